What follows belongs to an exercise in optimizing a design on an open flow for small area, a short achievable clock period and few clock cycles per item; a production flow would make more cautious choices. Where RTL was checked, it was by simulation tests only, not by an equivalence proof against the original. The runs stand in the order in which they began. Some may have run side by side, so a run need not build on the results above it, and the first need not be the original design. The series may have gaps, and a smaller design here may also do less where the tests do not look. No functional check of the RTL was part of runs 2 to 4 and 10.

==> flow/design.v <==
package matvec_pkg;
  typedef enum logic [1:0] {
    MV_PLAIN = 2'd0,
    MV_BIAS  = 2'd1,
    MV_INNOV = 2'd2,
    MV_RSVD  = 2'd3
  } mv_mode_t;
endpackage
module matvec_engine_mac_lane (
  input  logic [63:0] a,      
  input  logic [31:0] one,    
  input  logic [31:0] two,    
  input  logic [31:0] neg,    
  input  logic [15:0] bb,     
  output logic [25:0] row0,
  output logic [25:0] row1,
  output logic [7:0] lo0,
  output logic [7:0] lo1
);
  logic p1;
  logic p2;
  logic p3;
  logic p4;
  logic p5;
  logic p6;
  logic p7;
  logic p8;
  logic p9;
  logic p10;
  logic p11;
  logic p12;
  logic p13;
  logic p14;
  logic p15;
  logic p16;
  logic p17;
  logic p18;
  logic p19;
  logic p20;
  logic p21;
  logic p22;
  logic p23;
  logic p24;
  logic p25;
  logic p26;
  logic p27;
  logic p28;
  logic p29;
  logic p30;
  logic p31;
  logic p32;
  logic p33;
  logic p34;
  logic p35;
  logic p36;
  logic p37;
  logic p38;
  logic p39;
  logic p40;
  logic p41;
  logic p42;
  logic p43;
  logic p44;
  logic p45;
  logic p46;
  logic p47;
  logic p48;
  logic p49;
  logic p50;
  logic p51;
  logic p52;
  logic p53;
  logic p54;
  logic p55;
  logic p56;
  logic p57;
  logic p58;
  logic p59;
  logic p60;
  logic p61;
  logic p62;
  logic p63;
  logic p64;
  logic p65;
  logic p66;
  logic p67;
  logic p68;
  logic p69;
  logic p70;
  logic p71;
  logic p72;
  logic p73;
  logic p74;
  logic p75;
  logic p76;
  logic p77;
  logic p78;
  logic p79;
  logic p80;
  logic p81;
  logic p82;
  logic p83;
  logic p84;
  logic p85;
  logic p86;
  logic p87;
  logic p88;
  logic p89;
  logic p90;
  logic p91;
  logic p92;
  logic p93;
  logic p94;
  logic p95;
  logic p96;
  logic p97;
  logic p98;
  logic p99;
  logic p100;
  logic p101;
  logic p102;
  logic p103;
  logic p104;
  logic p105;
  logic p106;
  logic p107;
  logic p108;
  logic p109;
  logic p110;
  logic p111;
  logic p112;
  logic p113;
  logic p114;
  logic p115;
  logic p116;
  logic p117;
  logic p118;
  logic p119;
  logic p120;
  logic p121;
  logic p122;
  logic p123;
  logic p124;
  logic p125;
  logic p126;
  logic p127;
  logic p128;
  logic p129;
  logic p130;
  logic p131;
  logic p132;
  logic p133;
  logic p134;
  logic p135;
  logic p136;
  logic p137;
  logic p138;
  logic p139;
  logic p140;
  logic p141;
  logic p142;
  logic p143;
  logic p144;
  logic p145;
  logic p146;
  logic p147;
  logic p148;
  logic p149;
  logic p150;
  logic p151;
  logic p152;
  logic p153;
  logic p154;
  logic p155;
  logic p156;
  logic p157;
  logic p158;
  logic p159;
  logic p160;
  logic p161;
  logic p162;
  logic p163;
  logic p164;
  logic p165;
  logic p166;
  logic p167;
  logic p168;
  logic p169;
  logic p170;
  logic p171;
  logic p172;
  logic p173;
  logic p174;
  logic p175;
  logic p176;
  logic p177;
  logic p178;
  logic p179;
  logic p180;
  logic p181;
  logic p182;
  logic p183;
  logic p184;
  logic p185;
  logic p186;
  logic p187;
  logic p188;
  logic p189;
  logic p190;
  logic p191;
  logic p192;
  logic p193;
  logic p194;
  logic p195;
  logic p196;
  logic p197;
  logic p198;
  logic p199;
  logic p200;
  logic p201;
  logic p202;
  logic p203;
  logic p204;
  logic p205;
  logic p206;
  logic p207;
  logic p208;
  logic p209;
  logic p210;
  logic p211;
  logic p212;
  logic p213;
  logic p214;
  logic p215;
  logic p216;
  logic p217;
  logic p218;
  logic p219;
  logic p220;
  logic p221;
  logic p222;
  logic p223;
  logic p224;
  logic p225;
  logic p226;
  logic p227;
  logic p228;
  logic p229;
  logic p230;
  logic p231;
  logic p232;
  logic p233;
  logic p234;
  logic p235;
  logic p236;
  logic p237;
  logic p238;
  logic p239;
  logic p240;
  logic p241;
  logic p242;
  logic p243;
  logic p244;
  logic p245;
  logic p246;
  logic p247;
  logic p248;
  logic p249;
  logic p250;
  logic p251;
  logic p252;
  logic p253;
  logic p254;
  logic p255;
  logic p256;
  logic p257;
  logic p258;
  logic p259;
  logic p260;
  logic p261;
  logic p262;
  logic p263;
  logic p264;
  logic p265;
  logic p266;
  logic p267;
  logic p268;
  logic p269;
  logic p270;
  logic p271;
  logic p272;
  logic p273;
  logic p274;
  logic p275;
  logic p276;
  logic p277;
  logic p278;
  logic p279;
  logic p280;
  logic p281;
  logic p282;
  logic p283;
  logic p284;
  logic p285;
  logic p286;
  logic p287;
  logic p288;
  logic p289;
  logic p290;
  logic p291;
  logic p292;
  logic p293;
  logic p294;
  logic p295;
  logic p296;
  logic p297;
  logic p298;
  logic p299;
  logic p300;
  logic p301;
  logic p302;
  logic p303;
  logic p304;
  logic p305;
  logic p306;
  logic p307;
  logic p308;
  logic p309;
  logic p310;
  logic p311;
  logic p312;
  logic p313;
  logic p314;
  logic p315;
  logic p316;
  logic p317;
  logic p318;
  logic p319;
  logic p320;
  logic p321;
  logic p322;
  logic p323;
  logic p324;
  logic p325;
  logic p326;
  logic p327;
  logic p328;
  logic p329;
  logic p330;
  logic p331;
  logic p332;
  logic p333;
  logic p334;
  logic p335;
  logic p336;
  logic p337;
  logic p338;
  logic p339;
  logic p340;
  logic p341;
  logic p342;
  logic p343;
  logic p344;
  logic p345;
  logic p346;
  logic p347;
  logic p348;
  logic p349;
  logic p350;
  logic p351;
  logic p352;
  logic p353;
  logic p354;
  logic p355;
  logic p356;
  logic p357;
  logic p358;
  logic p359;
  logic p360;
  logic p361;
  logic p362;
  logic p363;
  logic p364;
  logic p365;
  logic p366;
  logic p367;
  logic p368;
  logic p369;
  logic p370;
  logic p371;
  logic p372;
  logic p373;
  logic p374;
  logic p375;
  logic p376;
  logic p377;
  logic p378;
  logic p379;
  logic p380;
  logic p381;
  logic p382;
  logic p383;
  logic p384;
  logic p385;
  logic p386;
  logic p387;
  logic p388;
  logic p389;
  logic p390;
  logic p391;
  logic p392;
  logic p393;
  logic p394;
  logic p395;
  logic p396;
  logic p397;
  logic p398;
  logic p399;
  logic p400;
  logic p401;
  logic p402;
  logic p403;
  logic p404;
  logic p405;
  logic p406;
  logic p407;
  logic p408;
  logic p409;
  logic p410;
  logic p411;
  logic p412;
  logic p413;
  logic p414;
  logic p415;
  logic p416;
  logic p417;
  logic p418;
  logic p419;
  logic p420;
  logic p421;
  logic p422;
  logic p423;
  logic p424;
  logic p425;
  logic p426;
  logic p427;
  logic p428;
  logic p429;
  logic p430;
  logic p431;
  logic p432;
  logic p433;
  logic p434;
  logic p435;
  logic p436;
  logic p437;
  logic p438;
  logic p439;
  logic p440;
  logic p441;
  logic p442;
  logic p443;
  logic p444;
  logic p445;
  logic p446;
  logic p447;
  logic p448;
  logic p449;
  logic p450;
  logic p451;
  logic p452;
  logic p453;
  logic p454;
  logic p455;
  logic p456;
  logic p457;
  logic p458;
  logic p459;
  logic p460;
  logic p461;
  logic p462;
  logic p463;
  logic p464;
  logic p465;
  logic p466;
  logic p467;
  logic p468;
  logic p469;
  logic p470;
  logic p471;
  logic p472;
  logic p473;
  logic p474;
  logic p475;
  logic p476;
  logic p477;
  logic p478;
  logic p479;
  logic p480;
  logic p481;
  logic p482;
  logic p483;
  logic p484;
  logic p485;
  logic p486;
  logic p487;
  logic p488;
  logic p489;
  logic p490;
  logic p491;
  logic p492;
  logic p493;
  logic p494;
  logic p495;
  logic p496;
  logic p497;
  logic p498;
  logic p499;
  logic p500;
  logic p501;
  logic p502;
  logic p503;
  logic p504;
  logic p505;
  logic p506;
  logic p507;
  logic p508;
  logic p509;
  logic p510;
  logic p511;
  logic p512;
  logic p513;
  logic p514;
  logic p515;
  logic p516;
  logic p517;
  logic p518;
  logic p519;
  logic p520;
  logic p521;
  logic p522;
  logic p523;
  logic p524;
  logic p525;
  logic p526;
  logic p527;
  logic p528;
  logic p529;
  logic p530;
  logic p531;
  logic p532;
  logic p533;
  logic p534;
  logic p535;
  logic p536;
  logic p537;
  logic p538;
  logic p539;
  logic p540;
  logic p541;
  logic p542;
  logic p543;
  logic p544;
  logic p545;
  logic s546;
  logic c547;
  logic s548;
  logic c549;
  logic s550;
  logic c551;
  logic s552;
  logic c553;
  logic s554;
  logic c555;
  logic s556;
  logic c557;
  logic s558;
  logic c559;
  logic s560;
  logic c561;
  logic s562;
  logic c563;
  logic s564;
  logic c565;
  logic s566;
  logic c567;
  logic s568;
  logic c569;
  logic s570;
  logic c571;
  logic s572;
  logic c573;
  logic s574;
  logic c575;
  logic s576;
  logic c577;
  logic s578;
  logic c579;
  logic s580;
  logic c581;
  logic s582;
  logic c583;
  logic s584;
  logic c585;
  logic s586;
  logic c587;
  logic s588;
  logic c589;
  logic s590;
  logic c591;
  logic s592;
  logic c593;
  logic s594;
  logic c595;
  logic s596;
  logic c597;
  logic s598;
  logic c599;
  logic s600;
  logic c601;
  logic s602;
  logic c603;
  logic s604;
  logic c605;
  logic s606;
  logic c607;
  logic s608;
  logic c609;
  logic s610;
  logic c611;
  logic s612;
  logic c613;
  logic s614;
  logic c615;
  logic s616;
  logic c617;
  logic s618;
  logic c619;
  logic s620;
  logic c621;
  logic s622;
  logic c623;
  logic s624;
  logic c625;
  logic s626;
  logic c627;
  logic s628;
  logic c629;
  logic s630;
  logic c631;
  logic s632;
  logic c633;
  logic s634;
  logic c635;
  logic s636;
  logic c637;
  logic s638;
  logic c639;
  logic s640;
  logic c641;
  logic s642;
  logic c643;
  logic s644;
  logic c645;
  logic s646;
  logic c647;
  logic s648;
  logic c649;
  logic s650;
  logic c651;
  logic s652;
  logic c653;
  logic s654;
  logic c655;
  logic s656;
  logic c657;
  logic s658;
  logic c659;
  logic s660;
  logic c661;
  logic s662;
  logic c663;
  logic s664;
  logic c665;
  logic s666;
  logic c667;
  logic s668;
  logic c669;
  logic s670;
  logic c671;
  logic s672;
  logic c673;
  logic s674;
  logic c675;
  logic s676;
  logic c677;
  logic s678;
  logic c679;
  logic s680;
  logic c681;
  logic s682;
  logic c683;
  logic s684;
  logic c685;
  logic s686;
  logic c687;
  logic s688;
  logic c689;
  logic s690;
  logic c691;
  logic s692;
  logic c693;
  logic s694;
  logic c695;
  logic s696;
  logic c697;
  logic s698;
  logic c699;
  logic s700;
  logic c701;
  logic s702;
  logic c703;
  logic s704;
  logic c705;
  logic s706;
  logic c707;
  logic s708;
  logic c709;
  logic s710;
  logic c711;
  logic s712;
  logic c713;
  logic s714;
  logic c715;
  logic s716;
  logic c717;
  logic s718;
  logic c719;
  logic s720;
  logic c721;
  logic s722;
  logic c723;
  logic s724;
  logic c725;
  logic s726;
  logic c727;
  logic s728;
  logic c729;
  logic s730;
  logic c731;
  logic s732;
  logic c733;
  logic s734;
  logic c735;
  logic s736;
  logic c737;
  logic s738;
  logic c739;
  logic s740;
  logic c741;
  logic s742;
  logic c743;
  logic s744;
  logic c745;
  logic s746;
  logic c747;
  logic s748;
  logic c749;
  logic s750;
  logic c751;
  logic s752;
  logic c753;
  logic s754;
  logic c755;
  logic s756;
  logic c757;
  logic s758;
  logic c759;
  logic s760;
  logic c761;
  logic s762;
  logic c763;
  logic s764;
  logic c765;
  logic s766;
  logic c767;
  logic s768;
  logic c769;
  logic s770;
  logic c771;
  logic s772;
  logic c773;
  logic s774;
  logic c775;
  logic s776;
  logic c777;
  logic s778;
  logic c779;
  logic s780;
  logic c781;
  logic s782;
  logic c783;
  logic s784;
  logic c785;
  logic s786;
  logic c787;
  logic s788;
  logic c789;
  logic s790;
  logic c791;
  logic s792;
  logic c793;
  logic s794;
  logic c795;
  logic s796;
  logic c797;
  logic s798;
  logic c799;
  logic s800;
  logic c801;
  logic s802;
  logic c803;
  logic s804;
  logic c805;
  logic s806;
  logic c807;
  logic s808;
  logic c809;
  logic s810;
  logic c811;
  logic s812;
  logic c813;
  logic s814;
  logic c815;
  logic s816;
  logic c817;
  logic s818;
  logic c819;
  logic s820;
  logic c821;
  logic s822;
  logic c823;
  logic s824;
  logic c825;
  logic s826;
  logic c827;
  logic s828;
  logic c829;
  logic s830;
  logic c831;
  logic s832;
  logic c833;
  logic s834;
  logic c835;
  logic s836;
  logic c837;
  logic s838;
  logic c839;
  logic s840;
  logic c841;
  logic s842;
  logic c843;
  logic s844;
  logic c845;
  logic s846;
  logic c847;
  logic s848;
  logic c849;
  logic s850;
  logic c851;
  logic s852;
  logic c853;
  logic s854;
  logic c855;
  logic s856;
  logic c857;
  logic s858;
  logic c859;
  logic s860;
  logic c861;
  logic s862;
  logic c863;
  logic s864;
  logic c865;
  logic s866;
  logic c867;
  logic s868;
  logic c869;
  logic s870;
  logic c871;
  logic s872;
  logic c873;
  logic s874;
  logic c875;
  logic s876;
  logic c877;
  logic s878;
  logic c879;
  logic s880;
  logic c881;
  logic s882;
  logic c883;
  logic s884;
  logic c885;
  logic s886;
  logic c887;
  logic s888;
  logic c889;
  logic s890;
  logic c891;
  logic s892;
  logic c893;
  logic s894;
  logic c895;
  logic s896;
  logic c897;
  logic s898;
  logic c899;
  logic s900;
  logic c901;
  logic s902;
  logic c903;
  logic s904;
  logic c905;
  logic s906;
  logic c907;
  logic s908;
  logic c909;
  logic s910;
  logic c911;
  logic s912;
  logic c913;
  logic s914;
  logic c915;
  logic s916;
  logic c917;
  logic s918;
  logic c919;
  logic s920;
  logic c921;
  logic s922;
  logic c923;
  logic s924;
  logic c925;
  logic s926;
  logic c927;
  logic s928;
  logic c929;
  logic s930;
  logic c931;
  logic s932;
  logic c933;
  logic s934;
  logic c935;
  logic s936;
  logic c937;
  logic s938;
  logic c939;
  logic s940;
  logic c941;
  logic s942;
  logic c943;
  logic s944;
  logic c945;
  logic s946;
  logic c947;
  logic s948;
  logic c949;
  logic s950;
  logic c951;
  logic s952;
  logic c953;
  logic s954;
  logic c955;
  logic s956;
  logic c957;
  logic s958;
  logic c959;
  logic s960;
  logic c961;
  logic s962;
  logic c963;
  logic s964;
  logic c965;
  logic s966;
  logic c967;
  logic s968;
  logic c969;
  logic s970;
  logic c971;
  logic s972;
  logic c973;
  logic s974;
  logic c975;
  logic s976;
  logic c977;
  logic s978;
  logic c979;
  logic s980;
  logic c981;
  logic s982;
  logic c983;
  logic s984;
  logic c985;
  logic s986;
  logic c987;
  logic s988;
  logic c989;
  logic s990;
  logic c991;
  logic s992;
  logic c993;
  logic s994;
  logic c995;
  logic s996;
  logic c997;
  logic s998;
  logic c999;
  logic s1000;
  logic c1001;
  logic s1002;
  logic c1003;
  logic s1004;
  logic c1005;
  logic s1006;
  logic c1007;
  logic s1008;
  logic c1009;
  logic s1010;
  logic c1011;
  logic s1012;
  logic c1013;
  logic s1014;
  logic c1015;
  logic s1016;
  logic c1017;
  logic s1018;
  logic c1019;
  logic s1020;
  logic c1021;
  logic s1022;
  logic c1023;
  logic s1024;
  logic c1025;
  logic s1026;
  logic c1027;
  logic s1028;
  logic c1029;
  logic s1030;
  logic c1031;
  logic s1032;
  logic c1033;
  logic s1034;
  logic c1035;
  logic s1036;
  logic c1037;
  logic s1038;
  logic c1039;
  logic s1040;
  logic c1041;
  logic s1042;
  logic c1043;
  logic s1044;
  logic c1045;
  logic s1046;
  logic c1047;
  logic s1048;
  logic c1049;
  logic s1050;
  logic c1051;
  logic s1052;
  logic c1053;
  logic s1054;
  logic c1055;
  logic s1056;
  logic c1057;
  logic s1058;
  logic c1059;
  logic s1060;
  logic c1061;
  logic s1062;
  logic c1063;
  logic s1064;
  logic c1065;
  logic s1066;
  logic c1067;
  logic s1068;
  logic c1069;
  logic s1070;
  logic c1071;
  logic s1072;
  logic c1073;
  logic s1074;
  logic c1075;
  logic s1076;
  logic c1077;
  logic s1078;
  logic c1079;
  logic s1080;
  logic c1081;
  logic s1082;
  logic c1083;
  logic s1084;
  logic c1085;
  logic s1086;
  logic c1087;
  logic s1088;
  logic c1089;
  logic s1090;
  logic c1091;
  logic s1092;
  logic c1093;
  logic s1094;
  logic c1095;
  logic s1096;
  logic c1097;
  logic s1098;
  logic c1099;
  logic s1100;
  logic c1101;
  logic s1102;
  logic c1103;
  logic s1104;
  logic c1105;
  logic s1106;
  logic c1107;
  logic s1108;
  logic c1109;
  logic s1110;
  logic c1111;
  logic s1112;
  logic c1113;
  logic s1114;
  logic c1115;
  logic s1116;
  logic c1117;
  logic s1118;
  logic c1119;
  logic s1120;
  logic c1121;
  logic s1122;
  logic c1123;
  logic s1124;
  logic c1125;
  logic s1126;
  logic c1127;
  logic s1128;
  logic c1129;
  logic s1130;
  logic c1131;
  logic s1132;
  logic c1133;
  logic s1134;
  logic c1135;
  logic s1136;
  logic c1137;
  logic s1138;
  logic c1139;
  logic s1140;
  logic c1141;
  logic s1142;
  logic c1143;
  logic s1144;
  logic c1145;
  logic s1146;
  logic c1147;
  logic s1148;
  logic c1149;
  logic s1150;
  logic c1151;
  logic s1152;
  logic c1153;
  logic s1154;
  logic c1155;
  logic s1156;
  logic c1157;
  logic s1158;
  logic c1159;
  logic s1160;
  logic c1161;
  logic s1162;
  logic c1163;
  logic s1164;
  logic c1165;
  logic s1166;
  logic c1167;
  logic s1168;
  logic c1169;
  logic s1170;
  logic c1171;
  logic s1172;
  logic c1173;
  logic s1174;
  logic c1175;
  logic s1176;
  logic c1177;
  logic s1178;
  logic c1179;
  logic s1180;
  logic c1181;
  logic s1182;
  logic c1183;
  logic s1184;
  logic c1185;
  logic s1186;
  logic c1187;
  logic s1188;
  logic c1189;
  logic s1190;
  logic c1191;
  logic s1192;
  logic c1193;
  logic s1194;
  logic c1195;
  logic s1196;
  logic c1197;
  logic s1198;
  logic c1199;
  logic s1200;
  logic c1201;
  logic s1202;
  logic c1203;
  logic s1204;
  logic c1205;
  logic s1206;
  logic c1207;
  logic s1208;
  logic c1209;
  logic s1210;
  logic c1211;
  logic s1212;
  logic c1213;
  logic s1214;
  logic c1215;
  logic s1216;
  logic c1217;
  logic s1218;
  logic c1219;
  logic s1220;
  logic c1221;
  logic s1222;
  logic c1223;
  logic s1224;
  logic c1225;
  logic s1226;
  logic c1227;
  logic s1228;
  logic c1229;
  logic s1230;
  logic c1231;
  logic s1232;
  logic c1233;
  logic s1234;
  logic c1235;
  logic s1236;
  logic c1237;
  logic s1238;
  logic c1239;
  logic s1240;
  logic c1241;
  logic s1242;
  logic c1243;
  logic s1244;
  logic c1245;
  logic s1246;
  logic c1247;
  logic s1248;
  logic c1249;
  logic s1250;
  logic c1251;
  logic s1252;
  logic c1253;
  logic s1254;
  logic c1255;
  logic s1256;
  logic c1257;
  logic s1258;
  logic c1259;
  logic s1260;
  logic c1261;
  logic s1262;
  logic c1263;
  logic s1264;
  logic c1265;
  logic s1266;
  logic c1267;
  logic s1268;
  logic c1269;
  logic s1270;
  logic c1271;
  logic s1272;
  logic c1273;
  logic s1274;
  logic c1275;
  logic s1276;
  logic c1277;
  logic s1278;
  logic c1279;
  logic s1280;
  logic c1281;
  logic s1282;
  logic c1283;
  logic s1284;
  logic c1285;
  logic s1286;
  logic c1287;
  logic s1288;
  logic c1289;
  logic s1290;
  logic c1291;
  logic s1292;
  logic c1293;
  logic s1294;
  logic c1295;
  logic s1296;
  logic c1297;
  logic s1298;
  logic c1299;
  logic s1300;
  logic c1301;
  logic s1302;
  logic c1303;
  logic s1304;
  logic c1305;
  logic s1306;
  logic c1307;
  logic s1308;
  logic c1309;
  logic s1310;
  logic c1311;
  logic s1312;
  logic c1313;
  logic s1314;
  logic c1315;
  logic s1316;
  logic c1317;
  logic s1318;
  logic c1319;
  logic s1320;
  logic c1321;
  logic s1322;
  logic c1323;
  logic s1324;
  logic c1325;
  logic s1326;
  logic c1327;
  logic s1328;
  logic c1329;
  logic s1330;
  logic c1331;
  logic s1332;
  logic c1333;
  logic s1334;
  logic c1335;
  logic s1336;
  logic c1337;
  logic s1338;
  logic c1339;
  logic s1340;
  logic c1341;
  logic s1342;
  logic c1343;
  logic s1344;
  logic c1345;
  logic s1346;
  logic c1347;
  logic s1348;
  logic c1349;
  logic s1350;
  logic c1351;
  logic s1352;
  logic c1353;
  logic s1354;
  logic c1355;
  logic s1356;
  logic c1357;
  logic s1358;
  logic c1359;
  logic s1360;
  logic c1361;
  logic s1362;
  logic c1363;
  logic s1364;
  logic c1365;
  logic s1366;
  logic c1367;
  logic s1368;
  logic c1369;
  logic s1370;
  logic c1371;
  logic s1372;
  logic c1373;
  logic s1374;
  logic c1375;
  logic s1376;
  logic c1377;
  logic s1378;
  logic c1379;
  logic s1380;
  logic c1381;
  logic s1382;
  logic c1383;
  logic s1384;
  logic c1385;
  logic s1386;
  logic c1387;
  logic s1388;
  logic c1389;
  logic s1390;
  logic c1391;
  logic s1392;
  logic c1393;
  logic s1394;
  logic c1395;
  logic s1396;
  logic c1397;
  logic s1398;
  logic c1399;
  logic s1400;
  logic c1401;
  logic s1402;
  logic c1403;
  logic s1404;
  logic c1405;
  logic s1406;
  logic c1407;
  logic s1408;
  logic c1409;
  logic s1410;
  logic c1411;
  logic s1412;
  logic c1413;
  logic s1414;
  logic c1415;
  logic s1416;
  logic c1417;
  logic s1418;
  logic c1419;
  logic s1420;
  logic c1421;
  logic s1422;
  logic c1423;
  logic s1424;
  logic c1425;
  logic s1426;
  logic c1427;
  logic s1428;
  logic c1429;
  logic s1430;
  logic c1431;
  logic s1432;
  logic c1433;
  logic s1434;
  logic c1435;
  logic s1436;
  logic c1437;
  logic s1438;
  logic c1439;
  logic s1440;
  logic c1441;
  logic s1442;
  logic c1443;
  logic s1444;
  logic c1445;
  logic s1446;
  logic c1447;
  logic s1448;
  logic c1449;
  logic s1450;
  logic c1451;
  logic s1452;
  logic c1453;
  logic s1454;
  logic c1455;
  logic s1456;
  logic c1457;
  logic s1458;
  logic c1459;
  logic s1460;
  logic c1461;
  logic s1462;
  logic c1463;
  logic s1464;
  logic c1465;
  logic s1466;
  logic c1467;
  logic s1468;
  logic c1469;
  logic s1470;
  logic c1471;
  logic s1472;
  logic c1473;
  logic s1474;
  logic c1475;
  logic s1476;
  logic c1477;
  logic s1478;
  logic c1479;
  logic s1480;
  logic c1481;
  logic s1482;
  logic c1483;
  logic s1484;
  logic c1485;
  logic s1486;
  logic c1487;
  logic s1488;
  logic c1489;
  logic s1490;
  logic c1491;
  logic s1492;
  logic c1493;
  logic s1494;
  logic c1495;
  logic s1496;
  logic c1497;
  logic s1498;
  logic c1499;
  logic s1500;
  logic c1501;
  logic s1502;
  logic c1503;
  logic s1504;
  logic c1505;
  logic s1506;
  logic c1507;
  logic s1508;
  logic c1509;
  logic s1510;
  logic c1511;
  logic s1512;
  logic c1513;
  logic s1514;
  logic c1515;
  logic s1516;
  logic c1517;
  logic s1518;
  logic c1519;
  logic s1520;
  logic c1521;
  logic s1522;
  logic c1523;
  logic s1524;
  logic c1525;
  logic s1526;
  logic c1527;
  logic s1528;
  logic c1529;
  logic s1530;
  logic c1531;
  logic s1532;
  logic c1533;
  logic s1534;
  logic c1535;
  logic s1536;
  logic c1537;
  logic s1538;
  logic c1539;
  logic s1540;
  logic c1541;
  logic s1542;
  logic c1543;
  logic s1544;
  logic c1545;
  logic s1546;
  logic c1547;
  logic s1548;
  logic c1549;
  logic s1550;
  logic c1551;
  logic s1552;
  logic c1553;
  logic s1554;
  logic c1555;
  logic s1556;
  logic c1557;
  logic s1558;
  logic c1559;
  logic s1560;
  logic c1561;
  logic s1562;
  logic c1563;
  logic s1564;
  logic c1565;
  logic s1566;
  logic c1567;
  logic s1568;
  logic c1569;
  logic s1570;
  logic c1571;
  logic s1572;
  logic c1573;
  logic s1574;
  logic c1575;
  logic s1576;
  logic c1577;
  logic s1578;
  logic c1579;
  logic s1580;
  logic c1581;
  logic s1582;
  logic c1583;
  logic s1584;
  logic c1585;
  logic s1586;
  logic c1587;
  logic s1588;
  logic c1589;
  logic s1590;
  logic c1591;
  logic s1592;
  logic c1593;
  logic s1594;
  logic c1595;
  logic s1596;
  logic c1597;
  logic s1598;
  logic c1599;
  logic s1600;
  logic c1601;
  logic s1602;
  logic c1603;
  logic s1604;
  logic c1605;
  logic s1606;
  logic c1607;
  logic s1608;
  logic c1609;
  logic s1610;
  logic c1611;
  logic s1612;
  logic c1613;
  logic s1614;
  logic c1615;
  logic s1616;
  logic c1617;
  logic s1618;
  logic c1619;
  logic s1620;
  logic c1621;
  logic s1622;
  logic c1623;
  logic s1624;
  logic c1625;
  logic s1626;
  logic c1627;
  logic s1628;
  logic c1629;
  logic s1630;
  logic c1631;
  logic s1632;
  logic c1633;
  logic s1634;
  logic c1635;
  logic s1636;
  logic c1637;
  logic s1638;
  logic c1639;
  assign p1 = (one[0] & a[0]) ^ neg[0];
  assign p2 = ((one[0] & a[1]) | (two[0] & a[0])) ^ neg[0];
  assign p3 = ((one[0] & a[2]) | (two[0] & a[1])) ^ neg[0];
  assign p4 = ((one[0] & a[3]) | (two[0] & a[2])) ^ neg[0];
  assign p5 = ((one[0] & a[4]) | (two[0] & a[3])) ^ neg[0];
  assign p6 = ((one[0] & a[5]) | (two[0] & a[4])) ^ neg[0];
  assign p7 = ((one[0] & a[6]) | (two[0] & a[5])) ^ neg[0];
  assign p8 = ((one[0] & a[7]) | (two[0] & a[6])) ^ neg[0];
  assign p9 = ((one[0] & a[8]) | (two[0] & a[7])) ^ neg[0];
  assign p10 = ((one[0] & a[9]) | (two[0] & a[8])) ^ neg[0];
  assign p11 = ((one[0] & a[10]) | (two[0] & a[9])) ^ neg[0];
  assign p12 = ((one[0] & a[11]) | (two[0] & a[10])) ^ neg[0];
  assign p13 = ((one[0] & a[12]) | (two[0] & a[11])) ^ neg[0];
  assign p14 = ((one[0] & a[13]) | (two[0] & a[12])) ^ neg[0];
  assign p15 = ((one[0] & a[14]) | (two[0] & a[13])) ^ neg[0];
  assign p16 = ((one[0] & a[15]) | (two[0] & a[14])) ^ neg[0];
  assign p17 = ~((a[15] & (one[0] | two[0])) ^ neg[0]);
  assign p18 = (one[1] & a[0]) ^ neg[1];
  assign p19 = ((one[1] & a[1]) | (two[1] & a[0])) ^ neg[1];
  assign p20 = ((one[1] & a[2]) | (two[1] & a[1])) ^ neg[1];
  assign p21 = ((one[1] & a[3]) | (two[1] & a[2])) ^ neg[1];
  assign p22 = ((one[1] & a[4]) | (two[1] & a[3])) ^ neg[1];
  assign p23 = ((one[1] & a[5]) | (two[1] & a[4])) ^ neg[1];
  assign p24 = ((one[1] & a[6]) | (two[1] & a[5])) ^ neg[1];
  assign p25 = ((one[1] & a[7]) | (two[1] & a[6])) ^ neg[1];
  assign p26 = ((one[1] & a[8]) | (two[1] & a[7])) ^ neg[1];
  assign p27 = ((one[1] & a[9]) | (two[1] & a[8])) ^ neg[1];
  assign p28 = ((one[1] & a[10]) | (two[1] & a[9])) ^ neg[1];
  assign p29 = ((one[1] & a[11]) | (two[1] & a[10])) ^ neg[1];
  assign p30 = ((one[1] & a[12]) | (two[1] & a[11])) ^ neg[1];
  assign p31 = ((one[1] & a[13]) | (two[1] & a[12])) ^ neg[1];
  assign p32 = ((one[1] & a[14]) | (two[1] & a[13])) ^ neg[1];
  assign p33 = ((one[1] & a[15]) | (two[1] & a[14])) ^ neg[1];
  assign p34 = ~((a[15] & (one[1] | two[1])) ^ neg[1]);
  assign p35 = (one[2] & a[0]) ^ neg[2];
  assign p36 = ((one[2] & a[1]) | (two[2] & a[0])) ^ neg[2];
  assign p37 = ((one[2] & a[2]) | (two[2] & a[1])) ^ neg[2];
  assign p38 = ((one[2] & a[3]) | (two[2] & a[2])) ^ neg[2];
  assign p39 = ((one[2] & a[4]) | (two[2] & a[3])) ^ neg[2];
  assign p40 = ((one[2] & a[5]) | (two[2] & a[4])) ^ neg[2];
  assign p41 = ((one[2] & a[6]) | (two[2] & a[5])) ^ neg[2];
  assign p42 = ((one[2] & a[7]) | (two[2] & a[6])) ^ neg[2];
  assign p43 = ((one[2] & a[8]) | (two[2] & a[7])) ^ neg[2];
  assign p44 = ((one[2] & a[9]) | (two[2] & a[8])) ^ neg[2];
  assign p45 = ((one[2] & a[10]) | (two[2] & a[9])) ^ neg[2];
  assign p46 = ((one[2] & a[11]) | (two[2] & a[10])) ^ neg[2];
  assign p47 = ((one[2] & a[12]) | (two[2] & a[11])) ^ neg[2];
  assign p48 = ((one[2] & a[13]) | (two[2] & a[12])) ^ neg[2];
  assign p49 = ((one[2] & a[14]) | (two[2] & a[13])) ^ neg[2];
  assign p50 = ((one[2] & a[15]) | (two[2] & a[14])) ^ neg[2];
  assign p51 = ~((a[15] & (one[2] | two[2])) ^ neg[2]);
  assign p52 = (one[3] & a[0]) ^ neg[3];
  assign p53 = ((one[3] & a[1]) | (two[3] & a[0])) ^ neg[3];
  assign p54 = ((one[3] & a[2]) | (two[3] & a[1])) ^ neg[3];
  assign p55 = ((one[3] & a[3]) | (two[3] & a[2])) ^ neg[3];
  assign p56 = ((one[3] & a[4]) | (two[3] & a[3])) ^ neg[3];
  assign p57 = ((one[3] & a[5]) | (two[3] & a[4])) ^ neg[3];
  assign p58 = ((one[3] & a[6]) | (two[3] & a[5])) ^ neg[3];
  assign p59 = ((one[3] & a[7]) | (two[3] & a[6])) ^ neg[3];
  assign p60 = ((one[3] & a[8]) | (two[3] & a[7])) ^ neg[3];
  assign p61 = ((one[3] & a[9]) | (two[3] & a[8])) ^ neg[3];
  assign p62 = ((one[3] & a[10]) | (two[3] & a[9])) ^ neg[3];
  assign p63 = ((one[3] & a[11]) | (two[3] & a[10])) ^ neg[3];
  assign p64 = ((one[3] & a[12]) | (two[3] & a[11])) ^ neg[3];
  assign p65 = ((one[3] & a[13]) | (two[3] & a[12])) ^ neg[3];
  assign p66 = ((one[3] & a[14]) | (two[3] & a[13])) ^ neg[3];
  assign p67 = ((one[3] & a[15]) | (two[3] & a[14])) ^ neg[3];
  assign p68 = ~((a[15] & (one[3] | two[3])) ^ neg[3]);
  assign p69 = (one[4] & a[0]) ^ neg[4];
  assign p70 = ((one[4] & a[1]) | (two[4] & a[0])) ^ neg[4];
  assign p71 = ((one[4] & a[2]) | (two[4] & a[1])) ^ neg[4];
  assign p72 = ((one[4] & a[3]) | (two[4] & a[2])) ^ neg[4];
  assign p73 = ((one[4] & a[4]) | (two[4] & a[3])) ^ neg[4];
  assign p74 = ((one[4] & a[5]) | (two[4] & a[4])) ^ neg[4];
  assign p75 = ((one[4] & a[6]) | (two[4] & a[5])) ^ neg[4];
  assign p76 = ((one[4] & a[7]) | (two[4] & a[6])) ^ neg[4];
  assign p77 = ((one[4] & a[8]) | (two[4] & a[7])) ^ neg[4];
  assign p78 = ((one[4] & a[9]) | (two[4] & a[8])) ^ neg[4];
  assign p79 = ((one[4] & a[10]) | (two[4] & a[9])) ^ neg[4];
  assign p80 = ((one[4] & a[11]) | (two[4] & a[10])) ^ neg[4];
  assign p81 = ((one[4] & a[12]) | (two[4] & a[11])) ^ neg[4];
  assign p82 = ((one[4] & a[13]) | (two[4] & a[12])) ^ neg[4];
  assign p83 = ((one[4] & a[14]) | (two[4] & a[13])) ^ neg[4];
  assign p84 = ((one[4] & a[15]) | (two[4] & a[14])) ^ neg[4];
  assign p85 = ~((a[15] & (one[4] | two[4])) ^ neg[4]);
  assign p86 = (one[5] & a[0]) ^ neg[5];
  assign p87 = ((one[5] & a[1]) | (two[5] & a[0])) ^ neg[5];
  assign p88 = ((one[5] & a[2]) | (two[5] & a[1])) ^ neg[5];
  assign p89 = ((one[5] & a[3]) | (two[5] & a[2])) ^ neg[5];
  assign p90 = ((one[5] & a[4]) | (two[5] & a[3])) ^ neg[5];
  assign p91 = ((one[5] & a[5]) | (two[5] & a[4])) ^ neg[5];
  assign p92 = ((one[5] & a[6]) | (two[5] & a[5])) ^ neg[5];
  assign p93 = ((one[5] & a[7]) | (two[5] & a[6])) ^ neg[5];
  assign p94 = ((one[5] & a[8]) | (two[5] & a[7])) ^ neg[5];
  assign p95 = ((one[5] & a[9]) | (two[5] & a[8])) ^ neg[5];
  assign p96 = ((one[5] & a[10]) | (two[5] & a[9])) ^ neg[5];
  assign p97 = ((one[5] & a[11]) | (two[5] & a[10])) ^ neg[5];
  assign p98 = ((one[5] & a[12]) | (two[5] & a[11])) ^ neg[5];
  assign p99 = ((one[5] & a[13]) | (two[5] & a[12])) ^ neg[5];
  assign p100 = ((one[5] & a[14]) | (two[5] & a[13])) ^ neg[5];
  assign p101 = ((one[5] & a[15]) | (two[5] & a[14])) ^ neg[5];
  assign p102 = ~((a[15] & (one[5] | two[5])) ^ neg[5]);
  assign p103 = (one[6] & a[0]) ^ neg[6];
  assign p104 = ((one[6] & a[1]) | (two[6] & a[0])) ^ neg[6];
  assign p105 = ((one[6] & a[2]) | (two[6] & a[1])) ^ neg[6];
  assign p106 = ((one[6] & a[3]) | (two[6] & a[2])) ^ neg[6];
  assign p107 = ((one[6] & a[4]) | (two[6] & a[3])) ^ neg[6];
  assign p108 = ((one[6] & a[5]) | (two[6] & a[4])) ^ neg[6];
  assign p109 = ((one[6] & a[6]) | (two[6] & a[5])) ^ neg[6];
  assign p110 = ((one[6] & a[7]) | (two[6] & a[6])) ^ neg[6];
  assign p111 = ((one[6] & a[8]) | (two[6] & a[7])) ^ neg[6];
  assign p112 = ((one[6] & a[9]) | (two[6] & a[8])) ^ neg[6];
  assign p113 = ((one[6] & a[10]) | (two[6] & a[9])) ^ neg[6];
  assign p114 = ((one[6] & a[11]) | (two[6] & a[10])) ^ neg[6];
  assign p115 = ((one[6] & a[12]) | (two[6] & a[11])) ^ neg[6];
  assign p116 = ((one[6] & a[13]) | (two[6] & a[12])) ^ neg[6];
  assign p117 = ((one[6] & a[14]) | (two[6] & a[13])) ^ neg[6];
  assign p118 = ((one[6] & a[15]) | (two[6] & a[14])) ^ neg[6];
  assign p119 = ~((a[15] & (one[6] | two[6])) ^ neg[6]);
  assign p120 = (one[7] & a[0]) ^ neg[7];
  assign p121 = ((one[7] & a[1]) | (two[7] & a[0])) ^ neg[7];
  assign p122 = ((one[7] & a[2]) | (two[7] & a[1])) ^ neg[7];
  assign p123 = ((one[7] & a[3]) | (two[7] & a[2])) ^ neg[7];
  assign p124 = ((one[7] & a[4]) | (two[7] & a[3])) ^ neg[7];
  assign p125 = ((one[7] & a[5]) | (two[7] & a[4])) ^ neg[7];
  assign p126 = ((one[7] & a[6]) | (two[7] & a[5])) ^ neg[7];
  assign p127 = ((one[7] & a[7]) | (two[7] & a[6])) ^ neg[7];
  assign p128 = ((one[7] & a[8]) | (two[7] & a[7])) ^ neg[7];
  assign p129 = ((one[7] & a[9]) | (two[7] & a[8])) ^ neg[7];
  assign p130 = ((one[7] & a[10]) | (two[7] & a[9])) ^ neg[7];
  assign p131 = ((one[7] & a[11]) | (two[7] & a[10])) ^ neg[7];
  assign p132 = ((one[7] & a[12]) | (two[7] & a[11])) ^ neg[7];
  assign p133 = ((one[7] & a[13]) | (two[7] & a[12])) ^ neg[7];
  assign p134 = ((one[7] & a[14]) | (two[7] & a[13])) ^ neg[7];
  assign p135 = ((one[7] & a[15]) | (two[7] & a[14])) ^ neg[7];
  assign p136 = ~((a[15] & (one[7] | two[7])) ^ neg[7]);
  assign p137 = (one[8] & a[16]) ^ neg[8];
  assign p138 = ((one[8] & a[17]) | (two[8] & a[16])) ^ neg[8];
  assign p139 = ((one[8] & a[18]) | (two[8] & a[17])) ^ neg[8];
  assign p140 = ((one[8] & a[19]) | (two[8] & a[18])) ^ neg[8];
  assign p141 = ((one[8] & a[20]) | (two[8] & a[19])) ^ neg[8];
  assign p142 = ((one[8] & a[21]) | (two[8] & a[20])) ^ neg[8];
  assign p143 = ((one[8] & a[22]) | (two[8] & a[21])) ^ neg[8];
  assign p144 = ((one[8] & a[23]) | (two[8] & a[22])) ^ neg[8];
  assign p145 = ((one[8] & a[24]) | (two[8] & a[23])) ^ neg[8];
  assign p146 = ((one[8] & a[25]) | (two[8] & a[24])) ^ neg[8];
  assign p147 = ((one[8] & a[26]) | (two[8] & a[25])) ^ neg[8];
  assign p148 = ((one[8] & a[27]) | (two[8] & a[26])) ^ neg[8];
  assign p149 = ((one[8] & a[28]) | (two[8] & a[27])) ^ neg[8];
  assign p150 = ((one[8] & a[29]) | (two[8] & a[28])) ^ neg[8];
  assign p151 = ((one[8] & a[30]) | (two[8] & a[29])) ^ neg[8];
  assign p152 = ((one[8] & a[31]) | (two[8] & a[30])) ^ neg[8];
  assign p153 = ~((a[31] & (one[8] | two[8])) ^ neg[8]);
  assign p154 = (one[9] & a[16]) ^ neg[9];
  assign p155 = ((one[9] & a[17]) | (two[9] & a[16])) ^ neg[9];
  assign p156 = ((one[9] & a[18]) | (two[9] & a[17])) ^ neg[9];
  assign p157 = ((one[9] & a[19]) | (two[9] & a[18])) ^ neg[9];
  assign p158 = ((one[9] & a[20]) | (two[9] & a[19])) ^ neg[9];
  assign p159 = ((one[9] & a[21]) | (two[9] & a[20])) ^ neg[9];
  assign p160 = ((one[9] & a[22]) | (two[9] & a[21])) ^ neg[9];
  assign p161 = ((one[9] & a[23]) | (two[9] & a[22])) ^ neg[9];
  assign p162 = ((one[9] & a[24]) | (two[9] & a[23])) ^ neg[9];
  assign p163 = ((one[9] & a[25]) | (two[9] & a[24])) ^ neg[9];
  assign p164 = ((one[9] & a[26]) | (two[9] & a[25])) ^ neg[9];
  assign p165 = ((one[9] & a[27]) | (two[9] & a[26])) ^ neg[9];
  assign p166 = ((one[9] & a[28]) | (two[9] & a[27])) ^ neg[9];
  assign p167 = ((one[9] & a[29]) | (two[9] & a[28])) ^ neg[9];
  assign p168 = ((one[9] & a[30]) | (two[9] & a[29])) ^ neg[9];
  assign p169 = ((one[9] & a[31]) | (two[9] & a[30])) ^ neg[9];
  assign p170 = ~((a[31] & (one[9] | two[9])) ^ neg[9]);
  assign p171 = (one[10] & a[16]) ^ neg[10];
  assign p172 = ((one[10] & a[17]) | (two[10] & a[16])) ^ neg[10];
  assign p173 = ((one[10] & a[18]) | (two[10] & a[17])) ^ neg[10];
  assign p174 = ((one[10] & a[19]) | (two[10] & a[18])) ^ neg[10];
  assign p175 = ((one[10] & a[20]) | (two[10] & a[19])) ^ neg[10];
  assign p176 = ((one[10] & a[21]) | (two[10] & a[20])) ^ neg[10];
  assign p177 = ((one[10] & a[22]) | (two[10] & a[21])) ^ neg[10];
  assign p178 = ((one[10] & a[23]) | (two[10] & a[22])) ^ neg[10];
  assign p179 = ((one[10] & a[24]) | (two[10] & a[23])) ^ neg[10];
  assign p180 = ((one[10] & a[25]) | (two[10] & a[24])) ^ neg[10];
  assign p181 = ((one[10] & a[26]) | (two[10] & a[25])) ^ neg[10];
  assign p182 = ((one[10] & a[27]) | (two[10] & a[26])) ^ neg[10];
  assign p183 = ((one[10] & a[28]) | (two[10] & a[27])) ^ neg[10];
  assign p184 = ((one[10] & a[29]) | (two[10] & a[28])) ^ neg[10];
  assign p185 = ((one[10] & a[30]) | (two[10] & a[29])) ^ neg[10];
  assign p186 = ((one[10] & a[31]) | (two[10] & a[30])) ^ neg[10];
  assign p187 = ~((a[31] & (one[10] | two[10])) ^ neg[10]);
  assign p188 = (one[11] & a[16]) ^ neg[11];
  assign p189 = ((one[11] & a[17]) | (two[11] & a[16])) ^ neg[11];
  assign p190 = ((one[11] & a[18]) | (two[11] & a[17])) ^ neg[11];
  assign p191 = ((one[11] & a[19]) | (two[11] & a[18])) ^ neg[11];
  assign p192 = ((one[11] & a[20]) | (two[11] & a[19])) ^ neg[11];
  assign p193 = ((one[11] & a[21]) | (two[11] & a[20])) ^ neg[11];
  assign p194 = ((one[11] & a[22]) | (two[11] & a[21])) ^ neg[11];
  assign p195 = ((one[11] & a[23]) | (two[11] & a[22])) ^ neg[11];
  assign p196 = ((one[11] & a[24]) | (two[11] & a[23])) ^ neg[11];
  assign p197 = ((one[11] & a[25]) | (two[11] & a[24])) ^ neg[11];
  assign p198 = ((one[11] & a[26]) | (two[11] & a[25])) ^ neg[11];
  assign p199 = ((one[11] & a[27]) | (two[11] & a[26])) ^ neg[11];
  assign p200 = ((one[11] & a[28]) | (two[11] & a[27])) ^ neg[11];
  assign p201 = ((one[11] & a[29]) | (two[11] & a[28])) ^ neg[11];
  assign p202 = ((one[11] & a[30]) | (two[11] & a[29])) ^ neg[11];
  assign p203 = ((one[11] & a[31]) | (two[11] & a[30])) ^ neg[11];
  assign p204 = ~((a[31] & (one[11] | two[11])) ^ neg[11]);
  assign p205 = (one[12] & a[16]) ^ neg[12];
  assign p206 = ((one[12] & a[17]) | (two[12] & a[16])) ^ neg[12];
  assign p207 = ((one[12] & a[18]) | (two[12] & a[17])) ^ neg[12];
  assign p208 = ((one[12] & a[19]) | (two[12] & a[18])) ^ neg[12];
  assign p209 = ((one[12] & a[20]) | (two[12] & a[19])) ^ neg[12];
  assign p210 = ((one[12] & a[21]) | (two[12] & a[20])) ^ neg[12];
  assign p211 = ((one[12] & a[22]) | (two[12] & a[21])) ^ neg[12];
  assign p212 = ((one[12] & a[23]) | (two[12] & a[22])) ^ neg[12];
  assign p213 = ((one[12] & a[24]) | (two[12] & a[23])) ^ neg[12];
  assign p214 = ((one[12] & a[25]) | (two[12] & a[24])) ^ neg[12];
  assign p215 = ((one[12] & a[26]) | (two[12] & a[25])) ^ neg[12];
  assign p216 = ((one[12] & a[27]) | (two[12] & a[26])) ^ neg[12];
  assign p217 = ((one[12] & a[28]) | (two[12] & a[27])) ^ neg[12];
  assign p218 = ((one[12] & a[29]) | (two[12] & a[28])) ^ neg[12];
  assign p219 = ((one[12] & a[30]) | (two[12] & a[29])) ^ neg[12];
  assign p220 = ((one[12] & a[31]) | (two[12] & a[30])) ^ neg[12];
  assign p221 = ~((a[31] & (one[12] | two[12])) ^ neg[12]);
  assign p222 = (one[13] & a[16]) ^ neg[13];
  assign p223 = ((one[13] & a[17]) | (two[13] & a[16])) ^ neg[13];
  assign p224 = ((one[13] & a[18]) | (two[13] & a[17])) ^ neg[13];
  assign p225 = ((one[13] & a[19]) | (two[13] & a[18])) ^ neg[13];
  assign p226 = ((one[13] & a[20]) | (two[13] & a[19])) ^ neg[13];
  assign p227 = ((one[13] & a[21]) | (two[13] & a[20])) ^ neg[13];
  assign p228 = ((one[13] & a[22]) | (two[13] & a[21])) ^ neg[13];
  assign p229 = ((one[13] & a[23]) | (two[13] & a[22])) ^ neg[13];
  assign p230 = ((one[13] & a[24]) | (two[13] & a[23])) ^ neg[13];
  assign p231 = ((one[13] & a[25]) | (two[13] & a[24])) ^ neg[13];
  assign p232 = ((one[13] & a[26]) | (two[13] & a[25])) ^ neg[13];
  assign p233 = ((one[13] & a[27]) | (two[13] & a[26])) ^ neg[13];
  assign p234 = ((one[13] & a[28]) | (two[13] & a[27])) ^ neg[13];
  assign p235 = ((one[13] & a[29]) | (two[13] & a[28])) ^ neg[13];
  assign p236 = ((one[13] & a[30]) | (two[13] & a[29])) ^ neg[13];
  assign p237 = ((one[13] & a[31]) | (two[13] & a[30])) ^ neg[13];
  assign p238 = ~((a[31] & (one[13] | two[13])) ^ neg[13]);
  assign p239 = (one[14] & a[16]) ^ neg[14];
  assign p240 = ((one[14] & a[17]) | (two[14] & a[16])) ^ neg[14];
  assign p241 = ((one[14] & a[18]) | (two[14] & a[17])) ^ neg[14];
  assign p242 = ((one[14] & a[19]) | (two[14] & a[18])) ^ neg[14];
  assign p243 = ((one[14] & a[20]) | (two[14] & a[19])) ^ neg[14];
  assign p244 = ((one[14] & a[21]) | (two[14] & a[20])) ^ neg[14];
  assign p245 = ((one[14] & a[22]) | (two[14] & a[21])) ^ neg[14];
  assign p246 = ((one[14] & a[23]) | (two[14] & a[22])) ^ neg[14];
  assign p247 = ((one[14] & a[24]) | (two[14] & a[23])) ^ neg[14];
  assign p248 = ((one[14] & a[25]) | (two[14] & a[24])) ^ neg[14];
  assign p249 = ((one[14] & a[26]) | (two[14] & a[25])) ^ neg[14];
  assign p250 = ((one[14] & a[27]) | (two[14] & a[26])) ^ neg[14];
  assign p251 = ((one[14] & a[28]) | (two[14] & a[27])) ^ neg[14];
  assign p252 = ((one[14] & a[29]) | (two[14] & a[28])) ^ neg[14];
  assign p253 = ((one[14] & a[30]) | (two[14] & a[29])) ^ neg[14];
  assign p254 = ((one[14] & a[31]) | (two[14] & a[30])) ^ neg[14];
  assign p255 = ~((a[31] & (one[14] | two[14])) ^ neg[14]);
  assign p256 = (one[15] & a[16]) ^ neg[15];
  assign p257 = ((one[15] & a[17]) | (two[15] & a[16])) ^ neg[15];
  assign p258 = ((one[15] & a[18]) | (two[15] & a[17])) ^ neg[15];
  assign p259 = ((one[15] & a[19]) | (two[15] & a[18])) ^ neg[15];
  assign p260 = ((one[15] & a[20]) | (two[15] & a[19])) ^ neg[15];
  assign p261 = ((one[15] & a[21]) | (two[15] & a[20])) ^ neg[15];
  assign p262 = ((one[15] & a[22]) | (two[15] & a[21])) ^ neg[15];
  assign p263 = ((one[15] & a[23]) | (two[15] & a[22])) ^ neg[15];
  assign p264 = ((one[15] & a[24]) | (two[15] & a[23])) ^ neg[15];
  assign p265 = ((one[15] & a[25]) | (two[15] & a[24])) ^ neg[15];
  assign p266 = ((one[15] & a[26]) | (two[15] & a[25])) ^ neg[15];
  assign p267 = ((one[15] & a[27]) | (two[15] & a[26])) ^ neg[15];
  assign p268 = ((one[15] & a[28]) | (two[15] & a[27])) ^ neg[15];
  assign p269 = ((one[15] & a[29]) | (two[15] & a[28])) ^ neg[15];
  assign p270 = ((one[15] & a[30]) | (two[15] & a[29])) ^ neg[15];
  assign p271 = ((one[15] & a[31]) | (two[15] & a[30])) ^ neg[15];
  assign p272 = ~((a[31] & (one[15] | two[15])) ^ neg[15]);
  assign p273 = (one[16] & a[32]) ^ neg[16];
  assign p274 = ((one[16] & a[33]) | (two[16] & a[32])) ^ neg[16];
  assign p275 = ((one[16] & a[34]) | (two[16] & a[33])) ^ neg[16];
  assign p276 = ((one[16] & a[35]) | (two[16] & a[34])) ^ neg[16];
  assign p277 = ((one[16] & a[36]) | (two[16] & a[35])) ^ neg[16];
  assign p278 = ((one[16] & a[37]) | (two[16] & a[36])) ^ neg[16];
  assign p279 = ((one[16] & a[38]) | (two[16] & a[37])) ^ neg[16];
  assign p280 = ((one[16] & a[39]) | (two[16] & a[38])) ^ neg[16];
  assign p281 = ((one[16] & a[40]) | (two[16] & a[39])) ^ neg[16];
  assign p282 = ((one[16] & a[41]) | (two[16] & a[40])) ^ neg[16];
  assign p283 = ((one[16] & a[42]) | (two[16] & a[41])) ^ neg[16];
  assign p284 = ((one[16] & a[43]) | (two[16] & a[42])) ^ neg[16];
  assign p285 = ((one[16] & a[44]) | (two[16] & a[43])) ^ neg[16];
  assign p286 = ((one[16] & a[45]) | (two[16] & a[44])) ^ neg[16];
  assign p287 = ((one[16] & a[46]) | (two[16] & a[45])) ^ neg[16];
  assign p288 = ((one[16] & a[47]) | (two[16] & a[46])) ^ neg[16];
  assign p289 = ~((a[47] & (one[16] | two[16])) ^ neg[16]);
  assign p290 = (one[17] & a[32]) ^ neg[17];
  assign p291 = ((one[17] & a[33]) | (two[17] & a[32])) ^ neg[17];
  assign p292 = ((one[17] & a[34]) | (two[17] & a[33])) ^ neg[17];
  assign p293 = ((one[17] & a[35]) | (two[17] & a[34])) ^ neg[17];
  assign p294 = ((one[17] & a[36]) | (two[17] & a[35])) ^ neg[17];
  assign p295 = ((one[17] & a[37]) | (two[17] & a[36])) ^ neg[17];
  assign p296 = ((one[17] & a[38]) | (two[17] & a[37])) ^ neg[17];
  assign p297 = ((one[17] & a[39]) | (two[17] & a[38])) ^ neg[17];
  assign p298 = ((one[17] & a[40]) | (two[17] & a[39])) ^ neg[17];
  assign p299 = ((one[17] & a[41]) | (two[17] & a[40])) ^ neg[17];
  assign p300 = ((one[17] & a[42]) | (two[17] & a[41])) ^ neg[17];
  assign p301 = ((one[17] & a[43]) | (two[17] & a[42])) ^ neg[17];
  assign p302 = ((one[17] & a[44]) | (two[17] & a[43])) ^ neg[17];
  assign p303 = ((one[17] & a[45]) | (two[17] & a[44])) ^ neg[17];
  assign p304 = ((one[17] & a[46]) | (two[17] & a[45])) ^ neg[17];
  assign p305 = ((one[17] & a[47]) | (two[17] & a[46])) ^ neg[17];
  assign p306 = ~((a[47] & (one[17] | two[17])) ^ neg[17]);
  assign p307 = (one[18] & a[32]) ^ neg[18];
  assign p308 = ((one[18] & a[33]) | (two[18] & a[32])) ^ neg[18];
  assign p309 = ((one[18] & a[34]) | (two[18] & a[33])) ^ neg[18];
  assign p310 = ((one[18] & a[35]) | (two[18] & a[34])) ^ neg[18];
  assign p311 = ((one[18] & a[36]) | (two[18] & a[35])) ^ neg[18];
  assign p312 = ((one[18] & a[37]) | (two[18] & a[36])) ^ neg[18];
  assign p313 = ((one[18] & a[38]) | (two[18] & a[37])) ^ neg[18];
  assign p314 = ((one[18] & a[39]) | (two[18] & a[38])) ^ neg[18];
  assign p315 = ((one[18] & a[40]) | (two[18] & a[39])) ^ neg[18];
  assign p316 = ((one[18] & a[41]) | (two[18] & a[40])) ^ neg[18];
  assign p317 = ((one[18] & a[42]) | (two[18] & a[41])) ^ neg[18];
  assign p318 = ((one[18] & a[43]) | (two[18] & a[42])) ^ neg[18];
  assign p319 = ((one[18] & a[44]) | (two[18] & a[43])) ^ neg[18];
  assign p320 = ((one[18] & a[45]) | (two[18] & a[44])) ^ neg[18];
  assign p321 = ((one[18] & a[46]) | (two[18] & a[45])) ^ neg[18];
  assign p322 = ((one[18] & a[47]) | (two[18] & a[46])) ^ neg[18];
  assign p323 = ~((a[47] & (one[18] | two[18])) ^ neg[18]);
  assign p324 = (one[19] & a[32]) ^ neg[19];
  assign p325 = ((one[19] & a[33]) | (two[19] & a[32])) ^ neg[19];
  assign p326 = ((one[19] & a[34]) | (two[19] & a[33])) ^ neg[19];
  assign p327 = ((one[19] & a[35]) | (two[19] & a[34])) ^ neg[19];
  assign p328 = ((one[19] & a[36]) | (two[19] & a[35])) ^ neg[19];
  assign p329 = ((one[19] & a[37]) | (two[19] & a[36])) ^ neg[19];
  assign p330 = ((one[19] & a[38]) | (two[19] & a[37])) ^ neg[19];
  assign p331 = ((one[19] & a[39]) | (two[19] & a[38])) ^ neg[19];
  assign p332 = ((one[19] & a[40]) | (two[19] & a[39])) ^ neg[19];
  assign p333 = ((one[19] & a[41]) | (two[19] & a[40])) ^ neg[19];
  assign p334 = ((one[19] & a[42]) | (two[19] & a[41])) ^ neg[19];
  assign p335 = ((one[19] & a[43]) | (two[19] & a[42])) ^ neg[19];
  assign p336 = ((one[19] & a[44]) | (two[19] & a[43])) ^ neg[19];
  assign p337 = ((one[19] & a[45]) | (two[19] & a[44])) ^ neg[19];
  assign p338 = ((one[19] & a[46]) | (two[19] & a[45])) ^ neg[19];
  assign p339 = ((one[19] & a[47]) | (two[19] & a[46])) ^ neg[19];
  assign p340 = ~((a[47] & (one[19] | two[19])) ^ neg[19]);
  assign p341 = (one[20] & a[32]) ^ neg[20];
  assign p342 = ((one[20] & a[33]) | (two[20] & a[32])) ^ neg[20];
  assign p343 = ((one[20] & a[34]) | (two[20] & a[33])) ^ neg[20];
  assign p344 = ((one[20] & a[35]) | (two[20] & a[34])) ^ neg[20];
  assign p345 = ((one[20] & a[36]) | (two[20] & a[35])) ^ neg[20];
  assign p346 = ((one[20] & a[37]) | (two[20] & a[36])) ^ neg[20];
  assign p347 = ((one[20] & a[38]) | (two[20] & a[37])) ^ neg[20];
  assign p348 = ((one[20] & a[39]) | (two[20] & a[38])) ^ neg[20];
  assign p349 = ((one[20] & a[40]) | (two[20] & a[39])) ^ neg[20];
  assign p350 = ((one[20] & a[41]) | (two[20] & a[40])) ^ neg[20];
  assign p351 = ((one[20] & a[42]) | (two[20] & a[41])) ^ neg[20];
  assign p352 = ((one[20] & a[43]) | (two[20] & a[42])) ^ neg[20];
  assign p353 = ((one[20] & a[44]) | (two[20] & a[43])) ^ neg[20];
  assign p354 = ((one[20] & a[45]) | (two[20] & a[44])) ^ neg[20];
  assign p355 = ((one[20] & a[46]) | (two[20] & a[45])) ^ neg[20];
  assign p356 = ((one[20] & a[47]) | (two[20] & a[46])) ^ neg[20];
  assign p357 = ~((a[47] & (one[20] | two[20])) ^ neg[20]);
  assign p358 = (one[21] & a[32]) ^ neg[21];
  assign p359 = ((one[21] & a[33]) | (two[21] & a[32])) ^ neg[21];
  assign p360 = ((one[21] & a[34]) | (two[21] & a[33])) ^ neg[21];
  assign p361 = ((one[21] & a[35]) | (two[21] & a[34])) ^ neg[21];
  assign p362 = ((one[21] & a[36]) | (two[21] & a[35])) ^ neg[21];
  assign p363 = ((one[21] & a[37]) | (two[21] & a[36])) ^ neg[21];
  assign p364 = ((one[21] & a[38]) | (two[21] & a[37])) ^ neg[21];
  assign p365 = ((one[21] & a[39]) | (two[21] & a[38])) ^ neg[21];
  assign p366 = ((one[21] & a[40]) | (two[21] & a[39])) ^ neg[21];
  assign p367 = ((one[21] & a[41]) | (two[21] & a[40])) ^ neg[21];
  assign p368 = ((one[21] & a[42]) | (two[21] & a[41])) ^ neg[21];
  assign p369 = ((one[21] & a[43]) | (two[21] & a[42])) ^ neg[21];
  assign p370 = ((one[21] & a[44]) | (two[21] & a[43])) ^ neg[21];
  assign p371 = ((one[21] & a[45]) | (two[21] & a[44])) ^ neg[21];
  assign p372 = ((one[21] & a[46]) | (two[21] & a[45])) ^ neg[21];
  assign p373 = ((one[21] & a[47]) | (two[21] & a[46])) ^ neg[21];
  assign p374 = ~((a[47] & (one[21] | two[21])) ^ neg[21]);
  assign p375 = (one[22] & a[32]) ^ neg[22];
  assign p376 = ((one[22] & a[33]) | (two[22] & a[32])) ^ neg[22];
  assign p377 = ((one[22] & a[34]) | (two[22] & a[33])) ^ neg[22];
  assign p378 = ((one[22] & a[35]) | (two[22] & a[34])) ^ neg[22];
  assign p379 = ((one[22] & a[36]) | (two[22] & a[35])) ^ neg[22];
  assign p380 = ((one[22] & a[37]) | (two[22] & a[36])) ^ neg[22];
  assign p381 = ((one[22] & a[38]) | (two[22] & a[37])) ^ neg[22];
  assign p382 = ((one[22] & a[39]) | (two[22] & a[38])) ^ neg[22];
  assign p383 = ((one[22] & a[40]) | (two[22] & a[39])) ^ neg[22];
  assign p384 = ((one[22] & a[41]) | (two[22] & a[40])) ^ neg[22];
  assign p385 = ((one[22] & a[42]) | (two[22] & a[41])) ^ neg[22];
  assign p386 = ((one[22] & a[43]) | (two[22] & a[42])) ^ neg[22];
  assign p387 = ((one[22] & a[44]) | (two[22] & a[43])) ^ neg[22];
  assign p388 = ((one[22] & a[45]) | (two[22] & a[44])) ^ neg[22];
  assign p389 = ((one[22] & a[46]) | (two[22] & a[45])) ^ neg[22];
  assign p390 = ((one[22] & a[47]) | (two[22] & a[46])) ^ neg[22];
  assign p391 = ~((a[47] & (one[22] | two[22])) ^ neg[22]);
  assign p392 = (one[23] & a[32]) ^ neg[23];
  assign p393 = ((one[23] & a[33]) | (two[23] & a[32])) ^ neg[23];
  assign p394 = ((one[23] & a[34]) | (two[23] & a[33])) ^ neg[23];
  assign p395 = ((one[23] & a[35]) | (two[23] & a[34])) ^ neg[23];
  assign p396 = ((one[23] & a[36]) | (two[23] & a[35])) ^ neg[23];
  assign p397 = ((one[23] & a[37]) | (two[23] & a[36])) ^ neg[23];
  assign p398 = ((one[23] & a[38]) | (two[23] & a[37])) ^ neg[23];
  assign p399 = ((one[23] & a[39]) | (two[23] & a[38])) ^ neg[23];
  assign p400 = ((one[23] & a[40]) | (two[23] & a[39])) ^ neg[23];
  assign p401 = ((one[23] & a[41]) | (two[23] & a[40])) ^ neg[23];
  assign p402 = ((one[23] & a[42]) | (two[23] & a[41])) ^ neg[23];
  assign p403 = ((one[23] & a[43]) | (two[23] & a[42])) ^ neg[23];
  assign p404 = ((one[23] & a[44]) | (two[23] & a[43])) ^ neg[23];
  assign p405 = ((one[23] & a[45]) | (two[23] & a[44])) ^ neg[23];
  assign p406 = ((one[23] & a[46]) | (two[23] & a[45])) ^ neg[23];
  assign p407 = ((one[23] & a[47]) | (two[23] & a[46])) ^ neg[23];
  assign p408 = ~((a[47] & (one[23] | two[23])) ^ neg[23]);
  assign p409 = (one[24] & a[48]) ^ neg[24];
  assign p410 = ((one[24] & a[49]) | (two[24] & a[48])) ^ neg[24];
  assign p411 = ((one[24] & a[50]) | (two[24] & a[49])) ^ neg[24];
  assign p412 = ((one[24] & a[51]) | (two[24] & a[50])) ^ neg[24];
  assign p413 = ((one[24] & a[52]) | (two[24] & a[51])) ^ neg[24];
  assign p414 = ((one[24] & a[53]) | (two[24] & a[52])) ^ neg[24];
  assign p415 = ((one[24] & a[54]) | (two[24] & a[53])) ^ neg[24];
  assign p416 = ((one[24] & a[55]) | (two[24] & a[54])) ^ neg[24];
  assign p417 = ((one[24] & a[56]) | (two[24] & a[55])) ^ neg[24];
  assign p418 = ((one[24] & a[57]) | (two[24] & a[56])) ^ neg[24];
  assign p419 = ((one[24] & a[58]) | (two[24] & a[57])) ^ neg[24];
  assign p420 = ((one[24] & a[59]) | (two[24] & a[58])) ^ neg[24];
  assign p421 = ((one[24] & a[60]) | (two[24] & a[59])) ^ neg[24];
  assign p422 = ((one[24] & a[61]) | (two[24] & a[60])) ^ neg[24];
  assign p423 = ((one[24] & a[62]) | (two[24] & a[61])) ^ neg[24];
  assign p424 = ((one[24] & a[63]) | (two[24] & a[62])) ^ neg[24];
  assign p425 = ~((a[63] & (one[24] | two[24])) ^ neg[24]);
  assign p426 = (one[25] & a[48]) ^ neg[25];
  assign p427 = ((one[25] & a[49]) | (two[25] & a[48])) ^ neg[25];
  assign p428 = ((one[25] & a[50]) | (two[25] & a[49])) ^ neg[25];
  assign p429 = ((one[25] & a[51]) | (two[25] & a[50])) ^ neg[25];
  assign p430 = ((one[25] & a[52]) | (two[25] & a[51])) ^ neg[25];
  assign p431 = ((one[25] & a[53]) | (two[25] & a[52])) ^ neg[25];
  assign p432 = ((one[25] & a[54]) | (two[25] & a[53])) ^ neg[25];
  assign p433 = ((one[25] & a[55]) | (two[25] & a[54])) ^ neg[25];
  assign p434 = ((one[25] & a[56]) | (two[25] & a[55])) ^ neg[25];
  assign p435 = ((one[25] & a[57]) | (two[25] & a[56])) ^ neg[25];
  assign p436 = ((one[25] & a[58]) | (two[25] & a[57])) ^ neg[25];
  assign p437 = ((one[25] & a[59]) | (two[25] & a[58])) ^ neg[25];
  assign p438 = ((one[25] & a[60]) | (two[25] & a[59])) ^ neg[25];
  assign p439 = ((one[25] & a[61]) | (two[25] & a[60])) ^ neg[25];
  assign p440 = ((one[25] & a[62]) | (two[25] & a[61])) ^ neg[25];
  assign p441 = ((one[25] & a[63]) | (two[25] & a[62])) ^ neg[25];
  assign p442 = ~((a[63] & (one[25] | two[25])) ^ neg[25]);
  assign p443 = (one[26] & a[48]) ^ neg[26];
  assign p444 = ((one[26] & a[49]) | (two[26] & a[48])) ^ neg[26];
  assign p445 = ((one[26] & a[50]) | (two[26] & a[49])) ^ neg[26];
  assign p446 = ((one[26] & a[51]) | (two[26] & a[50])) ^ neg[26];
  assign p447 = ((one[26] & a[52]) | (two[26] & a[51])) ^ neg[26];
  assign p448 = ((one[26] & a[53]) | (two[26] & a[52])) ^ neg[26];
  assign p449 = ((one[26] & a[54]) | (two[26] & a[53])) ^ neg[26];
  assign p450 = ((one[26] & a[55]) | (two[26] & a[54])) ^ neg[26];
  assign p451 = ((one[26] & a[56]) | (two[26] & a[55])) ^ neg[26];
  assign p452 = ((one[26] & a[57]) | (two[26] & a[56])) ^ neg[26];
  assign p453 = ((one[26] & a[58]) | (two[26] & a[57])) ^ neg[26];
  assign p454 = ((one[26] & a[59]) | (two[26] & a[58])) ^ neg[26];
  assign p455 = ((one[26] & a[60]) | (two[26] & a[59])) ^ neg[26];
  assign p456 = ((one[26] & a[61]) | (two[26] & a[60])) ^ neg[26];
  assign p457 = ((one[26] & a[62]) | (two[26] & a[61])) ^ neg[26];
  assign p458 = ((one[26] & a[63]) | (two[26] & a[62])) ^ neg[26];
  assign p459 = ~((a[63] & (one[26] | two[26])) ^ neg[26]);
  assign p460 = (one[27] & a[48]) ^ neg[27];
  assign p461 = ((one[27] & a[49]) | (two[27] & a[48])) ^ neg[27];
  assign p462 = ((one[27] & a[50]) | (two[27] & a[49])) ^ neg[27];
  assign p463 = ((one[27] & a[51]) | (two[27] & a[50])) ^ neg[27];
  assign p464 = ((one[27] & a[52]) | (two[27] & a[51])) ^ neg[27];
  assign p465 = ((one[27] & a[53]) | (two[27] & a[52])) ^ neg[27];
  assign p466 = ((one[27] & a[54]) | (two[27] & a[53])) ^ neg[27];
  assign p467 = ((one[27] & a[55]) | (two[27] & a[54])) ^ neg[27];
  assign p468 = ((one[27] & a[56]) | (two[27] & a[55])) ^ neg[27];
  assign p469 = ((one[27] & a[57]) | (two[27] & a[56])) ^ neg[27];
  assign p470 = ((one[27] & a[58]) | (two[27] & a[57])) ^ neg[27];
  assign p471 = ((one[27] & a[59]) | (two[27] & a[58])) ^ neg[27];
  assign p472 = ((one[27] & a[60]) | (two[27] & a[59])) ^ neg[27];
  assign p473 = ((one[27] & a[61]) | (two[27] & a[60])) ^ neg[27];
  assign p474 = ((one[27] & a[62]) | (two[27] & a[61])) ^ neg[27];
  assign p475 = ((one[27] & a[63]) | (two[27] & a[62])) ^ neg[27];
  assign p476 = ~((a[63] & (one[27] | two[27])) ^ neg[27]);
  assign p477 = (one[28] & a[48]) ^ neg[28];
  assign p478 = ((one[28] & a[49]) | (two[28] & a[48])) ^ neg[28];
  assign p479 = ((one[28] & a[50]) | (two[28] & a[49])) ^ neg[28];
  assign p480 = ((one[28] & a[51]) | (two[28] & a[50])) ^ neg[28];
  assign p481 = ((one[28] & a[52]) | (two[28] & a[51])) ^ neg[28];
  assign p482 = ((one[28] & a[53]) | (two[28] & a[52])) ^ neg[28];
  assign p483 = ((one[28] & a[54]) | (two[28] & a[53])) ^ neg[28];
  assign p484 = ((one[28] & a[55]) | (two[28] & a[54])) ^ neg[28];
  assign p485 = ((one[28] & a[56]) | (two[28] & a[55])) ^ neg[28];
  assign p486 = ((one[28] & a[57]) | (two[28] & a[56])) ^ neg[28];
  assign p487 = ((one[28] & a[58]) | (two[28] & a[57])) ^ neg[28];
  assign p488 = ((one[28] & a[59]) | (two[28] & a[58])) ^ neg[28];
  assign p489 = ((one[28] & a[60]) | (two[28] & a[59])) ^ neg[28];
  assign p490 = ((one[28] & a[61]) | (two[28] & a[60])) ^ neg[28];
  assign p491 = ((one[28] & a[62]) | (two[28] & a[61])) ^ neg[28];
  assign p492 = ((one[28] & a[63]) | (two[28] & a[62])) ^ neg[28];
  assign p493 = ~((a[63] & (one[28] | two[28])) ^ neg[28]);
  assign p494 = (one[29] & a[48]) ^ neg[29];
  assign p495 = ((one[29] & a[49]) | (two[29] & a[48])) ^ neg[29];
  assign p496 = ((one[29] & a[50]) | (two[29] & a[49])) ^ neg[29];
  assign p497 = ((one[29] & a[51]) | (two[29] & a[50])) ^ neg[29];
  assign p498 = ((one[29] & a[52]) | (two[29] & a[51])) ^ neg[29];
  assign p499 = ((one[29] & a[53]) | (two[29] & a[52])) ^ neg[29];
  assign p500 = ((one[29] & a[54]) | (two[29] & a[53])) ^ neg[29];
  assign p501 = ((one[29] & a[55]) | (two[29] & a[54])) ^ neg[29];
  assign p502 = ((one[29] & a[56]) | (two[29] & a[55])) ^ neg[29];
  assign p503 = ((one[29] & a[57]) | (two[29] & a[56])) ^ neg[29];
  assign p504 = ((one[29] & a[58]) | (two[29] & a[57])) ^ neg[29];
  assign p505 = ((one[29] & a[59]) | (two[29] & a[58])) ^ neg[29];
  assign p506 = ((one[29] & a[60]) | (two[29] & a[59])) ^ neg[29];
  assign p507 = ((one[29] & a[61]) | (two[29] & a[60])) ^ neg[29];
  assign p508 = ((one[29] & a[62]) | (two[29] & a[61])) ^ neg[29];
  assign p509 = ((one[29] & a[63]) | (two[29] & a[62])) ^ neg[29];
  assign p510 = ~((a[63] & (one[29] | two[29])) ^ neg[29]);
  assign p511 = (one[30] & a[48]) ^ neg[30];
  assign p512 = ((one[30] & a[49]) | (two[30] & a[48])) ^ neg[30];
  assign p513 = ((one[30] & a[50]) | (two[30] & a[49])) ^ neg[30];
  assign p514 = ((one[30] & a[51]) | (two[30] & a[50])) ^ neg[30];
  assign p515 = ((one[30] & a[52]) | (two[30] & a[51])) ^ neg[30];
  assign p516 = ((one[30] & a[53]) | (two[30] & a[52])) ^ neg[30];
  assign p517 = ((one[30] & a[54]) | (two[30] & a[53])) ^ neg[30];
  assign p518 = ((one[30] & a[55]) | (two[30] & a[54])) ^ neg[30];
  assign p519 = ((one[30] & a[56]) | (two[30] & a[55])) ^ neg[30];
  assign p520 = ((one[30] & a[57]) | (two[30] & a[56])) ^ neg[30];
  assign p521 = ((one[30] & a[58]) | (two[30] & a[57])) ^ neg[30];
  assign p522 = ((one[30] & a[59]) | (two[30] & a[58])) ^ neg[30];
  assign p523 = ((one[30] & a[60]) | (two[30] & a[59])) ^ neg[30];
  assign p524 = ((one[30] & a[61]) | (two[30] & a[60])) ^ neg[30];
  assign p525 = ((one[30] & a[62]) | (two[30] & a[61])) ^ neg[30];
  assign p526 = ((one[30] & a[63]) | (two[30] & a[62])) ^ neg[30];
  assign p527 = ~((a[63] & (one[30] | two[30])) ^ neg[30]);
  assign p528 = (one[31] & a[48]) ^ neg[31];
  assign p529 = ((one[31] & a[49]) | (two[31] & a[48])) ^ neg[31];
  assign p530 = ((one[31] & a[50]) | (two[31] & a[49])) ^ neg[31];
  assign p531 = ((one[31] & a[51]) | (two[31] & a[50])) ^ neg[31];
  assign p532 = ((one[31] & a[52]) | (two[31] & a[51])) ^ neg[31];
  assign p533 = ((one[31] & a[53]) | (two[31] & a[52])) ^ neg[31];
  assign p534 = ((one[31] & a[54]) | (two[31] & a[53])) ^ neg[31];
  assign p535 = ((one[31] & a[55]) | (two[31] & a[54])) ^ neg[31];
  assign p536 = ((one[31] & a[56]) | (two[31] & a[55])) ^ neg[31];
  assign p537 = ((one[31] & a[57]) | (two[31] & a[56])) ^ neg[31];
  assign p538 = ((one[31] & a[58]) | (two[31] & a[57])) ^ neg[31];
  assign p539 = ((one[31] & a[59]) | (two[31] & a[58])) ^ neg[31];
  assign p540 = ((one[31] & a[60]) | (two[31] & a[59])) ^ neg[31];
  assign p541 = ((one[31] & a[61]) | (two[31] & a[60])) ^ neg[31];
  assign p542 = ((one[31] & a[62]) | (two[31] & a[61])) ^ neg[31];
  assign p543 = ((one[31] & a[63]) | (two[31] & a[62])) ^ neg[31];
  assign p544 = ~((a[63] & (one[31] | two[31])) ^ neg[31]);
  assign p545 = ~bb[15];
  assign s546 = neg[0] ^ neg[8] ^ neg[16];
  assign c547 = (neg[0] & neg[8]) | (neg[0] & neg[16]) | (neg[8] & neg[16]);
  assign s548 = neg[24] ^ p1 ^ p137;
  assign c549 = (neg[24] & p1) | (neg[24] & p137) | (p1 & p137);
  assign s550 = p273 ^ p409 ^ s546;
  assign c551 = (p273 & p409) | (p273 & s546) | (p409 & s546);
  assign s552 = p2 ^ p138 ^ p274;
  assign c553 = (p2 & p138) | (p2 & p274) | (p138 & p274);
  assign s554 = p410 ^ c547 ^ c549;
  assign c555 = (p410 & c547) | (p410 & c549) | (c547 & c549);
  assign s556 = s552 ^ c551;
  assign c557 = s552 & c551;
  assign s558 = neg[1] ^ neg[9] ^ neg[17];
  assign c559 = (neg[1] & neg[9]) | (neg[1] & neg[17]) | (neg[9] & neg[17]);
  assign s560 = neg[25] ^ p3 ^ p18;
  assign c561 = (neg[25] & p3) | (neg[25] & p18) | (p3 & p18);
  assign s562 = p139 ^ p154 ^ p275;
  assign c563 = (p139 & p154) | (p139 & p275) | (p154 & p275);
  assign s564 = p290 ^ p411 ^ p426;
  assign c565 = (p290 & p411) | (p290 & p426) | (p411 & p426);
  assign s566 = s558 ^ c553 ^ s560;
  assign c567 = (s558 & c553) | (s558 & s560) | (c553 & s560);
  assign s568 = s562 ^ s564 ^ c555;
  assign c569 = (s562 & s564) | (s562 & c555) | (s564 & c555);
  assign s570 = s566 ^ c557;
  assign c571 = s566 & c557;
  assign s572 = p4 ^ p19 ^ p140;
  assign c573 = (p4 & p19) | (p4 & p140) | (p19 & p140);
  assign s574 = p155 ^ p276 ^ p291;
  assign c575 = (p155 & p276) | (p155 & p291) | (p276 & p291);
  assign s576 = p412 ^ p427 ^ c559;
  assign c577 = (p412 & p427) | (p412 & c559) | (p427 & c559);
  assign s578 = c561 ^ c563 ^ c565;
  assign c579 = (c561 & c563) | (c561 & c565) | (c563 & c565);
  assign s580 = s572 ^ s574 ^ s576;
  assign c581 = (s572 & s574) | (s572 & s576) | (s574 & s576);
  assign s582 = c567 ^ s578 ^ s580;
  assign c583 = (c567 & s578) | (c567 & s580) | (s578 & s580);
  assign s584 = c571 ^ c569;
  assign c585 = c571 & c569;
  assign s586 = neg[2] ^ neg[10] ^ neg[18];
  assign c587 = (neg[2] & neg[10]) | (neg[2] & neg[18]) | (neg[10] & neg[18]);
  assign s588 = neg[26] ^ p5 ^ p20;
  assign c589 = (neg[26] & p5) | (neg[26] & p20) | (p5 & p20);
  assign s590 = p35 ^ p141 ^ p156;
  assign c591 = (p35 & p141) | (p35 & p156) | (p141 & p156);
  assign s592 = p171 ^ p277 ^ p292;
  assign c593 = (p171 & p277) | (p171 & p292) | (p277 & p292);
  assign s594 = p307 ^ p413 ^ p428;
  assign c595 = (p307 & p413) | (p307 & p428) | (p413 & p428);
  assign s596 = p443 ^ s586 ^ c573;
  assign c597 = (p443 & s586) | (p443 & c573) | (s586 & c573);
  assign s598 = c575 ^ s588 ^ s590;
  assign c599 = (c575 & s588) | (c575 & s590) | (s588 & s590);
  assign s600 = s592 ^ s594 ^ c577;
  assign c601 = (s592 & s594) | (s592 & c577) | (s594 & c577);
  assign s602 = c579 ^ s596 ^ s598;
  assign c603 = (c579 & s596) | (c579 & s598) | (s596 & s598);
  assign s604 = c581 ^ s600 ^ s602;
  assign c605 = (c581 & s600) | (c581 & s602) | (s600 & s602);
  assign s606 = c583 ^ c585;
  assign c607 = c583 & c585;
  assign s608 = p6 ^ p21 ^ p36;
  assign c609 = (p6 & p21) | (p6 & p36) | (p21 & p36);
  assign s610 = p142 ^ p157 ^ p172;
  assign c611 = (p142 & p157) | (p142 & p172) | (p157 & p172);
  assign s612 = p278 ^ p293 ^ p308;
  assign c613 = (p278 & p293) | (p278 & p308) | (p293 & p308);
  assign s614 = p414 ^ p429 ^ p444;
  assign c615 = (p414 & p429) | (p414 & p444) | (p429 & p444);
  assign s616 = c587 ^ c589 ^ c591;
  assign c617 = (c587 & c589) | (c587 & c591) | (c589 & c591);
  assign s618 = c593 ^ c595 ^ s608;
  assign c619 = (c593 & c595) | (c593 & s608) | (c595 & s608);
  assign s620 = s610 ^ s612 ^ s614;
  assign c621 = (s610 & s612) | (s610 & s614) | (s612 & s614);
  assign s622 = c597 ^ c599 ^ s616;
  assign c623 = (c597 & c599) | (c597 & s616) | (c599 & s616);
  assign s624 = s618 ^ s620 ^ c601;
  assign c625 = (s618 & s620) | (s618 & c601) | (s620 & c601);
  assign s626 = c603 ^ s622 ^ s624;
  assign c627 = (c603 & s622) | (c603 & s624) | (s622 & s624);
  assign s628 = c605 ^ c607;
  assign c629 = c605 & c607;
  assign s630 = neg[3] ^ neg[11] ^ neg[19];
  assign c631 = (neg[3] & neg[11]) | (neg[3] & neg[19]) | (neg[11] & neg[19]);
  assign s632 = neg[27] ^ p7 ^ p22;
  assign c633 = (neg[27] & p7) | (neg[27] & p22) | (p7 & p22);
  assign s634 = p37 ^ p52 ^ p143;
  assign c635 = (p37 & p52) | (p37 & p143) | (p52 & p143);
  assign s636 = p158 ^ p173 ^ p188;
  assign c637 = (p158 & p173) | (p158 & p188) | (p173 & p188);
  assign s638 = p279 ^ p294 ^ p309;
  assign c639 = (p279 & p294) | (p279 & p309) | (p294 & p309);
  assign s640 = p324 ^ p415 ^ p430;
  assign c641 = (p324 & p415) | (p324 & p430) | (p415 & p430);
  assign s642 = p445 ^ p460 ^ s630;
  assign c643 = (p445 & p460) | (p445 & s630) | (p460 & s630);
  assign s644 = c609 ^ c611 ^ c613;
  assign c645 = (c609 & c611) | (c609 & c613) | (c611 & c613);
  assign s646 = c615 ^ s632 ^ s634;
  assign c647 = (c615 & s632) | (c615 & s634) | (s632 & s634);
  assign s648 = s636 ^ s638 ^ s640;
  assign c649 = (s636 & s638) | (s636 & s640) | (s638 & s640);
  assign s650 = s642 ^ c617 ^ c619;
  assign c651 = (s642 & c617) | (s642 & c619) | (c617 & c619);
  assign s652 = c621 ^ s644 ^ s646;
  assign c653 = (c621 & s644) | (c621 & s646) | (s644 & s646);
  assign s654 = s648 ^ c623 ^ s650;
  assign c655 = (s648 & c623) | (s648 & s650) | (c623 & s650);
  assign s656 = s652 ^ c625 ^ s654;
  assign c657 = (s652 & c625) | (s652 & s654) | (c625 & s654);
  assign s658 = c627 ^ s656;
  assign c659 = c627 & s656;
  assign s660 = 1'b1 ^ p8 ^ p23;
  assign c661 = (1'b1 & p8) | (1'b1 & p23) | (p8 & p23);
  assign s662 = p38 ^ p53 ^ p144;
  assign c663 = (p38 & p53) | (p38 & p144) | (p53 & p144);
  assign s664 = p159 ^ p174 ^ p189;
  assign c665 = (p159 & p174) | (p159 & p189) | (p174 & p189);
  assign s666 = p280 ^ p295 ^ p310;
  assign c667 = (p280 & p295) | (p280 & p310) | (p295 & p310);
  assign s668 = p325 ^ p416 ^ p431;
  assign c669 = (p325 & p416) | (p325 & p431) | (p416 & p431);
  assign s670 = p446 ^ p461 ^ c631;
  assign c671 = (p446 & p461) | (p446 & c631) | (p461 & c631);
  assign s672 = c633 ^ c635 ^ c637;
  assign c673 = (c633 & c635) | (c633 & c637) | (c635 & c637);
  assign s674 = c639 ^ c641 ^ s660;
  assign c675 = (c639 & c641) | (c639 & s660) | (c641 & s660);
  assign s676 = s662 ^ s664 ^ s666;
  assign c677 = (s662 & s664) | (s662 & s666) | (s664 & s666);
  assign s678 = s668 ^ c643 ^ s670;
  assign c679 = (s668 & c643) | (s668 & s670) | (c643 & s670);
  assign s680 = c645 ^ c647 ^ c649;
  assign c681 = (c645 & c647) | (c645 & c649) | (c647 & c649);
  assign s682 = s672 ^ s674 ^ s676;
  assign c683 = (s672 & s674) | (s672 & s676) | (s674 & s676);
  assign s684 = s678 ^ c651 ^ c653;
  assign c685 = (s678 & c651) | (s678 & c653) | (c651 & c653);
  assign s686 = s680 ^ s682 ^ c655;
  assign c687 = (s680 & s682) | (s680 & c655) | (s682 & c655);
  assign s688 = s684 ^ c657 ^ s686;
  assign c689 = (s684 & c657) | (s684 & s686) | (c657 & s686);
  assign s690 = bb[0] ^ neg[4] ^ neg[12];
  assign c691 = (bb[0] & neg[4]) | (bb[0] & neg[12]) | (neg[4] & neg[12]);
  assign s692 = neg[20] ^ neg[28] ^ p9;
  assign c693 = (neg[20] & neg[28]) | (neg[20] & p9) | (neg[28] & p9);
  assign s694 = p24 ^ p39 ^ p54;
  assign c695 = (p24 & p39) | (p24 & p54) | (p39 & p54);
  assign s696 = p69 ^ p145 ^ p160;
  assign c697 = (p69 & p145) | (p69 & p160) | (p145 & p160);
  assign s698 = p175 ^ p190 ^ p205;
  assign c699 = (p175 & p190) | (p175 & p205) | (p190 & p205);
  assign s700 = p281 ^ p296 ^ p311;
  assign c701 = (p281 & p296) | (p281 & p311) | (p296 & p311);
  assign s702 = p326 ^ p341 ^ p417;
  assign c703 = (p326 & p341) | (p326 & p417) | (p341 & p417);
  assign s704 = p432 ^ p447 ^ p462;
  assign c705 = (p432 & p447) | (p432 & p462) | (p447 & p462);
  assign s706 = p477 ^ s690 ^ c661;
  assign c707 = (p477 & s690) | (p477 & c661) | (s690 & c661);
  assign s708 = c663 ^ c665 ^ c667;
  assign c709 = (c663 & c665) | (c663 & c667) | (c665 & c667);
  assign s710 = c669 ^ s692 ^ s694;
  assign c711 = (c669 & s692) | (c669 & s694) | (s692 & s694);
  assign s712 = s696 ^ s698 ^ s700;
  assign c713 = (s696 & s698) | (s696 & s700) | (s698 & s700);
  assign s714 = s702 ^ s704 ^ c671;
  assign c715 = (s702 & s704) | (s702 & c671) | (s704 & c671);
  assign s716 = c673 ^ c675 ^ c677;
  assign c717 = (c673 & c675) | (c673 & c677) | (c675 & c677);
  assign s718 = s706 ^ s708 ^ s710;
  assign c719 = (s706 & s708) | (s706 & s710) | (s708 & s710);
  assign s720 = s712 ^ c679 ^ s714;
  assign c721 = (s712 & c679) | (s712 & s714) | (c679 & s714);
  assign s722 = c681 ^ c683 ^ s716;
  assign c723 = (c681 & c683) | (c681 & s716) | (c683 & s716);
  assign s724 = s718 ^ s720 ^ c685;
  assign c725 = (s718 & s720) | (s718 & c685) | (s720 & c685);
  assign s726 = s722 ^ c687 ^ s724;
  assign c727 = (s722 & c687) | (s722 & s724) | (c687 & s724);
  assign s728 = bb[1] ^ p10 ^ p25;
  assign c729 = (bb[1] & p10) | (bb[1] & p25) | (p10 & p25);
  assign s730 = p40 ^ p55 ^ p70;
  assign c731 = (p40 & p55) | (p40 & p70) | (p55 & p70);
  assign s732 = p146 ^ p161 ^ p176;
  assign c733 = (p146 & p161) | (p146 & p176) | (p161 & p176);
  assign s734 = p191 ^ p206 ^ p282;
  assign c735 = (p191 & p206) | (p191 & p282) | (p206 & p282);
  assign s736 = p297 ^ p312 ^ p327;
  assign c737 = (p297 & p312) | (p297 & p327) | (p312 & p327);
  assign s738 = p342 ^ p418 ^ p433;
  assign c739 = (p342 & p418) | (p342 & p433) | (p418 & p433);
  assign s740 = p448 ^ p463 ^ p478;
  assign c741 = (p448 & p463) | (p448 & p478) | (p463 & p478);
  assign s742 = c691 ^ c693 ^ c695;
  assign c743 = (c691 & c693) | (c691 & c695) | (c693 & c695);
  assign s744 = c697 ^ c699 ^ c701;
  assign c745 = (c697 & c699) | (c697 & c701) | (c699 & c701);
  assign s746 = c703 ^ c705 ^ s728;
  assign c747 = (c703 & c705) | (c703 & s728) | (c705 & s728);
  assign s748 = s730 ^ s732 ^ s734;
  assign c749 = (s730 & s732) | (s730 & s734) | (s732 & s734);
  assign s750 = s736 ^ s738 ^ s740;
  assign c751 = (s736 & s738) | (s736 & s740) | (s738 & s740);
  assign s752 = c707 ^ c709 ^ c711;
  assign c753 = (c707 & c709) | (c707 & c711) | (c709 & c711);
  assign s754 = c713 ^ s742 ^ s744;
  assign c755 = (c713 & s742) | (c713 & s744) | (s742 & s744);
  assign s756 = s746 ^ s748 ^ s750;
  assign c757 = (s746 & s748) | (s746 & s750) | (s748 & s750);
  assign s758 = c715 ^ c717 ^ c719;
  assign c759 = (c715 & c717) | (c715 & c719) | (c717 & c719);
  assign s760 = s752 ^ s754 ^ s756;
  assign c761 = (s752 & s754) | (s752 & s756) | (s754 & s756);
  assign s762 = c721 ^ c723 ^ s758;
  assign c763 = (c721 & c723) | (c721 & s758) | (c723 & s758);
  assign s764 = s760 ^ c725 ^ s762;
  assign c765 = (s760 & c725) | (s760 & s762) | (c725 & s762);
  assign s766 = bb[2] ^ neg[5] ^ neg[13];
  assign c767 = (bb[2] & neg[5]) | (bb[2] & neg[13]) | (neg[5] & neg[13]);
  assign s768 = neg[21] ^ neg[29] ^ p11;
  assign c769 = (neg[21] & neg[29]) | (neg[21] & p11) | (neg[29] & p11);
  assign s770 = p26 ^ p41 ^ p56;
  assign c771 = (p26 & p41) | (p26 & p56) | (p41 & p56);
  assign s772 = p71 ^ p86 ^ p147;
  assign c773 = (p71 & p86) | (p71 & p147) | (p86 & p147);
  assign s774 = p162 ^ p177 ^ p192;
  assign c775 = (p162 & p177) | (p162 & p192) | (p177 & p192);
  assign s776 = p207 ^ p222 ^ p283;
  assign c777 = (p207 & p222) | (p207 & p283) | (p222 & p283);
  assign s778 = p298 ^ p313 ^ p328;
  assign c779 = (p298 & p313) | (p298 & p328) | (p313 & p328);
  assign s780 = p343 ^ p358 ^ p419;
  assign c781 = (p343 & p358) | (p343 & p419) | (p358 & p419);
  assign s782 = p434 ^ p449 ^ p464;
  assign c783 = (p434 & p449) | (p434 & p464) | (p449 & p464);
  assign s784 = p479 ^ p494 ^ s766;
  assign c785 = (p479 & p494) | (p479 & s766) | (p494 & s766);
  assign s786 = c729 ^ c731 ^ c733;
  assign c787 = (c729 & c731) | (c729 & c733) | (c731 & c733);
  assign s788 = c735 ^ c737 ^ c739;
  assign c789 = (c735 & c737) | (c735 & c739) | (c737 & c739);
  assign s790 = c741 ^ s768 ^ s770;
  assign c791 = (c741 & s768) | (c741 & s770) | (s768 & s770);
  assign s792 = s772 ^ s774 ^ s776;
  assign c793 = (s772 & s774) | (s772 & s776) | (s774 & s776);
  assign s794 = s778 ^ s780 ^ s782;
  assign c795 = (s778 & s780) | (s778 & s782) | (s780 & s782);
  assign s796 = s784 ^ c743 ^ c745;
  assign c797 = (s784 & c743) | (s784 & c745) | (c743 & c745);
  assign s798 = c747 ^ c749 ^ c751;
  assign c799 = (c747 & c749) | (c747 & c751) | (c749 & c751);
  assign s800 = s786 ^ s788 ^ s790;
  assign c801 = (s786 & s788) | (s786 & s790) | (s788 & s790);
  assign s802 = s792 ^ s794 ^ c753;
  assign c803 = (s792 & s794) | (s792 & c753) | (s794 & c753);
  assign s804 = c755 ^ c757 ^ s796;
  assign c805 = (c755 & c757) | (c755 & s796) | (c757 & s796);
  assign s806 = s798 ^ s800 ^ c759;
  assign c807 = (s798 & s800) | (s798 & c759) | (s800 & c759);
  assign s808 = c761 ^ s802 ^ s804;
  assign c809 = (c761 & s802) | (c761 & s804) | (s802 & s804);
  assign s810 = c763 ^ s806 ^ s808;
  assign c811 = (c763 & s806) | (c763 & s808) | (s806 & s808);
  assign s812 = bb[3] ^ p12 ^ p27;
  assign c813 = (bb[3] & p12) | (bb[3] & p27) | (p12 & p27);
  assign s814 = p42 ^ p57 ^ p72;
  assign c815 = (p42 & p57) | (p42 & p72) | (p57 & p72);
  assign s816 = p87 ^ p148 ^ p163;
  assign c817 = (p87 & p148) | (p87 & p163) | (p148 & p163);
  assign s818 = p178 ^ p193 ^ p208;
  assign c819 = (p178 & p193) | (p178 & p208) | (p193 & p208);
  assign s820 = p223 ^ p284 ^ p299;
  assign c821 = (p223 & p284) | (p223 & p299) | (p284 & p299);
  assign s822 = p314 ^ p329 ^ p344;
  assign c823 = (p314 & p329) | (p314 & p344) | (p329 & p344);
  assign s824 = p359 ^ p420 ^ p435;
  assign c825 = (p359 & p420) | (p359 & p435) | (p420 & p435);
  assign s826 = p450 ^ p465 ^ p480;
  assign c827 = (p450 & p465) | (p450 & p480) | (p465 & p480);
  assign s828 = p495 ^ c767 ^ c769;
  assign c829 = (p495 & c767) | (p495 & c769) | (c767 & c769);
  assign s830 = c771 ^ c773 ^ c775;
  assign c831 = (c771 & c773) | (c771 & c775) | (c773 & c775);
  assign s832 = c777 ^ c779 ^ c781;
  assign c833 = (c777 & c779) | (c777 & c781) | (c779 & c781);
  assign s834 = c783 ^ s812 ^ s814;
  assign c835 = (c783 & s812) | (c783 & s814) | (s812 & s814);
  assign s836 = s816 ^ s818 ^ s820;
  assign c837 = (s816 & s818) | (s816 & s820) | (s818 & s820);
  assign s838 = s822 ^ s824 ^ s826;
  assign c839 = (s822 & s824) | (s822 & s826) | (s824 & s826);
  assign s840 = c785 ^ c787 ^ c789;
  assign c841 = (c785 & c787) | (c785 & c789) | (c787 & c789);
  assign s842 = c791 ^ c793 ^ c795;
  assign c843 = (c791 & c793) | (c791 & c795) | (c793 & c795);
  assign s844 = s828 ^ s830 ^ s832;
  assign c845 = (s828 & s830) | (s828 & s832) | (s830 & s832);
  assign s846 = s834 ^ s836 ^ s838;
  assign c847 = (s834 & s836) | (s834 & s838) | (s836 & s838);
  assign s848 = c797 ^ c799 ^ c801;
  assign c849 = (c797 & c799) | (c797 & c801) | (c799 & c801);
  assign s850 = s840 ^ s842 ^ s844;
  assign c851 = (s840 & s842) | (s840 & s844) | (s842 & s844);
  assign s852 = s846 ^ c803 ^ c805;
  assign c853 = (s846 & c803) | (s846 & c805) | (c803 & c805);
  assign s854 = s848 ^ s850 ^ c807;
  assign c855 = (s848 & s850) | (s848 & c807) | (s850 & c807);
  assign s856 = c809 ^ s852 ^ c811;
  assign c857 = (c809 & s852) | (c809 & c811) | (s852 & c811);
  assign s858 = bb[4] ^ neg[6] ^ neg[14];
  assign c859 = (bb[4] & neg[6]) | (bb[4] & neg[14]) | (neg[6] & neg[14]);
  assign s860 = neg[22] ^ neg[30] ^ p13;
  assign c861 = (neg[22] & neg[30]) | (neg[22] & p13) | (neg[30] & p13);
  assign s862 = p28 ^ p43 ^ p58;
  assign c863 = (p28 & p43) | (p28 & p58) | (p43 & p58);
  assign s864 = p73 ^ p88 ^ p103;
  assign c865 = (p73 & p88) | (p73 & p103) | (p88 & p103);
  assign s866 = p149 ^ p164 ^ p179;
  assign c867 = (p149 & p164) | (p149 & p179) | (p164 & p179);
  assign s868 = p194 ^ p209 ^ p224;
  assign c869 = (p194 & p209) | (p194 & p224) | (p209 & p224);
  assign s870 = p239 ^ p285 ^ p300;
  assign c871 = (p239 & p285) | (p239 & p300) | (p285 & p300);
  assign s872 = p315 ^ p330 ^ p345;
  assign c873 = (p315 & p330) | (p315 & p345) | (p330 & p345);
  assign s874 = p360 ^ p375 ^ p421;
  assign c875 = (p360 & p375) | (p360 & p421) | (p375 & p421);
  assign s876 = p436 ^ p451 ^ p466;
  assign c877 = (p436 & p451) | (p436 & p466) | (p451 & p466);
  assign s878 = p481 ^ p496 ^ p511;
  assign c879 = (p481 & p496) | (p481 & p511) | (p496 & p511);
  assign s880 = s858 ^ c813 ^ c815;
  assign c881 = (s858 & c813) | (s858 & c815) | (c813 & c815);
  assign s882 = c817 ^ c819 ^ c821;
  assign c883 = (c817 & c819) | (c817 & c821) | (c819 & c821);
  assign s884 = c823 ^ c825 ^ c827;
  assign c885 = (c823 & c825) | (c823 & c827) | (c825 & c827);
  assign s886 = s860 ^ s862 ^ s864;
  assign c887 = (s860 & s862) | (s860 & s864) | (s862 & s864);
  assign s888 = s866 ^ s868 ^ s870;
  assign c889 = (s866 & s868) | (s866 & s870) | (s868 & s870);
  assign s890 = s872 ^ s874 ^ s876;
  assign c891 = (s872 & s874) | (s872 & s876) | (s874 & s876);
  assign s892 = s878 ^ c829 ^ c831;
  assign c893 = (s878 & c829) | (s878 & c831) | (c829 & c831);
  assign s894 = c833 ^ c835 ^ c837;
  assign c895 = (c833 & c835) | (c833 & c837) | (c835 & c837);
  assign s896 = c839 ^ s880 ^ s882;
  assign c897 = (c839 & s880) | (c839 & s882) | (s880 & s882);
  assign s898 = s884 ^ s886 ^ s888;
  assign c899 = (s884 & s886) | (s884 & s888) | (s886 & s888);
  assign s900 = s890 ^ c841 ^ c843;
  assign c901 = (s890 & c841) | (s890 & c843) | (c841 & c843);
  assign s902 = c845 ^ c847 ^ s892;
  assign c903 = (c845 & c847) | (c845 & s892) | (c847 & s892);
  assign s904 = s894 ^ s896 ^ s898;
  assign c905 = (s894 & s896) | (s894 & s898) | (s896 & s898);
  assign s906 = c849 ^ c851 ^ s900;
  assign c907 = (c849 & c851) | (c849 & s900) | (c851 & s900);
  assign s908 = s902 ^ s904 ^ c853;
  assign c909 = (s902 & s904) | (s902 & c853) | (s904 & c853);
  assign s910 = s906 ^ c855 ^ s908;
  assign c911 = (s906 & c855) | (s906 & s908) | (c855 & s908);
  assign s912 = bb[5] ^ p14 ^ p29;
  assign c913 = (bb[5] & p14) | (bb[5] & p29) | (p14 & p29);
  assign s914 = p44 ^ p59 ^ p74;
  assign c915 = (p44 & p59) | (p44 & p74) | (p59 & p74);
  assign s916 = p89 ^ p104 ^ p150;
  assign c917 = (p89 & p104) | (p89 & p150) | (p104 & p150);
  assign s918 = p165 ^ p180 ^ p195;
  assign c919 = (p165 & p180) | (p165 & p195) | (p180 & p195);
  assign s920 = p210 ^ p225 ^ p240;
  assign c921 = (p210 & p225) | (p210 & p240) | (p225 & p240);
  assign s922 = p286 ^ p301 ^ p316;
  assign c923 = (p286 & p301) | (p286 & p316) | (p301 & p316);
  assign s924 = p331 ^ p346 ^ p361;
  assign c925 = (p331 & p346) | (p331 & p361) | (p346 & p361);
  assign s926 = p376 ^ p422 ^ p437;
  assign c927 = (p376 & p422) | (p376 & p437) | (p422 & p437);
  assign s928 = p452 ^ p467 ^ p482;
  assign c929 = (p452 & p467) | (p452 & p482) | (p467 & p482);
  assign s930 = p497 ^ p512 ^ c859;
  assign c931 = (p497 & p512) | (p497 & c859) | (p512 & c859);
  assign s932 = c861 ^ c863 ^ c865;
  assign c933 = (c861 & c863) | (c861 & c865) | (c863 & c865);
  assign s934 = c867 ^ c869 ^ c871;
  assign c935 = (c867 & c869) | (c867 & c871) | (c869 & c871);
  assign s936 = c873 ^ c875 ^ c877;
  assign c937 = (c873 & c875) | (c873 & c877) | (c875 & c877);
  assign s938 = c879 ^ s912 ^ s914;
  assign c939 = (c879 & s912) | (c879 & s914) | (s912 & s914);
  assign s940 = s916 ^ s918 ^ s920;
  assign c941 = (s916 & s918) | (s916 & s920) | (s918 & s920);
  assign s942 = s922 ^ s924 ^ s926;
  assign c943 = (s922 & s924) | (s922 & s926) | (s924 & s926);
  assign s944 = s928 ^ s930 ^ c881;
  assign c945 = (s928 & s930) | (s928 & c881) | (s930 & c881);
  assign s946 = c883 ^ c885 ^ c887;
  assign c947 = (c883 & c885) | (c883 & c887) | (c885 & c887);
  assign s948 = c889 ^ c891 ^ s932;
  assign c949 = (c889 & c891) | (c889 & s932) | (c891 & s932);
  assign s950 = s934 ^ s936 ^ s938;
  assign c951 = (s934 & s936) | (s934 & s938) | (s936 & s938);
  assign s952 = s940 ^ s942 ^ c893;
  assign c953 = (s940 & s942) | (s940 & c893) | (s942 & c893);
  assign s954 = c895 ^ c897 ^ c899;
  assign c955 = (c895 & c897) | (c895 & c899) | (c897 & c899);
  assign s956 = s944 ^ s946 ^ s948;
  assign c957 = (s944 & s946) | (s944 & s948) | (s946 & s948);
  assign s958 = s950 ^ c901 ^ c903;
  assign c959 = (s950 & c901) | (s950 & c903) | (c901 & c903);
  assign s960 = c905 ^ s952 ^ s954;
  assign c961 = (c905 & s952) | (c905 & s954) | (s952 & s954);
  assign s962 = s956 ^ c907 ^ s958;
  assign c963 = (s956 & c907) | (s956 & s958) | (c907 & s958);
  assign s964 = s960 ^ c909 ^ s962;
  assign c965 = (s960 & c909) | (s960 & s962) | (c909 & s962);
  assign s966 = bb[6] ^ neg[7] ^ neg[15];
  assign c967 = (bb[6] & neg[7]) | (bb[6] & neg[15]) | (neg[7] & neg[15]);
  assign s968 = neg[23] ^ neg[31] ^ p15;
  assign c969 = (neg[23] & neg[31]) | (neg[23] & p15) | (neg[31] & p15);
  assign s970 = p30 ^ p45 ^ p60;
  assign c971 = (p30 & p45) | (p30 & p60) | (p45 & p60);
  assign s972 = p75 ^ p90 ^ p105;
  assign c973 = (p75 & p90) | (p75 & p105) | (p90 & p105);
  assign s974 = p120 ^ p151 ^ p166;
  assign c975 = (p120 & p151) | (p120 & p166) | (p151 & p166);
  assign s976 = p181 ^ p196 ^ p211;
  assign c977 = (p181 & p196) | (p181 & p211) | (p196 & p211);
  assign s978 = p226 ^ p241 ^ p256;
  assign c979 = (p226 & p241) | (p226 & p256) | (p241 & p256);
  assign s980 = p287 ^ p302 ^ p317;
  assign c981 = (p287 & p302) | (p287 & p317) | (p302 & p317);
  assign s982 = p332 ^ p347 ^ p362;
  assign c983 = (p332 & p347) | (p332 & p362) | (p347 & p362);
  assign s984 = p377 ^ p392 ^ p423;
  assign c985 = (p377 & p392) | (p377 & p423) | (p392 & p423);
  assign s986 = p438 ^ p453 ^ p468;
  assign c987 = (p438 & p453) | (p438 & p468) | (p453 & p468);
  assign s988 = p483 ^ p498 ^ p513;
  assign c989 = (p483 & p498) | (p483 & p513) | (p498 & p513);
  assign s990 = p528 ^ s966 ^ c913;
  assign c991 = (p528 & s966) | (p528 & c913) | (s966 & c913);
  assign s992 = c915 ^ c917 ^ c919;
  assign c993 = (c915 & c917) | (c915 & c919) | (c917 & c919);
  assign s994 = c921 ^ c923 ^ c925;
  assign c995 = (c921 & c923) | (c921 & c925) | (c923 & c925);
  assign s996 = c927 ^ c929 ^ s968;
  assign c997 = (c927 & c929) | (c927 & s968) | (c929 & s968);
  assign s998 = s970 ^ s972 ^ s974;
  assign c999 = (s970 & s972) | (s970 & s974) | (s972 & s974);
  assign s1000 = s976 ^ s978 ^ s980;
  assign c1001 = (s976 & s978) | (s976 & s980) | (s978 & s980);
  assign s1002 = s982 ^ s984 ^ s986;
  assign c1003 = (s982 & s984) | (s982 & s986) | (s984 & s986);
  assign s1004 = s988 ^ c931 ^ c933;
  assign c1005 = (s988 & c931) | (s988 & c933) | (c931 & c933);
  assign s1006 = c935 ^ c937 ^ c939;
  assign c1007 = (c935 & c937) | (c935 & c939) | (c937 & c939);
  assign s1008 = c941 ^ c943 ^ s990;
  assign c1009 = (c941 & c943) | (c941 & s990) | (c943 & s990);
  assign s1010 = s992 ^ s994 ^ s996;
  assign c1011 = (s992 & s994) | (s992 & s996) | (s994 & s996);
  assign s1012 = s998 ^ s1000 ^ s1002;
  assign c1013 = (s998 & s1000) | (s998 & s1002) | (s1000 & s1002);
  assign s1014 = c945 ^ c947 ^ c949;
  assign c1015 = (c945 & c947) | (c945 & c949) | (c947 & c949);
  assign s1016 = c951 ^ s1004 ^ s1006;
  assign c1017 = (c951 & s1004) | (c951 & s1006) | (s1004 & s1006);
  assign s1018 = s1008 ^ s1010 ^ s1012;
  assign c1019 = (s1008 & s1010) | (s1008 & s1012) | (s1010 & s1012);
  assign s1020 = c953 ^ c955 ^ c957;
  assign c1021 = (c953 & c955) | (c953 & c957) | (c955 & c957);
  assign s1022 = s1014 ^ s1016 ^ s1018;
  assign c1023 = (s1014 & s1016) | (s1014 & s1018) | (s1016 & s1018);
  assign s1024 = c959 ^ c961 ^ s1020;
  assign c1025 = (c959 & c961) | (c959 & s1020) | (c961 & s1020);
  assign s1026 = s1022 ^ c963 ^ s1024;
  assign c1027 = (s1022 & c963) | (s1022 & s1024) | (c963 & s1024);
  assign s1028 = bb[7] ^ p16 ^ p31;
  assign c1029 = (bb[7] & p16) | (bb[7] & p31) | (p16 & p31);
  assign s1030 = p46 ^ p61 ^ p76;
  assign c1031 = (p46 & p61) | (p46 & p76) | (p61 & p76);
  assign s1032 = p91 ^ p106 ^ p121;
  assign c1033 = (p91 & p106) | (p91 & p121) | (p106 & p121);
  assign s1034 = p152 ^ p167 ^ p182;
  assign c1035 = (p152 & p167) | (p152 & p182) | (p167 & p182);
  assign s1036 = p197 ^ p212 ^ p227;
  assign c1037 = (p197 & p212) | (p197 & p227) | (p212 & p227);
  assign s1038 = p242 ^ p257 ^ p288;
  assign c1039 = (p242 & p257) | (p242 & p288) | (p257 & p288);
  assign s1040 = p303 ^ p318 ^ p333;
  assign c1041 = (p303 & p318) | (p303 & p333) | (p318 & p333);
  assign s1042 = p348 ^ p363 ^ p378;
  assign c1043 = (p348 & p363) | (p348 & p378) | (p363 & p378);
  assign s1044 = p393 ^ p424 ^ p439;
  assign c1045 = (p393 & p424) | (p393 & p439) | (p424 & p439);
  assign s1046 = p454 ^ p469 ^ p484;
  assign c1047 = (p454 & p469) | (p454 & p484) | (p469 & p484);
  assign s1048 = p499 ^ p514 ^ p529;
  assign c1049 = (p499 & p514) | (p499 & p529) | (p514 & p529);
  assign s1050 = c967 ^ c969 ^ c971;
  assign c1051 = (c967 & c969) | (c967 & c971) | (c969 & c971);
  assign s1052 = c973 ^ c975 ^ c977;
  assign c1053 = (c973 & c975) | (c973 & c977) | (c975 & c977);
  assign s1054 = c979 ^ c981 ^ c983;
  assign c1055 = (c979 & c981) | (c979 & c983) | (c981 & c983);
  assign s1056 = c985 ^ c987 ^ c989;
  assign c1057 = (c985 & c987) | (c985 & c989) | (c987 & c989);
  assign s1058 = s1028 ^ s1030 ^ s1032;
  assign c1059 = (s1028 & s1030) | (s1028 & s1032) | (s1030 & s1032);
  assign s1060 = s1034 ^ s1036 ^ s1038;
  assign c1061 = (s1034 & s1036) | (s1034 & s1038) | (s1036 & s1038);
  assign s1062 = s1040 ^ s1042 ^ s1044;
  assign c1063 = (s1040 & s1042) | (s1040 & s1044) | (s1042 & s1044);
  assign s1064 = s1046 ^ s1048 ^ c991;
  assign c1065 = (s1046 & s1048) | (s1046 & c991) | (s1048 & c991);
  assign s1066 = c993 ^ c995 ^ c997;
  assign c1067 = (c993 & c995) | (c993 & c997) | (c995 & c997);
  assign s1068 = c999 ^ c1001 ^ c1003;
  assign c1069 = (c999 & c1001) | (c999 & c1003) | (c1001 & c1003);
  assign s1070 = s1050 ^ s1052 ^ s1054;
  assign c1071 = (s1050 & s1052) | (s1050 & s1054) | (s1052 & s1054);
  assign s1072 = s1056 ^ s1058 ^ s1060;
  assign c1073 = (s1056 & s1058) | (s1056 & s1060) | (s1058 & s1060);
  assign s1074 = s1062 ^ c1005 ^ c1007;
  assign c1075 = (s1062 & c1005) | (s1062 & c1007) | (c1005 & c1007);
  assign s1076 = c1009 ^ c1011 ^ c1013;
  assign c1077 = (c1009 & c1011) | (c1009 & c1013) | (c1011 & c1013);
  assign s1078 = s1064 ^ s1066 ^ s1068;
  assign c1079 = (s1064 & s1066) | (s1064 & s1068) | (s1066 & s1068);
  assign s1080 = s1070 ^ s1072 ^ c1015;
  assign c1081 = (s1070 & s1072) | (s1070 & c1015) | (s1072 & c1015);
  assign s1082 = c1017 ^ c1019 ^ s1074;
  assign c1083 = (c1017 & c1019) | (c1017 & s1074) | (c1019 & s1074);
  assign s1084 = s1076 ^ s1078 ^ c1021;
  assign c1085 = (s1076 & s1078) | (s1076 & c1021) | (s1078 & c1021);
  assign s1086 = c1023 ^ s1080 ^ s1082;
  assign c1087 = (c1023 & s1080) | (c1023 & s1082) | (s1080 & s1082);
  assign s1088 = c1025 ^ s1084 ^ s1086;
  assign c1089 = (c1025 & s1084) | (c1025 & s1086) | (s1084 & s1086);
  assign s1090 = bb[8] ^ p17 ^ p32;
  assign c1091 = (bb[8] & p17) | (bb[8] & p32) | (p17 & p32);
  assign s1092 = p47 ^ p62 ^ p77;
  assign c1093 = (p47 & p62) | (p47 & p77) | (p62 & p77);
  assign s1094 = p92 ^ p107 ^ p122;
  assign c1095 = (p92 & p107) | (p92 & p122) | (p107 & p122);
  assign s1096 = p153 ^ p168 ^ p183;
  assign c1097 = (p153 & p168) | (p153 & p183) | (p168 & p183);
  assign s1098 = p198 ^ p213 ^ p228;
  assign c1099 = (p198 & p213) | (p198 & p228) | (p213 & p228);
  assign s1100 = p243 ^ p258 ^ p289;
  assign c1101 = (p243 & p258) | (p243 & p289) | (p258 & p289);
  assign s1102 = p304 ^ p319 ^ p334;
  assign c1103 = (p304 & p319) | (p304 & p334) | (p319 & p334);
  assign s1104 = p349 ^ p364 ^ p379;
  assign c1105 = (p349 & p364) | (p349 & p379) | (p364 & p379);
  assign s1106 = p394 ^ p425 ^ p440;
  assign c1107 = (p394 & p425) | (p394 & p440) | (p425 & p440);
  assign s1108 = p455 ^ p470 ^ p485;
  assign c1109 = (p455 & p470) | (p455 & p485) | (p470 & p485);
  assign s1110 = p500 ^ p515 ^ p530;
  assign c1111 = (p500 & p515) | (p500 & p530) | (p515 & p530);
  assign s1112 = c1029 ^ c1031 ^ c1033;
  assign c1113 = (c1029 & c1031) | (c1029 & c1033) | (c1031 & c1033);
  assign s1114 = c1035 ^ c1037 ^ c1039;
  assign c1115 = (c1035 & c1037) | (c1035 & c1039) | (c1037 & c1039);
  assign s1116 = c1041 ^ c1043 ^ c1045;
  assign c1117 = (c1041 & c1043) | (c1041 & c1045) | (c1043 & c1045);
  assign s1118 = c1047 ^ c1049 ^ s1090;
  assign c1119 = (c1047 & c1049) | (c1047 & s1090) | (c1049 & s1090);
  assign s1120 = s1092 ^ s1094 ^ s1096;
  assign c1121 = (s1092 & s1094) | (s1092 & s1096) | (s1094 & s1096);
  assign s1122 = s1098 ^ s1100 ^ s1102;
  assign c1123 = (s1098 & s1100) | (s1098 & s1102) | (s1100 & s1102);
  assign s1124 = s1104 ^ s1106 ^ s1108;
  assign c1125 = (s1104 & s1106) | (s1104 & s1108) | (s1106 & s1108);
  assign s1126 = s1110 ^ c1051 ^ c1053;
  assign c1127 = (s1110 & c1051) | (s1110 & c1053) | (c1051 & c1053);
  assign s1128 = c1055 ^ c1057 ^ c1059;
  assign c1129 = (c1055 & c1057) | (c1055 & c1059) | (c1057 & c1059);
  assign s1130 = c1061 ^ c1063 ^ s1112;
  assign c1131 = (c1061 & c1063) | (c1061 & s1112) | (c1063 & s1112);
  assign s1132 = s1114 ^ s1116 ^ s1118;
  assign c1133 = (s1114 & s1116) | (s1114 & s1118) | (s1116 & s1118);
  assign s1134 = s1120 ^ s1122 ^ s1124;
  assign c1135 = (s1120 & s1122) | (s1120 & s1124) | (s1122 & s1124);
  assign s1136 = c1065 ^ c1067 ^ c1069;
  assign c1137 = (c1065 & c1067) | (c1065 & c1069) | (c1067 & c1069);
  assign s1138 = c1071 ^ c1073 ^ s1126;
  assign c1139 = (c1071 & c1073) | (c1071 & s1126) | (c1073 & s1126);
  assign s1140 = s1128 ^ s1130 ^ s1132;
  assign c1141 = (s1128 & s1130) | (s1128 & s1132) | (s1130 & s1132);
  assign s1142 = s1134 ^ c1075 ^ c1077;
  assign c1143 = (s1134 & c1075) | (s1134 & c1077) | (c1075 & c1077);
  assign s1144 = c1079 ^ s1136 ^ s1138;
  assign c1145 = (c1079 & s1136) | (c1079 & s1138) | (s1136 & s1138);
  assign s1146 = s1140 ^ c1081 ^ c1083;
  assign c1147 = (s1140 & c1081) | (s1140 & c1083) | (c1081 & c1083);
  assign s1148 = s1142 ^ s1144 ^ c1085;
  assign c1149 = (s1142 & s1144) | (s1142 & c1085) | (s1144 & c1085);
  assign s1150 = c1087 ^ s1146 ^ c1089;
  assign c1151 = (c1087 & s1146) | (c1087 & c1089) | (s1146 & c1089);
  assign s1152 = bb[9] ^ p33 ^ p48;
  assign c1153 = (bb[9] & p33) | (bb[9] & p48) | (p33 & p48);
  assign s1154 = p63 ^ p78 ^ p93;
  assign c1155 = (p63 & p78) | (p63 & p93) | (p78 & p93);
  assign s1156 = p108 ^ p123 ^ p169;
  assign c1157 = (p108 & p123) | (p108 & p169) | (p123 & p169);
  assign s1158 = p184 ^ p199 ^ p214;
  assign c1159 = (p184 & p199) | (p184 & p214) | (p199 & p214);
  assign s1160 = p229 ^ p244 ^ p259;
  assign c1161 = (p229 & p244) | (p229 & p259) | (p244 & p259);
  assign s1162 = p305 ^ p320 ^ p335;
  assign c1163 = (p305 & p320) | (p305 & p335) | (p320 & p335);
  assign s1164 = p350 ^ p365 ^ p380;
  assign c1165 = (p350 & p365) | (p350 & p380) | (p365 & p380);
  assign s1166 = p395 ^ p441 ^ p456;
  assign c1167 = (p395 & p441) | (p395 & p456) | (p441 & p456);
  assign s1168 = p471 ^ p486 ^ p501;
  assign c1169 = (p471 & p486) | (p471 & p501) | (p486 & p501);
  assign s1170 = p516 ^ p531 ^ c1091;
  assign c1171 = (p516 & p531) | (p516 & c1091) | (p531 & c1091);
  assign s1172 = c1093 ^ c1095 ^ c1097;
  assign c1173 = (c1093 & c1095) | (c1093 & c1097) | (c1095 & c1097);
  assign s1174 = c1099 ^ c1101 ^ c1103;
  assign c1175 = (c1099 & c1101) | (c1099 & c1103) | (c1101 & c1103);
  assign s1176 = c1105 ^ c1107 ^ c1109;
  assign c1177 = (c1105 & c1107) | (c1105 & c1109) | (c1107 & c1109);
  assign s1178 = c1111 ^ s1152 ^ s1154;
  assign c1179 = (c1111 & s1152) | (c1111 & s1154) | (s1152 & s1154);
  assign s1180 = s1156 ^ s1158 ^ s1160;
  assign c1181 = (s1156 & s1158) | (s1156 & s1160) | (s1158 & s1160);
  assign s1182 = s1162 ^ s1164 ^ s1166;
  assign c1183 = (s1162 & s1164) | (s1162 & s1166) | (s1164 & s1166);
  assign s1184 = s1168 ^ c1113 ^ c1115;
  assign c1185 = (s1168 & c1113) | (s1168 & c1115) | (c1113 & c1115);
  assign s1186 = c1117 ^ c1119 ^ c1121;
  assign c1187 = (c1117 & c1119) | (c1117 & c1121) | (c1119 & c1121);
  assign s1188 = c1123 ^ c1125 ^ s1170;
  assign c1189 = (c1123 & c1125) | (c1123 & s1170) | (c1125 & s1170);
  assign s1190 = s1172 ^ s1174 ^ s1176;
  assign c1191 = (s1172 & s1174) | (s1172 & s1176) | (s1174 & s1176);
  assign s1192 = s1178 ^ s1180 ^ s1182;
  assign c1193 = (s1178 & s1180) | (s1178 & s1182) | (s1180 & s1182);
  assign s1194 = c1127 ^ c1129 ^ c1131;
  assign c1195 = (c1127 & c1129) | (c1127 & c1131) | (c1129 & c1131);
  assign s1196 = c1133 ^ c1135 ^ s1184;
  assign c1197 = (c1133 & c1135) | (c1133 & s1184) | (c1135 & s1184);
  assign s1198 = s1186 ^ s1188 ^ s1190;
  assign c1199 = (s1186 & s1188) | (s1186 & s1190) | (s1188 & s1190);
  assign s1200 = s1192 ^ c1137 ^ c1139;
  assign c1201 = (s1192 & c1137) | (s1192 & c1139) | (c1137 & c1139);
  assign s1202 = c1141 ^ s1194 ^ s1196;
  assign c1203 = (c1141 & s1194) | (c1141 & s1196) | (s1194 & s1196);
  assign s1204 = s1198 ^ c1143 ^ c1145;
  assign c1205 = (s1198 & c1143) | (s1198 & c1145) | (c1143 & c1145);
  assign s1206 = s1200 ^ s1202 ^ c1147;
  assign c1207 = (s1200 & s1202) | (s1200 & c1147) | (s1202 & c1147);
  assign s1208 = s1204 ^ c1149 ^ s1206;
  assign c1209 = (s1204 & c1149) | (s1204 & s1206) | (c1149 & s1206);
  assign s1210 = 1'b1 ^ bb[10] ^ p34;
  assign c1211 = (1'b1 & bb[10]) | (1'b1 & p34) | (bb[10] & p34);
  assign s1212 = p49 ^ p64 ^ p79;
  assign c1213 = (p49 & p64) | (p49 & p79) | (p64 & p79);
  assign s1214 = p94 ^ p109 ^ p124;
  assign c1215 = (p94 & p109) | (p94 & p124) | (p109 & p124);
  assign s1216 = p170 ^ p185 ^ p200;
  assign c1217 = (p170 & p185) | (p170 & p200) | (p185 & p200);
  assign s1218 = p215 ^ p230 ^ p245;
  assign c1219 = (p215 & p230) | (p215 & p245) | (p230 & p245);
  assign s1220 = p260 ^ p306 ^ p321;
  assign c1221 = (p260 & p306) | (p260 & p321) | (p306 & p321);
  assign s1222 = p336 ^ p351 ^ p366;
  assign c1223 = (p336 & p351) | (p336 & p366) | (p351 & p366);
  assign s1224 = p381 ^ p396 ^ p442;
  assign c1225 = (p381 & p396) | (p381 & p442) | (p396 & p442);
  assign s1226 = p457 ^ p472 ^ p487;
  assign c1227 = (p457 & p472) | (p457 & p487) | (p472 & p487);
  assign s1228 = p502 ^ p517 ^ p532;
  assign c1229 = (p502 & p517) | (p502 & p532) | (p517 & p532);
  assign s1230 = c1153 ^ c1155 ^ c1157;
  assign c1231 = (c1153 & c1155) | (c1153 & c1157) | (c1155 & c1157);
  assign s1232 = c1159 ^ c1161 ^ c1163;
  assign c1233 = (c1159 & c1161) | (c1159 & c1163) | (c1161 & c1163);
  assign s1234 = c1165 ^ c1167 ^ c1169;
  assign c1235 = (c1165 & c1167) | (c1165 & c1169) | (c1167 & c1169);
  assign s1236 = s1210 ^ s1212 ^ s1214;
  assign c1237 = (s1210 & s1212) | (s1210 & s1214) | (s1212 & s1214);
  assign s1238 = s1216 ^ s1218 ^ s1220;
  assign c1239 = (s1216 & s1218) | (s1216 & s1220) | (s1218 & s1220);
  assign s1240 = s1222 ^ s1224 ^ s1226;
  assign c1241 = (s1222 & s1224) | (s1222 & s1226) | (s1224 & s1226);
  assign s1242 = s1228 ^ c1171 ^ c1173;
  assign c1243 = (s1228 & c1171) | (s1228 & c1173) | (c1171 & c1173);
  assign s1244 = c1175 ^ c1177 ^ c1179;
  assign c1245 = (c1175 & c1177) | (c1175 & c1179) | (c1177 & c1179);
  assign s1246 = c1181 ^ c1183 ^ s1230;
  assign c1247 = (c1181 & c1183) | (c1181 & s1230) | (c1183 & s1230);
  assign s1248 = s1232 ^ s1234 ^ s1236;
  assign c1249 = (s1232 & s1234) | (s1232 & s1236) | (s1234 & s1236);
  assign s1250 = s1238 ^ s1240 ^ c1185;
  assign c1251 = (s1238 & s1240) | (s1238 & c1185) | (s1240 & c1185);
  assign s1252 = c1187 ^ c1189 ^ c1191;
  assign c1253 = (c1187 & c1189) | (c1187 & c1191) | (c1189 & c1191);
  assign s1254 = c1193 ^ s1242 ^ s1244;
  assign c1255 = (c1193 & s1242) | (c1193 & s1244) | (s1242 & s1244);
  assign s1256 = s1246 ^ s1248 ^ c1195;
  assign c1257 = (s1246 & s1248) | (s1246 & c1195) | (s1248 & c1195);
  assign s1258 = c1197 ^ c1199 ^ s1250;
  assign c1259 = (c1197 & c1199) | (c1197 & s1250) | (c1199 & s1250);
  assign s1260 = s1252 ^ s1254 ^ c1201;
  assign c1261 = (s1252 & s1254) | (s1252 & c1201) | (s1254 & c1201);
  assign s1262 = c1203 ^ s1256 ^ s1258;
  assign c1263 = (c1203 & s1256) | (c1203 & s1258) | (s1256 & s1258);
  assign s1264 = c1205 ^ s1260 ^ s1262;
  assign c1265 = (c1205 & s1260) | (c1205 & s1262) | (s1260 & s1262);
  assign s1266 = c1207 ^ s1264;
  assign c1267 = c1207 & s1264;
  assign s1268 = 1'b1 ^ bb[11] ^ p50;
  assign c1269 = (1'b1 & bb[11]) | (1'b1 & p50) | (bb[11] & p50);
  assign s1270 = p65 ^ p80 ^ p95;
  assign c1271 = (p65 & p80) | (p65 & p95) | (p80 & p95);
  assign s1272 = p110 ^ p125 ^ p186;
  assign c1273 = (p110 & p125) | (p110 & p186) | (p125 & p186);
  assign s1274 = p201 ^ p216 ^ p231;
  assign c1275 = (p201 & p216) | (p201 & p231) | (p216 & p231);
  assign s1276 = p246 ^ p261 ^ p322;
  assign c1277 = (p246 & p261) | (p246 & p322) | (p261 & p322);
  assign s1278 = p337 ^ p352 ^ p367;
  assign c1279 = (p337 & p352) | (p337 & p367) | (p352 & p367);
  assign s1280 = p382 ^ p397 ^ p458;
  assign c1281 = (p382 & p397) | (p382 & p458) | (p397 & p458);
  assign s1282 = p473 ^ p488 ^ p503;
  assign c1283 = (p473 & p488) | (p473 & p503) | (p488 & p503);
  assign s1284 = p518 ^ p533 ^ c1211;
  assign c1285 = (p518 & p533) | (p518 & c1211) | (p533 & c1211);
  assign s1286 = c1213 ^ c1215 ^ c1217;
  assign c1287 = (c1213 & c1215) | (c1213 & c1217) | (c1215 & c1217);
  assign s1288 = c1219 ^ c1221 ^ c1223;
  assign c1289 = (c1219 & c1221) | (c1219 & c1223) | (c1221 & c1223);
  assign s1290 = c1225 ^ c1227 ^ c1229;
  assign c1291 = (c1225 & c1227) | (c1225 & c1229) | (c1227 & c1229);
  assign s1292 = s1268 ^ s1270 ^ s1272;
  assign c1293 = (s1268 & s1270) | (s1268 & s1272) | (s1270 & s1272);
  assign s1294 = s1274 ^ s1276 ^ s1278;
  assign c1295 = (s1274 & s1276) | (s1274 & s1278) | (s1276 & s1278);
  assign s1296 = s1280 ^ s1282 ^ c1231;
  assign c1297 = (s1280 & s1282) | (s1280 & c1231) | (s1282 & c1231);
  assign s1298 = c1233 ^ c1235 ^ c1237;
  assign c1299 = (c1233 & c1235) | (c1233 & c1237) | (c1235 & c1237);
  assign s1300 = c1239 ^ c1241 ^ s1284;
  assign c1301 = (c1239 & c1241) | (c1239 & s1284) | (c1241 & s1284);
  assign s1302 = s1286 ^ s1288 ^ s1290;
  assign c1303 = (s1286 & s1288) | (s1286 & s1290) | (s1288 & s1290);
  assign s1304 = s1292 ^ s1294 ^ c1243;
  assign c1305 = (s1292 & s1294) | (s1292 & c1243) | (s1294 & c1243);
  assign s1306 = c1245 ^ c1247 ^ c1249;
  assign c1307 = (c1245 & c1247) | (c1245 & c1249) | (c1247 & c1249);
  assign s1308 = s1296 ^ s1298 ^ s1300;
  assign c1309 = (s1296 & s1298) | (s1296 & s1300) | (s1298 & s1300);
  assign s1310 = s1302 ^ c1251 ^ c1253;
  assign c1311 = (s1302 & c1251) | (s1302 & c1253) | (c1251 & c1253);
  assign s1312 = c1255 ^ s1304 ^ s1306;
  assign c1313 = (c1255 & s1304) | (c1255 & s1306) | (s1304 & s1306);
  assign s1314 = s1308 ^ c1257 ^ c1259;
  assign c1315 = (s1308 & c1257) | (s1308 & c1259) | (c1257 & c1259);
  assign s1316 = s1310 ^ s1312 ^ c1261;
  assign c1317 = (s1310 & s1312) | (s1310 & c1261) | (s1312 & c1261);
  assign s1318 = c1263 ^ s1314 ^ c1265;
  assign c1319 = (c1263 & s1314) | (c1263 & c1265) | (s1314 & c1265);
  assign s1320 = s1316 ^ c1267;
  assign c1321 = s1316 & c1267;
  assign s1322 = bb[12] ^ p51 ^ p66;
  assign c1323 = (bb[12] & p51) | (bb[12] & p66) | (p51 & p66);
  assign s1324 = p81 ^ p96 ^ p111;
  assign c1325 = (p81 & p96) | (p81 & p111) | (p96 & p111);
  assign s1326 = p126 ^ p187 ^ p202;
  assign c1327 = (p126 & p187) | (p126 & p202) | (p187 & p202);
  assign s1328 = p217 ^ p232 ^ p247;
  assign c1329 = (p217 & p232) | (p217 & p247) | (p232 & p247);
  assign s1330 = p262 ^ p323 ^ p338;
  assign c1331 = (p262 & p323) | (p262 & p338) | (p323 & p338);
  assign s1332 = p353 ^ p368 ^ p383;
  assign c1333 = (p353 & p368) | (p353 & p383) | (p368 & p383);
  assign s1334 = p398 ^ p459 ^ p474;
  assign c1335 = (p398 & p459) | (p398 & p474) | (p459 & p474);
  assign s1336 = p489 ^ p504 ^ p519;
  assign c1337 = (p489 & p504) | (p489 & p519) | (p504 & p519);
  assign s1338 = p534 ^ c1269 ^ c1271;
  assign c1339 = (p534 & c1269) | (p534 & c1271) | (c1269 & c1271);
  assign s1340 = c1273 ^ c1275 ^ c1277;
  assign c1341 = (c1273 & c1275) | (c1273 & c1277) | (c1275 & c1277);
  assign s1342 = c1279 ^ c1281 ^ c1283;
  assign c1343 = (c1279 & c1281) | (c1279 & c1283) | (c1281 & c1283);
  assign s1344 = s1322 ^ s1324 ^ s1326;
  assign c1345 = (s1322 & s1324) | (s1322 & s1326) | (s1324 & s1326);
  assign s1346 = s1328 ^ s1330 ^ s1332;
  assign c1347 = (s1328 & s1330) | (s1328 & s1332) | (s1330 & s1332);
  assign s1348 = s1334 ^ s1336 ^ c1285;
  assign c1349 = (s1334 & s1336) | (s1334 & c1285) | (s1336 & c1285);
  assign s1350 = c1287 ^ c1289 ^ c1291;
  assign c1351 = (c1287 & c1289) | (c1287 & c1291) | (c1289 & c1291);
  assign s1352 = c1293 ^ c1295 ^ s1338;
  assign c1353 = (c1293 & c1295) | (c1293 & s1338) | (c1295 & s1338);
  assign s1354 = s1340 ^ s1342 ^ s1344;
  assign c1355 = (s1340 & s1342) | (s1340 & s1344) | (s1342 & s1344);
  assign s1356 = s1346 ^ c1297 ^ c1299;
  assign c1357 = (s1346 & c1297) | (s1346 & c1299) | (c1297 & c1299);
  assign s1358 = c1301 ^ c1303 ^ s1348;
  assign c1359 = (c1301 & c1303) | (c1301 & s1348) | (c1303 & s1348);
  assign s1360 = s1350 ^ s1352 ^ s1354;
  assign c1361 = (s1350 & s1352) | (s1350 & s1354) | (s1352 & s1354);
  assign s1362 = c1305 ^ c1307 ^ c1309;
  assign c1363 = (c1305 & c1307) | (c1305 & c1309) | (c1307 & c1309);
  assign s1364 = s1356 ^ s1358 ^ s1360;
  assign c1365 = (s1356 & s1358) | (s1356 & s1360) | (s1358 & s1360);
  assign s1366 = c1311 ^ c1313 ^ s1362;
  assign c1367 = (c1311 & c1313) | (c1311 & s1362) | (c1313 & s1362);
  assign s1368 = s1364 ^ c1315 ^ s1366;
  assign c1369 = (s1364 & c1315) | (s1364 & s1366) | (c1315 & s1366);
  assign s1370 = c1317 ^ s1368 ^ c1319;
  assign c1371 = (c1317 & s1368) | (c1317 & c1319) | (s1368 & c1319);
  assign s1372 = 1'b1 ^ bb[13] ^ p67;
  assign c1373 = (1'b1 & bb[13]) | (1'b1 & p67) | (bb[13] & p67);
  assign s1374 = p82 ^ p97 ^ p112;
  assign c1375 = (p82 & p97) | (p82 & p112) | (p97 & p112);
  assign s1376 = p127 ^ p203 ^ p218;
  assign c1377 = (p127 & p203) | (p127 & p218) | (p203 & p218);
  assign s1378 = p233 ^ p248 ^ p263;
  assign c1379 = (p233 & p248) | (p233 & p263) | (p248 & p263);
  assign s1380 = p339 ^ p354 ^ p369;
  assign c1381 = (p339 & p354) | (p339 & p369) | (p354 & p369);
  assign s1382 = p384 ^ p399 ^ p475;
  assign c1383 = (p384 & p399) | (p384 & p475) | (p399 & p475);
  assign s1384 = p490 ^ p505 ^ p520;
  assign c1385 = (p490 & p505) | (p490 & p520) | (p505 & p520);
  assign s1386 = p535 ^ c1323 ^ c1325;
  assign c1387 = (p535 & c1323) | (p535 & c1325) | (c1323 & c1325);
  assign s1388 = c1327 ^ c1329 ^ c1331;
  assign c1389 = (c1327 & c1329) | (c1327 & c1331) | (c1329 & c1331);
  assign s1390 = c1333 ^ c1335 ^ c1337;
  assign c1391 = (c1333 & c1335) | (c1333 & c1337) | (c1335 & c1337);
  assign s1392 = s1372 ^ s1374 ^ s1376;
  assign c1393 = (s1372 & s1374) | (s1372 & s1376) | (s1374 & s1376);
  assign s1394 = s1378 ^ s1380 ^ s1382;
  assign c1395 = (s1378 & s1380) | (s1378 & s1382) | (s1380 & s1382);
  assign s1396 = s1384 ^ c1339 ^ c1341;
  assign c1397 = (s1384 & c1339) | (s1384 & c1341) | (c1339 & c1341);
  assign s1398 = c1343 ^ c1345 ^ c1347;
  assign c1399 = (c1343 & c1345) | (c1343 & c1347) | (c1345 & c1347);
  assign s1400 = s1386 ^ s1388 ^ s1390;
  assign c1401 = (s1386 & s1388) | (s1386 & s1390) | (s1388 & s1390);
  assign s1402 = s1392 ^ s1394 ^ c1349;
  assign c1403 = (s1392 & s1394) | (s1392 & c1349) | (s1394 & c1349);
  assign s1404 = c1351 ^ c1353 ^ c1355;
  assign c1405 = (c1351 & c1353) | (c1351 & c1355) | (c1353 & c1355);
  assign s1406 = s1396 ^ s1398 ^ s1400;
  assign c1407 = (s1396 & s1398) | (s1396 & s1400) | (s1398 & s1400);
  assign s1408 = c1357 ^ c1359 ^ c1361;
  assign c1409 = (c1357 & c1359) | (c1357 & c1361) | (c1359 & c1361);
  assign s1410 = s1402 ^ s1404 ^ s1406;
  assign c1411 = (s1402 & s1404) | (s1402 & s1406) | (s1404 & s1406);
  assign s1412 = c1363 ^ c1365 ^ s1408;
  assign c1413 = (c1363 & c1365) | (c1363 & s1408) | (c1365 & s1408);
  assign s1414 = s1410 ^ c1367 ^ s1412;
  assign c1415 = (s1410 & c1367) | (s1410 & s1412) | (c1367 & s1412);
  assign s1416 = c1369 ^ s1414;
  assign c1417 = c1369 & s1414;
  assign s1418 = bb[14] ^ p68 ^ p83;
  assign c1419 = (bb[14] & p68) | (bb[14] & p83) | (p68 & p83);
  assign s1420 = p98 ^ p113 ^ p128;
  assign c1421 = (p98 & p113) | (p98 & p128) | (p113 & p128);
  assign s1422 = p204 ^ p219 ^ p234;
  assign c1423 = (p204 & p219) | (p204 & p234) | (p219 & p234);
  assign s1424 = p249 ^ p264 ^ p340;
  assign c1425 = (p249 & p264) | (p249 & p340) | (p264 & p340);
  assign s1426 = p355 ^ p370 ^ p385;
  assign c1427 = (p355 & p370) | (p355 & p385) | (p370 & p385);
  assign s1428 = p400 ^ p476 ^ p491;
  assign c1429 = (p400 & p476) | (p400 & p491) | (p476 & p491);
  assign s1430 = p506 ^ p521 ^ p536;
  assign c1431 = (p506 & p521) | (p506 & p536) | (p521 & p536);
  assign s1432 = c1373 ^ c1375 ^ c1377;
  assign c1433 = (c1373 & c1375) | (c1373 & c1377) | (c1375 & c1377);
  assign s1434 = c1379 ^ c1381 ^ c1383;
  assign c1435 = (c1379 & c1381) | (c1379 & c1383) | (c1381 & c1383);
  assign s1436 = c1385 ^ s1418 ^ s1420;
  assign c1437 = (c1385 & s1418) | (c1385 & s1420) | (s1418 & s1420);
  assign s1438 = s1422 ^ s1424 ^ s1426;
  assign c1439 = (s1422 & s1424) | (s1422 & s1426) | (s1424 & s1426);
  assign s1440 = s1428 ^ s1430 ^ c1387;
  assign c1441 = (s1428 & s1430) | (s1428 & c1387) | (s1430 & c1387);
  assign s1442 = c1389 ^ c1391 ^ c1393;
  assign c1443 = (c1389 & c1391) | (c1389 & c1393) | (c1391 & c1393);
  assign s1444 = c1395 ^ s1432 ^ s1434;
  assign c1445 = (c1395 & s1432) | (c1395 & s1434) | (s1432 & s1434);
  assign s1446 = s1436 ^ s1438 ^ c1397;
  assign c1447 = (s1436 & s1438) | (s1436 & c1397) | (s1438 & c1397);
  assign s1448 = c1399 ^ c1401 ^ s1440;
  assign c1449 = (c1399 & c1401) | (c1399 & s1440) | (c1401 & s1440);
  assign s1450 = s1442 ^ s1444 ^ c1403;
  assign c1451 = (s1442 & s1444) | (s1442 & c1403) | (s1444 & c1403);
  assign s1452 = c1405 ^ c1407 ^ s1446;
  assign c1453 = (c1405 & c1407) | (c1405 & s1446) | (c1407 & s1446);
  assign s1454 = s1448 ^ c1409 ^ c1411;
  assign c1455 = (s1448 & c1409) | (s1448 & c1411) | (c1409 & c1411);
  assign s1456 = s1450 ^ s1452 ^ c1413;
  assign c1457 = (s1450 & s1452) | (s1450 & c1413) | (s1452 & c1413);
  assign s1458 = s1454 ^ c1415 ^ s1456;
  assign c1459 = (s1454 & c1415) | (s1454 & s1456) | (c1415 & s1456);
  assign s1460 = p545 ^ p84 ^ p99;
  assign c1461 = (p545 & p84) | (p545 & p99) | (p84 & p99);
  assign s1462 = p114 ^ p129 ^ p220;
  assign c1463 = (p114 & p129) | (p114 & p220) | (p129 & p220);
  assign s1464 = p235 ^ p250 ^ p265;
  assign c1465 = (p235 & p250) | (p235 & p265) | (p250 & p265);
  assign s1466 = p356 ^ p371 ^ p386;
  assign c1467 = (p356 & p371) | (p356 & p386) | (p371 & p386);
  assign s1468 = p401 ^ p492 ^ p507;
  assign c1469 = (p401 & p492) | (p401 & p507) | (p492 & p507);
  assign s1470 = p522 ^ p537 ^ c1419;
  assign c1471 = (p522 & p537) | (p522 & c1419) | (p537 & c1419);
  assign s1472 = c1421 ^ c1423 ^ c1425;
  assign c1473 = (c1421 & c1423) | (c1421 & c1425) | (c1423 & c1425);
  assign s1474 = c1427 ^ c1429 ^ c1431;
  assign c1475 = (c1427 & c1429) | (c1427 & c1431) | (c1429 & c1431);
  assign s1476 = s1460 ^ s1462 ^ s1464;
  assign c1477 = (s1460 & s1462) | (s1460 & s1464) | (s1462 & s1464);
  assign s1478 = s1466 ^ s1468 ^ c1433;
  assign c1479 = (s1466 & s1468) | (s1466 & c1433) | (s1468 & c1433);
  assign s1480 = c1435 ^ c1437 ^ c1439;
  assign c1481 = (c1435 & c1437) | (c1435 & c1439) | (c1437 & c1439);
  assign s1482 = s1470 ^ s1472 ^ s1474;
  assign c1483 = (s1470 & s1472) | (s1470 & s1474) | (s1472 & s1474);
  assign s1484 = s1476 ^ c1441 ^ c1443;
  assign c1485 = (s1476 & c1441) | (s1476 & c1443) | (c1441 & c1443);
  assign s1486 = c1445 ^ s1478 ^ s1480;
  assign c1487 = (c1445 & s1478) | (c1445 & s1480) | (s1478 & s1480);
  assign s1488 = s1482 ^ c1447 ^ c1449;
  assign c1489 = (s1482 & c1447) | (s1482 & c1449) | (c1447 & c1449);
  assign s1490 = s1484 ^ s1486 ^ c1451;
  assign c1491 = (s1484 & s1486) | (s1484 & c1451) | (s1486 & c1451);
  assign s1492 = c1453 ^ s1488 ^ c1455;
  assign c1493 = (c1453 & s1488) | (c1453 & c1455) | (s1488 & c1455);
  assign s1494 = s1490 ^ c1457 ^ s1492;
  assign c1495 = (s1490 & c1457) | (s1490 & s1492) | (c1457 & s1492);
  assign s1496 = p85 ^ p100 ^ p115;
  assign c1497 = (p85 & p100) | (p85 & p115) | (p100 & p115);
  assign s1498 = p130 ^ p221 ^ p236;
  assign c1499 = (p130 & p221) | (p130 & p236) | (p221 & p236);
  assign s1500 = p251 ^ p266 ^ p357;
  assign c1501 = (p251 & p266) | (p251 & p357) | (p266 & p357);
  assign s1502 = p372 ^ p387 ^ p402;
  assign c1503 = (p372 & p387) | (p372 & p402) | (p387 & p402);
  assign s1504 = p493 ^ p508 ^ p523;
  assign c1505 = (p493 & p508) | (p493 & p523) | (p508 & p523);
  assign s1506 = p538 ^ c1461 ^ c1463;
  assign c1507 = (p538 & c1461) | (p538 & c1463) | (c1461 & c1463);
  assign s1508 = c1465 ^ c1467 ^ c1469;
  assign c1509 = (c1465 & c1467) | (c1465 & c1469) | (c1467 & c1469);
  assign s1510 = s1496 ^ s1498 ^ s1500;
  assign c1511 = (s1496 & s1498) | (s1496 & s1500) | (s1498 & s1500);
  assign s1512 = s1502 ^ s1504 ^ c1471;
  assign c1513 = (s1502 & s1504) | (s1502 & c1471) | (s1504 & c1471);
  assign s1514 = c1473 ^ c1475 ^ c1477;
  assign c1515 = (c1473 & c1475) | (c1473 & c1477) | (c1475 & c1477);
  assign s1516 = s1506 ^ s1508 ^ s1510;
  assign c1517 = (s1506 & s1508) | (s1506 & s1510) | (s1508 & s1510);
  assign s1518 = c1479 ^ c1481 ^ c1483;
  assign c1519 = (c1479 & c1481) | (c1479 & c1483) | (c1481 & c1483);
  assign s1520 = s1512 ^ s1514 ^ s1516;
  assign c1521 = (s1512 & s1514) | (s1512 & s1516) | (s1514 & s1516);
  assign s1522 = c1485 ^ c1487 ^ s1518;
  assign c1523 = (c1485 & c1487) | (c1485 & s1518) | (c1487 & s1518);
  assign s1524 = s1520 ^ c1489 ^ s1522;
  assign c1525 = (s1520 & c1489) | (s1520 & s1522) | (c1489 & s1522);
  assign s1526 = c1491 ^ s1524 ^ c1493;
  assign c1527 = (c1491 & s1524) | (c1491 & c1493) | (s1524 & c1493);
  assign s1528 = 1'b1 ^ p101 ^ p116;
  assign c1529 = (1'b1 & p101) | (1'b1 & p116) | (p101 & p116);
  assign s1530 = p131 ^ p237 ^ p252;
  assign c1531 = (p131 & p237) | (p131 & p252) | (p237 & p252);
  assign s1532 = p267 ^ p373 ^ p388;
  assign c1533 = (p267 & p373) | (p267 & p388) | (p373 & p388);
  assign s1534 = p403 ^ p509 ^ p524;
  assign c1535 = (p403 & p509) | (p403 & p524) | (p509 & p524);
  assign s1536 = p539 ^ c1497 ^ c1499;
  assign c1537 = (p539 & c1497) | (p539 & c1499) | (c1497 & c1499);
  assign s1538 = c1501 ^ c1503 ^ c1505;
  assign c1539 = (c1501 & c1503) | (c1501 & c1505) | (c1503 & c1505);
  assign s1540 = s1528 ^ s1530 ^ s1532;
  assign c1541 = (s1528 & s1530) | (s1528 & s1532) | (s1530 & s1532);
  assign s1542 = s1534 ^ c1507 ^ c1509;
  assign c1543 = (s1534 & c1507) | (s1534 & c1509) | (c1507 & c1509);
  assign s1544 = c1511 ^ s1536 ^ s1538;
  assign c1545 = (c1511 & s1536) | (c1511 & s1538) | (s1536 & s1538);
  assign s1546 = s1540 ^ c1513 ^ c1515;
  assign c1547 = (s1540 & c1513) | (s1540 & c1515) | (c1513 & c1515);
  assign s1548 = c1517 ^ s1542 ^ s1544;
  assign c1549 = (c1517 & s1542) | (c1517 & s1544) | (s1542 & s1544);
  assign s1550 = c1519 ^ c1521 ^ s1546;
  assign c1551 = (c1519 & c1521) | (c1519 & s1546) | (c1521 & s1546);
  assign s1552 = s1548 ^ c1523 ^ s1550;
  assign c1553 = (s1548 & c1523) | (s1548 & s1550) | (c1523 & s1550);
  assign s1554 = c1525 ^ s1552;
  assign c1555 = c1525 & s1552;
  assign s1556 = p102 ^ p117 ^ p132;
  assign c1557 = (p102 & p117) | (p102 & p132) | (p117 & p132);
  assign s1558 = p238 ^ p253 ^ p268;
  assign c1559 = (p238 & p253) | (p238 & p268) | (p253 & p268);
  assign s1560 = p374 ^ p389 ^ p404;
  assign c1561 = (p374 & p389) | (p374 & p404) | (p389 & p404);
  assign s1562 = p510 ^ p525 ^ p540;
  assign c1563 = (p510 & p525) | (p510 & p540) | (p525 & p540);
  assign s1564 = c1529 ^ c1531 ^ c1533;
  assign c1565 = (c1529 & c1531) | (c1529 & c1533) | (c1531 & c1533);
  assign s1566 = c1535 ^ s1556 ^ s1558;
  assign c1567 = (c1535 & s1556) | (c1535 & s1558) | (s1556 & s1558);
  assign s1568 = s1560 ^ s1562 ^ c1537;
  assign c1569 = (s1560 & s1562) | (s1560 & c1537) | (s1562 & c1537);
  assign s1570 = c1539 ^ c1541 ^ s1564;
  assign c1571 = (c1539 & c1541) | (c1539 & s1564) | (c1541 & s1564);
  assign s1572 = s1566 ^ c1543 ^ c1545;
  assign c1573 = (s1566 & c1543) | (s1566 & c1545) | (c1543 & c1545);
  assign s1574 = s1568 ^ s1570 ^ c1547;
  assign c1575 = (s1568 & s1570) | (s1568 & c1547) | (s1570 & c1547);
  assign s1576 = c1549 ^ s1572 ^ c1551;
  assign c1577 = (c1549 & s1572) | (c1549 & c1551) | (s1572 & c1551);
  assign s1578 = s1574 ^ c1553 ^ s1576;
  assign c1579 = (s1574 & c1553) | (s1574 & s1576) | (c1553 & s1576);
  assign s1580 = 1'b1 ^ p118 ^ p133;
  assign c1581 = (1'b1 & p118) | (1'b1 & p133) | (p118 & p133);
  assign s1582 = p254 ^ p269 ^ p390;
  assign c1583 = (p254 & p269) | (p254 & p390) | (p269 & p390);
  assign s1584 = p405 ^ p526 ^ p541;
  assign c1585 = (p405 & p526) | (p405 & p541) | (p526 & p541);
  assign s1586 = c1557 ^ c1559 ^ c1561;
  assign c1587 = (c1557 & c1559) | (c1557 & c1561) | (c1559 & c1561);
  assign s1588 = c1563 ^ s1580 ^ s1582;
  assign c1589 = (c1563 & s1580) | (c1563 & s1582) | (s1580 & s1582);
  assign s1590 = s1584 ^ c1565 ^ c1567;
  assign c1591 = (s1584 & c1565) | (s1584 & c1567) | (c1565 & c1567);
  assign s1592 = s1586 ^ s1588 ^ c1569;
  assign c1593 = (s1586 & s1588) | (s1586 & c1569) | (s1588 & c1569);
  assign s1594 = c1571 ^ s1590 ^ c1573;
  assign c1595 = (c1571 & s1590) | (c1571 & c1573) | (s1590 & c1573);
  assign s1596 = s1592 ^ c1575 ^ s1594;
  assign c1597 = (s1592 & c1575) | (s1592 & s1594) | (c1575 & s1594);
  assign s1598 = c1577 ^ s1596;
  assign c1599 = c1577 & s1596;
  assign s1600 = p119 ^ p134 ^ p255;
  assign c1601 = (p119 & p134) | (p119 & p255) | (p134 & p255);
  assign s1602 = p270 ^ p391 ^ p406;
  assign c1603 = (p270 & p391) | (p270 & p406) | (p391 & p406);
  assign s1604 = p527 ^ p542 ^ c1581;
  assign c1605 = (p527 & p542) | (p527 & c1581) | (p542 & c1581);
  assign s1606 = c1583 ^ c1585 ^ s1600;
  assign c1607 = (c1583 & c1585) | (c1583 & s1600) | (c1585 & s1600);
  assign s1608 = s1602 ^ c1587 ^ c1589;
  assign c1609 = (s1602 & c1587) | (s1602 & c1589) | (c1587 & c1589);
  assign s1610 = s1604 ^ s1606 ^ c1591;
  assign c1611 = (s1604 & s1606) | (s1604 & c1591) | (s1606 & c1591);
  assign s1612 = s1608 ^ c1593 ^ s1610;
  assign c1613 = (s1608 & c1593) | (s1608 & s1610) | (c1593 & s1610);
  assign s1614 = c1595 ^ s1612 ^ c1597;
  assign c1615 = (c1595 & s1612) | (c1595 & c1597) | (s1612 & c1597);
  assign s1616 = 1'b1 ^ p135 ^ p271;
  assign c1617 = (1'b1 & p135) | (1'b1 & p271) | (p135 & p271);
  assign s1618 = p407 ^ p543 ^ c1601;
  assign c1619 = (p407 & p543) | (p407 & c1601) | (p543 & c1601);
  assign s1620 = c1603 ^ s1616 ^ c1605;
  assign c1621 = (c1603 & s1616) | (c1603 & c1605) | (s1616 & c1605);
  assign s1622 = c1607 ^ s1618 ^ c1609;
  assign c1623 = (c1607 & s1618) | (c1607 & c1609) | (s1618 & c1609);
  assign s1624 = s1620 ^ c1611 ^ s1622;
  assign c1625 = (s1620 & c1611) | (s1620 & s1622) | (c1611 & s1622);
  assign s1626 = c1613 ^ s1624;
  assign c1627 = c1613 & s1624;
  assign s1628 = p136 ^ p272 ^ p408;
  assign c1629 = (p136 & p272) | (p136 & p408) | (p272 & p408);
  assign s1630 = p544 ^ c1617 ^ s1628;
  assign c1631 = (p544 & c1617) | (p544 & s1628) | (c1617 & s1628);
  assign s1632 = c1619 ^ s1630 ^ c1621;
  assign c1633 = (c1619 & s1630) | (c1619 & c1621) | (s1630 & c1621);
  assign s1634 = c1623 ^ s1632 ^ c1625;
  assign c1635 = (c1623 & s1632) | (c1623 & c1625) | (s1632 & c1625);
  assign s1636 = 1'b1 ^ c1629 ^ c1631;
  assign c1637 = (1'b1 & c1629) | (1'b1 & c1631) | (c1629 & c1631);
  assign s1638 = s1636 ^ c1633;
  assign c1639 = s1636 & c1633;
  assign row0[0] = c689;
  assign row0[1] = c727;
  assign row0[2] = c765;
  assign row0[3] = s854;
  assign row0[4] = c857;
  assign row0[5] = c911;
  assign row0[6] = c965;
  assign row0[7] = c1027;
  assign row0[8] = s1148;
  assign row0[9] = c1151;
  assign row0[10] = c1209;
  assign row0[11] = s1318;
  assign row0[12] = c1321;
  assign row0[13] = c1371;
  assign row0[14] = c1417;
  assign row0[15] = c1459;
  assign row0[16] = c1495;
  assign row0[17] = c1527;
  assign row0[18] = c1555;
  assign row0[19] = c1579;
  assign row0[20] = c1599;
  assign row0[21] = c1615;
  assign row0[22] = c1627;
  assign row0[23] = c1635;
  assign row0[24] = c1637;
  assign row0[25] = 1'b1;
  assign row1[0] = s726;
  assign row1[1] = s764;
  assign row1[2] = s810;
  assign row1[3] = s856;
  assign row1[4] = s910;
  assign row1[5] = s964;
  assign row1[6] = s1026;
  assign row1[7] = s1088;
  assign row1[8] = s1150;
  assign row1[9] = s1208;
  assign row1[10] = s1266;
  assign row1[11] = s1320;
  assign row1[12] = s1370;
  assign row1[13] = s1416;
  assign row1[14] = s1458;
  assign row1[15] = s1494;
  assign row1[16] = s1526;
  assign row1[17] = s1554;
  assign row1[18] = s1578;
  assign row1[19] = s1598;
  assign row1[20] = s1614;
  assign row1[21] = s1626;
  assign row1[22] = s1634;
  assign row1[23] = s1638;
  assign row1[24] = c1639;
  assign row1[25] = 1'b0;
  assign lo0[0] = s548;
  assign lo0[1] = s554;
  assign lo0[2] = s568;
  assign lo0[3] = s582;
  assign lo0[4] = s604;
  assign lo0[5] = s626;
  assign lo0[6] = c629;
  assign lo0[7] = c659;
  assign lo1[0] = s550;
  assign lo1[1] = s556;
  assign lo1[2] = s570;
  assign lo1[3] = s584;
  assign lo1[4] = s606;
  assign lo1[5] = s628;
  assign lo1[6] = s658;
  assign lo1[7] = s688;
endmodule
module matvec_engine
#(
  parameter int DATA_WIDTH = 16,
  parameter int FRAC_BITS  = 8,
  parameter int ROWS       = 4,
  parameter int COLS       = 4
) (
  input  logic                                     clk,
  input  logic                                     rst_n,
  input  logic                                     in_valid,
  output logic                                     in_ready,
  input  logic [1:0]                               mode,
  input  logic [ROWS-1:0][COLS-1:0][DATA_WIDTH-1:0] mat,
  input  logic [COLS-1:0][DATA_WIDTH-1:0]          vec,
  input  logic [ROWS-1:0][DATA_WIDTH-1:0]          bias,
  input  logic                                     abort,
  output logic [ROWS-1:0][DATA_WIDTH-1:0]          out,
  output logic [ROWS-1:0]                          out_sat,
  output logic                                     out_valid,
  input  logic                                     out_ready,
  output logic                                     busy
);
  localparam int HI_W = 26;    
  logic v;
  logic sub, use_bias;
  assign in_ready  = !v || out_ready;
  assign out_valid = v;
  assign busy      = v;
  always_ff @(posedge clk or negedge rst_n) begin
    if (!rst_n)        v <= 1'b0;
    else if (abort)    v <= 1'b0;
    else if (in_ready) v <= in_valid;
  end
  assign sub      = (mode == matvec_pkg::MV_INNOV);
  assign use_bias = (mode == matvec_pkg::MV_BIAS) || (mode == matvec_pkg::MV_INNOV);
  logic [COLS*8-1:0] one, two, neg;
  for (genvar c = 0; c < COLS; c++) begin : g_enc
    logic [16:0] xe;
    assign xe = {vec[c], 1'b0};
    for (genvar i = 0; i < 8; i++) begin : g_dig
      assign one[c*8+i] = xe[2*i+1] ^ xe[2*i];
      assign two[c*8+i] = (xe[2*i+2] & ~xe[2*i+1] & ~xe[2*i]) | (~xe[2*i+2] & xe[2*i+1] & xe[2*i]);
      assign neg[c*8+i] = xe[2*i+2] ^ sub;
    end
  end
  for (genvar r = 0; r < ROWS; r++) begin : g_row
    logic [HI_W-1:0] row0, row1, hi0_q, hi1_q;
    logic [7:0]      lo0, lo1;
    logic            c8, c8_q;
    logic [HI_W-1:0] q;
    logic            ovf;
    matvec_engine_mac_lane u_lane (
      .a   (mat[r]),
      .one (one),
      .two (two),
      .neg (neg),
      .bb  (use_bias ? bias[r] : 16'd0),
      .row0(row0),
      .row1(row1),
      .lo0 (lo0),
      .lo1 (lo1)
    );
    assign c8 = ({1'b0, lo0} + {1'b0, lo1}) >> 8;
    always_ff @(posedge clk) begin
      if (in_ready) begin
        hi0_q <= row0;
        hi1_q <= row1;
        c8_q  <= c8;
      end
    end
    assign q   = hi0_q + hi1_q + {{(HI_W-1){1'b0}}, c8_q};
    assign ovf = !((&q[HI_W-1:15]) || !(|q[HI_W-1:15]));
    assign out[r]     = ovf ? {q[HI_W-1], {15{!q[HI_W-1]}}} : q[15:0];
    assign out_sat[r] = ovf;
  end
endmodule
==> flow/run.sh <==
#!/bin/bash
# synth_recipe.tcl (not shown) runs the flow's synth.tcl, then flattens the netlist and writes it again
# the make line also repeats each setting of config.mk as NAME=value (left out here)
make -C /OpenROAD-flow-scripts/flow DESIGN_CONFIG=/design/flow/config.mk WORK_HOME=/design/flow/orfs CLKGATE_MAP_FILE= SYNTH_SCRIPT=/design/flow/synth_recipe.tcl finish
==> flow/config.mk <==
export PLATFORM = sky130hd
export DESIGN_NAME = matvec_engine
export DESIGN_NICKNAME = matvec_engine
export VERILOG_FILES = /design/flow/design.v
export SDC_FILE = /design/flow/constraint.sdc
export NUM_CORES = 4
export LEC_CHECK = 0
export CAP_MARGIN = 20
export CORE_MARGIN = 2
export CORE_UTILIZATION = 40
export SLEW_MARGIN = 20
==> flow/constraint.sdc <==
create_clock -name core_clock -period 11.0 [get_ports {clk}]
set_input_delay 2.2000 -clock core_clock [delete_from_list [all_inputs] [get_ports {clk}]]
set_output_delay 2.2000 -clock core_clock [all_outputs]
set_load 0.01 [all_outputs]
==> results of run 1 <==
## cell type report
cell class	instances	share of cell area, %
clock buffers	34	0.670
well taps	3552	3.69
inverters	2074	6.47
multi-input cells	8489	75.5
diodes	38	0.0790
clock inverters	22	0.252
repair buffers	1067	8.25
flip-flops and latches	205	5.11
## worst max path at each step
stage	end	slack, ns
floorplan	in_ready	1.62
CTS	g_row[0].hi1_q[14]	1.87
global placement	g_row[0].hi1_q[14]	1.23
detailed placement	g_row[0].hi1_q[14]	1.16
global route	g_row[0].hi1_q[14]	1.64
finish	g_row[0].hi1_q[14]	1.62
## registers in the layout, summed over array words and instances, names as in the netlist
name,cells
g_row.hi0_q,100
g_row.hi1_q,100
g_row.c8_q,4
v,1
## cells in the final DEF, fill, tap and decap left out, types with 20 or more instances in the layout
| cell | n |
|---|---|
| sky130_fd_sc_hd__a21o_1 | 23 |
| sky130_fd_sc_hd__a21oi_1 | 140 |
| sky130_fd_sc_hd__a22oi_1 | 1700 |
| sky130_fd_sc_hd__a31oi_1 | 20 |
| sky130_fd_sc_hd__buf_12 | 67 |
| sky130_fd_sc_hd__buf_2 | 28 |
| sky130_fd_sc_hd__buf_4 | 541 |
| sky130_fd_sc_hd__clkbuf_16 | 31 |
| sky130_fd_sc_hd__clkdlybuf4s50_1 | 424 |
| sky130_fd_sc_hd__diode_2 | 38 |
| sky130_fd_sc_hd__edfxtp_1 | 204 |
| sky130_fd_sc_hd__fa_1 | 2080 |
| sky130_fd_sc_hd__ha_1 | 208 |
| sky130_fd_sc_hd__inv_1 | 2066 |
| sky130_fd_sc_hd__mux2i_1 | 37 |
| sky130_fd_sc_hd__nand2_1 | 472 |
| sky130_fd_sc_hd__nand2b_1 | 268 |
| sky130_fd_sc_hd__nand3_1 | 216 |
| sky130_fd_sc_hd__nand4_1 | 30 |
| sky130_fd_sc_hd__nor2_1 | 114 |
| sky130_fd_sc_hd__nor2b_1 | 39 |
| sky130_fd_sc_hd__nor3_1 | 36 |
| sky130_fd_sc_hd__o211ai_1 | 20 |
| sky130_fd_sc_hd__o21a_1 | 37 |
| sky130_fd_sc_hd__o21ai_0 | 381 |
| sky130_fd_sc_hd__o21ai_1 | 25 |
| sky130_fd_sc_hd__o21ai_4 | 28 |
| sky130_fd_sc_hd__xnor2_1 | 1495 |
| sky130_fd_sc_hd__xor2_1 | 820 |
| sky130_fd_sc_hd__xor2_4 | 53 |
## worst reg2reg max path: stages (launching register included)
cell,delay (ns)
sky130_fd_sc_hd__dfrtp_1,0.42
sky130_fd_sc_hd__nand2b_4,0.46
sky130_fd_sc_hd__buf_4,0.76
## metrics by stage
stage | hold slack (ns) | util [%] | cells | cell area [um^2]
final | 1.05 | 45.0 | 15500 | 120000
after global routing | 1.12 | 44.9 | 15500 | 120000
after CTS | 1.07 | 44.9 | 15400 | 120000
after detailed placement | 1.05 | 44.5 | 15400 | 119000
after global placement | 1.02 | 44.5 | 15400 | 119000
after floorplan | 1.90 | - | 11900 | 108000
## Yosys cell counts (20+ instances only)
cell                          n  area (um^2)
sky130_fd_sc_hd__nor3_1      36          180
sky130_fd_sc_hd__mux2i_1     37          370
sky130_fd_sc_hd__xor2_1     874         7650
sky130_fd_sc_hd__a31oi_1     20          125
sky130_fd_sc_hd__ha_1       209         2620
sky130_fd_sc_hd__o21ai_1     52          260
sky130_fd_sc_hd__nand4_1     30          188
sky130_fd_sc_hd__nor2_1     114          428
sky130_fd_sc_hd__a21o_1      23          173
sky130_fd_sc_hd__nand2b_1   269         1680
sky130_fd_sc_hd__clkbuf_1   932         3500
sky130_fd_sc_hd__nand2_1    472         1770
sky130_fd_sc_hd__a21oi_1    140          701
sky130_fd_sc_hd__buf_2       24          120
sky130_fd_sc_hd__o211ai_1    20          150
sky130_fd_sc_hd__xnor2_1   1504        13200
sky130_fd_sc_hd__o21a_1      37          278
sky130_fd_sc_hd__nor2b_1     43          269
sky130_fd_sc_hd__o21ai_0    382         1910
sky130_fd_sc_hd__nand3_1    216         1080
sky130_fd_sc_hd__edfxtp_1   204         6130
sky130_fd_sc_hd__fa_1      2080        41600
sky130_fd_sc_hd__buf_1      120          450
sky130_fd_sc_hd__a22oi_1   1700        12800
sky130_fd_sc_hd__inv_1     2068         7760
## per-layer routing
layer | vias up | global-route usage, % | wire (um)
li1 | 37900 | - | -
met1 | 49400 | 57.2 | 231000
met2 | 7868 | 58.0 | 233000
met3 | 1815 | 19.5 | 92300
met4 | 80 | 26.3 | 44900
met5 | - | 0.386 | 642
## logic make-up after synthesis
family | count (synthesis) | synth area share [%]
AOI/OAI and AO/OA | 2492 | 16.2
xor gates and xnor gates | 2379 | 19.4
adders and majority gates | 2308 | 41.3
buffers and inverters | 3173 | 11.2
DFF | 205 | 5.72
muxes | 39 | 0.365
and+or+nand+nor | 1271 | 5.85
==> flow_summary.toml, run 1 <==
[timing]
tightestPinTransition_ns = 1.38
report.final.hold_viol_count = 0
final.setup.worst_slack_ns = 1.62
rsz0062_at_grt = "false"
layout_min_cycle_time_ns = 9.38
max_freq_mhz = 107
worst_clock_skew_ns = 0.0414
finalSetupTns_ns = 0
timing.final.setup_violations = 0
min_period_over_period_pct = 85.3
drv_slew = 0
timing.max_slew.rel_slack_pct = 7.53

[clock_tree]
cts-buffers-inserted = 30
htreeDepth = 1
clock_tree_from_tritoncts = "built"
insertion_delay_ns = 0.70
postCtsHoldBufs = 0
clock-root-buffer = "sky130_fd_sc_hd__clkbuf_16"
cts_setup_buffers = 0
cts.repair.resized = 0
clkSinkCount = 205
clk_transition_reported_paths_ns = 0.06
clockBufferDepth = 3

[synthesis]
synthDistinctLibCells = 97
ys.flop_type = "sky130_fd_sc_hd__edfxtp_1"
yosysWarningCount = 1
ys_ff_latch = 205
synth_async_sr_flop_share_pct = 0.488
syn_area_mm2 = 0.108
seq_area_frac_synth_pct = 5.72
post_synth_edffs = 204
post_synth.cell_area_avg_um2 = 9.07
postSynthCellCount = 11900
postSynthNetCount = 14500

[worst_setup_path]
crit_fanout = 21
startpoint_type = "primary input"
delay_heaviest_family_cp = "adder cells"
reg2regPathDepth = 2
crit_path_top_delay_cell = "sky130_fd_sc_hd__clkdlybuf4s50_1"
worstReg2RegEnd = "g_row[3].hi0_q[19]"
crit_top_cell = "sky130_fd_sc_hd__fa_1"
timing.critical_path.required_ns = 11.40
slowest_delay_ns = 1.11
timing.critical_path.cells = "clkdlybuf4s50_1, nand2_1, o21ai_4, buf_4, a22oi_1, xnor2_1, fa_1, fa_1, fa_1, fa_1, fa_1, fa_1, fa_1, inv_1, fa_1"
crit_path_dat_ns = 9.78
crit_type = "primary input to register"
worstSetupPathDepth = 15
buffering_stage_count_on_the_worst_path_with_inverters_included = 3
reg2reg_from = "v"
crit_path_start = "vec[5]"
worst-r2r-setup-slack_ns = 8.80
critical_path.endpoint_type = "register"

[job]
number_of_violations_of_the_max_capacitance_limit = 0

[global_route]
grt_use_total_pct = 43.6
antenna_found_initial = 80
maximum_number_of_pins_on_one_net_before_global_route_repair = 106
number_of_global_route_vias_before_repair = 97500
wire_length_of_the_first_global_routing_pass_mm = 818
grt-ovfl-total = 0

[outcome]
run_status = "finished clean"

[layout]
layout.area.seq_mm2 = 0.00615
layout-drive-gt1-share_pct = 7.06
final.fill_count = 26200
finish.net_count = 14500
flow.area_growth_from_synthesis_pct = 11.9
multi_input_combinational_cell_area_mm2 = 0.0909

[floorplan]
placementRows = 190
die_height_um = 523
floorplan.die.width_um = 523
start_util_pct = 40.2
design.die.area_mm2 = 0.273
core_mm2 = 0.268
num_io_pins = 462

[hold_path]
hold_path.class = "register to register"
worstHoldEndpoint = "g_row[2].hi0_q[22]"
worst_hold_path.num_cells = 1
hold_wc_startpoint = "v"

[drt]
wirelength_mm = 602
detailedRoute.firstPassIterationCount = 9
postRouteAntennaNets = 0
num_vias = 97000
detail_route.wl_per_cell_um = 38.9
remaining_drc_errors = 0
drt_iter0_drc = 14600
drt-vias-per-instance = 6.27

[placed_design]
io_buffers = 461
detailedPlacementHpwl_mm = 474
place_ws_ns = 1.16
routabilityCongestion = 1.06
Testbench counts, summed over its fixed seeds: cycles 808, items 800.
Power of run 1 is left out: the tool's default activity adds up to more than one toggle a clock period on the data nets, which glitch-free logic cannot reach.
==> run 2: too many edits to list; what changed since run 1 <==
flow/design.v: 3442 -> 3040 lines; modules unchanged: 0
  matvec_engine_mac_lane: edited, 3358 -> 2816 lines, shown in part
  matvec_engine_mac_fin: new, 136 lines
  matvec_engine: edited, 76 -> 80 lines
==> module matvec_engine_mac_lane, changes in run 2, first 58 of 1813 lines <==
@@ -5,6 +5,5 @@
   input  logic [31:0] neg,    
   input  logic [15:0] bb,     
-  output logic [25:0] row0,
-  output logic [25:0] row1,
+  output logic [77:0] rows,   
   output logic [7:0] lo0,
   output logic [7:0] lo1
@@ -1621,32 +1620,4 @@
   logic s1610;
   logic c1611;
-  logic s1612;
-  logic c1613;
-  logic s1614;
-  logic c1615;
-  logic s1616;
-  logic c1617;
-  logic s1618;
-  logic c1619;
-  logic s1620;
-  logic c1621;
-  logic s1622;
-  logic c1623;
-  logic s1624;
-  logic c1625;
-  logic s1626;
-  logic c1627;
-  logic s1628;
-  logic c1629;
-  logic s1630;
-  logic c1631;
-  logic s1632;
-  logic c1633;
-  logic s1634;
-  logic c1635;
-  logic s1636;
-  logic c1637;
-  logic s1638;
-  logic c1639;
   assign p1 = (one[0] & a[0]) ^ neg[0];
   assign p2 = ((one[0] & a[1]) | (two[0] & a[0])) ^ neg[0];
@@ -2194,1150 +2165,637 @@
   assign p544 = ~((a[63] & (one[31] | two[31])) ^ neg[31]);
   assign p545 = ~bb[15];
-  assign s546 = neg[0] ^ neg[8] ^ neg[16];
-  assign c547 = (neg[0] & neg[8]) | (neg[0] & neg[16]) | (neg[8] & neg[16]);
-  assign s548 = neg[24] ^ p1 ^ p137;
-  assign c549 = (neg[24] & p1) | (neg[24] & p137) | (p1 & p137);
-  assign s550 = p273 ^ p409 ^ s546;
-  assign c551 = (p273 & p409) | (p273 & s546) | (p409 & s546);
-  assign s552 = p2 ^ p138 ^ p274;
-  assign c553 = (p2 & p138) | (p2 & p274) | (p138 & p274);
-  assign s554 = p410 ^ c547 ^ c549;
-  assign c555 = (p410 & c547) | (p410 & c549) | (c547 & c549);
+  assign {c547, s546} = {1'b0, neg[0]} + {1'b0, neg[8]} + {1'b0, neg[16]};
+  assign {c549, s548} = {1'b0, neg[24]} + {1'b0, p1} + {1'b0, p137};
+  assign {c551, s550} = {1'b0, p273} + {1'b0, p409} + {1'b0, s546};
+  assign {c553, s552} = {1'b0, p2} + {1'b0, p138} + {1'b0, p274};
==> module matvec_engine_mac_fin as of run 2 <==
module matvec_engine_mac_fin (
  input  logic [77:0] r,
  output logic [25:0] f0,
  output logic [25:0] f1
);
  logic t1;
  logic u1;
  logic t2;
  logic u2;
  logic t3;
  logic u3;
  logic t4;
  logic u4;
  logic t5;
  logic u5;
  logic t6;
  logic u6;
  logic t7;
  logic u7;
  logic t8;
  logic u8;
  logic t9;
  logic u9;
  logic t10;
  logic u10;
  logic t11;
  logic u11;
  logic t12;
  logic u12;
  logic t13;
  logic u13;
  logic t14;
  logic u14;
  logic t15;
  logic u15;
  logic t16;
  logic u16;
  logic t17;
  logic u17;
  logic t18;
  logic u18;
  logic t19;
  logic u19;
  logic t20;
  logic u20;
  logic t21;
  logic u21;
  logic t22;
  logic u22;
  logic t23;
  logic u23;
  logic t24;
  logic u24;
  logic t25;
  logic u25;
  logic t26;
  logic u26;
  assign {u1, t1} = {1'b0, r[0]} + {1'b0, r[26]} + {1'b0, r[52]};
  assign {u2, t2} = {1'b0, r[1]} + {1'b0, r[27]} + {1'b0, r[53]};
  assign {u3, t3} = {1'b0, r[2]} + {1'b0, r[28]} + {1'b0, r[54]};
  assign {u4, t4} = {1'b0, r[3]} + {1'b0, r[29]} + {1'b0, r[55]};
  assign {u5, t5} = {1'b0, r[4]} + {1'b0, r[30]} + {1'b0, r[56]};
  assign {u6, t6} = {1'b0, r[5]} + {1'b0, r[31]} + {1'b0, r[57]};
  assign {u7, t7} = {1'b0, r[6]} + {1'b0, r[32]} + {1'b0, r[58]};
  assign {u8, t8} = {1'b0, r[7]} + {1'b0, r[33]} + {1'b0, r[59]};
  assign {u9, t9} = {1'b0, r[8]} + {1'b0, r[34]} + {1'b0, r[60]};
  assign {u10, t10} = {1'b0, r[9]} + {1'b0, r[35]} + {1'b0, r[61]};
  assign {u11, t11} = {1'b0, r[10]} + {1'b0, r[36]} + {1'b0, r[62]};
  assign {u12, t12} = {1'b0, r[11]} + {1'b0, r[37]} + {1'b0, r[63]};
  assign {u13, t13} = {1'b0, r[12]} + {1'b0, r[38]} + {1'b0, r[64]};
  assign {u14, t14} = {1'b0, r[13]} + {1'b0, r[39]} + {1'b0, r[65]};
  assign {u15, t15} = {1'b0, r[14]} + {1'b0, r[40]} + {1'b0, r[66]};
  assign {u16, t16} = {1'b0, r[15]} + {1'b0, r[41]} + {1'b0, r[67]};
  assign {u17, t17} = {1'b0, r[16]} + {1'b0, r[42]} + {1'b0, r[68]};
  assign {u18, t18} = {1'b0, r[17]} + {1'b0, r[43]} + {1'b0, r[69]};
  assign {u19, t19} = {1'b0, r[18]} + {1'b0, r[44]} + {1'b0, r[70]};
  assign {u20, t20} = {1'b0, r[19]} + {1'b0, r[45]} + {1'b0, r[71]};
  assign {u21, t21} = {1'b0, r[20]} + {1'b0, r[46]} + {1'b0, r[72]};
  assign {u22, t22} = {1'b0, r[21]} + {1'b0, r[47]} + {1'b0, r[73]};
  assign {u23, t23} = {1'b0, r[22]} + {1'b0, r[48]} + {1'b0, r[74]};
  assign {u24, t24} = {1'b0, r[23]} + {1'b0, r[49]} + {1'b0, r[75]};
  assign {u25, t25} = {1'b0, r[24]} + {1'b0, r[50]} + {1'b0, r[76]};
  assign {u26, t26} = {1'b0, r[25]} + {1'b0, r[51]} + {1'b0, r[77]};
  assign f0[0] = t1;
  assign f0[1] = u1;
  assign f0[2] = u2;
  assign f0[3] = u3;
  assign f0[4] = u4;
  assign f0[5] = u5;
  assign f0[6] = u6;
  assign f0[7] = u7;
  assign f0[8] = u8;
  assign f0[9] = u9;
  assign f0[10] = u10;
  assign f0[11] = u11;
  assign f0[12] = u12;
  assign f0[13] = u13;
  assign f0[14] = u14;
  assign f0[15] = u15;
  assign f0[16] = u16;
  assign f0[17] = u17;
  assign f0[18] = u18;
  assign f0[19] = u19;
  assign f0[20] = u20;
  assign f0[21] = u21;
  assign f0[22] = u22;
  assign f0[23] = u23;
  assign f0[24] = u24;
  assign f0[25] = u25;
  assign f1[0] = 1'b0;
  assign f1[1] = t2;
  assign f1[2] = t3;
  assign f1[3] = t4;
  assign f1[4] = t5;
  assign f1[5] = t6;
  assign f1[6] = t7;
  assign f1[7] = t8;
  assign f1[8] = t9;
  assign f1[9] = t10;
  assign f1[10] = t11;
  assign f1[11] = t12;
  assign f1[12] = t13;
  assign f1[13] = t14;
  assign f1[14] = t15;
  assign f1[15] = t16;
  assign f1[16] = t17;
  assign f1[17] = t18;
  assign f1[18] = t19;
  assign f1[19] = t20;
  assign f1[20] = t21;
  assign f1[21] = t22;
  assign f1[22] = t23;
  assign f1[23] = t24;
  assign f1[24] = t25;
  assign f1[25] = t26;
endmodule
==> module matvec_engine, changes in run 2 <==
@@ -21,5 +21,6 @@
   output logic                                     busy
 );
-  localparam int HI_W = 26;    
+  localparam int HI_W    = 26;    
+  localparam int CS_ROWS = 3;   
   logic v;
   logic sub, use_bias;
@@ -45,9 +46,9 @@
   end
   for (genvar r = 0; r < ROWS; r++) begin : g_row
-    logic [HI_W-1:0] row0, row1, hi0_q, hi1_q;
-    logic [7:0]      lo0, lo1;
-    logic            c8, c8_q;
-    logic [HI_W-1:0] q;
-    logic            ovf;
+    logic [CS_ROWS*HI_W-1:0] rows, rows_q;
+    logic [7:0]              lo0, lo1;
+    logic                    c8, c8_q;
+    logic [HI_W-1:0]         f0, f1, q;
+    logic                    ovf;
     matvec_engine_mac_lane u_lane (
       .a   (mat[r]),
@@ -56,6 +57,5 @@
       .neg (neg),
       .bb  (use_bias ? bias[r] : 16'd0),
-      .row0(row0),
-      .row1(row1),
+      .rows(rows),
       .lo0 (lo0),
       .lo1 (lo1)
@@ -64,10 +64,14 @@
     always_ff @(posedge clk) begin
       if (in_ready) begin
-        hi0_q <= row0;
-        hi1_q <= row1;
-        c8_q  <= c8;
+        rows_q <= rows;
+        c8_q   <= c8;
       end
     end
-    assign q   = hi0_q + hi1_q + {{(HI_W-1){1'b0}}, c8_q};
+    matvec_engine_mac_fin u_fin (
+      .r (rows_q),
+      .f0(f0),
+      .f1(f1)
+    );
+    assign q   = f0 + f1 + {{(HI_W-1){1'b0}}, c8_q};
     assign ovf = !((&q[HI_W-1:15]) || !(|q[HI_W-1:15]));
     assign out[r]     = ovf ? {q[HI_W-1], {15{!q[HI_W-1]}}} : q[15:0];
==> run 2 against run 1 <==
Net effect: final cell count shrank 10%; sequential share of layout area grew 2.5 points; flip-flop and latch count up 92; first-iteration DRC count is 4.0% lower; count of clock-buffer cells in the layout up 13; synthesized cell count shrank 11%; register-to-register slack got worse by 1.5 ns; still clean on timing, DRC and antenna; critical path depth is the same; non-clock buffer count down 139.
==> flow_summary.toml, run 2 <==
[layout]
max_flop_register = "g_row.rows_q"
utilization_pct = 44.5
final.fill_count = 24900
layout.area.seq_mm2 = 0.00891
most-common-layout-cells = "sky130_fd_sc_hd__fa_1 (2084), sky130_fd_sc_hd__xor2_1 (1720), sky130_fd_sc_hd__a22oi_1 (1683)"
largest_register_ff_count = 288
layout-drive-gt1-share_pct = 6.76
multi_input_combinational_cell_area_mm2 = 0.0911
flow.area_growth_from_synthesis_pct = 10.9
mostFrequentLayoutCell = "sky130_fd_sc_hd__fa_1"
finish.net_count = 13000

[drt]
drt-vias-per-instance = 6.72
wirelength_mm = 576
drt_iter0_drc = 14100
postRouteAntennaNets = 0
detail_route.wl_per_cell_um = 41.6
remaining_drc_errors = 0
detailedRoute.firstPassIterationCount = 8
num_vias = 93200

[synthesis]
synth_top_cell_by_area = "sky130_fd_sc_hd__fa_1"
ys_ff_latch = 297
ys.flop_type = "sky130_fd_sc_hd__edfxtp_1"
yosysWarningCount = 1
synth_async_sr_flop_share_pct = 0.337
post_synth_edffs = 296
synth.cells.most_frequent = "sky130_fd_sc_hd__fa_1 (2084), sky130_fd_sc_hd__xor2_1 (1778), sky130_fd_sc_hd__a22oi_1 (1683)"
synth.top_cell.area_share_pct = 39.3
syn_area_mm2 = 0.106
postSynthNetCount = 13300
seq_area_frac_synth_pct = 8.39
netlist_top_cells_area = "sky130_fd_sc_hd__fa_1 (39%), sky130_fd_sc_hd__xor2_1 (15%), sky130_fd_sc_hd__a22oi_1 (12%)"
post-synth-top-count-cell = "sky130_fd_sc_hd__fa_1"
synthDistinctLibCells = 84
post_synth.cell_area_avg_um2 = 10.0
postSynthCellCount = 10600

[clock_tree]
cts_setup_buffers = 0
clk_transition_reported_paths_ns = 0.08
htreeDepth = 2
cts-buffers-inserted = 43
clkSinkCount = 297
clock-root-buffer = "sky130_fd_sc_hd__clkbuf_16"
postCtsHoldBufs = 0
clock_tree_from_tritoncts = "built"
cts.repair.resized = 0
clockBufferDepth = 3
insertion_delay_ns = 0.73

[hold_path]
hold_path.class = "register to register"
worst_hold_path.num_cells = 1

[worst_setup_path]
buffering_stage_count_on_the_worst_path_with_inverters_included = 2
timing.critical_path.required_ns = 8.80
delay_heaviest_family_cp = "compound AO/OA/AOI/OAI gates"
crit_path_top_delay_cell = "sky130_fd_sc_hd__mux2i_1"
crit_fanout = 12
slowest_delay_ns = 1.08
crit_type = "register to primary output"
startpoint_type = "register"
reg2regPathDepth = 4
critical_path.endpoint_type = "primary output"
crit_path_dat_ns = 7.22
timing.critical_path.cells = "fa_1, ha_1, inv_1, fa_1, nor2b_1, o31ai_1, a21oi_1, a21bo_2, a21oi_1, mux2i_1, nand2_1, nor4_2, or2_2, o21ai_0, clkdlybuf4s50_1"
worstSetupPathDepth = 15

[floorplan]
num_io_pins = 462
design.die.area_mm2 = 0.270
core_mm2 = 0.265
floorplan.die.width_um = 519
start_util_pct = 40.1
die_height_um = 519
placementRows = 189

[timing]
tightestPinTransition_ns = 1.38
layout_min_cycle_time_ns = 9.42
finalSetupTns_ns = 0
report.final.hold_viol_count = 0
worst_clock_skew_ns = 0.0253
rsz0062_at_grt = "false"
drv_slew = 0
min_period_over_period_pct = 85.7
final.setup.worst_slack_ns = 1.58
max_freq_mhz = 106
timing.final.setup_violations = 0
timing.max_slew.rel_slack_pct = 7.89

[global_route]
number_of_global_route_vias_before_repair = 97000
grt_use_total_pct = 42.1
grt-ovfl-total = 0
maximum_number_of_pins_on_one_net_before_global_route_repair = 100
wire_length_of_the_first_global_routing_pass_mm = 792
antenna_found_initial = 108

[job]
number_of_violations_of_the_max_capacitance_limit = 0

[placed_design]
detailedPlacementHpwl_mm = 414
place_ws_ns = 1.54
io_buffers = 461
routabilityCongestion = 1.03

[outcome]
run_status = "finished clean"
run 2: cell types whose count changed after synthesis, moves of 48 or more:
cell,change
sky130_fd_sc_hd__buf_1,+48
sky130_fd_sc_hd__o21ai_0,-122
sky130_fd_sc_hd__nand3_1,-193
sky130_fd_sc_hd__nand2_1,-202
sky130_fd_sc_hd__nor3b_1,+202
sky130_fd_sc_hd__xnor2_1,-706
sky130_fd_sc_hd__xor2_1,+904
sky130_fd_sc_hd__a21oi_1,+170
sky130_fd_sc_hd__clkbuf_1,+135
sky130_fd_sc_hd__nand2b_1,-197
sky130_fd_sc_hd__edfxtp_1,+92
sky130_fd_sc_hd__inv_1,-1375
sky130_fd_sc_hd__ha_1,+52
run 2: per-layer routing:
metal  track usage (%)  share of wire [%]  up-vias
met5             0.658               0.15        -
li1                  -                  -    34600
met1              51.7                 36    47600
met4              27.5                7.9      108
met2              56.8                 39     8533
met3              22.4                 17     2437
run 2: cell families (layout without fill, tap and decap cells):
| logic type | count (synthesis) | count (layout) | share of synthesized area, % |
|---|---|---|---|
| DFF | 297 | 297 | 8.39 |
| muxes | 24 | 24 | 0.230 |
| xor gates and xnor gates | 2576 | 2576 | 21.2 |
| adders and majority gates | 2345 | 2345 | 42.4 |
| and+or+nand+nor | 852 | 852 | 4.36 |
| buffers and inverters | 1984 | 1704 | 7.10 |
| AOI/OAI and AO/OA | 2494 | 2494 | 16.3 |
| other | 0 | 47 | 0 |
run 2: per-stage QoR:
step	cell area (um^2)	hold WS (ns)	cells
after floorplan	106000	1.90	10600
after global placement	116000	0.949	13700
after detailed placement	116000	0.975	13700
after CTS	118000	0.984	13800
after global routing	118000	0.988	13900
final	118000	0.914	13900
run 2: final timing paths:
| path | from | to | slack, ns |
|---|---|---|---|
| min in group asynchronous | rst_n | v | 1.63 |
| min | v | g_row[3].rows_q[30] | 0.91 |
| max | g_row[0].rows_q[0] | out[1] | 1.58 |
| max in group asynchronous | rst_n | v | 9.28 |
| min reg2reg | v | g_row[3].rows_q[30] | 0.91 |
| max reg2reg | v | g_row[2].rows_q[30] | 7.30 |
run 2: layout make-up:
class / instances / area share, %
multi-input cells: 8291 / 77.4
repair buffers: 928 / 7.81
flip-flops and latches: 297 / 7.57
well taps: 3533 / 3.75
inverters: 699 / 2.25
clock buffers: 47 / 0.927
clock inverters: 30 / 0.227
diodes: 47 / 0.0999
Power of run 2 is left out for the same reason.
==> run 3, diff against run 2 <==
--- a/flow/config.mk
+++ b/flow/config.mk
@@ -9,3 +9,4 @@
 export CORE_MARGIN = 2
 export CORE_UTILIZATION = 40
+export SETUP_SLACK_MARGIN = 3
 export SLEW_MARGIN = 20
==> run 3 against run 2 <==
Net effect: synthesized area is the same; wire length rose by 1.6%; flip-flop and latch count stayed put; still clean; critical path depth is 1 higher; first-iteration DRC count grew 9.4%; die area unchanged; synthesized cell count is the same; hold slack better by 0.16 ns; utilization is 0.31 points higher; sequential share of layout area decreased by 0.053 points; count of clock-buffer cells in the layout up 7.
==> flow_summary.toml, run 3 <==
[clock_tree]
postCtsHoldBufs = 0
insertion_delay_ns = 0.73
clock-root-buffer = "sky130_fd_sc_hd__clkbuf_16"
clockBufferDepth = 3
clock_tree_from_tritoncts = "built"
htreeDepth = 2
clk_transition_reported_paths_ns = 0.06
clkSinkCount = 297
cts-buffers-inserted = 44

[synthesis]
synthDistinctLibCells = 84
post-synth-top-count-cell = "sky130_fd_sc_hd__fa_1"
seq_area_frac_synth_pct = 8.39
syn_area_mm2 = 0.106
ys_ff_latch = 297
netlist_top_cells_area = "sky130_fd_sc_hd__fa_1 (39%), sky130_fd_sc_hd__xor2_1 (15%), sky130_fd_sc_hd__a22oi_1 (12%)"
post_synth.cell_area_avg_um2 = 10.0
yosysWarningCount = 1
synth.top_cell.area_share_pct = 39.3
synth_async_sr_flop_share_pct = 0.337
postSynthNetCount = 13300
synth.cells.most_frequent = "sky130_fd_sc_hd__fa_1 (2084), sky130_fd_sc_hd__xor2_1 (1778), sky130_fd_sc_hd__a22oi_1 (1683)"
post_synth_edffs = 296
ys.flop_type = "sky130_fd_sc_hd__edfxtp_1"
postSynthCellCount = 10600
synth_top_cell_by_area = "sky130_fd_sc_hd__fa_1"

[layout]
final.fill_count = 24900
finish.net_count = 13100
layout-drive-gt1-share_pct = 7.40
mostFrequentLayoutCell = "sky130_fd_sc_hd__fa_1"
max_flop_register = "g_row.rows_q"
flow.area_growth_from_synthesis_pct = 11.7
most-common-layout-cells = "sky130_fd_sc_hd__fa_1 (2084), sky130_fd_sc_hd__xor2_1 (1718), sky130_fd_sc_hd__a22oi_1 (1683)"
postLayoutCellArea_mm2 = 0.119
largest_register_ff_count = 288

[global_route]
maximum_number_of_pins_on_one_net_before_global_route_repair = 117
grt-ovfl-total = 0
antenna_found_initial = 95
grt_use_total_pct = 42.5
wire_length_of_the_first_global_routing_pass_mm = 800
number_of_global_route_vias_before_repair = 97200

[timing]
timing.max_slew.rel_slack_pct = 10.9
timing.final.setup_violations = 0
drv_slew = 0
layout_min_cycle_time_ns = 7.96
max_freq_mhz = 126
worst_clock_skew_ns = 0.0266
rsz0062_at_grt = "true"
min_period_over_period_pct = 72.3
tightestPinTransition_ns = 1.33
finalSetupTns_ns = 0
report.final.hold_viol_count = 0

[floorplan]
core_mm2 = 0.265
start_util_pct = 40.1
floorplan.die.width_um = 519
num_io_pins = 462
design.die.area_mm2 = 0.270
die_height_um = 519
placementRows = 189

[placed_design]
io_buffers = 461
postPlaceCellArea_mm2 = 0.116
detailedPlacementHpwl_mm = 412
routabilityCongestion = 1.02

[drt]
drt-vias-per-instance = 6.77
num_vias = 94400
drt_iter0_drc = 15400
postRouteAntennaNets = 0
wirelength_mm = 585
remaining_drc_errors = 0
detail_route.wl_per_cell_um = 42.0
detailedRoute.firstPassIterationCount = 10

[outcome]
run_status = "finished clean"

[hold_path]
hold_path.class = "register to register"

[worst_setup_path]
startpoint_type = "primary input"
crit_path_dat_ns = 8.44
crit_fanout = 6
crit_type = "primary input to register"
worst-r2r-setup-slack_ns = 7.18
critical_path.endpoint_type = "register"
timing.critical_path.required_ns = 11.48

[job]
number_of_violations_of_the_max_capacitance_limit = 0
[run 3: worst paths after layout]
| kind | startpoint | endpoint | cells after the start |
|---|---|---|---|
| setup / recovery | mode[1] | g_row[0].rows_q[34] | 16 |
| hold / removal | v | g_row[1].rows_q[17] | 1 |
| setup reg to reg | v | g_row[0].rows_q[74] | 5 |
| hold reg to reg | v | g_row[1].rows_q[17] | 1 |
| max in group asynchronous | rst_n | v | 1 |
| min in group asynchronous | rst_n | v | 1 |
[run 3: cells by family after synthesis]
kind of cell / count (synthesis) / share of synthesized area (%)
muxes: 24 / 0.230
AOI/OAI and AO/OA: 2494 / 16.3
DFF: 297 / 8.39
buffers and inverters: 1984 / 7.10
xor gates and xnor gates: 2576 / 21.2
adders and majority gates: 2345 / 42.4
and+or+nand+nor: 852 / 4.36
[run 3: metrics by stage]
stage	instances	setup WS (ns)	utilization, %	hold WS (ns)
after detailed placement	13700	1.60	43.9	1.05
final	13900	3.04	44.8	1.07
after global placement	13700	1.57	43.8	1.02
after floorplan	10600	2.99	-	1.90
after CTS	13900	3.01	44.6	1.09
after global routing	13900	2.98	44.8	1.14
[run 3: cell type report]
type	instances	area (um^2)	area share [%]
clock inverters	26	299	0.252
inverters	699	2670	2.25
well taps	3533	4420	3.73
flip-flops and latches	297	8910	7.52
multi-input cells	8293	91300	77.0
repair buffers	989	9740	8.21
clock buffers	54	1160	0.978
diodes	45	113	0.0950
[run 3: metal layers]
metal  vias up  global-route usage (%)  routed length [um]  part of all wire, %
met2      9191                    56.3              225000                   38
li1      34700                       -                   -                    -
met1     47700                    52.5              208000                   35
met3      2678                    23.5              103000                   18
met5         -                   0.605                1040                 0.18
met4       104                    27.8               48300                  8.2
[run 3: repair_timing]
| action | 4_1_cts | 5_1_grt |
|---|---|---|
| pin swaps | 11 | 13 |
| setup buffers | 36 | 30 |
| setup endpoints to repair | 189 | 102 |
| resized for setup | 20 | 43 |
| gates cloned | 1 | 3 |
[run 3: critical path, stage by stage]
cell and delay [ns]:
sky130_fd_sc_hd__clkdlybuf4s50_1 0.50, sky130_fd_sc_hd__ha_4 0.16, sky130_fd_sc_hd__buf_12 0.19, sky130_fd_sc_hd__buf_4 0.27, sky130_fd_sc_hd__buf_4 0.24, sky130_fd_sc_hd__xor2_4 0.27
sky130_fd_sc_hd__and2_1 0.78, sky130_fd_sc_hd__buf_4 0.33, sky130_fd_sc_hd__xnor2_1 0.37, sky130_fd_sc_hd__fa_1 0.58, sky130_fd_sc_hd__fa_1 0.52, sky130_fd_sc_hd__fa_1 0.46
sky130_fd_sc_hd__fa_1 0.51, sky130_fd_sc_hd__fa_1 0.46, sky130_fd_sc_hd__fa_1 0.52, sky130_fd_sc_hd__inv_1 0.04
Power of run 3 is left out for the same reason.
==> run 4, diff against run 3 <==
==> flow/flow/run.sh (new file) <==
#!/bin/bash
# Own layout flow: the standard synthesis, then full adders re-polarised
# (fapol.py removes the inverters synthesis leaves between adder cells), then
# the standard layout of that netlist. Each tool logs to its own file here.
set -euo pipefail
R=orfs/results/${FLOW_PLATFORM}/matvec_engine/base
bash standard.sh synth > synth.log 2>&1
cp "$R/1_2_yosys.v" "$R/1_2_yosys_std.v"
python3 flow/fapol.py "$R/1_2_yosys_std.v" "$R/1_2_yosys.v" > fapol.log 2>&1
bash standard.sh ${FLOW_MAKE_VARS:-} finish > layout.log 2>&1
==> flow/flow/fapol.py (new file) <==
#!/usr/bin/env python3
"""Re-choose the polarity of full-adder cells in a flat gate netlist.

A full adder is self-dual: FA(~a,~b,~c) = (~sum, ~cout). Synthesis leaves
inverters between adders of a carry-save tree; this script removes every
inverter, chooses for each fa cell whether it works on true or complemented
signals so that as few nets as possible need a complement, and adds one
inverter per net whose complement is still needed.

usage: fapol.py IN.v OUT.v
"""
import re
import sys
import random

src = open(sys.argv[1]).read()
m = re.search(r'^\s*sky130_fd_sc_hd__\w+\s', src, re.M)
head, body = src[:m.start()], src[m.start():]
end = body.rindex('endmodule')
body, tail = body[:end], body[end:]

inst_re = re.compile(r'\s*(sky130_fd_sc_hd__\w+)\s+(\\\S+ |\S+)\s*\((.*?)\);\n', re.S)
pin_re = re.compile(r'\.(\w+)\(\s*(\\\S+ |[^()\s]+)\s*\)')
cells = []
pos = 0
for mm in inst_re.finditer(body):
    assert mm.start() == pos, body[pos:pos + 200]
    pos = mm.end()
    pins = [(p, n.strip() if not n.startswith('\\') else n) for p, n in pin_re.findall(mm.group(3))]
    cells.append([mm.group(1), mm.group(2), pins])
assert body[pos:].strip() == '', body[pos:pos + 200]

OUTP = {'X', 'Y', 'Q', 'Q_N', 'COUT', 'SUM', 'HI', 'LO'}
isinv = lambda t: re.match(r'sky130_fd_sc_hd__(clk)?inv_\d+$', t) is not None
isfa = lambda t: re.match(r'sky130_fd_sc_hd__fa_\d+$', t) is not None

ports = set()
for d, rng, names in re.findall(r'^\s*(input|output|inout)\s*(\[[^\]]*\])?\s*([^;]+);', head, re.M):
    for n in names.split(','):
        n = n.strip()
        if rng:
            hi, lo = map(int, rng[1:-1].split(':'))
            for i in range(min(hi, lo), max(hi, lo) + 1):
                ports.add(f"{n}[{i}]")
        ports.add(n)

inv_of = {}   # inverter output net -> input net
for t, n, pins in cells:
    if isinv(t):
        d = dict(pins)
        if d['Y'] not in ports:
            inv_of[d['Y']] = d['A']


def lit(net):
    p = 0
    while net in inv_of:
        net = inv_of[net]
        p ^= 1
    return net, p


fas = [i for i, c in enumerate(cells) if isfa(c[0])]
fa_out = {}   # net -> fa index driving it
for i in fas:
    for p, n in cells[i][2]:
        if p in OUTP:
            fa_out[n] = i
flip = {i: 0 for i in fas}

# loads: list of (cell index, pin, base net, pol) for every input pin of a kept cell
loads = []
for ci, (t, n, pins) in enumerate(cells):
    if isinv(t) and dict(pins)['Y'] in inv_of:
        continue
    for p, net in pins:
        if p in OUTP:
            continue
        b, pol = lit(net)
        loads.append((ci, p, b, pol))
net_loads = {}
for li, (ci, p, b, pol) in enumerate(loads):
    net_loads.setdefault(b, []).append(li)
cell_loads = {}
for li, (ci, p, b, pol) in enumerate(loads):
    cell_loads.setdefault(ci, []).append(li)


def need(li):
    ci, p, b, pol = loads[li]
    ph = flip.get(fa_out.get(b, -1), 0)
    return pol ^ ph ^ (flip[ci] if ci in flip else 0)


def net_cost(b):
    return 1 if any(need(li) for li in net_loads.get(b, [])) else 0


def local_cost(i):
    nets = set(loads[li][2] for li in cell_loads.get(i, []))
    for p, n in cells[i][2]:
        if p in OUTP:
            nets.add(n)
    return sum(net_cost(b) for b in nets), nets


def total():
    return sum(net_cost(b) for b in net_loads)


# output ports driven by a net: the port net itself is the base net, so a
# flipped driver would need an inverter; model ports as loads with pol 0
for pn in ports:
    if pn in fa_out:
        pass  # handled: a port net's value is read via its own name below

before = total()
# decide flips in reverse topological order: each fa takes the polarity its
# (already decided) loads prefer; xor2/xnor2 drivers can swap for free
XSWAP = {'sky130_fd_sc_hd__xor2_1': ('sky130_fd_sc_hd__xnor2_1', 'Y'),
         'sky130_fd_sc_hd__xnor2_1': ('sky130_fd_sc_hd__xor2_1', 'X')}
xdrv = {}
for ci, (t, n, pins) in enumerate(cells):
    if t in XSWAP:
        for p, net in pins:
            if p in OUTP and net not in ports:
                xdrv[net] = ci
                flip[ci] = 0
drv_of = dict(fa_out)
drv_of.update(xdrv)
# graph edges: driver cell -> load cell (through base nets)
succ = {}
for li, (ci, p, b, pol) in enumerate(loads):
    d = drv_of.get(b)
    if d is not None:
        succ.setdefault(d, set()).add(ci)
order = []
seen = set()
import sys as _s
_s.setrecursionlimit(100000)
def dfs(u):
    seen.add(u)
    for v in succ.get(u, ()):
        if v not in seen:
            dfs(v)
    order.append(u)
for u in list(flip):
    if u not in seen:
        dfs(u)
# order: sinks first (post-order)
def out_nets(i):
    return [n for p, n in cells[i][2] if p in OUTP]
def ph_of(b):
    d = drv_of.get(b, -1)
    return flip.get(d, 0)
def need2(li):
    ci, p, b, pol = loads[li]
    lf = flip[ci] if (ci in flip and isfa(cells[ci][0])) else 0
    return pol ^ ph_of(b) ^ lf
need = need2
for i in order:
    if i not in flip:
        continue
    if any(n in ports for n in out_nets(i)):
        continue
    best = None
    for f in (0, 1):
        flip[i] = f
        c = 0
        for n in out_nets(i):
            c += 1 if any(need2(li) for li in net_loads.get(n, [])) else 0
        if best is None or c < best[0]:
            best = (c, f)
    flip[i] = best[1]
after = sum(1 if any(need2(li) for li in net_loads.get(b, [])) else 0 for b in net_loads)

# rewrite: drop removed inverters, reconnect loads, add one inverter per net
new_inv = {}
out_cells = []
for ci, (t, n, pins) in enumerate(cells):
    if isinv(t) and dict(pins)['Y'] in inv_of:
        continue
    np = []
    for p, net in pins:
        if p in OUTP:
            np.append((p, net))
            continue
        b, pol = lit(net)
        want = pol ^ ph_of(b) ^ (flip[ci] if (ci in flip and isfa(t)) else 0)
        if want:
            if b not in new_inv:
                new_inv[b] = f"_fapol_n{len(new_inv)}_"
            np.append((p, new_inv[b]))
        else:
            np.append((p, b))
    if ci in xdrv.values() and flip.get(ci):
        t2, op = XSWAP[t]
        np = [(op if p in OUTP else p, net) for p, net in np]
        t = t2
    out_cells.append((t, n, np))
for b, nn in new_inv.items():
    out_cells.append(('sky130_fd_sc_hd__inv_1', f"_fapol_i{nn[7:]}", [('A', b), ('Y', nn)]))

# nets that were inverter outputs and are now undriven must not be read
used = set(net for t, n, pins in out_cells for p, net in pins)
with open(sys.argv[2], 'w') as f:
    f.write(head)
    for nn in new_inv.values():
        f.write(f"  wire {nn};\n")
    for t, n, pins in out_cells:
        f.write(f"  {t} {n} (\n")
        f.write(",\n".join(f"    .{p}({net})" for p, net in pins))
        f.write("\n  );\n")
    f.write(tail)
ninv0 = sum(1 for c in cells if isinv(c[0]))
ninv1 = sum(1 for c in out_cells if isinv(c[0]))
nflip = sum(flip.values())
nx = sum(1 for i in xdrv.values() if flip.get(i))
print(f"fapol: {len(fas)} fa cells, {nflip} flipped ({nx} xor/xnor swapped); inverters {ninv0} -> {ninv1} (nets needing complement {before} -> {after})", file=sys.stderr)
==> flow/standard.sh (new file) <==
#!/bin/bash
# synth_recipe.tcl (not shown) runs the flow's synth.tcl, then flattens the netlist and writes it again
# the make line also repeats each setting of config.mk as NAME=value (left out here)
make -C /OpenROAD-flow-scripts/flow DESIGN_CONFIG=/design/flow/config.mk WORK_HOME=/design/flow/orfs CLKGATE_MAP_FILE= SYNTH_SCRIPT=/design/flow/synth_recipe.tcl "${@:-finish}"
removed: flow/run.sh
==> run 4 against run 3 <==
Net effect: setup slack got worse by 0.076 ns; utilization increased by 0.14 points; synthesized cell count decreased by 5.1%; maximum frequency decreased by 0.94%; via count decreased by 1.4%; register-to-register slack improved by 0.06 ns; critical path type unchanged; synthesized area decreased by 1.9%; wire length increased by 3.1%; sequential share of layout area increased by 0.13 points; first-iteration DRC count decreased by 4.3%; non-clock buffer count decreased by 34.
==> flow_summary.toml, run 4 <==
[worst_setup_path]
buffering_stage_count_on_the_worst_path_with_inverters_included = 5
crit_fanout = 12
crit_path_dat_ns = 8.46
delay_heaviest_family_cp = "adder cells"
crit_path_top_delay_cell = "sky130_fd_sc_hd__xor2_4"
crit_type = "primary input to register"
slowest_delay_ns = 0.67
critical_path.endpoint_type = "register"
startpoint_type = "primary input"
timing.critical_path.cells = "clkdlybuf4s50_1, inv_1, ha_4, buf_12, buf_4, xor2_4, buf_4, xnor2_1, fa_1, fa_1, fa_1, fa_1, fa_1, fa_1, fa_1"
crit_top_cell = "sky130_fd_sc_hd__fa_1"
timing.critical_path.required_ns = 11.43

[global_route]
grt_use_total_pct = 44.9
wire_length_of_the_first_global_routing_pass_mm = 813
antenna_found_initial = 123
maximum_number_of_pins_on_one_net_before_global_route_repair = 82
number_of_global_route_vias_before_repair = 95300
grt-ovfl-total = 0

[synthesis]
postSynthCellCount = 10000
syn_area_mm2 = 0.104
yosysWarningCount = 1
postSynthNetCount = 12800
post_synth.cell_area_avg_um2 = 10.4

[floorplan]
placementRows = 187
floorplan.die.width_um = 514
num_io_pins = 462
core_mm2 = 0.259
die_height_um = 514
start_util_pct = 40.2
design.die.area_mm2 = 0.264

[timing]
min_period_over_period_pct = 73.0
drv_slew = 0
rsz0062_at_grt = "false"
timing.max_slew.rel_slack_pct = 8.92
timing.final.setup_violations = 0
report.final.hold_viol_count = 0
max_freq_mhz = 125
finalSetupTns_ns = 0
layout_min_cycle_time_ns = 8.03
tightestPinTransition_ns = 1.37
worst_clock_skew_ns = 0.0320

[hold_path]
hold_path.class = "register to register"

[layout]
layout.area.seq_mm2 = 0.00891
largest_register_ff_count = 288
mostFrequentLayoutCell = "sky130_fd_sc_hd__fa_1"
finish.net_count = 12500
layout-drive-gt1-share_pct = 7.96
multi_input_combinational_cell_area_mm2 = 0.0914
flow.area_growth_from_synthesis_pct = 11.9
most-common-layout-cells = "sky130_fd_sc_hd__fa_1 (2082), sky130_fd_sc_hd__a22oi_1 (1683), sky130_fd_sc_hd__xnor2_1 (1626)"
final.fill_count = 24200
max_flop_register = "g_row.rows_q"

[clock_tree]
postCtsHoldBufs = 0
clock_tree_from_tritoncts = "built"
cts-buffers-inserted = 44
htreeDepth = 2
clock-root-buffer = "sky130_fd_sc_hd__clkbuf_16"
clockBufferDepth = 3
clk_transition_reported_paths_ns = 0.07
insertion_delay_ns = 0.71
clkSinkCount = 297

[placed_design]
routabilityCongestion = 1.04
detailedPlacementHpwl_mm = 433
io_buffers = 461

[outcome]
run_status = "finished clean"

[drt]
wirelength_mm = 604
drt-vias-per-instance = 6.98
drt_iter0_drc = 14700
detailedRoute.firstPassIterationCount = 9
postRouteAntennaNets = 0
detail_route.wl_per_cell_um = 45.3
remaining_drc_errors = 0
num_vias = 93000

[job]
number_of_violations_of_the_max_capacitance_limit = 0
==> run 4: routing by layer <==
metal / routed length (um) / up-vias / global-route usage (%)
li1: - / 33700 / -
met1: 206000 / 47700 / 52.5
met2: 245000 / 8872 / 63.0
met3: 90400 / 2764 / 20.1
met4: 61000 / 54 / 36.1
met5: 1260 / - / 2.01
==> run 4: what timing repair did <==
item,CTS,global route
pin swaps,10,17
setup endpoints to repair,193,122
gates resized for setup,28,67
setup buffers,23,40
cloned,1,4
==> run 4: final cells by class <==
type	instances	area share (%)
clock inverter	31	0.311
inverter	160	0.548
timing repair buffer	955	8.15
tap	3402	3.65
multi-input combinational	8294	78.4
clock buffer	49	0.997
antenna	139	0.298
sequential	297	7.65
==> run 4: final timing paths <==
kind	start	to	slack, ns	cells past startpoint
min in group asynchronous	rst_n	v	1.62	1
max in group asynchronous	rst_n	v	9.29	1
worst min register to register	v	g_row[3].rows_q[0]	1.33	1
worst max-delay path	mode[0]	g_row[3].rows_q[62]	2.97	15
worst max register to register	v	g_row[2].rows_q[22]	7.24	4
worst min-delay path	v	g_row[3].rows_q[0]	1.33	1
==> run 4: per-stage QoR <==
stage / instances / area (um^2) / util, % / setup WS [ns] / hold slack, ns
after detailed placement: 13000 / 114000 / 43.8 / 1.45 / 1.26
after global placement: 13000 / 113000 / 43.8 / 1.26 / 1.25
after floorplan: 10000 / 104000 / - / 3.03 / 1.90
final: 13300 / 117000 / 45.0 / 2.97 / 1.33
after CTS: 13100 / 115000 / 44.5 / 3.00 / 1.28
after global routing: 13300 / 116000 / 44.9 / 2.98 / 1.35
Power of run 4 is left out for the same reason.
==> run 5, diff against run 4 <==
--- a/flow/design.v
+++ b/flow/design.v
@@ -6,4 +6,5 @@
     MV_RSVD  = 2'd3
   } mv_mode_t;
+  localparam int CS_BITS = 73;
 endpackage
 module matvec_engine_mac_lane (
@@ -13,5 +14,5 @@
   input  logic [31:0] neg,    
   input  logic [15:0] bb,     
-  output logic [77:0] rows,   
+  output logic [72:0] cs,
   output logic [7:0] lo0,
   output logic [7:0] lo1
@@ -1604,28 +1605,4 @@
   logic s1586;
   logic c1587;
-  logic s1588;
-  logic c1589;
-  logic s1590;
-  logic c1591;
-  logic s1592;
-  logic c1593;
-  logic s1594;
-  logic c1595;
-  logic s1596;
-  logic c1597;
-  logic s1598;
-  logic c1599;
-  logic s1600;
-  logic c1601;
-  logic s1602;
-  logic c1603;
-  logic s1604;
-  logic c1605;
-  logic s1606;
-  logic c1607;
-  logic s1608;
-  logic c1609;
-  logic s1610;
-  logic c1611;
   assign p1 = (one[0] & a[0]) ^ neg[0];
   assign p2 = ((one[0] & a[1]) | (two[0] & a[0])) ^ neg[0];
@@ -2178,6 +2155,5 @@
   assign {c553, s552} = {1'b0, p2} + {1'b0, p138} + {1'b0, p274};
   assign {c555, s554} = {1'b0, p410} + {1'b0, c547} + {1'b0, c549};
-  assign s556 = s552 ^ c551;
-  assign c557 = s552 & c551;
+  assign {c557, s556} = {1'b0, s552} + {1'b0, c551};
   assign {c559, s558} = {1'b0, neg[1]} + {1'b0, neg[9]} + {1'b0, neg[17]};
   assign {c561, s560} = {1'b0, neg[25]} + {1'b0, p3} + {1'b0, p18};
@@ -2186,6 +2162,5 @@
   assign {c567, s566} = {1'b0, s558} + {1'b0, c553} + {1'b0, s560};
   assign {c569, s568} = {1'b0, s562} + {1'b0, s564} + {1'b0, c555};
-  assign s570 = s566 ^ c557;
-  assign c571 = s566 & c557;
+  assign {c571, s570} = {1'b0, s566} + {1'b0, c557};
   assign {c573, s572} = {1'b0, p4} + {1'b0, p19} + {1'b0, p140};
   assign {c575, s574} = {1'b0, p155} + {1'b0, p276} + {1'b0, p291};
@@ -2194,6 +2169,5 @@
   assign {c581, s580} = {1'b0, s572} + {1'b0, s574} + {1'b0, s576};
   assign {c583, s582} = {1'b0, c567} + {1'b0, s578} + {1'b0, s580};
-  assign s584 = c571 ^ c569;
-  assign c585 = c571 & c569;
+  assign {c585, s584} = {1'b0, c571} + {1'b0, c569};
   assign {c587, s586} = {1'b0, neg[2]} + {1'b0, neg[10]} + {1'b0, neg[18]};
   assign {c589, s588} = {1'b0, neg[26]} + {1'b0, p5} + {1'b0, p20};
@@ -2206,6 +2180,5 @@
   assign {c603, s602} = {1'b0, c579} + {1'b0, s596} + {1'b0, s598};
   assign {c605, s604} = {1'b0, c581} + {1'b0, s600} + {1'b0, s602};
-  assign s606 = c583 ^ c585;
-  assign c607 = c583 & c585;
+  assign {c607, s606} = {1'b0, c583} + {1'b0, c585};
   assign {c609, s608} = {1'b0, p6} + {1'b0, p21} + {1'b0, p36};
   assign {c611, s610} = {1'b0, p142} + {1'b0, p157} + {1'b0, p172};
@@ -2218,6 +2191,5 @@
   assign {c625, s624} = {1'b0, s618} + {1'b0, s620} + {1'b0, c601};
   assign {c627, s626} = {1'b0, c603} + {1'b0, s622} + {1'b0, s624};
-  assign s628 = c605 ^ c607;
-  assign c629 = c605 & c607;
+  assign {c629, s628} = {1'b0, c605} + {1'b0, c607};
   assign {c631, s630} = {1'b0, neg[3]} + {1'b0, neg[11]} + {1'b0, neg[19]};
   assign {c633, s632} = {1'b0, neg[27]} + {1'b0, p7} + {1'b0, p22};
@@ -2234,6 +2206,5 @@
   assign {c655, s654} = {1'b0, s648} + {1'b0, c623} + {1'b0, s650};
   assign {c657, s656} = {1'b0, s652} + {1'b0, c625} + {1'b0, s654};
-  assign s658 = c627 ^ s656;
-  assign c659 = c627 & s656;
+  assign {c659, s658} = {1'b0, c627} + {1'b0, s656};
   assign {c661, s660} = {1'b0, 1'b1} + {1'b0, p8} + {1'b0, p23};
   assign {c663, s662} = {1'b0, p38} + {1'b0, p53} + {1'b0, p144};
@@ -2269,6 +2240,5 @@
   assign {c723, s722} = {1'b0, c681} + {1'b0, c683} + {1'b0, s716};
   assign {c725, s724} = {1'b0, s718} + {1'b0, s720} + {1'b0, c685};
-  assign s726 = s722 ^ c687;
-  assign c727 = s722 & c687;
+  assign {c727, s726} = {1'b0, s722} + {1'b0, c687} + {1'b0, s724};
   assign {c729, s728} = {1'b0, bb[1]} + {1'b0, p10} + {1'b0, p25};
   assign {c731, s730} = {1'b0, p40} + {1'b0, p55} + {1'b0, p70};
@@ -2289,6 +2259,5 @@
   assign {c761, s760} = {1'b0, s752} + {1'b0, s754} + {1'b0, s756};
   assign {c763, s762} = {1'b0, c721} + {1'b0, c723} + {1'b0, s758};
-  assign s764 = s760 ^ c725;
-  assign c765 = s760 & c725;
+  assign {c765, s764} = {1'b0, s760} + {1'b0, c725} + {1'b0, s762};
   assign {c767, s766} = {1'b0, bb[2]} + {1'b0, neg[5]} + {1'b0, neg[13]};
   assign {c769, s768} = {1'b0, neg[21]} + {1'b0, neg[29]} + {1'b0, p11};
@@ -2313,6 +2282,5 @@
   assign {c807, s806} = {1'b0, s798} + {1'b0, s800} + {1'b0, c759};
   assign {c809, s808} = {1'b0, c761} + {1'b0, s802} + {1'b0, s804};
-  assign s810 = c763 ^ s806;
-  assign c811 = c763 & s806;
+  assign {c811, s810} = {1'b0, c763} + {1'b0, s806} + {1'b0, s808};
   assign {c813, s812} = {1'b0, bb[3]} + {1'b0, p12} + {1'b0, p27};
   assign {c815, s814} = {1'b0, p42} + {1'b0, p57} + {1'b0, p72};
@@ -2337,473 +2305,443 @@
   assign {c853, s852} = {1'b0, s846} + {1'b0, c803} + {1'b0, c805};
   assign {c855, s854} = {1'b0, s848} + {1'b0, s850} + {1'b0, c807};
-  assign s856 = c809 ^ s852;
-  assign c857 = c809 & s852;
-  assign {c859, s858} = {1'b0, bb[4]} + {1'b0, neg[6]} + {1'b0, neg[14]};
-  assign {c861, s860} = {1'b0, neg[22]} + {1'b0, neg[30]} + {1'b0, p13};
-  assign {c863, s862} = {1'b0, p28} + {1'b0, p43} + {1'b0, p58};
-  assign {c865, s864} = {1'b0, p73} + {1'b0, p88} + {1'b0, p103};
-  assign {c867, s866} = {1'b0, p149} + {1'b0, p164} + {1'b0, p179};
-  assign {c869, s868} = {1'b0, p194} + {1'b0, p209} + {1'b0, p224};
-  assign {c871, s870} = {1'b0, p239} + {1'b0, p285} + {1'b0, p300};
-  assign {c873, s872} = {1'b0, p315} + {1'b0, p330} + {1'b0, p345};
-  assign {c875, s874} = {1'b0, p360} + {1'b0, p375} + {1'b0, p421};
-  assign {c877, s876} = {1'b0, p436} + {1'b0, p451} + {1'b0, p466};
-  assign {c879, s878} = {1'b0, p481} + {1'b0, p496} + {1'b0, p511};
-  assign {c881, s880} = {1'b0, s858} + {1'b0, c813} + {1'b0, c815};
-  assign {c883, s882} = {1'b0, c817} + {1'b0, c819} + {1'b0, c821};
-  assign {c885, s884} = {1'b0, c823} + {1'b0, c825} + {1'b0, c827};
-  assign {c887, s886} = {1'b0, s860} + {1'b0, s862} + {1'b0, s864};
-  assign {c889, s888} = {1'b0, s866} + {1'b0, s868} + {1'b0, s870};
-  assign {c891, s890} = {1'b0, s872} + {1'b0, s874} + {1'b0, s876};
-  assign {c893, s892} = {1'b0, s878} + {1'b0, c829} + {1'b0, c831};
-  assign {c895, s894} = {1'b0, c833} + {1'b0, c835} + {1'b0, c837};
-  assign {c897, s896} = {1'b0, c839} + {1'b0, s880} + {1'b0, s882};
-  assign {c899, s898} = {1'b0, s884} + {1'b0, s886} + {1'b0, s888};
-  assign {c901, s900} = {1'b0, s890} + {1'b0, c841} + {1'b0, c843};
-  assign {c903, s902} = {1'b0, c845} + {1'b0, c847} + {1'b0, s892};
-  assign {c905, s904} = {1'b0, s894} + {1'b0, s896} + {1'b0, s898};
-  assign {c907, s906} = {1'b0, c849} + {1'b0, c851} + {1'b0, s900};
-  assign {c909, s908} = {1'b0, s902} + {1'b0, s904} + {1'b0, c853};
-  assign s910 = s906 ^ c857;
-  assign c911 = s906 & c857;
-  assign {c913, s912} = {1'b0, bb[5]} + {1'b0, p14} + {1'b0, p29};
-  assign {c915, s914} = {1'b0, p44} + {1'b0, p59} + {1'b0, p74};
-  assign {c917, s916} = {1'b0, p89} + {1'b0, p104} + {1'b0, p150};
-  assign {c919, s918} = {1'b0, p165} + {1'b0, p180} + {1'b0, p195};
-  assign {c921, s920} = {1'b0, p210} + {1'b0, p225} + {1'b0, p240};
-  assign {c923, s922} = {1'b0, p286} + {1'b0, p301} + {1'b0, p316};
-  assign {c925, s924} = {1'b0, p331} + {1'b0, p346} + {1'b0, p361};
-  assign {c927, s926} = {1'b0, p376} + {1'b0, p422} + {1'b0, p437};
-  assign {c929, s928} = {1'b0, p452} + {1'b0, p467} + {1'b0, p482};
-  assign {c931, s930} = {1'b0, p497} + {1'b0, p512} + {1'b0, c859};
-  assign {c933, s932} = {1'b0, c861} + {1'b0, c863} + {1'b0, c865};
-  assign {c935, s934} = {1'b0, c867} + {1'b0, c869} + {1'b0, c871};
-  assign {c937, s936} = {1'b0, c873} + {1'b0, c875} + {1'b0, c877};
-  assign {c939, s938} = {1'b0, c879} + {1'b0, s912} + {1'b0, s914};
-  assign {c941, s940} = {1'b0, s916} + {1'b0, s918} + {1'b0, s920};
-  assign {c943, s942} = {1'b0, s922} + {1'b0, s924} + {1'b0, s926};
-  assign {c945, s944} = {1'b0, s928} + {1'b0, s930} + {1'b0, c881};
-  assign {c947, s946} = {1'b0, c883} + {1'b0, c885} + {1'b0, c887};
-  assign {c949, s948} = {1'b0, c889} + {1'b0, c891} + {1'b0, s932};
-  assign {c951, s950} = {1'b0, s934} + {1'b0, s936} + {1'b0, s938};
-  assign {c953, s952} = {1'b0, s940} + {1'b0, s942} + {1'b0, c893};
-  assign {c955, s954} = {1'b0, c895} + {1'b0, c897} + {1'b0, c899};
-  assign {c957, s956} = {1'b0, s944} + {1'b0, s946} + {1'b0, s948};
-  assign {c959, s958} = {1'b0, s950} + {1'b0, c901} + {1'b0, c903};
-  assign {c961, s960} = {1'b0, c905} + {1'b0, s952} + {1'b0, s954};
-  assign {c963, s962} = {1'b0, s956} + {1'b0, c907} + {1'b0, s958};
-  assign s964 = s960 ^ c909;
-  assign c965 = s960 & c909;
-  assign {c967, s966} = {1'b0, bb[6]} + {1'b0, neg[7]} + {1'b0, neg[15]};
-  assign {c969, s968} = {1'b0, neg[23]} + {1'b0, neg[31]} + {1'b0, p15};
-  assign {c971, s970} = {1'b0, p30} + {1'b0, p45} + {1'b0, p60};
-  assign {c973, s972} = {1'b0, p75} + {1'b0, p90} + {1'b0, p105};
-  assign {c975, s974} = {1'b0, p120} + {1'b0, p151} + {1'b0, p166};
-  assign {c977, s976} = {1'b0, p181} + {1'b0, p196} + {1'b0, p211};
-  assign {c979, s978} = {1'b0, p226} + {1'b0, p241} + {1'b0, p256};
-  assign {c981, s980} = {1'b0, p287} + {1'b0, p302} + {1'b0, p317};
-  assign {c983, s982} = {1'b0, p332} + {1'b0, p347} + {1'b0, p362};
-  assign {c985, s984} = {1'b0, p377} + {1'b0, p392} + {1'b0, p423};
-  assign {c987, s986} = {1'b0, p438} + {1'b0, p453} + {1'b0, p468};
-  assign {c989, s988} = {1'b0, p483} + {1'b0, p498} + {1'b0, p513};
-  assign {c991, s990} = {1'b0, p528} + {1'b0, s966} + {1'b0, c913};
-  assign {c993, s992} = {1'b0, c915} + {1'b0, c917} + {1'b0, c919};
-  assign {c995, s994} = {1'b0, c921} + {1'b0, c923} + {1'b0, c925};
-  assign {c997, s996} = {1'b0, c927} + {1'b0, c929} + {1'b0, s968};
-  assign {c999, s998} = {1'b0, s970} + {1'b0, s972} + {1'b0, s974};
-  assign {c1001, s1000} = {1'b0, s976} + {1'b0, s978} + {1'b0, s980};
-  assign {c1003, s1002} = {1'b0, s982} + {1'b0, s984} + {1'b0, s986};
-  assign {c1005, s1004} = {1'b0, s988} + {1'b0, c931} + {1'b0, c933};
-  assign {c1007, s1006} = {1'b0, c935} + {1'b0, c937} + {1'b0, c939};
-  assign {c1009, s1008} = {1'b0, c941} + {1'b0, c943} + {1'b0, s990};
-  assign {c1011, s1010} = {1'b0, s992} + {1'b0, s994} + {1'b0, s996};
-  assign {c1013, s1012} = {1'b0, s998} + {1'b0, s1000} + {1'b0, s1002};
-  assign {c1015, s1014} = {1'b0, c945} + {1'b0, c947} + {1'b0, c949};
-  assign {c1017, s1016} = {1'b0, c951} + {1'b0, s1004} + {1'b0, s1006};
-  assign {c1019, s1018} = {1'b0, s1008} + {1'b0, s1010} + {1'b0, s1012};
-  assign {c1021, s1020} = {1'b0, c953} + {1'b0, c955} + {1'b0, c957};
-  assign {c1023, s1022} = {1'b0, s1014} + {1'b0, s1016} + {1'b0, s1018};
-  assign {c1025, s1024} = {1'b0, c959} + {1'b0, c961} + {1'b0, s1020};
-  assign s1026 = s1022 ^ c963;
-  assign c1027 = s1022 & c963;
-  assign {c1029, s1028} = {1'b0, bb[7]} + {1'b0, p16} + {1'b0, p31};
-  assign {c1031, s1030} = {1'b0, p46} + {1'b0, p61} + {1'b0, p76};
-  assign {c1033, s1032} = {1'b0, p91} + {1'b0, p106} + {1'b0, p121};
-  assign {c1035, s1034} = {1'b0, p152} + {1'b0, p167} + {1'b0, p182};
-  assign {c1037, s1036} = {1'b0, p197} + {1'b0, p212} + {1'b0, p227};
-  assign {c1039, s1038} = {1'b0, p242} + {1'b0, p257} + {1'b0, p288};
-  assign {c1041, s1040} = {1'b0, p303} + {1'b0, p318} + {1'b0, p333};
-  assign {c1043, s1042} = {1'b0, p348} + {1'b0, p363} + {1'b0, p378};
-  assign {c1045, s1044} = {1'b0, p393} + {1'b0, p424} + {1'b0, p439};
-  assign {c1047, s1046} = {1'b0, p454} + {1'b0, p469} + {1'b0, p484};
-  assign {c1049, s1048} = {1'b0, p499} + {1'b0, p514} + {1'b0, p529};
-  assign {c1051, s1050} = {1'b0, c967} + {1'b0, c969} + {1'b0, c971};
-  assign {c1053, s1052} = {1'b0, c973} + {1'b0, c975} + {1'b0, c977};
-  assign {c1055, s1054} = {1'b0, c979} + {1'b0, c981} + {1'b0, c983};
-  assign {c1057, s1056} = {1'b0, c985} + {1'b0, c987} + {1'b0, c989};
-  assign {c1059, s1058} = {1'b0, s1028} + {1'b0, s1030} + {1'b0, s1032};
-  assign {c1061, s1060} = {1'b0, s1034} + {1'b0, s1036} + {1'b0, s1038};
-  assign {c1063, s1062} = {1'b0, s1040} + {1'b0, s1042} + {1'b0, s1044};
-  assign {c1065, s1064} = {1'b0, s1046} + {1'b0, s1048} + {1'b0, c991};
-  assign {c1067, s1066} = {1'b0, c993} + {1'b0, c995} + {1'b0, c997};
-  assign {c1069, s1068} = {1'b0, c999} + {1'b0, c1001} + {1'b0, c1003};
-  assign {c1071, s1070} = {1'b0, s1050} + {1'b0, s1052} + {1'b0, s1054};
-  assign {c1073, s1072} = {1'b0, s1056} + {1'b0, s1058} + {1'b0, s1060};
-  assign {c1075, s1074} = {1'b0, s1062} + {1'b0, c1005} + {1'b0, c1007};
-  assign {c1077, s1076} = {1'b0, c1009} + {1'b0, c1011} + {1'b0, c1013};
-  assign {c1079, s1078} = {1'b0, s1064} + {1'b0, s1066} + {1'b0, s1068};
-  assign {c1081, s1080} = {1'b0, s1070} + {1'b0, s1072} + {1'b0, c1015};
-  assign {c1083, s1082} = {1'b0, c1017} + {1'b0, c1019} + {1'b0, s1074};
-  assign {c1085, s1084} = {1'b0, s1076} + {1'b0, s1078} + {1'b0, c1021};
-  assign {c1087, s1086} = {1'b0, c1023} + {1'b0, s1080} + {1'b0, s1082};
-  assign s1088 = c1025 ^ s1084;
-  assign c1089 = c1025 & s1084;
-  assign {c1091, s1090} = {1'b0, bb[8]} + {1'b0, p17} + {1'b0, p32};
-  assign {c1093, s1092} = {1'b0, p47} + {1'b0, p62} + {1'b0, p77};
-  assign {c1095, s1094} = {1'b0, p92} + {1'b0, p107} + {1'b0, p122};
-  assign {c1097, s1096} = {1'b0, p153} + {1'b0, p168} + {1'b0, p183};
-  assign {c1099, s1098} = {1'b0, p198} + {1'b0, p213} + {1'b0, p228};
-  assign {c1101, s1100} = {1'b0, p243} + {1'b0, p258} + {1'b0, p289};
-  assign {c1103, s1102} = {1'b0, p304} + {1'b0, p319} + {1'b0, p334};
-  assign {c1105, s1104} = {1'b0, p349} + {1'b0, p364} + {1'b0, p379};
-  assign {c1107, s1106} = {1'b0, p394} + {1'b0, p425} + {1'b0, p440};
-  assign {c1109, s1108} = {1'b0, p455} + {1'b0, p470} + {1'b0, p485};
-  assign {c1111, s1110} = {1'b0, p500} + {1'b0, p515} + {1'b0, p530};
-  assign {c1113, s1112} = {1'b0, c1029} + {1'b0, c1031} + {1'b0, c1033};
-  assign {c1115, s1114} = {1'b0, c1035} + {1'b0, c1037} + {1'b0, c1039};
-  assign {c1117, s1116} = {1'b0, c1041} + {1'b0, c1043} + {1'b0, c1045};
-  assign {c1119, s1118} = {1'b0, c1047} + {1'b0, c1049} + {1'b0, s1090};
-  assign {c1121, s1120} = {1'b0, s1092} + {1'b0, s1094} + {1'b0, s1096};
-  assign {c1123, s1122} = {1'b0, s1098} + {1'b0, s1100} + {1'b0, s1102};
-  assign {c1125, s1124} = {1'b0, s1104} + {1'b0, s1106} + {1'b0, s1108};
-  assign {c1127, s1126} = {1'b0, s1110} + {1'b0, c1051} + {1'b0, c1053};
-  assign {c1129, s1128} = {1'b0, c1055} + {1'b0, c1057} + {1'b0, c1059};
-  assign {c1131, s1130} = {1'b0, c1061} + {1'b0, c1063} + {1'b0, s1112};
-  assign {c1133, s1132} = {1'b0, s1114} + {1'b0, s1116} + {1'b0, s1118};
-  assign {c1135, s1134} = {1'b0, s1120} + {1'b0, s1122} + {1'b0, s1124};
-  assign {c1137, s1136} = {1'b0, c1065} + {1'b0, c1067} + {1'b0, c1069};
-  assign {c1139, s1138} = {1'b0, c1071} + {1'b0, c1073} + {1'b0, s1126};
-  assign {c1141, s1140} = {1'b0, s1128} + {1'b0, s1130} + {1'b0, s1132};
-  assign {c1143, s1142} = {1'b0, s1134} + {1'b0, c1075} + {1'b0, c1077};
-  assign {c1145, s1144} = {1'b0, c1079} + {1'b0, s1136} + {1'b0, s1138};
-  assign {c1147, s1146} = {1'b0, s1140} + {1'b0, c1081} + {1'b0, c1083};
-  assign {c1149, s1148} = {1'b0, s1142} + {1'b0, s1144} + {1'b0, c1085};
-  assign s1150 = c1087 ^ s1146;
-  assign c1151 = c1087 & s1146;
-  assign {c1153, s1152} = {1'b0, bb[9]} + {1'b0, p33} + {1'b0, p48};
-  assign {c1155, s1154} = {1'b0, p63} + {1'b0, p78} + {1'b0, p93};
-  assign {c1157, s1156} = {1'b0, p108} + {1'b0, p123} + {1'b0, p169};
-  assign {c1159, s1158} = {1'b0, p184} + {1'b0, p199} + {1'b0, p214};
-  assign {c1161, s1160} = {1'b0, p229} + {1'b0, p244} + {1'b0, p259};
-  assign {c1163, s1162} = {1'b0, p305} + {1'b0, p320} + {1'b0, p335};
-  assign {c1165, s1164} = {1'b0, p350} + {1'b0, p365} + {1'b0, p380};
-  assign {c1167, s1166} = {1'b0, p395} + {1'b0, p441} + {1'b0, p456};
-  assign {c1169, s1168} = {1'b0, p471} + {1'b0, p486} + {1'b0, p501};
-  assign {c1171, s1170} = {1'b0, p516} + {1'b0, p531} + {1'b0, c1091};
-  assign {c1173, s1172} = {1'b0, c1093} + {1'b0, c1095} + {1'b0, c1097};
-  assign {c1175, s1174} = {1'b0, c1099} + {1'b0, c1101} + {1'b0, c1103};
-  assign {c1177, s1176} = {1'b0, c1105} + {1'b0, c1107} + {1'b0, c1109};
-  assign {c1179, s1178} = {1'b0, c1111} + {1'b0, s1152} + {1'b0, s1154};
-  assign {c1181, s1180} = {1'b0, s1156} + {1'b0, s1158} + {1'b0, s1160};
-  assign {c1183, s1182} = {1'b0, s1162} + {1'b0, s1164} + {1'b0, s1166};
-  assign {c1185, s1184} = {1'b0, s1168} + {1'b0, c1113} + {1'b0, c1115};
-  assign {c1187, s1186} = {1'b0, c1117} + {1'b0, c1119} + {1'b0, c1121};
-  assign {c1189, s1188} = {1'b0, c1123} + {1'b0, c1125} + {1'b0, s1170};
-  assign {c1191, s1190} = {1'b0, s1172} + {1'b0, s1174} + {1'b0, s1176};
-  assign {c1193, s1192} = {1'b0, s1178} + {1'b0, s1180} + {1'b0, s1182};
-  assign {c1195, s1194} = {1'b0, c1127} + {1'b0, c1129} + {1'b0, c1131};
-  assign {c1197, s1196} = {1'b0, c1133} + {1'b0, c1135} + {1'b0, s1184};
-  assign {c1199, s1198} = {1'b0, s1186} + {1'b0, s1188} + {1'b0, s1190};
-  assign {c1201, s1200} = {1'b0, s1192} + {1'b0, c1137} + {1'b0, c1139};
-  assign {c1203, s1202} = {1'b0, c1141} + {1'b0, s1194} + {1'b0, s1196};
-  assign {c1205, s1204} = {1'b0, s1198} + {1'b0, c1143} + {1'b0, c1145};
-  assign {c1207, s1206} = {1'b0, s1200} + {1'b0, s1202} + {1'b0, c1147};
-  assign s1208 = s1204 ^ c1151;
-  assign c1209 = s1204 & c1151;
-  assign {c1211, s1210} = {1'b0, 1'b1} + {1'b0, bb[10]} + {1'b0, p34};
-  assign {c1213, s1212} = {1'b0, p49} + {1'b0, p64} + {1'b0, p79};
-  assign {c1215, s1214} = {1'b0, p94} + {1'b0, p109} + {1'b0, p124};
-  assign {c1217, s1216} = {1'b0, p170} + {1'b0, p185} + {1'b0, p200};
-  assign {c1219, s1218} = {1'b0, p215} + {1'b0, p230} + {1'b0, p245};
-  assign {c1221, s1220} = {1'b0, p260} + {1'b0, p306} + {1'b0, p321};
-  assign {c1223, s1222} = {1'b0, p336} + {1'b0, p351} + {1'b0, p366};
-  assign {c1225, s1224} = {1'b0, p381} + {1'b0, p396} + {1'b0, p442};
-  assign {c1227, s1226} = {1'b0, p457} + {1'b0, p472} + {1'b0, p487};
-  assign {c1229, s1228} = {1'b0, p502} + {1'b0, p517} + {1'b0, p532};
-  assign {c1231, s1230} = {1'b0, c1153} + {1'b0, c1155} + {1'b0, c1157};
-  assign {c1233, s1232} = {1'b0, c1159} + {1'b0, c1161} + {1'b0, c1163};
-  assign {c1235, s1234} = {1'b0, c1165} + {1'b0, c1167} + {1'b0, c1169};
-  assign {c1237, s1236} = {1'b0, s1210} + {1'b0, s1212} + {1'b0, s1214};
-  assign {c1239, s1238} = {1'b0, s1216} + {1'b0, s1218} + {1'b0, s1220};
-  assign {c1241, s1240} = {1'b0, s1222} + {1'b0, s1224} + {1'b0, s1226};
-  assign {c1243, s1242} = {1'b0, s1228} + {1'b0, c1171} + {1'b0, c1173};
-  assign {c1245, s1244} = {1'b0, c1175} + {1'b0, c1177} + {1'b0, c1179};
-  assign {c1247, s1246} = {1'b0, c1181} + {1'b0, c1183} + {1'b0, s1230};
-  assign {c1249, s1248} = {1'b0, s1232} + {1'b0, s1234} + {1'b0, s1236};
-  assign {c1251, s1250} = {1'b0, s1238} + {1'b0, s1240} + {1'b0, c1185};
-  assign {c1253, s1252} = {1'b0, c1187} + {1'b0, c1189} + {1'b0, c1191};
-  assign {c1255, s1254} = {1'b0, c1193} + {1'b0, s1242} + {1'b0, s1244};
-  assign {c1257, s1256} = {1'b0, s1246} + {1'b0, s1248} + {1'b0, c1195};
-  assign {c1259, s1258} = {1'b0, c1197} + {1'b0, c1199} + {1'b0, s1250};
-  assign {c1261, s1260} = {1'b0, s1252} + {1'b0, s1254} + {1'b0, c1201};
-  assign {c1263, s1262} = {1'b0, c1203} + {1'b0, s1256} + {1'b0, s1258};
-  assign {c1265, s1264} = {1'b0, c1205} + {1'b0, s1260} + {1'b0, s1262};
-  assign {c1267, s1266} = {1'b0, 1'b1} + {1'b0, bb[11]} + {1'b0, p50};
-  assign {c1269, s1268} = {1'b0, p65} + {1'b0, p80} + {1'b0, p95};
-  assign {c1271, s1270} = {1'b0, p110} + {1'b0, p125} + {1'b0, p186};
-  assign {c1273, s1272} = {1'b0, p201} + {1'b0, p216} + {1'b0, p231};
-  assign {c1275, s1274} = {1'b0, p246} + {1'b0, p261} + {1'b0, p322};
-  assign {c1277, s1276} = {1'b0, p337} + {1'b0, p352} + {1'b0, p367};
-  assign {c1279, s1278} = {1'b0, p382} + {1'b0, p397} + {1'b0, p458};
-  assign {c1281, s1280} = {1'b0, p473} + {1'b0, p488} + {1'b0, p503};
-  assign {c1283, s1282} = {1'b0, p518} + {1'b0, p533} + {1'b0, c1211};
-  assign {c1285, s1284} = {1'b0, c1213} + {1'b0, c1215} + {1'b0, c1217};
-  assign {c1287, s1286} = {1'b0, c1219} + {1'b0, c1221} + {1'b0, c1223};
-  assign {c1289, s1288} = {1'b0, c1225} + {1'b0, c1227} + {1'b0, c1229};
-  assign {c1291, s1290} = {1'b0, s1266} + {1'b0, s1268} + {1'b0, s1270};
-  assign {c1293, s1292} = {1'b0, s1272} + {1'b0, s1274} + {1'b0, s1276};
-  assign {c1295, s1294} = {1'b0, s1278} + {1'b0, s1280} + {1'b0, c1231};
-  assign {c1297, s1296} = {1'b0, c1233} + {1'b0, c1235} + {1'b0, c1237};
-  assign {c1299, s1298} = {1'b0, c1239} + {1'b0, c1241} + {1'b0, s1282};
-  assign {c1301, s1300} = {1'b0, s1284} + {1'b0, s1286} + {1'b0, s1288};
-  assign {c1303, s1302} = {1'b0, s1290} + {1'b0, s1292} + {1'b0, c1243};
-  assign {c1305, s1304} = {1'b0, c1245} + {1'b0, c1247} + {1'b0, c1249};
-  assign {c1307, s1306} = {1'b0, s1294} + {1'b0, s1296} + {1'b0, s1298};
-  assign {c1309, s1308} = {1'b0, s1300} + {1'b0, c1251} + {1'b0, c1253};
-  assign {c1311, s1310} = {1'b0, c1255} + {1'b0, s1302} + {1'b0, s1304};
-  assign {c1313, s1312} = {1'b0, s1306} + {1'b0, c1257} + {1'b0, c1259};
-  assign {c1315, s1314} = {1'b0, s1308} + {1'b0, s1310} + {1'b0, c1261};
-  assign s1316 = c1263 ^ s1312;
-  assign c1317 = c1263 & s1312;
-  assign {c1319, s1318} = {1'b0, bb[12]} + {1'b0, p51} + {1'b0, p66};
-  assign {c1321, s1320} = {1'b0, p81} + {1'b0, p96} + {1'b0, p111};
-  assign {c1323, s1322} = {1'b0, p126} + {1'b0, p187} + {1'b0, p202};
-  assign {c1325, s1324} = {1'b0, p217} + {1'b0, p232} + {1'b0, p247};
-  assign {c1327, s1326} = {1'b0, p262} + {1'b0, p323} + {1'b0, p338};
-  assign {c1329, s1328} = {1'b0, p353} + {1'b0, p368} + {1'b0, p383};
-  assign {c1331, s1330} = {1'b0, p398} + {1'b0, p459} + {1'b0, p474};
-  assign {c1333, s1332} = {1'b0, p489} + {1'b0, p504} + {1'b0, p519};
-  assign {c1335, s1334} = {1'b0, p534} + {1'b0, c1267} + {1'b0, c1269};
-  assign {c1337, s1336} = {1'b0, c1271} + {1'b0, c1273} + {1'b0, c1275};
-  assign {c1339, s1338} = {1'b0, c1277} + {1'b0, c1279} + {1'b0, c1281};
-  assign {c1341, s1340} = {1'b0, s1318} + {1'b0, s1320} + {1'b0, s1322};
-  assign {c1343, s1342} = {1'b0, s1324} + {1'b0, s1326} + {1'b0, s1328};
-  assign {c1345, s1344} = {1'b0, s1330} + {1'b0, s1332} + {1'b0, c1283};
-  assign {c1347, s1346} = {1'b0, c1285} + {1'b0, c1287} + {1'b0, c1289};
-  assign {c1349, s1348} = {1'b0, c1291} + {1'b0, c1293} + {1'b0, s1334};
-  assign {c1351, s1350} = {1'b0, s1336} + {1'b0, s1338} + {1'b0, s1340};
-  assign {c1353, s1352} = {1'b0, s1342} + {1'b0, c1295} + {1'b0, c1297};
-  assign {c1355, s1354} = {1'b0, c1299} + {1'b0, c1301} + {1'b0, s1344};
-  assign {c1357, s1356} = {1'b0, s1346} + {1'b0, s1348} + {1'b0, s1350};
-  assign {c1359, s1358} = {1'b0, c1303} + {1'b0, c1305} + {1'b0, c1307};
-  assign {c1361, s1360} = {1'b0, s1352} + {1'b0, s1354} + {1'b0, s1356};
-  assign {c1363, s1362} = {1'b0, c1309} + {1'b0, c1311} + {1'b0, s1358};
-  assign {c1365, s1364} = {1'b0, s1360} + {1'b0, c1313} + {1'b0, s1362};
-  assign {c1367, s1366} = {1'b0, 1'b1} + {1'b0, bb[13]} + {1'b0, p67};
-  assign {c1369, s1368} = {1'b0, p82} + {1'b0, p97} + {1'b0, p112};
-  assign {c1371, s1370} = {1'b0, p127} + {1'b0, p203} + {1'b0, p218};
-  assign {c1373, s1372} = {1'b0, p233} + {1'b0, p248} + {1'b0, p263};
-  assign {c1375, s1374} = {1'b0, p339} + {1'b0, p354} + {1'b0, p369};
-  assign {c1377, s1376} = {1'b0, p384} + {1'b0, p399} + {1'b0, p475};
-  assign {c1379, s1378} = {1'b0, p490} + {1'b0, p505} + {1'b0, p520};
-  assign {c1381, s1380} = {1'b0, p535} + {1'b0, c1319} + {1'b0, c1321};
-  assign {c1383, s1382} = {1'b0, c1323} + {1'b0, c1325} + {1'b0, c1327};
-  assign {c1385, s1384} = {1'b0, c1329} + {1'b0, c1331} + {1'b0, c1333};
-  assign {c1387, s1386} = {1'b0, s1366} + {1'b0, s1368} + {1'b0, s1370};
-  assign {c1389, s1388} = {1'b0, s1372} + {1'b0, s1374} + {1'b0, s1376};
-  assign {c1391, s1390} = {1'b0, s1378} + {1'b0, c1335} + {1'b0, c1337};
-  assign {c1393, s1392} = {1'b0, c1339} + {1'b0, c1341} + {1'b0, c1343};
-  assign {c1395, s1394} = {1'b0, s1380} + {1'b0, s1382} + {1'b0, s1384};
-  assign {c1397, s1396} = {1'b0, s1386} + {1'b0, s1388} + {1'b0, c1345};
+  assign {c857, s856} = {1'b0, bb[4]} + {1'b0, neg[6]} + {1'b0, neg[14]};
+  assign {c859, s858} = {1'b0, neg[22]} + {1'b0, neg[30]} + {1'b0, p13};
+  assign {c861, s860} = {1'b0, p28} + {1'b0, p43} + {1'b0, p58};
+  assign {c863, s862} = {1'b0, p73} + {1'b0, p88} + {1'b0, p103};
+  assign {c865, s864} = {1'b0, p149} + {1'b0, p164} + {1'b0, p179};
+  assign {c867, s866} = {1'b0, p194} + {1'b0, p209} + {1'b0, p224};
+  assign {c869, s868} = {1'b0, p239} + {1'b0, p285} + {1'b0, p300};
+  assign {c871, s870} = {1'b0, p315} + {1'b0, p330} + {1'b0, p345};
+  assign {c873, s872} = {1'b0, p360} + {1'b0, p375} + {1'b0, p421};
+  assign {c875, s874} = {1'b0, p436} + {1'b0, p451} + {1'b0, p466};
+  assign {c877, s876} = {1'b0, p481} + {1'b0, p496} + {1'b0, p511};
+  assign {c879, s878} = {1'b0, s856} + {1'b0, c813} + {1'b0, c815};
+  assign {c881, s880} = {1'b0, c817} + {1'b0, c819} + {1'b0, c821};
+  assign {c883, s882} = {1'b0, c823} + {1'b0, c825} + {1'b0, c827};
+  assign {c885, s884} = {1'b0, s858} + {1'b0, s860} + {1'b0, s862};
+  assign {c887, s886} = {1'b0, s864} + {1'b0, s866} + {1'b0, s868};
+  assign {c889, s888} = {1'b0, s870} + {1'b0, s872} + {1'b0, s874};
+  assign {c891, s890} = {1'b0, s876} + {1'b0, c829} + {1'b0, c831};
+  assign {c893, s892} = {1'b0, c833} + {1'b0, c835} + {1'b0, c837};
+  assign {c895, s894} = {1'b0, c839} + {1'b0, s878} + {1'b0, s880};
+  assign {c897, s896} = {1'b0, s882} + {1'b0, s884} + {1'b0, s886};
+  assign {c899, s898} = {1'b0, s888} + {1'b0, c841} + {1'b0, c843};
+  assign {c901, s900} = {1'b0, c845} + {1'b0, c847} + {1'b0, s890};
+  assign {c903, s902} = {1'b0, s892} + {1'b0, s894} + {1'b0, s896};
+  assign {c905, s904} = {1'b0, c849} + {1'b0, c851} + {1'b0, s898};
+  assign {c907, s906} = {1'b0, s900} + {1'b0, s902} + {1'b0, c853};
+  assign {c909, s908} = {1'b0, bb[5]} + {1'b0, p14} + {1'b0, p29};
+  assign {c911, s910} = {1'b0, p44} + {1'b0, p59} + {1'b0, p74};
+  assign {c913, s912} = {1'b0, p89} + {1'b0, p104} + {1'b0, p150};
+  assign {c915, s914} = {1'b0, p165} + {1'b0, p180} + {1'b0, p195};
+  assign {c917, s916} = {1'b0, p210} + {1'b0, p225} + {1'b0, p240};
+  assign {c919, s918} = {1'b0, p286} + {1'b0, p301} + {1'b0, p316};
+  assign {c921, s920} = {1'b0, p331} + {1'b0, p346} + {1'b0, p361};
+  assign {c923, s922} = {1'b0, p376} + {1'b0, p422} + {1'b0, p437};
+  assign {c925, s924} = {1'b0, p452} + {1'b0, p467} + {1'b0, p482};
+  assign {c927, s926} = {1'b0, p497} + {1'b0, p512} + {1'b0, c857};
+  assign {c929, s928} = {1'b0, c859} + {1'b0, c861} + {1'b0, c863};
+  assign {c931, s930} = {1'b0, c865} + {1'b0, c867} + {1'b0, c869};
+  assign {c933, s932} = {1'b0, c871} + {1'b0, c873} + {1'b0, c875};
+  assign {c935, s934} = {1'b0, c877} + {1'b0, s908} + {1'b0, s910};
+  assign {c937, s936} = {1'b0, s912} + {1'b0, s914} + {1'b0, s916};
+  assign {c939, s938} = {1'b0, s918} + {1'b0, s920} + {1'b0, s922};
+  assign {c941, s940} = {1'b0, s924} + {1'b0, s926} + {1'b0, c879};
+  assign {c943, s942} = {1'b0, c881} + {1'b0, c883} + {1'b0, c885};
+  assign {c945, s944} = {1'b0, c887} + {1'b0, c889} + {1'b0, s928};
+  assign {c947, s946} = {1'b0, s930} + {1'b0, s932} + {1'b0, s934};
+  assign {c949, s948} = {1'b0, s936} + {1'b0, s938} + {1'b0, c891};
+  assign {c951, s950} = {1'b0, c893} + {1'b0, c895} + {1'b0, c897};
+  assign {c953, s952} = {1'b0, s940} + {1'b0, s942} + {1'b0, s944};
+  assign {c955, s954} = {1'b0, s946} + {1'b0, c899} + {1'b0, c901};
+  assign {c957, s956} = {1'b0, c903} + {1'b0, s948} + {1'b0, s950};
+  assign {c959, s958} = {1'b0, s952} + {1'b0, c905} + {1'b0, s954};
+  assign {c961, s960} = {1'b0, bb[6]} + {1'b0, neg[7]} + {1'b0, neg[15]};
+  assign {c963, s962} = {1'b0, neg[23]} + {1'b0, neg[31]} + {1'b0, p15};
+  assign {c965, s964} = {1'b0, p30} + {1'b0, p45} + {1'b0, p60};
+  assign {c967, s966} = {1'b0, p75} + {1'b0, p90} + {1'b0, p105};
+  assign {c969, s968} = {1'b0, p120} + {1'b0, p151} + {1'b0, p166};
+  assign {c971, s970} = {1'b0, p181} + {1'b0, p196} + {1'b0, p211};
+  assign {c973, s972} = {1'b0, p226} + {1'b0, p241} + {1'b0, p256};
+  assign {c975, s974} = {1'b0, p287} + {1'b0, p302} + {1'b0, p317};
+  assign {c977, s976} = {1'b0, p332} + {1'b0, p347} + {1'b0, p362};
+  assign {c979, s978} = {1'b0, p377} + {1'b0, p392} + {1'b0, p423};
+  assign {c981, s980} = {1'b0, p438} + {1'b0, p453} + {1'b0, p468};
+  assign {c983, s982} = {1'b0, p483} + {1'b0, p498} + {1'b0, p513};
+  assign {c985, s984} = {1'b0, p528} + {1'b0, s960} + {1'b0, c909};
+  assign {c987, s986} = {1'b0, c911} + {1'b0, c913} + {1'b0, c915};
+  assign {c989, s988} = {1'b0, c917} + {1'b0, c919} + {1'b0, c921};
+  assign {c991, s990} = {1'b0, c923} + {1'b0, c925} + {1'b0, s962};
+  assign {c993, s992} = {1'b0, s964} + {1'b0, s966} + {1'b0, s968};
+  assign {c995, s994} = {1'b0, s970} + {1'b0, s972} + {1'b0, s974};
+  assign {c997, s996} = {1'b0, s976} + {1'b0, s978} + {1'b0, s980};
+  assign {c999, s998} = {1'b0, s982} + {1'b0, c927} + {1'b0, c929};
+  assign {c1001, s1000} = {1'b0, c931} + {1'b0, c933} + {1'b0, c935};
+  assign {c1003, s1002} = {1'b0, c937} + {1'b0, c939} + {1'b0, s984};
+  assign {c1005, s1004} = {1'b0, s986} + {1'b0, s988} + {1'b0, s990};
+  assign {c1007, s1006} = {1'b0, s992} + {1'b0, s994} + {1'b0, s996};
+  assign {c1009, s1008} = {1'b0, c941} + {1'b0, c943} + {1'b0, c945};
+  assign {c1011, s1010} = {1'b0, c947} + {1'b0, s998} + {1'b0, s1000};
+  assign {c1013, s1012} = {1'b0, s1002} + {1'b0, s1004} + {1'b0, s1006};
+  assign {c1015, s1014} = {1'b0, c949} + {1'b0, c951} + {1'b0, c953};
+  assign {c1017, s1016} = {1'b0, s1008} + {1'b0, s1010} + {1'b0, s1012};
+  assign {c1019, s1018} = {1'b0, c955} + {1'b0, c957} + {1'b0, s1014};
+  assign {c1021, s1020} = {1'b0, bb[7]} + {1'b0, p16} + {1'b0, p31};
+  assign {c1023, s1022} = {1'b0, p46} + {1'b0, p61} + {1'b0, p76};
+  assign {c1025, s1024} = {1'b0, p91} + {1'b0, p106} + {1'b0, p121};
+  assign {c1027, s1026} = {1'b0, p152} + {1'b0, p167} + {1'b0, p182};
+  assign {c1029, s1028} = {1'b0, p197} + {1'b0, p212} + {1'b0, p227};
+  assign {c1031, s1030} = {1'b0, p242} + {1'b0, p257} + {1'b0, p288};
+  assign {c1033, s1032} = {1'b0, p303} + {1'b0, p318} + {1'b0, p333};
+  assign {c1035, s1034} = {1'b0, p348} + {1'b0, p363} + {1'b0, p378};
+  assign {c1037, s1036} = {1'b0, p393} + {1'b0, p424} + {1'b0, p439};
+  assign {c1039, s1038} = {1'b0, p454} + {1'b0, p469} + {1'b0, p484};
+  assign {c1041, s1040} = {1'b0, p499} + {1'b0, p514} + {1'b0, p529};
+  assign {c1043, s1042} = {1'b0, c961} + {1'b0, c963} + {1'b0, c965};
+  assign {c1045, s1044} = {1'b0, c967} + {1'b0, c969} + {1'b0, c971};
+  assign {c1047, s1046} = {1'b0, c973} + {1'b0, c975} + {1'b0, c977};
+  assign {c1049, s1048} = {1'b0, c979} + {1'b0, c981} + {1'b0, c983};
+  assign {c1051, s1050} = {1'b0, s1020} + {1'b0, s1022} + {1'b0, s1024};
+  assign {c1053, s1052} = {1'b0, s1026} + {1'b0, s1028} + {1'b0, s1030};
+  assign {c1055, s1054} = {1'b0, s1032} + {1'b0, s1034} + {1'b0, s1036};
+  assign {c1057, s1056} = {1'b0, s1038} + {1'b0, s1040} + {1'b0, c985};
+  assign {c1059, s1058} = {1'b0, c987} + {1'b0, c989} + {1'b0, c991};
+  assign {c1061, s1060} = {1'b0, c993} + {1'b0, c995} + {1'b0, c997};
+  assign {c1063, s1062} = {1'b0, s1042} + {1'b0, s1044} + {1'b0, s1046};
+  assign {c1065, s1064} = {1'b0, s1048} + {1'b0, s1050} + {1'b0, s1052};
+  assign {c1067, s1066} = {1'b0, s1054} + {1'b0, c999} + {1'b0, c1001};
+  assign {c1069, s1068} = {1'b0, c1003} + {1'b0, c1005} + {1'b0, c1007};
+  assign {c1071, s1070} = {1'b0, s1056} + {1'b0, s1058} + {1'b0, s1060};
+  assign {c1073, s1072} = {1'b0, s1062} + {1'b0, s1064} + {1'b0, c1009};
+  assign {c1075, s1074} = {1'b0, c1011} + {1'b0, c1013} + {1'b0, s1066};
+  assign {c1077, s1076} = {1'b0, s1068} + {1'b0, s1070} + {1'b0, c1015};
+  assign {c1079, s1078} = {1'b0, c1017} + {1'b0, s1072} + {1'b0, s1074};
+  assign {c1081, s1080} = {1'b0, bb[8]} + {1'b0, p17} + {1'b0, p32};
+  assign {c1083, s1082} = {1'b0, p47} + {1'b0, p62} + {1'b0, p77};
+  assign {c1085, s1084} = {1'b0, p92} + {1'b0, p107} + {1'b0, p122};
+  assign {c1087, s1086} = {1'b0, p153} + {1'b0, p168} + {1'b0, p183};
+  assign {c1089, s1088} = {1'b0, p198} + {1'b0, p213} + {1'b0, p228};
+  assign {c1091, s1090} = {1'b0, p243} + {1'b0, p258} + {1'b0, p289};
+  assign {c1093, s1092} = {1'b0, p304} + {1'b0, p319} + {1'b0, p334};
+  assign {c1095, s1094} = {1'b0, p349} + {1'b0, p364} + {1'b0, p379};
+  assign {c1097, s1096} = {1'b0, p394} + {1'b0, p425} + {1'b0, p440};
+  assign {c1099, s1098} = {1'b0, p455} + {1'b0, p470} + {1'b0, p485};
+  assign {c1101, s1100} = {1'b0, p500} + {1'b0, p515} + {1'b0, p530};
+  assign {c1103, s1102} = {1'b0, c1021} + {1'b0, c1023} + {1'b0, c1025};
+  assign {c1105, s1104} = {1'b0, c1027} + {1'b0, c1029} + {1'b0, c1031};
+  assign {c1107, s1106} = {1'b0, c1033} + {1'b0, c1035} + {1'b0, c1037};
+  assign {c1109, s1108} = {1'b0, c1039} + {1'b0, c1041} + {1'b0, s1080};
+  assign {c1111, s1110} = {1'b0, s1082} + {1'b0, s1084} + {1'b0, s1086};
+  assign {c1113, s1112} = {1'b0, s1088} + {1'b0, s1090} + {1'b0, s1092};
+  assign {c1115, s1114} = {1'b0, s1094} + {1'b0, s1096} + {1'b0, s1098};
+  assign {c1117, s1116} = {1'b0, s1100} + {1'b0, c1043} + {1'b0, c1045};
+  assign {c1119, s1118} = {1'b0, c1047} + {1'b0, c1049} + {1'b0, c1051};
+  assign {c1121, s1120} = {1'b0, c1053} + {1'b0, c1055} + {1'b0, s1102};
+  assign {c1123, s1122} = {1'b0, s1104} + {1'b0, s1106} + {1'b0, s1108};
+  assign {c1125, s1124} = {1'b0, s1110} + {1'b0, s1112} + {1'b0, s1114};
+  assign {c1127, s1126} = {1'b0, c1057} + {1'b0, c1059} + {1'b0, c1061};
+  assign {c1129, s1128} = {1'b0, c1063} + {1'b0, c1065} + {1'b0, s1116};
+  assign {c1131, s1130} = {1'b0, s1118} + {1'b0, s1120} + {1'b0, s1122};
+  assign {c1133, s1132} = {1'b0, s1124} + {1'b0, c1067} + {1'b0, c1069};
+  assign {c1135, s1134} = {1'b0, c1071} + {1'b0, s1126} + {1'b0, s1128};
+  assign {c1137, s1136} = {1'b0, s1130} + {1'b0, c1073} + {1'b0, c1075};
+  assign {c1139, s1138} = {1'b0, bb[9]} + {1'b0, p33} + {1'b0, p48};
+  assign {c1141, s1140} = {1'b0, p63} + {1'b0, p78} + {1'b0, p93};
+  assign {c1143, s1142} = {1'b0, p108} + {1'b0, p123} + {1'b0, p169};
+  assign {c1145, s1144} = {1'b0, p184} + {1'b0, p199} + {1'b0, p214};
+  assign {c1147, s1146} = {1'b0, p229} + {1'b0, p244} + {1'b0, p259};
+  assign {c1149, s1148} = {1'b0, p305} + {1'b0, p320} + {1'b0, p335};
+  assign {c1151, s1150} = {1'b0, p350} + {1'b0, p365} + {1'b0, p380};
+  assign {c1153, s1152} = {1'b0, p395} + {1'b0, p441} + {1'b0, p456};
+  assign {c1155, s1154} = {1'b0, p471} + {1'b0, p486} + {1'b0, p501};
+  assign {c1157, s1156} = {1'b0, p516} + {1'b0, p531} + {1'b0, c1081};
+  assign {c1159, s1158} = {1'b0, c1083} + {1'b0, c1085} + {1'b0, c1087};
+  assign {c1161, s1160} = {1'b0, c1089} + {1'b0, c1091} + {1'b0, c1093};
+  assign {c1163, s1162} = {1'b0, c1095} + {1'b0, c1097} + {1'b0, c1099};
+  assign {c1165, s1164} = {1'b0, c1101} + {1'b0, s1138} + {1'b0, s1140};
+  assign {c1167, s1166} = {1'b0, s1142} + {1'b0, s1144} + {1'b0, s1146};
+  assign {c1169, s1168} = {1'b0, s1148} + {1'b0, s1150} + {1'b0, s1152};
+  assign {c1171, s1170} = {1'b0, s1154} + {1'b0, c1103} + {1'b0, c1105};
+  assign {c1173, s1172} = {1'b0, c1107} + {1'b0, c1109} + {1'b0, c1111};
+  assign {c1175, s1174} = {1'b0, c1113} + {1'b0, c1115} + {1'b0, s1156};
+  assign {c1177, s1176} = {1'b0, s1158} + {1'b0, s1160} + {1'b0, s1162};
+  assign {c1179, s1178} = {1'b0, s1164} + {1'b0, s1166} + {1'b0, s1168};
+  assign {c1181, s1180} = {1'b0, c1117} + {1'b0, c1119} + {1'b0, c1121};
+  assign {c1183, s1182} = {1'b0, c1123} + {1'b0, c1125} + {1'b0, s1170};
+  assign {c1185, s1184} = {1'b0, s1172} + {1'b0, s1174} + {1'b0, s1176};
+  assign {c1187, s1186} = {1'b0, s1178} + {1'b0, c1127} + {1'b0, c1129};
+  assign {c1189, s1188} = {1'b0, c1131} + {1'b0, s1180} + {1'b0, s1182};
+  assign {c1191, s1190} = {1'b0, s1184} + {1'b0, c1133} + {1'b0, c1135};
+  assign {c1193, s1192} = {1'b0, 1'b1} + {1'b0, bb[10]} + {1'b0, p34};
+  assign {c1195, s1194} = {1'b0, p49} + {1'b0, p64} + {1'b0, p79};
+  assign {c1197, s1196} = {1'b0, p94} + {1'b0, p109} + {1'b0, p124};
+  assign {c1199, s1198} = {1'b0, p170} + {1'b0, p185} + {1'b0, p200};
+  assign {c1201, s1200} = {1'b0, p215} + {1'b0, p230} + {1'b0, p245};
+  assign {c1203, s1202} = {1'b0, p260} + {1'b0, p306} + {1'b0, p321};
+  assign {c1205, s1204} = {1'b0, p336} + {1'b0, p351} + {1'b0, p366};
+  assign {c1207, s1206} = {1'b0, p381} + {1'b0, p396} + {1'b0, p442};
+  assign {c1209, s1208} = {1'b0, p457} + {1'b0, p472} + {1'b0, p487};
+  assign {c1211, s1210} = {1'b0, p502} + {1'b0, p517} + {1'b0, p532};
+  assign {c1213, s1212} = {1'b0, c1139} + {1'b0, c1141} + {1'b0, c1143};
+  assign {c1215, s1214} = {1'b0, c1145} + {1'b0, c1147} + {1'b0, c1149};
+  assign {c1217, s1216} = {1'b0, c1151} + {1'b0, c1153} + {1'b0, c1155};
+  assign {c1219, s1218} = {1'b0, s1192} + {1'b0, s1194} + {1'b0, s1196};
+  assign {c1221, s1220} = {1'b0, s1198} + {1'b0, s1200} + {1'b0, s1202};
+  assign {c1223, s1222} = {1'b0, s1204} + {1'b0, s1206} + {1'b0, s1208};
+  assign {c1225, s1224} = {1'b0, s1210} + {1'b0, c1157} + {1'b0, c1159};
+  assign {c1227, s1226} = {1'b0, c1161} + {1'b0, c1163} + {1'b0, c1165};
+  assign {c1229, s1228} = {1'b0, c1167} + {1'b0, c1169} + {1'b0, s1212};
+  assign {c1231, s1230} = {1'b0, s1214} + {1'b0, s1216} + {1'b0, s1218};
+  assign {c1233, s1232} = {1'b0, s1220} + {1'b0, s1222} + {1'b0, c1171};
+  assign {c1235, s1234} = {1'b0, c1173} + {1'b0, c1175} + {1'b0, c1177};
+  assign {c1237, s1236} = {1'b0, c1179} + {1'b0, s1224} + {1'b0, s1226};
+  assign {c1239, s1238} = {1'b0, s1228} + {1'b0, s1230} + {1'b0, c1181};
+  assign {c1241, s1240} = {1'b0, c1183} + {1'b0, c1185} + {1'b0, s1232};
+  assign {c1243, s1242} = {1'b0, s1234} + {1'b0, s1236} + {1'b0, c1187};
+  assign {c1245, s1244} = {1'b0, c1189} + {1'b0, s1238} + {1'b0, s1240};
+  assign {c1247, s1246} = {1'b0, 1'b1} + {1'b0, bb[11]} + {1'b0, p50};
+  assign {c1249, s1248} = {1'b0, p65} + {1'b0, p80} + {1'b0, p95};
+  assign {c1251, s1250} = {1'b0, p110} + {1'b0, p125} + {1'b0, p186};
+  assign {c1253, s1252} = {1'b0, p201} + {1'b0, p216} + {1'b0, p231};
+  assign {c1255, s1254} = {1'b0, p246} + {1'b0, p261} + {1'b0, p322};
+  assign {c1257, s1256} = {1'b0, p337} + {1'b0, p352} + {1'b0, p367};
+  assign {c1259, s1258} = {1'b0, p382} + {1'b0, p397} + {1'b0, p458};
+  assign {c1261, s1260} = {1'b0, p473} + {1'b0, p488} + {1'b0, p503};
+  assign {c1263, s1262} = {1'b0, p518} + {1'b0, p533} + {1'b0, c1193};
+  assign {c1265, s1264} = {1'b0, c1195} + {1'b0, c1197} + {1'b0, c1199};
+  assign {c1267, s1266} = {1'b0, c1201} + {1'b0, c1203} + {1'b0, c1205};
+  assign {c1269, s1268} = {1'b0, c1207} + {1'b0, c1209} + {1'b0, c1211};
+  assign {c1271, s1270} = {1'b0, s1246} + {1'b0, s1248} + {1'b0, s1250};
+  assign {c1273, s1272} = {1'b0, s1252} + {1'b0, s1254} + {1'b0, s1256};
+  assign {c1275, s1274} = {1'b0, s1258} + {1'b0, s1260} + {1'b0, c1213};
+  assign {c1277, s1276} = {1'b0, c1215} + {1'b0, c1217} + {1'b0, c1219};
+  assign {c1279, s1278} = {1'b0, c1221} + {1'b0, c1223} + {1'b0, s1262};
+  assign {c1281, s1280} = {1'b0, s1264} + {1'b0, s1266} + {1'b0, s1268};
+  assign {c1283, s1282} = {1'b0, s1270} + {1'b0, s1272} + {1'b0, c1225};
+  assign {c1285, s1284} = {1'b0, c1227} + {1'b0, c1229} + {1'b0, c1231};
+  assign {c1287, s1286} = {1'b0, s1274} + {1'b0, s1276} + {1'b0, s1278};
+  assign {c1289, s1288} = {1'b0, s1280} + {1'b0, c1233} + {1'b0, c1235};
+  assign {c1291, s1290} = {1'b0, c1237} + {1'b0, s1282} + {1'b0, s1284};
+  assign {c1293, s1292} = {1'b0, s1286} + {1'b0, c1239} + {1'b0, c1241};
+  assign {c1295, s1294} = {1'b0, bb[12]} + {1'b0, p51} + {1'b0, p66};
+  assign {c1297, s1296} = {1'b0, p81} + {1'b0, p96} + {1'b0, p111};
+  assign {c1299, s1298} = {1'b0, p126} + {1'b0, p187} + {1'b0, p202};
+  assign {c1301, s1300} = {1'b0, p217} + {1'b0, p232} + {1'b0, p247};
+  assign {c1303, s1302} = {1'b0, p262} + {1'b0, p323} + {1'b0, p338};
+  assign {c1305, s1304} = {1'b0, p353} + {1'b0, p368} + {1'b0, p383};
+  assign {c1307, s1306} = {1'b0, p398} + {1'b0, p459} + {1'b0, p474};
+  assign {c1309, s1308} = {1'b0, p489} + {1'b0, p504} + {1'b0, p519};
+  assign {c1311, s1310} = {1'b0, p534} + {1'b0, c1247} + {1'b0, c1249};
+  assign {c1313, s1312} = {1'b0, c1251} + {1'b0, c1253} + {1'b0, c1255};
+  assign {c1315, s1314} = {1'b0, c1257} + {1'b0, c1259} + {1'b0, c1261};
+  assign {c1317, s1316} = {1'b0, s1294} + {1'b0, s1296} + {1'b0, s1298};
+  assign {c1319, s1318} = {1'b0, s1300} + {1'b0, s1302} + {1'b0, s1304};
+  assign {c1321, s1320} = {1'b0, s1306} + {1'b0, s1308} + {1'b0, c1263};
+  assign {c1323, s1322} = {1'b0, c1265} + {1'b0, c1267} + {1'b0, c1269};
+  assign {c1325, s1324} = {1'b0, c1271} + {1'b0, c1273} + {1'b0, s1310};
+  assign {c1327, s1326} = {1'b0, s1312} + {1'b0, s1314} + {1'b0, s1316};
+  assign {c1329, s1328} = {1'b0, s1318} + {1'b0, c1275} + {1'b0, c1277};
+  assign {c1331, s1330} = {1'b0, c1279} + {1'b0, c1281} + {1'b0, s1320};
+  assign {c1333, s1332} = {1'b0, s1322} + {1'b0, s1324} + {1'b0, s1326};
+  assign {c1335, s1334} = {1'b0, c1283} + {1'b0, c1285} + {1'b0, c1287};
+  assign {c1337, s1336} = {1'b0, s1328} + {1'b0, s1330} + {1'b0, s1332};
+  assign {c1339, s1338} = {1'b0, c1289} + {1'b0, c1291} + {1'b0, s1334};
+  assign {c1341, s1340} = {1'b0, 1'b1} + {1'b0, bb[13]} + {1'b0, p67};
+  assign {c1343, s1342} = {1'b0, p82} + {1'b0, p97} + {1'b0, p112};
+  assign {c1345, s1344} = {1'b0, p127} + {1'b0, p203} + {1'b0, p218};
+  assign {c1347, s1346} = {1'b0, p233} + {1'b0, p248} + {1'b0, p263};
+  assign {c1349, s1348} = {1'b0, p339} + {1'b0, p354} + {1'b0, p369};
+  assign {c1351, s1350} = {1'b0, p384} + {1'b0, p399} + {1'b0, p475};
+  assign {c1353, s1352} = {1'b0, p490} + {1'b0, p505} + {1'b0, p520};
+  assign {c1355, s1354} = {1'b0, p535} + {1'b0, c1295} + {1'b0, c1297};
+  assign {c1357, s1356} = {1'b0, c1299} + {1'b0, c1301} + {1'b0, c1303};
+  assign {c1359, s1358} = {1'b0, c1305} + {1'b0, c1307} + {1'b0, c1309};
+  assign {c1361, s1360} = {1'b0, s1340} + {1'b0, s1342} + {1'b0, s1344};
+  assign {c1363, s1362} = {1'b0, s1346} + {1'b0, s1348} + {1'b0, s1350};
+  assign {c1365, s1364} = {1'b0, s1352} + {1'b0, c1311} + {1'b0, c1313};
+  assign {c1367, s1366} = {1'b0, c1315} + {1'b0, c1317} + {1'b0, c1319};
+  assign {c1369, s1368} = {1'b0, s1354} + {1'b0, s1356} + {1'b0, s1358};
+  assign {c1371, s1370} = {1'b0, s1360} + {1'b0, s1362} + {1'b0, c1321};
+  assign {c1373, s1372} = {1'b0, c1323} + {1'b0, c1325} + {1'b0, c1327};
+  assign {c1375, s1374} = {1'b0, s1364} + {1'b0, s1366} + {1'b0, s1368};
+  assign {c1377, s1376} = {1'b0, c1329} + {1'b0, c1331} + {1'b0, c1333};
+  assign {c1379, s1378} = {1'b0, s1370} + {1'b0, s1372} + {1'b0, s1374};
+  assign {c1381, s1380} = {1'b0, c1335} + {1'b0, c1337} + {1'b0, s1376};
+  assign {c1383, s1382} = {1'b0, bb[14]} + {1'b0, p68} + {1'b0, p83};
+  assign {c1385, s1384} = {1'b0, p98} + {1'b0, p113} + {1'b0, p128};
+  assign {c1387, s1386} = {1'b0, p204} + {1'b0, p219} + {1'b0, p234};
+  assign {c1389, s1388} = {1'b0, p249} + {1'b0, p264} + {1'b0, p340};
+  assign {c1391, s1390} = {1'b0, p355} + {1'b0, p370} + {1'b0, p385};
+  assign {c1393, s1392} = {1'b0, p400} + {1'b0, p476} + {1'b0, p491};
+  assign {c1395, s1394} = {1'b0, p506} + {1'b0, p521} + {1'b0, p536};
+  assign {c1397, s1396} = {1'b0, c1341} + {1'b0, c1343} + {1'b0, c1345};
   assign {c1399, s1398} = {1'b0, c1347} + {1'b0, c1349} + {1'b0, c1351};
-  assign {c1401, s1400} = {1'b0, s1390} + {1'b0, s1392} + {1'b0, s1394};
-  assign {c1403, s1402} = {1'b0, c1353} + {1'b0, c1355} + {1'b0, c1357};
-  assign {c1405, s1404} = {1'b0, s1396} + {1'b0, s1398} + {1'b0, s1400};
-  assign {c1407, s1406} = {1'b0, c1359} + {1'b0, c1361} + {1'b0, s1402};
-  assign s1408 = s1404 ^ c1363;
-  assign c1409 = s1404 & c1363;
-  assign {c1411, s1410} = {1'b0, bb[14]} + {1'b0, p68} + {1'b0, p83};
-  assign {c1413, s1412} = {1'b0, p98} + {1'b0, p113} + {1'b0, p128};
-  assign {c1415, s1414} = {1'b0, p204} + {1'b0, p219} + {1'b0, p234};
-  assign {c1417, s1416} = {1'b0, p249} + {1'b0, p264} + {1'b0, p340};
-  assign {c1419, s1418} = {1'b0, p355} + {1'b0, p370} + {1'b0, p385};
-  assign {c1421, s1420} = {1'b0, p400} + {1'b0, p476} + {1'b0, p491};
-  assign {c1423, s1422} = {1'b0, p506} + {1'b0, p521} + {1'b0, p536};
-  assign {c1425, s1424} = {1'b0, c1367} + {1'b0, c1369} + {1'b0, c1371};
-  assign {c1427, s1426} = {1'b0, c1373} + {1'b0, c1375} + {1'b0, c1377};
-  assign {c1429, s1428} = {1'b0, c1379} + {1'b0, s1410} + {1'b0, s1412};
-  assign {c1431, s1430} = {1'b0, s1414} + {1'b0, s1416} + {1'b0, s1418};
-  assign {c1433, s1432} = {1'b0, s1420} + {1'b0, s1422} + {1'b0, c1381};
-  assign {c1435, s1434} = {1'b0, c1383} + {1'b0, c1385} + {1'b0, c1387};
-  assign {c1437, s1436} = {1'b0, c1389} + {1'b0, s1424} + {1'b0, s1426};
-  assign {c1439, s1438} = {1'b0, s1428} + {1'b0, s1430} + {1'b0, c1391};
-  assign {c1441, s1440} = {1'b0, c1393} + {1'b0, c1395} + {1'b0, s1432};
-  assign {c1443, s1442} = {1'b0, s1434} + {1'b0, s1436} + {1'b0, c1397};
-  assign {c1445, s1444} = {1'b0, c1399} + {1'b0, c1401} + {1'b0, s1438};
-  assign {c1447, s1446} = {1'b0, s1440} + {1'b0, c1403} + {1'b0, c1405};
-  assign {c1449, s1448} = {1'b0, s1442} + {1'b0, s1444} + {1'b0, c1407};
-  assign {c1451, s1450} = {1'b0, p545} + {1'b0, p84} + {1'b0, p99};
-  assign {c1453, s1452} = {1'b0, p114} + {1'b0, p129} + {1'b0, p220};
-  assign {c1455, s1454} = {1'b0, p235} + {1'b0, p250} + {1'b0, p265};
-  assign {c1457, s1456} = {1'b0, p356} + {1'b0, p371} + {1'b0, p386};
-  assign {c1459, s1458} = {1'b0, p401} + {1'b0, p492} + {1'b0, p507};
-  assign {c1461, s1460} = {1'b0, p522} + {1'b0, p537} + {1'b0, c1411};
-  assign {c1463, s1462} = {1'b0, c1413} + {1'b0, c1415} + {1'b0, c1417};
-  assign {c1465, s1464} = {1'b0, c1419} + {1'b0, c1421} + {1'b0, c1423};
-  assign {c1467, s1466} = {1'b0, s1450} + {1'b0, s1452} + {1'b0, s1454};
-  assign {c1469, s1468} = {1'b0, s1456} + {1'b0, s1458} + {1'b0, c1425};
-  assign {c1471, s1470} = {1'b0, c1427} + {1'b0, c1429} + {1'b0, c1431};
-  assign {c1473, s1472} = {1'b0, s1460} + {1'b0, s1462} + {1'b0, s1464};
-  assign {c1475, s1474} = {1'b0, s1466} + {1'b0, c1433} + {1'b0, c1435};
-  assign {c1477, s1476} = {1'b0, c1437} + {1'b0, s1468} + {1'b0, s1470};
-  assign {c1479, s1478} = {1'b0, s1472} + {1'b0, c1439} + {1'b0, c1441};
-  assign {c1481, s1480} = {1'b0, s1474} + {1'b0, s1476} + {1'b0, c1443};
-  assign {c1483, s1482} = {1'b0, c1445} + {1'b0, s1478} + {1'b0, c1447};
-  assign {c1485, s1484} = {1'b0, p85} + {1'b0, p100} + {1'b0, p115};
-  assign {c1487, s1486} = {1'b0, p130} + {1'b0, p221} + {1'b0, p236};
-  assign {c1489, s1488} = {1'b0, p251} + {1'b0, p266} + {1'b0, p357};
-  assign {c1491, s1490} = {1'b0, p372} + {1'b0, p387} + {1'b0, p402};
-  assign {c1493, s1492} = {1'b0, p493} + {1'b0, p508} + {1'b0, p523};
-  assign {c1495, s1494} = {1'b0, p538} + {1'b0, c1451} + {1'b0, c1453};
-  assign {c1497, s1496} = {1'b0, c1455} + {1'b0, c1457} + {1'b0, c1459};
-  assign {c1499, s1498} = {1'b0, s1484} + {1'b0, s1486} + {1'b0, s1488};
-  assign {c1501, s1500} = {1'b0, s1490} + {1'b0, s1492} + {1'b0, c1461};
-  assign {c1503, s1502} = {1'b0, c1463} + {1'b0, c1465} + {1'b0, c1467};
-  assign {c1505, s1504} = {1'b0, s1494} + {1'b0, s1496} + {1'b0, s1498};
-  assign {c1507, s1506} = {1'b0, c1469} + {1'b0, c1471} + {1'b0, c1473};
-  assign {c1509, s1508} = {1'b0, s1500} + {1'b0, s1502} + {1'b0, s1504};
-  assign {c1511, s1510} = {1'b0, c1475} + {1'b0, c1477} + {1'b0, s1506};
-  assign {c1513, s1512} = {1'b0, s1508} + {1'b0, c1479} + {1'b0, s1510};
-  assign {c1515, s1514} = {1'b0, 1'b1} + {1'b0, p101} + {1'b0, p116};
-  assign {c1517, s1516} = {1'b0, p131} + {1'b0, p237} + {1'b0, p252};
-  assign {c1519, s1518} = {1'b0, p267} + {1'b0, p373} + {1'b0, p388};
-  assign {c1521, s1520} = {1'b0, p403} + {1'b0, p509} + {1'b0, p524};
-  assign {c1523, s1522} = {1'b0, p539} + {1'b0, c1485} + {1'b0, c1487};
-  assign {c1525, s1524} = {1'b0, c1489} + {1'b0, c1491} + {1'b0, c1493};
-  assign {c1527, s1526} = {1'b0, s1514} + {1'b0, s1516} + {1'b0, s1518};
-  assign {c1529, s1528} = {1'b0, s1520} + {1'b0, c1495} + {1'b0, c1497};
-  assign {c1531, s1530} = {1'b0, c1499} + {1'b0, s1522} + {1'b0, s1524};
-  assign {c1533, s1532} = {1'b0, s1526} + {1'b0, c1501} + {1'b0, c1503};
-  assign {c1535, s1534} = {1'b0, c1505} + {1'b0, s1528} + {1'b0, s1530};
-  assign {c1537, s1536} = {1'b0, c1507} + {1'b0, c1509} + {1'b0, s1532};
-  assign s1538 = s1534 ^ c1511;
-  assign c1539 = s1534 & c1511;
-  assign {c1541, s1540} = {1'b0, p102} + {1'b0, p117} + {1'b0, p132};
-  assign {c1543, s1542} = {1'b0, p238} + {1'b0, p253} + {1'b0, p268};
-  assign {c1545, s1544} = {1'b0, p374} + {1'b0, p389} + {1'b0, p404};
-  assign {c1547, s1546} = {1'b0, p510} + {1'b0, p525} + {1'b0, p540};
-  assign {c1549, s1548} = {1'b0, c1515} + {1'b0, c1517} + {1'b0, c1519};
-  assign {c1551, s1550} = {1'b0, c1521} + {1'b0, s1540} + {1'b0, s1542};
-  assign {c1553, s1552} = {1'b0, s1544} + {1'b0, s1546} + {1'b0, c1523};
-  assign {c1555, s1554} = {1'b0, c1525} + {1'b0, c1527} + {1'b0, s1548};
-  assign {c1557, s1556} = {1'b0, s1550} + {1'b0, c1529} + {1'b0, c1531};
-  assign {c1559, s1558} = {1'b0, s1552} + {1'b0, s1554} + {1'b0, c1533};
-  assign {c1561, s1560} = {1'b0, c1535} + {1'b0, s1556} + {1'b0, c1537};
-  assign {c1563, s1562} = {1'b0, 1'b1} + {1'b0, p118} + {1'b0, p133};
-  assign {c1565, s1564} = {1'b0, p254} + {1'b0, p269} + {1'b0, p390};
-  assign {c1567, s1566} = {1'b0, p405} + {1'b0, p526} + {1'b0, p541};
-  assign {c1569, s1568} = {1'b0, c1541} + {1'b0, c1543} + {1'b0, c1545};
-  assign {c1571, s1570} = {1'b0, c1547} + {1'b0, s1562} + {1'b0, s1564};
-  assign {c1573, s1572} = {1'b0, s1566} + {1'b0, c1549} + {1'b0, c1551};
-  assign {c1575, s1574} = {1'b0, s1568} + {1'b0, s1570} + {1'b0, c1553};
-  assign {c1577, s1576} = {1'b0, c1555} + {1'b0, s1572} + {1'b0, c1557};
-  assign s1578 = s1574 ^ c1559;
-  assign c1579 = s1574 & c1559;
-  assign {c1581, s1580} = {1'b0, p119} + {1'b0, p134} + {1'b0, p255};
-  assign {c1583, s1582} = {1'b0, p270} + {1'b0, p391} + {1'b0, p406};
-  assign {c1585, s1584} = {1'b0, p527} + {1'b0, p542} + {1'b0, c1563};
-  assign {c1587, s1586} = {1'b0, c1565} + {1'b0, c1567} + {1'b0, s1580};
-  assign {c1589, s1588} = {1'b0, s1582} + {1'b0, c1569} + {1'b0, c1571};
-  assign {c1591, s1590} = {1'b0, s1584} + {1'b0, s1586} + {1'b0, c1573};
-  assign {c1593, s1592} = {1'b0, s1588} + {1'b0, c1575} + {1'b0, s1590};
-  assign {c1595, s1594} = {1'b0, 1'b1} + {1'b0, p135} + {1'b0, p271};
-  assign {c1597, s1596} = {1'b0, p407} + {1'b0, p543} + {1'b0, c1581};
-  assign {c1599, s1598} = {1'b0, c1583} + {1'b0, s1594} + {1'b0, c1585};
-  assign {c1601, s1600} = {1'b0, c1587} + {1'b0, s1596} + {1'b0, c1589};
-  assign s1602 = s1598 ^ c1591;
-  assign c1603 = s1598 & c1591;
-  assign {c1605, s1604} = {1'b0, p136} + {1'b0, p272} + {1'b0, p408};
-  assign {c1607, s1606} = {1'b0, p544} + {1'b0, c1595} + {1'b0, s1604};
-  assign {c1609, s1608} = {1'b0, c1597} + {1'b0, s1606} + {1'b0, c1599};
-  assign s1610 = 1'b1 ^ c1605;
-  assign c1611 = 1'b1 & c1605;
-  assign rows[0] = s724;
-  assign rows[1] = s762;
-  assign rows[2] = s808;
-  assign rows[3] = c811;
-  assign rows[4] = c855;
-  assign rows[5] = s962;
-  assign rows[6] = s1024;
-  assign rows[7] = s1086;
-  assign rows[8] = c1089;
-  assign rows[9] = c1149;
-  assign rows[10] = c1207;
-  assign rows[11] = c1265;
-  assign rows[12] = c1317;
-  assign rows[13] = s1406;
-  assign rows[14] = s1446;
-  assign rows[15] = s1480;
-  assign rows[16] = c1481;
-  assign rows[17] = s1536;
-  assign rows[18] = s1558;
-  assign rows[19] = s1576;
-  assign rows[20] = c1577;
-  assign rows[21] = s1600;
-  assign rows[22] = c1601;
-  assign rows[23] = c1607;
-  assign rows[24] = c1611;
-  assign rows[25] = 1'b1;
-  assign rows[26] = c689;
-  assign rows[27] = c727;
-  assign rows[28] = c765;
-  assign rows[29] = s854;
-  assign rows[30] = s908;
-  assign rows[31] = c911;
-  assign rows[32] = c965;
-  assign rows[33] = c1027;
-  assign rows[34] = s1148;
-  assign rows[35] = s1206;
-  assign rows[36] = c1209;
-  assign rows[37] = s1314;
-  assign rows[38] = c1315;
-  assign rows[39] = c1365;
-  assign rows[40] = c1409;
-  assign rows[41] = c1449;
-  assign rows[42] = c1483;
-  assign rows[43] = c1513;
-  assign rows[44] = c1539;
-  assign rows[45] = c1561;
-  assign rows[46] = c1579;
-  assign rows[47] = c1593;
-  assign rows[48] = c1603;
-  assign rows[49] = c1609;
-  assign rows[50] = 1'b0;
-  assign rows[51] = 1'b0;
-  assign rows[52] = s726;
-  assign rows[53] = s764;
-  assign rows[54] = s810;
-  assign rows[55] = s856;
-  assign rows[56] = s910;
-  assign rows[57] = s964;
-  assign rows[58] = s1026;
-  assign rows[59] = s1088;
-  assign rows[60] = s1150;
-  assign rows[61] = s1208;
-  assign rows[62] = s1264;
-  assign rows[63] = s1316;
-  assign rows[64] = s1364;
-  assign rows[65] = s1408;
-  assign rows[66] = s1448;
-  assign rows[67] = s1482;
-  assign rows[68] = s1512;
-  assign rows[69] = s1538;
-  assign rows[70] = s1560;
-  assign rows[71] = s1578;
-  assign rows[72] = s1592;
-  assign rows[73] = s1602;
-  assign rows[74] = s1608;
-  assign rows[75] = s1610;
-  assign rows[76] = 1'b0;
-  assign rows[77] = 1'b0;
+  assign {c1401, s1400} = {1'b0, c1353} + {1'b0, s1382} + {1'b0, s1384};
+  assign {c1403, s1402} = {1'b0, s1386} + {1'b0, s1388} + {1'b0, s1390};
+  assign {c1405, s1404} = {1'b0, s1392} + {1'b0, s1394} + {1'b0, c1355};
+  assign {c1407, s1406} = {1'b0, c1357} + {1'b0, c1359} + {1'b0, c1361};
+  assign {c1409, s1408} = {1'b0, c1363} + {1'b0, s1396} + {1'b0, s1398};
+  assign {c1411, s1410} = {1'b0, s1400} + {1'b0, s1402} + {1'b0, c1365};
+  assign {c1413, s1412} = {1'b0, c1367} + {1'b0, c1369} + {1'b0, s1404};
+  assign {c1415, s1414} = {1'b0, s1406} + {1'b0, s1408} + {1'b0, c1371};
+  assign {c1417, s1416} = {1'b0, c1373} + {1'b0, c1375} + {1'b0, s1410};
+  assign {c1419, s1418} = {1'b0, s1412} + {1'b0, c1377} + {1'b0, c1379};
+  assign {c1421, s1420} = {1'b0, p545} + {1'b0, p84} + {1'b0, p99};
+  assign {c1423, s1422} = {1'b0, p114} + {1'b0, p129} + {1'b0, p220};
+  assign {c1425, s1424} = {1'b0, p235} + {1'b0, p250} + {1'b0, p265};
+  assign {c1427, s1426} = {1'b0, p356} + {1'b0, p371} + {1'b0, p386};
+  assign {c1429, s1428} = {1'b0, p401} + {1'b0, p492} + {1'b0, p507};
+  assign {c1431, s1430} = {1'b0, p522} + {1'b0, p537} + {1'b0, c1383};
+  assign {c1433, s1432} = {1'b0, c1385} + {1'b0, c1387} + {1'b0, c1389};
+  assign {c1435, s1434} = {1'b0, c1391} + {1'b0, c1393} + {1'b0, c1395};
+  assign {c1437, s1436} = {1'b0, s1420} + {1'b0, s1422} + {1'b0, s1424};
+  assign {c1439, s1438} = {1'b0, s1426} + {1'b0, s1428} + {1'b0, c1397};
+  assign {c1441, s1440} = {1'b0, c1399} + {1'b0, c1401} + {1'b0, c1403};
+  assign {c1443, s1442} = {1'b0, s1430} + {1'b0, s1432} + {1'b0, s1434};
+  assign {c1445, s1444} = {1'b0, s1436} + {1'b0, c1405} + {1'b0, c1407};
+  assign {c1447, s1446} = {1'b0, c1409} + {1'b0, s1438} + {1'b0, s1440};
+  assign {c1449, s1448} = {1'b0, s1442} + {1'b0, c1411} + {1'b0, c1413};
+  assign {c1451, s1450} = {1'b0, s1444} + {1'b0, s1446} + {1'b0, c1415};
+  assign {c1453, s1452} = {1'b0, p85} + {1'b0, p100} + {1'b0, p115};
+  assign {c1455, s1454} = {1'b0, p130} + {1'b0, p221} + {1'b0, p236};
+  assign {c1457, s1456} = {1'b0, p251} + {1'b0, p266} + {1'b0, p357};
+  assign {c1459, s1458} = {1'b0, p372} + {1'b0, p387} + {1'b0, p402};
+  assign {c1461, s1460} = {1'b0, p493} + {1'b0, p508} + {1'b0, p523};
+  assign {c1463, s1462} = {1'b0, p538} + {1'b0, c1421} + {1'b0, c1423};
+  assign {c1465, s1464} = {1'b0, c1425} + {1'b0, c1427} + {1'b0, c1429};
+  assign {c1467, s1466} = {1'b0, s1452} + {1'b0, s1454} + {1'b0, s1456};
+  assign {c1469, s1468} = {1'b0, s1458} + {1'b0, s1460} + {1'b0, c1431};
+  assign {c1471, s1470} = {1'b0, c1433} + {1'b0, c1435} + {1'b0, c1437};
+  assign {c1473, s1472} = {1'b0, s1462} + {1'b0, s1464} + {1'b0, s1466};
+  assign {c1475, s1474} = {1'b0, c1439} + {1'b0, c1441} + {1'b0, c1443};
+  assign {c1477, s1476} = {1'b0, s1468} + {1'b0, s1470} + {1'b0, s1472};
+  assign {c1479, s1478} = {1'b0, c1445} + {1'b0, c1447} + {1'b0, s1474};
+  assign {c1481, s1480} = {1'b0, s1476} + {1'b0, c1449} + {1'b0, s1478};
+  assign {c1483, s1482} = {1'b0, 1'b1} + {1'b0, p101} + {1'b0, p116};
+  assign {c1485, s1484} = {1'b0, p131} + {1'b0, p237} + {1'b0, p252};
+  assign {c1487, s1486} = {1'b0, p267} + {1'b0, p373} + {1'b0, p388};
+  assign {c1489, s1488} = {1'b0, p403} + {1'b0, p509} + {1'b0, p524};
+  assign {c1491, s1490} = {1'b0, p539} + {1'b0, c1453} + {1'b0, c1455};
+  assign {c1493, s1492} = {1'b0, c1457} + {1'b0, c1459} + {1'b0, c1461};
+  assign {c1495, s1494} = {1'b0, s1482} + {1'b0, s1484} + {1'b0, s1486};
+  assign {c1497, s1496} = {1'b0, s1488} + {1'b0, c1463} + {1'b0, c1465};
+  assign {c1499, s1498} = {1'b0, c1467} + {1'b0, s1490} + {1'b0, s1492};
+  assign {c1501, s1500} = {1'b0, s1494} + {1'b0, c1469} + {1'b0, c1471};
+  assign {c1503, s1502} = {1'b0, c1473} + {1'b0, s1496} + {1'b0, s1498};
+  assign {c1505, s1504} = {1'b0, c1475} + {1'b0, c1477} + {1'b0, s1500};
+  assign {c1507, s1506} = {1'b0, s1502} + {1'b0, c1479} + {1'b0, s1504};
+  assign {c1509, s1508} = {1'b0, p102} + {1'b0, p117} + {1'b0, p132};
+  assign {c1511, s1510} = {1'b0, p238} + {1'b0, p253} + {1'b0, p268};
+  assign {c1513, s1512} = {1'b0, p374} + {1'b0, p389} + {1'b0, p404};
+  assign {c1515, s1514} = {1'b0, p510} + {1'b0, p525} + {1'b0, p540};
+  assign {c1517, s1516} = {1'b0, c1483} + {1'b0, c1485} + {1'b0, c1487};
+  assign {c1519, s1518} = {1'b0, c1489} + {1'b0, s1508} + {1'b0, s1510};
+  assign {c1521, s1520} = {1'b0, s1512} + {1'b0, s1514} + {1'b0, c1491};
+  assign {c1523, s1522} = {1'b0, c1493} + {1'b0, c1495} + {1'b0, s1516};
+  assign {c1525, s1524} = {1'b0, s1518} + {1'b0, c1497} + {1'b0, c1499};
+  assign {c1527, s1526} = {1'b0, s1520} + {1'b0, s1522} + {1'b0, c1501};
+  assign {c1529, s1528} = {1'b0, c1503} + {1'b0, s1524} + {1'b0, c1505};
+  assign {c1531, s1530} = {1'b0, 1'b1} + {1'b0, p118} + {1'b0, p133};
+  assign {c1533, s1532} = {1'b0, p254} + {1'b0, p269} + {1'b0, p390};
+  assign {c1535, s1534} = {1'b0, p405} + {1'b0, p526} + {1'b0, p541};
+  assign {c1537, s1536} = {1'b0, c1509} + {1'b0, c1511} + {1'b0, c1513};
+  assign {c1539, s1538} = {1'b0, c1515} + {1'b0, s1530} + {1'b0, s1532};
+  assign {c1541, s1540} = {1'b0, s1534} + {1'b0, c1517} + {1'b0, c1519};
+  assign {c1543, s1542} = {1'b0, s1536} + {1'b0, s1538} + {1'b0, c1521};
+  assign {c1545, s1544} = {1'b0, c1523} + {1'b0, s1540} + {1'b0, c1525};
+  assign {c1547, s1546} = {1'b0, s1542} + {1'b0, c1527} + {1'b0, s1544};
+  assign {c1549, s1548} = {1'b0, p119} + {1'b0, p134} + {1'b0, p255};
+  assign {c1551, s1550} = {1'b0, p270} + {1'b0, p391} + {1'b0, p406};
+  assign {c1553, s1552} = {1'b0, p527} + {1'b0, p542} + {1'b0, c1531};
+  assign {c1555, s1554} = {1'b0, c1533} + {1'b0, c1535} + {1'b0, s1548};
+  assign {c1557, s1556} = {1'b0, s1550} + {1'b0, c1537} + {1'b0, c1539};
+  assign {c1559, s1558} = {1'b0, s1552} + {1'b0, s1554} + {1'b0, c1541};
+  assign {c1561, s1560} = {1'b0, s1556} + {1'b0, c1543} + {1'b0, s1558};
+  assign {c1563, s1562} = {1'b0, c1545} + {1'b0, s1560};
+  assign {c1565, s1564} = {1'b0, 1'b1} + {1'b0, p135} + {1'b0, p271};
+  assign {c1567, s1566} = {1'b0, p407} + {1'b0, p543} + {1'b0, c1549};
+  assign {c1569, s1568} = {1'b0, c1551} + {1'b0, s1564} + {1'b0, c1553};
+  assign {c1571, s1570} = {1'b0, c1555} + {1'b0, s1566} + {1'b0, c1557};
+  assign {c1573, s1572} = {1'b0, s1568} + {1'b0, c1559} + {1'b0, s1570};
+  assign {c1575, s1574} = {1'b0, c1561} + {1'b0, s1572};
+  assign {c1577, s1576} = {1'b0, p136} + {1'b0, p272} + {1'b0, p408};
+  assign {c1579, s1578} = {1'b0, p544} + {1'b0, c1565} + {1'b0, s1576};
+  assign {c1581, s1580} = {1'b0, c1567} + {1'b0, s1578} + {1'b0, c1569};
+  assign {c1583, s1582} = {1'b0, c1571} + {1'b0, s1580} + {1'b0, c1573};
+  assign {c1585, s1584} = {1'b0, 1'b1} + {1'b0, c1577} + {1'b0, c1579};
+  assign {c1587, s1586} = {1'b0, s1584} + {1'b0, c1581};
+  assign cs[0] = c689;
+  assign cs[1] = s726;
+  assign cs[2] = c727;
+  assign cs[3] = s764;
+  assign cs[4] = c765;
+  assign cs[5] = s810;
+  assign cs[6] = c809;
+  assign cs[7] = s852;
+  assign cs[8] = c811;
+  assign cs[9] = s854;
+  assign cs[10] = s904;
+  assign cs[11] = c855;
+  assign cs[12] = s906;
+  assign cs[13] = s956;
+  assign cs[14] = c907;
+  assign cs[15] = s958;
+  assign cs[16] = s1016;
+  assign cs[17] = c959;
+  assign cs[18] = s1018;
+  assign cs[19] = c1019;
+  assign cs[20] = s1076;
+  assign cs[21] = s1078;
+  assign cs[22] = s1132;
+  assign cs[23] = s1134;
+  assign cs[24] = c1077;
+  assign cs[25] = c1079;
+  assign cs[26] = s1136;
+  assign cs[27] = s1186;
+  assign cs[28] = s1188;
+  assign cs[29] = c1137;
+  assign cs[30] = s1190;
+  assign cs[31] = c1191;
+  assign cs[32] = s1242;
+  assign cs[33] = s1244;
+  assign cs[34] = s1288;
+  assign cs[35] = s1290;
+  assign cs[36] = c1243;
+  assign cs[37] = c1245;
+  assign cs[38] = s1292;
+  assign cs[39] = s1336;
+  assign cs[40] = c1293;
+  assign cs[41] = s1338;
+  assign cs[42] = s1378;
+  assign cs[43] = c1339;
+  assign cs[44] = s1380;
+  assign cs[45] = s1414;
+  assign cs[46] = s1416;
+  assign cs[47] = c1381;
+  assign cs[48] = s1418;
+  assign cs[49] = c1417;
+  assign cs[50] = s1448;
+  assign cs[51] = c1419;
+  assign cs[52] = s1450;
+  assign cs[53] = c1451;
+  assign cs[54] = s1480;
+  assign cs[55] = c1481;
+  assign cs[56] = s1506;
+  assign cs[57] = s1526;
+  assign cs[58] = c1507;
+  assign cs[59] = s1528;
+  assign cs[60] = c1529;
+  assign cs[61] = s1546;
+  assign cs[62] = s1562;
+  assign cs[63] = c1547;
+  assign cs[64] = c1563;
+  assign cs[65] = s1574;
+  assign cs[66] = c1575;
+  assign cs[67] = s1582;
+  assign cs[68] = s1586;
+  assign cs[69] = c1583;
+  assign cs[70] = c1585;
+  assign cs[71] = c1587;
+  assign cs[72] = 1'b1;
   assign lo0[0] = s548;
   assign lo0[1] = s554;
@@ -2824,138 +2762,174 @@
 endmodule
 module matvec_engine_mac_fin (
-  input  logic [77:0] r,
+  input  logic [72:0] r,
   output logic [25:0] f0,
   output logic [25:0] f1
 );
-  logic t1;
-  logic u1;
-  logic t2;
-  logic u2;
-  logic t3;
-  logic u3;
-  logic t4;
-  logic u4;
-  logic t5;
-  logic u5;
-  logic t6;
-  logic u6;
-  logic t7;
-  logic u7;
-  logic t8;
-  logic u8;
-  logic t9;
-  logic u9;
-  logic t10;
-  logic u10;
-  logic t11;
-  logic u11;
-  logic t12;
-  logic u12;
-  logic t13;
-  logic u13;
-  logic t14;
-  logic u14;
-  logic t15;
-  logic u15;
-  logic t16;
-  logic u16;
-  logic t17;
-  logic u17;
-  logic t18;
-  logic u18;
-  logic t19;
-  logic u19;
-  logic t20;
-  logic u20;
-  logic t21;
-  logic u21;
-  logic t22;
-  logic u22;
-  logic t23;
-  logic u23;
-  logic t24;
-  logic u24;
-  logic t25;
-  logic u25;
-  logic t26;
-  logic u26;
-  assign {u1, t1} = {1'b0, r[0]} + {1'b0, r[26]} + {1'b0, r[52]};
-  assign {u2, t2} = {1'b0, r[1]} + {1'b0, r[27]} + {1'b0, r[53]};
-  assign {u3, t3} = {1'b0, r[2]} + {1'b0, r[28]} + {1'b0, r[54]};
-  assign {u4, t4} = {1'b0, r[3]} + {1'b0, r[29]} + {1'b0, r[55]};
-  assign {u5, t5} = {1'b0, r[4]} + {1'b0, r[30]} + {1'b0, r[56]};
-  assign {u6, t6} = {1'b0, r[5]} + {1'b0, r[31]} + {1'b0, r[57]};
-  assign {u7, t7} = {1'b0, r[6]} + {1'b0, r[32]} + {1'b0, r[58]};
-  assign {u8, t8} = {1'b0, r[7]} + {1'b0, r[33]} + {1'b0, r[59]};
-  assign {u9, t9} = {1'b0, r[8]} + {1'b0, r[34]} + {1'b0, r[60]};
-  assign {u10, t10} = {1'b0, r[9]} + {1'b0, r[35]} + {1'b0, r[61]};
-  assign {u11, t11} = {1'b0, r[10]} + {1'b0, r[36]} + {1'b0, r[62]};
-  assign {u12, t12} = {1'b0, r[11]} + {1'b0, r[37]} + {1'b0, r[63]};
-  assign {u13, t13} = {1'b0, r[12]} + {1'b0, r[38]} + {1'b0, r[64]};
-  assign {u14, t14} = {1'b0, r[13]} + {1'b0, r[39]} + {1'b0, r[65]};
-  assign {u15, t15} = {1'b0, r[14]} + {1'b0, r[40]} + {1'b0, r[66]};
-  assign {u16, t16} = {1'b0, r[15]} + {1'b0, r[41]} + {1'b0, r[67]};
-  assign {u17, t17} = {1'b0, r[16]} + {1'b0, r[42]} + {1'b0, r[68]};
-  assign {u18, t18} = {1'b0, r[17]} + {1'b0, r[43]} + {1'b0, r[69]};
-  assign {u19, t19} = {1'b0, r[18]} + {1'b0, r[44]} + {1'b0, r[70]};
-  assign {u20, t20} = {1'b0, r[19]} + {1'b0, r[45]} + {1'b0, r[71]};
-  assign {u21, t21} = {1'b0, r[20]} + {1'b0, r[46]} + {1'b0, r[72]};
-  assign {u22, t22} = {1'b0, r[21]} + {1'b0, r[47]} + {1'b0, r[73]};
-  assign {u23, t23} = {1'b0, r[22]} + {1'b0, r[48]} + {1'b0, r[74]};
-  assign {u24, t24} = {1'b0, r[23]} + {1'b0, r[49]} + {1'b0, r[75]};
-  assign {u25, t25} = {1'b0, r[24]} + {1'b0, r[50]} + {1'b0, r[76]};
-  assign {u26, t26} = {1'b0, r[25]} + {1'b0, r[51]} + {1'b0, r[77]};
-  assign f0[0] = t1;
-  assign f0[1] = u1;
-  assign f0[2] = u2;
-  assign f0[3] = u3;
-  assign f0[4] = u4;
-  assign f0[5] = u5;
-  assign f0[6] = u6;
-  assign f0[7] = u7;
-  assign f0[8] = u8;
-  assign f0[9] = u9;
-  assign f0[10] = u10;
-  assign f0[11] = u11;
-  assign f0[12] = u12;
-  assign f0[13] = u13;
-  assign f0[14] = u14;
-  assign f0[15] = u15;
-  assign f0[16] = u16;
-  assign f0[17] = u17;
-  assign f0[18] = u18;
-  assign f0[19] = u19;
-  assign f0[20] = u20;
-  assign f0[21] = u21;
-  assign f0[22] = u22;
-  assign f0[23] = u23;
-  assign f0[24] = u24;
-  assign f0[25] = u25;
-  assign f1[0] = 1'b0;
-  assign f1[1] = t2;
-  assign f1[2] = t3;
-  assign f1[3] = t4;
-  assign f1[4] = t5;
-  assign f1[5] = t6;
-  assign f1[6] = t7;
-  assign f1[7] = t8;
-  assign f1[8] = t9;
-  assign f1[9] = t10;
-  assign f1[10] = t11;
-  assign f1[11] = t12;
-  assign f1[12] = t13;
-  assign f1[13] = t14;
-  assign f1[14] = t15;
-  assign f1[15] = t16;
-  assign f1[16] = t17;
-  assign f1[17] = t18;
-  assign f1[18] = t19;
-  assign f1[19] = t20;
-  assign f1[20] = t21;
-  assign f1[21] = t22;
-  assign f1[22] = t23;
-  assign f1[23] = t24;
-  assign f1[24] = t25;
-  assign f1[25] = t26;
+  logic s1;
+  logic c2;
+  logic s3;
+  logic c4;
+  logic s5;
+  logic c6;
+  logic s7;
+  logic c8;
+  logic s9;
+  logic c10;
+  logic s11;
+  logic c12;
+  logic s13;
+  logic c14;
+  logic s15;
+  logic c16;
+  logic s17;
+  logic c18;
+  logic s19;
+  logic c20;
+  logic s21;
+  logic c22;
+  logic s23;
+  logic c24;
+  logic s25;
+  logic c26;
+  logic s27;
+  logic c28;
+  logic s29;
+  logic c30;
+  logic s31;
+  logic c32;
+  logic s33;
+  logic c34;
+  logic s35;
+  logic c36;
+  logic s37;
+  logic c38;
+  logic s39;
+  logic c40;
+  logic s41;
+  logic c42;
+  logic s43;
+  logic c44;
+  logic s45;
+  logic c46;
+  logic s47;
+  logic c48;
+  logic s49;
+  logic c50;
+  logic s51;
+  logic c52;
+  logic s53;
+  logic c54;
+  logic s55;
+  logic c56;
+  logic s57;
+  logic c58;
+  logic s59;
+  logic c60;
+  logic s61;
+  logic c62;
+  logic s63;
+  logic c64;
+  logic s65;
+  logic c66;
+  logic s67;
+  logic c68;
+  logic s69;
+  logic c70;
+  logic s71;
+  logic c72;
+  logic s73;
+  logic c74;
+  logic s75;
+  logic c76;
+  assign {c2, s1} = {1'b0, r[22]} + {1'b0, r[23]};
+  assign {c4, s3} = {1'b0, r[27]} + {1'b0, r[28]};
+  assign {c6, s5} = {1'b0, r[34]} + {1'b0, r[35]};
+  assign {c8, s7} = {1'b0, r[6]} + {1'b0, r[7]};
+  assign {c10, s9} = {1'b0, r[10]} + {1'b0, r[11]};
+  assign {c12, s11} = {1'b0, r[13]} + {1'b0, r[14]};
+  assign {c14, s13} = {1'b0, r[16]} + {1'b0, r[17]};
+  assign {c16, s15} = {1'b0, r[19]} + {1'b0, r[20]};
+  assign {c18, s17} = {1'b0, r[24]} + {1'b0, r[25]} + {1'b0, r[26]};
+  assign {c20, s19} = {1'b0, r[29]} + {1'b0, r[30]} + {1'b0, c2};
+  assign {c22, s21} = {1'b0, r[31]} + {1'b0, r[32]} + {1'b0, r[33]};
+  assign {c24, s23} = {1'b0, r[36]} + {1'b0, r[37]} + {1'b0, r[38]};
+  assign {c26, s25} = {1'b0, r[39]} + {1'b0, r[40]} + {1'b0, r[41]};
+  assign {c28, s27} = {1'b0, r[42]} + {1'b0, r[43]};
+  assign {c30, s29} = {1'b0, r[45]} + {1'b0, r[46]} + {1'b0, r[47]};
+  assign {c32, s31} = {1'b0, r[49]} + {1'b0, r[50]} + {1'b0, r[51]};
+  assign {c34, s33} = {1'b0, r[8]} + {1'b0, r[9]};
+  assign {c36, s35} = {1'b0, r[12]} + {1'b0, c8} + {1'b0, s9};
+  assign {c38, s37} = {1'b0, r[15]} + {1'b0, c10} + {1'b0, s11};
+  assign {c40, s39} = {1'b0, r[18]} + {1'b0, c12} + {1'b0, s13};
+  assign {c42, s41} = {1'b0, r[21]} + {1'b0, c14} + {1'b0, s15};
+  assign {c44, s43} = {1'b0, s1} + {1'b0, c16} + {1'b0, s17};
+  assign {c46, s45} = {1'b0, s3} + {1'b0, c18} + {1'b0, s19};
+  assign {c48, s47} = {1'b0, c4} + {1'b0, s21} + {1'b0, c20};
+  assign {c50, s49} = {1'b0, s5} + {1'b0, c22} + {1'b0, s23};
+  assign {c52, s51} = {1'b0, c6} + {1'b0, c24} + {1'b0, s25};
+  assign {c54, s53} = {1'b0, r[44]} + {1'b0, s27} + {1'b0, c26};
+  assign {c56, s55} = {1'b0, r[48]} + {1'b0, c28} + {1'b0, s29};
+  assign {c58, s57} = {1'b0, r[52]} + {1'b0, c30} + {1'b0, s31};
+  assign {c60, s59} = {1'b0, r[53]} + {1'b0, r[54]} + {1'b0, c32};
+  assign {c62, s61} = {1'b0, r[55]} + {1'b0, r[56]};
+  assign {c64, s63} = {1'b0, r[57]} + {1'b0, r[58]} + {1'b0, r[59]};
+  assign {c66, s65} = {1'b0, r[60]} + {1'b0, r[61]};
+  assign {c68, s67} = {1'b0, r[62]} + {1'b0, r[63]};
+  assign {c70, s69} = {1'b0, r[64]} + {1'b0, r[65]};
+  assign {c72, s71} = {1'b0, r[66]} + {1'b0, r[67]};
+  assign {c74, s73} = {1'b0, r[68]} + {1'b0, r[69]};
+  assign {c76, s75} = {1'b0, r[70]} + {1'b0, r[71]};
+  assign f0[0] = r[0];
+  assign f0[1] = r[2];
+  assign f0[2] = r[4];
+  assign f0[3] = s7;
+  assign f0[4] = c34;
+  assign f0[5] = c36;
+  assign f0[6] = c38;
+  assign f0[7] = c40;
+  assign f0[8] = c42;
+  assign f0[9] = c44;
+  assign f0[10] = c46;
+  assign f0[11] = c48;
+  assign f0[12] = c50;
+  assign f0[13] = c52;
+  assign f0[14] = c54;
+  assign f0[15] = c56;
+  assign f0[16] = c58;
+  assign f0[17] = c60;
+  assign f0[18] = c62;
+  assign f0[19] = c64;
+  assign f0[20] = c66;
+  assign f0[21] = c68;
+  assign f0[22] = c70;
+  assign f0[23] = c72;
+  assign f0[24] = c74;
+  assign f0[25] = r[72];
+  assign f1[0] = r[1];
+  assign f1[1] = r[3];
+  assign f1[2] = r[5];
+  assign f1[3] = s33;
+  assign f1[4] = s35;
+  assign f1[5] = s37;
+  assign f1[6] = s39;
+  assign f1[7] = s41;
+  assign f1[8] = s43;
+  assign f1[9] = s45;
+  assign f1[10] = s47;
+  assign f1[11] = s49;
+  assign f1[12] = s51;
+  assign f1[13] = s53;
+  assign f1[14] = s55;
+  assign f1[15] = s57;
+  assign f1[16] = s59;
+  assign f1[17] = s61;
+  assign f1[18] = s63;
+  assign f1[19] = s65;
+  assign f1[20] = s67;
+  assign f1[21] = s69;
+  assign f1[22] = s71;
+  assign f1[23] = s73;
+  assign f1[24] = s75;
+  assign f1[25] = c76;
 endmodule
 module matvec_engine
@@ -2981,19 +2955,36 @@
   output logic                                     busy
 );
-  localparam int HI_W    = 26;    
-  localparam int CS_ROWS = 3;   
-  logic v;
+  localparam int HI_W = 26;    
+  logic va, vb, vc;    
+  logic adv;           
   logic sub, use_bias;
-  assign in_ready  = !v || out_ready;
-  assign out_valid = v;
-  assign busy      = v;
+  function automatic logic sum_is(input logic [10:0] a, input logic [10:0] b, input logic [10:0] k);
+    logic [10:0] x, y;
+    x = a ^ b ^ ~k;
+    y = {(a[9:0] & b[9:0]) | (a[9:0] & ~k[9:0]) | (b[9:0] & ~k[9:0]), 1'b0};
+    sum_is = &(x ^ y);
+  endfunction
+  assign adv       = !vc || out_ready;
+  assign in_ready  = adv;
+  assign out_valid = vc;
+  assign busy      = va || vb || vc;
   always_ff @(posedge clk or negedge rst_n) begin
-    if (!rst_n)        v <= 1'b0;
-    else if (abort)    v <= 1'b0;
-    else if (in_ready) v <= in_valid;
+    if (!rst_n) begin
+      va <= 1'b0;
+      vb <= 1'b0;
+      vc <= 1'b0;
+    end else if (abort) begin
+      va <= 1'b0;
+      vb <= 1'b0;
+      vc <= 1'b0;
+    end else if (adv) begin
+      va <= in_valid;
+      vb <= va;
+      vc <= vb;
+    end
   end
   assign sub      = (mode == matvec_pkg::MV_INNOV);
   assign use_bias = (mode == matvec_pkg::MV_BIAS) || (mode == matvec_pkg::MV_INNOV);
-  logic [COLS*8-1:0] one, two, neg;
+  logic [COLS*8-1:0] one, two, neg, one_q, two_q, neg_q;
   for (genvar c = 0; c < COLS; c++) begin : g_enc
     logic [16:0] xe;
@@ -3005,17 +2996,26 @@
     end
   end
+  logic [ROWS-1:0][COLS-1:0][DATA_WIDTH-1:0] mat_q;
+  logic [ROWS-1:0][DATA_WIDTH-1:0]           bb_q;
+  always_ff @(posedge clk) begin
+    if (adv) begin
+      mat_q <= mat;
+      one_q <= one;
+      two_q <= two;
+      neg_q <= neg;
+      bb_q  <= use_bias ? bias : '0;
+    end
+  end
   for (genvar r = 0; r < ROWS; r++) begin : g_row
-    logic [CS_ROWS*HI_W-1:0] rows, rows_q;
-    logic [7:0]              lo0, lo1;
-    logic                    c8, c8_q;
-    logic [HI_W-1:0]         f0, f1, q;
-    logic                    ovf;
+    logic [matvec_pkg::CS_BITS-1:0] cs, cs_q;
+    logic [7:0]                     lo0, lo1;
+    logic                           c8, c8_q;
     matvec_engine_mac_lane u_lane (
-      .a   (mat[r]),
-      .one (one),
-      .two (two),
-      .neg (neg),
-      .bb  (use_bias ? bias[r] : 16'd0),
-      .rows(rows),
+      .a   (mat_q[r]),
+      .one (one_q),
+      .two (two_q),
+      .neg (neg_q),
+      .bb  (bb_q[r]),
+      .cs  (cs),
       .lo0 (lo0),
       .lo1 (lo1)
@@ -3023,18 +3023,35 @@
     assign c8 = ({1'b0, lo0} + {1'b0, lo1}) >> 8;
     always_ff @(posedge clk) begin
-      if (in_ready) begin
-        rows_q <= rows;
-        c8_q   <= c8;
+      if (adv) begin
+        cs_q <= cs;
+        c8_q <= c8;
       end
     end
+    logic [HI_W-1:0] f0, f1;
     matvec_engine_mac_fin u_fin (
-      .r (rows_q),
+      .r (cs_q),
       .f0(f0),
       .f1(f1)
     );
-    assign q   = f0 + f1 + {{(HI_W-1){1'b0}}, c8_q};
-    assign ovf = !((&q[HI_W-1:15]) || !(|q[HI_W-1:15]));
-    assign out[r]     = ovf ? {q[HI_W-1], {15{!q[HI_W-1]}}} : q[15:0];
-    assign out_sat[r] = ovf;
+    logic [14:0] ql;
+    logic        c15, sgn0, sgn1, sgn, ovf;
+    logic [10:0] ha, hb;
+    logic        eq0, eqm1, eqm2;
+    assign {c15, ql} = {1'b0, f0[14:0]} + {1'b0, f1[14:0]} + {15'd0, c8_q};
+    assign ha = f0[HI_W-1:15];
+    assign hb = f1[HI_W-1:15];
+    assign eq0  = sum_is(ha, hb, 11'h000);
+    assign eqm1 = sum_is(ha, hb, 11'h7FF);
+    assign eqm2 = sum_is(ha, hb, 11'h7FE);
+    assign ovf  = c15 ? !(eqm1 || eqm2) : !(eq0 || eqm1);
+    assign sgn0 = (ha + hb) >> 10;
+    assign sgn1 = (ha + hb + 11'd1) >> 10;
+    assign sgn  = c15 ? sgn1 : sgn0;
+    always_ff @(posedge clk) begin
+      if (adv) begin
+        out[r]     <= ovf ? {sgn, {15{!sgn}}} : {ha[0] ^ hb[0] ^ c15, ql};
+        out_sat[r] <= ovf;
+      end
+    end
   end
 endmodule
==> flow/flow/run.sh (replaced) <==
#!/bin/bash
# Own layout flow: the standard synthesis; then fapol.py re-polarises the
# full adders (removing the inverters synthesis leaves between adder cells);
# then the standard layout of that netlist, with plain buffers (instead of
# delay buffers) on the ports. Each tool logs to its own file here.
set -euo pipefail
R=orfs/results/${FLOW_PLATFORM}/matvec_engine/base
bash standard.sh synth > synth.log 2>&1
cp "$R/1_2_yosys.v" "$R/1_2_yosys_std.v"
python3 flow/fapol.py "$R/1_2_yosys_std.v" "$R/1_2_yosys.v" > fapol.log 2>&1
bash standard.sh "BUFFER_PORTS_ARGS=-buffer_cell sky130_fd_sc_hd__buf_1" SETUP_SLACK_MARGIN=6 finish > layout.log 2>&1
--- a/flow/config.mk
+++ b/flow/config.mk
@@ -9,4 +9,3 @@
 export CORE_MARGIN = 2
 export CORE_UTILIZATION = 40
-export SETUP_SLACK_MARGIN = 3
 export SLEW_MARGIN = 20
==> run 5 against run 4 <==
Net effect: wire length decreased by 7.5%; register-to-register slack got worse by 1.4 ns; critical endpoint is now g_row[3].cs_q[18]; utilization decreased by 0.34 points; still clean; non-clock buffer count increased by 64.
==> flow_summary.toml, run 5 <==
[outcome]
run_status = "finished clean"

[worst_setup_path]
delay_heaviest_family_cp = "adder cells"
crit_path_top_delay_cell = "sky130_fd_sc_hd__fa_1"
crit_type = "register to register"
crit_top_cell = "sky130_fd_sc_hd__fa_1"
crit_fanout = 6
critical_path.endpoint_type = "register"
slowest_delay_ns = 0.78
crit_path_dat_ns = 5.72
timing.critical_path.required_ns = 11.61
timing.critical_path.cells = "buf_12, buf_4, a22oi_1, xnor2_1, fa_1, fa_1, fa_1, fa_1, fa_1, fa_1"
buffering_stage_count_on_the_worst_path_with_inverters_included = 2
startpoint_type = "register"

[placed_design]
routabilityCongestion = 1.02
place_ws_ns = 4.28
io_buffers = 461
postPlaceCellArea_mm2 = 0.121
detailedPlacementHpwl_mm = 378

[floorplan]
floorplan.die.width_um = 543
start_util_pct = 40.2
core_mm2 = 0.288
placementRows = 197
num_io_pins = 462
design.die.area_mm2 = 0.294
die_height_um = 543

[layout]
largest_register_ff_count = 288
most-common-layout-cells = "sky130_fd_sc_hd__fa_1 (2125), sky130_fd_sc_hd__a22oi_1 (1907), sky130_fd_sc_hd__xnor2_1 (1528)"
layout-drive-gt1-share_pct = 8.06
mostFrequentLayoutCell = "sky130_fd_sc_hd__fa_1"
postLayoutCellArea_mm2 = 0.129
flow.area_growth_from_synthesis_pct = 10.9
finish.net_count = 12600
max_flop_register = "g_row.cs_q"

[clock_tree]
insertion_delay_ns = 0.91
htreeDepth = 3
cts-buffers-inserted = 104
clkSinkCount = 779
clock_tree_from_tritoncts = "built"
clock-root-buffer = "sky130_fd_sc_hd__clkbuf_16"
clk_transition_reported_paths_ns = 0.06
clockBufferDepth = 4

[drt]
drt_iter0_drc = 16000
wirelength_mm = 559
postRouteAntennaNets = 0
remaining_drc_errors = 0
detail_route.wl_per_cell_um = 40.8
detailedRoute.firstPassIterationCount = 8
drt-vias-per-instance = 6.78
num_vias = 92800

[synthesis]
syn_area_mm2 = 0.116
post_synth.cell_area_avg_um2 = 11.7
postSynthNetCount = 12800
postSynthCellCount = 9944
yosysWarningCount = 1

[hold_path]
hold_path.class = "register to register"

[timing]
timing.max_slew.rel_slack_pct = 17.4
min_period_over_period_pct = 46.5
report.final.hold_viol_count = 0
holdWs_ns = 0.554
worst_clock_skew_ns = 0.0740
drv_slew = 0
max_freq_mhz = 196
finalSetupTns_ns = 0
rsz0062_at_grt = "true"
final.setup.worst_slack_ns = 5.89
timing.final.setup_violations = 0
tightestPinTransition_ns = 1.24
layout_min_cycle_time_ns = 5.11

[global_route]
maximum_number_of_pins_on_one_net_before_global_route_repair = 179
wire_length_of_the_first_global_routing_pass_mm = 755
grt-ovfl-total = 0
antenna_found_initial = 32
grt_use_total_pct = 36.6
number_of_global_route_vias_before_repair = 95900

[job]
number_of_violations_of_the_max_capacitance_limit = 0
[run 5: cell types whose count changed in the layout (fill, tap and decap cells not counted), moves of 116 or more]
| cell | delta |
|---|---|
| sky130_fd_sc_hd__edfxtp_1 | +480 |
| sky130_fd_sc_hd__a22oi_1 | +224 |
| sky130_fd_sc_hd__buf_1 | +460 |
| sky130_fd_sc_hd__a21oi_1 | -254 |
| sky130_fd_sc_hd__inv_1 | +116 |
| sky130_fd_sc_hd__nor3b_1 | -202 |
| sky130_fd_sc_hd__diode_2 | -123 |
| sky130_fd_sc_hd__clkdlybuf4s50_1 | -401 |
[run 5: final timing paths]
check | slack [ns] | cells after the start | start | to
hold / removal | 0.55 | 2 | vb | vc
setup / recovery | 5.89 | 10 | two_q[0] | g_row[3].cs_q[18]
min in group asynchronous | 1.16 | 1 | rst_n | vb
max in group asynchronous | 9.68 | 1 | rst_n | vc
setup reg to reg | 5.89 | 10 | two_q[0] | g_row[3].cs_q[18]
hold reg to reg | 0.55 | 2 | vb | vc
[run 5: through the flow]
stage | instances | util (%)
6_report | 13700 | 44.6
5_1_grt | 13700 | 44.6
4_1_cts | 13600 | 43.8
3_5_place_dp | 13300 | 41.9
3_3_place_gp | 13300 | 41.8
2_1_floorplan | 9944 | -
[run 5: worst register-to-register path: stages, from the launching register on]
cell and delay (ns):
sky130_fd_sc_hd__edfxtp_1 0.44, sky130_fd_sc_hd__buf_12 0.18, sky130_fd_sc_hd__buf_4 0.22, sky130_fd_sc_hd__a22oi_1 0.54
sky130_fd_sc_hd__xnor2_1 0.23, sky130_fd_sc_hd__fa_1 0.78, sky130_fd_sc_hd__fa_1 0.52, sky130_fd_sc_hd__fa_1 0.43
sky130_fd_sc_hd__fa_1 0.47, sky130_fd_sc_hd__fa_1 0.48, sky130_fd_sc_hd__fa_1 0.54
[run 5: final cells by class]
| class | instances | area (um^2) |
|---|---|---|
| antenna | 16 | 40.0 |
| clock buffer | 122 | 2690 |
| clock inverter | 67 | 613 |
| fill | 26500 | 160000 |
| inverter | 279 | 1170 |
| multi-input combinational | 7632 | 87100 |
| sequential | 779 | 23400 |
| tap | 3781 | 4730 |
| timing repair buffer | 1019 | 8930 |
| timing repair inverter | 2 | 20.0 |
[run 5: layer usage]
| layer | GRT usage [%] | part of all wire (%) |
|---|---|---|
| met5 | 0.477 | 0.082 |
| met4 | 25.8 | 9.5 |
| met3 | 17.1 | 17 |
| met2 | 50.2 | 39 |
| met1 | 45.0 | 34 |
[run 5: repair_timing]
item / in CTS / in global routing
hold buffers: 0 / 0
pin swaps: 4 / 20
gates cloned: 12 / 21
setup buffers: 74 / 96
endpoints found under the setup margin: 281 / 128
resized for setup: 269 / 182
Testbench counts for the RTL of run 5, summed over its fixed seeds: cycles 824, items 800.
Power of run 5 is left out for the same reason.
==> run 6, diff against run 5 <==
--- a/flow/design.v
+++ b/flow/design.v
@@ -6,5 +6,5 @@
     MV_RSVD  = 2'd3
   } mv_mode_t;
-  localparam int CS_BITS = 73;
+  localparam int CS_BITS = 89;
 endpackage
 module matvec_engine_mac_lane (
@@ -14,7 +14,5 @@
   input  logic [31:0] neg,    
   input  logic [15:0] bb,     
-  output logic [72:0] cs,
-  output logic [7:0] lo0,
-  output logic [7:0] lo1
+  output logic [88:0] cs
 );
   logic p1;
@@ -2671,98 +2669,98 @@
   assign {c1585, s1584} = {1'b0, 1'b1} + {1'b0, c1577} + {1'b0, c1579};
   assign {c1587, s1586} = {1'b0, s1584} + {1'b0, c1581};
-  assign cs[0] = c689;
-  assign cs[1] = s726;
-  assign cs[2] = c727;
-  assign cs[3] = s764;
-  assign cs[4] = c765;
-  assign cs[5] = s810;
-  assign cs[6] = c809;
-  assign cs[7] = s852;
-  assign cs[8] = c811;
-  assign cs[9] = s854;
-  assign cs[10] = s904;
-  assign cs[11] = c855;
-  assign cs[12] = s906;
-  assign cs[13] = s956;
-  assign cs[14] = c907;
-  assign cs[15] = s958;
-  assign cs[16] = s1016;
-  assign cs[17] = c959;
-  assign cs[18] = s1018;
-  assign cs[19] = c1019;
-  assign cs[20] = s1076;
-  assign cs[21] = s1078;
-  assign cs[22] = s1132;
-  assign cs[23] = s1134;
-  assign cs[24] = c1077;
-  assign cs[25] = c1079;
-  assign cs[26] = s1136;
-  assign cs[27] = s1186;
-  assign cs[28] = s1188;
-  assign cs[29] = c1137;
-  assign cs[30] = s1190;
-  assign cs[31] = c1191;
-  assign cs[32] = s1242;
-  assign cs[33] = s1244;
-  assign cs[34] = s1288;
-  assign cs[35] = s1290;
-  assign cs[36] = c1243;
-  assign cs[37] = c1245;
-  assign cs[38] = s1292;
-  assign cs[39] = s1336;
-  assign cs[40] = c1293;
-  assign cs[41] = s1338;
-  assign cs[42] = s1378;
-  assign cs[43] = c1339;
-  assign cs[44] = s1380;
-  assign cs[45] = s1414;
-  assign cs[46] = s1416;
-  assign cs[47] = c1381;
-  assign cs[48] = s1418;
-  assign cs[49] = c1417;
-  assign cs[50] = s1448;
-  assign cs[51] = c1419;
-  assign cs[52] = s1450;
-  assign cs[53] = c1451;
-  assign cs[54] = s1480;
-  assign cs[55] = c1481;
-  assign cs[56] = s1506;
-  assign cs[57] = s1526;
-  assign cs[58] = c1507;
-  assign cs[59] = s1528;
-  assign cs[60] = c1529;
-  assign cs[61] = s1546;
-  assign cs[62] = s1562;
-  assign cs[63] = c1547;
-  assign cs[64] = c1563;
-  assign cs[65] = s1574;
-  assign cs[66] = c1575;
-  assign cs[67] = s1582;
-  assign cs[68] = s1586;
-  assign cs[69] = c1583;
-  assign cs[70] = c1585;
-  assign cs[71] = c1587;
-  assign cs[72] = 1'b1;
-  assign lo0[0] = s548;
-  assign lo0[1] = s554;
-  assign lo0[2] = s568;
-  assign lo0[3] = s582;
-  assign lo0[4] = s604;
-  assign lo0[5] = s626;
-  assign lo0[6] = c629;
-  assign lo0[7] = c659;
-  assign lo1[0] = s550;
-  assign lo1[1] = s556;
-  assign lo1[2] = s570;
-  assign lo1[3] = s584;
-  assign lo1[4] = s606;
-  assign lo1[5] = s628;
-  assign lo1[6] = s658;
-  assign lo1[7] = s688;
+  assign cs[0] = s548;
+  assign cs[1] = s550;
+  assign cs[2] = s554;
+  assign cs[3] = s556;
+  assign cs[4] = s570;
+  assign cs[5] = s568;
+  assign cs[6] = s582;
+  assign cs[7] = s584;
+  assign cs[8] = s604;
+  assign cs[9] = s606;
+  assign cs[10] = s626;
+  assign cs[11] = s628;
+  assign cs[12] = c629;
+  assign cs[13] = s658;
+  assign cs[14] = c659;
+  assign cs[15] = s688;
+  assign cs[16] = c689;
+  assign cs[17] = s726;
+  assign cs[18] = c727;
+  assign cs[19] = s764;
+  assign cs[20] = c765;
+  assign cs[21] = s810;
+  assign cs[22] = c809;
+  assign cs[23] = s852;
+  assign cs[24] = c811;
+  assign cs[25] = s854;
+  assign cs[26] = s904;
+  assign cs[27] = c855;
+  assign cs[28] = s906;
+  assign cs[29] = s956;
+  assign cs[30] = c907;
+  assign cs[31] = s958;
+  assign cs[32] = s1016;
+  assign cs[33] = c959;
+  assign cs[34] = s1018;
+  assign cs[35] = c1019;
+  assign cs[36] = s1076;
+  assign cs[37] = s1078;
+  assign cs[38] = s1132;
+  assign cs[39] = s1134;
+  assign cs[40] = c1077;
+  assign cs[41] = c1079;
+  assign cs[42] = s1136;
+  assign cs[43] = s1186;
+  assign cs[44] = s1188;
+  assign cs[45] = c1137;
+  assign cs[46] = s1190;
+  assign cs[47] = c1191;
+  assign cs[48] = s1242;
+  assign cs[49] = s1244;
+  assign cs[50] = s1288;
+  assign cs[51] = s1290;
+  assign cs[52] = c1243;
+  assign cs[53] = c1245;
+  assign cs[54] = s1292;
+  assign cs[55] = s1336;
+  assign cs[56] = c1293;
+  assign cs[57] = s1338;
+  assign cs[58] = s1378;
+  assign cs[59] = c1339;
+  assign cs[60] = s1380;
+  assign cs[61] = s1414;
+  assign cs[62] = s1416;
+  assign cs[63] = c1381;
+  assign cs[64] = s1418;
+  assign cs[65] = c1417;
+  assign cs[66] = s1448;
+  assign cs[67] = c1419;
+  assign cs[68] = s1450;
+  assign cs[69] = c1451;
+  assign cs[70] = s1480;
+  assign cs[71] = c1481;
+  assign cs[72] = s1506;
+  assign cs[73] = s1526;
+  assign cs[74] = c1507;
+  assign cs[75] = s1528;
+  assign cs[76] = c1529;
+  assign cs[77] = s1546;
+  assign cs[78] = s1562;
+  assign cs[79] = c1547;
+  assign cs[80] = c1563;
+  assign cs[81] = s1574;
+  assign cs[82] = c1575;
+  assign cs[83] = s1582;
+  assign cs[84] = s1586;
+  assign cs[85] = c1583;
+  assign cs[86] = c1585;
+  assign cs[87] = c1587;
+  assign cs[88] = 1'b1;
 endmodule
 module matvec_engine_mac_fin (
-  input  logic [72:0] r,
-  output logic [25:0] f0,
-  output logic [25:0] f1
+  input  logic [88:0] r,
+  output logic [33:0] f0,
+  output logic [33:0] f1
 );
   logic s1;
@@ -2842,25 +2840,25 @@
   logic s75;
   logic c76;
-  assign {c2, s1} = {1'b0, r[22]} + {1'b0, r[23]};
-  assign {c4, s3} = {1'b0, r[27]} + {1'b0, r[28]};
-  assign {c6, s5} = {1'b0, r[34]} + {1'b0, r[35]};
-  assign {c8, s7} = {1'b0, r[6]} + {1'b0, r[7]};
-  assign {c10, s9} = {1'b0, r[10]} + {1'b0, r[11]};
-  assign {c12, s11} = {1'b0, r[13]} + {1'b0, r[14]};
-  assign {c14, s13} = {1'b0, r[16]} + {1'b0, r[17]};
-  assign {c16, s15} = {1'b0, r[19]} + {1'b0, r[20]};
-  assign {c18, s17} = {1'b0, r[24]} + {1'b0, r[25]} + {1'b0, r[26]};
-  assign {c20, s19} = {1'b0, r[29]} + {1'b0, r[30]} + {1'b0, c2};
-  assign {c22, s21} = {1'b0, r[31]} + {1'b0, r[32]} + {1'b0, r[33]};
-  assign {c24, s23} = {1'b0, r[36]} + {1'b0, r[37]} + {1'b0, r[38]};
-  assign {c26, s25} = {1'b0, r[39]} + {1'b0, r[40]} + {1'b0, r[41]};
-  assign {c28, s27} = {1'b0, r[42]} + {1'b0, r[43]};
-  assign {c30, s29} = {1'b0, r[45]} + {1'b0, r[46]} + {1'b0, r[47]};
-  assign {c32, s31} = {1'b0, r[49]} + {1'b0, r[50]} + {1'b0, r[51]};
-  assign {c34, s33} = {1'b0, r[8]} + {1'b0, r[9]};
-  assign {c36, s35} = {1'b0, r[12]} + {1'b0, c8} + {1'b0, s9};
-  assign {c38, s37} = {1'b0, r[15]} + {1'b0, c10} + {1'b0, s11};
-  assign {c40, s39} = {1'b0, r[18]} + {1'b0, c12} + {1'b0, s13};
-  assign {c42, s41} = {1'b0, r[21]} + {1'b0, c14} + {1'b0, s15};
+  assign {c2, s1} = {1'b0, r[38]} + {1'b0, r[39]};
+  assign {c4, s3} = {1'b0, r[43]} + {1'b0, r[44]};
+  assign {c6, s5} = {1'b0, r[50]} + {1'b0, r[51]};
+  assign {c8, s7} = {1'b0, r[22]} + {1'b0, r[23]};
+  assign {c10, s9} = {1'b0, r[26]} + {1'b0, r[27]};
+  assign {c12, s11} = {1'b0, r[29]} + {1'b0, r[30]};
+  assign {c14, s13} = {1'b0, r[32]} + {1'b0, r[33]};
+  assign {c16, s15} = {1'b0, r[35]} + {1'b0, r[36]};
+  assign {c18, s17} = {1'b0, r[40]} + {1'b0, r[41]} + {1'b0, r[42]};
+  assign {c20, s19} = {1'b0, r[45]} + {1'b0, r[46]} + {1'b0, c2};
+  assign {c22, s21} = {1'b0, r[47]} + {1'b0, r[48]} + {1'b0, r[49]};
+  assign {c24, s23} = {1'b0, r[52]} + {1'b0, r[53]} + {1'b0, r[54]};
+  assign {c26, s25} = {1'b0, r[55]} + {1'b0, r[56]} + {1'b0, r[57]};
+  assign {c28, s27} = {1'b0, r[58]} + {1'b0, r[59]};
+  assign {c30, s29} = {1'b0, r[61]} + {1'b0, r[62]} + {1'b0, r[63]};
+  assign {c32, s31} = {1'b0, r[65]} + {1'b0, r[66]} + {1'b0, r[67]};
+  assign {c34, s33} = {1'b0, r[24]} + {1'b0, r[25]};
+  assign {c36, s35} = {1'b0, r[28]} + {1'b0, c8} + {1'b0, s9};
+  assign {c38, s37} = {1'b0, r[31]} + {1'b0, c10} + {1'b0, s11};
+  assign {c40, s39} = {1'b0, r[34]} + {1'b0, c12} + {1'b0, s13};
+  assign {c42, s41} = {1'b0, r[37]} + {1'b0, c14} + {1'b0, s15};
   assign {c44, s43} = {1'b0, s1} + {1'b0, c16} + {1'b0, s17};
   assign {c46, s45} = {1'b0, s3} + {1'b0, c18} + {1'b0, s19};
@@ -2868,68 +2866,84 @@
   assign {c50, s49} = {1'b0, s5} + {1'b0, c22} + {1'b0, s23};
   assign {c52, s51} = {1'b0, c6} + {1'b0, c24} + {1'b0, s25};
-  assign {c54, s53} = {1'b0, r[44]} + {1'b0, s27} + {1'b0, c26};
-  assign {c56, s55} = {1'b0, r[48]} + {1'b0, c28} + {1'b0, s29};
-  assign {c58, s57} = {1'b0, r[52]} + {1'b0, c30} + {1'b0, s31};
-  assign {c60, s59} = {1'b0, r[53]} + {1'b0, r[54]} + {1'b0, c32};
-  assign {c62, s61} = {1'b0, r[55]} + {1'b0, r[56]};
-  assign {c64, s63} = {1'b0, r[57]} + {1'b0, r[58]} + {1'b0, r[59]};
-  assign {c66, s65} = {1'b0, r[60]} + {1'b0, r[61]};
-  assign {c68, s67} = {1'b0, r[62]} + {1'b0, r[63]};
-  assign {c70, s69} = {1'b0, r[64]} + {1'b0, r[65]};
-  assign {c72, s71} = {1'b0, r[66]} + {1'b0, r[67]};
-  assign {c74, s73} = {1'b0, r[68]} + {1'b0, r[69]};
-  assign {c76, s75} = {1'b0, r[70]} + {1'b0, r[71]};
+  assign {c54, s53} = {1'b0, r[60]} + {1'b0, s27} + {1'b0, c26};
+  assign {c56, s55} = {1'b0, r[64]} + {1'b0, c28} + {1'b0, s29};
+  assign {c58, s57} = {1'b0, r[68]} + {1'b0, c30} + {1'b0, s31};
+  assign {c60, s59} = {1'b0, r[69]} + {1'b0, r[70]} + {1'b0, c32};
+  assign {c62, s61} = {1'b0, r[71]} + {1'b0, r[72]};
+  assign {c64, s63} = {1'b0, r[73]} + {1'b0, r[74]} + {1'b0, r[75]};
+  assign {c66, s65} = {1'b0, r[76]} + {1'b0, r[77]};
+  assign {c68, s67} = {1'b0, r[78]} + {1'b0, r[79]};
+  assign {c70, s69} = {1'b0, r[80]} + {1'b0, r[81]};
+  assign {c72, s71} = {1'b0, r[82]} + {1'b0, r[83]};
+  assign {c74, s73} = {1'b0, r[84]} + {1'b0, r[85]};
+  assign {c76, s75} = {1'b0, r[86]} + {1'b0, r[87]};
   assign f0[0] = r[0];
   assign f0[1] = r[2];
   assign f0[2] = r[4];
-  assign f0[3] = s7;
-  assign f0[4] = c34;
-  assign f0[5] = c36;
-  assign f0[6] = c38;
-  assign f0[7] = c40;
-  assign f0[8] = c42;
-  assign f0[9] = c44;
-  assign f0[10] = c46;
-  assign f0[11] = c48;
-  assign f0[12] = c50;
-  assign f0[13] = c52;
-  assign f0[14] = c54;
-  assign f0[15] = c56;
-  assign f0[16] = c58;
-  assign f0[17] = c60;
-  assign f0[18] = c62;
-  assign f0[19] = c64;
-  assign f0[20] = c66;
-  assign f0[21] = c68;
-  assign f0[22] = c70;
-  assign f0[23] = c72;
-  assign f0[24] = c74;
-  assign f0[25] = r[72];
+  assign f0[3] = r[6];
+  assign f0[4] = r[8];
+  assign f0[5] = r[10];
+  assign f0[6] = r[12];
+  assign f0[7] = r[14];
+  assign f0[8] = r[16];
+  assign f0[9] = r[18];
+  assign f0[10] = r[20];
+  assign f0[11] = s7;
+  assign f0[12] = c34;
+  assign f0[13] = c36;
+  assign f0[14] = c38;
+  assign f0[15] = c40;
+  assign f0[16] = c42;
+  assign f0[17] = c44;
+  assign f0[18] = c46;
+  assign f0[19] = c48;
+  assign f0[20] = c50;
+  assign f0[21] = c52;
+  assign f0[22] = c54;
+  assign f0[23] = c56;
+  assign f0[24] = c58;
+  assign f0[25] = c60;
+  assign f0[26] = c62;
+  assign f0[27] = c64;
+  assign f0[28] = c66;
+  assign f0[29] = c68;
+  assign f0[30] = c70;
+  assign f0[31] = c72;
+  assign f0[32] = c74;
+  assign f0[33] = r[88];
   assign f1[0] = r[1];
   assign f1[1] = r[3];
   assign f1[2] = r[5];
-  assign f1[3] = s33;
-  assign f1[4] = s35;
-  assign f1[5] = s37;
-  assign f1[6] = s39;
-  assign f1[7] = s41;
-  assign f1[8] = s43;
-  assign f1[9] = s45;
-  assign f1[10] = s47;
-  assign f1[11] = s49;
-  assign f1[12] = s51;
-  assign f1[13] = s53;
-  assign f1[14] = s55;
-  assign f1[15] = s57;
-  assign f1[16] = s59;
-  assign f1[17] = s61;
-  assign f1[18] = s63;
-  assign f1[19] = s65;
-  assign f1[20] = s67;
-  assign f1[21] = s69;
-  assign f1[22] = s71;
-  assign f1[23] = s73;
-  assign f1[24] = s75;
-  assign f1[25] = c76;
+  assign f1[3] = r[7];
+  assign f1[4] = r[9];
+  assign f1[5] = r[11];
+  assign f1[6] = r[13];
+  assign f1[7] = r[15];
+  assign f1[8] = r[17];
+  assign f1[9] = r[19];
+  assign f1[10] = r[21];
+  assign f1[11] = s33;
+  assign f1[12] = s35;
+  assign f1[13] = s37;
+  assign f1[14] = s39;
+  assign f1[15] = s41;
+  assign f1[16] = s43;
+  assign f1[17] = s45;
+  assign f1[18] = s47;
+  assign f1[19] = s49;
+  assign f1[20] = s51;
+  assign f1[21] = s53;
+  assign f1[22] = s55;
+  assign f1[23] = s57;
+  assign f1[24] = s59;
+  assign f1[25] = s61;
+  assign f1[26] = s63;
+  assign f1[27] = s65;
+  assign f1[28] = s67;
+  assign f1[29] = s69;
+  assign f1[30] = s71;
+  assign f1[31] = s73;
+  assign f1[32] = s75;
+  assign f1[33] = c76;
 endmodule
 module matvec_engine
@@ -2955,8 +2969,14 @@
   output logic                                     busy
 );
-  localparam int HI_W = 26;    
-  logic va, vb, vc;    
-  logic adv;           
+  localparam int ACC_W = 34;   
+  logic       va, vb;        
+  logic [1:0] nq;            
+  logic [1:0] rp, wp;        
+  logic       accept, xfer;
   logic sub, use_bias;
+  logic [2:0][ROWS*DATA_WIDTH-1:0] q_out;
+  logic [2:0][ROWS-1:0]            q_sat;
+  logic [ROWS-1:0][DATA_WIDTH-1:0] res_out;
+  logic [ROWS-1:0]                 res_sat;
   function automatic logic sum_is(input logic [10:0] a, input logic [10:0] b, input logic [10:0] k);
     logic [10:0] x, y;
@@ -2965,21 +2985,38 @@
     sum_is = &(x ^ y);
   endfunction
-  assign adv       = !vc || out_ready;
-  assign in_ready  = adv;
-  assign out_valid = vc;
-  assign busy      = va || vb || vc;
+  assign out_valid = (nq != 2'd0);
+  assign in_ready  = (({2'b0, va} + {2'b0, vb} + {1'b0, nq}) < 3'd3) || (out_valid && out_ready);
+  assign busy      = va || vb || (nq != 2'd0);
+  assign accept    = in_valid && in_ready && !abort;
+  assign xfer      = out_valid && out_ready && !abort;
+  assign out       = q_out[rp];
+  assign out_sat   = q_sat[rp];
   always_ff @(posedge clk or negedge rst_n) begin
     if (!rst_n) begin
       va <= 1'b0;
       vb <= 1'b0;
-      vc <= 1'b0;
+      nq <= 2'd0;
+      rp <= 2'd0;
+      wp <= 2'd0;
     end else if (abort) begin
       va <= 1'b0;
       vb <= 1'b0;
-      vc <= 1'b0;
-    end else if (adv) begin
-      va <= in_valid;
+      nq <= 2'd0;
+      rp <= 2'd0;
+      wp <= 2'd0;
+    end else begin
+      va <= accept;
       vb <= va;
-      vc <= vb;
+      nq <= nq + {1'b0, vb} - {1'b0, xfer};
+      if (vb)   wp <= (wp == 2'd2) ? 2'd0 : wp + 2'd1;
+      if (xfer) rp <= (rp == 2'd2) ? 2'd0 : rp + 2'd1;
+    end
+  end
+  for (genvar e = 0; e < 3; e++) begin : g_q
+    always_ff @(posedge clk) begin
+      if (vb && (wp == 2'(e))) begin
+        q_out[e] <= res_out;
+        q_sat[e] <= res_sat;
+      end
     end
   end
@@ -2999,16 +3036,12 @@
   logic [ROWS-1:0][DATA_WIDTH-1:0]           bb_q;
   always_ff @(posedge clk) begin
-    if (adv) begin
-      mat_q <= mat;
-      one_q <= one;
-      two_q <= two;
-      neg_q <= neg;
-      bb_q  <= use_bias ? bias : '0;
-    end
+    mat_q <= mat;
+    one_q <= one;
+    two_q <= two;
+    neg_q <= neg;
+    bb_q  <= use_bias ? bias : '0;
   end
   for (genvar r = 0; r < ROWS; r++) begin : g_row
     logic [matvec_pkg::CS_BITS-1:0] cs, cs_q;
-    logic [7:0]                     lo0, lo1;
-    logic                           c8, c8_q;
     matvec_engine_mac_lane u_lane (
       .a   (mat_q[r]),
@@ -3017,16 +3050,8 @@
       .neg (neg_q),
       .bb  (bb_q[r]),
-      .cs  (cs),
-      .lo0 (lo0),
-      .lo1 (lo1)
+      .cs  (cs)
     );
-    assign c8 = ({1'b0, lo0} + {1'b0, lo1}) >> 8;
-    always_ff @(posedge clk) begin
-      if (adv) begin
-        cs_q <= cs;
-        c8_q <= c8;
-      end
-    end
-    logic [HI_W-1:0] f0, f1;
+    always_ff @(posedge clk) cs_q <= cs;
+    logic [ACC_W-1:0] f0, f1;
     matvec_engine_mac_fin u_fin (
       .r (cs_q),
@@ -3035,10 +3060,11 @@
     );
     logic [14:0] ql;
+    logic [7:0]  frac;
     logic        c15, sgn0, sgn1, sgn, ovf;
     logic [10:0] ha, hb;
     logic        eq0, eqm1, eqm2;
-    assign {c15, ql} = {1'b0, f0[14:0]} + {1'b0, f1[14:0]} + {15'd0, c8_q};
-    assign ha = f0[HI_W-1:15];
-    assign hb = f1[HI_W-1:15];
+    assign {c15, ql, frac} = {1'b0, f0[22:0]} + {1'b0, f1[22:0]};
+    assign ha = f0[ACC_W-1:23];
+    assign hb = f1[ACC_W-1:23];
     assign eq0  = sum_is(ha, hb, 11'h000);
     assign eqm1 = sum_is(ha, hb, 11'h7FF);
@@ -3048,10 +3074,6 @@
     assign sgn1 = (ha + hb + 11'd1) >> 10;
     assign sgn  = c15 ? sgn1 : sgn0;
-    always_ff @(posedge clk) begin
-      if (adv) begin
-        out[r]     <= ovf ? {sgn, {15{!sgn}}} : {ha[0] ^ hb[0] ^ c15, ql};
-        out_sat[r] <= ovf;
-      end
-    end
+    assign res_out[r] = ovf ? {sgn, {15{!sgn}}} : {ha[0] ^ hb[0] ^ c15, ql};
+    assign res_sat[r] = ovf;
   end
 endmodule
==> run 6 against run 5 <==
Net effect: still clean on timing, DRC and antenna; setup slack worse by 0.023 ns; final cell count is 2.3% higher; wire length is 10% higher; register-to-register slack worse by 0.02 ns; non-clock buffer count is 157 lower; synthesized cell count is 4.0% higher; global-route usage is 4.5 points higher; first-iteration DRC count is 9.3% lower; clock skew is 0.010 ns higher; count of clock-buffer cells in the layout is 45 higher; sequential share of layout area is 0.81 points lower; synthesized area is 0.53% lower; critical path type unchanged.
==> flow_summary.toml, run 6 <==
[layout]
final.fill_count = 26600
mostFrequentLayoutCell = "sky130_fd_sc_hd__fa_1"
largest_register_ff_count = 352
layout.area.seq_mm2 = 0.0220
flow.area_growth_from_synthesis_pct = 9.76
most-common-layout-cells = "sky130_fd_sc_hd__fa_1 (2126), sky130_fd_sc_hd__a22oi_1 (1923), sky130_fd_sc_hd__xnor2_1 (1540)"
max_flop_register = "g_row.cs_q"
layout-drive-gt1-share_pct = 8.19
postLayoutCellArea_mm2 = 0.127
multi_input_combinational_cell_area_mm2 = 0.0882
fin_cells = 14000
finish.net_count = 12900

[floorplan]
core_mm2 = 0.288
floorplan.die.width_um = 541
die_height_um = 541
start_util_pct = 40.1
num_io_pins = 462
placementRows = 197
design.die.area_mm2 = 0.293

[timing]
tightestPinTransition_ns = 1.32
rsz0062_at_grt = "true"
max_freq_mhz = 195
worst_clock_skew_ns = 0.0843
report.final.hold_viol_count = 0
timing.final.setup_violations = 0
drv_slew = 0
finalSetupTns_ns = 0
min_period_over_period_pct = 46.7
layout_min_cycle_time_ns = 5.13
timing.max_slew.rel_slack_pct = 11.8

[drt]
detail_route.wl_per_cell_um = 43.9
drt-vias-per-instance = 6.68
postRouteAntennaNets = 0
routed_wl_met3_mm = 96.9
drt_iter0_drc = 14500
num_vias = 93600
wl_met2_mm = 245
remaining_drc_errors = 0
met1_length_mm = 210
top_signal_layer_used = "met5"
wirelength_mm = 615
detailedRoute.firstPassIterationCount = 11

[clock_tree]
postCtsHoldBufs = 0
clk_transition_reported_paths_ns = 0.06
insertion_delay_ns = 0.91
clkSinkCount = 980
clock-root-buffer = "sky130_fd_sc_hd__clkbuf_16"
clock_tree_from_tritoncts = "built"
cts-buffers-inserted = 137
htreeDepth = 4
clockBufferDepth = 4

[hold_path]
hold_path.class = "register to register"

[synthesis]
syn_area_mm2 = 0.115
yosysWarningCount = 1
postSynthNetCount = 13200
post_synth.cell_area_avg_um2 = 11.2
postSynthCellCount = 10300

[global_route]
wire_length_of_the_first_global_routing_pass_mm = 827
grt_use_total_pct = 41.1
antenna_found_initial = 70
maximum_number_of_pins_on_one_net_before_global_route_repair = 70
grt-ovfl-total = 0
number_of_global_route_vias_before_repair = 98200

[placed_design]
routabilityCongestion = 1.04
io_buffers = 461
postPlaceCellArea_mm2 = 0.120
detailedPlacementHpwl_mm = 432
placed_cells_incl_taps = 13700

[worst_setup_path]
timing.critical_path.required_ns = 11.74
startpoint_type = "register"
crit_type = "register to register"
crit_path_dat_ns = 5.87
critical_path.endpoint_type = "register"
crit_fanout = 40

[outcome]
run_status = "finished clean"

[job]
number_of_violations_of_the_max_capacitance_limit = 0
==> run 6: changes by cell type in the layout (fill, tap and decap cells not counted), sizes merged, moves of 11 or more <==
cell / change
a21o: +27
a21oi: +13
buf: -125
clkbuf: +22
dfxtp: +768
diode: +36
edfxtp: -572
inv: -19
mux2i: +34
nand2: +67
nand2b: -13
nand4: +16
o211ai: -11
o21ai: +98
==> run 6: layout make-up <==
type / instances / share of cell area [%]
multi-input cells: 7827 / 69.6
flip-flops and latches: 980 / 17.4
repair buffers: 862 / 4.66
well taps: 3781 / 3.73
clock buffers: 167 / 2.92
clock inverters: 80 / 0.809
inverters: 259 / 0.807
diodes: 52 / 0.103
==> run 6: final timing paths <==
kind,startpoint,endpoint,slack [ns],cells after the start
max in group asynchronous,rst_n,rp[1],9.37,1
hold / removal,va,vb,0.59,1
setup / recovery,one_q[17],g_row[0].cs_q[57],5.87,10
setup reg to reg,one_q[17],g_row[0].cs_q[57],5.87,10
min in group asynchronous,rst_n,nq[0],1.27,1
hold reg to reg,va,vb,0.59,1
==> run 6: repair_timing <==
item	CTS	global route
pin swaps	1	1
setup buffers	19	38
gates resized for setup	203	142
endpoints found under the setup margin	441	186
==> run 6: metal layers <==
| layer | global-route usage (%) | up-vias |
|---|---|---|
| met2 | 57.1 | 8779 |
| met4 | 32.5 | 50 |
| met1 | 47.8 | 47700 |
| li1 | - | 34400 |
| met3 | 20.3 | 2756 |
| met5 | 1.28 | - |
==> run 6: through the flow <==
step           utilization (%)  hold WS [ns]  worst slack [ns]
3_3_place_gp              41.7         0.548              4.40
4_1_cts                   43.7         0.590              5.96
3_5_place_dp              41.7         0.558              4.97
2_1_floorplan                -         0.520              6.19
6_report                  44.0         0.587              5.87
5_1_grt                   44.0         0.614              5.87
==> run 6: critical path, cell delays in order, from the launching register on <==
cell and delay [ns]:
sky130_fd_sc_hd__dfxtp_2 0.34, sky130_fd_sc_hd__buf_6 0.41, sky130_fd_sc_hd__buf_12 0.33, sky130_fd_sc_hd__o21ai_0 0.25, sky130_fd_sc_hd__xor2_2 0.32, sky130_fd_sc_hd__fa_1 0.51, sky130_fd_sc_hd__fa_1 0.49, sky130_fd_sc_hd__fa_1 0.57
sky130_fd_sc_hd__fa_1 0.49, sky130_fd_sc_hd__fa_1 0.52, sky130_fd_sc_hd__fa_1 0.47
Testbench counts for the RTL of run 6, summed over its fixed seeds: cycles 824, items 800.
Power of run 6 is not shown: the default activity estimate is doubtful for this run.
==> run 7, diff against run 6 <==
--- a/flow/config.mk
+++ b/flow/config.mk
@@ -8,4 +8,5 @@
 export CAP_MARGIN = 20
 export CORE_MARGIN = 2
-export CORE_UTILIZATION = 40
+export CORE_UTILIZATION = 55
+export PLACE_DENSITY = 0.65
 export SLEW_MARGIN = 20
==> run 7 against run 6 <==
Net effect: still clean on timing, DRC and antenna; count of clock-buffer cells in the layout fell by 28; register-to-register slack improved by 0.04 ns; final area fell by 1.7%; first-iteration DRC count rose by 10%; sequential share of layout area rose by 0.28 points; die area fell by 27%; via count rose by 2.1%; critical path depth fell by 2; critical endpoint is now g_row[3].cs_q[34]; highest routed layer unchanged.
==> flow_summary.toml, run 7 <==
[layout]
mostFrequentLayoutCell = "sky130_fd_sc_hd__fa_1"
finish.net_count = 12800
layout-drive-gt1-share_pct = 7.45
final.fill_count = 17400
layout.area.seq_mm2 = 0.0220
largest_register_ff_count = 352
most-common-layout-cells = "sky130_fd_sc_hd__fa_1 (2126), sky130_fd_sc_hd__a22oi_1 (1923), sky130_fd_sc_hd__xnor2_1 (1537)"
max_flop_register = "g_row.cs_q"
multi_input_combinational_cell_area_mm2 = 0.0882
flow.area_growth_from_synthesis_pct = 7.92
utilization_pct = 59.6

[floorplan]
floorplan.die.width_um = 462
core_mm2 = 0.209
placementRows = 168
start_util_pct = 55.2
design.die.area_mm2 = 0.214
num_io_pins = 462
die_height_um = 462

[synthesis]
yosysWarningCount = 1
postSynthNetCount = 13200
post_synth.cell_area_avg_um2 = 11.2
postSynthCellCount = 10300
syn_area_mm2 = 0.115

[worst_setup_path]
crit_type = "register to register"
critical_path.endpoint_type = "register"
buffering_stage_count_on_the_worst_path_with_inverters_included = 1
slowest_delay_ns = 0.86
delay_heaviest_family_cp = "adder cells"
crit_top_cell = "sky130_fd_sc_hd__fa_1"
timing.critical_path.required_ns = 11.75
crit_path_top_delay_cell = "sky130_fd_sc_hd__dfxtp_4"
crit_fanout = 39
timing.critical_path.cells = "buf_6, xnor2_1, fa_1, fa_1, fa_1, fa_1, fa_1, fa_1"
crit_path_dat_ns = 5.84
startpoint_type = "register"

[drt]
detailedRoute.firstPassIterationCount = 11
detail_route.wl_per_cell_um = 45.0
postRouteAntennaNets = 0
drt_iter0_drc = 16000
num_vias = 95600
wirelength_mm = 585
drt-vias-per-instance = 7.36
remaining_drc_errors = 0

[timing]
tightestPinTransition_ns = 1.32
min_period_over_period_pct = 46.3
layout_min_cycle_time_ns = 5.09
finalSetupTns_ns = 0
timing.max_slew.rel_slack_pct = 11.8
rsz0062_at_grt = "false"
report.final.hold_viol_count = 0
max_freq_mhz = 196
drv_slew = 0
worst_clock_skew_ns = 0.0932
timing.final.setup_violations = 0

[placed_design]
detailedPlacementHpwl_mm = 408
io_buffers = 461
routabilityCongestion = 1.08

[global_route]
maximum_number_of_pins_on_one_net_before_global_route_repair = 69
wire_length_of_the_first_global_routing_pass_mm = 795
number_of_global_route_vias_before_repair = 98400
grt-ovfl-total = 0
grt_use_total_pct = 54.5
antenna_found_initial = 66

[clock_tree]
clock_tree_from_tritoncts = "built"
htreeDepth = 3
clock-root-buffer = "sky130_fd_sc_hd__clkbuf_16"
postCtsHoldBufs = 0
clockBufferDepth = 3
clkSinkCount = 980
insertion_delay_ns = 0.88
cts-buffers-inserted = 113
clk_transition_reported_paths_ns = 0.06

[job]
number_of_violations_of_the_max_capacitance_limit = 0

[outcome]
run_status = "finished clean"

[hold_path]
hold_path.class = "register to register"
## run 7: cell types whose count changed in the layout (fill, tap and decap cells not counted), moves of 5 or more
cell | previous run | this run
sky130_fd_sc_hd__clkinvlp_4 | 19 | 11
sky130_fd_sc_hd__bufinv_16 | 17 | 22
sky130_fd_sc_hd__clkinv_4 | 12 | 7
sky130_fd_sc_hd__clkinv_16 | 1 | 7
sky130_fd_sc_hd__dfxtp_2 | 70 | 54
sky130_fd_sc_hd__buf_12 | 34 | 20
sky130_fd_sc_hd__clkbuf_16 | 139 | 114
sky130_fd_sc_hd__buf_6 | 79 | 73
sky130_fd_sc_hd__diode_2 | 52 | 71
sky130_fd_sc_hd__dfxtp_1 | 647 | 662
sky130_fd_sc_hd__buf_4 | 235 | 223
## run 7: area by class of cell
cell class | count | share of cell area [%]
Clock inverter | 76 | 0.960
Multi-Input combinational cell | 7827 | 70.8
Clock buffer | 139 | 2.45
Timing Repair Buffer | 829 | 4.39
Antenna cell | 71 | 0.143
Sequential cell | 980 | 17.6
Inverter | 259 | 0.815
Tap cell | 2805 | 2.82
## run 7: per-stage QoR
stage | instance area, um^2 | instances | setup slack [ns] | hold WS [ns]
final | 125000 | 13000 | 5.91 | 0.581
after detailed placement | 119000 | 12700 | 5.19 | 0.588
after floorplan | 115000 | 10300 | 6.19 | 0.520
after global placement | 119000 | 12700 | 4.49 | 0.539
after CTS | 124000 | 12900 | 5.81 | 0.584
after global routing | 124000 | 12900 | 6.00 | 0.614
## run 7: path summary, 6_finish.rpt
check / to / cells past startpoint / slack (ns) / start
min in group asynchronous: va / 1 / 1.23 / rst_n
worst min-delay path: vb / 1 / 0.58 / va
worst max-delay path: g_row[3].cs_q[34] / 8 / 5.91 / neg_q[0]
max in group asynchronous: rp[1] / 1 / 9.43 / rst_n
worst max register to register: g_row[3].cs_q[34] / 8 / 5.91 / neg_q[0]
worst min register to register: vb / 1 / 0.58 / va
## run 7: timing repair
action / CTS / global route
setup buffers: 13 / 11
resized for setup: 153 / 147
cloned: 1 / 0
setup endpoints to repair: 340 / 220
## run 7: routing by layer
metal	up-vias	share of wire [%]	global-route usage, %
met2	10100	39	72.5
li1	34300	-	-
met5	-	0.30	4.55
met4	78	12	49.2
met1	47800	32	60.8
met3	3368	17	31.4
Power of run 7 is not shown: the default activity estimate is doubtful for this run.
==> run 8, diff against run 7 <==
--- a/flow/flow/fapol.py
+++ b/flow/flow/fapol.py
@@ -202,4 +202,59 @@
     out_cells.append(('sky130_fd_sc_hd__inv_1', f"_fapol_i{nn[7:]}", [('A', b), ('Y', nn)]))
 
+# Full-adder inputs are interchangeable; the CIN pin is the fastest and A the
+# slowest, so give the latest-arriving input CIN and the earliest A. Arrival
+# times are a rough static estimate (fixed delay per cell and arc).
+FA_D = {('A', 'SUM'): 0.58, ('B', 'SUM'): 0.55, ('CIN', 'SUM'): 0.53,
+        ('A', 'COUT'): 0.47, ('B', 'COUT'): 0.44, ('CIN', 'COUT'): 0.42}
+SEQ = re.compile(r'sky130_fd_sc_hd__(e?df|dl|sdf)')
+
+
+def arrivals(cl):
+    drv = {}
+    for ci, (t, n, pins) in enumerate(cl):
+        for p, net in pins:
+            if p in OUTP:
+                drv[net] = ci
+    memo = {}
+    sys.setrecursionlimit(200000)
+
+    def arr(net):
+        if net in memo:
+            return memo[net]
+        memo[net] = 0.0
+        ci = drv.get(net)
+        if ci is None or SEQ.match(cl[ci][0]):
+            v = 0.4 if ci is not None else 0.0
+        else:
+            t, n, pins = cl[ci]
+            outp = [p for p, x in pins if x == net][0]
+            v = 0.0
+            for p, x in pins:
+                if p in OUTP:
+                    continue
+                d = FA_D.get((p, outp), 0.25) if isfa(t) else 0.25
+                v = max(v, arr(x) + d)
+        memo[net] = v
+        return v
+    return arr
+
+
+nswap = 0
+for _ in range(3):
+    arr = arrivals(out_cells)
+    changed = 0
+    for ci, (t, n, pins) in enumerate(out_cells):
+        if not isfa(t):
+            continue
+        d = dict(pins)
+        ins = sorted([d['A'], d['B'], d['CIN']], key=arr)
+        if [d['A'], d['B'], d['CIN']] != ins:
+            d['A'], d['B'], d['CIN'] = ins
+            out_cells[ci] = (t, n, [(p, d[p]) for p, _ in pins])
+            changed += 1
+    nswap += changed
+    if not changed:
+        break
+
 # nets that were inverter outputs and are now undriven must not be read
 used = set(net for t, n, pins in out_cells for p, net in pins)
@@ -217,3 +272,4 @@
 nflip = sum(flip.values())
 nx = sum(1 for i in xdrv.values() if flip.get(i))
+print(f"fapol: {nswap} fa input reorderings", file=sys.stderr)
 print(f"fapol: {len(fas)} fa cells, {nflip} flipped ({nx} xor/xnor swapped); inverters {ninv0} -> {ninv1} (nets needing complement {before} -> {after})", file=sys.stderr)
--- a/flow/config.mk
+++ b/flow/config.mk
@@ -8,5 +8,4 @@
 export CAP_MARGIN = 20
 export CORE_MARGIN = 2
-export CORE_UTILIZATION = 55
-export PLACE_DENSITY = 0.65
+export CORE_UTILIZATION = 40
 export SLEW_MARGIN = 20
==> run 8 against run 7 <==
Net effect: still clean on timing, DRC and antenna; count of clock-buffer cells in the layout is 16 higher; register-to-register slack worse by 0.08 ns; non-clock buffer count is 23 lower; synthesized area stayed put; critical endpoint is now g_row[3].cs_q[78]; highest routed layer unchanged.
==> flow_summary.toml, run 8 <==
[drt]
wirelength_mm = 599
remaining_drc_errors = 0
postRouteAntennaNets = 0
drt_iter0_drc = 15500
num_vias = 94200
drt-vias-per-instance = 6.75
detail_route.wl_per_cell_um = 42.9
detailedRoute.firstPassIterationCount = 12

[worst_setup_path]
critical_path.endpoint_type = "register"
delay_heaviest_family_cp = "adder cells"
slowest_delay_ns = 0.99
buffering_stage_count_on_the_worst_path_with_inverters_included = 2
crit_type = "register to register"
timing.critical_path.cells = "buf_4, buf_6, o21ai_0, xor2_1, fa_1, fa_1, fa_1, fa_1, ha_1"
crit_top_cell = "sky130_fd_sc_hd__fa_1"
worst-r2r-setup-slack_ns = 5.83
reg2regPathDepth = 9
crit_path_top_delay_cell = "sky130_fd_sc_hd__xor2_1"
reg2reg_from = "one_q[29]"
crit_fanout = 35
worstReg2RegEnd = "g_row[3].cs_q[78]"
crit_path_dat_ns = 5.97
timing.critical_path.required_ns = 11.80
startpoint_type = "register"

[timing]
rsz0062_at_grt = "true"
tightestPinTransition_ns = 1.36
min_period_over_period_pct = 47.0
finalSetupTns_ns = 0
timing.max_slew.rel_slack_pct = 9.22
max_freq_mhz = 193
layout_min_cycle_time_ns = 5.17
worst_clock_skew_ns = 0.0861
timing.final.setup_violations = 0
drv_slew = 0
report.final.hold_viol_count = 0

[clock_tree]
htreeDepth = 3
postCtsHoldBufs = 0
clkSinkCount = 980
clk_transition_reported_paths_ns = 0.06
cts-buffers-inserted = 123
clock-root-buffer = "sky130_fd_sc_hd__clkbuf_16"
insertion_delay_ns = 0.95
clock_tree_from_tritoncts = "built"
clockBufferDepth = 4

[layout]
mostFrequentLayoutCell = "sky130_fd_sc_hd__fa_1"
layout-drive-gt1-share_pct = 7.51
most-common-layout-cells = "sky130_fd_sc_hd__fa_1 (2127), sky130_fd_sc_hd__a22oi_1 (1923), sky130_fd_sc_hd__xnor2_1 (1533)"
postLayoutCellArea_mm2 = 0.126
largest_register_ff_count = 352
flow.area_growth_from_synthesis_pct = 8.93
layout.area.seq_mm2 = 0.0220
final.fill_count = 26700
multi_input_combinational_cell_area_mm2 = 0.0883
finish.net_count = 12800
max_flop_register = "g_row.cs_q"

[global_route]
antenna_found_initial = 76
maximum_number_of_pins_on_one_net_before_global_route_repair = 69
grt-ovfl-total = 0
grt_use_total_pct = 40.1
wire_length_of_the_first_global_routing_pass_mm = 810
number_of_global_route_vias_before_repair = 97600

[synthesis]
postSynthCellCount = 10300
postSynthNetCount = 13200
post_synth.cell_area_avg_um2 = 11.2
syn_area_mm2 = 0.115
yosysWarningCount = 1

[placed_design]
io_buffers = 461
routabilityCongestion = 1.03
postPlaceCellArea_mm2 = 0.120
detailedPlacementHpwl_mm = 422

[floorplan]
design.die.area_mm2 = 0.293
core_mm2 = 0.288
start_util_pct = 40.1
floorplan.die.width_um = 541
num_io_pins = 462
die_height_um = 541
placementRows = 197

[hold_path]
worstHoldEndpoint = "vb"
worst_hold_path.num_cells = 1
hold_wc_startpoint = "va"
hold_path.class = "register to register"

[outcome]
run_status = "finished clean"

[job]
number_of_violations_of_the_max_capacitance_limit = 0
run 8: cell count changes in the layout (fill, tap and decap cells not counted), moves of 6 or more:
cell / before / now
sky130_fd_sc_hd__o21ai_1: 16 / 6
sky130_fd_sc_hd__buf_8: 44 / 30
sky130_fd_sc_hd__clkbuf_16: 114 / 126
sky130_fd_sc_hd__buf_4: 223 / 208
sky130_fd_sc_hd__bufinv_16: 22 / 16
sky130_fd_sc_hd__clkinv_16: 7 / 0
sky130_fd_sc_hd__clkinv_2: 16 / 26
sky130_fd_sc_hd__inv_6: 14 / 7
run 8: metal layers:
| metal | wire length (um) | global-route usage [%] | vias up |
|---|---|---|---|
| li1 | - | - | 34300 |
| met1 | 204000 | 46.6 | 47800 |
| met2 | 239000 | 56.1 | 9181 |
| met3 | 98700 | 21.1 | 2884 |
| met4 | 56300 | 28.6 | 42 |
| met5 | 780 | 1.13 | - |
run 8: final cells by class:
| class | count | area share, % |
|---|---|---|
| Inverter | 259 | 0.816 |
| Clock buffer | 155 | 2.71 |
| Antenna cell | 71 | 0.141 |
| Clock inverter | 73 | 0.717 |
| Tap cell | 3781 | 3.76 |
| Timing Repair Buffer | 806 | 4.17 |
| Multi-Input combinational cell | 7827 | 70.2 |
| Sequential cell | 980 | 17.5 |
run 8: repair_timing:
action,4_1_cts,5_1_grt
setup endpoints to repair,402,231
setup buffers,15,17
gates cloned,1,0
gates resized for setup,171,104
pin swaps,0,3
run 8: how the worst max path moves through the flow:
stage | cells after the start | end | start
final | 9 | g_row[3].cs_q[78] | one_q[29]
after global routing | 10 | g_row[1].cs_q[37] | neg_q[24]
after CTS | 11 | q_out[32] | g_row[2].cs_q[32]
after detailed placement | 10 | g_row[0].cs_q[31] | neg_q[29]
after global placement | 9 | g_row[3].cs_q[21] | neg_q[28]
after floorplan | 10 | g_row[1].cs_q[37] | neg_q[25]
run 8: worst register-to-register path: stages, from the launching register on:
cell                      delay (ns)
sky130_fd_sc_hd__dfxtp_2        0.32
sky130_fd_sc_hd__buf_4          0.52
sky130_fd_sc_hd__buf_6          0.50
sky130_fd_sc_hd__o21ai_0        0.40
sky130_fd_sc_hd__xor2_1         0.99
sky130_fd_sc_hd__fa_1           0.63
sky130_fd_sc_hd__fa_1           0.49
sky130_fd_sc_hd__fa_1           0.41
sky130_fd_sc_hd__fa_1           0.48
sky130_fd_sc_hd__ha_1           0.31
run 8: metrics by stage:
stage | hold WS [ns] | util, % | cells | setup WS [ns]
5_1_grt | 0.612 | 43.7 | 13900 | 5.99
3_3_place_gp | 0.544 | 41.6 | 13600 | 4.18
2_1_floorplan | 0.520 | - | 10300 | 6.30
6_report | 0.596 | 43.7 | 14000 | 5.83
3_5_place_dp | 0.552 | 41.6 | 13600 | 4.84
4_1_cts | 0.600 | 43.4 | 13900 | 5.98
Power of run 8 is not shown: the default activity estimate is doubtful for this run.
==> run 9, diff against run 8 <==
==> flow/flow/run.sh (replaced) <==
#!/bin/bash
# Own layout flow: the standard synthesis; then fapol.py re-polarises the
# full adders (removing the inverters synthesis leaves between adder cells)
# and gives each adder's latest input its fastest pin; then the standard
# layout of that netlist, with plain buffers (instead of delay buffers) on the
# ports, and timing repair aimed at 6 ns of slack. Each tool logs to its own
# file here.
set -euo pipefail
R=orfs/results/${FLOW_PLATFORM}/matvec_engine/base
bash standard.sh synth > synth.log 2>&1
cp "$R/1_2_yosys.v" "$R/1_2_yosys_std.v"
python3 flow/fapol.py "$R/1_2_yosys_std.v" "$R/1_2_yosys.v" > fapol.log 2>&1
bash standard.sh "BUFFER_PORTS_ARGS=-buffer_cell sky130_fd_sc_hd__buf_1" SETUP_SLACK_MARGIN=6 finish > layout.log 2>&1
--- a/flow/flow/fapol.py
+++ b/flow/flow/fapol.py
@@ -1,4 +1,5 @@
 #!/usr/bin/env python3
-"""Re-choose the polarity of full-adder cells in a flat gate netlist.
+"""Re-choose the polarity and input pins of full-adder cells in a flat gate
+netlist.
 
 A full adder is self-dual: FA(~a,~b,~c) = (~sum, ~cout). Synthesis leaves
@@ -6,5 +7,6 @@
 inverter, chooses for each fa cell whether it works on true or complemented
 signals so that as few nets as possible need a complement, and adds one
-inverter per net whose complement is still needed.
+inverter per net whose complement is still needed. Finally it connects each
+adder's inputs so that the latest-arriving one uses the fastest pin (CIN).
 
 usage: fapol.py IN.v OUT.v
--- a/flow/config.mk
+++ b/flow/config.mk
@@ -8,4 +8,5 @@
 export CAP_MARGIN = 20
 export CORE_MARGIN = 2
-export CORE_UTILIZATION = 40
+export CORE_UTILIZATION = 55
+export PLACE_DENSITY = 0.65
 export SLEW_MARGIN = 20
==> run 9 against run 8 <==
Net effect: critical path depth is 4 higher; critical path type unchanged; global-route usage is 15 points higher; sequential share of layout area is 0.24 points higher; clock skew is 0.0069 ns higher; flip-flop and latch count stayed put; synthesized cell count stayed put; utilization is 16 points higher; highest routed layer unchanged; wire length is 0.72% lower; setup slack better by 0.011 ns; first-iteration DRC count is 10% higher; count of clock-buffer cells in the layout is 21 lower.
==> flow_summary.toml, run 9 <==
[drt]
drt-vias-per-instance = 7.47
postRouteAntennaNets = 0
num_vias = 96800
remaining_drc_errors = 0
drt_iter0_drc = 17100
detailedRoute.firstPassIterationCount = 20
detail_route.wl_per_cell_um = 45.9
wirelength_mm = 595

[synthesis]
postSynthCellCount = 10300
postSynthNetCount = 13200
syn_area_mm2 = 0.115
post_synth.cell_area_avg_um2 = 11.2
yosysWarningCount = 1

[worst_setup_path]
critical_path.endpoint_type = "register"
worstReg2RegEnd = "q_out[188]"
slowest_delay_ns = 0.68
timing.critical_path.required_ns = 11.51
reg2regPathDepth = 13
worst-r2r-setup-slack_ns = 5.84
timing.critical_path.cells = "fa_1, fa_1, ha_1, fa_1, a31oi_1, xor2_1, or4_1, nor4_2, nand2_1, o21ai_1, xnor2_1, nand2_2, o21ai_1"
startpoint_type = "register"
reg2reg_from = "g_row[3].cs_q[65]"
crit_path_top_delay_cell = "sky130_fd_sc_hd__o21ai_1"
crit_type = "register to register"
crit_path_dat_ns = 5.67
crit_top_cell = "sky130_fd_sc_hd__fa_1"
crit_fanout = 16

[timing]
rsz0062_at_grt = "true"
max_freq_mhz = 194
report.final.hold_viol_count = 0
timing.final.setup_violations = 0
timing.max_slew.rel_slack_pct = 7.84
min_period_over_period_pct = 46.9
worst_clock_skew_ns = 0.0930
tightestPinTransition_ns = 1.37
layout_min_cycle_time_ns = 5.16
finalSetupTns_ns = 0
drv_slew = 0

[hold_path]
hold_wc_startpoint = "va"
hold_path.class = "register to register"
worstHoldEndpoint = "vb"
worst_hold_path.num_cells = 1

[clock_tree]
postCtsHoldBufs = 0
clockBufferDepth = 3
clock_tree_from_tritoncts = "built"
insertion_delay_ns = 0.90
clkSinkCount = 980
clock-root-buffer = "sky130_fd_sc_hd__clkbuf_16"
clk_transition_reported_paths_ns = 0.06
cts-buffers-inserted = 113
htreeDepth = 3

[floorplan]
start_util_pct = 55.2
design.die.area_mm2 = 0.214
floorplan.die.width_um = 462
placementRows = 168
core_mm2 = 0.209
die_height_um = 462
num_io_pins = 462

[layout]
largest_register_ff_count = 352
mostFrequentLayoutCell = "sky130_fd_sc_hd__fa_1"
finish.net_count = 12800
postLayoutCellArea_mm2 = 0.124
max_flop_register = "g_row.cs_q"
most-common-layout-cells = "sky130_fd_sc_hd__fa_1 (2126), sky130_fd_sc_hd__a22oi_1 (1923), sky130_fd_sc_hd__xnor2_1 (1536)"
layout-drive-gt1-share_pct = 7.33
utilization_pct = 59.3
fin_cells = 13000
flow.area_growth_from_synthesis_pct = 7.46

[placed_design]
placed_cells_incl_taps = 12600
detailedPlacementHpwl_mm = 410
routabilityCongestion = 1.07
io_buffers = 461
postPlaceCellArea_mm2 = 0.119

[global_route]
maximum_number_of_pins_on_one_net_before_global_route_repair = 71
wire_length_of_the_first_global_routing_pass_mm = 802
grt_use_total_pct = 55.2
antenna_found_initial = 79
grt-ovfl-total = 0
number_of_global_route_vias_before_repair = 97700

[outcome]
run_status = "finished clean"

[job]
number_of_violations_of_the_max_capacitance_limit = 0
## run 9: metrics by stage
stage / setup WS [ns] / hold WS (ns)
4_1_cts: 5.94 / 0.567
6_report: 5.84 / 0.564
5_1_grt: 5.79 / 0.593
3_5_place_dp: 4.46 / 0.553
3_3_place_gp: 4.46 / 0.530
2_1_floorplan: 6.30 / 0.520
## run 9: cell type report
class / instances / area [um^2]
sequential: 980 / 22000
inverter: 259 / 1040
tap: 2805 / 3510
clock inverter: 81 / 1170
timing repair buffer: 799 / 5020
antenna: 75 / 188
fill: 17300 / 85100
clock buffer: 134 / 3010
multi-input combinational: 7828 / 88100
## run 9: how the worst max path moves through the flow
stage	cells past startpoint	end	from
2_1_floorplan	10	g_row[1].cs_q[37]	neg_q[25]
4_1_cts	13	q_out[120]	g_row[3].cs_q[65]
5_1_grt	12	q_out[188]	g_row[3].cs_q[40]
3_3_place_gp	9	g_row[1].cs_q[37]	neg_q[23]
3_5_place_dp	9	g_row[0].cs_q[37]	neg_q[23]
6_report	13	q_out[188]	g_row[3].cs_q[65]
## run 9: metal layers
metal	GRT usage (%)	part of all wire, %
met5	3.64	0.16
met2	72.0	38
met4	46.3	11
met3	33.5	18
met1	63.0	32
## run 9: critical path, delay by kind of cell (launching register included)
kind | cells | cell delay, ns
XOR/XNOR | 2 | 0.27
AND/OR/NAND/NOR | 4 | 1.27
flip-flops | 1 | 0.31
adder cells (fa/ha/maj) | 4 | 1.85
AO/OA/AOI/OAI | 3 | 1.16
## run 9: repair_timing
item                                   in CTS  in global routing
endpoints found under the hold margin       0                  0
cloned                                      2                  0
setup buffers                               9                 13
pin swaps                                   0                  1
gates resized for setup                   118                111
setup endpoints to repair                 386                222
Power of run 9 is not shown: the default activity estimate is doubtful for this run.
==> run 10, diff against run 9 <==
--- a/flow/design.v
+++ b/flow/design.v
@@ -6,5 +6,5 @@
     MV_RSVD  = 2'd3
   } mv_mode_t;
-  localparam int CS_BITS = 89;
+  localparam int CS_BITS = 74;
 endpackage
 module matvec_engine_mac_lane (
@@ -14,5 +14,5 @@
   input  logic [31:0] neg,    
   input  logic [15:0] bb,     
-  output logic [88:0] cs
+  output logic [73:0] cs
 );
   logic p1;
@@ -1603,4 +1603,38 @@
   logic s1586;
   logic c1587;
+  logic s1588;
+  logic c1589;
+  logic s1590;
+  logic c1591;
+  logic s1592;
+  logic c1593;
+  logic s1594;
+  logic c1595;
+  logic s1596;
+  logic c1597;
+  logic s1598;
+  logic c1599;
+  logic s1600;
+  logic c1601;
+  logic s1602;
+  logic c1603;
+  logic s1604;
+  logic c1605;
+  logic s1606;
+  logic c1607;
+  logic s1608;
+  logic c1609;
+  logic s1610;
+  logic c1611;
+  logic s1612;
+  logic c1613;
+  logic s1614;
+  logic c1615;
+  logic s1616;
+  logic c1617;
+  logic s1618;
+  logic c1619;
+  logic s1620;
+  logic c1621;
   assign p1 = (one[0] & a[0]) ^ neg[0];
   assign p2 = ((one[0] & a[1]) | (two[0] & a[0])) ^ neg[0];
@@ -2303,370 +2337,387 @@
   assign {c853, s852} = {1'b0, s846} + {1'b0, c803} + {1'b0, c805};
   assign {c855, s854} = {1'b0, s848} + {1'b0, s850} + {1'b0, c807};
-  assign {c857, s856} = {1'b0, bb[4]} + {1'b0, neg[6]} + {1'b0, neg[14]};
-  assign {c859, s858} = {1'b0, neg[22]} + {1'b0, neg[30]} + {1'b0, p13};
-  assign {c861, s860} = {1'b0, p28} + {1'b0, p43} + {1'b0, p58};
-  assign {c863, s862} = {1'b0, p73} + {1'b0, p88} + {1'b0, p103};
-  assign {c865, s864} = {1'b0, p149} + {1'b0, p164} + {1'b0, p179};
-  assign {c867, s866} = {1'b0, p194} + {1'b0, p209} + {1'b0, p224};
-  assign {c869, s868} = {1'b0, p239} + {1'b0, p285} + {1'b0, p300};
-  assign {c871, s870} = {1'b0, p315} + {1'b0, p330} + {1'b0, p345};
-  assign {c873, s872} = {1'b0, p360} + {1'b0, p375} + {1'b0, p421};
-  assign {c875, s874} = {1'b0, p436} + {1'b0, p451} + {1'b0, p466};
-  assign {c877, s876} = {1'b0, p481} + {1'b0, p496} + {1'b0, p511};
-  assign {c879, s878} = {1'b0, s856} + {1'b0, c813} + {1'b0, c815};
-  assign {c881, s880} = {1'b0, c817} + {1'b0, c819} + {1'b0, c821};
-  assign {c883, s882} = {1'b0, c823} + {1'b0, c825} + {1'b0, c827};
-  assign {c885, s884} = {1'b0, s858} + {1'b0, s860} + {1'b0, s862};
-  assign {c887, s886} = {1'b0, s864} + {1'b0, s866} + {1'b0, s868};
-  assign {c889, s888} = {1'b0, s870} + {1'b0, s872} + {1'b0, s874};
-  assign {c891, s890} = {1'b0, s876} + {1'b0, c829} + {1'b0, c831};
-  assign {c893, s892} = {1'b0, c833} + {1'b0, c835} + {1'b0, c837};
-  assign {c895, s894} = {1'b0, c839} + {1'b0, s878} + {1'b0, s880};
-  assign {c897, s896} = {1'b0, s882} + {1'b0, s884} + {1'b0, s886};
-  assign {c899, s898} = {1'b0, s888} + {1'b0, c841} + {1'b0, c843};
-  assign {c901, s900} = {1'b0, c845} + {1'b0, c847} + {1'b0, s890};
-  assign {c903, s902} = {1'b0, s892} + {1'b0, s894} + {1'b0, s896};
-  assign {c905, s904} = {1'b0, c849} + {1'b0, c851} + {1'b0, s898};
-  assign {c907, s906} = {1'b0, s900} + {1'b0, s902} + {1'b0, c853};
-  assign {c909, s908} = {1'b0, bb[5]} + {1'b0, p14} + {1'b0, p29};
-  assign {c911, s910} = {1'b0, p44} + {1'b0, p59} + {1'b0, p74};
-  assign {c913, s912} = {1'b0, p89} + {1'b0, p104} + {1'b0, p150};
-  assign {c915, s914} = {1'b0, p165} + {1'b0, p180} + {1'b0, p195};
-  assign {c917, s916} = {1'b0, p210} + {1'b0, p225} + {1'b0, p240};
-  assign {c919, s918} = {1'b0, p286} + {1'b0, p301} + {1'b0, p316};
-  assign {c921, s920} = {1'b0, p331} + {1'b0, p346} + {1'b0, p361};
-  assign {c923, s922} = {1'b0, p376} + {1'b0, p422} + {1'b0, p437};
-  assign {c925, s924} = {1'b0, p452} + {1'b0, p467} + {1'b0, p482};
-  assign {c927, s926} = {1'b0, p497} + {1'b0, p512} + {1'b0, c857};
-  assign {c929, s928} = {1'b0, c859} + {1'b0, c861} + {1'b0, c863};
-  assign {c931, s930} = {1'b0, c865} + {1'b0, c867} + {1'b0, c869};
-  assign {c933, s932} = {1'b0, c871} + {1'b0, c873} + {1'b0, c875};
-  assign {c935, s934} = {1'b0, c877} + {1'b0, s908} + {1'b0, s910};
-  assign {c937, s936} = {1'b0, s912} + {1'b0, s914} + {1'b0, s916};
-  assign {c939, s938} = {1'b0, s918} + {1'b0, s920} + {1'b0, s922};
-  assign {c941, s940} = {1'b0, s924} + {1'b0, s926} + {1'b0, c879};
-  assign {c943, s942} = {1'b0, c881} + {1'b0, c883} + {1'b0, c885};
-  assign {c945, s944} = {1'b0, c887} + {1'b0, c889} + {1'b0, s928};
-  assign {c947, s946} = {1'b0, s930} + {1'b0, s932} + {1'b0, s934};
-  assign {c949, s948} = {1'b0, s936} + {1'b0, s938} + {1'b0, c891};
-  assign {c951, s950} = {1'b0, c893} + {1'b0, c895} + {1'b0, c897};
-  assign {c953, s952} = {1'b0, s940} + {1'b0, s942} + {1'b0, s944};
-  assign {c955, s954} = {1'b0, s946} + {1'b0, c899} + {1'b0, c901};
-  assign {c957, s956} = {1'b0, c903} + {1'b0, s948} + {1'b0, s950};
-  assign {c959, s958} = {1'b0, s952} + {1'b0, c905} + {1'b0, s954};
-  assign {c961, s960} = {1'b0, bb[6]} + {1'b0, neg[7]} + {1'b0, neg[15]};
-  assign {c963, s962} = {1'b0, neg[23]} + {1'b0, neg[31]} + {1'b0, p15};
-  assign {c965, s964} = {1'b0, p30} + {1'b0, p45} + {1'b0, p60};
-  assign {c967, s966} = {1'b0, p75} + {1'b0, p90} + {1'b0, p105};
-  assign {c969, s968} = {1'b0, p120} + {1'b0, p151} + {1'b0, p166};
-  assign {c971, s970} = {1'b0, p181} + {1'b0, p196} + {1'b0, p211};
-  assign {c973, s972} = {1'b0, p226} + {1'b0, p241} + {1'b0, p256};
-  assign {c975, s974} = {1'b0, p287} + {1'b0, p302} + {1'b0, p317};
-  assign {c977, s976} = {1'b0, p332} + {1'b0, p347} + {1'b0, p362};
-  assign {c979, s978} = {1'b0, p377} + {1'b0, p392} + {1'b0, p423};
-  assign {c981, s980} = {1'b0, p438} + {1'b0, p453} + {1'b0, p468};
-  assign {c983, s982} = {1'b0, p483} + {1'b0, p498} + {1'b0, p513};
-  assign {c985, s984} = {1'b0, p528} + {1'b0, s960} + {1'b0, c909};
-  assign {c987, s986} = {1'b0, c911} + {1'b0, c913} + {1'b0, c915};
-  assign {c989, s988} = {1'b0, c917} + {1'b0, c919} + {1'b0, c921};
-  assign {c991, s990} = {1'b0, c923} + {1'b0, c925} + {1'b0, s962};
-  assign {c993, s992} = {1'b0, s964} + {1'b0, s966} + {1'b0, s968};
-  assign {c995, s994} = {1'b0, s970} + {1'b0, s972} + {1'b0, s974};
-  assign {c997, s996} = {1'b0, s976} + {1'b0, s978} + {1'b0, s980};
-  assign {c999, s998} = {1'b0, s982} + {1'b0, c927} + {1'b0, c929};
-  assign {c1001, s1000} = {1'b0, c931} + {1'b0, c933} + {1'b0, c935};
-  assign {c1003, s1002} = {1'b0, c937} + {1'b0, c939} + {1'b0, s984};
-  assign {c1005, s1004} = {1'b0, s986} + {1'b0, s988} + {1'b0, s990};
-  assign {c1007, s1006} = {1'b0, s992} + {1'b0, s994} + {1'b0, s996};
-  assign {c1009, s1008} = {1'b0, c941} + {1'b0, c943} + {1'b0, c945};
-  assign {c1011, s1010} = {1'b0, c947} + {1'b0, s998} + {1'b0, s1000};
-  assign {c1013, s1012} = {1'b0, s1002} + {1'b0, s1004} + {1'b0, s1006};
-  assign {c1015, s1014} = {1'b0, c949} + {1'b0, c951} + {1'b0, c953};
-  assign {c1017, s1016} = {1'b0, s1008} + {1'b0, s1010} + {1'b0, s1012};
-  assign {c1019, s1018} = {1'b0, c955} + {1'b0, c957} + {1'b0, s1014};
-  assign {c1021, s1020} = {1'b0, bb[7]} + {1'b0, p16} + {1'b0, p31};
-  assign {c1023, s1022} = {1'b0, p46} + {1'b0, p61} + {1'b0, p76};
-  assign {c1025, s1024} = {1'b0, p91} + {1'b0, p106} + {1'b0, p121};
-  assign {c1027, s1026} = {1'b0, p152} + {1'b0, p167} + {1'b0, p182};
-  assign {c1029, s1028} = {1'b0, p197} + {1'b0, p212} + {1'b0, p227};
-  assign {c1031, s1030} = {1'b0, p242} + {1'b0, p257} + {1'b0, p288};
-  assign {c1033, s1032} = {1'b0, p303} + {1'b0, p318} + {1'b0, p333};
-  assign {c1035, s1034} = {1'b0, p348} + {1'b0, p363} + {1'b0, p378};
-  assign {c1037, s1036} = {1'b0, p393} + {1'b0, p424} + {1'b0, p439};
-  assign {c1039, s1038} = {1'b0, p454} + {1'b0, p469} + {1'b0, p484};
-  assign {c1041, s1040} = {1'b0, p499} + {1'b0, p514} + {1'b0, p529};
-  assign {c1043, s1042} = {1'b0, c961} + {1'b0, c963} + {1'b0, c965};
-  assign {c1045, s1044} = {1'b0, c967} + {1'b0, c969} + {1'b0, c971};
-  assign {c1047, s1046} = {1'b0, c973} + {1'b0, c975} + {1'b0, c977};
-  assign {c1049, s1048} = {1'b0, c979} + {1'b0, c981} + {1'b0, c983};
-  assign {c1051, s1050} = {1'b0, s1020} + {1'b0, s1022} + {1'b0, s1024};
-  assign {c1053, s1052} = {1'b0, s1026} + {1'b0, s1028} + {1'b0, s1030};
-  assign {c1055, s1054} = {1'b0, s1032} + {1'b0, s1034} + {1'b0, s1036};
-  assign {c1057, s1056} = {1'b0, s1038} + {1'b0, s1040} + {1'b0, c985};
-  assign {c1059, s1058} = {1'b0, c987} + {1'b0, c989} + {1'b0, c991};
-  assign {c1061, s1060} = {1'b0, c993} + {1'b0, c995} + {1'b0, c997};
-  assign {c1063, s1062} = {1'b0, s1042} + {1'b0, s1044} + {1'b0, s1046};
-  assign {c1065, s1064} = {1'b0, s1048} + {1'b0, s1050} + {1'b0, s1052};
-  assign {c1067, s1066} = {1'b0, s1054} + {1'b0, c999} + {1'b0, c1001};
-  assign {c1069, s1068} = {1'b0, c1003} + {1'b0, c1005} + {1'b0, c1007};
-  assign {c1071, s1070} = {1'b0, s1056} + {1'b0, s1058} + {1'b0, s1060};
-  assign {c1073, s1072} = {1'b0, s1062} + {1'b0, s1064} + {1'b0, c1009};
-  assign {c1075, s1074} = {1'b0, c1011} + {1'b0, c1013} + {1'b0, s1066};
-  assign {c1077, s1076} = {1'b0, s1068} + {1'b0, s1070} + {1'b0, c1015};
-  assign {c1079, s1078} = {1'b0, c1017} + {1'b0, s1072} + {1'b0, s1074};
-  assign {c1081, s1080} = {1'b0, bb[8]} + {1'b0, p17} + {1'b0, p32};
-  assign {c1083, s1082} = {1'b0, p47} + {1'b0, p62} + {1'b0, p77};
-  assign {c1085, s1084} = {1'b0, p92} + {1'b0, p107} + {1'b0, p122};
-  assign {c1087, s1086} = {1'b0, p153} + {1'b0, p168} + {1'b0, p183};
-  assign {c1089, s1088} = {1'b0, p198} + {1'b0, p213} + {1'b0, p228};
-  assign {c1091, s1090} = {1'b0, p243} + {1'b0, p258} + {1'b0, p289};
-  assign {c1093, s1092} = {1'b0, p304} + {1'b0, p319} + {1'b0, p334};
-  assign {c1095, s1094} = {1'b0, p349} + {1'b0, p364} + {1'b0, p379};
-  assign {c1097, s1096} = {1'b0, p394} + {1'b0, p425} + {1'b0, p440};
-  assign {c1099, s1098} = {1'b0, p455} + {1'b0, p470} + {1'b0, p485};
-  assign {c1101, s1100} = {1'b0, p500} + {1'b0, p515} + {1'b0, p530};
-  assign {c1103, s1102} = {1'b0, c1021} + {1'b0, c1023} + {1'b0, c1025};
-  assign {c1105, s1104} = {1'b0, c1027} + {1'b0, c1029} + {1'b0, c1031};
-  assign {c1107, s1106} = {1'b0, c1033} + {1'b0, c1035} + {1'b0, c1037};
-  assign {c1109, s1108} = {1'b0, c1039} + {1'b0, c1041} + {1'b0, s1080};
-  assign {c1111, s1110} = {1'b0, s1082} + {1'b0, s1084} + {1'b0, s1086};
-  assign {c1113, s1112} = {1'b0, s1088} + {1'b0, s1090} + {1'b0, s1092};
-  assign {c1115, s1114} = {1'b0, s1094} + {1'b0, s1096} + {1'b0, s1098};
-  assign {c1117, s1116} = {1'b0, s1100} + {1'b0, c1043} + {1'b0, c1045};
-  assign {c1119, s1118} = {1'b0, c1047} + {1'b0, c1049} + {1'b0, c1051};
-  assign {c1121, s1120} = {1'b0, c1053} + {1'b0, c1055} + {1'b0, s1102};
-  assign {c1123, s1122} = {1'b0, s1104} + {1'b0, s1106} + {1'b0, s1108};
-  assign {c1125, s1124} = {1'b0, s1110} + {1'b0, s1112} + {1'b0, s1114};
-  assign {c1127, s1126} = {1'b0, c1057} + {1'b0, c1059} + {1'b0, c1061};
-  assign {c1129, s1128} = {1'b0, c1063} + {1'b0, c1065} + {1'b0, s1116};
-  assign {c1131, s1130} = {1'b0, s1118} + {1'b0, s1120} + {1'b0, s1122};
-  assign {c1133, s1132} = {1'b0, s1124} + {1'b0, c1067} + {1'b0, c1069};
-  assign {c1135, s1134} = {1'b0, c1071} + {1'b0, s1126} + {1'b0, s1128};
-  assign {c1137, s1136} = {1'b0, s1130} + {1'b0, c1073} + {1'b0, c1075};
-  assign {c1139, s1138} = {1'b0, bb[9]} + {1'b0, p33} + {1'b0, p48};
-  assign {c1141, s1140} = {1'b0, p63} + {1'b0, p78} + {1'b0, p93};
-  assign {c1143, s1142} = {1'b0, p108} + {1'b0, p123} + {1'b0, p169};
-  assign {c1145, s1144} = {1'b0, p184} + {1'b0, p199} + {1'b0, p214};
-  assign {c1147, s1146} = {1'b0, p229} + {1'b0, p244} + {1'b0, p259};
-  assign {c1149, s1148} = {1'b0, p305} + {1'b0, p320} + {1'b0, p335};
-  assign {c1151, s1150} = {1'b0, p350} + {1'b0, p365} + {1'b0, p380};
-  assign {c1153, s1152} = {1'b0, p395} + {1'b0, p441} + {1'b0, p456};
-  assign {c1155, s1154} = {1'b0, p471} + {1'b0, p486} + {1'b0, p501};
-  assign {c1157, s1156} = {1'b0, p516} + {1'b0, p531} + {1'b0, c1081};
-  assign {c1159, s1158} = {1'b0, c1083} + {1'b0, c1085} + {1'b0, c1087};
-  assign {c1161, s1160} = {1'b0, c1089} + {1'b0, c1091} + {1'b0, c1093};
-  assign {c1163, s1162} = {1'b0, c1095} + {1'b0, c1097} + {1'b0, c1099};
-  assign {c1165, s1164} = {1'b0, c1101} + {1'b0, s1138} + {1'b0, s1140};
-  assign {c1167, s1166} = {1'b0, s1142} + {1'b0, s1144} + {1'b0, s1146};
-  assign {c1169, s1168} = {1'b0, s1148} + {1'b0, s1150} + {1'b0, s1152};
-  assign {c1171, s1170} = {1'b0, s1154} + {1'b0, c1103} + {1'b0, c1105};
-  assign {c1173, s1172} = {1'b0, c1107} + {1'b0, c1109} + {1'b0, c1111};
-  assign {c1175, s1174} = {1'b0, c1113} + {1'b0, c1115} + {1'b0, s1156};
-  assign {c1177, s1176} = {1'b0, s1158} + {1'b0, s1160} + {1'b0, s1162};
-  assign {c1179, s1178} = {1'b0, s1164} + {1'b0, s1166} + {1'b0, s1168};
-  assign {c1181, s1180} = {1'b0, c1117} + {1'b0, c1119} + {1'b0, c1121};
-  assign {c1183, s1182} = {1'b0, c1123} + {1'b0, c1125} + {1'b0, s1170};
-  assign {c1185, s1184} = {1'b0, s1172} + {1'b0, s1174} + {1'b0, s1176};
-  assign {c1187, s1186} = {1'b0, s1178} + {1'b0, c1127} + {1'b0, c1129};
-  assign {c1189, s1188} = {1'b0, c1131} + {1'b0, s1180} + {1'b0, s1182};
-  assign {c1191, s1190} = {1'b0, s1184} + {1'b0, c1133} + {1'b0, c1135};
-  assign {c1193, s1192} = {1'b0, 1'b1} + {1'b0, bb[10]} + {1'b0, p34};
-  assign {c1195, s1194} = {1'b0, p49} + {1'b0, p64} + {1'b0, p79};
-  assign {c1197, s1196} = {1'b0, p94} + {1'b0, p109} + {1'b0, p124};
-  assign {c1199, s1198} = {1'b0, p170} + {1'b0, p185} + {1'b0, p200};
-  assign {c1201, s1200} = {1'b0, p215} + {1'b0, p230} + {1'b0, p245};
-  assign {c1203, s1202} = {1'b0, p260} + {1'b0, p306} + {1'b0, p321};
-  assign {c1205, s1204} = {1'b0, p336} + {1'b0, p351} + {1'b0, p366};
-  assign {c1207, s1206} = {1'b0, p381} + {1'b0, p396} + {1'b0, p442};
-  assign {c1209, s1208} = {1'b0, p457} + {1'b0, p472} + {1'b0, p487};
-  assign {c1211, s1210} = {1'b0, p502} + {1'b0, p517} + {1'b0, p532};
-  assign {c1213, s1212} = {1'b0, c1139} + {1'b0, c1141} + {1'b0, c1143};
-  assign {c1215, s1214} = {1'b0, c1145} + {1'b0, c1147} + {1'b0, c1149};
-  assign {c1217, s1216} = {1'b0, c1151} + {1'b0, c1153} + {1'b0, c1155};
-  assign {c1219, s1218} = {1'b0, s1192} + {1'b0, s1194} + {1'b0, s1196};
-  assign {c1221, s1220} = {1'b0, s1198} + {1'b0, s1200} + {1'b0, s1202};
-  assign {c1223, s1222} = {1'b0, s1204} + {1'b0, s1206} + {1'b0, s1208};
-  assign {c1225, s1224} = {1'b0, s1210} + {1'b0, c1157} + {1'b0, c1159};
-  assign {c1227, s1226} = {1'b0, c1161} + {1'b0, c1163} + {1'b0, c1165};
-  assign {c1229, s1228} = {1'b0, c1167} + {1'b0, c1169} + {1'b0, s1212};
-  assign {c1231, s1230} = {1'b0, s1214} + {1'b0, s1216} + {1'b0, s1218};
-  assign {c1233, s1232} = {1'b0, s1220} + {1'b0, s1222} + {1'b0, c1171};
-  assign {c1235, s1234} = {1'b0, c1173} + {1'b0, c1175} + {1'b0, c1177};
-  assign {c1237, s1236} = {1'b0, c1179} + {1'b0, s1224} + {1'b0, s1226};
-  assign {c1239, s1238} = {1'b0, s1228} + {1'b0, s1230} + {1'b0, c1181};
-  assign {c1241, s1240} = {1'b0, c1183} + {1'b0, c1185} + {1'b0, s1232};
-  assign {c1243, s1242} = {1'b0, s1234} + {1'b0, s1236} + {1'b0, c1187};
-  assign {c1245, s1244} = {1'b0, c1189} + {1'b0, s1238} + {1'b0, s1240};
-  assign {c1247, s1246} = {1'b0, 1'b1} + {1'b0, bb[11]} + {1'b0, p50};
-  assign {c1249, s1248} = {1'b0, p65} + {1'b0, p80} + {1'b0, p95};
-  assign {c1251, s1250} = {1'b0, p110} + {1'b0, p125} + {1'b0, p186};
-  assign {c1253, s1252} = {1'b0, p201} + {1'b0, p216} + {1'b0, p231};
-  assign {c1255, s1254} = {1'b0, p246} + {1'b0, p261} + {1'b0, p322};
-  assign {c1257, s1256} = {1'b0, p337} + {1'b0, p352} + {1'b0, p367};
-  assign {c1259, s1258} = {1'b0, p382} + {1'b0, p397} + {1'b0, p458};
-  assign {c1261, s1260} = {1'b0, p473} + {1'b0, p488} + {1'b0, p503};
-  assign {c1263, s1262} = {1'b0, p518} + {1'b0, p533} + {1'b0, c1193};
-  assign {c1265, s1264} = {1'b0, c1195} + {1'b0, c1197} + {1'b0, c1199};
-  assign {c1267, s1266} = {1'b0, c1201} + {1'b0, c1203} + {1'b0, c1205};
-  assign {c1269, s1268} = {1'b0, c1207} + {1'b0, c1209} + {1'b0, c1211};
-  assign {c1271, s1270} = {1'b0, s1246} + {1'b0, s1248} + {1'b0, s1250};
-  assign {c1273, s1272} = {1'b0, s1252} + {1'b0, s1254} + {1'b0, s1256};
-  assign {c1275, s1274} = {1'b0, s1258} + {1'b0, s1260} + {1'b0, c1213};
-  assign {c1277, s1276} = {1'b0, c1215} + {1'b0, c1217} + {1'b0, c1219};
-  assign {c1279, s1278} = {1'b0, c1221} + {1'b0, c1223} + {1'b0, s1262};
-  assign {c1281, s1280} = {1'b0, s1264} + {1'b0, s1266} + {1'b0, s1268};
-  assign {c1283, s1282} = {1'b0, s1270} + {1'b0, s1272} + {1'b0, c1225};
-  assign {c1285, s1284} = {1'b0, c1227} + {1'b0, c1229} + {1'b0, c1231};
-  assign {c1287, s1286} = {1'b0, s1274} + {1'b0, s1276} + {1'b0, s1278};
-  assign {c1289, s1288} = {1'b0, s1280} + {1'b0, c1233} + {1'b0, c1235};
-  assign {c1291, s1290} = {1'b0, c1237} + {1'b0, s1282} + {1'b0, s1284};
-  assign {c1293, s1292} = {1'b0, s1286} + {1'b0, c1239} + {1'b0, c1241};
-  assign {c1295, s1294} = {1'b0, bb[12]} + {1'b0, p51} + {1'b0, p66};
-  assign {c1297, s1296} = {1'b0, p81} + {1'b0, p96} + {1'b0, p111};
-  assign {c1299, s1298} = {1'b0, p126} + {1'b0, p187} + {1'b0, p202};
-  assign {c1301, s1300} = {1'b0, p217} + {1'b0, p232} + {1'b0, p247};
-  assign {c1303, s1302} = {1'b0, p262} + {1'b0, p323} + {1'b0, p338};
-  assign {c1305, s1304} = {1'b0, p353} + {1'b0, p368} + {1'b0, p383};
-  assign {c1307, s1306} = {1'b0, p398} + {1'b0, p459} + {1'b0, p474};
-  assign {c1309, s1308} = {1'b0, p489} + {1'b0, p504} + {1'b0, p519};
-  assign {c1311, s1310} = {1'b0, p534} + {1'b0, c1247} + {1'b0, c1249};
-  assign {c1313, s1312} = {1'b0, c1251} + {1'b0, c1253} + {1'b0, c1255};
-  assign {c1315, s1314} = {1'b0, c1257} + {1'b0, c1259} + {1'b0, c1261};
-  assign {c1317, s1316} = {1'b0, s1294} + {1'b0, s1296} + {1'b0, s1298};
-  assign {c1319, s1318} = {1'b0, s1300} + {1'b0, s1302} + {1'b0, s1304};
-  assign {c1321, s1320} = {1'b0, s1306} + {1'b0, s1308} + {1'b0, c1263};
-  assign {c1323, s1322} = {1'b0, c1265} + {1'b0, c1267} + {1'b0, c1269};
-  assign {c1325, s1324} = {1'b0, c1271} + {1'b0, c1273} + {1'b0, s1310};
-  assign {c1327, s1326} = {1'b0, s1312} + {1'b0, s1314} + {1'b0, s1316};
-  assign {c1329, s1328} = {1'b0, s1318} + {1'b0, c1275} + {1'b0, c1277};
-  assign {c1331, s1330} = {1'b0, c1279} + {1'b0, c1281} + {1'b0, s1320};
-  assign {c1333, s1332} = {1'b0, s1322} + {1'b0, s1324} + {1'b0, s1326};
-  assign {c1335, s1334} = {1'b0, c1283} + {1'b0, c1285} + {1'b0, c1287};
-  assign {c1337, s1336} = {1'b0, s1328} + {1'b0, s1330} + {1'b0, s1332};
-  assign {c1339, s1338} = {1'b0, c1289} + {1'b0, c1291} + {1'b0, s1334};
-  assign {c1341, s1340} = {1'b0, 1'b1} + {1'b0, bb[13]} + {1'b0, p67};
-  assign {c1343, s1342} = {1'b0, p82} + {1'b0, p97} + {1'b0, p112};
-  assign {c1345, s1344} = {1'b0, p127} + {1'b0, p203} + {1'b0, p218};
-  assign {c1347, s1346} = {1'b0, p233} + {1'b0, p248} + {1'b0, p263};
-  assign {c1349, s1348} = {1'b0, p339} + {1'b0, p354} + {1'b0, p369};
-  assign {c1351, s1350} = {1'b0, p384} + {1'b0, p399} + {1'b0, p475};
-  assign {c1353, s1352} = {1'b0, p490} + {1'b0, p505} + {1'b0, p520};
-  assign {c1355, s1354} = {1'b0, p535} + {1'b0, c1295} + {1'b0, c1297};
-  assign {c1357, s1356} = {1'b0, c1299} + {1'b0, c1301} + {1'b0, c1303};
-  assign {c1359, s1358} = {1'b0, c1305} + {1'b0, c1307} + {1'b0, c1309};
-  assign {c1361, s1360} = {1'b0, s1340} + {1'b0, s1342} + {1'b0, s1344};
-  assign {c1363, s1362} = {1'b0, s1346} + {1'b0, s1348} + {1'b0, s1350};
-  assign {c1365, s1364} = {1'b0, s1352} + {1'b0, c1311} + {1'b0, c1313};
-  assign {c1367, s1366} = {1'b0, c1315} + {1'b0, c1317} + {1'b0, c1319};
-  assign {c1369, s1368} = {1'b0, s1354} + {1'b0, s1356} + {1'b0, s1358};
-  assign {c1371, s1370} = {1'b0, s1360} + {1'b0, s1362} + {1'b0, c1321};
-  assign {c1373, s1372} = {1'b0, c1323} + {1'b0, c1325} + {1'b0, c1327};
-  assign {c1375, s1374} = {1'b0, s1364} + {1'b0, s1366} + {1'b0, s1368};
-  assign {c1377, s1376} = {1'b0, c1329} + {1'b0, c1331} + {1'b0, c1333};
-  assign {c1379, s1378} = {1'b0, s1370} + {1'b0, s1372} + {1'b0, s1374};
-  assign {c1381, s1380} = {1'b0, c1335} + {1'b0, c1337} + {1'b0, s1376};
-  assign {c1383, s1382} = {1'b0, bb[14]} + {1'b0, p68} + {1'b0, p83};
-  assign {c1385, s1384} = {1'b0, p98} + {1'b0, p113} + {1'b0, p128};
-  assign {c1387, s1386} = {1'b0, p204} + {1'b0, p219} + {1'b0, p234};
-  assign {c1389, s1388} = {1'b0, p249} + {1'b0, p264} + {1'b0, p340};
-  assign {c1391, s1390} = {1'b0, p355} + {1'b0, p370} + {1'b0, p385};
-  assign {c1393, s1392} = {1'b0, p400} + {1'b0, p476} + {1'b0, p491};
-  assign {c1395, s1394} = {1'b0, p506} + {1'b0, p521} + {1'b0, p536};
-  assign {c1397, s1396} = {1'b0, c1341} + {1'b0, c1343} + {1'b0, c1345};
-  assign {c1399, s1398} = {1'b0, c1347} + {1'b0, c1349} + {1'b0, c1351};
-  assign {c1401, s1400} = {1'b0, c1353} + {1'b0, s1382} + {1'b0, s1384};
-  assign {c1403, s1402} = {1'b0, s1386} + {1'b0, s1388} + {1'b0, s1390};
-  assign {c1405, s1404} = {1'b0, s1392} + {1'b0, s1394} + {1'b0, c1355};
-  assign {c1407, s1406} = {1'b0, c1357} + {1'b0, c1359} + {1'b0, c1361};
-  assign {c1409, s1408} = {1'b0, c1363} + {1'b0, s1396} + {1'b0, s1398};
-  assign {c1411, s1410} = {1'b0, s1400} + {1'b0, s1402} + {1'b0, c1365};
-  assign {c1413, s1412} = {1'b0, c1367} + {1'b0, c1369} + {1'b0, s1404};
-  assign {c1415, s1414} = {1'b0, s1406} + {1'b0, s1408} + {1'b0, c1371};
-  assign {c1417, s1416} = {1'b0, c1373} + {1'b0, c1375} + {1'b0, s1410};
-  assign {c1419, s1418} = {1'b0, s1412} + {1'b0, c1377} + {1'b0, c1379};
-  assign {c1421, s1420} = {1'b0, p545} + {1'b0, p84} + {1'b0, p99};
-  assign {c1423, s1422} = {1'b0, p114} + {1'b0, p129} + {1'b0, p220};
-  assign {c1425, s1424} = {1'b0, p235} + {1'b0, p250} + {1'b0, p265};
-  assign {c1427, s1426} = {1'b0, p356} + {1'b0, p371} + {1'b0, p386};
-  assign {c1429, s1428} = {1'b0, p401} + {1'b0, p492} + {1'b0, p507};
-  assign {c1431, s1430} = {1'b0, p522} + {1'b0, p537} + {1'b0, c1383};
-  assign {c1433, s1432} = {1'b0, c1385} + {1'b0, c1387} + {1'b0, c1389};
-  assign {c1435, s1434} = {1'b0, c1391} + {1'b0, c1393} + {1'b0, c1395};
-  assign {c1437, s1436} = {1'b0, s1420} + {1'b0, s1422} + {1'b0, s1424};
-  assign {c1439, s1438} = {1'b0, s1426} + {1'b0, s1428} + {1'b0, c1397};
-  assign {c1441, s1440} = {1'b0, c1399} + {1'b0, c1401} + {1'b0, c1403};
-  assign {c1443, s1442} = {1'b0, s1430} + {1'b0, s1432} + {1'b0, s1434};
-  assign {c1445, s1444} = {1'b0, s1436} + {1'b0, c1405} + {1'b0, c1407};
-  assign {c1447, s1446} = {1'b0, c1409} + {1'b0, s1438} + {1'b0, s1440};
-  assign {c1449, s1448} = {1'b0, s1442} + {1'b0, c1411} + {1'b0, c1413};
-  assign {c1451, s1450} = {1'b0, s1444} + {1'b0, s1446} + {1'b0, c1415};
-  assign {c1453, s1452} = {1'b0, p85} + {1'b0, p100} + {1'b0, p115};
-  assign {c1455, s1454} = {1'b0, p130} + {1'b0, p221} + {1'b0, p236};
-  assign {c1457, s1456} = {1'b0, p251} + {1'b0, p266} + {1'b0, p357};
-  assign {c1459, s1458} = {1'b0, p372} + {1'b0, p387} + {1'b0, p402};
-  assign {c1461, s1460} = {1'b0, p493} + {1'b0, p508} + {1'b0, p523};
-  assign {c1463, s1462} = {1'b0, p538} + {1'b0, c1421} + {1'b0, c1423};
-  assign {c1465, s1464} = {1'b0, c1425} + {1'b0, c1427} + {1'b0, c1429};
-  assign {c1467, s1466} = {1'b0, s1452} + {1'b0, s1454} + {1'b0, s1456};
-  assign {c1469, s1468} = {1'b0, s1458} + {1'b0, s1460} + {1'b0, c1431};
-  assign {c1471, s1470} = {1'b0, c1433} + {1'b0, c1435} + {1'b0, c1437};
-  assign {c1473, s1472} = {1'b0, s1462} + {1'b0, s1464} + {1'b0, s1466};
-  assign {c1475, s1474} = {1'b0, c1439} + {1'b0, c1441} + {1'b0, c1443};
-  assign {c1477, s1476} = {1'b0, s1468} + {1'b0, s1470} + {1'b0, s1472};
-  assign {c1479, s1478} = {1'b0, c1445} + {1'b0, c1447} + {1'b0, s1474};
-  assign {c1481, s1480} = {1'b0, s1476} + {1'b0, c1449} + {1'b0, s1478};
-  assign {c1483, s1482} = {1'b0, 1'b1} + {1'b0, p101} + {1'b0, p116};
-  assign {c1485, s1484} = {1'b0, p131} + {1'b0, p237} + {1'b0, p252};
-  assign {c1487, s1486} = {1'b0, p267} + {1'b0, p373} + {1'b0, p388};
-  assign {c1489, s1488} = {1'b0, p403} + {1'b0, p509} + {1'b0, p524};
-  assign {c1491, s1490} = {1'b0, p539} + {1'b0, c1453} + {1'b0, c1455};
-  assign {c1493, s1492} = {1'b0, c1457} + {1'b0, c1459} + {1'b0, c1461};
-  assign {c1495, s1494} = {1'b0, s1482} + {1'b0, s1484} + {1'b0, s1486};
-  assign {c1497, s1496} = {1'b0, s1488} + {1'b0, c1463} + {1'b0, c1465};
-  assign {c1499, s1498} = {1'b0, c1467} + {1'b0, s1490} + {1'b0, s1492};
-  assign {c1501, s1500} = {1'b0, s1494} + {1'b0, c1469} + {1'b0, c1471};
-  assign {c1503, s1502} = {1'b0, c1473} + {1'b0, s1496} + {1'b0, s1498};
-  assign {c1505, s1504} = {1'b0, c1475} + {1'b0, c1477} + {1'b0, s1500};
-  assign {c1507, s1506} = {1'b0, s1502} + {1'b0, c1479} + {1'b0, s1504};
-  assign {c1509, s1508} = {1'b0, p102} + {1'b0, p117} + {1'b0, p132};
-  assign {c1511, s1510} = {1'b0, p238} + {1'b0, p253} + {1'b0, p268};
-  assign {c1513, s1512} = {1'b0, p374} + {1'b0, p389} + {1'b0, p404};
-  assign {c1515, s1514} = {1'b0, p510} + {1'b0, p525} + {1'b0, p540};
-  assign {c1517, s1516} = {1'b0, c1483} + {1'b0, c1485} + {1'b0, c1487};
-  assign {c1519, s1518} = {1'b0, c1489} + {1'b0, s1508} + {1'b0, s1510};
-  assign {c1521, s1520} = {1'b0, s1512} + {1'b0, s1514} + {1'b0, c1491};
-  assign {c1523, s1522} = {1'b0, c1493} + {1'b0, c1495} + {1'b0, s1516};
-  assign {c1525, s1524} = {1'b0, s1518} + {1'b0, c1497} + {1'b0, c1499};
-  assign {c1527, s1526} = {1'b0, s1520} + {1'b0, s1522} + {1'b0, c1501};
-  assign {c1529, s1528} = {1'b0, c1503} + {1'b0, s1524} + {1'b0, c1505};
-  assign {c1531, s1530} = {1'b0, 1'b1} + {1'b0, p118} + {1'b0, p133};
-  assign {c1533, s1532} = {1'b0, p254} + {1'b0, p269} + {1'b0, p390};
-  assign {c1535, s1534} = {1'b0, p405} + {1'b0, p526} + {1'b0, p541};
-  assign {c1537, s1536} = {1'b0, c1509} + {1'b0, c1511} + {1'b0, c1513};
-  assign {c1539, s1538} = {1'b0, c1515} + {1'b0, s1530} + {1'b0, s1532};
-  assign {c1541, s1540} = {1'b0, s1534} + {1'b0, c1517} + {1'b0, c1519};
-  assign {c1543, s1542} = {1'b0, s1536} + {1'b0, s1538} + {1'b0, c1521};
-  assign {c1545, s1544} = {1'b0, c1523} + {1'b0, s1540} + {1'b0, c1525};
-  assign {c1547, s1546} = {1'b0, s1542} + {1'b0, c1527} + {1'b0, s1544};
-  assign {c1549, s1548} = {1'b0, p119} + {1'b0, p134} + {1'b0, p255};
-  assign {c1551, s1550} = {1'b0, p270} + {1'b0, p391} + {1'b0, p406};
-  assign {c1553, s1552} = {1'b0, p527} + {1'b0, p542} + {1'b0, c1531};
-  assign {c1555, s1554} = {1'b0, c1533} + {1'b0, c1535} + {1'b0, s1548};
-  assign {c1557, s1556} = {1'b0, s1550} + {1'b0, c1537} + {1'b0, c1539};
-  assign {c1559, s1558} = {1'b0, s1552} + {1'b0, s1554} + {1'b0, c1541};
-  assign {c1561, s1560} = {1'b0, s1556} + {1'b0, c1543} + {1'b0, s1558};
-  assign {c1563, s1562} = {1'b0, c1545} + {1'b0, s1560};
-  assign {c1565, s1564} = {1'b0, 1'b1} + {1'b0, p135} + {1'b0, p271};
-  assign {c1567, s1566} = {1'b0, p407} + {1'b0, p543} + {1'b0, c1549};
-  assign {c1569, s1568} = {1'b0, c1551} + {1'b0, s1564} + {1'b0, c1553};
-  assign {c1571, s1570} = {1'b0, c1555} + {1'b0, s1566} + {1'b0, c1557};
-  assign {c1573, s1572} = {1'b0, s1568} + {1'b0, c1559} + {1'b0, s1570};
-  assign {c1575, s1574} = {1'b0, c1561} + {1'b0, s1572};
-  assign {c1577, s1576} = {1'b0, p136} + {1'b0, p272} + {1'b0, p408};
-  assign {c1579, s1578} = {1'b0, p544} + {1'b0, c1565} + {1'b0, s1576};
-  assign {c1581, s1580} = {1'b0, c1567} + {1'b0, s1578} + {1'b0, c1569};
-  assign {c1583, s1582} = {1'b0, c1571} + {1'b0, s1580} + {1'b0, c1573};
-  assign {c1585, s1584} = {1'b0, 1'b1} + {1'b0, c1577} + {1'b0, c1579};
-  assign {c1587, s1586} = {1'b0, s1584} + {1'b0, c1581};
+  assign {c857, s856} = {1'b0, c809} + {1'b0, s852} + {1'b0, c811};
+  assign {c859, s858} = {1'b0, bb[4]} + {1'b0, neg[6]} + {1'b0, neg[14]};
+  assign {c861, s860} = {1'b0, neg[22]} + {1'b0, neg[30]} + {1'b0, p13};
+  assign {c863, s862} = {1'b0, p28} + {1'b0, p43} + {1'b0, p58};
+  assign {c865, s864} = {1'b0, p73} + {1'b0, p88} + {1'b0, p103};
+  assign {c867, s866} = {1'b0, p149} + {1'b0, p164} + {1'b0, p179};
+  assign {c869, s868} = {1'b0, p194} + {1'b0, p209} + {1'b0, p224};
+  assign {c871, s870} = {1'b0, p239} + {1'b0, p285} + {1'b0, p300};
+  assign {c873, s872} = {1'b0, p315} + {1'b0, p330} + {1'b0, p345};
+  assign {c875, s874} = {1'b0, p360} + {1'b0, p375} + {1'b0, p421};
+  assign {c877, s876} = {1'b0, p436} + {1'b0, p451} + {1'b0, p466};
+  assign {c879, s878} = {1'b0, p481} + {1'b0, p496} + {1'b0, p511};
+  assign {c881, s880} = {1'b0, s858} + {1'b0, c813} + {1'b0, c815};
+  assign {c883, s882} = {1'b0, c817} + {1'b0, c819} + {1'b0, c821};
+  assign {c885, s884} = {1'b0, c823} + {1'b0, c825} + {1'b0, c827};
+  assign {c887, s886} = {1'b0, s860} + {1'b0, s862} + {1'b0, s864};
+  assign {c889, s888} = {1'b0, s866} + {1'b0, s868} + {1'b0, s870};
+  assign {c891, s890} = {1'b0, s872} + {1'b0, s874} + {1'b0, s876};
+  assign {c893, s892} = {1'b0, s878} + {1'b0, c829} + {1'b0, c831};
+  assign {c895, s894} = {1'b0, c833} + {1'b0, c835} + {1'b0, c837};
+  assign {c897, s896} = {1'b0, c839} + {1'b0, s880} + {1'b0, s882};
+  assign {c899, s898} = {1'b0, s884} + {1'b0, s886} + {1'b0, s888};
+  assign {c901, s900} = {1'b0, s890} + {1'b0, c841} + {1'b0, c843};
+  assign {c903, s902} = {1'b0, c845} + {1'b0, c847} + {1'b0, s892};
+  assign {c905, s904} = {1'b0, s894} + {1'b0, s896} + {1'b0, s898};
+  assign {c907, s906} = {1'b0, c849} + {1'b0, c851} + {1'b0, s900};
+  assign {c909, s908} = {1'b0, s902} + {1'b0, s904} + {1'b0, c853};
+  assign {c911, s910} = {1'b0, s906} + {1'b0, c855} + {1'b0, s908};
+  assign {c913, s912} = {1'b0, bb[5]} + {1'b0, p14} + {1'b0, p29};
+  assign {c915, s914} = {1'b0, p44} + {1'b0, p59} + {1'b0, p74};
+  assign {c917, s916} = {1'b0, p89} + {1'b0, p104} + {1'b0, p150};
+  assign {c919, s918} = {1'b0, p165} + {1'b0, p180} + {1'b0, p195};
+  assign {c921, s920} = {1'b0, p210} + {1'b0, p225} + {1'b0, p240};
+  assign {c923, s922} = {1'b0, p286} + {1'b0, p301} + {1'b0, p316};
+  assign {c925, s924} = {1'b0, p331} + {1'b0, p346} + {1'b0, p361};
+  assign {c927, s926} = {1'b0, p376} + {1'b0, p422} + {1'b0, p437};
+  assign {c929, s928} = {1'b0, p452} + {1'b0, p467} + {1'b0, p482};
+  assign {c931, s930} = {1'b0, p497} + {1'b0, p512} + {1'b0, c859};
+  assign {c933, s932} = {1'b0, c861} + {1'b0, c863} + {1'b0, c865};
+  assign {c935, s934} = {1'b0, c867} + {1'b0, c869} + {1'b0, c871};
+  assign {c937, s936} = {1'b0, c873} + {1'b0, c875} + {1'b0, c877};
+  assign {c939, s938} = {1'b0, c879} + {1'b0, s912} + {1'b0, s914};
+  assign {c941, s940} = {1'b0, s916} + {1'b0, s918} + {1'b0, s920};
+  assign {c943, s942} = {1'b0, s922} + {1'b0, s924} + {1'b0, s926};
+  assign {c945, s944} = {1'b0, s928} + {1'b0, s930} + {1'b0, c881};
+  assign {c947, s946} = {1'b0, c883} + {1'b0, c885} + {1'b0, c887};
+  assign {c949, s948} = {1'b0, c889} + {1'b0, c891} + {1'b0, s932};
+  assign {c951, s950} = {1'b0, s934} + {1'b0, s936} + {1'b0, s938};
+  assign {c953, s952} = {1'b0, s940} + {1'b0, s942} + {1'b0, c893};
+  assign {c955, s954} = {1'b0, c895} + {1'b0, c897} + {1'b0, c899};
+  assign {c957, s956} = {1'b0, s944} + {1'b0, s946} + {1'b0, s948};
+  assign {c959, s958} = {1'b0, s950} + {1'b0, c901} + {1'b0, c903};
+  assign {c961, s960} = {1'b0, c905} + {1'b0, s952} + {1'b0, s954};
+  assign {c963, s962} = {1'b0, s956} + {1'b0, c907} + {1'b0, s958};
+  assign {c965, s964} = {1'b0, s960} + {1'b0, c909} + {1'b0, s962};
+  assign {c967, s966} = {1'b0, bb[6]} + {1'b0, neg[7]} + {1'b0, neg[15]};
+  assign {c969, s968} = {1'b0, neg[23]} + {1'b0, neg[31]} + {1'b0, p15};
+  assign {c971, s970} = {1'b0, p30} + {1'b0, p45} + {1'b0, p60};
+  assign {c973, s972} = {1'b0, p75} + {1'b0, p90} + {1'b0, p105};
+  assign {c975, s974} = {1'b0, p120} + {1'b0, p151} + {1'b0, p166};
+  assign {c977, s976} = {1'b0, p181} + {1'b0, p196} + {1'b0, p211};
+  assign {c979, s978} = {1'b0, p226} + {1'b0, p241} + {1'b0, p256};
+  assign {c981, s980} = {1'b0, p287} + {1'b0, p302} + {1'b0, p317};
+  assign {c983, s982} = {1'b0, p332} + {1'b0, p347} + {1'b0, p362};
+  assign {c985, s984} = {1'b0, p377} + {1'b0, p392} + {1'b0, p423};
+  assign {c987, s986} = {1'b0, p438} + {1'b0, p453} + {1'b0, p468};
+  assign {c989, s988} = {1'b0, p483} + {1'b0, p498} + {1'b0, p513};
+  assign {c991, s990} = {1'b0, p528} + {1'b0, s966} + {1'b0, c913};
+  assign {c993, s992} = {1'b0, c915} + {1'b0, c917} + {1'b0, c919};
+  assign {c995, s994} = {1'b0, c921} + {1'b0, c923} + {1'b0, c925};
+  assign {c997, s996} = {1'b0, c927} + {1'b0, c929} + {1'b0, s968};
+  assign {c999, s998} = {1'b0, s970} + {1'b0, s972} + {1'b0, s974};
+  assign {c1001, s1000} = {1'b0, s976} + {1'b0, s978} + {1'b0, s980};
+  assign {c1003, s1002} = {1'b0, s982} + {1'b0, s984} + {1'b0, s986};
+  assign {c1005, s1004} = {1'b0, s988} + {1'b0, c931} + {1'b0, c933};
+  assign {c1007, s1006} = {1'b0, c935} + {1'b0, c937} + {1'b0, c939};
+  assign {c1009, s1008} = {1'b0, c941} + {1'b0, c943} + {1'b0, s990};
+  assign {c1011, s1010} = {1'b0, s992} + {1'b0, s994} + {1'b0, s996};
+  assign {c1013, s1012} = {1'b0, s998} + {1'b0, s1000} + {1'b0, s1002};
+  assign {c1015, s1014} = {1'b0, c945} + {1'b0, c947} + {1'b0, c949};
+  assign {c1017, s1016} = {1'b0, c951} + {1'b0, s1004} + {1'b0, s1006};
+  assign {c1019, s1018} = {1'b0, s1008} + {1'b0, s1010} + {1'b0, s1012};
+  assign {c1021, s1020} = {1'b0, c953} + {1'b0, c955} + {1'b0, c957};
+  assign {c1023, s1022} = {1'b0, s1014} + {1'b0, s1016} + {1'b0, s1018};
+  assign {c1025, s1024} = {1'b0, c959} + {1'b0, c961} + {1'b0, s1020};
+  assign {c1027, s1026} = {1'b0, s1022} + {1'b0, c963} + {1'b0, s1024};
+  assign {c1029, s1028} = {1'b0, bb[7]} + {1'b0, p16} + {1'b0, p31};
+  assign {c1031, s1030} = {1'b0, p46} + {1'b0, p61} + {1'b0, p76};
+  assign {c1033, s1032} = {1'b0, p91} + {1'b0, p106} + {1'b0, p121};
+  assign {c1035, s1034} = {1'b0, p152} + {1'b0, p167} + {1'b0, p182};
+  assign {c1037, s1036} = {1'b0, p197} + {1'b0, p212} + {1'b0, p227};
+  assign {c1039, s1038} = {1'b0, p242} + {1'b0, p257} + {1'b0, p288};
+  assign {c1041, s1040} = {1'b0, p303} + {1'b0, p318} + {1'b0, p333};
+  assign {c1043, s1042} = {1'b0, p348} + {1'b0, p363} + {1'b0, p378};
+  assign {c1045, s1044} = {1'b0, p393} + {1'b0, p424} + {1'b0, p439};
+  assign {c1047, s1046} = {1'b0, p454} + {1'b0, p469} + {1'b0, p484};
+  assign {c1049, s1048} = {1'b0, p499} + {1'b0, p514} + {1'b0, p529};
+  assign {c1051, s1050} = {1'b0, c967} + {1'b0, c969} + {1'b0, c971};
+  assign {c1053, s1052} = {1'b0, c973} + {1'b0, c975} + {1'b0, c977};
+  assign {c1055, s1054} = {1'b0, c979} + {1'b0, c981} + {1'b0, c983};
+  assign {c1057, s1056} = {1'b0, c985} + {1'b0, c987} + {1'b0, c989};
+  assign {c1059, s1058} = {1'b0, s1028} + {1'b0, s1030} + {1'b0, s1032};
+  assign {c1061, s1060} = {1'b0, s1034} + {1'b0, s1036} + {1'b0, s1038};
+  assign {c1063, s1062} = {1'b0, s1040} + {1'b0, s1042} + {1'b0, s1044};
+  assign {c1065, s1064} = {1'b0, s1046} + {1'b0, s1048} + {1'b0, c991};
+  assign {c1067, s1066} = {1'b0, c993} + {1'b0, c995} + {1'b0, c997};
+  assign {c1069, s1068} = {1'b0, c999} + {1'b0, c1001} + {1'b0, c1003};
+  assign {c1071, s1070} = {1'b0, s1050} + {1'b0, s1052} + {1'b0, s1054};
+  assign {c1073, s1072} = {1'b0, s1056} + {1'b0, s1058} + {1'b0, s1060};
+  assign {c1075, s1074} = {1'b0, s1062} + {1'b0, c1005} + {1'b0, c1007};
+  assign {c1077, s1076} = {1'b0, c1009} + {1'b0, c1011} + {1'b0, c1013};
+  assign {c1079, s1078} = {1'b0, s1064} + {1'b0, s1066} + {1'b0, s1068};
+  assign {c1081, s1080} = {1'b0, s1070} + {1'b0, s1072} + {1'b0, c1015};
+  assign {c1083, s1082} = {1'b0, c1017} + {1'b0, c1019} + {1'b0, s1074};
+  assign {c1085, s1084} = {1'b0, s1076} + {1'b0, s1078} + {1'b0, c1021};
+  assign {c1087, s1086} = {1'b0, c1023} + {1'b0, s1080} + {1'b0, s1082};
+  assign {c1089, s1088} = {1'b0, c1025} + {1'b0, s1084} + {1'b0, s1086};
+  assign {c1091, s1090} = {1'b0, bb[8]} + {1'b0, p17} + {1'b0, p32};
+  assign {c1093, s1092} = {1'b0, p47} + {1'b0, p62} + {1'b0, p77};
+  assign {c1095, s1094} = {1'b0, p92} + {1'b0, p107} + {1'b0, p122};
+  assign {c1097, s1096} = {1'b0, p153} + {1'b0, p168} + {1'b0, p183};
+  assign {c1099, s1098} = {1'b0, p198} + {1'b0, p213} + {1'b0, p228};
+  assign {c1101, s1100} = {1'b0, p243} + {1'b0, p258} + {1'b0, p289};
+  assign {c1103, s1102} = {1'b0, p304} + {1'b0, p319} + {1'b0, p334};
+  assign {c1105, s1104} = {1'b0, p349} + {1'b0, p364} + {1'b0, p379};
+  assign {c1107, s1106} = {1'b0, p394} + {1'b0, p425} + {1'b0, p440};
+  assign {c1109, s1108} = {1'b0, p455} + {1'b0, p470} + {1'b0, p485};
+  assign {c1111, s1110} = {1'b0, p500} + {1'b0, p515} + {1'b0, p530};
+  assign {c1113, s1112} = {1'b0, c1029} + {1'b0, c1031} + {1'b0, c1033};
+  assign {c1115, s1114} = {1'b0, c1035} + {1'b0, c1037} + {1'b0, c1039};
+  assign {c1117, s1116} = {1'b0, c1041} + {1'b0, c1043} + {1'b0, c1045};
+  assign {c1119, s1118} = {1'b0, c1047} + {1'b0, c1049} + {1'b0, s1090};
+  assign {c1121, s1120} = {1'b0, s1092} + {1'b0, s1094} + {1'b0, s1096};
+  assign {c1123, s1122} = {1'b0, s1098} + {1'b0, s1100} + {1'b0, s1102};
+  assign {c1125, s1124} = {1'b0, s1104} + {1'b0, s1106} + {1'b0, s1108};
+  assign {c1127, s1126} = {1'b0, s1110} + {1'b0, c1051} + {1'b0, c1053};
+  assign {c1129, s1128} = {1'b0, c1055} + {1'b0, c1057} + {1'b0, c1059};
+  assign {c1131, s1130} = {1'b0, c1061} + {1'b0, c1063} + {1'b0, s1112};
+  assign {c1133, s1132} = {1'b0, s1114} + {1'b0, s1116} + {1'b0, s1118};
+  assign {c1135, s1134} = {1'b0, s1120} + {1'b0, s1122} + {1'b0, s1124};
+  assign {c1137, s1136} = {1'b0, c1065} + {1'b0, c1067} + {1'b0, c1069};
+  assign {c1139, s1138} = {1'b0, c1071} + {1'b0, c1073} + {1'b0, s1126};
+  assign {c1141, s1140} = {1'b0, s1128} + {1'b0, s1130} + {1'b0, s1132};
+  assign {c1143, s1142} = {1'b0, s1134} + {1'b0, c1075} + {1'b0, c1077};
+  assign {c1145, s1144} = {1'b0, c1079} + {1'b0, s1136} + {1'b0, s1138};
+  assign {c1147, s1146} = {1'b0, s1140} + {1'b0, c1081} + {1'b0, c1083};
+  assign {c1149, s1148} = {1'b0, s1142} + {1'b0, s1144} + {1'b0, c1085};
+  assign {c1151, s1150} = {1'b0, bb[9]} + {1'b0, p33} + {1'b0, p48};
+  assign {c1153, s1152} = {1'b0, p63} + {1'b0, p78} + {1'b0, p93};
+  assign {c1155, s1154} = {1'b0, p108} + {1'b0, p123} + {1'b0, p169};
+  assign {c1157, s1156} = {1'b0, p184} + {1'b0, p199} + {1'b0, p214};
+  assign {c1159, s1158} = {1'b0, p229} + {1'b0, p244} + {1'b0, p259};
+  assign {c1161, s1160} = {1'b0, p305} + {1'b0, p320} + {1'b0, p335};
+  assign {c1163, s1162} = {1'b0, p350} + {1'b0, p365} + {1'b0, p380};
+  assign {c1165, s1164} = {1'b0, p395} + {1'b0, p441} + {1'b0, p456};
+  assign {c1167, s1166} = {1'b0, p471} + {1'b0, p486} + {1'b0, p501};
+  assign {c1169, s1168} = {1'b0, p516} + {1'b0, p531} + {1'b0, c1091};
+  assign {c1171, s1170} = {1'b0, c1093} + {1'b0, c1095} + {1'b0, c1097};
+  assign {c1173, s1172} = {1'b0, c1099} + {1'b0, c1101} + {1'b0, c1103};
+  assign {c1175, s1174} = {1'b0, c1105} + {1'b0, c1107} + {1'b0, c1109};
+  assign {c1177, s1176} = {1'b0, c1111} + {1'b0, s1150} + {1'b0, s1152};
+  assign {c1179, s1178} = {1'b0, s1154} + {1'b0, s1156} + {1'b0, s1158};
+  assign {c1181, s1180} = {1'b0, s1160} + {1'b0, s1162} + {1'b0, s1164};
+  assign {c1183, s1182} = {1'b0, s1166} + {1'b0, c1113} + {1'b0, c1115};
+  assign {c1185, s1184} = {1'b0, c1117} + {1'b0, c1119} + {1'b0, c1121};
+  assign {c1187, s1186} = {1'b0, c1123} + {1'b0, c1125} + {1'b0, s1168};
+  assign {c1189, s1188} = {1'b0, s1170} + {1'b0, s1172} + {1'b0, s1174};
+  assign {c1191, s1190} = {1'b0, s1176} + {1'b0, s1178} + {1'b0, s1180};
+  assign {c1193, s1192} = {1'b0, c1127} + {1'b0, c1129} + {1'b0, c1131};
+  assign {c1195, s1194} = {1'b0, c1133} + {1'b0, c1135} + {1'b0, s1182};
+  assign {c1197, s1196} = {1'b0, s1184} + {1'b0, s1186} + {1'b0, s1188};
+  assign {c1199, s1198} = {1'b0, s1190} + {1'b0, c1137} + {1'b0, c1139};
+  assign {c1201, s1200} = {1'b0, c1141} + {1'b0, s1192} + {1'b0, s1194};
+  assign {c1203, s1202} = {1'b0, s1196} + {1'b0, c1143} + {1'b0, c1145};
+  assign {c1205, s1204} = {1'b0, s1198} + {1'b0, s1200} + {1'b0, c1147};
+  assign {c1207, s1206} = {1'b0, 1'b1} + {1'b0, bb[10]} + {1'b0, p34};
+  assign {c1209, s1208} = {1'b0, p49} + {1'b0, p64} + {1'b0, p79};
+  assign {c1211, s1210} = {1'b0, p94} + {1'b0, p109} + {1'b0, p124};
+  assign {c1213, s1212} = {1'b0, p170} + {1'b0, p185} + {1'b0, p200};
+  assign {c1215, s1214} = {1'b0, p215} + {1'b0, p230} + {1'b0, p245};
+  assign {c1217, s1216} = {1'b0, p260} + {1'b0, p306} + {1'b0, p321};
+  assign {c1219, s1218} = {1'b0, p336} + {1'b0, p351} + {1'b0, p366};
+  assign {c1221, s1220} = {1'b0, p381} + {1'b0, p396} + {1'b0, p442};
+  assign {c1223, s1222} = {1'b0, p457} + {1'b0, p472} + {1'b0, p487};
+  assign {c1225, s1224} = {1'b0, p502} + {1'b0, p517} + {1'b0, p532};
+  assign {c1227, s1226} = {1'b0, c1151} + {1'b0, c1153} + {1'b0, c1155};
+  assign {c1229, s1228} = {1'b0, c1157} + {1'b0, c1159} + {1'b0, c1161};
+  assign {c1231, s1230} = {1'b0, c1163} + {1'b0, c1165} + {1'b0, c1167};
+  assign {c1233, s1232} = {1'b0, s1206} + {1'b0, s1208} + {1'b0, s1210};
+  assign {c1235, s1234} = {1'b0, s1212} + {1'b0, s1214} + {1'b0, s1216};
+  assign {c1237, s1236} = {1'b0, s1218} + {1'b0, s1220} + {1'b0, s1222};
+  assign {c1239, s1238} = {1'b0, s1224} + {1'b0, c1169} + {1'b0, c1171};
+  assign {c1241, s1240} = {1'b0, c1173} + {1'b0, c1175} + {1'b0, c1177};
+  assign {c1243, s1242} = {1'b0, c1179} + {1'b0, c1181} + {1'b0, s1226};
+  assign {c1245, s1244} = {1'b0, s1228} + {1'b0, s1230} + {1'b0, s1232};
+  assign {c1247, s1246} = {1'b0, s1234} + {1'b0, s1236} + {1'b0, c1183};
+  assign {c1249, s1248} = {1'b0, c1185} + {1'b0, c1187} + {1'b0, c1189};
+  assign {c1251, s1250} = {1'b0, c1191} + {1'b0, s1238} + {1'b0, s1240};
+  assign {c1253, s1252} = {1'b0, s1242} + {1'b0, s1244} + {1'b0, c1193};
+  assign {c1255, s1254} = {1'b0, c1195} + {1'b0, c1197} + {1'b0, s1246};
+  assign {c1257, s1256} = {1'b0, s1248} + {1'b0, s1250} + {1'b0, c1199};
+  assign {c1259, s1258} = {1'b0, c1201} + {1'b0, s1252} + {1'b0, s1254};
+  assign {c1261, s1260} = {1'b0, c1203} + {1'b0, s1256} + {1'b0, s1258};
+  assign {c1263, s1262} = {1'b0, 1'b1} + {1'b0, bb[11]} + {1'b0, p50};
+  assign {c1265, s1264} = {1'b0, p65} + {1'b0, p80} + {1'b0, p95};
+  assign {c1267, s1266} = {1'b0, p110} + {1'b0, p125} + {1'b0, p186};
+  assign {c1269, s1268} = {1'b0, p201} + {1'b0, p216} + {1'b0, p231};
+  assign {c1271, s1270} = {1'b0, p246} + {1'b0, p261} + {1'b0, p322};
+  assign {c1273, s1272} = {1'b0, p337} + {1'b0, p352} + {1'b0, p367};
+  assign {c1275, s1274} = {1'b0, p382} + {1'b0, p397} + {1'b0, p458};
+  assign {c1277, s1276} = {1'b0, p473} + {1'b0, p488} + {1'b0, p503};
+  assign {c1279, s1278} = {1'b0, p518} + {1'b0, p533} + {1'b0, c1207};
+  assign {c1281, s1280} = {1'b0, c1209} + {1'b0, c1211} + {1'b0, c1213};
+  assign {c1283, s1282} = {1'b0, c1215} + {1'b0, c1217} + {1'b0, c1219};
+  assign {c1285, s1284} = {1'b0, c1221} + {1'b0, c1223} + {1'b0, c1225};
+  assign {c1287, s1286} = {1'b0, s1262} + {1'b0, s1264} + {1'b0, s1266};
+  assign {c1289, s1288} = {1'b0, s1268} + {1'b0, s1270} + {1'b0, s1272};
+  assign {c1291, s1290} = {1'b0, s1274} + {1'b0, s1276} + {1'b0, c1227};
+  assign {c1293, s1292} = {1'b0, c1229} + {1'b0, c1231} + {1'b0, c1233};
+  assign {c1295, s1294} = {1'b0, c1235} + {1'b0, c1237} + {1'b0, s1278};
+  assign {c1297, s1296} = {1'b0, s1280} + {1'b0, s1282} + {1'b0, s1284};
+  assign {c1299, s1298} = {1'b0, s1286} + {1'b0, s1288} + {1'b0, c1239};
+  assign {c1301, s1300} = {1'b0, c1241} + {1'b0, c1243} + {1'b0, c1245};
+  assign {c1303, s1302} = {1'b0, s1290} + {1'b0, s1292} + {1'b0, s1294};
+  assign {c1305, s1304} = {1'b0, s1296} + {1'b0, c1247} + {1'b0, c1249};
+  assign {c1307, s1306} = {1'b0, c1251} + {1'b0, s1298} + {1'b0, s1300};
+  assign {c1309, s1308} = {1'b0, s1302} + {1'b0, c1253} + {1'b0, c1255};
+  assign {c1311, s1310} = {1'b0, s1304} + {1'b0, s1306} + {1'b0, c1257};
+  assign {c1313, s1312} = {1'b0, bb[12]} + {1'b0, p51} + {1'b0, p66};
+  assign {c1315, s1314} = {1'b0, p81} + {1'b0, p96} + {1'b0, p111};
+  assign {c1317, s1316} = {1'b0, p126} + {1'b0, p187} + {1'b0, p202};
+  assign {c1319, s1318} = {1'b0, p217} + {1'b0, p232} + {1'b0, p247};
+  assign {c1321, s1320} = {1'b0, p262} + {1'b0, p323} + {1'b0, p338};
+  assign {c1323, s1322} = {1'b0, p353} + {1'b0, p368} + {1'b0, p383};
+  assign {c1325, s1324} = {1'b0, p398} + {1'b0, p459} + {1'b0, p474};
+  assign {c1327, s1326} = {1'b0, p489} + {1'b0, p504} + {1'b0, p519};
+  assign {c1329, s1328} = {1'b0, p534} + {1'b0, c1263} + {1'b0, c1265};
+  assign {c1331, s1330} = {1'b0, c1267} + {1'b0, c1269} + {1'b0, c1271};
+  assign {c1333, s1332} = {1'b0, c1273} + {1'b0, c1275} + {1'b0, c1277};
+  assign {c1335, s1334} = {1'b0, s1312} + {1'b0, s1314} + {1'b0, s1316};
+  assign {c1337, s1336} = {1'b0, s1318} + {1'b0, s1320} + {1'b0, s1322};
+  assign {c1339, s1338} = {1'b0, s1324} + {1'b0, s1326} + {1'b0, c1279};
+  assign {c1341, s1340} = {1'b0, c1281} + {1'b0, c1283} + {1'b0, c1285};
+  assign {c1343, s1342} = {1'b0, c1287} + {1'b0, c1289} + {1'b0, s1328};
+  assign {c1345, s1344} = {1'b0, s1330} + {1'b0, s1332} + {1'b0, s1334};
+  assign {c1347, s1346} = {1'b0, s1336} + {1'b0, c1291} + {1'b0, c1293};
+  assign {c1349, s1348} = {1'b0, c1295} + {1'b0, c1297} + {1'b0, s1338};
+  assign {c1351, s1350} = {1'b0, s1340} + {1'b0, s1342} + {1'b0, s1344};
+  assign {c1353, s1352} = {1'b0, c1299} + {1'b0, c1301} + {1'b0, c1303};
+  assign {c1355, s1354} = {1'b0, s1346} + {1'b0, s1348} + {1'b0, s1350};
+  assign {c1357, s1356} = {1'b0, c1305} + {1'b0, c1307} + {1'b0, s1352};
+  assign {c1359, s1358} = {1'b0, s1354} + {1'b0, c1309} + {1'b0, s1356};
+  assign {c1361, s1360} = {1'b0, 1'b1} + {1'b0, bb[13]} + {1'b0, p67};
+  assign {c1363, s1362} = {1'b0, p82} + {1'b0, p97} + {1'b0, p112};
+  assign {c1365, s1364} = {1'b0, p127} + {1'b0, p203} + {1'b0, p218};
+  assign {c1367, s1366} = {1'b0, p233} + {1'b0, p248} + {1'b0, p263};
+  assign {c1369, s1368} = {1'b0, p339} + {1'b0, p354} + {1'b0, p369};
+  assign {c1371, s1370} = {1'b0, p384} + {1'b0, p399} + {1'b0, p475};
+  assign {c1373, s1372} = {1'b0, p490} + {1'b0, p505} + {1'b0, p520};
+  assign {c1375, s1374} = {1'b0, p535} + {1'b0, c1313} + {1'b0, c1315};
+  assign {c1377, s1376} = {1'b0, c1317} + {1'b0, c1319} + {1'b0, c1321};
+  assign {c1379, s1378} = {1'b0, c1323} + {1'b0, c1325} + {1'b0, c1327};
+  assign {c1381, s1380} = {1'b0, s1360} + {1'b0, s1362} + {1'b0, s1364};
+  assign {c1383, s1382} = {1'b0, s1366} + {1'b0, s1368} + {1'b0, s1370};
+  assign {c1385, s1384} = {1'b0, s1372} + {1'b0, c1329} + {1'b0, c1331};
+  assign {c1387, s1386} = {1'b0, c1333} + {1'b0, c1335} + {1'b0, c1337};
+  assign {c1389, s1388} = {1'b0, s1374} + {1'b0, s1376} + {1'b0, s1378};
+  assign {c1391, s1390} = {1'b0, s1380} + {1'b0, s1382} + {1'b0, c1339};
+  assign {c1393, s1392} = {1'b0, c1341} + {1'b0, c1343} + {1'b0, c1345};
+  assign {c1395, s1394} = {1'b0, s1384} + {1'b0, s1386} + {1'b0, s1388};
+  assign {c1397, s1396} = {1'b0, c1347} + {1'b0, c1349} + {1'b0, c1351};
+  assign {c1399, s1398} = {1'b0, s1390} + {1'b0, s1392} + {1'b0, s1394};
+  assign {c1401, s1400} = {1'b0, c1353} + {1'b0, c1355} + {1'b0, s1396};
+  assign {c1403, s1402} = {1'b0, s1398} + {1'b0, c1357} + {1'b0, s1400};
+  assign {c1405, s1404} = {1'b0, bb[14]} + {1'b0, p68} + {1'b0, p83};
+  assign {c1407, s1406} = {1'b0, p98} + {1'b0, p113} + {1'b0, p128};
+  assign {c1409, s1408} = {1'b0, p204} + {1'b0, p219} + {1'b0, p234};
+  assign {c1411, s1410} = {1'b0, p249} + {1'b0, p264} + {1'b0, p340};
+  assign {c1413, s1412} = {1'b0, p355} + {1'b0, p370} + {1'b0, p385};
+  assign {c1415, s1414} = {1'b0, p400} + {1'b0, p476} + {1'b0, p491};
+  assign {c1417, s1416} = {1'b0, p506} + {1'b0, p521} + {1'b0, p536};
+  assign {c1419, s1418} = {1'b0, c1361} + {1'b0, c1363} + {1'b0, c1365};
+  assign {c1421, s1420} = {1'b0, c1367} + {1'b0, c1369} + {1'b0, c1371};
+  assign {c1423, s1422} = {1'b0, c1373} + {1'b0, s1404} + {1'b0, s1406};
+  assign {c1425, s1424} = {1'b0, s1408} + {1'b0, s1410} + {1'b0, s1412};
+  assign {c1427, s1426} = {1'b0, s1414} + {1'b0, s1416} + {1'b0, c1375};
+  assign {c1429, s1428} = {1'b0, c1377} + {1'b0, c1379} + {1'b0, c1381};
+  assign {c1431, s1430} = {1'b0, c1383} + {1'b0, s1418} + {1'b0, s1420};
+  assign {c1433, s1432} = {1'b0, s1422} + {1'b0, s1424} + {1'b0, c1385};
+  assign {c1435, s1434} = {1'b0, c1387} + {1'b0, c1389} + {1'b0, s1426};
+  assign {c1437, s1436} = {1'b0, s1428} + {1'b0, s1430} + {1'b0, c1391};
+  assign {c1439, s1438} = {1'b0, c1393} + {1'b0, c1395} + {1'b0, s1432};
+  assign {c1441, s1440} = {1'b0, s1434} + {1'b0, c1397} + {1'b0, c1399};
+  assign {c1443, s1442} = {1'b0, s1436} + {1'b0, s1438} + {1'b0, c1401};
+  assign {c1445, s1444} = {1'b0, p545} + {1'b0, p84} + {1'b0, p99};
+  assign {c1447, s1446} = {1'b0, p114} + {1'b0, p129} + {1'b0, p220};
+  assign {c1449, s1448} = {1'b0, p235} + {1'b0, p250} + {1'b0, p265};
+  assign {c1451, s1450} = {1'b0, p356} + {1'b0, p371} + {1'b0, p386};
+  assign {c1453, s1452} = {1'b0, p401} + {1'b0, p492} + {1'b0, p507};
+  assign {c1455, s1454} = {1'b0, p522} + {1'b0, p537} + {1'b0, c1405};
+  assign {c1457, s1456} = {1'b0, c1407} + {1'b0, c1409} + {1'b0, c1411};
+  assign {c1459, s1458} = {1'b0, c1413} + {1'b0, c1415} + {1'b0, c1417};
+  assign {c1461, s1460} = {1'b0, s1444} + {1'b0, s1446} + {1'b0, s1448};
+  assign {c1463, s1462} = {1'b0, s1450} + {1'b0, s1452} + {1'b0, c1419};
+  assign {c1465, s1464} = {1'b0, c1421} + {1'b0, c1423} + {1'b0, c1425};
+  assign {c1467, s1466} = {1'b0, s1454} + {1'b0, s1456} + {1'b0, s1458};
+  assign {c1469, s1468} = {1'b0, s1460} + {1'b0, c1427} + {1'b0, c1429};
+  assign {c1471, s1470} = {1'b0, c1431} + {1'b0, s1462} + {1'b0, s1464};
+  assign {c1473, s1472} = {1'b0, s1466} + {1'b0, c1433} + {1'b0, c1435};
+  assign {c1475, s1474} = {1'b0, s1468} + {1'b0, s1470} + {1'b0, c1437};
+  assign {c1477, s1476} = {1'b0, c1439} + {1'b0, s1472} + {1'b0, c1441};
+  assign {c1479, s1478} = {1'b0, p85} + {1'b0, p100} + {1'b0, p115};
+  assign {c1481, s1480} = {1'b0, p130} + {1'b0, p221} + {1'b0, p236};
+  assign {c1483, s1482} = {1'b0, p251} + {1'b0, p266} + {1'b0, p357};
+  assign {c1485, s1484} = {1'b0, p372} + {1'b0, p387} + {1'b0, p402};
+  assign {c1487, s1486} = {1'b0, p493} + {1'b0, p508} + {1'b0, p523};
+  assign {c1489, s1488} = {1'b0, p538} + {1'b0, c1445} + {1'b0, c1447};
+  assign {c1491, s1490} = {1'b0, c1449} + {1'b0, c1451} + {1'b0, c1453};
+  assign {c1493, s1492} = {1'b0, s1478} + {1'b0, s1480} + {1'b0, s1482};
+  assign {c1495, s1494} = {1'b0, s1484} + {1'b0, s1486} + {1'b0, c1455};
+  assign {c1497, s1496} = {1'b0, c1457} + {1'b0, c1459} + {1'b0, c1461};
+  assign {c1499, s1498} = {1'b0, s1488} + {1'b0, s1490} + {1'b0, s1492};
+  assign {c1501, s1500} = {1'b0, c1463} + {1'b0, c1465} + {1'b0, c1467};
+  assign {c1503, s1502} = {1'b0, s1494} + {1'b0, s1496} + {1'b0, s1498};
+  assign {c1505, s1504} = {1'b0, c1469} + {1'b0, c1471} + {1'b0, s1500};
+  assign {c1507, s1506} = {1'b0, s1502} + {1'b0, c1473} + {1'b0, s1504};
+  assign {c1509, s1508} = {1'b0, c1475} + {1'b0, s1506};
+  assign {c1511, s1510} = {1'b0, 1'b1} + {1'b0, p101} + {1'b0, p116};
+  assign {c1513, s1512} = {1'b0, p131} + {1'b0, p237} + {1'b0, p252};
+  assign {c1515, s1514} = {1'b0, p267} + {1'b0, p373} + {1'b0, p388};
+  assign {c1517, s1516} = {1'b0, p403} + {1'b0, p509} + {1'b0, p524};
+  assign {c1519, s1518} = {1'b0, p539} + {1'b0, c1479} + {1'b0, c1481};
+  assign {c1521, s1520} = {1'b0, c1483} + {1'b0, c1485} + {1'b0, c1487};
+  assign {c1523, s1522} = {1'b0, s1510} + {1'b0, s1512} + {1'b0, s1514};
+  assign {c1525, s1524} = {1'b0, s1516} + {1'b0, c1489} + {1'b0, c1491};
+  assign {c1527, s1526} = {1'b0, c1493} + {1'b0, s1518} + {1'b0, s1520};
+  assign {c1529, s1528} = {1'b0, s1522} + {1'b0, c1495} + {1'b0, c1497};
+  assign {c1531, s1530} = {1'b0, c1499} + {1'b0, s1524} + {1'b0, s1526};
+  assign {c1533, s1532} = {1'b0, c1501} + {1'b0, c1503} + {1'b0, s1528};
+  assign {c1535, s1534} = {1'b0, s1530} + {1'b0, c1505} + {1'b0, s1532};
+  assign {c1537, s1536} = {1'b0, c1507} + {1'b0, s1534};
+  assign {c1539, s1538} = {1'b0, p102} + {1'b0, p117} + {1'b0, p132};
+  assign {c1541, s1540} = {1'b0, p238} + {1'b0, p253} + {1'b0, p268};
+  assign {c1543, s1542} = {1'b0, p374} + {1'b0, p389} + {1'b0, p404};
+  assign {c1545, s1544} = {1'b0, p510} + {1'b0, p525} + {1'b0, p540};
+  assign {c1547, s1546} = {1'b0, c1511} + {1'b0, c1513} + {1'b0, c1515};
+  assign {c1549, s1548} = {1'b0, c1517} + {1'b0, s1538} + {1'b0, s1540};
+  assign {c1551, s1550} = {1'b0, s1542} + {1'b0, s1544} + {1'b0, c1519};
+  assign {c1553, s1552} = {1'b0, c1521} + {1'b0, c1523} + {1'b0, s1546};
+  assign {c1555, s1554} = {1'b0, s1548} + {1'b0, c1525} + {1'b0, c1527};
+  assign {c1557, s1556} = {1'b0, s1550} + {1'b0, s1552} + {1'b0, c1529};
+  assign {c1559, s1558} = {1'b0, c1531} + {1'b0, s1554} + {1'b0, c1533};
+  assign {c1561, s1560} = {1'b0, s1556} + {1'b0, c1535} + {1'b0, s1558};
+  assign {c1563, s1562} = {1'b0, 1'b1} + {1'b0, p118} + {1'b0, p133};
+  assign {c1565, s1564} = {1'b0, p254} + {1'b0, p269} + {1'b0, p390};
+  assign {c1567, s1566} = {1'b0, p405} + {1'b0, p526} + {1'b0, p541};
+  assign {c1569, s1568} = {1'b0, c1539} + {1'b0, c1541} + {1'b0, c1543};
+  assign {c1571, s1570} = {1'b0, c1545} + {1'b0, s1562} + {1'b0, s1564};
+  assign {c1573, s1572} = {1'b0, s1566} + {1'b0, c1547} + {1'b0, c1549};
+  assign {c1575, s1574} = {1'b0, s1568} + {1'b0, s1570} + {1'b0, c1551};
+  assign {c1577, s1576} = {1'b0, c1553} + {1'b0, s1572} + {1'b0, c1555};
+  assign {c1579, s1578} = {1'b0, s1574} + {1'b0, c1557} + {1'b0, s1576};
+  assign {c1581, s1580} = {1'b0, c1559} + {1'b0, s1578};
+  assign {c1583, s1582} = {1'b0, p119} + {1'b0, p134} + {1'b0, p255};
+  assign {c1585, s1584} = {1'b0, p270} + {1'b0, p391} + {1'b0, p406};
+  assign {c1587, s1586} = {1'b0, p527} + {1'b0, p542} + {1'b0, c1563};
+  assign {c1589, s1588} = {1'b0, c1565} + {1'b0, c1567} + {1'b0, s1582};
+  assign {c1591, s1590} = {1'b0, s1584} + {1'b0, c1569} + {1'b0, c1571};
+  assign {c1593, s1592} = {1'b0, s1586} + {1'b0, s1588} + {1'b0, c1573};
+  assign {c1595, s1594} = {1'b0, s1590} + {1'b0, c1575} + {1'b0, s1592};
+  assign {c1597, s1596} = {1'b0, c1577} + {1'b0, s1594} + {1'b0, c1579};
+  assign {c1599, s1598} = {1'b0, 1'b1} + {1'b0, p135} + {1'b0, p271};
+  assign {c1601, s1600} = {1'b0, p407} + {1'b0, p543} + {1'b0, c1583};
+  assign {c1603, s1602} = {1'b0, c1585} + {1'b0, s1598} + {1'b0, c1587};
+  assign {c1605, s1604} = {1'b0, c1589} + {1'b0, s1600} + {1'b0, c1591};
+  assign {c1607, s1606} = {1'b0, s1602} + {1'b0, c1593} + {1'b0, s1604};
+  assign {c1609, s1608} = {1'b0, c1595} + {1'b0, s1606};
+  assign {c1611, s1610} = {1'b0, p136} + {1'b0, p272} + {1'b0, p408};
+  assign {c1613, s1612} = {1'b0, p544} + {1'b0, c1599} + {1'b0, s1610};
+  assign {c1615, s1614} = {1'b0, c1601} + {1'b0, s1612} + {1'b0, c1603};
+  assign {c1617, s1616} = {1'b0, c1605} + {1'b0, s1614} + {1'b0, c1607};
+  assign {c1619, s1618} = {1'b0, 1'b1} + {1'b0, c1611} + {1'b0, c1613};
+  assign {c1621, s1620} = {1'b0, s1618} + {1'b0, c1615};
   assign cs[0] = s548;
   assign cs[1] = s550;
@@ -2691,74 +2742,59 @@
   assign cs[20] = c765;
   assign cs[21] = s810;
-  assign cs[22] = c809;
-  assign cs[23] = s852;
-  assign cs[24] = c811;
-  assign cs[25] = s854;
-  assign cs[26] = s904;
-  assign cs[27] = c855;
-  assign cs[28] = s906;
-  assign cs[29] = s956;
-  assign cs[30] = c907;
-  assign cs[31] = s958;
-  assign cs[32] = s1016;
-  assign cs[33] = c959;
-  assign cs[34] = s1018;
-  assign cs[35] = c1019;
-  assign cs[36] = s1076;
-  assign cs[37] = s1078;
-  assign cs[38] = s1132;
-  assign cs[39] = s1134;
-  assign cs[40] = c1077;
-  assign cs[41] = c1079;
-  assign cs[42] = s1136;
-  assign cs[43] = s1186;
-  assign cs[44] = s1188;
-  assign cs[45] = c1137;
-  assign cs[46] = s1190;
-  assign cs[47] = c1191;
-  assign cs[48] = s1242;
-  assign cs[49] = s1244;
-  assign cs[50] = s1288;
-  assign cs[51] = s1290;
-  assign cs[52] = c1243;
-  assign cs[53] = c1245;
-  assign cs[54] = s1292;
-  assign cs[55] = s1336;
-  assign cs[56] = c1293;
-  assign cs[57] = s1338;
-  assign cs[58] = s1378;
-  assign cs[59] = c1339;
-  assign cs[60] = s1380;
-  assign cs[61] = s1414;
-  assign cs[62] = s1416;
-  assign cs[63] = c1381;
-  assign cs[64] = s1418;
-  assign cs[65] = c1417;
-  assign cs[66] = s1448;
-  assign cs[67] = c1419;
-  assign cs[68] = s1450;
-  assign cs[69] = c1451;
-  assign cs[70] = s1480;
-  assign cs[71] = c1481;
-  assign cs[72] = s1506;
-  assign cs[73] = s1526;
-  assign cs[74] = c1507;
-  assign cs[75] = s1528;
-  assign cs[76] = c1529;
-  assign cs[77] = s1546;
-  assign cs[78] = s1562;
-  assign cs[79] = c1547;
-  assign cs[80] = c1563;
-  assign cs[81] = s1574;
-  assign cs[82] = c1575;
-  assign cs[83] = s1582;
-  assign cs[84] = s1586;
-  assign cs[85] = c1583;
-  assign cs[86] = c1585;
-  assign cs[87] = c1587;
-  assign cs[88] = 1'b1;
+  assign cs[22] = s854;
+  assign cs[23] = s856;
+  assign cs[24] = c857;
+  assign cs[25] = s910;
+  assign cs[26] = c911;
+  assign cs[27] = s964;
+  assign cs[28] = c965;
+  assign cs[29] = s1026;
+  assign cs[30] = c1027;
+  assign cs[31] = s1088;
+  assign cs[32] = c1087;
+  assign cs[33] = s1146;
+  assign cs[34] = c1089;
+  assign cs[35] = s1148;
+  assign cs[36] = s1202;
+  assign cs[37] = c1149;
+  assign cs[38] = s1204;
+  assign cs[39] = c1205;
+  assign cs[40] = s1260;
+  assign cs[41] = c1259;
+  assign cs[42] = s1308;
+  assign cs[43] = c1261;
+  assign cs[44] = s1310;
+  assign cs[45] = c1311;
+  assign cs[46] = s1358;
+  assign cs[47] = c1359;
+  assign cs[48] = s1402;
+  assign cs[49] = s1440;
+  assign cs[50] = c1403;
+  assign cs[51] = s1442;
+  assign cs[52] = s1474;
+  assign cs[53] = c1443;
+  assign cs[54] = s1476;
+  assign cs[55] = s1508;
+  assign cs[56] = c1477;
+  assign cs[57] = c1509;
+  assign cs[58] = s1536;
+  assign cs[59] = c1537;
+  assign cs[60] = s1560;
+  assign cs[61] = s1580;
+  assign cs[62] = c1561;
+  assign cs[63] = c1581;
+  assign cs[64] = s1596;
+  assign cs[65] = s1608;
+  assign cs[66] = c1597;
+  assign cs[67] = c1609;
+  assign cs[68] = s1616;
+  assign cs[69] = s1620;
+  assign cs[70] = c1617;
+  assign cs[71] = c1619;
+  assign cs[72] = c1621;
+  assign cs[73] = 1'b1;
 endmodule
 module matvec_engine_mac_fin (
-  input  logic [88:0] r,
+  input  logic [73:0] r,
   output logic [33:0] f0,
   output logic [33:0] f1
@@ -2804,78 +2840,24 @@
   logic s39;
   logic c40;
-  logic s41;
-  logic c42;
-  logic s43;
-  logic c44;
-  logic s45;
-  logic c46;
-  logic s47;
-  logic c48;
-  logic s49;
-  logic c50;
-  logic s51;
-  logic c52;
-  logic s53;
-  logic c54;
-  logic s55;
-  logic c56;
-  logic s57;
-  logic c58;
-  logic s59;
-  logic c60;
-  logic s61;
-  logic c62;
-  logic s63;
-  logic c64;
-  logic s65;
-  logic c66;
-  logic s67;
-  logic c68;
-  logic s69;
-  logic c70;
-  logic s71;
-  logic c72;
-  logic s73;
-  logic c74;
-  logic s75;
-  logic c76;
-  assign {c2, s1} = {1'b0, r[38]} + {1'b0, r[39]};
-  assign {c4, s3} = {1'b0, r[43]} + {1'b0, r[44]};
-  assign {c6, s5} = {1'b0, r[50]} + {1'b0, r[51]};
-  assign {c8, s7} = {1'b0, r[22]} + {1'b0, r[23]};
-  assign {c10, s9} = {1'b0, r[26]} + {1'b0, r[27]};
-  assign {c12, s11} = {1'b0, r[29]} + {1'b0, r[30]};
-  assign {c14, s13} = {1'b0, r[32]} + {1'b0, r[33]};
-  assign {c16, s15} = {1'b0, r[35]} + {1'b0, r[36]};
-  assign {c18, s17} = {1'b0, r[40]} + {1'b0, r[41]} + {1'b0, r[42]};
-  assign {c20, s19} = {1'b0, r[45]} + {1'b0, r[46]} + {1'b0, c2};
-  assign {c22, s21} = {1'b0, r[47]} + {1'b0, r[48]} + {1'b0, r[49]};
-  assign {c24, s23} = {1'b0, r[52]} + {1'b0, r[53]} + {1'b0, r[54]};
-  assign {c26, s25} = {1'b0, r[55]} + {1'b0, r[56]} + {1'b0, r[57]};
-  assign {c28, s27} = {1'b0, r[58]} + {1'b0, r[59]};
-  assign {c30, s29} = {1'b0, r[61]} + {1'b0, r[62]} + {1'b0, r[63]};
-  assign {c32, s31} = {1'b0, r[65]} + {1'b0, r[66]} + {1'b0, r[67]};
-  assign {c34, s33} = {1'b0, r[24]} + {1'b0, r[25]};
-  assign {c36, s35} = {1'b0, r[28]} + {1'b0, c8} + {1'b0, s9};
-  assign {c38, s37} = {1'b0, r[31]} + {1'b0, c10} + {1'b0, s11};
-  assign {c40, s39} = {1'b0, r[34]} + {1'b0, c12} + {1'b0, s13};
-  assign {c42, s41} = {1'b0, r[37]} + {1'b0, c14} + {1'b0, s15};
-  assign {c44, s43} = {1'b0, s1} + {1'b0, c16} + {1'b0, s17};
-  assign {c46, s45} = {1'b0, s3} + {1'b0, c18} + {1'b0, s19};
-  assign {c48, s47} = {1'b0, c4} + {1'b0, s21} + {1'b0, c20};
-  assign {c50, s49} = {1'b0, s5} + {1'b0, c22} + {1'b0, s23};
-  assign {c52, s51} = {1'b0, c6} + {1'b0, c24} + {1'b0, s25};
-  assign {c54, s53} = {1'b0, r[60]} + {1'b0, s27} + {1'b0, c26};
-  assign {c56, s55} = {1'b0, r[64]} + {1'b0, c28} + {1'b0, s29};
-  assign {c58, s57} = {1'b0, r[68]} + {1'b0, c30} + {1'b0, s31};
-  assign {c60, s59} = {1'b0, r[69]} + {1'b0, r[70]} + {1'b0, c32};
-  assign {c62, s61} = {1'b0, r[71]} + {1'b0, r[72]};
-  assign {c64, s63} = {1'b0, r[73]} + {1'b0, r[74]} + {1'b0, r[75]};
-  assign {c66, s65} = {1'b0, r[76]} + {1'b0, r[77]};
-  assign {c68, s67} = {1'b0, r[78]} + {1'b0, r[79]};
-  assign {c70, s69} = {1'b0, r[80]} + {1'b0, r[81]};
-  assign {c72, s71} = {1'b0, r[82]} + {1'b0, r[83]};
-  assign {c74, s73} = {1'b0, r[84]} + {1'b0, r[85]};
-  assign {c76, s75} = {1'b0, r[86]} + {1'b0, r[87]};
+  assign {c2, s1} = {1'b0, r[32]} + {1'b0, r[33]};
+  assign {c4, s3} = {1'b0, r[36]} + {1'b0, r[37]};
+  assign {c6, s5} = {1'b0, r[41]} + {1'b0, r[42]};
+  assign {c8, s7} = {1'b0, r[34]} + {1'b0, r[35]};
+  assign {c10, s9} = {1'b0, r[38]} + {1'b0, c2} + {1'b0, s3};
+  assign {c12, s11} = {1'b0, r[39]} + {1'b0, r[40]} + {1'b0, c4};
+  assign {c14, s13} = {1'b0, r[43]} + {1'b0, r[44]} + {1'b0, s5};
+  assign {c16, s15} = {1'b0, r[45]} + {1'b0, r[46]} + {1'b0, c6};
+  assign {c18, s17} = {1'b0, r[47]} + {1'b0, r[48]};
+  assign {c20, s19} = {1'b0, r[49]} + {1'b0, r[50]} + {1'b0, r[51]};
+  assign {c22, s21} = {1'b0, r[52]} + {1'b0, r[53]} + {1'b0, r[54]};
+  assign {c24, s23} = {1'b0, r[55]} + {1'b0, r[56]};
+  assign {c26, s25} = {1'b0, r[57]} + {1'b0, r[58]};
+  assign {c28, s27} = {1'b0, r[59]} + {1'b0, r[60]};
+  assign {c30, s29} = {1'b0, r[61]} + {1'b0, r[62]};
+  assign {c32, s31} = {1'b0, r[63]} + {1'b0, r[64]};
+  assign {c34, s33} = {1'b0, r[65]} + {1'b0, r[66]};
+  assign {c36, s35} = {1'b0, r[67]} + {1'b0, r[68]};
+  assign {c38, s37} = {1'b0, r[69]} + {1'b0, r[70]};
+  assign {c40, s39} = {1'b0, r[71]} + {1'b0, r[72]};
   assign f0[0] = r[0];
   assign f0[1] = r[2];
@@ -2889,27 +2871,27 @@
   assign f0[9] = r[18];
   assign f0[10] = r[20];
-  assign f0[11] = s7;
-  assign f0[12] = c34;
-  assign f0[13] = c36;
-  assign f0[14] = c38;
-  assign f0[15] = c40;
-  assign f0[16] = c42;
-  assign f0[17] = c44;
-  assign f0[18] = c46;
-  assign f0[19] = c48;
-  assign f0[20] = c50;
-  assign f0[21] = c52;
-  assign f0[22] = c54;
-  assign f0[23] = c56;
-  assign f0[24] = c58;
-  assign f0[25] = c60;
-  assign f0[26] = c62;
-  assign f0[27] = c64;
-  assign f0[28] = c66;
-  assign f0[29] = c68;
-  assign f0[30] = c70;
-  assign f0[31] = c72;
-  assign f0[32] = c74;
-  assign f0[33] = r[88];
+  assign f0[11] = r[22];
+  assign f0[12] = r[24];
+  assign f0[13] = r[26];
+  assign f0[14] = r[28];
+  assign f0[15] = r[30];
+  assign f0[16] = s1;
+  assign f0[17] = c8;
+  assign f0[18] = c10;
+  assign f0[19] = c12;
+  assign f0[20] = c14;
+  assign f0[21] = c16;
+  assign f0[22] = c18;
+  assign f0[23] = c20;
+  assign f0[24] = c22;
+  assign f0[25] = c24;
+  assign f0[26] = c26;
+  assign f0[27] = c28;
+  assign f0[28] = c30;
+  assign f0[29] = c32;
+  assign f0[30] = c34;
+  assign f0[31] = c36;
+  assign f0[32] = c38;
+  assign f0[33] = r[73];
   assign f1[0] = r[1];
   assign f1[1] = r[3];
@@ -2923,27 +2905,27 @@
   assign f1[9] = r[19];
   assign f1[10] = r[21];
-  assign f1[11] = s33;
-  assign f1[12] = s35;
-  assign f1[13] = s37;
-  assign f1[14] = s39;
-  assign f1[15] = s41;
-  assign f1[16] = s43;
-  assign f1[17] = s45;
-  assign f1[18] = s47;
-  assign f1[19] = s49;
-  assign f1[20] = s51;
-  assign f1[21] = s53;
-  assign f1[22] = s55;
-  assign f1[23] = s57;
-  assign f1[24] = s59;
-  assign f1[25] = s61;
-  assign f1[26] = s63;
-  assign f1[27] = s65;
-  assign f1[28] = s67;
-  assign f1[29] = s69;
-  assign f1[30] = s71;
-  assign f1[31] = s73;
-  assign f1[32] = s75;
-  assign f1[33] = c76;
+  assign f1[11] = r[23];
+  assign f1[12] = r[25];
+  assign f1[13] = r[27];
+  assign f1[14] = r[29];
+  assign f1[15] = r[31];
+  assign f1[16] = s7;
+  assign f1[17] = s9;
+  assign f1[18] = s11;
+  assign f1[19] = s13;
+  assign f1[20] = s15;
+  assign f1[21] = s17;
+  assign f1[22] = s19;
+  assign f1[23] = s21;
+  assign f1[24] = s23;
+  assign f1[25] = s25;
+  assign f1[26] = s27;
+  assign f1[27] = s29;
+  assign f1[28] = s31;
+  assign f1[29] = s33;
+  assign f1[30] = s35;
+  assign f1[31] = s37;
+  assign f1[32] = s39;
+  assign f1[33] = c40;
 endmodule
 module matvec_engine
@@ -2971,10 +2953,9 @@
   localparam int ACC_W = 34;   
   logic       va, vb;        
-  logic [1:0] nq;            
-  logic [1:0] rp, wp;        
+  logic [2:0] nq;            
   logic       accept, xfer;
   logic sub, use_bias;
-  logic [2:0][ROWS*DATA_WIDTH-1:0] q_out;
-  logic [2:0][ROWS-1:0]            q_sat;
+  logic [3:0][ROWS*DATA_WIDTH-1:0] q_out;    
+  logic [3:0][ROWS-1:0]            q_sat;
   logic [ROWS-1:0][DATA_WIDTH-1:0] res_out;
   logic [ROWS-1:0]                 res_sat;
@@ -2985,37 +2966,38 @@
     sum_is = &(x ^ y);
   endfunction
-  assign out_valid = (nq != 2'd0);
-  assign in_ready  = (({2'b0, va} + {2'b0, vb} + {1'b0, nq}) < 3'd3) || (out_valid && out_ready);
-  assign busy      = va || vb || (nq != 2'd0);
+  assign out_valid = (nq != 3'd0);
+  assign in_ready  = ({2'b0, va} + {2'b0, vb} + nq) < 3'd4;
+  assign busy      = va || vb || (nq != 3'd0);
   assign accept    = in_valid && in_ready && !abort;
   assign xfer      = out_valid && out_ready && !abort;
-  assign out       = q_out[rp];
-  assign out_sat   = q_sat[rp];
+  assign out       = q_out[0];
+  assign out_sat   = q_sat[0];
   always_ff @(posedge clk or negedge rst_n) begin
     if (!rst_n) begin
       va <= 1'b0;
       vb <= 1'b0;
-      nq <= 2'd0;
-      rp <= 2'd0;
-      wp <= 2'd0;
+      nq <= 3'd0;
     end else if (abort) begin
       va <= 1'b0;
       vb <= 1'b0;
-      nq <= 2'd0;
-      rp <= 2'd0;
-      wp <= 2'd0;
+      nq <= 3'd0;
     end else begin
       va <= accept;
       vb <= va;
-      nq <= nq + {1'b0, vb} - {1'b0, xfer};
-      if (vb)   wp <= (wp == 2'd2) ? 2'd0 : wp + 2'd1;
-      if (xfer) rp <= (rp == 2'd2) ? 2'd0 : rp + 2'd1;
+      nq <= nq + {2'b0, vb} - {2'b0, xfer};
     end
   end
-  for (genvar e = 0; e < 3; e++) begin : g_q
+  for (genvar e = 0; e < 4; e++) begin : g_q
+    logic put;
+    assign put = vb && (nq - {2'b0, xfer} == 3'(e));
     always_ff @(posedge clk) begin
-      if (vb && (wp == 2'(e))) begin
+      if (put) begin
         q_out[e] <= res_out;
         q_sat[e] <= res_sat;
+      end else if (xfer) begin
+        if (e < 3) begin
+          q_out[e] <= q_out[(e < 3) ? e + 1 : e];
+          q_sat[e] <= q_sat[(e < 3) ? e + 1 : e];
+        end
       end
     end
@@ -3023,5 +3005,5 @@
   assign sub      = (mode == matvec_pkg::MV_INNOV);
   assign use_bias = (mode == matvec_pkg::MV_BIAS) || (mode == matvec_pkg::MV_INNOV);
-  logic [COLS*8-1:0] one, two, neg, one_q, two_q, neg_q;
+  logic [COLS*8-1:0] one, two, neg, one_q, two_q, neg_q, one_nq, two_nq, neg_nq;
   for (genvar c = 0; c < COLS; c++) begin : g_enc
     logic [16:0] xe;
@@ -3037,7 +3019,10 @@
   always_ff @(posedge clk) begin
     mat_q <= mat;
-    one_q <= one;
-    two_q <= two;
-    neg_q <= neg;
+    one_q  <= one;
+    two_q  <= two;
+    neg_q  <= neg;
+    one_nq <= ~one;
+    two_nq <= ~two;
+    neg_nq <= ~neg;
     bb_q  <= use_bias ? bias : '0;
   end
@@ -3046,7 +3031,7 @@
     matvec_engine_mac_lane u_lane (
       .a   (mat_q[r]),
-      .one (one_q),
-      .two (two_q),
-      .neg (neg_q),
+      .one ((r < 2) ? one_q : ~one_nq),
+      .two ((r < 2) ? two_q : ~two_nq),
+      .neg ((r < 2) ? neg_q : ~neg_nq),
       .bb  (bb_q[r]),
       .cs  (cs)
==> flow/flow/run.sh (replaced) <==
#!/bin/bash
# Own layout flow: the standard synthesis; then fapol.py re-polarises the
# full adders (removing the inverters synthesis leaves between adder cells)
# and gives each adder's latest input its fastest pin; then the standard
# layout of that netlist, with plain buffers (instead of delay buffers) on the
# ports, and timing repair aimed at 6.5 ns of slack. Each tool logs to its own
# file here.
set -euo pipefail
R=orfs/results/${FLOW_PLATFORM}/matvec_engine/base
bash standard.sh synth > synth.log 2>&1
cp "$R/1_2_yosys.v" "$R/1_2_yosys_std.v"
python3 flow/fapol.py "$R/1_2_yosys_std.v" "$R/1_2_yosys.v" > fapol.log 2>&1
bash standard.sh "BUFFER_PORTS_ARGS=-buffer_cell sky130_fd_sc_hd__buf_1" SETUP_SLACK_MARGIN=6.5 finish > layout.log 2>&1
==> run 10 against run 9 <==
Net effect: the run now fails in global routing; synthesized area is 3.7% higher; synthesized cell count is 6.6% higher.
==> flow_summary.toml, run 10 <==
[clock_tree]
htreeDepth = 3
cts-buffers-inserted = 120
clockBufferDepth = 3
clock-root-buffer = "sky130_fd_sc_hd__clkbuf_16"
postCtsHoldBufs = 0

[placed_design]
detailedPlacementHpwl_mm = 445
routabilityCongestion = 1.13
io_buffers = 461

[synthesis]
postSynthCellCount = 11000
yosysWarningCount = 1
postSynthNetCount = 13900
post_synth.cell_area_avg_um2 = 10.9
syn_area_mm2 = 0.120

[floorplan]
num_io_pins = 462
die_height_um = 470
start_util_pct = 55.2
floorplan.die.width_um = 470
placementRows = 171

[global_route]
grt-ovfl-total = 854
number_of_global_route_vias_before_repair = 125000
wire_length_of_the_first_global_routing_pass_mm = 1140
maximum_number_of_pins_on_one_net_before_global_route_repair = 89
grt_use_total_pct = 73.0

[outcome]
run_status = "aborted with a tool error"
failed_stage = "global routing"
error_line = "[ERROR GRT-0116] Global routing finished with congestion. Check the congestion regions in the DRC Viewer."
## run 10: worst max-delay path by stage
stage / cells after the start / slack (ns) / endpoint / from
floorplan: 10 / 5.95 / q_out[0] / abort
global placement: 10 / 5.07 / g_row[2].cs_q[48] / mat_q[175]
detailed placement: 9 / 5.00 / g_row[2].cs_q[46] / neg_nq[23]
CTS: 11 / 6.29 / g_row[3].cs_q[31] / mat_q[202]
## run 10: per-layer routing
layer	GRT overflow	global-route usage (%)
met2	444	88.4
met3	21	57.9
met4	375	70.7
met1	12	74.6
met5	2	26.8
## run 10: what timing repair did
action,CTS
resized for setup,1750
cloned,70
pin swaps,414
setup endpoints to repair,490
setup buffers,676
## run 10: metrics by stage
stage	instance area, um^2	instances	worst slack, ns	utilization [%]
after floorplan	120000	11000	5.95	-
after global placement	122000	13400	5.07	56.5
after detailed placement	122000	13400	5.00	56.5
after CTS	142000	14400	6.29	65.7
==> run 11, diff against run 10 <==
==> flow/design.v: back to that of run 6 <==
==> flow/flow/run.sh (replaced) <==
#!/bin/bash
# Own layout flow: the standard synthesis; then fapol.py re-polarises the
# full adders (removing the inverters synthesis leaves between adder cells);
# then the standard layout of that netlist, with plain buffers (instead of
# delay buffers) on the ports, and timing repair aimed at 6 ns of slack. Each
# tool logs to its own file here.
set -euo pipefail
R=orfs/results/${FLOW_PLATFORM}/matvec_engine/base
bash standard.sh synth > synth.log 2>&1
cp "$R/1_2_yosys.v" "$R/1_2_yosys_std.v"
python3 flow/fapol.py "$R/1_2_yosys_std.v" "$R/1_2_yosys.v" > fapol.log 2>&1
bash standard.sh "BUFFER_PORTS_ARGS=-buffer_cell sky130_fd_sc_hd__buf_1" SETUP_SLACK_MARGIN=6 finish > layout.log 2>&1
==> flow/flow/fapol.py: back to that of run 4 <==
==> run 11 against run 10 <==
Net effect: now clean on timing, DRC and antenna; synthesized cell count down 6.2%; synthesized area down 3.5%.
==> flow_summary.toml, run 11 <==
[floorplan]
core_mm2 = 0.209
design.die.area_mm2 = 0.214
start_util_pct = 55.2
die_height_um = 462
placementRows = 168
floorplan.die.width_um = 462
num_io_pins = 462

[worst_setup_path]
crit_type = "register to register"
critical_path.endpoint_type = "register"
reg2regPathDepth = 8
timing.critical_path.required_ns = 11.75
worstReg2RegEnd = "g_row[3].cs_q[34]"
crit_fanout = 39
worst-r2r-setup-slack_ns = 5.91
crit_path_dat_ns = 5.84
reg2reg_from = "neg_q[0]"
startpoint_type = "register"

[clock_tree]
clock_tree_from_tritoncts = "built"
clockBufferDepth = 3
cts-buffers-inserted = 113
postCtsHoldBufs = 0
htreeDepth = 3
insertion_delay_ns = 0.88
clkSinkCount = 980
clock-root-buffer = "sky130_fd_sc_hd__clkbuf_16"
clk_transition_reported_paths_ns = 0.06

[drt]
drt-vias-per-instance = 7.36
drt_iter0_drc = 16000
detail_route.wl_per_cell_um = 45.0
postRouteAntennaNets = 0
detailedRoute.firstPassIterationCount = 11
num_vias = 95600
wirelength_mm = 585
remaining_drc_errors = 0

[hold_path]
worst_hold_path.num_cells = 1
worstHoldEndpoint = "vb"
hold_wc_startpoint = "va"
hold_path.class = "register to register"

[layout]
flow.area_growth_from_synthesis_pct = 7.92
finish.net_count = 12800
most-common-layout-cells = "sky130_fd_sc_hd__fa_1 (2126), sky130_fd_sc_hd__a22oi_1 (1923), sky130_fd_sc_hd__xnor2_1 (1537)"
max_flop_register = "g_row.cs_q"
layout-drive-gt1-share_pct = 7.45
mostFrequentLayoutCell = "sky130_fd_sc_hd__fa_1"
largest_register_ff_count = 352

[placed_design]
routabilityCongestion = 1.08
io_buffers = 461
detailedPlacementHpwl_mm = 408

[global_route]
grt-ovfl-total = 0
antenna_found_initial = 66
grt_use_total_pct = 54.5
number_of_global_route_vias_before_repair = 98400
wire_length_of_the_first_global_routing_pass_mm = 795
maximum_number_of_pins_on_one_net_before_global_route_repair = 69

[job]
number_of_violations_of_the_max_capacitance_limit = 0

[timing]
finalSetupTns_ns = 0
tightestPinTransition_ns = 1.32
min_period_over_period_pct = 46.3
rsz0062_at_grt = "false"
timing.final.setup_violations = 0
worst_clock_skew_ns = 0.0932
report.final.hold_viol_count = 0
drv_slew = 0
layout_min_cycle_time_ns = 5.09
max_freq_mhz = 196
timing.max_slew.rel_slack_pct = 11.8

[synthesis]
yosysWarningCount = 1
syn_area_mm2 = 0.115
postSynthCellCount = 10300
post_synth.cell_area_avg_um2 = 11.2
postSynthNetCount = 13200

[outcome]
run_status = "finished clean"
## run 11: worst max path at each step
stage	start	end	slack [ns]
floorplan	neg_q[27]	g_row[1].cs_q[37]	6.19
global placement	neg_q[21]	g_row[3].cs_q[31]	4.49
detailed placement	neg_q[21]	g_row[3].cs_q[31]	5.19
CTS	g_row[3].cs_q[65]	q_out[117]	5.81
global route	neg_q[25]	g_row[3].cs_q[57]	6.00
finish	neg_q[0]	g_row[3].cs_q[34]	5.91
## run 11: per-layer routing
layer  vias to the layer above  share of wire, %  global-route usage, %
met2                     10100                39                   72.5
met4                        78                12                   49.2
met5                         -              0.30                   4.55
met1                     47800                32                   60.8
li1                      34300                 -                      -
met3                      3368                17                   31.4
## run 11: through the flow
step | hold WS [ns] | cells | cell area (um^2) | util [%] | setup slack (ns)
detailed placement | 0.588 | 12700 | 119000 | 56.7 | 5.19
finish | 0.581 | 13000 | 125000 | 59.6 | 5.91
floorplan | 0.520 | 10300 | 115000 | - | 6.19
global placement | 0.539 | 12700 | 119000 | 56.7 | 4.49
CTS | 0.584 | 12900 | 124000 | 59.1 | 5.81
global route | 0.614 | 12900 | 124000 | 59.5 | 6.00
## run 11: critical path, stage by stage (launching register included)
cell                      delay (ns)
sky130_fd_sc_hd__dfxtp_4        0.86
sky130_fd_sc_hd__buf_6          0.60
sky130_fd_sc_hd__xnor2_1        0.25
sky130_fd_sc_hd__fa_1           0.45
sky130_fd_sc_hd__fa_1           0.73
sky130_fd_sc_hd__fa_1           0.49
sky130_fd_sc_hd__fa_1           0.47
sky130_fd_sc_hd__fa_1           0.52
sky130_fd_sc_hd__fa_1           0.48
## run 11: cell type report
class / instances / area, um^2
multi-input cells: 7827 / 88200
flip-flops and latches: 980 / 22000
fillers: 17400 / 84600
repair buffers: 829 / 5470
diodes: 71 / 178
inverters: 259 / 1010
well taps: 2805 / 3510
clock inverters: 76 / 1200
clock buffers: 139 / 3050
## run 11: what timing repair did
| item | CTS | global route |
|---|---|---|
| resized for setup | 153 | 147 |
| cloned | 1 | 0 |
| setup buffers | 13 | 11 |
| endpoints found under the setup margin | 340 | 220 |
Testbench counts for the RTL of run 11, summed over its fixed seeds: cycles 824, items 800.
Power of run 11 is not shown: the default activity estimate is doubtful for this run.

-- re-timing with driven ports --
Ports are ideal in the flow. The routed layouts listed here were re-timed in OpenROAD. Step 1 sets driving cells, clkbuf_16 on the clock port and buf_2 on the other inputs (assumed; they add their load-dependent delay and slew). Step 2, shift: input delay + t, output delay - t, t = (earliest + latest rising clock arrival at the registers) / 2. This alone moves slack from input paths to output paths. a / b / c = ideal ports / drivers / drivers and shift; a / b = the first two.
| run | t (ns) | slack for setup (ns) | worst hold slack (ns) | worst setup path at the end | cell pins on the clock port's net |
|---|---|---|---|---|---|
| run 1 | 0.796 | 1.621 / 1.704 / 0.908 | 1.054 / 1.054 / 1.054 | input to register | 1 |
| run 2 | 0.812 | 1.576 / 1.476 / 1.352 | 0.914 / 0.914 / 0.914 | input to register | 1 |
| run 3 | 0.834 | 3.045 / 3.012 / 2.212 | 1.071 / 1.071 / 1.071 | input to register | 1 |
| run 4 | 0.819 | 2.969 / 2.964 / 2.238 | 1.331 / 1.331 / 1.331 | input to register | 1 |
| run 5 | 0.970 | 5.890 / 5.890 / 5.511 | 0.554 / 0.554 / 0.554 | input to register | 1 |
| run 6 | 0.978 | 5.867 / 5.867 / 5.867 | 0.587 / 0.587 / 0.587 | register to register | 1 |
| run 7 | 0.939 | 5.909 / 5.893 / 5.909 | 0.581 / 0.581 / 0.581 | register to register | 1 |
| run 8 | 1.016 | 5.826 / 5.826 / 5.826 | 0.596 / 0.596 / 0.596 | register to register | 1 |
| run 9 | 0.964 | 5.837 / 5.837 / 5.837 | 0.564 / 0.564 / 0.564 | register to register | 1 |
| run 11 | 0.939 | 5.909 / 5.893 / 5.909 | 0.581 / 0.581 / 0.581 | register to register | 1 |
After both steps setup and hold are still met in every run listed. For run 3, which loses most, drivers alone change the setup slack by -0.033 ns; drivers and shift together by -0.833 ns.
